Context: an optimization exercise on an open-source flow, tuned for small area, a short achievable clock period and few clock cycles per item. The choices shown serve that exercise and are no tape-out recipe.
RTL that was checked went through simulation tests only; none was proved equivalent to the original.
Order is by start time. A run may have started before the one above it ended, and the first run may already hold edits.
Not every run is shown, and edits may drop behaviour that the tests do not exercise.
The RTL of runs 5 to 8 and 27 was laid out without a check of its function.

==> flow/design.v <==
`default_nettype none
package wbps_pkg;
    localparam int CFG_DATA_W  = 64;
    localparam int SIG_BYTES   = 16;
    localparam int SIG_SEL_W   = $clog2(SIG_BYTES);
    localparam int CARE_W      = 16;
    localparam int LENGTH_W    = 5;
    localparam int OFFSET_W    = 32;
    localparam int REG_INDEX_W = 2;
    localparam logic [REG_INDEX_W-1:0] REG_PATTERN_LOW  = 2'd0;
    localparam logic [REG_INDEX_W-1:0] REG_PATTERN_HIGH = 2'd1;
    localparam logic [REG_INDEX_W-1:0] REG_CARE_MASK    = 2'd2;
    localparam logic [REG_INDEX_W-1:0] REG_PATTERN_LEN  = 2'd3;
    localparam logic [CARE_W-1:0]   CARE_MASK_RESET  = 16'hFFFF;
    localparam logic [LENGTH_W-1:0] PATTERN_LEN_RESET = 5'd1;
    typedef struct packed {
        logic [7:0] data_byte;
        logic       last;
    } item_beat_t;
    typedef struct packed {
        logic                found;
        logic [OFFSET_W-1:0] match_offset;
    } result_beat_t;
    typedef struct packed {
        logic       in_use;
        logic       care;
        logic [7:0] sig;
    } cell_ref_t;
endpackage
`default_nettype wire
`default_nettype none
module wbps_cell
(
    input  wire logic       clk,
    input  wire logic       shift,
    input  wire logic [7:0] byte_in,
    input  wire wbps_pkg::cell_ref_t  cmp_ref,
    output logic [7:0]      byte_out,
    output logic            hit
);
    logic [7:0] byte_reg;
    always_ff @(posedge clk)
    begin
        if (shift)
        begin
            byte_reg <= byte_in;
        end
    end
    assign byte_out = byte_reg;
    assign hit = !cmp_ref.in_use || !cmp_ref.care || (byte_in == cmp_ref.sig);
endmodule
`default_nettype wire
`default_nettype none
module wbps_out_buf
(
    input  wire logic          clk,
    input  wire logic          rst_n,
    input  wire logic          push,
    input  wire wbps_pkg::result_beat_t  push_beat,
    input  wire logic          out_ready,
    output logic               out_valid,
    output wbps_pkg::result_beat_t       out_beat,
    output logic               full
);
    logic         head_valid_reg;
    logic         head_valid_next;
    logic         skid_valid_reg;
    logic         skid_valid_next;
    wbps_pkg::result_beat_t head_reg;
    wbps_pkg::result_beat_t skid_reg;
    logic         pop;
    assign pop = head_valid_reg && out_ready;
    always_comb
    begin
        head_valid_next = head_valid_reg;
        skid_valid_next = skid_valid_reg;
        if (pop)
        begin
            head_valid_next = skid_valid_reg || push;
            skid_valid_next = skid_valid_reg && push;
        end
        else if (push)
        begin
            head_valid_next = 1'b1;
            skid_valid_next = head_valid_reg;
        end
    end
    always_ff @(posedge clk or negedge rst_n)
    begin
        if (!rst_n)
        begin
            head_valid_reg <= 1'b0;
            skid_valid_reg <= 1'b0;
        end
        else
        begin
            head_valid_reg <= head_valid_next;
            skid_valid_reg <= skid_valid_next;
        end
    end
    always_ff @(posedge clk)
    begin
        if (pop)
        begin
            if (skid_valid_reg)
            begin
                head_reg <= skid_reg;
                if (push)
                begin
                    skid_reg <= push_beat;
                end
            end
            else if (push)
            begin
                head_reg <= push_beat;
            end
        end
        else if (push)
        begin
            if (head_valid_reg)
            begin
                skid_reg <= push_beat;
            end
            else
            begin
                head_reg <= push_beat;
            end
        end
    end
    assign out_valid = head_valid_reg;
    assign out_beat  = head_reg;
    assign full      = skid_valid_reg;
endmodule
`default_nettype wire
`default_nettype none
module wildcard_byte_pattern_scan
#(
    parameter int MAX_PATTERN = 16,
    parameter int OFFSET_BITS = 32
)
(
    input  wire logic          clk,
    input  wire logic          rst_n,
    input  wire logic          cfg_write,
    input  wire logic [1:0]    cfg_index,
    input  wire logic [63:0]   cfg_data,
    input  wire logic          item_valid,
    output logic               item_ready,
    input  wire logic [8:0]    item_in,
    output logic               result_valid,
    input  wire logic          result_ready,
    output logic [32:0]        result_out
);
    wbps_pkg::item_beat_t   item;
    wbps_pkg::result_beat_t result;
    assign item       = item_in;
    assign result_out = result;
    localparam int LEN_BITS = $clog2(MAX_PATTERN + 1);
    localparam int WIDE_W   = (OFFSET_BITS > wbps_pkg::OFFSET_W) ? OFFSET_BITS : wbps_pkg::OFFSET_W;
    logic [wbps_pkg::CFG_DATA_W-1:0] pattern_low_reg;
    logic [wbps_pkg::CFG_DATA_W-1:0] pattern_high_reg;
    logic [wbps_pkg::CARE_W-1:0]     care_mask_reg;
    logic [wbps_pkg::LENGTH_W-1:0]   pattern_len_reg;
    always_ff @(posedge clk or negedge rst_n)
    begin
        if (!rst_n)
        begin
            pattern_low_reg  <= '0;
            pattern_high_reg <= '0;
            care_mask_reg    <= wbps_pkg::CARE_MASK_RESET;
            pattern_len_reg  <= wbps_pkg::PATTERN_LEN_RESET;
        end
        else if (cfg_write)
        begin
            unique case (cfg_index)
                wbps_pkg::REG_PATTERN_LOW:  pattern_low_reg  <= cfg_data;
                wbps_pkg::REG_PATTERN_HIGH: pattern_high_reg <= cfg_data;
                wbps_pkg::REG_CARE_MASK:    care_mask_reg    <= cfg_data[wbps_pkg::CARE_W-1:0];
                wbps_pkg::REG_PATTERN_LEN:  pattern_len_reg  <= cfg_data[wbps_pkg::LENGTH_W-1:0];
                default:          pattern_low_reg  <= pattern_low_reg;
            endcase
        end
    end
    logic [LEN_BITS-1:0] len_used;
    always_comb
    begin
        if (pattern_len_reg == '0)
        begin
            len_used = LEN_BITS'(1);
        end
        else if (pattern_len_reg > wbps_pkg::LENGTH_W'(MAX_PATTERN))
        begin
            len_used = LEN_BITS'(MAX_PATTERN);
        end
        else
        begin
            len_used = LEN_BITS'(pattern_len_reg);
        end
    end
    logic [8*wbps_pkg::SIG_BYTES-1:0] pattern_bits;
    assign pattern_bits = {pattern_high_reg, pattern_low_reg};
    logic buf_full;
    logic item_fire;
    assign item_ready = !buf_full;
    assign item_fire  = item_valid && item_ready;
    logic [7:0]             chain [MAX_PATTERN];
    logic [MAX_PATTERN-1:0] cell_hit;
    assign chain[0] = item.data_byte;
    for (genvar k = 0; k < MAX_PATTERN; k++)
    begin : g_cell
        logic [wbps_pkg::SIG_SEL_W-1:0] sel;
        wbps_pkg::cell_ref_t            cmp_ref;
        assign sel            = wbps_pkg::SIG_SEL_W'(int'(len_used) - 1 - k);
        assign cmp_ref.in_use = LEN_BITS'(k) < len_used;
        assign cmp_ref.care   = care_mask_reg[sel];
        assign cmp_ref.sig    = pattern_bits[8*sel +: 8];
        if (k < MAX_PATTERN - 1)
        begin : g_mid
            wbps_cell u_cell (
                .clk      (clk),
                .shift    (item_fire),
                .byte_in  (chain[k]),
                .cmp_ref  (cmp_ref),
                .byte_out (chain[k+1]),
                .hit      (cell_hit[k])
            );
        end
        else
        begin : g_end
            wbps_cell u_cell (
                .clk      (clk),
                .shift    (item_fire),
                .byte_in  (chain[k]),
                .cmp_ref  (cmp_ref),
                .byte_out (),
                .hit      (cell_hit[k])
            );
        end
    end
    logic [LEN_BITS-1:0]    fill_reg;
    logic [LEN_BITS-1:0]    fill_next;
    logic [OFFSET_BITS-1:0] pos_reg;
    logic [OFFSET_BITS-1:0] pos_next;
    logic                   reported_reg;
    logic                   reported_next;
    logic                   window_full_enough;
    logic                   match;
    logic                   push;
    logic [WIDE_W-1:0]      off_wide;
    wbps_pkg::result_beat_t           push_beat;
    assign window_full_enough =
        (LEN_BITS+1)'(fill_reg) + (LEN_BITS+1)'(1) >= (LEN_BITS+1)'(len_used);
    assign match = !reported_reg && window_full_enough && (&cell_hit);
    assign push  = item_fire && (match || (item.last && !reported_reg));
    assign off_wide = WIDE_W'(pos_reg) - WIDE_W'(len_used) + WIDE_W'(1);
    always_comb
    begin
        push_beat.found = match;
        if (!match)
        begin
            push_beat.match_offset = '0;
        end
        else if (off_wide > WIDE_W'({wbps_pkg::OFFSET_W{1'b1}}))
        begin
            push_beat.match_offset = '1;
        end
        else
        begin
            push_beat.match_offset = off_wide[wbps_pkg::OFFSET_W-1:0];
        end
    end
    always_comb
    begin
        fill_next     = fill_reg;
        pos_next      = pos_reg;
        reported_next = reported_reg;
        if (item_fire)
        begin
            if (item.last)
            begin
                fill_next     = '0;
                pos_next      = '0;
                reported_next = 1'b0;
            end
            else
            begin
                if (fill_reg != LEN_BITS'(MAX_PATTERN))
                begin
                    fill_next = fill_reg + LEN_BITS'(1);
                end
                if (pos_reg != '1)
                begin
                    pos_next = pos_reg + OFFSET_BITS'(1);
                end
                reported_next = reported_reg || match;
            end
        end
    end
    always_ff @(posedge clk or negedge rst_n)
    begin
        if (!rst_n)
        begin
            fill_reg     <= '0;
            pos_reg      <= '0;
            reported_reg <= 1'b0;
        end
        else
        begin
            fill_reg     <= fill_next;
            pos_reg      <= pos_next;
            reported_reg <= reported_next;
        end
    end
    wbps_out_buf u_out_buf (
        .clk       (clk),
        .rst_n     (rst_n),
        .push      (push),
        .push_beat (push_beat),
        .out_ready (result_ready),
        .out_valid (result_valid),
        .out_beat  (result),
        .full      (buf_full)
    );
endmodule
`default_nettype wire
==> flow/run.sh <==
#!/bin/bash
# synth_recipe.tcl (not shown) runs the flow's synth.tcl, then flattens the netlist and writes it again
# the make line also repeats each setting of config.mk as NAME=value (left out here)
make -C /OpenROAD-flow-scripts/flow DESIGN_CONFIG=/design/flow/config.mk WORK_HOME=/design/flow/orfs CLKGATE_MAP_FILE= SYNTH_SCRIPT=/design/flow/synth_recipe.tcl finish
==> flow/config.mk <==
export PLATFORM = sky130hd
export DESIGN_NAME = wildcard_byte_pattern_scan
export DESIGN_NICKNAME = wildcard_byte_pattern_scan
export VERILOG_FILES = /design/flow/design.v
export SDC_FILE = /design/flow/constraint.sdc
export NUM_CORES = 4
export LEC_CHECK = 0
export CAP_MARGIN = 20
export CORE_MARGIN = 2
export CORE_UTILIZATION = 40
export SLEW_MARGIN = 20
==> flow/constraint.sdc <==
create_clock -name core_clock -period 6.0 [get_ports {clk}]
set_input_delay 1.2000 -clock core_clock [delete_from_list [all_inputs] [get_ports {clk}]]
set_output_delay 1.2000 -clock core_clock [all_outputs]
set_load 0.01 [all_outputs]
==> results of run 1 <==
[critical path, stage by stage (launching register included)]
cell and delay [ns]:
dfrtp_1 0.38, buf_4 0.19, nand2_1 0.14, ha_1 0.29, a21boi_0 0.23, o21ai_4 0.35
buf_4 0.30, buf_4 0.31, mux2i_1 0.27, mux2i_1 0.12, xor2_1 0.15, nor4_1 0.76
a211oi_1 0.27, a211oi_1 0.26, o2111ai_1 0.15, or4b_4 0.61, a211oi_4 0.34, buf_4 0.25
[cell usage after synthesis, types with 18 or more instances]
master / number
a21oi_1: 48
a222oi_1: 26
buf_2: 25
clkbuf_1: 56
dfrtp_1: 172
edfxtp_1: 186
ha_1: 79
inv_1: 50
mux2_2: 176
mux2i_1: 149
mux4_2: 164
nand2_1: 91
nand3_1: 18
nand4_1: 25
nor2_1: 104
nor2b_1: 21
o21ai_0: 32
o31ai_2: 32
xnor2_1: 123
xor2_1: 69
[cell families (layout without fill, tap and decap cells)]
| logic type | Yosys count | count (layout) | synth area share [%] |
|---|---|---|---|
| AOI/OAI and AO/OA | 246 | 246 | 7.84 |
| xor gates and xnor gates | 196 | 196 | 7.16 |
| adders and majority gates | 80 | 80 | 4.14 |
| buffers and inverters | 161 | 316 | 2.90 |
| DFF | 375 | 375 | 42.4 |
| muxes | 489 | 489 | 29.4 |
| and+or+nand+nor | 320 | 320 | 6.16 |
[cell type report]
type                       instances  area share, %
timing repair buffer             185           6.31
multi-input combinational       1331           48.0
sequential                       375           36.7
clock buffer                      59           4.28
inverter                          55          0.750
clock inverter                    17          0.559
tap                              782           3.47
[layer usage]
metal	wire, um	vias up	track usage, %
met3	6330	109	4.65
met4	2440	0	7.69
met5	0	-	0
met2	33200	785	35.9
met1	32300	8656	34.0
li1	-	7452	-
[final timing paths]
path	to	slack [ns]
worst max-delay path	u_out_buf.head_reg[26]$_DFFE_PP_	0.30
worst min-delay path	g_cell[2].g_mid.u_cell.byte_reg[7]$_DFFE_PP_	0.47
worst max register to register	u_out_buf.head_reg[26]$_DFFE_PP_	0.30
worst min register to register	g_cell[2].g_mid.u_cell.byte_reg[7]$_DFFE_PP_	0.47
max in group asynchronous	pattern_low_reg[24]$_DFFE_PN0P_	4.33
min in group asynchronous	pos_reg[31]$_DFFE_PN0P_	0.66
[through the flow]
stage / utilization (%) / setup slack, ns
floorplan: - / 0.000263
global placement: 44.4 / 0.296
detailed placement: 44.4 / 0.305
CTS: 46.7 / 0.311
global route: 46.7 / 0.0713
finish: 46.7 / 0.299
==> results.txt, run 1 <==
* Outcome: complete, no violations
* HP Start: g_cell[1].g_mid.u_cell.byte_reg[7]$_DFFE_PP_
* Max-cap violations at 0
* Commonest non-fill, non-tap cell in the layout: edfxtp_1
* Die Wd at 251 um
* Post-CTS Setup Bufs at 0
* Row count at 90
* Drt drc at 0
* First-pass DRT Iterations at 8
* Synth cell types at 68
* First-pass GRT wire length at 111 mm
* Initial antenna violation count at 2
* Area of placed instances at 26,800 sq um
* Top-Level Pins at 115
* Share of Yosys cell area claimed by the top area cell type at 22.9%
* Vias in the first global route at 16,700
* CP Data Required Time at 6.27 ns
* Synthesis warning total at 5
* Maximum fanout along the worst path at 15
* R2R cell count at 17
* Cts repair resizes at 0
* Die area at 62,900 sq um
* Final ANT Viol Nets at 0
* Worst-margin pin slew at 1.18 ns
* Post-synthesis instance area at 24,400 sq um
* Worst hold stages at 0
* Post-synth EDFFs at 186
* Clk latency of the worst-skew pair at 0.58 ns
* Worst Path Arrival at 5.97 ns
* Tmin final at 5.70 ns
* Hold WS at 0.468 ns
* CORE AREA at 60,400 sq um
* Number of setup violations in the final report at 0
* Critical Path Sink Type: flop
* Syn Inst Count at 1,867
* Yosys reg bits at 375
* Fmax at 175 MHz
* Class of the worst hold path: reg -> reg
* Worst setup SP type: flop
* # H-tree levels at 2
* Top cell type by total area after synthesis: edfxtp_1
* CTS Buf Count at 43
* Setup TNS at 0 ns
* Final non-filler cell total at 2,804
* Aggregate global routing overflow at 0
* Routed via count at 17,000
* Syn_nets at 2,027
* Area occupied by registers at 10,300 sq um
* RSZ-0062 raised after global routing: false
* Clock-pin slew on the worst setup and hold paths at 0.06 ns
* Maximum clock insertion buffer count at 3
* Post-synthesis sequential area ratio at 42.4%
* Diode count at 0
* Port buffer count at 114
* CTS tree: built
* Most common flop cell mapped by yosys: edfxtp_1
* Starting Density at 40.4%
* Fill cell count at 5,368
* Avg Inst Size Synth at 13.1 sq um
* DR vias/cell at 6.06
* Post-CTS Hold Buffers at 0
* Final worst clock skew at 0.0171 ns
* Final Hold Viols at 0
* Inst Count DP at 2,728
* Final estimated routing congestion in global placement at 1.03
* Most frequent cells in the layout: edfxtp_1 (186), mux2_2 (176), dfrtp_1 (172), mux4_2 (164), mux2i_1 (149)
* Post-Route WL at 74.3 mm
* Reg-to-reg startpoint: pattern_len_reg[2]$_DFFE_PN0P_
* Largest net degree at the start of global routing at 119
* Ranking of synthesized cells by area: edfxtp_1 (23%), dfrtp_1 (18%), mux4_2 (15%)
* CTS Sinks at 375
* Multi-input logic area at 13,500 sq um
* FFs w/ async S/R, synth at 50.4%
* Slew headroom at 21.2%
* Max FFs per register at 120
* Clk root buf: clkbuf_16
* Max-slew violations at 0
* Layout cell share with drive strength beyond 1 at 27.5%
* Nets at 2,151
* Post-DP HPWL at 57.1 mm
* Layout area overhead at 15.6%
* CP Launch Point: pattern_len_reg[2]$_DFFE_PN0P_
* Fin crit share at 95.0%
* Gr usage total at 23.6%
* Crit path kind: reg -> reg
* DR iter-0 viols at 1,826
* Drt wl/cell at 26.5 um
* Die height at 251 um
* Final instance area at 28,200 sq um
Testbench counts, summed over its fixed seeds: cycles 112,133, bytes 110,795.
Power of run 1 is not shown: the default activity estimate is doubtful for this run.
==> inputs of run 2 (changes only) <==
==> flow/design.v (replaced) <==
`default_nettype none
package wbps_pkg;
    typedef struct packed {
        logic [7:0] data_byte;
        logic       last;
    } item_beat_t;
    typedef struct packed {
        logic        found;
        logic [31:0] match_offset;
    } result_beat_t;
endpackage
`default_nettype wire
`default_nettype none
module wildcard_byte_pattern_scan
(
    input  wire logic          clk,
    input  wire logic          rst_n,
    input  wire logic          cfg_write,
    input  wire logic [1:0]    cfg_index,
    input  wire logic [63:0]   cfg_data,
    input  wire logic          item_valid,
    output logic               item_ready,
    input  wire logic [8:0]    item_in,
    output logic               result_valid,
    input  wire logic          result_ready,
    output logic [32:0]        result_out
);
    logic [63:0] pat_lo_reg;
    logic [63:0] pat_hi_reg;
    logic [15:0] care_reg;
    logic        lo_written_reg;
    logic        hi_written_reg;
    logic        care_written_reg;
    logic [3:0]  lm1_reg;            
    always_ff @(posedge clk)
    begin
        if (cfg_write && cfg_index == 2'd0) pat_lo_reg <= cfg_data;
        if (cfg_write && cfg_index == 2'd1) pat_hi_reg <= cfg_data;
        if (cfg_write && cfg_index == 2'd2) care_reg   <= cfg_data[15:0];
    end
    always_ff @(posedge clk or negedge rst_n)
    begin
        if (!rst_n)
        begin
            lo_written_reg   <= 1'b0;
            hi_written_reg   <= 1'b0;
            care_written_reg <= 1'b0;
            lm1_reg          <= 4'd0;
        end
        else if (cfg_write)
        begin
            if (cfg_index == 2'd0) lo_written_reg   <= 1'b1;
            if (cfg_index == 2'd1) hi_written_reg   <= 1'b1;
            if (cfg_index == 2'd2) care_written_reg <= 1'b1;
            if (cfg_index == 2'd3)
            begin
                if (cfg_data[4:0] == 5'd0)
                    lm1_reg <= 4'd0;
                else if (cfg_data[4])
                    lm1_reg <= 4'd15;
                else
                    lm1_reg <= cfg_data[3:0] - 4'd1;
            end
        end
    end
    logic       sk_valid_reg;
    logic [8:0] sk_item_reg;
    logic       s_valid_reg;        
    logic       out_valid_reg;
    logic       out_found_reg;
    logic       accept;
    logic       decide;
    logic       load_s;
    assign item_ready = !sk_valid_reg;
    assign accept     = item_valid && !sk_valid_reg;
    assign decide     = s_valid_reg && (!out_valid_reg || result_ready);
    assign load_s     = sk_valid_reg ? decide : (accept && (!s_valid_reg || decide));
    always_ff @(posedge clk)
    begin
        if (!sk_valid_reg) sk_item_reg <= item_in;
    end
    logic [8:0] s_in;
    assign s_in = sk_valid_reg ? sk_item_reg : item_in;
    logic [7:0]  b;
    logic [15:0] eq;
    logic        b_zero;
    assign b      = s_in[8:1];
    assign b_zero = (b == 8'd0);
    for (genvar j = 0; j < 16; j++)
    begin : g_cmp
        logic [7:0] sig;
        logic       written;
        assign sig     = (j < 8) ? pat_lo_reg[8*(j%8) +: 8] : pat_hi_reg[8*(j%8) +: 8];
        assign written = (j < 8) ? lo_written_reg : hi_written_reg;
        assign eq[j]   = (care_written_reg && !care_reg[j])
                      || (written ? (b == sig) : b_zero);
    end
    logic [15:0] p_reg;
    logic        s_first_reg;
    logic        s_last_reg;
    always_ff @(posedge clk)
    begin
        if (load_s)
        begin
            p_reg       <= eq & {{15{!s_last_reg}} & p_reg[14:0], 1'b1};
            s_first_reg <= s_last_reg;
        end
    end
    always_ff @(posedge clk or negedge rst_n)
    begin
        if (!rst_n)
        begin
            s_last_reg   <= 1'b1;
            s_valid_reg  <= 1'b0;
            sk_valid_reg <= 1'b0;
        end
        else
        begin
            if (load_s) s_last_reg <= s_in[0];
            s_valid_reg  <= load_s || (s_valid_reg && !decide);
            sk_valid_reg <= sk_valid_reg ? !decide : (accept && s_valid_reg && !decide);
        end
    end
    logic        rep_reg;           
    logic        rep_eff;
    logic        match;
    logic        push;
    logic [31:0] off_reg;
    assign rep_eff = rep_reg && !s_first_reg;
    assign match   = p_reg[lm1_reg] && !rep_eff;
    assign push    = match || (s_last_reg && !rep_eff);
    always_ff @(posedge clk)
    begin
        if (decide)
        begin
            rep_reg <= rep_eff || match;
            if (s_first_reg)
                off_reg <= match ? 32'd0 : 32'd1 - 32'(lm1_reg);
            else if (!rep_eff && !match)
                off_reg <= off_reg + 32'd1;
            if (push)
                out_found_reg <= match;
        end
    end
    always_ff @(posedge clk or negedge rst_n)
    begin
        if (!rst_n)
            out_valid_reg <= 1'b0;
        else if (decide && push)
            out_valid_reg <= 1'b1;
        else if (result_ready)
            out_valid_reg <= 1'b0;
    end
    assign result_valid = out_valid_reg;
    assign result_out   = {out_found_reg, off_reg & {32{out_found_reg}}};
endmodule
`default_nettype wire
==> run 2 against run 1 <==
  * Critical endpoint is now p_reg[14]$_DFFE_PP_
  * Critical path type unchanged
  * Highest routed layer unchanged
  * Still clean on timing, DRC and antenna
  * Worst hold slack better by 0.020 ns
  * Register-to-register slack better by 2.4 ns
  * Area after synthesis decreased by 59%
==> results.txt, run 2 <==
* Layout area overhead at 24.0%
* Nets at 948 (-56%)
* CTS tree: built
* CTS Buf Count at 24 (-44%)
* GR Util met1 at 21.9% (-12 points)
* Clk latency of the worst-skew pair at 0.54 ns (-0.04 ns)
* Final estimated routing congestion in global placement at 0.786 (-24%)
* DR iter-0 viols at 292 (-84%)
* Aggregate global routing overflow at 0 (unchanged)
* Critical path destination: p_reg[14]$_DFFE_PP_
* Post-Route WL at 21.6 mm (-71%)
* Post-CTS Setup Bufs at 0 (unchanged)
* Post-synthesis adder-cell area fraction at 0.501% (-3.6 points)
* Most common cell in the netlist: edfxtp_1
* Drt drc at 0 (unchanged)
* Number of setup violations in the final report at 0 (unchanged)
* Diode count at 0 (unchanged)
* Worst Path Arrival at 3.69 ns (-2.28 ns)
* Initial antenna violation count at 0 (-2)
* DR vias/cell at 5.01 (-17%)
* Setup TNS at 0 ns (unchanged)
* Worst-margin pin slew at 1.04 ns (-0.141 ns)
* Synth top cells by count: edfxtp_1 (195), xnor2_1 (78), xor2_1 (75)
* Final Hold Viols at 0 (unchanged)
* Cts repair resizes at 0 (unchanged)
* Max-slew violations at 0 (unchanged)
* CORE AREA at 24,400 sq um (-60%)
* CP Launch Point: sk_valid_reg$_DFF_PN0_
* Avg Inst Size Synth at 13.5 sq um (+3.8%)
* Clk root buf: clkbuf_16
* CTS Sinks at 215 (-43%)
* Synth cell types at 53 (-22%)
* Vias in the first global route at 6,020 (-64%)
* Top cell type by total area after synthesis: edfxtp_1
* Top-Level Pins at 115 (unchanged)
* Post-DP HPWL at 14.6 mm (-74%)
* Maximum clock insertion buffer count at 3 (unchanged)
* Row count at 57 (-37%)
* HP Start: sk_item_reg[0]$_DFF_P_
* Most frequent cells in the layout: edfxtp_1 (195), clkdlybuf4s50_1 (114), xnor2_1 (78), xor2_1 (75), inv_1 (37)
* Final worst clock skew at 0.0355 ns (+0.0184 ns)
* Compound-Gate Fraction of Synth Area at 6.10% (-1.7 points)
* Share of Yosys cell area claimed by the top area cell type at 58.6% (+36 points)
* Tmin final at 3.33 ns (-2.38 ns)
* Post-synth EDFFs at 195 (+4.8%)
* Worst setup SP type: flop
* Area of placed instances at 11,500 sq um (-57%)
* R2R cell count at 5 (-12)
* # H-tree levels at 1 (-1)
* Outcome: complete, no violations
* Busiest grt layer: met2
* Routed via count at 6,041 (-64%)
* Gr usage total at 16.5% (-7.1 points)
* Final ANT Viol Nets at 0 (unchanged)
* Xor/xnor cell area share of the yosys netlist at 13.4% (+6.3 points)
* Commonest non-fill, non-tap cell in the layout: edfxtp_1
* RSZ-0062 raised after global routing: false
* Reg-to-reg startpoint: sk_valid_reg$_DFF_PN0_
* Largest family of logic cells by synthesized area: XOR/XNOR gates
* Crit path kind: reg -> reg
* Most common flop cell mapped by yosys: edfxtp_1
* Simple-gate share of the synthesized area at 11.2% (+5.0 points)
* Synthesis warning total at 1 (-4)
* FFs w/ async S/R, synth at 5.12% (-45 points)
* Post-synthesis instance area at 9980 sq um (-59%)
* Critical Path Sink Type: flop
* First-pass GRT wire length at 33.7 mm (-70%)
* Max-cap violations at 0 (unchanged)
* Post-CTS Hold Buffers at 0 (unchanged)
* Post-synthesis mux area share at 2.73% (-27 points)
* Drt wl/cell at 17.9 um (-32%)
* Fmax at 301 MHz (+71%)
* Met3 usage at 2.43% (-2.2 points)
* Clock-pin slew on the worst setup and hold paths at 0.06 ns (about the same)
* Class of the worst hold path: reg -> reg
* Ranking of synthesized cells by area: edfxtp_1 (59%), xnor2_1 (6.8%), xor2_1 (6.6%)
* First-pass DRT Iterations at 4 (-4)
* Die area at 26,200 sq um (-58%)
* Grt met2 use at 28.3% (-7.6 points)
* CP Data Required Time at 6.36 ns (+0.09 ns)
* Layout cell share with drive strength beyond 1 at 9.30% (-18 points)
* Syn_nets at 821 (-59%)
* Post-synthesis sequential area ratio at 63.2% (+21 points)
* Slew headroom at 30.6% (+9.3 points)
* Port buffer count at 114 (unchanged)
* Maximum fanout along the worst path at 18 (+3)
* Yosys reg bits at 215 (-43%)
* Die height at 162 um (-35%)
* Die Wd at 162 um (-35%)
* Final instance area at 12,400 sq um (-56%)
* Fin crit share at 55.4% (-40 points)
* Starting Density at 40.9% (+0.55 points)
* R2r setup slk at 2.67 ns (+2.38 ns)
* Largest net degree at the start of global routing at 66 (-45%)
* Syn Inst Count at 737 (-61%)
* Reg2reg end: p_reg[14]$_DFFE_PP_
run 2: worst min-delay path by stage:
stage | endpoint | slack, ns | cells past startpoint
floorplan | sk_item_reg[0]$_DFF_P_ | 0.45 | 1
global placement | sk_item_reg[0]$_DFF_P_ | 0.48 | 1
detailed placement | sk_item_reg[0]$_DFF_P_ | 0.48 | 1
CTS | sk_item_reg[0]$_DFF_P_ | 0.50 | 1
global route | sk_item_reg[0]$_DFF_P_ | 0.51 | 1
finish | sk_item_reg[0]$_DFF_P_ | 0.49 | 1
run 2: worst max-delay path, cell delays in order (launching register included):
cell     delay, ns
dfrtp_1       0.98
mux2i_4       0.92
nand2_1       0.30
nor4_4        0.63
a21oi_1       0.11
o32ai_2       0.22
run 2: layer usage:
| layer | routed length [um] | share of wire (%) |
|---|---|---|
| met1 | 9630 | 45 |
| met2 | 10500 | 49 |
| met4 | 535 | 2.5 |
| met3 | 889 | 4.1 |
| met5 | 0 | 0 |
run 2: final cells by class:
cell class	count	area, sq um
clock buffers	29	619
clock inverters	15	246
fillers	2153	12000
inverters	37	139
multi-input cells	459	3420
flip-flops and latches	215	6310
well taps	324	405
repair buffers	127	1240
run 2: cell families after synthesis:
| logic type | after synthesis |
|---|---|
| flops | 215 |
| simple gates | 194 |
| xor+xnor | 153 |
| compound gates | 90 |
| buf+inv | 63 |
| mux | 18 |
| fa+ha+maj | 4 |
run 2: stage by stage:
stage	setup WS, ns	instances	utilization [%]	hold WS, ns
2_1_floorplan	1.54	737	-	0.445
3_3_place_gp	2.15	1162	47.2	0.483
3_5_place_dp	2.09	1162	47.2	0.482
4_1_cts	2.61	1206	50.7	0.496
5_1_grt	2.43	1206	50.8	0.508
6_report	2.67	1206	50.8	0.487
Testbench counts for the RTL of run 2, summed over its fixed seeds: cycles 112,139, bytes 110,795.
Power of run 2 is not shown: the default activity estimate is doubtful for this run.
==> inputs of run 3 (changes only) <==
--- a/flow/config.mk
+++ b/flow/config.mk
@@ -8,4 +8,5 @@
 export CAP_MARGIN = 20
 export CORE_MARGIN = 2
 export CORE_UTILIZATION = 40
+export SETUP_SLACK_MARGIN = 3.0
 export SLEW_MARGIN = 20
==> run 3 against run 2 <==
  * Flip-flop and latch count did not move
  * Synthesized cell count did not move
  * Maximum frequency rose by 13%
  * Cell area fell by 0.99%
  * Cell count barely moved
  * First-iteration DRC count rose by 1.7%
  * Non-clock buffer count rose by 4
  * Utilization fell by 0.50 points
  * Count of clock-buffer cells in the layout fell by 4
  * Sequential share of layout area rose by 0.54 points
  * Via count fell by 0.43%
  * Still clean
  * Setup slack improved by 0.38 ns
==> results.txt, run 3 <==
* CP bufs+invs at 2 (+2)
* Syn Inst Count at 737 (unchanged)
* Worst Path Arrival at 1.75 ns (-1.94 ns)
* Post-synthesis sequential area ratio at 63.2% (unchanged)
* Final worst clock skew at 0.00922 ns (-0.0263 ns)
* Commonest non-fill, non-tap cell in the layout: edfxtp_1
* Routed via count at 6,015 (-0.43%)
* First-pass GRT wire length at 34.2 mm (+1.5%)
* CP peak stage delay at 0.62 ns (-0.36 ns)
* Synthesis warning total at 1 (unchanged)
* Met3 usage at 2.45% (+0.026 points)
* Post-synthesis instance area at 9980 sq um (unchanged)
* Yosys reg bits at 215 (unchanged)
* # H-tree levels at 1 (unchanged)
* CORE AREA at 24,400 sq um (unchanged)
* Drt wl/cell at 18.3 um (+2.1%)
* DR vias/cell at 4.98 (-0.51%)
* Top cell type by total area after synthesis: edfxtp_1
* Row count at 57 (unchanged)
* Number of setup violations in the final report at 0 (unchanged)
* Initial antenna violation count at 0 (unchanged)
* Area of placed instances at 11,500 sq um (about the same)
* Final Hold Viols at 0 (unchanged)
* Vias in the first global route at 6,107 (+1.4%)
* CP Data Required Time at 4.80 ns (-1.56 ns)
* CTS tree: built
* Die area at 26,200 sq um (unchanged)
* Die height at 162 um (unchanged)
* Top-Level Pins at 115 (unchanged)
* Diode count at 0 (unchanged)
* Hold WS at 0.496 ns (+0.00813 ns)
* Starting Density at 40.9% (unchanged)
* Fill cell count at 2,180 (+1.3%)
* Max-cap violations at 0 (unchanged)
* Final ANT Viol Nets at 0 (unchanged)
* Setup TNS at 0 ns (unchanged)
* Busiest grt layer: met2
* Worst-margin pin slew at 1.00 ns (-0.0363 ns)
* Most common cell in the netlist: edfxtp_1
* Worst setup SP type: flop
* Slew headroom at 33.0% (+2.4 points)
* Ranking of synthesized cells by area: edfxtp_1 (59%), xnor2_1 (6.8%), xor2_1 (6.6%)
* Gr usage total at 16.6% (+0.091 points)
* Grt met2 use at 28.0% (-0.29 points)
* Avg Inst Size Synth at 13.5 sq um (unchanged)
* RSZ-0062 raised after global routing: true
* Outcome: complete, no violations
* First-pass DRT Iterations at 4 (unchanged)
* Syn_nets at 821 (unchanged)
* Most frequent cells in the layout: edfxtp_1 (195), clkdlybuf4s50_1 (114), xnor2_1 (78), xor2_1 (75), inv_1 (37)
* Die Wd at 162 um (unchanged)
* Layout area overhead at 22.8%
* DR iter-0 viols at 297 (+1.7%)
* Synth top cells by count: edfxtp_1 (195), xnor2_1 (78), xor2_1 (75)
* Critical Path Slowest Stage Cell: dfrtp_4
* CTS Buf Count at 23 (-4.2%)
* Clock-pin slew on the worst setup and hold paths at 0.06 ns (about the same)
* Layout cell share with drive strength beyond 1 at 9.74% (+0.44 points)
* Drt drc at 0 (unchanged)
* Fmax at 339 MHz (+13%)
* Class of the worst hold path: reg -> reg
* Port buffer count at 114 (unchanged)
* Post-Route WL at 22.1 mm (+2.2%)
* Maximum fanout along the worst path at 18 (unchanged)
* Post-synth EDFFs at 195 (unchanged)
* Tmin final at 2.95 ns (-0.380 ns)
* Share of Yosys cell area claimed by the top area cell type at 58.6% (unchanged)
* Critical path, cell by cell: inv_1 > clkdlybuf4s50_1
* Synth cell types at 53 (unchanged)
* CTS Sinks at 215 (unchanged)
* Most common flop cell mapped by yosys: edfxtp_1
* Post-DP HPWL at 14.6 mm (about the same)
* GR Util met1 at 22.8% (+0.89 points)
* Clk latency of the worst-skew pair at 0.51 ns (-0.03 ns)
* Fin crit share at 49.1% (-6.3 points)
* Final estimated routing congestion in global placement at 0.796 (+1.3%)
* Max-slew violations at 0 (unchanged)
* Maximum clock insertion buffer count at 3 (unchanged)
* FFs w/ async S/R, synth at 5.12% (unchanged)
* Critical Path Sink Type: primary output
* Largest net degree at the start of global routing at 66 (unchanged)
* Clk root buf: clkbuf_16
* Crit path kind: reg -> out
* Nets at 952 (+0.42%)
* Aggregate global routing overflow at 0 (unchanged)
* CP top delay family: flip-flops
* Final instance area at 12,300 sq um (-0.99%)
[run 3: cell type report]
type | instances | area [sq um] | share of cell area (%)
Clock buffer | 25 | 583 | 4.76
Clock inverter | 15 | 120 | 0.980
Inverter | 37 | 139 | 1.13
Multi-Input combinational cell | 460 | 3430 | 27.9
Sequential cell | 215 | 6320 | 51.5
Tap cell | 324 | 405 | 3.31
Timing Repair Buffer | 131 | 1270 | 10.4
[run 3: cells by family after synthesis]
| group | share of synthesized area [%] |
|---|---|
| DFF | 63.2 |
| AOI/OAI and AO/OA | 6.10 |
| buffers and inverters | 2.83 |
| muxes | 2.73 |
| xor gates and xnor gates | 13.4 |
| and+or+nand+nor | 11.2 |
| adders and majority gates | 0.501 |
[run 3: layer usage]
layer / up-vias / wire, um
met5: - / 0
met4: 0 / 422
met3: 34 / 1090
met2: 158 / 10500
met1: 2874 / 10100
li1: 2949 / -
[run 3: final timing paths]
check,depth (start not counted),slack (ns),start,to
setup reg to reg,6,3.34,lm1_reg[0]$_DFFE_PN0P_,off_reg[20]$_DFFE_PP_
hold reg to reg,1,0.50,sk_item_reg[0]$_DFF_P_,sk_item_reg[0]$_DFF_P_
max in group asynchronous,1,4.56,rst_n,sk_valid_reg$_DFF_PN0_
setup / recovery,2,3.05,sk_valid_reg$_DFF_PN0_,item_ready
hold / removal,1,0.50,sk_item_reg[0]$_DFF_P_,sk_item_reg[0]$_DFF_P_
min in group asynchronous,1,1.04,rst_n,out_valid_reg$_DFFE_PN0P_
[run 3: metrics by stage]
| step | worst slack (ns) | cells | utilization [%] |
|---|---|---|---|
| floorplan | 2.70 | 737 | - |
| global placement | 2.49 | 1161 | 47.1 |
| detailed placement | 2.50 | 1161 | 47.1 |
| CTS | 3.03 | 1203 | 50.1 |
| global route | 2.96 | 1207 | 50.3 |
| finish | 3.05 | 1207 | 50.3 |
[run 3: what timing repair did]
item	4_1_cts	5_1_grt
pin swaps	0	3
gates resized for setup	2	0
endpoints found under the setup margin	40	69
setup buffers	2	3
hold buffers	0	0
gates cloned	0	1
Power of run 3 is not shown: the default activity estimate is doubtful for this run.
==> inputs of run 4 (changes only) <==
--- a/flow/config.mk
+++ b/flow/config.mk
@@ -8,5 +8,5 @@
 export CAP_MARGIN = 20
 export CORE_MARGIN = 2
 export CORE_UTILIZATION = 40
-export SETUP_SLACK_MARGIN = 3.0
+export SETUP_SLACK_MARGIN = 4.0
 export SLEW_MARGIN = 20
==> run 4 against run 3 <==
  * Routed wire length increased by 14%
  * First-iteration DRC count increased by 25%
  * Die area unchanged
  * Non-clock buffer count increased by 77
  * Critical endpoint is now result_out[8]
  * Largest cell class unchanged
  * Highest routed layer unchanged
==> results.txt, run 4 <==
* Routed via count at 6,578 (+9.4%)
* Share of Yosys cell area claimed by the top area cell type at 58.6% (unchanged)
* Drt wl/cell at 19.4 um (+6.4%)
* Post-CTS Hold Buffers at 0 (unchanged)
* Die height at 162 um (unchanged)
* Ranking of synthesized cells by area: edfxtp_1 (59%), xnor2_1 (6.8%), xor2_1 (6.6%)
* Post-synthesis instance area at 9980 sq um (unchanged)
* Synth top cells by count: edfxtp_1 (195), xnor2_1 (78), xor2_1 (75)
* RSZ-0062 raised after global routing: true
* Final Hold Viols at 0 (unchanged)
* CORE AREA at 24,400 sq um (unchanged)
* CP Data Required Time at 4.80 ns (about the same)
* Synthesis warning total at 1 (unchanged)
* Layout cell share with drive strength beyond 1 at 29.5% (+20 points)
* Fin crit share at 46.4% (-2.7 points)
* Tmin final at 2.79 ns (-0.160 ns)
* Die Wd at 162 um (unchanged)
* Largest net degree at the start of global routing at 66 (unchanged)
* CP top delay family: buffers and inverters
* Final estimated routing congestion in global placement at 0.782 (-1.8%)
* Syn Inst Count at 737 (unchanged)
* Gr usage total at 18.8% (+2.2 points)
* CP bufs+invs at 4 (+2)
* Layout area overhead at 37.8%
* # H-tree levels at 1 (unchanged)
* Initial antenna violation count at 0 (unchanged)
* Drt drc at 0 (unchanged)
* Yosys reg bits at 215 (unchanged)
* Critical Path Slowest Stage Cell: edfxtp_1
* First-pass DRT Iterations at 4 (unchanged)
* Post-DP HPWL at 15.0 mm (+3.2%)
* Most common cell in the netlist: edfxtp_1
* Final ANT Viol Nets at 0 (unchanged)
* CTS Sinks at 215 (unchanged)
* Syn_nets at 821 (unchanged)
* Diode count at 0 (unchanged)
* Commonest non-fill, non-tap cell in the layout: edfxtp_1
* Most frequent cell on the critical path: buf_6
* Nets at 1,034 (+8.6%)
* Number of setup violations in the final report at 0 (unchanged)
* Critical path, cell by cell: buf_6 > buf_12 > buf_6 > and2_4 > buf_6
* Slew headroom at 41.2% (+8.3 points)
* Top-Level Pins at 115 (unchanged)
* Worst Path Arrival at 1.59 ns (-0.16 ns)
* Synth cell types at 53 (unchanged)
* Setup TNS at 0 ns (unchanged)
* CTS tree: built
* Maximum clock insertion buffer count at 3 (unchanged)
* Maximum fanout along the worst path at 7 (-11)
* Most frequent cells in the layout: edfxtp_1 (195), xnor2_1 (78), xor2_1 (75), clkdlybuf4s50_1 (62), buf_6 (54)
* Post-synthesis sequential area ratio at 63.2% (unchanged)
* Die area at 26,200 sq um (unchanged)
* First-pass GRT wire length at 37.6 mm (+10%)
* Fmax at 359 MHz (+5.7%)
* Final worst clock skew at 0.0113 ns (+0.00208 ns)
* Avg Inst Size Synth at 13.5 sq um (unchanged)
* Worst setup SP type: flop
* Outcome: complete, no violations
* Critical Path Sink Type: primary output
* DR iter-0 viols at 372 (+25%)
* Clock-pin slew on the worst setup and hold paths at 0.06 ns (about the same)
* Port buffer count at 114 (unchanged)
* Post-Route WL at 25.1 mm (+14%)
* Aggregate global routing overflow at 0 (unchanged)
* Top cell type by total area after synthesis: edfxtp_1
* Clk latency of the worst-skew pair at 0.51 ns (about the same)
* Max-slew violations at 0 (unchanged)
* CTS Buf Count at 24 (+4.3%)
* Clk root buf: clkbuf_16
* Row count at 57 (unchanged)
* Crit path kind: reg -> out
* Max-cap violations at 0 (unchanged)
* DR vias/cell at 5.09 (+2.2%)
* Post-synth EDFFs at 195 (unchanged)
* Most common flop cell mapped by yosys: edfxtp_1
* Vias in the first global route at 6,568 (+7.5%)
* Worst-margin pin slew at 0.880 ns (-0.125 ns)
* Starting Density at 40.9% (unchanged)
* FFs w/ async S/R, synth at 5.12% (unchanged)
* CP peak stage delay at 0.41 ns (-0.21 ns)
* Class of the worst hold path: reg -> reg
==> run 4: stage by stage <==
step	hold WS [ns]	cell area (sq um)	setup slack [ns]	util, %	instances
after floorplan	0.450	10100	2.70	-	737
after global placement	0.471	11600	2.48	47.5	1159
after detailed placement	0.470	11600	2.46	47.5	1159
after CTS	0.484	13400	3.20	54.9	1280
after global routing	0.507	13800	3.16	56.4	1292
final	0.485	13800	3.21	56.4	1292
==> run 4: cell type report <==
cell class,instances,area [sq um]
clock buffer,35,703
clock inverter,9,45.0
fill,2067,10600
inverter,37,143
multi-input combinational,463,3870
sequential,215,6320
tap,324,405
timing repair buffer,208,2260
timing repair inverter,1,7.51
==> run 4: timing repair <==
action | in CTS | in global routing
gates resized for setup | 269 | 68
setup buffers | 67 | 12
endpoints found under the setup margin | 292 | 217
hold endpoints to repair | 0 | 0
gates cloned | 10 | 0
pin swaps | 24 | 10
==> run 4: kinds of logic after synthesis <==
group,count (synthesis),share of synthesized area (%)
buf+inv,63,2.83
simple gates,194,11.2
xor+xnor,153,13.4
fa+ha+maj,4,0.501
mux,18,2.73
flops,215,63.2
compound gates,90,6.10
==> run 4: worst paths after layout <==
path,startpoint,slack (ns),cells after the start,endpoint
max,out_found_reg$_DFFE_PP_,3.21,5,result_out[8]
min,sk_item_reg[0]$_DFF_P_,0.48,1,sk_item_reg[0]$_DFF_P_
max reg2reg,sk_valid_reg$_DFF_PN0_,3.56,8,p_reg[14]$_DFFE_PP_
min reg2reg,sk_item_reg[0]$_DFF_P_,0.48,1,sk_item_reg[0]$_DFF_P_
max in group asynchronous,rst_n,4.50,1,sk_valid_reg$_DFF_PN0_
min in group asynchronous,rst_n,1.06,1,lo_written_reg$_DFFE_PN0P_
==> run 4: worst register-to-register path, stage by stage (launching register included) <==
cell,delay (ns)
dfrtp_4,0.48
buf_6,0.14
buf_12,0.12
or4_4,0.53
o22a_4,0.23
nor4_4,0.29
buf_6,0.19
a21oi_1,0.07
o32ai_2,0.22
==> run 4: metal layers <==
layer  GRT usage, %  share of wire [%]  wire, um  vias to the layer above
met3           2.71                4.2      1060                       38
li1               -                  -         -                     3124
met1           25.4                 44     11000                     3240
met2           31.8                 50     12500                      176
met4           5.31                2.5       633                        0
met5              0                  0         0                        -
Power of run 4 is not shown: the default activity estimate is doubtful for this run.
==> inputs of run 5 (changes only) <==
--- a/flow/design.v
+++ b/flow/design.v
@@ -63,7 +63,8 @@
             end
         end
     end
-    logic       sk_valid_reg;
+    logic       ready_reg;          
+    logic       sk_valid;
     logic [8:0] sk_item_reg;
     logic       s_valid_reg;        
     logic       out_valid_reg;
@@ -71,16 +72,17 @@
     logic       accept;
     logic       decide;
     logic       load_s;
-    assign item_ready = !sk_valid_reg;
-    assign accept     = item_valid && !sk_valid_reg;
+    assign item_ready = ready_reg;
+    assign sk_valid   = !ready_reg;
+    assign accept     = item_valid && ready_reg;
     assign decide     = s_valid_reg && (!out_valid_reg || result_ready);
-    assign load_s     = sk_valid_reg ? decide : (accept && (!s_valid_reg || decide));
+    assign load_s     = sk_valid ? decide : (accept && (!s_valid_reg || decide));
     always_ff @(posedge clk)
     begin
-        if (!sk_valid_reg) sk_item_reg <= item_in;
+        if (ready_reg) sk_item_reg <= item_in;
     end
     logic [8:0] s_in;
-    assign s_in = sk_valid_reg ? sk_item_reg : item_in;
+    assign s_in = sk_valid ? sk_item_reg : item_in;
     logic [7:0]  b;
     logic [15:0] eq;
     logic        b_zero;
@@ -112,30 +114,34 @@
         begin
             s_last_reg   <= 1'b1;
             s_valid_reg  <= 1'b0;
-            sk_valid_reg <= 1'b0;
+            ready_reg    <= 1'b1;
         end
         else
         begin
             if (load_s) s_last_reg <= s_in[0];
             s_valid_reg  <= load_s || (s_valid_reg && !decide);
-            sk_valid_reg <= sk_valid_reg ? !decide : (accept && s_valid_reg && !decide);
+            ready_reg    <= sk_valid ? decide : !(accept && s_valid_reg && !decide);
         end
     end
     logic        rep_reg;           
     logic        rep_eff;
     logic        match;
     logic        push;
+    logic        nf_push;
     logic [31:0] off_reg;
     assign rep_eff = rep_reg && !s_first_reg;
     assign match   = p_reg[lm1_reg] && !rep_eff;
-    assign push    = match || (s_last_reg && !rep_eff);
+    assign nf_push = s_last_reg && !rep_eff && !match;
+    assign push    = match || nf_push;
     always_ff @(posedge clk)
     begin
         if (decide)
         begin
             rep_reg <= rep_eff || match;
-            if (s_first_reg)
-                off_reg <= match ? 32'd0 : 32'd1 - 32'(lm1_reg);
+            if (nf_push || (s_first_reg && match))
+                off_reg <= 32'd0;
+            else if (s_first_reg)
+                off_reg <= 32'd1 - 32'(lm1_reg);
             else if (!rep_eff && !match)
                 off_reg <= off_reg + 32'd1;
             if (push)
@@ -152,6 +158,6 @@
             out_valid_reg <= 1'b0;
     end
     assign result_valid = out_valid_reg;
-    assign result_out   = {out_found_reg, off_reg & {32{out_found_reg}}};
+    assign result_out   = {out_found_reg, off_reg};
 endmodule
 `default_nettype wire
--- a/flow/config.mk
+++ b/flow/config.mk
@@ -8,5 +8,6 @@
 export CAP_MARGIN = 20
 export CORE_MARGIN = 2
 export CORE_UTILIZATION = 40
-export SETUP_SLACK_MARGIN = 4.0
+export CTS_BUF_LIST = sky130_fd_sc_hd__clkbuf_4 sky130_fd_sc_hd__clkbuf_8
+export SETUP_SLACK_MARGIN = 3.5
 export SLEW_MARGIN = 20
==> run 5 against run 4 <==
  * Die area is 0.75% higher
  * Via count up 3.4%
  * Register-to-register slack worse by 0.13 ns
  * Maximum frequency is 8.3% higher
  * Sequential share of layout area decreased by 0.39 points
  * Critical path type is now reg -> reg
==> results.txt, run 5 <==
* CORE AREA at 25,000 sq um (+2.3%)
* Critical Path Sink Type: flop
* RSZ-0062 raised after global routing: true
* CTS tree: built
* R2r setup slk at 3.43 ns (-0.13 ns)
* Starting Density at 40.3% (-0.63 points)
* FFs w/ async S/R, synth at 5.12% (unchanged)
* Drt wl/cell at 18.9 um (-2.6%)
* Row count at 58 (+1.8%)
* DR iter-0 viols at 418 (+12%)
* Worst Path Arrival at 2.94 ns (+1.35 ns)
* Worst setup SP type: flop
* Nets at 1,078 (+4.3%)
* Maximum clock insertion buffer count at 3 (unchanged)
* Top cell type by total area after synthesis: edfxtp_1
* Post-CTS Hold Buffers at 0 (unchanged)
* Aggregate global routing overflow at 0 (unchanged)
* Top-Level Pins at 115 (unchanged)
* Syn Inst Count at 736 (-0.14%)
* Clk latency of the worst-skew pair at 0.54 ns (+0.03 ns)
* WHS Endpoint: sk_item_reg[0]$_DFF_P_
* Reg2reg end: p_reg[13]$_DFFE_PP_
* Synth top cells by count: edfxtp_1 (195), xnor2_1 (122), nor3_1 (44)
* CTS Buf Count at 39 (+63%)
* Final estimated routing congestion in global placement at 0.778 (-0.52%)
* Post-synthesis instance area at 10,100 sq um (+0.76%)
* Setup TNS at 0 ns (unchanged)
* Multi-input logic area at 3720 sq um (-3.8%)
* CTS Sinks at 215 (unchanged)
* Class of the worst hold path: reg -> reg
* Layout area overhead at 38.0%
* Post-Route WL at 25.6 mm (+1.8%)
* Synthesis warning total at 1 (unchanged)
* Worst hold stages at 1 (unchanged)
* Max-slew violations at 0 (unchanged)
* Fill cell count at 2,131 (+3.1%)
* Crit path kind: reg -> reg
* Yosys reg bits at 215 (unchanged)
* Fmax at 389 MHz (+8.3%)
* Commonest non-fill, non-tap cell in the layout: edfxtp_1
* Diode count at 0 (unchanged)
* Tmin final at 2.57 ns (-0.214 ns)
* Clk root buf: clkbuf_8
* Ranking of synthesized cells by area: edfxtp_1 (58%), xnor2_1 (11%), dfrtp_1 (2.2%)
* Final ANT Viol Nets at 0 (unchanged)
* Routed via count at 6,799 (+3.4%)
* Initial antenna violation count at 0 (unchanged)
* Max-cap violations at 0 (unchanged)
* Post-DP HPWL at 14.8 mm (-1.7%)
* HP Start: sk_item_reg[0]$_DFF_P_
* # H-tree levels at 2 (+1)
* Number of setup violations in the final report at 0 (unchanged)
* Worst-margin pin slew at 0.628 ns (-0.252 ns)
* Post-synth EDFFs at 195 (unchanged)
* First-pass GRT wire length at 38.3 mm (+1.8%)
* Maximum fanout along the worst path at 5 (-2)
* Area occupied by registers at 6320 sq um (about the same)
* Slew headroom at 58.1% (+17 points)
* Most frequent cells in the layout: edfxtp_1 (195), xnor2_1 (113), buf_4 (98), clkdlybuf4s50_1 (72), clkbuf_8 (45)
* Outcome: complete, no violations
* Largest net degree at the start of global routing at 66 (unchanged)
* Final worst clock skew at 0.0289 ns (+0.0176 ns)
* Share of Yosys cell area claimed by the top area cell type at 58.2% (-0.44 points)
* Die height at 163 um (+0.37%)
* Vias in the first global route at 6,818 (+3.8%)
* Gr usage total at 19.2% (+0.42 points)
* DR vias/cell at 5.04 (-1.1%)
* Post-synthesis sequential area ratio at 62.8% (-0.47 points)
* Most common flop cell mapped by yosys: edfxtp_1
* Die Wd at 163 um (+0.37%)
* Avg Inst Size Synth at 13.7 sq um (+0.90%)
* Synth cell types at 55 (+3.8%)
* Layout cell share with drive strength beyond 1 at 27.0% (-2.6 points)
* Die area at 26,400 sq um (+0.75%)
* Clock-pin slew on the worst setup and hold paths at 0.06 ns (about the same)
* First-pass DRT Iterations at 4 (unchanged)
* CP Data Required Time at 6.37 ns (+1.57 ns)
* Port buffer count at 114 (unchanged)
* Syn_nets at 820 (-0.12%)
* Reg-to-reg startpoint: ready_reg$_DFF_PN1_
* Most common cell in the netlist: edfxtp_1
* Drt drc at 0 (unchanged)
* Fin crit share at 42.9% (-3.6 points)
* R2R cell count at 11 (+3)
* Hold WS at 0.471 ns (-0.0144 ns)
* Final Hold Viols at 0 (unchanged)
[run 5: cell count changes after synthesis, moves of 10 or more]
cell	before	now
nand2b_1	2	23
nor4_1	17	27
and2_1	35	6
o21ai_0	24	6
xor2_1	75	21
a311oi_1	0	11
xnor2_1	78	122
nor3_1	5	44
nand3_1	23	12
[run 5: how the worst max path moves through the flow]
stage	start	end	slack, ns
2_1_floorplan	cfg_write	pat_lo_reg[0]$_DFFE_PP_	2.70
3_3_place_gp	item_in[8]	p_reg[3]$_DFFE_PP_	2.28
3_5_place_dp	item_in[8]	p_reg[2]$_DFFE_PP_	2.25
4_1_cts	ready_reg$_DFF_PN1_	item_ready	3.33
5_1_grt	ready_reg$_DFF_PN1_	p_reg[13]$_DFFE_PP_	3.35
6_report	ready_reg$_DFF_PN1_	p_reg[13]$_DFFE_PP_	3.43
[run 5: what timing repair did]
item	4_1_cts	5_1_grt
cloned	6	2
pin swaps	39	32
gates resized for setup	87	40
setup buffers	86	37
endpoints found under the setup margin	254	103
[run 5: layout make-up]
class / instances / area share (%)
Sequential cell: 215 / 45.5
Multi-Input combinational cell: 456 / 26.8
Timing Repair Buffer: 248 / 18.0
Clock buffer: 54 / 4.95
Tap cell: 330 / 2.97
Inverter: 34 / 0.919
Clock inverter: 13 / 0.838
[run 5: per-stage QoR]
step / setup WS (ns) / std cells / utilization, % / cell area (sq um)
after floorplan: 2.70 / 736 / - / 10100
after global placement: 2.28 / 1152 / 46.0 / 11500
after detailed placement: 2.25 / 1152 / 46.0 / 11500
after CTS: 3.33 / 1311 / 53.5 / 13400
after global routing: 3.35 / 1350 / 55.6 / 13900
final: 3.43 / 1350 / 55.6 / 13900
[run 5: kinds of logic (layout without fill, tap and decap cells)]
kind of cell               after synthesis  count (layout)  share of synthesized area, %
AOI/OAI and AO/OA                       81              81                          6.14
xor gates and xnor gates               143             143                          12.4
adders and majority gates                4               4                         0.497
buffers and inverters                   69             349                          3.62
DFF                                    215             215                          62.8
muxes                                   21              21                          3.30
and+or+nand+nor                        203             207                          11.2
[run 5: routing by layer]
metal | global-route usage, % | wire length [um] | vias to the layer above | part of all wire (%)
met3 | 3.64 | 1330 | 43 | 5.2
li1 | - | - | 3260 | -
met1 | 25.3 | 11100 | 3317 | 43
met2 | 32.7 | 12600 | 179 | 49
met4 | 5.23 | 531 | 0 | 2.1
met5 | 0 | 0 | - | 0
[run 5: worst max-delay path, cell delays in order (launching register included)]
cell and delay (ns):
dfstp_4 0.64, buf_12 0.11, buf_12 0.11, buf_8 0.11
mux2i_4 0.32, buf_6 0.16, buf_16 0.11, buf_12 0.11
xnor2_4 0.06, nor3_2 0.17, nand4_1 0.21, a311oi_1 0.28
Power of run 5 is not shown: the default activity estimate is doubtful for this run.
==> inputs of run 6 (changes only) <==
--- a/flow/config.mk
+++ b/flow/config.mk
@@ -8,6 +8,5 @@
 export CAP_MARGIN = 20
 export CORE_MARGIN = 2
 export CORE_UTILIZATION = 40
-export CTS_BUF_LIST = sky130_fd_sc_hd__clkbuf_4 sky130_fd_sc_hd__clkbuf_8
 export SETUP_SLACK_MARGIN = 3.5
 export SLEW_MARGIN = 20
==> run 6 against run 5 <==
  * First-iteration DRC count shrank 3.3%
  * Maximum frequency up 0.87%
  * Still clean on timing, DRC and antenna
  * Count of clock-buffer cells in the layout shrank 24
==> results.txt, run 6 <==
* Outcome: complete, no violations
* First-pass DRT Iterations at 5 (+1)
* Class of the worst hold path: reg -> reg
* Syn_nets at 820 (unchanged)
* Reg2reg end: p_reg[4]$_DFFE_PP_
* DR iter-0 viols at 404 (-3.3%)
* Worst Path Arrival at 1.35 ns (-1.59 ns)
* # H-tree levels at 1 (-1)
* DR vias/cell at 5.09 (+1.0%)
* Final Hold Viols at 0 (unchanged)
* FFs w/ async S/R, synth at 5.12% (unchanged)
* CP Launch Point: ready_reg$_DFF_PN1_
* Die height at 163 um (unchanged)
* Worst setup SP type: flop
* Maximum fanout along the worst path at 2 (-3)
* R2R cell count at 10 (-1)
* Reg-to-reg startpoint: ready_reg$_DFF_PN1_
* Tmin final at 2.55 ns (-0.0222 ns)
* Clk latency of the worst-skew pair at 0.52 ns (-0.02 ns)
* Die area at 26,400 sq um (unchanged)
* Nets at 1,046 (-3.0%)
* Top-Level Pins at 115 (unchanged)
* Diode count at 0 (unchanged)
* CORE AREA at 25,000 sq um (unchanged)
* Layout cell share with drive strength beyond 1 at 23.4% (-3.6 points)
* CTS tree: built
* Max-cap violations at 0 (unchanged)
* Post-DP HPWL at 14.8 mm (unchanged)
* Routed via count at 6,659 (-2.1%)
* Post-synthesis sequential area ratio at 62.8% (unchanged)
* Critical Path Sink Type: primary output
* RSZ-0062 raised after global routing: true
* Maximum clock insertion buffer count at 3 (unchanged)
* Share of Yosys cell area claimed by the top area cell type at 58.2% (unchanged)
* Vias in the first global route at 6,557 (-3.8%)
* CTS Sinks at 215 (unchanged)
* Critical path destination: item_ready
* Commonest non-fill, non-tap cell in the layout: edfxtp_1
* Fill cell count at 2,121 (-0.47%)
* CTS Buf Count at 24 (-38%)
* Ranking of synthesized cells by area: edfxtp_1 (58%), xnor2_1 (11%), dfrtp_1 (2.2%)
* Syn Inst Count at 736 (unchanged)
* Final estimated routing congestion in global placement at 0.778 (unchanged)
* Slew headroom at 50.0% (-8.1 points)
* Initial antenna violation count at 0 (unchanged)
* Max-slew violations at 0 (unchanged)
* Drt wl/cell at 19.2 um (+1.2%)
* Synthesis warning total at 1 (unchanged)
* Most common flop cell mapped by yosys: edfxtp_1
* Yosys reg bits at 215 (unchanged)
* Drt drc at 0 (unchanged)
* Die Wd at 163 um (unchanged)
* Top cell type by total area after synthesis: edfxtp_1
* Synth cell types at 55 (unchanged)
* R2r setup slk at 3.48 ns (+0.05 ns)
* Clk root buf: clkbuf_16
* Post-synth EDFFs at 195 (unchanged)
* Port buffer count at 114 (unchanged)
* Largest net degree at the start of global routing at 66 (unchanged)
* CP Data Required Time at 4.80 ns (-1.57 ns)
* Most frequent cells in the layout: edfxtp_1 (195), xnor2_1 (117), buf_4 (87), clkdlybuf4s50_1 (71), nor3_1 (38)
* Fmax at 392 MHz (+0.87%)
* Post-synthesis instance area at 10,100 sq um (unchanged)
* Worst-margin pin slew at 0.746 ns (+0.118 ns)
* Final worst clock skew at 0.00751 ns (-0.0214 ns)
* Setup TNS at 0 ns (unchanged)
* Starting Density at 40.3% (unchanged)
* First-pass GRT wire length at 37.3 mm (-2.5%)
* Clock-pin slew on the worst setup and hold paths at 0.06 ns (about the same)
* Post-Route WL at 25.1 mm (-1.8%)
* Layout area overhead at 35.2%
* Gr usage total at 18.5% (-0.76 points)
* Synth top cells by count: edfxtp_1 (195), xnor2_1 (122), nor3_1 (44)
* Avg Inst Size Synth at 13.7 sq um (unchanged)
* Most common cell in the netlist: edfxtp_1
* Crit path kind: reg -> out
* Final ANT Viol Nets at 0 (unchanged)
* Fin crit share at 42.5% (-0.37 points)
* Number of setup violations in the final report at 0 (unchanged)
* Post-CTS Hold Buffers at 0 (unchanged)
* Aggregate global routing overflow at 0 (unchanged)
* Row count at 58 (unchanged)
## run 6: cell counts after synthesis
No cell type changed its count.
## run 6: cell type report
class                           count  area [sq um]  area share, %
Inverter                           34           128          0.938
Clock inverter                     13           166           1.22
Clock buffer                       30           644           4.74
Timing Repair Buffer              231          2290           16.8
Multi-Input combinational cell    456          3640           26.8
Sequential cell                   215          6320           46.5
Tap cell                          330           413           3.04
## run 6: metrics by stage
stage / instance area [sq um] / worst slack (ns) / instances / hold WS [ns] / utilization [%]
floorplan: 10100 / 2.70 / 736 / 0.446 / -
global placement: 11500 / 2.28 / 1152 / 0.455 / 46.0
detailed placement: 11500 / 2.25 / 1152 / 0.459 / 46.0
CTS: 13200 / 3.35 / 1280 / 0.473 / 53.0
global route: 13600 / 3.39 / 1309 / 0.481 / 54.5
finish: 13600 / 3.45 / 1309 / 0.472 / 54.5
## run 6: per-layer routing
layer	GRT usage (%)	routed length [um]	part of all wire (%)
met5	0	0	0
met2	31.8	12400	50
met3	2.47	1110	4.4
met4	3.30	284	1.1
met1	25.3	11300	45
## run 6: timing repair
item                       CTS  global route
gates cloned                 5             3
setup endpoints to repair  278            90
pin swaps                   31            31
gates resized for setup     72            34
setup buffers               80            26
## run 6: how the worst min path moves through the flow
stage	startpoint	slack [ns]	to	depth (start not counted)
6_report	sk_item_reg[0]$_DFF_P_	0.47	sk_item_reg[0]$_DFF_P_	1
5_1_grt	sk_item_reg[0]$_DFF_P_	0.48	sk_item_reg[0]$_DFF_P_	1
4_1_cts	sk_item_reg[0]$_DFF_P_	0.47	sk_item_reg[0]$_DFF_P_	1
3_5_place_dp	sk_item_reg[0]$_DFF_P_	0.46	sk_item_reg[0]$_DFF_P_	1
3_3_place_gp	sk_item_reg[0]$_DFF_P_	0.46	sk_item_reg[0]$_DFF_P_	1
2_1_floorplan	sk_item_reg[0]$_DFF_P_	0.45	sk_item_reg[0]$_DFF_P_	1
## run 6: cells by family after synthesis
logic type | count (synthesis) | synth area share (%)
adder cells (fa/ha/maj) | 4 | 0.497
AND/OR/NAND/NOR | 203 | 11.2
AO/OA/AOI/OAI | 81 | 6.14
XOR/XNOR | 143 | 12.4
flip-flops | 215 | 62.8
multiplexers | 21 | 3.30
buffers and inverters | 69 | 3.62
## run 6: critical path: stages, from the launching register on
cell and delay, ns:
dfstp_4 0.62, buf_4 0.12, buf_6 0.09
Power of run 6 is not shown: the default activity estimate is doubtful for this run.
==> inputs of run 7 (changes only) <==
--- a/flow/design.v
+++ b/flow/design.v
@@ -63,30 +63,14 @@
             end
         end
     end
-    logic       ready_reg;          
-    logic       sk_valid;
-    logic [8:0] sk_item_reg;
-    logic       s_valid_reg;        
-    logic       out_valid_reg;
-    logic       out_found_reg;
-    logic       accept;
-    logic       decide;
-    logic       load_s;
+    logic ready_reg;                 
+    logic accept;
     assign item_ready = ready_reg;
-    assign sk_valid   = !ready_reg;
     assign accept     = item_valid && ready_reg;
-    assign decide     = s_valid_reg && (!out_valid_reg || result_ready);
-    assign load_s     = sk_valid ? decide : (accept && (!s_valid_reg || decide));
-    always_ff @(posedge clk)
-    begin
-        if (ready_reg) sk_item_reg <= item_in;
-    end
-    logic [8:0] s_in;
-    assign s_in = sk_valid ? sk_item_reg : item_in;
     logic [7:0]  b;
     logic [15:0] eq;
     logic        b_zero;
-    assign b      = s_in[8:1];
+    assign b      = item_in[8:1];
     assign b_zero = (b == 8'd0);
     for (genvar j = 0; j < 16; j++)
     begin : g_cmp
@@ -98,52 +82,92 @@
                       || (written ? (b == sig) : b_zero);
     end
     logic [15:0] p_reg;
-    logic        s_first_reg;
-    logic        s_last_reg;
+    logic [3:0]  fill_reg;           
+    logic        last_reg;           
+    logic [15:0] p_keep;             
+    logic [15:0] p_next;
+    logic [15:0] len_sel;
+    logic [3:0]  fill_eff;
+    logic        tok_match;
+    logic        tok_full;
+    assign p_keep   = {p_reg[14:0] & {15{!last_reg}}, 1'b1};
+    assign p_next   = eq & p_keep;
+    assign fill_eff = last_reg ? 4'd0 : fill_reg;
+    for (genvar j = 0; j < 16; j++)
+    begin : g_sel
+        assign len_sel[j] = (lm1_reg == 4'(j));
+    end
+    assign tok_match = |(p_next & len_sel);
+    assign tok_full  = (fill_eff >= lm1_reg);
     always_ff @(posedge clk)
     begin
-        if (load_s)
+        if (accept)
         begin
-            p_reg       <= eq & {{15{!s_last_reg}} & p_reg[14:0], 1'b1};
-            s_first_reg <= s_last_reg;
+            p_reg    <= p_next;
+            fill_reg <= (fill_eff == 4'd15) ? 4'd15 : fill_eff + 4'd1;
         end
     end
     always_ff @(posedge clk or negedge rst_n)
     begin
         if (!rst_n)
+            last_reg <= 1'b1;
+        else if (accept)
+            last_reg <= item_in[0];
+    end
+    logic       a_valid_reg;
+    logic [3:0] a_tok_reg;
+    logic       b_valid;
+    logic [3:0] b_tok_reg;
+    logic [3:0] new_tok;
+    logic       out_valid_reg;
+    logic       out_found_reg;
+    logic       decide;
+    logic       load_a;
+    assign new_tok = {tok_match, last_reg, item_in[0], tok_full};
+    assign b_valid = !ready_reg;
+    assign decide  = a_valid_reg && (!out_valid_reg || result_ready);
+    assign load_a  = !a_valid_reg || decide;
+    always_ff @(posedge clk)
+    begin
+        if (load_a)    a_tok_reg <= b_valid ? b_tok_reg : new_tok;
+        if (ready_reg) b_tok_reg <= new_tok;
+    end
+    always_ff @(posedge clk or negedge rst_n)
+    begin
+        if (!rst_n)
         begin
-            s_last_reg   <= 1'b1;
-            s_valid_reg  <= 1'b0;
-            ready_reg    <= 1'b1;
+            a_valid_reg <= 1'b0;
+            ready_reg   <= 1'b1;
         end
         else
         begin
-            if (load_s) s_last_reg <= s_in[0];
-            s_valid_reg  <= load_s || (s_valid_reg && !decide);
-            ready_reg    <= sk_valid ? decide : !(accept && s_valid_reg && !decide);
+            if (load_a) a_valid_reg <= b_valid || accept;
+            ready_reg <= b_valid ? load_a : !(accept && !load_a);
         end
     end
+    logic        a_match, a_first, a_last, a_full;
     logic        rep_reg;           
     logic        rep_eff;
     logic        match;
     logic        push;
     logic        nf_push;
     logic [31:0] off_reg;
-    assign rep_eff = rep_reg && !s_first_reg;
-    assign match   = p_reg[lm1_reg] && !rep_eff;
-    assign nf_push = s_last_reg && !rep_eff && !match;
+    assign {a_match, a_first, a_last, a_full} = a_tok_reg;
+    assign rep_eff = rep_reg && !a_first;
+    assign match   = a_match && !rep_eff;
+    assign nf_push = a_last && !rep_eff && !match;
     assign push    = match || nf_push;
     always_ff @(posedge clk)
     begin
         if (decide)
         begin
             rep_reg <= rep_eff || match;
-            if (nf_push || (s_first_reg && match))
+            if (nf_push || (a_first && (match || !a_full)))
                 off_reg <= 32'd0;
-            else if (s_first_reg)
-                off_reg <= 32'd1 - 32'(lm1_reg);
+            else if (a_first)
+                off_reg <= 32'd1;
             else if (!rep_eff && !match)
-                off_reg <= off_reg + 32'd1;
+                off_reg <= a_full ? off_reg + 32'd1 : 32'd0;
             if (push)
                 out_found_reg <= match;
         end
--- a/flow/config.mk
+++ b/flow/config.mk
@@ -8,5 +8,5 @@
 export CAP_MARGIN = 20
 export CORE_MARGIN = 2
 export CORE_UTILIZATION = 40
-export SETUP_SLACK_MARGIN = 3.5
+export SETUP_SLACK_MARGIN = 3.0
 export SLEW_MARGIN = 20
==> run 7 against run 6 <==
  * Cell area is 11% lower
  * Critical path depth grew 7
  * Count of clock-buffer cells in the layout grew 3
  * Routed wire length decreased by 9.5%
  * First-iteration DRC count rose by 45%
  * Via count is 8.2% lower
  * Die area shrank 3.6%
  * Largest cell class unchanged
==> results.txt, run 7 <==
* Outcome: complete, no violations
* CORE AREA at 23,600 sq um (-5.4%)
* Crit path kind: in -> reg
* Most common flop cell mapped by yosys: edfxtp_1
* Final ANT Viol Nets at 0 (unchanged)
* Die area at 25,500 sq um (-3.6%)
* Post-CTS Hold Buffers at 0 (unchanged)
* Number of setup violations in the final report at 0 (unchanged)
* Clk latency of the worst-skew pair at 0.53 ns (about the same)
* Largest net degree at the start of global routing at 41 (-38%)
* Nets at 937 (-10%)
* First-pass DRT Iterations at 5 (unchanged)
* # H-tree levels at 1 (unchanged)
* First-pass GRT wire length at 35.8 mm (-4.0%)
* Layout cell share with drive strength beyond 1 at 9.57% (-14 points)
* Ranking of synthesized cells by area: edfxtp_1 (62%), xnor2_1 (7.6%), xor2_1 (6.3%)
* Largest family of logic cells by synthesized area: XOR/XNOR gates
* R2r setup slk at 3.31 ns (-0.17 ns)
* Drt wl/cell at 19.1 um (about the same)
* Starting Density at 41.0% (+0.72 points)
* Most common cell in the netlist: edfxtp_1
* Worst-margin pin slew at 1.02 ns (+0.273 ns)
* Post-synthesis adder-cell area fraction at 1.03% (+0.54 points)
* Vias in the first global route at 6,391 (-2.5%)
* Fill cell count at 2,031 (-4.2%)
* Worst Path Arrival at 3.40 ns (+2.05 ns)
* Post-DP HPWL at 16.1 mm (+9.2%)
* Share of Yosys cell area claimed by the top area cell type at 62.3% (+4.1 points)
* Class of the worst hold path: reg -> reg
* R2R cell count at 7 (-3)
* Worst hold stages at 1 (unchanged)
* Commonest non-fill, non-tap cell in the layout: edfxtp_1
* Die height at 160 um (-1.8%)
* Max-cap violations at 0 (unchanged)
* Synthesis warning total at 1 (unchanged)
* Gr usage total at 17.8% (-0.62 points)
* Post-synthesis mux area share at 0.336% (-3.0 points)
* Avg Inst Size Synth at 13.5 sq um (-1.2%)
* Maximum fanout along the worst path at 4 (+2)
* Max-slew violations at 0 (unchanged)
* Reg-to-reg startpoint: off_reg[3]$_SDFFCE_PP0P_
* Syn_nets at 805 (-1.8%)
* CTS Buf Count at 24 (unchanged)
* Initial antenna violation count at 0 (unchanged)
* DR iter-0 viols at 587 (+45%)
* Syn Inst Count at 717 (-2.6%)
* Top-Level Pins at 115 (unchanged)
* Port buffer count at 114 (unchanged)
* Layout area overhead at 24.4%
* CTS tree: built
* Maximum clock insertion buffer count at 3 (unchanged)
* RSZ-0062 raised after global routing: true
* Clock-pin slew on the worst setup and hold paths at 0.06 ns (about the same)
* Simple-gate share of the synthesized area at 12.3% (+1.1 points)
* Final instance area at 12,000 sq um (-11%)
* Tmin final at 3.06 ns (+0.515 ns)
* FFs w/ async S/R, synth at 5.09% (-0.024 points)
* Area of placed instances at 11,200 sq um (-2.5%)
* CP Data Required Time at 6.34 ns (+1.54 ns)
* Post-synthesis instance area at 9690 sq um (-3.7%)
* DR vias/cell at 5.15 (+1.3%)
* Final estimated routing congestion in global placement at 0.875 (+12%)
* Clk root buf: clkbuf_16
* HP Start: a_valid_reg$_DFFE_PN0P_
* Post-synthesis sequential area ratio at 66.0% (+3.3 points)
* Post-synth EDFFs at 201 (+3.1%)
* Most frequent cells in the layout: edfxtp_1 (201), clkdlybuf4s50_1 (106), xnor2_1 (84), xor2_1 (70), nor2_1 (56)
* Final Hold Viols at 0 (unchanged)
* Diode count at 0 (unchanged)
* Synth top cells by count: edfxtp_1 (201), xnor2_1 (84), xor2_1 (70)
* Worst setup SP type: input pin
* Post-Route WL at 22.7 mm (-9.5%)
* Critical Path Sink Type: flop
* Reg2reg end: off_reg[31]$_SDFFCE_PP0P_
* Aggregate global routing overflow at 0 (unchanged)
* Synth cell types at 56 (+1.8%)
* Xor/xnor cell area share of the yosys netlist at 13.9% (+1.5 points)
* Final worst clock skew at 0.0202 ns (+0.0127 ns)
* Compound-Gate Fraction of Synth Area at 4.28% (-1.9 points)
* Fin crit share at 51.1% (+8.6 points)
* Routed via count at 6,111 (-8.2%)
* Row count at 56 (-3.4%)
* Die Wd at 160 um (-1.8%)
* Slew headroom at 31.9% (-18 points)
* Setup TNS at 0 ns (unchanged)
* Drt drc at 0 (unchanged)
* Yosys reg bits at 216 (+0.47%)
* WHS Endpoint: ready_reg$_DFF_PN1_
* CTS Sinks at 216 (+0.47%)
* Fmax at 326 MHz (-17%)
* Top cell type by total area after synthesis: edfxtp_1
## run 7: cell types whose count changed in the layout (fill, tap and decap cells not counted), sizes merged, moves of 14 or more
cell           delta
buf              -88
xor2             +49
nor2             +41
xnor2            -38
dlygate4sd2      -36
clkdlybuf4s50    +35
nor3             -23
inv              -17
nand2b           -15
a21oi            -14
a311oi           -14
mux2i            -14
## run 7: cell type report
| cell class | instances | area (sq um) | share of cell area [%] |
|---|---|---|---|
| sequential | 216 | 6390 | 53.1 |
| multi-input combinational | 456 | 3150 | 26.1 |
| timing repair buffer | 134 | 1300 | 10.8 |
| clock buffer | 33 | 654 | 5.43 |
| tap | 319 | 399 | 3.31 |
| clock inverter | 11 | 90.1 | 0.748 |
| inverter | 17 | 63.8 | 0.530 |
## run 7: repair_timing
item / in CTS / in global routing
pin swaps: 4 / 6
setup buffers: 5 / 3
endpoints found under the setup margin: 50 / 39
cloned: 1 / 0
resized for setup: 35 / 19
## run 7: stage by stage
stage / std cells / worst slack [ns] / util, % / hold slack (ns)
2_1_floorplan: 717 / 2.70 / - / 0.413
3_3_place_gp: 1133 / 1.82 / 47.5 / 0.436
3_5_place_dp: 1133 / 1.79 / 47.5 / 0.466
4_1_cts: 1183 / 2.93 / 51.0 / 0.484
5_1_grt: 1186 / 2.84 / 51.0 / 0.502
6_report: 1186 / 2.94 / 51.0 / 0.473
## run 7: how the worst max path moves through the flow
stage                          start                      end  slack (ns)  depth (start not counted)
final                     item_in[4]   a_tok_reg[3]$_DFFE_PP_        2.94                          9
after CTS                 item_in[1]   a_tok_reg[3]$_DFFE_PP_        2.93                          9
after global placement    item_in[1]   a_tok_reg[3]$_DFFE_PP_        1.82                          9
after detailed placement  item_in[1]   a_tok_reg[3]$_DFFE_PP_        1.79                          9
after floorplan            cfg_write  pat_lo_reg[0]$_DFFE_PP_        2.70                          1
after global routing      item_in[4]   a_tok_reg[3]$_DFFE_PP_        2.84                          9
## run 7: worst max-delay path, cell delays in order
cell      delay [ns]
buf_6           0.09
buf_12          0.12
or4_4           0.55
or3_4           0.41
o311ai_4        0.08
nand4_1         0.11
and3_1          0.21
or4_4           0.50
o211ai_1        0.12
## run 7: logic make-up (layout without fill, tap and decap cells)
kind of cell,count (synthesis),after routing
muxes,3,3
and+or+nand+nor,231,232
adders and majority gates,8,8
AOI/OAI and AO/OA,59,59
buffers and inverters,46,195
xor gates and xnor gates,154,154
DFF,216,216
## run 7: per-layer routing
layer	GRT usage (%)	part of all wire [%]	vias up
li1	-	-	2883
met2	29.2	47	177
met4	4.71	2.3	0
met3	2.55	4.8	34
met5	0	0	-
met1	25.1	46	3017
Power of run 7 is not shown: the default activity estimate is doubtful for this run.
==> inputs of run 8 (changes only) <==
--- a/flow/config.mk
+++ b/flow/config.mk
@@ -8,5 +8,5 @@
 export CAP_MARGIN = 20
 export CORE_MARGIN = 2
 export CORE_UTILIZATION = 40
-export SETUP_SLACK_MARGIN = 3.0
+export SETUP_SLACK_MARGIN = 3.5
 export SLEW_MARGIN = 20
==> run 8 against run 7 <==
  * Area after synthesis unchanged
  * Cell area increased by 3.0%
  * Still clean
  * Setup slack improved by 0.00050 ns
  * Non-clock buffer count increased by 36
  * Global-route usage increased by 0.13 points
  * Flip-flop and latch count unchanged
  * Critical path depth unchanged
  * Cell count increased by 3.1%
  * Clock skew decreased by 0.0094 ns
  * Sequential share of layout area decreased by 1.6 points
  * Register-to-register slack improved by 0.17 ns
  * Critical path type unchanged
==> results.txt, run 8 <==
* Diode count at 0 (unchanged)
* CTS Sinks at 216 (unchanged)
* Critical Path Sink Type: flop
* Xor/xnor cell area share of the yosys netlist at 13.9% (unchanged)
* DR top layer: met4
* Fin crit share at 51.1% (about the same)
* Number of setup violations in the final report at 0 (unchanged)
* Worst setup SP type: input pin
* Commonest non-fill, non-tap cell in the layout: edfxtp_1
* Worst-margin pin slew at 1.01 ns (-0.0101 ns)
* Nets at 974 (+3.9%)
* Met1 wire length at 10.2 mm (-1.6%)
* Hold WS at 0.450 ns (-0.0238 ns)
* CORE AREA at 23,600 sq um (unchanged)
* Die area at 25,500 sq um (unchanged)
* Metal3 WL at 1.28 mm (+18%)
* CTS Buf Count at 24 (unchanged)
* Clk latency of the worst-skew pair at 0.51 ns (-0.02 ns)
* Aggregate global routing overflow at 0 (unchanged)
* Final estimated routing congestion in global placement at 0.882 (+0.79%)
* Most common cell in the netlist: edfxtp_1
* Crit path kind: in -> reg
* Met2 WL at 11.4 mm (+6.6%)
* Starting Density at 41.0% (unchanged)
* Drt drc at 0 (unchanged)
* Vias in the first global route at 6,294 (-1.5%)
* DR vias/cell at 5.15 (about the same)
* Largest net degree at the start of global routing at 66 (+61%)
* Maximum fanout along the worst path at 4 (unchanged)
* Post-synthesis mux area share at 0.336% (unchanged)
* Drt wl/cell at 19.2 um (+0.18%)
* # H-tree levels at 1 (unchanged)
* DR iter-0 viols at 445 (-24%)
* Syn_nets at 805 (unchanged)
* Layout area overhead at 28.2%
* Compound-Gate Fraction of Synth Area at 4.28% (unchanged)
* Post-CTS Hold Buffers at 0 (unchanged)
* Max-cap violations at 0 (unchanged)
* Clock-pin slew on the worst setup and hold paths at 0.06 ns (about the same)
* Clk root buf: clkbuf_16
* Fin util at 52.6% (+1.6 points)
* Share of Yosys cell area claimed by the top area cell type at 62.3% (unchanged)
* CP Launch Point: item_in[4]
* Layout cell share with drive strength beyond 1 at 14.4% (+4.8 points)
* Top-Level Pins at 115 (unchanged)
* RSZ-0062 raised after global routing: true
* Max-slew violations at 0 (unchanged)
* Worst Path Arrival at 3.39 ns (about the same)
* Fmax at 326 MHz (about the same)
* Yosys reg bits at 216 (unchanged)
* Simple-gate share of the synthesized area at 12.3% (unchanged)
* Syn Inst Count at 717 (unchanged)
* Die height at 160 um (unchanged)
* CP Data Required Time at 6.33 ns (about the same)
* Tmin final at 3.06 ns (-0.000500 ns)
* Reg-to-reg startpoint: hi_written_reg$_DFFE_PN0P_
* Slew headroom at 32.8% (+0.82 points)
* Final worst clock skew at 0.0108 ns (-0.00943 ns)
* Final Hold Viols at 0 (unchanged)
* Synthesis warning total at 1 (unchanged)
* Area of placed instances at 11,200 sq um (+0.37%)
* Most frequent cells in the layout: edfxtp_1 (201), xnor2_1 (84), xor2_1 (70), clkdlybuf4s50_1 (70), nor2_1 (56)
* Post-synthesis sequential area ratio at 66.0% (unchanged)
* Routed via count at 6,304 (+3.2%)
* Post-Route WL at 23.5 mm (+3.3%)
* Maximum clock insertion buffer count at 3 (unchanged)
* FFs w/ async S/R, synth at 5.09% (unchanged)
* Final instance area at 12,400 sq um (+3.0%)
* Post-DP HPWL at 16.0 mm (-0.91%)
* Die Wd at 160 um (unchanged)
* First-pass DRT Iterations at 5 (unchanged)
* Setup TNS at 0 ns (unchanged)
* Final ANT Viol Nets at 0 (unchanged)
* Largest family of logic cells by synthesized area: XOR/XNOR gates
* Row count at 56 (unchanged)
* Ranking of synthesized cells by area: edfxtp_1 (62%), xnor2_1 (7.6%), xor2_1 (6.3%)
* CTS tree: built
* Outcome: complete, no violations
* Post-synthesis adder-cell area fraction at 1.03% (unchanged)
* Port buffer count at 114 (unchanged)
* HP Start: a_valid_reg$_DFFE_PN0P_
* Most common flop cell mapped by yosys: edfxtp_1
* Synth cell types at 56 (unchanged)
* Class of the worst hold path: reg -> reg
* Top cell type by total area after synthesis: edfxtp_1
* First-pass GRT wire length at 35.8 mm (about the same)
* Post-synthesis instance area at 9690 sq um (unchanged)
* Gr usage total at 18.0% (+0.13 points)
* Synth top cells by count: edfxtp_1 (201), xnor2_1 (84), xor2_1 (70)
* Initial antenna violation count at 0 (unchanged)
* Avg Inst Size Synth at 13.5 sq um (unchanged)
* Post-synth EDFFs at 201 (unchanged)
[run 8: worst paths after layout]
| check | to | slack [ns] | depth (start not counted) |
|---|---|---|---|
| min in group asynchronous | care_written_reg$_DFFE_PN0P_ | 1.10 | 1 |
| max in group asynchronous | lm1_reg[2]$_DFFE_PN0P_ | 4.48 | 1 |
| setup / recovery | a_tok_reg[3]$_DFFE_PP_ | 2.94 | 9 |
| setup reg to reg | a_tok_reg[3]$_DFFE_PP_ | 3.48 | 6 |
| hold / removal | ready_reg$_DFF_PN1_ | 0.45 | 1 |
| hold reg to reg | ready_reg$_DFF_PN1_ | 0.45 | 1 |
[run 8: timing repair]
action / in CTS / in global routing
pin swaps: 9 / 10
setup buffers: 26 / 18
resized for setup: 97 / 10
setup endpoints to repair: 221 / 28
gates cloned: 2 / 0
[run 8: stage by stage]
| step | cells | worst slack, ns |
|---|---|---|
| 2_1_floorplan | 717 | 2.70 |
| 3_3_place_gp | 1133 | 1.87 |
| 3_5_place_dp | 1133 | 1.82 |
| 4_1_cts | 1205 | 2.97 |
| 5_1_grt | 1223 | 2.87 |
| 6_report | 1223 | 2.94 |
[run 8: final cells by class]
cell class              count  area (sq um)
well taps                 319           399
flip-flops and latches    216          6390
multi-input cells         457          3260
fillers                  2052         11200
clock inverters            15           120
inverters                  17          67.6
clock buffers              29           641
repair buffers            170          1540
[run 8: critical path: stages]
cell and delay, ns:
buf_6 0.09, buf_12 0.12, or4_4 0.57, or3_4 0.41
buf_6 0.14, o211ai_1 0.12, a221oi_1 0.11, or4_1 0.49
o211ai_1 0.13
[run 8: routing by layer]
layer	track usage, %	vias up
li1	-	2960
met1	24.2	3093
met2	30.0	210
met3	3.27	41
met4	4.83	0
met5	0	-
[run 8: cell families (layout without fill, tap and decap cells)]
kind of cell               after synthesis  count (layout)
and+or+nand+nor                        231             232
DFF                                    216             216
xor gates and xnor gates               154             154
AOI/OAI and AO/OA                       59              60
buffers and inverters                   46             231
adders and majority gates                8               8
muxes                                    3               3
Power of run 8 is not shown: the default activity estimate is doubtful for this run.
==> inputs of run 9 (changes only) <==
--- a/flow/design.v
+++ b/flow/design.v
@@ -88,7 +88,6 @@
     logic [15:0] p_next;
     logic [15:0] len_sel;
     logic [3:0]  fill_eff;
-    logic        tok_match;
     logic        tok_full;
     assign p_keep   = {p_reg[14:0] & {15{!last_reg}}, 1'b1};
     assign p_next   = eq & p_keep;
@@ -97,7 +96,6 @@
     begin : g_sel
         assign len_sel[j] = (lm1_reg == 4'(j));
     end
-    assign tok_match = |(p_next & len_sel);
     assign tok_full  = (fill_eff >= lm1_reg);
     always_ff @(posedge clk)
     begin
@@ -123,14 +121,28 @@
     logic       out_found_reg;
     logic       decide;
     logic       load_a;
-    assign new_tok = {tok_match, last_reg, item_in[0], tok_full};
+    logic       fresh_a_reg;        
+    logic       fresh_b_reg;        
+    logic       m_late;             
+    logic       a_m;
+    logic       b_m;
+    assign new_tok = {1'b0, last_reg, item_in[0], tok_full};
+    assign m_late  = |(p_reg & len_sel);
+    assign a_m     = fresh_a_reg ? m_late : a_tok_reg[3];
+    assign b_m     = fresh_b_reg ? m_late : b_tok_reg[3];
     assign b_valid = !ready_reg;
     assign decide  = a_valid_reg && (!out_valid_reg || result_ready);
     assign load_a  = !a_valid_reg || decide;
     always_ff @(posedge clk)
     begin
-        if (load_a)    a_tok_reg <= b_valid ? b_tok_reg : new_tok;
-        if (ready_reg) b_tok_reg <= new_tok;
+        if (load_a)
+            a_tok_reg <= b_valid ? {b_m, b_tok_reg[2:0]} : new_tok;
+        else
+            a_tok_reg[3] <= a_m;
+        if (ready_reg)
+            b_tok_reg <= new_tok;
+        else
+            b_tok_reg[3] <= b_m;
     end
     always_ff @(posedge clk or negedge rst_n)
     begin
@@ -138,9 +150,13 @@
         begin
             a_valid_reg <= 1'b0;
             ready_reg   <= 1'b1;
+            fresh_a_reg <= 1'b0;
+            fresh_b_reg <= 1'b0;
         end
         else
         begin
+            fresh_a_reg <= accept && load_a;
+            fresh_b_reg <= accept && !load_a;
             if (load_a) a_valid_reg <= b_valid || accept;
             ready_reg <= b_valid ? load_a : !(accept && !load_a);
         end
@@ -152,7 +168,8 @@
     logic        push;
     logic        nf_push;
     logic [31:0] off_reg;
-    assign {a_match, a_first, a_last, a_full} = a_tok_reg;
+    assign a_match = a_m;
+    assign {a_first, a_last, a_full} = a_tok_reg[2:0];
     assign rep_eff = rep_reg && !a_first;
     assign match   = a_match && !rep_eff;
     assign nf_push = a_last && !rep_eff && !match;
==> run 9 against run 8 <==
  * Count of clock-buffer cells in the layout up 1
  * Register-to-register slack better by 0.11 ns
  * Cell area up 2.1%
  * Utilization about the same
  * Area after synthesis up 0.58%
  * Via count down 1.3%
  * Flip-flop and latch count up 3
  * Routed wire length down 0.92%
  * Synthesized cell count down 4.2%
  * Critical path depth down 2
  * Worst hold slack better by 0.028 ns
==> results.txt, run 9 <==
* Met2 WL at 11.7 mm (+2.9%)
* Post-Route WL at 23.2 mm (-0.92%)
* Die height at 160 um (+0.28%)
* Tmin final at 2.47 ns (-0.592 ns)
* Post-synthesis sequential area ratio at 66.6% (+0.65 points)
* DR top layer: met4
* CTS Buf Count at 24 (unchanged)
* Number of setup violations in the final report at 0 (unchanged)
* Die area at 25,600 sq um (+0.56%)
* Synth top cells by count: edfxtp_1 (204), xnor2_1 (93), xor2_1 (66)
* Post-CTS Hold Buffers at 0 (unchanged)
* Clock-pin slew on the worst setup and hold paths at 0.06 ns (about the same)
* Final estimated routing congestion in global placement at 0.827 (-6.2%)
* Die Wd at 160 um (+0.28%)
* Final ANT Viol Nets at 0 (unchanged)
* DR vias/cell at 5.18 (+0.51%)
* Port buffer count at 114 (unchanged)
* CP Data Required Time at 6.34 ns (about the same)
* Aggregate global routing overflow at 0 (unchanged)
* Synth cell types at 46 (-18%)
* Drt drc at 0 (unchanged)
* Layout area overhead at 30.1%
* Crit path kind: in -> reg
* Share of Yosys cell area claimed by the top area cell type at 62.9% (+0.56 points)
* First-pass DRT Iterations at 4 (-1)
* Metal3 WL at 1.23 mm (-4.0%)
* DR iter-0 viols at 359 (-19%)
* Largest net degree at the start of global routing at 66 (unchanged)
* Most frequent cells in the layout: edfxtp_1 (204), xnor2_1 (92), clkdlybuf4s50_1 (71), xor2_1 (66), nor2_1 (47)
* Final worst clock skew at 0.0170 ns (+0.00622 ns)
* Routed via count at 6,222 (-1.3%)
* Clk root buf: clkbuf_16
* Maximum clock insertion buffer count at 3 (unchanged)
* Syn_nets at 775 (-3.7%)
* RSZ-0062 raised after global routing: true
* Gr usage total at 17.9% (-0.10 points)
* Max-slew violations at 0 (unchanged)
* FFs w/ async S/R, synth at 5.94% (+0.84 points)
* Fin crit share at 41.2% (-9.9 points)
* Worst setup SP type: input pin
* Final Hold Viols at 0 (unchanged)
* Worst Path Arrival at 2.81 ns (-0.58 ns)
* Critical Path Sink Type: flop
* Drt wl/cell at 19.4 um (+0.90%)
* Nets at 947 (-2.8%)
* CP peak stage delay at 0.50 ns (-0.07 ns)
* Ranking of synthesized cells by area: edfxtp_1 (63%), xnor2_1 (8.4%), xor2_1 (5.9%)
* Synthesis warning total at 1 (unchanged)
* Top cell type by total area after synthesis: edfxtp_1
* Setup TNS at 0 ns (unchanged)
* Max-cap violations at 0 (unchanged)
* Critical path, cell by cell: dlygate4sd2_1 > buf_12 > buf_4 > xor2_1 > nor4_1 > a31oi_1 > nor3b_1
* Post-DP HPWL at 14.6 mm (-8.4%)
* Most common flop cell mapped by yosys: edfxtp_1
* Syn Inst Count at 687 (-4.2%)
* Maximum fanout along the worst path at 5 (+1)
* Avg Inst Size Synth at 14.2 sq um (+5.0%)
* CTS tree: built
* Fmax at 405 MHz (+24%)
* Clk latency of the worst-skew pair at 0.51 ns (about the same)
* Commonest non-fill, non-tap cell in the layout: edfxtp_1
* CORE AREA at 24,100 sq um (+2.1%)
* Class of the worst hold path: reg -> reg
* Post-synth EDFFs at 204 (+1.5%)
* Critical Path Slowest Stage Cell: nor4_1
* Post-synthesis instance area at 9740 sq um (+0.58%)
* Slew headroom at 41.3% (+8.6 points)
* Diode count at 0 (unchanged)
* Initial antenna violation count at 0 (unchanged)
* Top-Level Pins at 115 (unchanged)
* Met1 wire length at 9.71 mm (-5.3%)
* CTS Sinks at 219 (+1.4%)
* Starting Density at 40.4% (-0.61 points)
* First-pass GRT wire length at 35.8 mm (about the same)
* Outcome: complete, no violations
* Vias in the first global route at 6,579 (+4.5%)
* Most common cell in the netlist: edfxtp_1
* Worst-margin pin slew at 0.879 ns (-0.129 ns)
* Hold WS at 0.478 ns (+0.0282 ns)
* Layout cell share with drive strength beyond 1 at 15.8% (+1.5 points)
* Yosys reg bits at 219 (+1.4%)
* Row count at 57 (+1.8%)
* # H-tree levels at 1 (unchanged)
[run 9: cell count changes after synthesis, moves of 5 or more]
cell	before	now
nor4_1	15	23
o21ai_0	15	21
nor3b_1	7	16
buf_2	14	7
nand2_1	38	23
nor3_1	20	2
clkbuf_1	11	16
nor2_1	57	48
a31oi_1	2	19
xnor2_1	84	93
or3_1	6	0
a21oi_1	14	3
[run 9: cell type report]
cell class                      instances  area [sq um]
Clock inverter                         14           121
Clock buffer                           30           654
Timing Repair Buffer                  171          1660
Fill cell                            2043         11400
Inverter                               14          52.6
Multi-Input combinational cell        429          3290
Tap cell                              324           405
Sequential cell                       219          6500
[run 9: path summary, 6_finish.rpt]
check	from	slack, ns	end	cells past startpoint
worst max-delay path	item_in[4]	3.53	p_reg[3]$_DFFE_PP_	7
worst min-delay path	fresh_b_reg$_DFF_PN0_	0.48	b_tok_reg[3]$_SDFF_PP0_	1
worst max register to register	last_reg$_DFFE_PN1P_	3.59	a_tok_reg[0]$_DFFE_PP_	7
worst min register to register	fresh_b_reg$_DFF_PN0_	0.48	b_tok_reg[3]$_SDFF_PP0_	1
max in group asynchronous	rst_n	4.41	lm1_reg[0]$_DFFE_PN0P_	1
min in group asynchronous	rst_n	1.12	care_written_reg$_DFFE_PN0P_	1
[run 9: cell families after synthesis]
kind of cell	count (synthesis)	share of synthesized area [%]
simple gates	189	10.6
buf+inv	41	1.94
mux	10	1.48
xor+xnor	159	14.3
compound gates	61	4.01
fa+ha+maj	8	1.03
flops	219	66.6
[run 9: what timing repair did]
action                                  in CTS  in global routing
gates cloned                                 3                  0
setup buffers                               43                  6
pin swaps                                   11                  5
endpoints found under the setup margin     244                132
resized for setup                           95                 16
[run 9: critical path: cells and delay by family]
family                    cells  cell delay, ns
xor gates and xnor gates      1            0.17
AOI/OAI and AO/OA             1            0.18
and+or+nand+nor               2            0.69
buffers and inverters         3            0.57
[run 9: per-layer routing]
layer / up-vias / global-route usage [%]
li1: 2890 / -
met1: 3097 / 22.6
met2: 200 / 31.3
met3: 35 / 3.09
met4: 0 / 5.65
met5: - / 0
[run 9: through the flow]
| step | cells | instance area, sq um | setup slack [ns] | utilization (%) |
|---|---|---|---|---|
| after detailed placement | 1105 | 11200 | 2.04 | 46.7 |
| after floorplan | 687 | 9810 | 2.70 | - |
| after CTS | 1195 | 12600 | 3.43 | 52.1 |
| final | 1201 | 12700 | 3.53 | 52.6 |
| after global routing | 1201 | 12700 | 3.44 | 52.6 |
| after global placement | 1105 | 11200 | 2.12 | 46.7 |
Testbench counts for the RTL of run 9, summed over its fixed seeds: cycles 112,139, bytes 110,795.
Power of run 9 is not shown: the default activity estimate is doubtful for this run.
==> inputs of run 10 (changes only) <==
==> flow/flow/run.sh (new file) <==
#!/bin/bash
# Layout flow: the standard flow (standard.sh), except that the port
# buffers that global placement inserts are plain sky130 buffers (buf_1,
# resized later where timing needs it) instead of the delay buffer that
# buffer_ports picks by default. Each step's full output goes to its own log.
set -euo pipefail
export BUFFER_PORTS_ARGS="-buffer_cell sky130_fd_sc_hd__buf_1"
bash standard.sh synth > synth.log 2>&1
bash standard.sh finish > finish.log 2>&1
==> flow/standard.sh (new file) <==
#!/bin/bash
# synth_recipe.tcl (not shown) runs the flow's synth.tcl, then flattens the netlist and writes it again
# the make line also repeats each setting of config.mk as NAME=value (left out here)
make -C /OpenROAD-flow-scripts/flow DESIGN_CONFIG=/design/flow/config.mk WORK_HOME=/design/flow/orfs CLKGATE_MAP_FILE= SYNTH_SCRIPT=/design/flow/synth_recipe.tcl "${@:-finish}"
removed: flow/run.sh
==> run 10 against run 9 <==
  * Register-to-register slack improved by 0.05 ns
  * Critical path depth fell by 6
  * Maximum frequency rose by 3.5%
  * Global-route usage fell by 0.50 points
  * Flip-flop and latch count did not move
  * Cell area fell by 9.2%
  * Clock skew fell by 0.0045 ns
  * Critical path type is now reg -> out
  * Largest cell class unchanged
==> results.txt, run 10 <==
* Outcome: complete, no violations
* Yosys reg bits at 219 (unchanged)
* CP peak stage delay at 0.52 ns (+0.02 ns)
* CP Data Required Time at 4.80 ns (-1.54 ns)
* # H-tree levels at 1 (unchanged)
* Tmin final at 2.39 ns (-0.0835 ns)
* Fin util at 47.8% (-4.8 points)
* Avg Inst Size Synth at 14.2 sq um (unchanged)
* Final Hold Viols at 0 (unchanged)
* Layout area overhead at 18.2%
* Maximum clock insertion buffer count at 3 (unchanged)
* Drt wl/cell at 18.9 um (-2.4%)
* Post-CTS Hold Buffers at 0 (unchanged)
* Largest net degree at the start of global routing at 66 (unchanged)
* Max-slew violations at 0 (unchanged)
* Gr usage total at 17.4% (-0.50 points)
* Critical path, cell by cell: buf_1
* Syn Inst Count at 687 (unchanged)
* RSZ-0062 raised after global routing: false
* Clk latency of the worst-skew pair at 0.53 ns (+0.02 ns)
* Clock-pin slew on the worst setup and hold paths at 0.05 ns (about the same)
* Port buffer count at 114 (unchanged)
* Most common cell in the netlist: edfxtp_1
* FFs w/ async S/R, synth at 5.94% (unchanged)
* Final worst clock skew at 0.0125 ns (-0.00450 ns)
* Synth top cells by count: edfxtp_1 (204), xnor2_1 (93), xor2_1 (66)
* Crit path kind: reg -> out
* Top-Level Pins at 115 (unchanged)
* Die Wd at 160 um (unchanged)
* Clk root buf: clkbuf_16
* CTS tree: built
* Worst-margin pin slew at 1.08 ns (+0.196 ns)
* Critical Path Sink Type: primary output
* Post-DP HPWL at 14.1 mm (-3.5%)
* Final worst slack at 3.61 ns (+0.0835 ns)
* Fin crit share at 39.8% (-1.4 points)
* DR iter-0 viols at 410 (+14%)
* Nets at 910 (-3.9%)
* Class of the worst hold path: reg -> reg
* First-pass DRT Iterations at 5 (+1)
* Most frequent cells in the layout: edfxtp_1 (204), buf_1 (113), xnor2_1 (93), xor2_1 (66), nor2_1 (47)
* Initial antenna violation count at 1 (+1)
* DR vias/cell at 5.11 (-1.4%)
* Fmax at 419 MHz (+3.5%)
* Max-cap violations at 0 (unchanged)
* Number of setup violations in the final report at 0 (unchanged)
* Share of Yosys cell area claimed by the top area cell type at 62.9% (unchanged)
* Top cell type by total area after synthesis: edfxtp_1
* CP top delay family: flip-flops
* Hold WS at 0.468 ns (-0.00938 ns)
* Slew headroom at 28.2% (-13 points)
* Row count at 57 (unchanged)
* Post-synth EDFFs at 204 (unchanged)
* Drt drc at 0 (unchanged)
* Most common flop cell mapped by yosys: edfxtp_1
* Maximum fanout along the worst path at 2 (-3)
* Final ANT Viol Nets at 0 (unchanged)
* Commonest non-fill, non-tap cell in the layout: edfxtp_1
* Post-synthesis sequential area ratio at 66.6% (unchanged)
* Vias in the first global route at 6,004 (-8.7%)
* Critical Path Slowest Stage Cell: dfstp_2
* Ranking of synthesized cells by area: edfxtp_1 (63%), xnor2_1 (8.4%), xor2_1 (5.9%)
* CP bufs+invs at 1 (-2)
* R2r setup slk at 3.64 ns (+0.05 ns)
* Post-Route WL at 22.0 mm (-5.3%)
* Post-placement setup slack at 2.61 ns (+0.564 ns)
* CTS Buf Count at 25 (+4.2%)
* Setup TNS at 0 ns (unchanged)
* CORE AREA at 24,100 sq um (unchanged)
* Routed via count at 5,954 (-4.3%)
* First-pass GRT wire length at 34.6 mm (-3.3%)
* Synthesis warning total at 1 (unchanged)
* Synth cell types at 46 (unchanged)
* Syn_nets at 775 (unchanged)
* Worst setup SP type: flop
* Final estimated routing congestion in global placement at 0.755 (-8.7%)
* CTS Sinks at 219 (unchanged)
* Post-synthesis instance area at 9740 sq um (unchanged)
* Aggregate global routing overflow at 0 (unchanged)
* Layout cell share with drive strength beyond 1 at 9.75% (-6.1 points)
* Starting Density at 40.4% (unchanged)
* Die height at 160 um (unchanged)
* Worst Path Arrival at 1.19 ns (-1.62 ns)
* Die area at 25,600 sq um (unchanged)
## run 10: metal layers
| layer | vias to the layer above | share of wire (%) | global-route usage, % |
|---|---|---|---|
| met1 | 2911 | 43 | 23.2 |
| met4 | 0 | 3.0 | 5.90 |
| li1 | 2818 | - | - |
| met2 | 183 | 48 | 28.7 |
| met5 | - | 0 | 0 |
| met3 | 42 | 5.5 | 3.27 |
## run 10: timing repair
item,4_1_cts,5_1_grt
gates resized for setup,10,4
gates cloned,4,1
setup buffers,2,3
setup endpoints to repair,106,70
pin swaps,4,2
## run 10: logic make-up after synthesis
group	synth area share [%]
buf+inv	1.94
flops	66.6
compound gates	4.01
simple gates	10.6
fa+ha+maj	1.03
mux	1.48
xor+xnor	14.3
## run 10: stage by stage
| stage | instance area (sq um) | cells |
|---|---|---|
| floorplan | 9810 | 687 |
| detailed placement | 10600 | 1109 |
| finish | 11500 | 1166 |
| CTS | 11500 | 1161 |
| global placement | 10600 | 1109 |
| global route | 11500 | 1165 |
## run 10: cell type report
cell class,count,area [sq um]
antenna,1,2.50
clock buffer,29,641
clock inverter,17,144
fill,2211,12600
inverter,14,52.6
multi-input combinational,432,3220
sequential,219,6500
tap,324,405
timing repair buffer,130,556
## run 10: worst paths after layout
path	start	endpoint	cells after the start
max	ready_reg$_DFF_PN1_	item_ready	1
min	fresh_b_reg$_DFF_PN0_	b_tok_reg[3]$_SDFF_PP0_	1
max reg2reg	lm1_reg[0]$_DFFE_PN0P_	off_reg[0]$_SDFFCE_PP0P_	6
min reg2reg	fresh_b_reg$_DFF_PN0_	b_tok_reg[3]$_SDFF_PP0_	1
max in group asynchronous	rst_n	lm1_reg[0]$_DFFE_PN0P_	1
min in group asynchronous	rst_n	hi_written_reg$_DFFE_PN0P_	1
Power of run 10 is not shown: the default activity estimate is doubtful for this run.
==> inputs of run 11 (changes only) <==
--- a/flow/config.mk
+++ b/flow/config.mk
@@ -8,5 +8,5 @@
 export CAP_MARGIN = 20
 export CORE_MARGIN = 2
 export CORE_UTILIZATION = 40
-export SETUP_SLACK_MARGIN = 3.5
+export SETUP_SLACK_MARGIN = 4.0
 export SLEW_MARGIN = 20
==> run 11 against run 10 <==
  * Maximum frequency up 2.0%
  * Area after synthesis unchanged
  * Cell area up 15%
  * Worst hold slack better by 0.025 ns
  * Via count up 7.6%
  * Flip-flop and latch count unchanged
  * First-iteration DRC count down 7.1%
  * Die area unchanged
  * Non-clock buffer count up 80
  * Routed wire length up 11%
  * Cell count up 6.9%
  * Largest cell class unchanged
  * Highest routed layer unchanged
==> results.txt, run 11 <==
* Routed via count at 6,404 (+7.6%)
* First-pass GRT wire length at 37.1 mm (+7.2%)
* DR iter-0 viols at 381 (-7.1%)
* Aggregate global routing overflow at 0 (unchanged)
* Critical Path Slowest Stage Cell: edfxtp_1
* Largest net degree at the start of global routing at 66 (unchanged)
* Worst Path Arrival at 1.14 ns (-0.05 ns)
* Final ANT Viol Nets at 0 (unchanged)
* Clock-pin slew on the worst setup and hold paths at 0.06 ns (about the same)
* Yosys reg bits at 219 (unchanged)
* CP top delay family: flip-flops
* Die height at 160 um (unchanged)
* Max-cap violations at 0 (unchanged)
* CP Data Required Time at 4.80 ns (about the same)
* Post-synthesis instance area at 9740 sq um (unchanged)
* Avg Inst Size Synth at 14.2 sq um (unchanged)
* Area of placed instances at 10,600 sq um (+0.67%)
* Port buffer count at 114 (unchanged)
* Worst-margin pin slew at 0.851 ns (-0.224 ns)
* CTS tree: built
* Critical path, cell by cell: buf_1
* Final Hold Viols at 0 (unchanged)
* Slew headroom at 42.6% (+14 points)
* Setup TNS at 0 ns (unchanged)
* Die area at 25,600 sq um (unchanged)
* Drt wl/cell at 19.6 um (+3.7%)
* Crit path kind: reg -> out
* Layout area overhead at 35.7%
* FFs w/ async S/R, synth at 5.94% (unchanged)
* CP peak stage delay at 0.46 ns (-0.06 ns)
* Worst setup SP type: flop
* Drt drc at 0 (unchanged)
* Post-synth EDFFs at 204 (unchanged)
* Diode count at 0 (-1)
* RSZ-0062 raised after global routing: true
* CTS Sinks at 219 (unchanged)
* Most common flop cell mapped by yosys: edfxtp_1
* Tmin final at 2.34 ns (-0.0478 ns)
* Most common cell in the netlist: edfxtp_1
* Critical Path Sink Type: primary output
* Starting Density at 40.4% (unchanged)
* Post-Route WL at 24.4 mm (+11%)
* Syn_nets at 775 (unchanged)
* Syn Inst Count at 687 (unchanged)
* Ranking of synthesized cells by area: edfxtp_1 (63%), xnor2_1 (8.4%), xor2_1 (5.9%)
* CTS Buf Count at 25 (unchanged)
* Nets at 992 (+9.0%)
* Initial antenna violation count at 0 (-1)
* DR vias/cell at 5.14 (+0.65%)
* Maximum clock insertion buffer count at 3 (unchanged)
* Top cell type by total area after synthesis: edfxtp_1
* Final instance area at 13,200 sq um (+15%)
* Synth top cells by count: edfxtp_1 (204), xnor2_1 (93), xor2_1 (66)
* Post-synthesis sequential area ratio at 66.6% (unchanged)
* Final worst clock skew at 0.0177 ns (+0.00524 ns)
* Clk root buf: clkbuf_16
* Class of the worst hold path: reg -> reg
* Outcome: complete, no violations
* Fin crit share at 39.0% (-0.80 points)
* Clk latency of the worst-skew pair at 0.53 ns (about the same)
* Gr usage total at 18.8% (+1.4 points)
* Post-DP HPWL at 13.2 mm (-6.7%)
* CP bufs+invs at 1 (unchanged)
* Synthesis warning total at 1 (unchanged)
* Commonest non-fill, non-tap cell in the layout: edfxtp_1
* Max-slew violations at 0 (unchanged)
* Share of Yosys cell area claimed by the top area cell type at 62.9% (unchanged)
* Fmax at 427 MHz (+2.0%)
* Final estimated routing congestion in global placement at 0.744 (-1.4%)
* CORE AREA at 24,100 sq um (unchanged)
* Row count at 57 (unchanged)
* Number of setup violations in the final report at 0 (unchanged)
* # H-tree levels at 1 (unchanged)
* Die Wd at 160 um (unchanged)
* Top-Level Pins at 115 (unchanged)
* First-pass DRT Iterations at 5 (unchanged)
* Maximum fanout along the worst path at 5 (+3)
* Vias in the first global route at 6,444 (+7.3%)
* Layout cell share with drive strength beyond 1 at 31.3% (+22 points)
* Synth cell types at 46 (unchanged)
* Most frequent cells in the layout: edfxtp_1 (204), buf_1 (76), xnor2_1 (72), xor2_1 (65), buf_4 (63)
## run 11: cell counts after synthesis
Identical to the previous run, type by type.
## run 11: path summary, 6_finish.rpt
kind,cells after the start,startpoint,endpoint,slack [ns]
hold reg to reg,2,lm1_reg[2]$_DFFE_PN0P_,lm1_reg[2]$_DFFE_PN0P_,0.49
max in group asynchronous,1,rst_n,lm1_reg[0]$_DFFE_PN0P_,4.66
hold / removal,2,lm1_reg[2]$_DFFE_PN0P_,lm1_reg[2]$_DFFE_PN0P_,0.49
setup / recovery,1,off_reg[22]$_SDFFCE_PP0P_,result_out[22],3.66
min in group asynchronous,1,rst_n,hi_written_reg$_DFFE_PN0P_,0.76
setup reg to reg,6,lm1_reg[0]$_DFFE_PN0P_,off_reg[0]$_SDFFCE_PP0P_,3.73
## run 11: metrics by stage
stage	setup WS (ns)	hold slack [ns]	utilization (%)	cells
after global routing	3.60	0.525	54.8	1246
final	3.66	0.493	54.8	1246
after detailed placement	2.68	0.474	44.1	1108
after floorplan	2.70	0.439	-	687
after global placement	2.72	0.460	44.1	1108
after CTS	3.63	0.493	53.1	1229
## run 11: cells by family (layout without fill, tap and decap cells)
family | Yosys count | after routing | synth area share, %
and+or+nand+nor | 189 | 190 | 10.6
adders and majority gates | 8 | 8 | 1.03
DFF | 219 | 219 | 66.6
xor gates and xnor gates | 159 | 159 | 14.3
buffers and inverters | 41 | 269 | 1.94
AOI/OAI and AO/OA | 61 | 67 | 4.01
muxes | 10 | 10 | 1.48
## run 11: worst min-delay path: stages, from the launching register on
cell     delay [ns]
dfrtp_1        0.36
nand2_1        0.05
nand2_1        0.05
## run 11: final cells by class
class | instances | area, sq um
fill | 2037 | 10900
sequential | 219 | 6500
multi-input combinational | 434 | 3830
timing repair buffer | 210 | 1590
clock buffer | 32 | 662
tap | 324 | 405
clock inverter | 13 | 183
inverter | 14 | 56.3
## run 11: routing by layer
layer  GRT usage, %  vias up  wire length [um]
li1               -     3008                 -
met1           23.4     3154              9740
met2           33.5      197             12600
met3           2.99       45              1350
met4           6.14        0               747
met5              0        -                 0
## run 11: repair_timing
action | 4_1_cts | 5_1_grt
setup endpoints to repair | 253 | 231
hold buffers | 0 | 0
gates cloned | 12 | 1
pin swaps | 48 | 32
setup buffers | 64 | 16
gates resized for setup | 136 | 86
Power of run 11 is not shown: the default activity estimate is doubtful for this run.
==> inputs of run 12 (changes only) <==
--- a/flow/config.mk
+++ b/flow/config.mk
@@ -7,6 +7,6 @@
 export LEC_CHECK = 0
 export CAP_MARGIN = 20
 export CORE_MARGIN = 2
-export CORE_UTILIZATION = 40
-export SETUP_SLACK_MARGIN = 4.0
+export CORE_UTILIZATION = 60
+export SETUP_SLACK_MARGIN = 3.5
 export SLEW_MARGIN = 20
==> run 12 against run 11 <==
  * Critical path depth is 5 higher
  * Synthesized cell count stayed put
  * Setup slack got worse by 0.068 ns
  * Cell area shrank 14%
  * Register-to-register slack worse by 0.14 ns
  * Count of clock-buffer cells in the layout unchanged
  * First-iteration DRC count up 13%
  * Sequential share of layout area increased by 7.8 points
  * Cell count decreased by 15%
  * Critical path type is now reg -> reg
  * Largest cell class unchanged
==> results.txt, run 12 <==
* Nets at 920 (-7.3%)
* Aggregate global routing overflow at 0 (unchanged)
* Routed via count at 6,007 (-6.2%)
* Drt drc at 0 (unchanged)
* Commonest non-fill, non-tap cell in the layout: edfxtp_1
* Starting Density at 61.3% (+21 points)
* DR iter-0 viols at 431 (+13%)
* Max-slew violations at 0 (unchanged)
* Syn_nets at 775 (unchanged)
* Tmin final at 2.41 ns (+0.0676 ns)
* Most common cell in the netlist: edfxtp_1
* Share of Yosys cell area claimed by the top area cell type at 62.9% (unchanged)
* Row count at 46 (-19%)
* Post-placement setup slack at 2.67 ns (-0.00540 ns)
* Final worst clock skew at 0.0175 ns (-0.000258 ns)
* Drt wl/cell at 19.2 um (-2.1%)
* Die Wd at 131 um (-18%)
* Critical Path Sink Type: flop
* Maximum clock insertion buffer count at 3 (unchanged)
* Fmax at 415 MHz (-2.8%)
* Avg Inst Size Synth at 14.2 sq um (unchanged)
* Area occupied by registers at 6490 sq um (about the same)
* Slew headroom at 36.5% (-6.1 points)
* Clock-pin slew on the worst setup and hold paths at 0.06 ns (about the same)
* Synth cell types at 46 (unchanged)
* # H-tree levels at 1 (unchanged)
* Final worst slack at 3.59 ns (-0.0676 ns)
* RSZ-0062 raised after global routing: false
* CTS Sinks at 219 (unchanged)
* Largest net degree at the start of global routing at 66 (unchanged)
* Top cell type by total area after synthesis: edfxtp_1
* Ranking of synthesized cells by area: edfxtp_1 (63%), xnor2_1 (8.4%), xor2_1 (5.9%)
* Most frequent cells in the layout: edfxtp_1 (204), buf_1 (114), xnor2_1 (93), xor2_1 (66), nor2_1 (47)
* Worst-margin pin slew at 0.951 ns (+0.0995 ns)
* Post-DP HPWL at 13.0 mm (-1.3%)
* FFs w/ async S/R, synth at 5.94% (unchanged)
* Post-Route WL at 20.4 mm (-16%)
* First-pass GRT wire length at 31.8 mm (-14%)
* Most common flop cell mapped by yosys: edfxtp_1
* Yosys reg bits at 219 (unchanged)
* Fin util at 71.8% (+17 points)
* Gr usage total at 23.3% (+4.5 points)
* Post-synthesis sequential area ratio at 66.6% (unchanged)
* Layout area overhead at 17.1%
* CTS tree: built
* Port buffer count at 114 (unchanged)
* Setup TNS at 0 ns (unchanged)
* First-pass DRT Iterations at 5 (unchanged)
* Maximum fanout along the worst path at 9 (+4)
* Synth top cells by count: edfxtp_1 (204), xnor2_1 (93), xor2_1 (66)
* Post-CTS Hold Buffers at 0 (unchanged)
* Class of the worst hold path: reg -> reg
* Worst setup SP type: flop
* Die area at 17,300 sq um (-33%)
* Number of setup violations in the final report at 0 (unchanged)
* Synthesis warning total at 1 (unchanged)
* Layout cell share with drive strength beyond 1 at 11.1% (-20 points)
* Syn Inst Count at 687 (unchanged)
* CORE AREA at 15,900 sq um (-34%)
* Max-cap violations at 0 (unchanged)
* Outcome: complete, no violations
* Top-Level Pins at 115 (unchanged)
* Final Hold Viols at 0 (unchanged)
* Fin crit share at 40.1% (+1.1 points)
* Final ANT Viol Nets at 0 (unchanged)
* CP Data Required Time at 6.20 ns (+1.40 ns)
* Final estimated routing congestion in global placement at 0.808 (+8.6%)
* Crit path kind: reg -> reg
* CTS Buf Count at 23 (-8.0%)
* Worst Path Arrival at 2.60 ns (+1.46 ns)
* Multi-input logic area at 3210 sq um (-16%)
* Post-synthesis instance area at 9740 sq um (unchanged)
* Fill cell count at 1,092 (-46%)
* Post-synth EDFFs at 204 (unchanged)
* Vias in the first global route at 5,943 (-7.8%)
* Diode count at 0 (unchanged)
* DR vias/cell at 5.64 (+9.7%)
* Die height at 131 um (-18%)
* Initial antenna violation count at 0 (unchanged)
* Clk root buf: clkbuf_16
* Clk latency of the worst-skew pair at 0.52 ns (about the same)
==> run 12: cell counts after synthesis <==
No cell type changed its count.
==> run 12: logic make-up after synthesis <==
family | after synthesis | share of synthesized area, %
AOI/OAI and AO/OA | 61 | 4.01
and+or+nand+nor | 189 | 10.6
xor gates and xnor gates | 159 | 14.3
muxes | 10 | 1.48
adders and majority gates | 8 | 1.03
DFF | 219 | 66.6
buffers and inverters | 41 | 1.94
==> run 12: worst paths after layout <==
path,startpoint,end,slack (ns),cells after the start
worst max-delay path,lm1_reg[0]$_DFFE_PN0P_,off_reg[6]$_SDFFCE_PP0P_,3.59,6
worst min-delay path,lm1_reg[2]$_DFFE_PN0P_,lm1_reg[2]$_DFFE_PN0P_,0.47,2
worst max register to register,lm1_reg[0]$_DFFE_PN0P_,off_reg[6]$_SDFFCE_PP0P_,3.59,6
worst min register to register,lm1_reg[2]$_DFFE_PN0P_,lm1_reg[2]$_DFFE_PN0P_,0.47,2
max in group asynchronous,rst_n,lm1_reg[0]$_DFFE_PN0P_,4.74,1
min in group asynchronous,rst_n,care_written_reg$_DFFE_PN0P_,0.74,1
==> run 12: timing repair <==
item                                    4_1_cts  5_1_grt
setup buffers                                 1       16
gates cloned                                  2        3
resized for setup                             2        8
hold endpoints to repair                      0        0
pin swaps                                     2        6
endpoints found under the setup margin       95      107
==> run 12: per-layer routing <==
metal  part of all wire [%]  track usage [%]  vias to the layer above  wire length [um]
met5                      0                0                        -                 0
met4                    2.1             5.25                        0               425
met3                    6.5             3.86                       40              1330
met2                     51             39.7                      216             10400
met1                     41             31.8                     2915              8310
li1                       -                -                     2836                 -
==> run 12: critical path: stages, from the launching register on <==
cell and delay, ns:
dfrtp_2 0.49, mux4_2 0.52, mux2_2 0.28, a22oi_2 0.15, buf_4 0.18, a21o_4 0.20, a22o_2 0.28
==> run 12: stage by stage <==
stage | hold WS (ns) | cells | instance area (sq um)
after global placement | 0.455 | 1001 | 10400
after detailed placement | 0.458 | 1001 | 10400
after floorplan | 0.439 | 687 | 9810
after global routing | 0.498 | 1065 | 11400
final | 0.466 | 1065 | 11400
after CTS | 0.471 | 1046 | 11200
==> run 12: area by class of cell <==
cell class,instances,area share (%)
Sequential cell,219,57.0
Multi-Input combinational cell,432,28.1
Clock inverter,10,0.713
Clock buffer,32,5.69
Inverter,14,0.461
Timing Repair Buffer,142,5.70
Tap cell,216,2.37
Power of run 12 is not shown: the default activity estimate is doubtful for this run.
==> inputs of run 13 (changes only) <==
--- a/flow/config.mk
+++ b/flow/config.mk
@@ -7,6 +7,9 @@
 export LEC_CHECK = 0
 export CAP_MARGIN = 20
 export CORE_MARGIN = 2
-export CORE_UTILIZATION = 60
+export CORE_UTILIZATION = 40
+export CTS_BUF_LIST = sky130_fd_sc_hd__clkbuf_8 sky130_fd_sc_hd__clkbuf_16
+export CTS_CLUSTER_DIAMETER = 80
+export CTS_CLUSTER_SIZE = 18
 export SETUP_SLACK_MARGIN = 3.5
 export SLEW_MARGIN = 20
==> run 13 against run 12 <==
  * Area after synthesis stayed put
  * Setup slack better by 0.029 ns
  * Critical path depth is 1 higher
  * Global-route usage is 6.5 points lower
  * Worst hold slack better by 0.020 ns
  * Clock skew hardly changed
  * Critical path type is now in -> reg
==> results.txt, run 13 <==
* Worst Path Arrival at 2.72 ns (+0.12 ns)
* Post-synthesis instance area at 9740 sq um (unchanged)
* Post-CTS Hold Buffers at 0 (unchanged)
* Post-synth EDFFs at 204 (unchanged)
* Final ANT Viol Nets at 0 (unchanged)
* Worst-margin pin slew at 0.962 ns (+0.0116 ns)
* Post-Route WL at 21.8 mm (+6.5%)
* Die area at 25,600 sq um (+48%)
* Number of setup violations in the final report at 0 (unchanged)
* Max-cap violations at 0 (unchanged)
* Nets at 905 (-1.6%)
* Synth top cells by count: edfxtp_1 (204), xnor2_1 (93), xor2_1 (66)
* Port buffer count at 114 (unchanged)
* Die Wd at 160 um (+22%)
* Fin util at 46.5% (-25 points)
* # H-tree levels at 1 (unchanged)
* Yosys reg bits at 219 (unchanged)
* Final estimated routing congestion in global placement at 0.755 (-6.6%)
* Vias in the first global route at 5,866 (-1.3%)
* Hold WS at 0.486 ns (+0.0204 ns)
* Synthesis warning total at 1 (unchanged)
* CTS tree: built
* Die height at 160 um (+22%)
* Gr usage total at 16.8% (-6.5 points)
* Routed via count at 5,876 (-2.2%)
* Clk latency of the worst-skew pair at 0.49 ns (-0.03 ns)
* Initial antenna violation count at 0 (unchanged)
* Setup TNS at 0 ns (unchanged)
* Ranking of synthesized cells by area: edfxtp_1 (63%), xnor2_1 (8.4%), xor2_1 (5.9%)
* Layout cell share with drive strength beyond 1 at 8.74% (-2.3 points)
* Top cell type by total area after synthesis: edfxtp_1
* Most common cell in the netlist: edfxtp_1
* Outcome: complete, no violations
* Final non-filler cell total at 1,149 (+7.9%)
* Class of the worst hold path: reg -> reg
* Commonest non-fill, non-tap cell in the layout: edfxtp_1
* Clock-pin slew on the worst setup and hold paths at 0.08 ns (+0.02 ns)
* Syn_nets at 775 (unchanged)
* Fin crit share at 39.7% (-0.49 points)
* Avg Inst Size Synth at 14.2 sq um (unchanged)
* Aggregate global routing overflow at 0 (unchanged)
* CORE AREA at 24,100 sq um (+52%)
* Post-synthesis sequential area ratio at 66.6% (unchanged)
* Most common flop cell mapped by yosys: edfxtp_1
* Most frequent cells in the layout: edfxtp_1 (204), buf_1 (113), xnor2_1 (93), xor2_1 (66), nor2_1 (47)
* Max-slew violations at 0 (unchanged)
* Top-Level Pins at 115 (unchanged)
* Slew headroom at 35.8% (-0.77 points)
* CTS Buf Count at 16 (-30%)
* Crit path kind: in -> reg
* Drt wl/cell at 18.9 um (-1.3%)
* Tmin final at 2.38 ns (-0.0294 ns)
* Syn Inst Count at 687 (unchanged)
* First-pass GRT wire length at 33.5 mm (+5.4%)
* Inst Count DP at 1,109 (+11%)
* Row count at 57 (+24%)
* Fmax at 420 MHz (+1.2%)
* Clk root buf: clkbuf_16
* CTS Sinks at 219 (unchanged)
* Drt drc at 0 (unchanged)
* Critical Path Sink Type: flop
* Fill cell count at 2,221 (+100%)
* RSZ-0062 raised after global routing: true
* Layout area overhead at 15.0%
* CP Data Required Time at 6.34 ns (+0.14 ns)
* FFs w/ async S/R, synth at 5.94% (unchanged)
* DR iter-0 viols at 424 (-1.6%)
* Starting Density at 40.4% (-21 points)
* Final Hold Viols at 0 (unchanged)
* Synth cell types at 46 (unchanged)
* Share of Yosys cell area claimed by the top area cell type at 62.9% (unchanged)
* First-pass DRT Iterations at 5 (unchanged)
* Post-DP HPWL at 14.1 mm (+8.6%)
* Largest net degree at the start of global routing at 66 (unchanged)
* Maximum clock insertion buffer count at 3 (unchanged)
* Final worst clock skew at 0.0178 ns (+0.000328 ns)
* Maximum fanout along the worst path at 11 (+2)
* Worst setup SP type: input pin
* DR vias/cell at 5.11 (-9.3%)
run 13: cell types whose count changed in the layout (fill, tap and decap cells not counted), sizes merged:
| cell | change |
|---|---|
| a22o | -1 |
| buf | -8 |
| bufinv | -1 |
| clkbuf | -15 |
| clkdlybuf4s15 | +1 |
| clkinv | -5 |
| clkinvlp | -1 |
| diode | +1 |
| inv | +5 |
run 13: stage by stage:
| step | worst slack (ns) | area (sq um) |
|---|---|---|
| 2_1_floorplan | 2.70 | 9810 |
| 3_3_place_gp | 2.66 | 10600 |
| 3_5_place_dp | 2.61 | 10600 |
| 4_1_cts | 3.52 | 11100 |
| 5_1_grt | 3.48 | 11200 |
| 6_report | 3.62 | 11200 |
run 13: cell families (layout without fill, tap and decap cells):
| kind of cell | after synthesis | count (layout) | synth area share [%] |
|---|---|---|---|
| adders and majority gates | 8 | 8 | 1.03 |
| and+or+nand+nor | 189 | 190 | 10.6 |
| xor gates and xnor gates | 159 | 159 | 14.3 |
| muxes | 10 | 10 | 1.48 |
| other | 0 | 1 | 0 |
| DFF | 219 | 219 | 66.6 |
| AOI/OAI and AO/OA | 61 | 64 | 4.01 |
| buffers and inverters | 41 | 174 | 1.94 |
run 13: area by class of cell:
class                           count  area (sq um)  area share (%)
Sequential cell                   219          6500            58.0
Multi-Input combinational cell    431          3190            28.5
Timing Repair Buffer              135           593            5.29
Clock buffer                       17           425            3.80
Tap cell                          324           405            3.62
Inverter                           14          52.6           0.469
Clock inverter                      8          38.8           0.346
Antenna cell                        1          2.50          0.0223
run 13: critical path, stage by stage:
cell	delay, ns
clkdlybuf4s15_2	0.44
buf_4	0.27
xnor2_1	0.14
nand4_1	0.11
nor4_1	0.24
a31oi_1	0.13
nor3b_1	0.19
run 13: what timing repair did:
item | in CTS | in global routing
pin swaps | 3 | 4
endpoints found under the setup margin | 111 | 73
hold endpoints to repair | 0 | 0
setup buffers | 3 | 7
gates resized for setup | 6 | 6
gates cloned | 2 | 2
run 13: worst paths after layout:
check                                       start                         end  slack (ns)  depth (start not counted)
setup / recovery                       item_in[7]          p_reg[6]$_DFFE_PP_        3.62                          7
hold / removal             lm1_reg[2]$_DFFE_PN0P_      lm1_reg[2]$_DFFE_PN0P_        0.49                          2
setup reg to reg           lm1_reg[0]$_DFFE_PN0P_   off_reg[25]$_SDFFCE_PP0P_        3.66                          6
hold reg to reg            lm1_reg[2]$_DFFE_PN0P_      lm1_reg[2]$_DFFE_PN0P_        0.49                          2
max in group asynchronous                   rst_n      lm1_reg[0]$_DFFE_PN0P_        4.66                          1
min in group asynchronous                   rst_n  hi_written_reg$_DFFE_PN0P_        0.78                          1
run 13: per-layer routing:
layer  part of all wire (%)  track usage [%]  wire length (um)
met1                     45             22.6              9720
met2                     48             27.7             10500
met3                    4.9             3.30              1060
met4                    2.3             4.83               504
met5                      0                0                 0
Power of run 13 is not shown: the default activity estimate is doubtful for this run.
==> inputs of run 14 (changes only) <==
--- a/flow/config.mk
+++ b/flow/config.mk
@@ -8,8 +8,8 @@
 export CAP_MARGIN = 20
 export CORE_MARGIN = 2
 export CORE_UTILIZATION = 40
-export CTS_BUF_LIST = sky130_fd_sc_hd__clkbuf_8 sky130_fd_sc_hd__clkbuf_16
-export CTS_CLUSTER_DIAMETER = 80
-export CTS_CLUSTER_SIZE = 18
+export CTS_BUF_LIST = sky130_fd_sc_hd__clkbuf_16
+export CTS_CLUSTER_DIAMETER = 100
+export CTS_CLUSTER_SIZE = 24
 export SETUP_SLACK_MARGIN = 3.5
 export SLEW_MARGIN = 20
==> run 14 against run 13 <==
  * Still clean on timing, DRC and antenna
  * Register-to-register slack got worse by 0.02 ns
  * Via count about the same
  * Die area unchanged
  * Area after synthesis unchanged
  * Count of clock-buffer cells in the layout decreased by 4
  * Cell count decreased by 0.35%
  * Worst hold slack got worse by 0.011 ns
  * First-iteration DRC count increased by 11%
  * Utilization decreased by 0.35 points
  * Global-route usage decreased by 0.063 points
  * Cell area decreased by 0.75%
  * Synthesized cell count unchanged
  * Largest cell class unchanged
==> results.txt, run 14 <==
* Outcome: complete, no violations
* Critical Path Sink Type: flop
* Tmin final at 2.41 ns (+0.0313 ns)
* Inst Count DP at 1,109 (unchanged)
* DR top layer: met4
* Initial antenna violation count at 0 (unchanged)
* Post-synthesis instance area at 9740 sq um (unchanged)
* Final Hold Viols at 0 (unchanged)
* Syn Inst Count at 687 (unchanged)
* Met1 wire length at 9.52 mm (-2.1%)
* CTS tree: built
* Layout cell share with drive strength beyond 1 at 8.29% (-0.45 points)
* Post-synth EDFFs at 204 (unchanged)
* Final non-filler cell total at 1,145 (-0.35%)
* Die Wd at 160 um (unchanged)
* Largest net degree at the start of global routing at 66 (unchanged)
* WHS Endpoint: b_tok_reg[3]$_SDFF_PP0_
* Class of the worst hold path: reg -> reg
* Ranking of synthesized cells by area: edfxtp_1 (63%), xnor2_1 (8.4%), xor2_1 (5.9%)
* Avg Inst Size Synth at 14.2 sq um (unchanged)
* Most common cell in the netlist: edfxtp_1
* Fmax at 415 MHz (-1.3%)
* CTS Buf Count at 13 (-3)
* Syn_nets at 775 (unchanged)
* Aggregate global routing overflow at 0 (unchanged)
* Final estimated routing congestion in global placement at 0.755 (unchanged)
* Maximum clock insertion buffer count at 3 (unchanged)
* Die height at 160 um (unchanged)
* Fin util at 46.1% (-0.35 points)
* Drt drc at 0 (unchanged)
* Max-slew violations at 0 (unchanged)
* Metal3 WL at 1.12 mm (+5.7%)
* Worst Path Arrival at 2.74 ns (+0.02 ns)
* Reg2reg end: off_reg[11]$_SDFFCE_PP0P_
* Starting Density at 40.4% (unchanged)
* Post-synthesis sequential area ratio at 66.6% (unchanged)
* Die area at 25,600 sq um (unchanged)
* Worst-margin pin slew at 1.02 ns (+0.0587 ns)
* Commonest non-fill, non-tap cell in the layout: edfxtp_1
* Most frequent cells in the layout: edfxtp_1 (204), buf_1 (113), xnor2_1 (93), xor2_1 (66), nor2_1 (47)
* Final worst clock skew at 0.0412 ns (+0.0234 ns)
* Final instance area at 11,100 sq um (-0.75%)
* Top-Level Pins at 115 (unchanged)
* Maximum fanout along the worst path at 11 (unchanged)
* Post-Route WL at 21.7 mm (-0.42%)
* Reg-to-reg startpoint: lm1_reg[0]$_DFFE_PN0P_
* Post-DP HPWL at 14.1 mm (unchanged)
* Clk root buf: clkbuf_16
* Synthesis warning total at 1 (unchanged)
* First-pass DRT Iterations at 5 (unchanged)
* Port buffer count at 114 (unchanged)
* Worst setup SP type: input pin
* Post-CTS Hold Buffers at 0 (unchanged)
* Row count at 57 (unchanged)
* Number of setup violations in the final report at 0 (unchanged)
* Met2 WL at 10.5 mm (+0.19%)
* Most common flop cell mapped by yosys: edfxtp_1
* Yosys reg bits at 219 (unchanged)
* # H-tree levels at 1 (unchanged)
* Top cell type by total area after synthesis: edfxtp_1
* Synth cell types at 46 (unchanged)
* Drt wl/cell at 18.9 um (about the same)
* Vias in the first global route at 5,838 (-0.48%)
* Crit path kind: in -> reg
* R2r setup slk at 3.64 ns (-0.02 ns)
* DR iter-0 viols at 470 (+11%)
* Routed via count at 5,874 (-0.034%)
* Max-cap violations at 0 (unchanged)
* DR vias/cell at 5.13 (+0.32%)
* RSZ-0062 raised after global routing: true
* Clk latency of the worst-skew pair at 0.49 ns (about the same)
* Share of Yosys cell area claimed by the top area cell type at 62.9% (unchanged)
* CP Data Required Time at 6.33 ns (about the same)
* HP Start: fresh_b_reg$_DFF_PN0_
* Final ANT Viol Nets at 0 (unchanged)
* Setup TNS at 0 ns (unchanged)
* FFs w/ async S/R, synth at 5.94% (unchanged)
* Layout area overhead at 14.1%
* R2R cell count at 6 (unchanged)
* Fin crit share at 40.2% (+0.52 points)
* Clock-pin slew on the worst setup and hold paths at 0.10 ns (+0.02 ns)
* Nets at 901 (-0.44%)
* Area of placed instances at 10,600 sq um (unchanged)
* CTS Sinks at 219 (unchanged)
* Slew headroom at 31.9% (-3.9 points)
* Worst hold stages at 1 (-1)
* Gr usage total at 16.7% (-0.063 points)
* First-pass GRT wire length at 33.3 mm (-0.54%)
* CORE AREA at 24,100 sq um (unchanged)
* Synth top cells by count: edfxtp_1 (204), xnor2_1 (93), xor2_1 (66)
[run 14: cell counts after synthesis]
No cell type changed its count.
[run 14: layout make-up]
| class | count | area (sq um) |
|---|---|---|
| diodes | 1 | 2.50 |
| clock buffers | 13 | 325 |
| clock inverters | 9 | 55.1 |
| fillers | 2240 | 13000 |
| inverters | 14 | 52.6 |
| multi-input cells | 431 | 3200 |
| flip-flops and latches | 219 | 6500 |
| well taps | 324 | 405 |
| repair buffers | 134 | 586 |
[run 14: logic make-up after synthesis]
group,share of synthesized area (%)
multiplexers,1.48
XOR/XNOR,14.3
AO/OA/AOI/OAI,4.01
flip-flops,66.6
adder cells (fa/ha/maj),1.03
AND/OR/NAND/NOR,10.6
buffers and inverters,1.94
[run 14: critical path, cell delays in order]
cell,delay (ns)
clkdlybuf4s15_2,0.43
buf_4,0.27
xnor2_1,0.14
nand4_1,0.11
nor4_1,0.27
a31oi_1,0.13
nor3b_1,0.20
[run 14: stage by stage]
step	worst slack, ns	hold WS, ns
after floorplan	2.70	0.439
after global placement	2.66	0.459
after detailed placement	2.61	0.460
after CTS	3.51	0.471
after global routing	3.48	0.485
final	3.59	0.476
[run 14: worst max path at each step]
stage	from	end	slack [ns]	depth (start not counted)
final	item_in[7]	p_reg[6]$_DFFE_PP_	3.59	7
after global routing	item_in[7]	p_reg[6]$_DFFE_PP_	3.48	7
after CTS	lm1_reg[0]$_DFFE_PN0P_	off_reg[23]$_SDFFCE_PP0P_	3.51	5
after detailed placement	cfg_index[0]	pat_hi_reg[51]$_DFFE_PP_	2.61	4
after global placement	cfg_index[0]	pat_hi_reg[51]$_DFFE_PP_	2.66	4
after floorplan	cfg_write	pat_lo_reg[0]$_DFFE_PP_	2.70	1
[run 14: what timing repair did]
| item | 4_1_cts | 5_1_grt |
|---|---|---|
| endpoints found under the setup margin | 111 | 73 |
| pin swaps | 3 | 4 |
| setup buffers | 3 | 6 |
| gates resized for setup | 6 | 7 |
| gates cloned | 2 | 2 |
[run 14: layer usage]
metal	GRT usage (%)	vias to the layer above
li1	-	2791
met1	23.0	2869
met2	27.5	176
met3	2.88	38
met4	4.71	0
met5	0	-
Power of run 14 is not shown: the default activity estimate is doubtful for this run.
==> inputs of run 15 (changes only) <==
--- a/flow/config.mk
+++ b/flow/config.mk
@@ -8,7 +8,7 @@
 export CAP_MARGIN = 20
 export CORE_MARGIN = 2
 export CORE_UTILIZATION = 40
-export CTS_BUF_LIST = sky130_fd_sc_hd__clkbuf_16
+export CTS_BUF_LIST = sky130_fd_sc_hd__clkbuf_8 sky130_fd_sc_hd__clkbuf_16
 export CTS_CLUSTER_DIAMETER = 100
 export CTS_CLUSTER_SIZE = 24
 export SETUP_SLACK_MARGIN = 3.5
==> run 15 against run 14 <==
  * Critical path depth unchanged
  * Global-route usage unchanged
  * Count of clock-buffer cells in the layout unchanged
  * Clock skew unchanged
  * Non-clock buffer count unchanged
  * Critical endpoint unchanged
  * Still clean on timing, DRC and antenna
  * First-iteration DRC count unchanged
  * Setup slack unchanged
==> results.txt, run 15 <==
* Post-DP HPWL at 14.1 mm (unchanged)
* Layout area overhead at 14.1% (unchanged)
* Critical Path Sink Type: flop
* DR iter-0 viols at 470 (unchanged)
* Largest net degree at the start of global routing at 66 (unchanged)
* Most common cell in the netlist: edfxtp_1
* Starting Density at 40.4% (unchanged)
* Fmax at 415 MHz (unchanged)
* Number of setup violations in the final report at 0 (unchanged)
* Layout cell share with drive strength beyond 1 at 8.29% (unchanged)
* Gr usage total at 16.7% (unchanged)
* Worst-margin pin slew at 1.02 ns (unchanged)
* Critical path, cell by cell: clkdlybuf4s15_2 > buf_4 > xnor2_1 > nand4_1 > nor4_1 > a31oi_1 > nor3b_1
* CORE AREA at 24,100 sq um (unchanged)
* Maximum clock insertion buffer count at 3 (unchanged)
* First-pass GRT wire length at 33.3 mm (unchanged)
* Slew headroom at 31.9% (unchanged)
* Syn_nets at 775 (unchanged)
* Outcome: complete, no violations
* CP top delay family: buffers and inverters
* RSZ-0062 raised after global routing: true
* Top cell type by total area after synthesis: edfxtp_1
* Yosys reg bits at 219 (unchanged)
* Synth top cells by count: edfxtp_1 (204), xnor2_1 (93), xor2_1 (66)
* Fin crit share at 40.2% (unchanged)
* Avg Inst Size Synth at 14.2 sq um (unchanged)
* Clock-pin slew on the worst setup and hold paths at 0.10 ns (about the same)
* Tmin final at 2.41 ns (unchanged)
* Fill cell count at 2,240 (unchanged)
* Drt drc at 0 (unchanged)
* Max-slew violations at 0 (unchanged)
* Post-synthesis instance area at 9740 sq um (unchanged)
* FFs w/ async S/R, synth at 5.94% (unchanged)
* Die Wd at 160 um (unchanged)
* Clk latency of the worst-skew pair at 0.49 ns (about the same)
* Class of the worst hold path: reg -> reg
* Synthesis warning total at 1 (unchanged)
* CTS Sinks at 219 (unchanged)
* Port buffer count at 114 (unchanged)
* Maximum fanout along the worst path at 11 (unchanged)
* Ranking of synthesized cells by area: edfxtp_1 (63%), xnor2_1 (8.4%), xor2_1 (5.9%)
* Critical Path Slowest Stage Cell: clkdlybuf4s15_2
* Crit path kind: in -> reg
* Setup TNS at 0 ns (unchanged)
* Nets at 901 (unchanged)
* Most common flop cell mapped by yosys: edfxtp_1
* Die area at 25,600 sq um (unchanged)
* First-pass DRT Iterations at 5 (unchanged)
* Clk root buf: clkbuf_16
* CTS tree: built
* Final Hold Viols at 0 (unchanged)
* Most frequent cells in the layout: edfxtp_1 (204), buf_1 (113), xnor2_1 (93), xor2_1 (66), nor2_1 (47)
* Initial antenna violation count at 0 (unchanged)
* Max-cap violations at 0 (unchanged)
* CP peak stage delay at 0.43 ns (about the same)
* Worst setup SP type: input pin
* DR vias/cell at 5.13 (unchanged)
* Share of Yosys cell area claimed by the top area cell type at 62.9% (unchanged)
* Final worst clock skew at 0.0412 ns (unchanged)
* Drt wl/cell at 18.9 um (unchanged)
* # H-tree levels at 1 (unchanged)
* Final estimated routing congestion in global placement at 0.755 (unchanged)
* Post-synthesis sequential area ratio at 66.6% (unchanged)
* Row count at 57 (unchanged)
* Final ANT Viol Nets at 0 (unchanged)
* CP bufs+invs at 2 (unchanged)
* CTS Buf Count at 13 (unchanged)
* Area occupied by registers at 6500 sq um (unchanged)
* Routed via count at 5,874 (unchanged)
* Worst Path Arrival at 2.74 ns (about the same)
* Post-synth EDFFs at 204 (unchanged)
* Post-CTS Hold Buffers at 0 (unchanged)
* Synth cell types at 46 (unchanged)
* Die height at 160 um (unchanged)
* Commonest non-fill, non-tap cell in the layout: edfxtp_1
* Top-Level Pins at 115 (unchanged)
* Multi-input logic area at 3200 sq um (unchanged)
* Vias in the first global route at 5,838 (unchanged)
* Syn Inst Count at 687 (unchanged)
* Aggregate global routing overflow at 0 (unchanged)
* CP Data Required Time at 6.33 ns (about the same)
* Post-Route WL at 21.7 mm (unchanged)
[run 15: cell counts in the layout (fill, tap and decap cells not counted)]
Identical to the previous run, type by type.
[run 15: layout make-up]
cell class	count	area share [%]
flip-flops and latches	219	58.4
well taps	324	3.65
multi-input cells	431	28.7
repair buffers	134	5.27
clock inverters	9	0.495
diodes	1	0.0225
inverters	14	0.473
clock buffers	13	2.93
[run 15: final timing paths]
| check | slack, ns | from | end | depth (start not counted) |
|---|---|---|---|---|
| min in group asynchronous | 0.76 | rst_n | lm1_reg[2]$_DFFE_PN0P_ | 1 |
| worst min register to register | 0.48 | fresh_b_reg$_DFF_PN0_ | b_tok_reg[3]$_SDFF_PP0_ | 1 |
| worst min-delay path | 0.48 | fresh_b_reg$_DFF_PN0_ | b_tok_reg[3]$_SDFF_PP0_ | 1 |
| worst max register to register | 3.64 | lm1_reg[0]$_DFFE_PN0P_ | off_reg[11]$_SDFFCE_PP0P_ | 6 |
| worst max-delay path | 3.59 | item_in[7] | p_reg[6]$_DFFE_PP_ | 7 |
| max in group asynchronous | 4.68 | rst_n | lm1_reg[0]$_DFFE_PN0P_ | 1 |
[run 15: kinds of logic after synthesis]
kind of cell,Yosys count,share of synthesized area (%)
flip-flops,219,66.6
AND/OR/NAND/NOR,189,10.6
XOR/XNOR,159,14.3
AO/OA/AOI/OAI,61,4.01
buffers and inverters,41,1.94
multiplexers,10,1.48
adder cells (fa/ha/maj),8,1.03
[run 15: repair_timing]
item,in CTS,in global routing
hold endpoints to repair,0,0
resized for setup,6,7
endpoints found under the setup margin,111,73
cloned,2,2
setup buffers,3,6
pin swaps,3,4
[run 15: stage by stage]
stage	hold slack, ns	setup slack (ns)	cell area, sq um	util (%)	cells
finish	0.476	3.59	11100	46.1	1145
global route	0.485	3.48	11100	46.1	1144
CTS	0.471	3.51	11000	45.7	1136
detailed placement	0.460	2.61	10600	43.8	1109
global placement	0.459	2.66	10600	43.8	1109
floorplan	0.439	2.70	9810	-	687
[run 15: layer usage]
metal / share of wire [%] / wire length, um / up-vias / global-route usage, %
met4: 2.5 / 535 / 0 / 4.71
li1: - / - / 2791 / -
met2: 48 / 10500 / 176 / 27.5
met1: 44 / 9520 / 2869 / 23.0
met3: 5.2 / 1120 / 38 / 2.88
met5: 0 / 0 / - / 0
Power of run 15 is not shown: the default activity estimate is doubtful for this run.
==> inputs of run 16 (changes only) <==
--- a/flow/config.mk
+++ b/flow/config.mk
@@ -8,8 +8,8 @@
 export CAP_MARGIN = 20
 export CORE_MARGIN = 2
 export CORE_UTILIZATION = 40
-export CTS_BUF_LIST = sky130_fd_sc_hd__clkbuf_8 sky130_fd_sc_hd__clkbuf_16
-export CTS_CLUSTER_DIAMETER = 100
-export CTS_CLUSTER_SIZE = 24
-export SETUP_SLACK_MARGIN = 3.5
+export CTS_BUF_LIST = sky130_fd_sc_hd__clkbuf_4 sky130_fd_sc_hd__clkbuf_8 sky130_fd_sc_hd__clkbuf_16
+export CTS_CLUSTER_DIAMETER = 80
+export CTS_CLUSTER_SIZE = 20
+export SETUP_SLACK_MARGIN = 3.25
 export SLEW_MARGIN = 20
==> run 16 against run 15 <==
  * Still clean on timing, DRC and antenna
  * Non-clock buffer count decreased by 9
  * Cell count decreased by 0.70%
  * Routed wire length decreased by 3.2%
  * Worst hold slack improved by 0.0033 ns
  * Register-to-register slack got worse by 0.17 ns
  * Critical path depth decreased by 3
  * Via count decreased by 1.8%
  * Global-route usage decreased by 0.28 points
==> results.txt, run 16 <==
* Most frequent cells in the layout: edfxtp_1 (204), buf_1 (114), xnor2_1 (93), xor2_1 (66), nor2_1 (47)
* Yosys reg bits at 219 (unchanged)
* Fin crit share at 42.4% (+2.3 points)
* Post-synth EDFFs at 204 (unchanged)
* Clk root buf: clkbuf_16
* CTS tree: built
* R2r setup slk at 3.47 ns (-0.17 ns)
* Gr usage total at 16.4% (-0.28 points)
* Starting Density at 40.4% (unchanged)
* Reg2reg end: off_reg[23]$_SDFFCE_PP0P_
* Final estimated routing congestion in global placement at 0.799 (+5.9%)
* Class of the worst hold path: reg -> reg
* Vias in the first global route at 5,730 (-1.8%)
* RSZ-0062 raised after global routing: false
* Synthesis warning total at 1 (unchanged)
* Post-synthesis adder-cell area fraction at 1.03% (unchanged)
* Commonest non-fill, non-tap cell in the layout: edfxtp_1
* Syn_nets at 775 (unchanged)
* Compound-Gate Fraction of Synth Area at 4.01% (unchanged)
* Top cell type by total area after synthesis: edfxtp_1
* Area occupied by registers at 6490 sq um (about the same)
* Routed via count at 5,770 (-1.8%)
* Row count at 57 (unchanged)
* Worst Path Arrival at 2.69 ns (-0.05 ns)
* Worst setup SP type: input pin
* Port buffer count at 114 (unchanged)
* Clock-pin slew on the worst setup and hold paths at 0.08 ns (-0.02 ns)
* Xor/xnor cell area share of the yosys netlist at 14.3% (unchanged)
* Post-synthesis sequential area ratio at 66.6% (unchanged)
* Reg-to-reg startpoint: lm1_reg[0]$_DFFE_PN0P_
* Post-CTS Hold Buffers at 0 (unchanged)
* Diode count at 0 (-1)
* Most common cell in the netlist: edfxtp_1
* Number of setup violations in the final report at 0 (unchanged)
* Share of Yosys cell area claimed by the top area cell type at 62.9% (unchanged)
* # H-tree levels at 1 (unchanged)
* Post-Route WL at 21.0 mm (-3.2%)
* Outcome: complete, no violations
* Drt wl/cell at 18.4 um (-2.5%)
* Worst-margin pin slew at 0.911 ns (-0.110 ns)
* Maximum clock insertion buffer count at 3 (unchanged)
* Tmin final at 2.55 ns (+0.136 ns)
* DR iter-0 viols at 373 (-21%)
* Multi-input logic area at 3120 sq um (-2.3%)
* Clk latency of the worst-skew pair at 0.48 ns (about the same)
* Synth top cells by count: edfxtp_1 (204), xnor2_1 (93), xor2_1 (66)
* Syn Inst Count at 687 (unchanged)
* Layout cell share with drive strength beyond 1 at 7.50% (-0.79 points)
* R2R cell count at 5 (-1)
* Die area at 25,600 sq um (unchanged)
* Ranking of synthesized cells by area: edfxtp_1 (63%), xnor2_1 (8.4%), xor2_1 (5.9%)
* Drt drc at 0 (unchanged)
* Die height at 160 um (unchanged)
* CP Data Required Time at 6.14 ns (-0.19 ns)
* Setup TNS at 0 ns (unchanged)
* Largest net degree at the start of global routing at 66 (unchanged)
* Post-synthesis mux area share at 1.48% (unchanged)
* Maximum fanout along the worst path at 37 (+26)
* CP Launch Point: cfg_index[0]
* Crit path kind: in -> reg
* Post-synthesis instance area at 9740 sq um (unchanged)
* Fmax at 393 MHz (-5.3%)
* Final worst clock skew at 0.0153 ns (-0.0259 ns)
* Layout area overhead at 14.0%
* Fill cell count at 2,202 (-1.7%)
* Post-DP HPWL at 13.5 mm (-4.3%)
* CTS Buf Count at 16 (+3)
* Most common flop cell mapped by yosys: edfxtp_1
* Synth cell types at 46 (unchanged)
* HP Start: fresh_b_reg$_DFF_PN0_
* DR vias/cell at 5.07 (-1.1%)
* Final Hold Viols at 0 (unchanged)
* Critical Path Sink Type: flop
* Nets at 893 (-0.89%)
* First-pass GRT wire length at 32.8 mm (-1.7%)
* Die Wd at 160 um (unchanged)
* Max-slew violations at 0 (unchanged)
* FFs w/ async S/R, synth at 5.94% (unchanged)
* Largest family of logic cells by synthesized area: XOR/XNOR gates
* Avg Inst Size Synth at 14.2 sq um (unchanged)
* Simple-gate share of the synthesized area at 10.6% (unchanged)
* Critical path destination: pat_hi_reg[30]$_DFFE_PP_
* Max-cap violations at 0 (unchanged)
* CTS Sinks at 219 (unchanged)
* Final ANT Viol Nets at 0 (unchanged)
* First-pass DRT Iterations at 5 (unchanged)
* Slew headroom at 39.3% (+7.4 points)
* Initial antenna violation count at 0 (unchanged)
* Top-Level Pins at 115 (unchanged)
* Aggregate global routing overflow at 0 (unchanged)
* CORE AREA at 24,100 sq um (unchanged)
run 16: area by class of cell:
class / count / share of cell area (%)
tap: 324 / 3.65
clock inverter: 3 / 0.383
inverter: 14 / 0.473
clock buffer: 23 / 4.29
sequential: 219 / 58.5
multi-input combinational: 429 / 28.1
timing repair buffer: 125 / 4.63
run 16: timing repair:
item | 4_1_cts | 5_1_grt
cloned | 2 | 0
setup buffers | 0 | 0
gates resized for setup | 3 | 3
setup endpoints to repair | 99 | 89
pin swaps | 2 | 0
run 16: cell families (layout without fill, tap and decap cells):
kind of cell             after synthesis  in the layout
AND/OR/NAND/NOR                      189            190
multiplexers                          10             10
buffers and inverters                 41            165
AO/OA/AOI/OAI                         61             62
adder cells (fa/ha/maj)                8              8
XOR/XNOR                             159            159
flip-flops                           219            219
run 16: how the worst min path moves through the flow:
stage	end	cells after the start	slack, ns
2_1_floorplan	lm1_reg[2]$_DFFE_PN0P_	2	0.44
3_3_place_gp	lm1_reg[2]$_DFFE_PN0P_	2	0.46
3_5_place_dp	lm1_reg[2]$_DFFE_PN0P_	2	0.46
4_1_cts	b_tok_reg[3]$_SDFF_PP0_	1	0.48
5_1_grt	b_tok_reg[3]$_SDFF_PP0_	1	0.49
6_report	b_tok_reg[3]$_SDFF_PP0_	1	0.48
run 16: critical path, cell delays in order:
cell and delay, ns:
buf_1 0.28, nand2_1 0.25, nor2_4 0.54, buf_6 0.39
run 16: layer usage:
layer  wire length (um)  track usage [%]
met1               9450             23.1
met2               9900             26.5
met3               1220             2.78
met4                408             4.50
met5                  0                0
run 16: per-stage QoR:
stage / cells / area [sq um] / hold WS (ns) / util [%] / setup slack (ns)
5_1_grt: 1137 / 11100 / 0.486 / 46.1 / 3.30
2_1_floorplan: 687 / 9760 / 0.439 / - / 2.70
3_3_place_gp: 1109 / 10500 / 0.459 / 43.7 / 2.69
4_1_cts: 1137 / 11100 / 0.478 / 46.1 / 3.26
6_report: 1137 / 11100 / 0.479 / 46.1 / 3.45
3_5_place_dp: 1109 / 10500 / 0.464 / 43.7 / 2.68
Power of run 16 is not shown: the default activity estimate is doubtful for this run.
==> inputs of run 17 (changes only) <==
--- a/flow/config.mk
+++ b/flow/config.mk
@@ -11,5 +11,5 @@
 export CTS_BUF_LIST = sky130_fd_sc_hd__clkbuf_4 sky130_fd_sc_hd__clkbuf_8 sky130_fd_sc_hd__clkbuf_16
 export CTS_CLUSTER_DIAMETER = 80
 export CTS_CLUSTER_SIZE = 20
-export SETUP_SLACK_MARGIN = 3.25
+export SETUP_SLACK_MARGIN = 3.75
 export SLEW_MARGIN = 20
==> run 17 against run 16 <==
  * Still clean on timing, DRC and antenna
  * Utilization increased by 4.2 points
  * Register-to-register slack improved by 0.26 ns
  * Maximum frequency grew 10%
  * Die area did not move
  * Routed wire length is 7.7% higher
  * Cell count up 6.1%
  * Flip-flop and latch count stayed put
  * Critical path type is now reg -> out
  * Critical endpoint is now item_ready
==> results.txt, run 17 <==
* Post-synthesis instance area at 9740 sq um (unchanged)
* Nets at 964 (+8.0%)
* Synthesis warning total at 1 (unchanged)
* Die area at 25,600 sq um (unchanged)
* Synth cell types at 46 (unchanged)
* CP top delay family: flip-flops
* Final estimated routing congestion in global placement at 0.738 (-7.7%)
* Avg Inst Size Synth at 14.2 sq um (unchanged)
* Clk latency of the worst-skew pair at 0.48 ns (about the same)
* Tmin final at 2.31 ns (-0.239 ns)
* Die height at 160 um (unchanged)
* Clock-pin slew on the worst setup and hold paths at 0.08 ns (about the same)
* Post-synth EDFFs at 204 (unchanged)
* CP bufs+invs at 1 (-1)
* Top-Level Pins at 115 (unchanged)
* Vias in the first global route at 6,138 (+7.1%)
* Max-slew violations at 0 (unchanged)
* # H-tree levels at 1 (unchanged)
* Max-cap violations at 0 (unchanged)
* Setup TNS at 0 ns (unchanged)
* Multi-input logic area at 3510 sq um (+12%)
* Class of the worst hold path: reg -> reg
* Worst Path Arrival at 1.11 ns (-1.58 ns)
* Commonest non-fill, non-tap cell in the layout: edfxtp_1
* Share of Yosys cell area claimed by the top area cell type at 62.9% (unchanged)
* Post-DP HPWL at 13.6 mm (+0.85%)
* FFs w/ async S/R, synth at 5.94% (unchanged)
* First-pass GRT wire length at 34.4 mm (+4.9%)
* DR vias/cell at 5.15 (+1.4%)
* Final ANT Viol Nets at 0 (unchanged)
* Syn_nets at 775 (unchanged)
* First-pass DRT Iterations at 5 (unchanged)
* Die Wd at 160 um (unchanged)
* Port buffer count at 114 (unchanged)
* Synth top cells by count: edfxtp_1 (204), xnor2_1 (93), xor2_1 (66)
* Fin crit share at 38.5% (-4.0 points)
* Clk root buf: clkbuf_16
* Area occupied by registers at 6500 sq um (about the same)
* Worst-margin pin slew at 0.835 ns (-0.0758 ns)
* Fill cell count at 2,153 (-2.2%)
* Number of setup violations in the final report at 0 (unchanged)
* Worst setup SP type: flop
* Outcome: complete, no violations
* Maximum fanout along the worst path at 2 (-95%)
* Ranking of synthesized cells by area: edfxtp_1 (63%), xnor2_1 (8.4%), xor2_1 (5.9%)
* Fmax at 433 MHz (+10%)
* Layout cell share with drive strength beyond 1 at 21.9% (+14 points)
* Largest net degree at the start of global routing at 66 (unchanged)
* Top cell type by total area after synthesis: edfxtp_1
* Post-Route WL at 22.6 mm (+7.7%)
* CORE AREA at 24,100 sq um (unchanged)
* RSZ-0062 raised after global routing: true
* Starting Density at 40.4% (unchanged)
* Post-CTS Hold Buffers at 0 (unchanged)
* Most frequent cells in the layout: edfxtp_1 (204), xnor2_1 (86), buf_1 (86), xor2_1 (66), buf_4 (61)
* Layout area overhead at 24.5%
* Yosys reg bits at 219 (unchanged)
* Row count at 57 (unchanged)
* Most common cell in the netlist: edfxtp_1
* Syn Inst Count at 687 (unchanged)
* Final Hold Viols at 0 (unchanged)
* Critical Path Sink Type: primary output
* Post-synthesis sequential area ratio at 66.6% (unchanged)
* Maximum clock insertion buffer count at 3 (unchanged)
* CTS Sinks at 219 (unchanged)
* Most common flop cell mapped by yosys: edfxtp_1
* Drt wl/cell at 18.7 um (+1.6%)
* Initial antenna violation count at 1 (+1)
* Drt drc at 0 (unchanged)
* CTS tree: built
* DR iter-0 viols at 428 (+15%)
* CP Data Required Time at 4.80 ns (-1.34 ns)
* Final worst clock skew at 0.0164 ns (+0.00109 ns)
* CP peak stage delay at 0.54 ns (about the same)
* Routed via count at 6,208 (+7.6%)
* Slew headroom at 44.3% (+5.0 points)
* Crit path kind: reg -> out
* Critical path, cell by cell: buf_6
* CTS Buf Count at 15 (-1)
* Aggregate global routing overflow at 0 (unchanged)
* Critical Path Slowest Stage Cell: dfstp_2
* Gr usage total at 17.1% (+0.72 points)
-- run 17: cell counts after synthesis --
No cell type changed its count.
-- run 17: final cells by class --
type,count,area share [%]
sequential,219,53.6
tap,324,3.34
inverter,14,0.433
clock inverter,4,0.237
antenna,1,0.0206
multi-input combinational,434,29.0
clock buffer,18,3.28
timing repair buffer,192,10.1
-- run 17: what timing repair did --
item                                    in CTS  in global routing
endpoints found under the hold margin        0                  0
resized for setup                           40                 72
setup buffers                               42                 24
cloned                                       6                  3
endpoints found under the setup margin     226                165
pin swaps                                    8                 20
-- run 17: cell families (layout without fill, tap and decap cells) --
logic type	after synthesis	count (layout)	share of synthesized area (%)
AO/OA/AOI/OAI	61	67	4.01
multiplexers	10	10	1.48
AND/OR/NAND/NOR	189	190	10.6
flip-flops	219	219	66.6
adder cells (fa/ha/maj)	8	8	1.03
XOR/XNOR	159	159	14.3
buffers and inverters	41	228	1.94
other	0	1	0
-- run 17: metrics by stage --
| step | area (sq um) | worst slack (ns) | utilization [%] | hold slack (ns) | cells |
|---|---|---|---|---|---|
| 3_3_place_gp | 10600 | 2.68 | 44.1 | 0.463 | 1108 |
| 4_1_cts | 11600 | 3.66 | 48.1 | 0.483 | 1178 |
| 6_report | 12100 | 3.69 | 50.3 | 0.480 | 1206 |
| 5_1_grt | 12100 | 3.65 | 50.3 | 0.542 | 1205 |
| 3_5_place_dp | 10600 | 2.66 | 44.1 | 0.472 | 1108 |
| 2_1_floorplan | 10100 | 2.70 | - | 0.439 | 687 |
-- run 17: routing by layer --
metal | part of all wire (%) | wire, um | GRT usage, % | up-vias
met1 | 43 | 9810 | 23.0 | 3081
met2 | 50 | 11300 | 29.3 | 171
met5 | 0 | 0 | 0 | -
met4 | 1.5 | 344 | 4.30 | 0
li1 | - | - | - | 2930
met3 | 5.2 | 1180 | 2.65 | 26
-- run 17: final timing paths --
kind                                        start                        to  slack [ns]  cells after the start
setup / recovery              ready_reg$_DFF_PN1_                item_ready        3.69                      1
hold / removal              fresh_b_reg$_DFF_PN0_   b_tok_reg[3]$_SDFF_PP0_        0.48                      1
setup reg to reg           lm1_reg[0]$_DFFE_PN0P_  off_reg[0]$_SDFFCE_PP0P_        3.73                      7
hold reg to reg             fresh_b_reg$_DFF_PN0_   b_tok_reg[3]$_SDFF_PP0_        0.48                      1
max in group asynchronous                   rst_n    lm1_reg[0]$_DFFE_PN0P_        4.66                      1
min in group asynchronous                   rst_n    lm1_reg[3]$_DFFE_PN0P_        0.79                      1
Power of run 17 is not shown: the default activity estimate is doubtful for this run.
==> inputs of run 18 (changes only) <==
--- a/flow/config.mk
+++ b/flow/config.mk
@@ -11,5 +11,5 @@
 export CTS_BUF_LIST = sky130_fd_sc_hd__clkbuf_4 sky130_fd_sc_hd__clkbuf_8 sky130_fd_sc_hd__clkbuf_16
 export CTS_CLUSTER_DIAMETER = 80
 export CTS_CLUSTER_SIZE = 20
-export SETUP_SLACK_MARGIN = 3.75
+export SETUP_SLACK_MARGIN = 3.5
 export SLEW_MARGIN = 20
==> run 18 against run 17 <==
  * Area after synthesis unchanged
  * Die area unchanged
  * Count of clock-buffer cells in the layout decreased by 2
  * Cell count decreased by 5.0%
  * Global-route usage decreased by 0.40 points
  * Highest routed layer unchanged
  * Critical path depth increased by 6
  * Cell area decreased by 7.6%
  * Flip-flop and latch count unchanged
  * Utilization decreased by 3.8 points
  * First-iteration DRC count decreased by 1.4%
  * Synthesized cell count unchanged
==> results.txt, run 18 <==
* Outcome: complete, no violations
* # H-tree levels at 1 (unchanged)
* Worst-margin pin slew at 0.982 ns (+0.147 ns)
* Post-synthesis sequential area ratio at 66.6% (unchanged)
* DR vias/cell at 5.11 (-0.65%)
* Final estimated routing congestion in global placement at 0.755 (+2.3%)
* Maximum clock insertion buffer count at 3 (unchanged)
* Final Hold Viols at 0 (unchanged)
* Final instance area at 11,200 sq um (-7.6%)
* Most frequent cells in the layout: edfxtp_1 (204), buf_1 (113), xnor2_1 (93), xor2_1 (66), nor2_1 (47)
* CORE AREA at 24,100 sq um (unchanged)
* Fin util at 46.5% (-3.8 points)
* Max-slew violations at 0 (unchanged)
* Die Wd at 160 um (unchanged)
* Drt wl/cell at 19.1 um (+1.7%)
* Most common cell in the netlist: edfxtp_1
* Post-synthesis instance area at 9740 sq um (unchanged)
* Setup TNS at 0 ns (unchanged)
* Ranking of synthesized cells by area: edfxtp_1 (63%), xnor2_1 (8.4%), xor2_1 (5.9%)
* Synth cell types at 46 (unchanged)
* Critical Path Sink Type: flop
* Xor/xnor cell area share of the yosys netlist at 14.3% (unchanged)
* Drt drc at 0 (unchanged)
* Inst Count DP at 1,109 (+0.090%)
* Commonest non-fill, non-tap cell in the layout: edfxtp_1
* Layout area overhead at 15.1%
* Clock-pin slew on the worst setup and hold paths at 0.09 ns (about the same)
* Aggregate global routing overflow at 0 (unchanged)
* RSZ-0062 raised after global routing: true
* Fmax at 420 MHz (-3.1%)
* Avg Inst Size Synth at 14.2 sq um (unchanged)
* Number of setup violations in the final report at 0 (unchanged)
* Die area at 25,600 sq um (unchanged)
* Largest family of logic cells by synthesized area: XOR/XNOR gates
* Worst Path Arrival at 2.71 ns (+1.60 ns)
* Top-Level Pins at 115 (unchanged)
* CTS tree: built
* Row count at 57 (unchanged)
* Share of Yosys cell area claimed by the top area cell type at 62.9% (unchanged)
* Top cell type by total area after synthesis: edfxtp_1
* DR iter-0 viols at 422 (-1.4%)
* Syn_nets at 775 (unchanged)
* Clk latency of the worst-skew pair at 0.48 ns (about the same)
* Final ANT Viol Nets at 0 (unchanged)
* Syn Inst Count at 687 (unchanged)
* Starting Density at 40.4% (unchanged)
* Maximum fanout along the worst path at 11 (+9)
* Post-DP HPWL at 14.1 mm (+3.6%)
* Fin crit share at 39.7% (+1.2 points)
* Final non-filler cell total at 1,146 (-5.0%)
* Synth top cells by count: edfxtp_1 (204), xnor2_1 (93), xor2_1 (66)
* First-pass DRT Iterations at 4 (-1)
* Slew headroom at 34.4% (-9.8 points)
* Initial antenna violation count at 0 (-1)
* First-pass GRT wire length at 33.4 mm (-2.7%)
* Final worst clock skew at 0.0201 ns (+0.00367 ns)
* Tmin final at 2.38 ns (+0.0747 ns)
* Worst setup SP type: input pin
* Synthesis warning total at 1 (unchanged)
* Post-Route WL at 21.8 mm (-3.4%)
* Simple-gate share of the synthesized area at 10.6% (unchanged)
* Routed via count at 5,861 (-5.6%)
* Vias in the first global route at 5,846 (-4.8%)
* Gr usage total at 16.7% (-0.40 points)
* Post-synthesis mux area share at 1.48% (unchanged)
* Die height at 160 um (unchanged)
* Most common flop cell mapped by yosys: edfxtp_1
* CP Data Required Time at 6.32 ns (+1.52 ns)
* Compound-Gate Fraction of Synth Area at 4.01% (unchanged)
* Class of the worst hold path: reg -> reg
* Post-synthesis adder-cell area fraction at 1.03% (unchanged)
* CTS Sinks at 219 (unchanged)
* Layout cell share with drive strength beyond 1 at 9.14% (-13 points)
* Yosys reg bits at 219 (unchanged)
* FFs w/ async S/R, synth at 5.94% (unchanged)
* Post-synth EDFFs at 204 (unchanged)
* Clk root buf: clkbuf_16
* CTS Buf Count at 15 (unchanged)
* Largest net degree at the start of global routing at 66 (unchanged)
* Max-cap violations at 0 (unchanged)
* Nets at 904 (-6.2%)
* Crit path kind: in -> reg
* Area of placed instances at 10,600 sq um (-0.53%)
* Port buffer count at 114 (unchanged)
## run 18: cell type report
type,count,area (sq um)
Timing Repair Buffer,135,593
Tap cell,324,405
Clock buffer,16,383
Fill cell,2223,12900
Antenna cell,1,2.50
Multi-Input combinational cell,431,3210
Inverter,14,52.6
Sequential cell,219,6500
Clock inverter,6,63.8
## run 18: worst paths after layout
check                                         start                         to  slack (ns)  cells after the start
setup reg to reg           off_reg[0]$_SDFFCE_PP0P_  off_reg[30]$_SDFFCE_PP0P_        3.64                      6
setup / recovery                         item_in[7]         p_reg[6]$_DFFE_PP_        3.62                      7
max in group asynchronous                     rst_n     lm1_reg[0]$_DFFE_PN0P_        4.64                      1
min in group asynchronous                     rst_n     lm1_reg[2]$_DFFE_PN0P_        0.79                      1
hold reg to reg               fresh_b_reg$_DFF_PN0_    b_tok_reg[3]$_SDFF_PP0_        0.49                      1
hold / removal                fresh_b_reg$_DFF_PN0_    b_tok_reg[3]$_SDFF_PP0_        0.49                      1
## run 18: cells by family after synthesis
| group | Yosys count |
|---|---|
| DFF | 219 |
| and+or+nand+nor | 189 |
| xor gates and xnor gates | 159 |
| AOI/OAI and AO/OA | 61 |
| buffers and inverters | 41 |
| muxes | 10 |
| adders and majority gates | 8 |
## run 18: layer usage
layer	track usage, %	up-vias	part of all wire [%]
met5	0	-	0
met2	27.9	165	48
met3	2.78	33	4.8
met4	4.46	0	2.5
li1	-	2796	-
met1	22.9	2867	45
## run 18: through the flow
stage | hold slack [ns] | setup WS [ns]
after floorplan | 0.439 | 2.70
after global placement | 0.459 | 2.66
after detailed placement | 0.460 | 2.61
after CTS | 0.487 | 3.52
after global routing | 0.504 | 3.47
final | 0.487 | 3.62
## run 18: what timing repair did
action,4_1_cts,5_1_grt
hold buffers,0,0
setup buffers,3,7
pin swaps,3,5
cloned,2,2
endpoints found under the setup margin,110,75
resized for setup,6,9
## run 18: critical path: stages
cell and delay [ns]:
clkdlybuf4s15_2 0.43, buf_4 0.27, xnor2_1 0.14, nand4_1 0.11
nor4_1 0.24, a31oi_1 0.13, nor3b_1 0.19
Power of run 18 is not shown: the default activity estimate is doubtful for this run.
==> inputs of run 19 (changes only) <==
--- a/flow/design.v
+++ b/flow/design.v
@@ -121,15 +121,18 @@
     logic       out_found_reg;
     logic       decide;
     logic       load_a;
-    logic       fresh_a_reg;        
-    logic       fresh_b_reg;        
+    logic       fresh_reg;          
+    logic       fresh_a;            
+    logic       fresh_b;            
     logic       m_late;             
     logic       a_m;
     logic       b_m;
     assign new_tok = {1'b0, last_reg, item_in[0], tok_full};
     assign m_late  = |(p_reg & len_sel);
-    assign a_m     = fresh_a_reg ? m_late : a_tok_reg[3];
-    assign b_m     = fresh_b_reg ? m_late : b_tok_reg[3];
+    assign fresh_a = fresh_reg && ready_reg;
+    assign fresh_b = fresh_reg && !ready_reg;
+    assign a_m     = fresh_a ? m_late : a_tok_reg[3];
+    assign b_m     = fresh_b ? m_late : b_tok_reg[3];
     assign b_valid = !ready_reg;
     assign decide  = a_valid_reg && (!out_valid_reg || result_ready);
     assign load_a  = !a_valid_reg || decide;
@@ -150,13 +153,11 @@
         begin
             a_valid_reg <= 1'b0;
             ready_reg   <= 1'b1;
-            fresh_a_reg <= 1'b0;
-            fresh_b_reg <= 1'b0;
+            fresh_reg   <= 1'b0;
         end
         else
         begin
-            fresh_a_reg <= accept && load_a;
-            fresh_b_reg <= accept && !load_a;
+            fresh_reg   <= accept;
             if (load_a) a_valid_reg <= b_valid || accept;
             ready_reg <= b_valid ? load_a : !(accept && !load_a);
         end
--- a/flow/config.mk
+++ b/flow/config.mk
@@ -8,8 +8,8 @@
 export CAP_MARGIN = 20
 export CORE_MARGIN = 2
 export CORE_UTILIZATION = 40
-export CTS_BUF_LIST = sky130_fd_sc_hd__clkbuf_4 sky130_fd_sc_hd__clkbuf_8 sky130_fd_sc_hd__clkbuf_16
-export CTS_CLUSTER_DIAMETER = 80
-export CTS_CLUSTER_SIZE = 20
+export CTS_BUF_LIST = sky130_fd_sc_hd__clkbuf_8
+export CTS_CLUSTER_DIAMETER = 60
+export CTS_CLUSTER_SIZE = 14
 export SETUP_SLACK_MARGIN = 3.5
 export SLEW_MARGIN = 20
==> run 19 against run 18 <==
  * Sequential share of layout area shrank 0.16 points
  * Routed wire length hardly changed
  * Flip-flop and latch count shrank 1
  * Via count grew 1.0%
  * Maximum frequency fell by 2.4%
  * Area after synthesis rose by 0.19%
  * Die area rose by 0.19%
  * Non-clock buffer count grew 2
  * Synthesized cell count rose by 0.73%
==> results.txt, run 19 <==
* Critical Path Slowest Stage Cell: dfstp_2
* CORE AREA at 24,100 sq um (unchanged)
* First-pass DRT Iterations at 5 (+1)
* Post-DP HPWL at 14.0 mm (-0.91%)
* Worst-margin pin slew at 0.931 ns (-0.0516 ns)
* Drt drc at 0 (unchanged)
* Top cell type by total area after synthesis: edfxtp_1
* Final worst clock skew at 0.0384 ns (+0.0184 ns)
* Post-synthesis instance area at 9760 sq um (+0.19%)
* Most common flop cell mapped by yosys: edfxtp_1
* Synth top cells by count: edfxtp_1 (204), xnor2_1 (91), xor2_1 (70)
* RSZ-0062 raised after global routing: false
* CP bufs+invs at 1 (-1)
* Layout cell share with drive strength beyond 1 at 10.7% (+1.6 points)
* Clk root buf: clkbuf_8
* CP peak stage delay at 0.54 ns (+0.11 ns)
* Fill cell count at 2,195 (-1.3%)
* Most common cell in the netlist: edfxtp_1
* Layout area overhead at 14.7%
* Post-synth EDFFs at 204 (unchanged)
* Die height at 160 um (about the same)
* Final instance area at 11,200 sq um (-0.10%)
* Post-synthesis sequential area ratio at 66.3% (-0.38 points)
* Maximum clock insertion buffer count at 3 (unchanged)
* Slew headroom at 38.0% (+3.5 points)
* Avg Inst Size Synth at 14.1 sq um (-0.53%)
* CP Data Required Time at 4.80 ns (-1.52 ns)
* Aggregate global routing overflow at 0 (unchanged)
* Most frequent cells in the layout: edfxtp_1 (204), buf_1 (111), xnor2_1 (91), xor2_1 (70), nor2_1 (44)
* Final ANT Viol Nets at 0 (unchanged)
* Clock-pin slew on the worst setup and hold paths at 0.09 ns (about the same)
* CTS Buf Count at 23 (+8)
* Clk latency of the worst-skew pair at 0.56 ns (+0.08 ns)
* FFs w/ async S/R, synth at 5.50% (-0.43 points)
* Tmin final at 2.44 ns (+0.0583 ns)
* Syn_nets at 780 (+0.65%)
* CTS tree: built
* Post-CTS Hold Buffers at 0 (unchanged)
* Largest net degree at the start of global routing at 66 (unchanged)
* Outcome: complete, no violations
* Synth cell types at 51 (+11%)
* Fin crit share at 40.7% (+0.97 points)
* Final estimated routing congestion in global placement at 0.769 (+1.9%)
* Nets at 915 (+1.2%)
* Area of placed instances at 10,600 sq um (about the same)
* Commonest non-fill, non-tap cell in the layout: edfxtp_1
* Share of Yosys cell area claimed by the top area cell type at 62.8% (-0.12 points)
* Vias in the first global route at 5,945 (+1.7%)
* Class of the worst hold path: reg -> reg
* Max-slew violations at 0 (unchanged)
* Fmax at 410 MHz (-2.4%)
* Synthesis warning total at 1 (unchanged)
* Die area at 25,700 sq um (+0.19%)
* Starting Density at 40.5% (+0.078 points)
* Top-Level Pins at 115 (unchanged)
* Final Hold Viols at 0 (unchanged)
* Crit path kind: reg -> out
* Number of setup violations in the final report at 0 (unchanged)
* Initial antenna violation count at 1 (+1)
* DR iter-0 viols at 363 (-14%)
* Setup TNS at 0 ns (unchanged)
* Max-cap violations at 0 (unchanged)
* Ranking of synthesized cells by area: edfxtp_1 (63%), xnor2_1 (8.2%), xor2_1 (6.3%)
* DR vias/cell at 5.09 (-0.47%)
* Port buffer count at 114 (unchanged)
* Diode count at 0 (-1)
* Maximum fanout along the worst path at 2 (-9)
* # H-tree levels at 1 (unchanged)
* Routed via count at 5,920 (+1.0%)
* Drt wl/cell at 18.8 um (-1.5%)
* Worst setup SP type: flop
* Critical Path Sink Type: primary output
* Row count at 57 (unchanged)
* First-pass GRT wire length at 33.9 mm (+1.4%)
* Critical path, cell by cell: buf_1
* Gr usage total at 17.1% (+0.31 points)
* Yosys reg bits at 218 (-0.46%)
* Syn Inst Count at 692 (+0.73%)
* CP top delay family: flip-flops
* CTS Sinks at 218 (-0.46%)
* Die Wd at 160 um (about the same)
* Post-Route WL at 21.8 mm (about the same)
* Worst Path Arrival at 1.24 ns (-1.47 ns)
## run 19: metrics by stage
stage / instances / hold WS, ns / utilization [%] / worst slack (ns)
floorplan: 692 / 0.512 / - / 2.70
finish: 1163 / 0.513 / 46.5 / 3.56
global route: 1163 / 0.534 / 46.5 / 3.50
global placement: 1112 / 0.526 / 43.9 / 2.70
detailed placement: 1112 / 0.534 / 43.9 / 2.74
CTS: 1160 / 0.526 / 46.3 / 3.53
## run 19: routing by layer
metal / wire length [um] / up-vias / global-route usage [%]
met3: 1240 / 40 / 3.51
li1: - / 2803 / -
met4: 518 / 2 / 5.12
met5: 14 / - / 0
met1: 9660 / 2909 / 23.0
met2: 10400 / 166 / 28.0
## run 19: cells by family (layout without fill, tap and decap cells)
group / after synthesis / in the layout / synth area share (%)
buffers and inverters: 48 / 193 / 2.29
XOR/XNOR: 161 / 161 / 14.4
AND/OR/NAND/NOR: 191 / 191 / 10.7
AO/OA/AOI/OAI: 56 / 58 / 3.67
flip-flops: 218 / 218 / 66.3
multiplexers: 10 / 10 / 1.60
adder cells (fa/ha/maj): 8 / 8 / 1.03
## run 19: timing repair
action                                  4_1_cts  5_1_grt
gates resized for setup                       6        4
endpoints found under the setup margin       80       77
cloned                                        2        0
pin swaps                                     4        3
setup buffers                                 9        3
## run 19: path summary, 6_finish.rpt
path,from,endpoint,slack (ns),cells after the start
max reg2reg,lm1_reg[0]$_DFFE_PN0P_,off_reg[20]$_SDFFCE_PP0P_,3.67,5
min,b_tok_reg[0]$_DFFE_PP_,a_tok_reg[0]$_DFFE_PP_,0.51,1
max,ready_reg$_DFF_PN1_,item_ready,3.56,1
min in group asynchronous,rst_n,out_valid_reg$_DFFE_PN0P_,0.67,1
min reg2reg,b_tok_reg[0]$_DFFE_PP_,a_tok_reg[0]$_DFFE_PP_,0.51,1
max in group asynchronous,rst_n,lm1_reg[0]$_DFFE_PN0P_,4.79,1
## run 19: layout make-up
type	count	area, sq um	area share, %
Clock buffer	23	317	2.83
Clock inverter	14	121	1.08
Inverter	19	71.3	0.637
Tap cell	324	405	3.62
Multi-Input combinational cell	428	3180	28.4
Timing Repair Buffer	137	629	5.62
Sequential cell	218	6470	57.8
Testbench counts for the RTL of run 19, summed over its fixed seeds: cycles 112,139, bytes 110,795.
Power of run 19 is not shown: the default activity estimate is doubtful for this run.
==> inputs of run 20 (changes only) <==
--- a/flow/config.mk
+++ b/flow/config.mk
@@ -8,8 +8,9 @@
 export CAP_MARGIN = 20
 export CORE_MARGIN = 2
 export CORE_UTILIZATION = 40
-export CTS_BUF_LIST = sky130_fd_sc_hd__clkbuf_8
-export CTS_CLUSTER_DIAMETER = 60
-export CTS_CLUSTER_SIZE = 14
+export CTS_BUF_LIST = sky130_fd_sc_hd__clkbuf_4 sky130_fd_sc_hd__clkbuf_8 sky130_fd_sc_hd__clkbuf_16
+export CTS_CLUSTER_DIAMETER = 80
+export CTS_CLUSTER_SIZE = 20
 export SETUP_SLACK_MARGIN = 3.5
 export SLEW_MARGIN = 20
+export TNS_END_PERCENT = 10
==> run 20 against run 19 <==
  * Worst hold slack gained 0.033 ns
  * Clock skew shrank 0.019 ns
  * Utilization grew 0.093 points
  * Largest cell class unchanged
  * Sequential share of layout area shrank 0.082 points
  * Routed wire length grew 1.7%
  * Global-route usage grew 0.085 points
  * Maximum frequency shrank 1.5%
  * Critical path depth grew 4
==> results.txt, run 20 <==
* Post-synth EDFFs at 204 (unchanged)
* Maximum clock insertion buffer count at 3 (unchanged)
* Post-Route WL at 22.2 mm (+1.7%)
* CP Data Required Time at 6.18 ns (+1.38 ns)
* Number of setup violations in the final report at 0 (unchanged)
* CTS Sinks at 218 (unchanged)
* Post-synthesis sequential area ratio at 66.3% (unchanged)
* First-pass DRT Iterations at 5 (unchanged)
* Hold WS at 0.545 ns (+0.0325 ns)
* Class of the worst hold path: reg -> reg
* Synthesis warning total at 1 (unchanged)
* Most common flop cell mapped by yosys: edfxtp_1
* Diode count at 0 (unchanged)
* Post-DP HPWL at 14.4 mm (+2.9%)
* Max-slew violations at 0 (unchanged)
* Fill cell count at 2,203 (+0.36%)
* Clk latency of the worst-skew pair at 0.48 ns (-0.08 ns)
* Worst Path Arrival at 2.66 ns (+1.42 ns)
* Port buffer count at 114 (unchanged)
* Initial antenna violation count at 0 (-1)
* RSZ-0062 raised after global routing: true
* Ranking of synthesized cells by area: edfxtp_1 (63%), xnor2_1 (8.2%), xor2_1 (6.3%)
* CORE AREA at 24,100 sq um (unchanged)
* Maximum fanout along the worst path at 16 (+14)
* Die area at 25,700 sq um (unchanged)
* Final non-filler cell total at 1,152 (-0.95%)
* DR vias/cell at 5.06 (-0.53%)
* DR iter-0 viols at 350 (-3.6%)
* Syn_nets at 780 (unchanged)
* Most common cell in the netlist: edfxtp_1
* Final Hold Viols at 0 (unchanged)
* Final estimated routing congestion in global placement at 0.773 (+0.52%)
* Critical Path Sink Type: flop
* Die Wd at 160 um (unchanged)
* Tmin final at 2.48 ns (+0.0361 ns)
* Setup TNS at 0 ns (unchanged)
* Post-CTS Hold Buffers at 0 (unchanged)
* Worst setup SP type: flop
* Top cell type by total area after synthesis: edfxtp_1
* Synth cell types at 51 (unchanged)
* Outcome: complete, no violations
* Yosys reg bits at 218 (unchanged)
* Worst-margin pin slew at 0.923 ns (-0.00784 ns)
* Layout cell share with drive strength beyond 1 at 9.18% (-1.5 points)
* Synth top cells by count: edfxtp_1 (204), xnor2_1 (91), xor2_1 (70)
* Share of Yosys cell area claimed by the top area cell type at 62.8% (unchanged)
* Gr usage total at 17.1% (+0.085 points)
* Routed via count at 5,833 (-1.5%)
* Largest net degree at the start of global routing at 66 (unchanged)
* Commonest non-fill, non-tap cell in the layout: edfxtp_1
* First-pass GRT wire length at 33.7 mm (-0.57%)
* Vias in the first global route at 5,804 (-2.4%)
* Top-Level Pins at 115 (unchanged)
* Area occupied by registers at 6480 sq um (about the same)
* Nets at 908 (-0.77%)
* Slew headroom at 38.5% (+0.52 points)
* CTS tree: built
* Die height at 160 um (unchanged)
* Inst Count DP at 1,113 (+0.090%)
* CTS Buf Count at 15 (-35%)
* Post-synthesis instance area at 9760 sq um (unchanged)
* Row count at 57 (unchanged)
* Drt wl/cell at 19.3 um (+2.6%)
* Final ANT Viol Nets at 0 (unchanged)
* Fin util at 46.6% (+0.093 points)
* Most frequent cells in the layout: edfxtp_1 (204), buf_1 (112), xnor2_1 (91), xor2_1 (70), nor2_1 (44)
* Fin crit share at 41.3% (+0.60 points)
* Syn Inst Count at 692 (unchanged)
* Multi-input logic area at 3160 sq um (-0.83%)
* Clock-pin slew on the worst setup and hold paths at 0.09 ns (about the same)
* Avg Inst Size Synth at 14.1 sq um (unchanged)
* Final worst clock skew at 0.0189 ns (-0.0195 ns)
* Drt drc at 0 (unchanged)
* Max-cap violations at 0 (unchanged)
* Starting Density at 40.5% (unchanged)
* Aggregate global routing overflow at 0 (unchanged)
* FFs w/ async S/R, synth at 5.50% (unchanged)
* # H-tree levels at 1 (unchanged)
* Fmax at 404 MHz (-1.5%)
* Crit path kind: reg -> reg
* Layout area overhead at 15.0%
* Clk root buf: clkbuf_16
## run 20: cell counts after synthesis
Identical to the previous run, type by type.
## run 20: stage by stage
step / instance area, sq um / worst slack, ns
after floorplan: 9780 / 2.70
after global placement: 10600 / 2.79
after detailed placement: 10600 / 2.73
after CTS: 11200 / 3.40
after global routing: 11200 / 3.41
final: 11200 / 3.52
## run 20: layout make-up
cell class,count,area share [%]
clock buffer,23,4.04
clock inverter,2,0.178
inverter,19,0.636
multi-input combinational,429,28.1
sequential,218,57.7
tap,324,3.61
timing repair buffer,137,5.70
## run 20: kinds of logic (layout without fill, tap and decap cells)
group                    count (synthesis)  in the layout  synth area share [%]
adder cells (fa/ha/maj)                  8              8                  1.03
AND/OR/NAND/NOR                        191            192                  10.7
AO/OA/AOI/OAI                           56             58                  3.67
buffers and inverters                   48            181                  2.29
flip-flops                             218            218                  66.3
XOR/XNOR                               161            161                  14.4
multiplexers                            10             10                  1.60
## run 20: repair_timing
item / in CTS / in global routing
endpoints found under the setup margin: 113 / 112
setup buffers: 7 / 4
resized for setup: 7 / 2
pin swaps: 5 / 2
gates cloned: 3 / 0
## run 20: worst max-delay path, stage by stage, from the launching register on
cell and delay [ns]:
dfrtp_2 0.49, mux4_1 0.61, o22ai_1 0.34, o221ai_4 0.29, a21oi_4 0.25, buf_12 0.17
## run 20: final timing paths
| path | from | endpoint | slack (ns) | cells past startpoint |
|---|---|---|---|---|
| max in group asynchronous | rst_n | lm1_reg[0]$_DFFE_PN0P_ | 4.77 | 1 |
| max reg2reg | lm1_reg[0]$_DFFE_PN0P_ | off_reg[13]$_SDFFCE_PP0P_ | 3.52 | 5 |
| min in group asynchronous | rst_n | fresh_reg$_DFF_PN0_ | 0.74 | 1 |
| min reg2reg | out_valid_reg$_DFFE_PN0P_ | out_valid_reg$_DFFE_PN0P_ | 0.55 | 2 |
| max | lm1_reg[0]$_DFFE_PN0P_ | off_reg[13]$_SDFFCE_PP0P_ | 3.52 | 5 |
| min | out_valid_reg$_DFFE_PN0P_ | out_valid_reg$_DFFE_PN0P_ | 0.55 | 2 |
## run 20: per-layer routing
layer  wire (um)  share of wire [%]  GRT usage (%)  up-vias
li1            -                  -              -     2795
met1       10000                 45           23.2     2879
met2       10800                 49           28.9      130
met3        1000                4.5           2.88       29
met4         384                1.7           4.50        0
met5           0                  0              0        -
Power of run 20 is not shown: the default activity estimate is doubtful for this run.
==> inputs of run 21 (changes only) <==
--- a/flow/config.mk
+++ b/flow/config.mk
@@ -11,6 +11,6 @@
 export CTS_BUF_LIST = sky130_fd_sc_hd__clkbuf_4 sky130_fd_sc_hd__clkbuf_8 sky130_fd_sc_hd__clkbuf_16
 export CTS_CLUSTER_DIAMETER = 80
 export CTS_CLUSTER_SIZE = 20
-export SETUP_SLACK_MARGIN = 3.5
+export SETUP_SLACK_MARGIN = 3.75
 export SLEW_MARGIN = 20
 export TNS_END_PERCENT = 10
==> run 21 against run 20 <==
  * Die area unchanged
  * Count of clock-buffer cells in the layout unchanged
  * Highest routed layer unchanged
  * Flip-flop and latch count unchanged
==> results.txt, run 21 <==
* Maximum clock insertion buffer count at 3 (unchanged)
* Final Hold Viols at 0 (unchanged)
* Post-DP HPWL at 14.4 mm (unchanged)
* Fmax at 424 MHz (+4.9%)
* Synth top cells by count: edfxtp_1 (204), xnor2_1 (91), xor2_1 (70)
* CP Data Required Time at 4.80 ns (-1.38 ns)
* Syn Inst Count at 692 (unchanged)
* Post-synthesis sequential area ratio at 66.3% (unchanged)
* First-pass DRT Iterations at 5 (unchanged)
* Post-synthesis instance area at 9760 sq um (unchanged)
* Top-Level Pins at 115 (unchanged)
* Final instance area at 11,500 sq um (+2.7%)
* Die height at 160 um (unchanged)
* Final ANT Viol Nets at 0 (unchanged)
* Fill cell count at 2,185 (-0.82%)
* CORE AREA at 24,100 sq um (unchanged)
* # H-tree levels at 1 (unchanged)
* Final estimated routing congestion in global placement at 0.773 (unchanged)
* Most frequent cells in the layout: edfxtp_1 (204), buf_1 (111), xnor2_1 (91), xor2_1 (70), nor2_1 (44)
* Max-slew violations at 0 (unchanged)
* Met3 usage at 3.01% (+0.13 points)
* CP bufs+invs at 1 (unchanged)
* Final worst slack at 3.64 ns (+0.117 ns)
* Initial antenna violation count at 0 (unchanged)
* Layout area overhead at 18.0%
* Synth cell types at 51 (unchanged)
* Tmin final at 2.36 ns (-0.117 ns)
* Most common cell in the netlist: edfxtp_1
* Final worst clock skew at 0.0202 ns (+0.00123 ns)
* Worst Path Arrival at 1.16 ns (-1.50 ns)
* Largest net degree at the start of global routing at 66 (unchanged)
* Slew headroom at 45.1% (+6.6 points)
* CTS Sinks at 218 (unchanged)
* Gr usage total at 17.2% (+0.091 points)
* Hold WS at 0.545 ns (-0.000782 ns)
* Class of the worst hold path: reg -> reg
* Top cell type by total area after synthesis: edfxtp_1
* Crit path kind: reg -> out
* Ranking of synthesized cells by area: edfxtp_1 (63%), xnor2_1 (8.2%), xor2_1 (6.3%)
* Max-cap violations at 0 (unchanged)
* Yosys reg bits at 218 (unchanged)
* Maximum fanout along the worst path at 2 (-14)
* Post-CTS Hold Buffers at 0 (unchanged)
* Post-synth EDFFs at 204 (unchanged)
* CTS Buf Count at 15 (unchanged)
* Grt met2 use at 28.7% (-0.16 points)
* Vias in the first global route at 5,827 (+0.40%)
* Drt drc at 0 (unchanged)
* GR Util met1 at 23.3% (+0.16 points)
* Most common flop cell mapped by yosys: edfxtp_1
* Synthesis warning total at 1 (unchanged)
* Clock-pin slew on the worst setup and hold paths at 0.09 ns (about the same)
* Worst setup SP type: flop
* Starting Density at 40.5% (unchanged)
* Area of placed instances at 10,600 sq um (unchanged)
* CP peak stage delay at 0.53 ns (-0.08 ns)
* Drt wl/cell at 19.4 um (+0.50%)
* Clk root buf: clkbuf_16
* Post-placement setup slack at 2.73 ns (unchanged)
* Fin crit share at 39.3% (-1.9 points)
* Commonest non-fill, non-tap cell in the layout: edfxtp_1
* Layout cell share with drive strength beyond 1 at 13.0% (+3.8 points)
* CP top delay family: flip-flops
* Routed via count at 5,895 (+1.1%)
* Row count at 57 (unchanged)
* Worst-margin pin slew at 0.818 ns (-0.104 ns)
* Die area at 25,700 sq um (unchanged)
* Post-Route WL at 22.5 mm (+1.6%)
* Die Wd at 160 um (unchanged)
* RSZ-0062 raised after global routing: true
* FFs w/ async S/R, synth at 5.50% (unchanged)
* Syn_nets at 780 (unchanged)
* Share of Yosys cell area claimed by the top area cell type at 62.8% (unchanged)
* Critical Path Slowest Stage Cell: dfstp_2
* Diode count at 0 (unchanged)
* DR iter-0 viols at 362 (+3.4%)
* Number of setup violations in the final report at 0 (unchanged)
* Area occupied by registers at 6470 sq um (about the same)
* Aggregate global routing overflow at 0 (unchanged)
* Multi-input logic area at 3280 sq um (+3.8%)
* Nets at 921 (+1.4%)
* First-pass GRT wire length at 33.9 mm (+0.53%)
* Setup TNS at 0 ns (unchanged)
* DR vias/cell at 5.06 (about the same)
* Clk latency of the worst-skew pair at 0.48 ns (about the same)
* CTS tree: built
* Avg Inst Size Synth at 14.1 sq um (unchanged)
* Critical path, cell by cell: buf_1
* Outcome: complete, no violations
* Busiest grt layer: met2
* Critical Path Sink Type: primary output
* Port buffer count at 114 (unchanged)
[run 21: metal layers]
layer  vias to the layer above  wire, um
li1                       2818         -
met3                        31      1150
met5                         -         0
met2                       148     10900
met1                      2898     10100
met4                         0       462
[run 21: final cells by class]
| cell class | instances | share of cell area [%] |
|---|---|---|
| clock buffer | 23 | 3.93 |
| clock inverter | 2 | 0.174 |
| inverter | 19 | 0.619 |
| multi-input combinational | 429 | 28.4 |
| sequential | 218 | 56.2 |
| tap | 324 | 3.52 |
| timing repair buffer | 150 | 7.13 |
[run 21: path summary, 6_finish.rpt]
check	start	endpoint	slack (ns)	depth (start not counted)
worst max-delay path	ready_reg$_DFF_PN1_	item_ready	3.64	1
worst min-delay path	out_valid_reg$_DFFE_PN0P_	out_valid_reg$_DFFE_PN0P_	0.54	2
worst max register to register	lm1_reg[0]$_DFFE_PN0P_	off_reg[13]$_SDFFCE_PP0P_	3.76	5
worst min register to register	out_valid_reg$_DFFE_PN0P_	out_valid_reg$_DFFE_PN0P_	0.54	2
max in group asynchronous	rst_n	lm1_reg[0]$_DFFE_PN0P_	4.76	1
min in group asynchronous	rst_n	fresh_reg$_DFF_PN0_	0.74	1
[run 21: cell families after synthesis]
logic type      Yosys count  synth area share (%)
compound gates           56                  3.67
xor+xnor                161                  14.4
simple gates            191                  10.7
fa+ha+maj                 8                  1.03
flops                   218                  66.3
buf+inv                  48                  2.29
mux                      10                  1.60
[run 21: metrics by stage]
step	instances	util (%)
4_1_cts	1153	46.6
3_5_place_dp	1113	43.8
3_3_place_gp	1112	43.8
5_1_grt	1165	47.8
6_report	1165	47.8
2_1_floorplan	692	-
[run 21: worst min-delay path, stage by stage, from the launching register on]
cell      delay, ns
dfrtp_1        0.35
nand2b_1       0.09
o21ai_0        0.07
[run 21: repair_timing]
action,CTS,global route
resized for setup,16,41
setup buffers,12,12
endpoints found under the setup margin,156,230
pin swaps,7,4
cloned,3,0
Power of run 21 is not shown: the default activity estimate is doubtful for this run.
==> inputs of run 22 (changes only) <==
==> flow/config.mk (replaced) <==
export PLATFORM = sky130hd
export DESIGN_NAME = wildcard_byte_pattern_scan
export DESIGN_NICKNAME = wildcard_byte_pattern_scan
export VERILOG_FILES = /design/flow/design.v
export SDC_FILE = /design/flow/constraint.sdc
export NUM_CORES = 4
export LEC_CHECK = 0
export CAP_MARGIN = 50
export CORE_MARGIN = 2
export CORE_UTILIZATION = 40
export CTS_BUF_LIST = sky130_fd_sc_hd__clkbuf_4 sky130_fd_sc_hd__clkbuf_8 sky130_fd_sc_hd__clkbuf_16
export CTS_CLUSTER_DIAMETER = 80
export CTS_CLUSTER_SIZE = 20
export SETUP_SLACK_MARGIN = 3.5
export SLEW_MARGIN = 70
==> run 22 against run 21 <==
  * Cell count shrank 1.5%
  * First-iteration DRC count grew 17%
  * Non-clock buffer count shrank 10
  * Sequential share of layout area grew 1.2 points
  * Critical path depth grew 5
  * Flip-flop and latch count is the same
  * Clock skew grew 0.0018 ns
  * Utilization shrank 1.0 points
  * Register-to-register slack lost 0.14 ns
  * Cell area shrank 2.1%
  * Die area is the same
  * Worst hold slack gained 0.0024 ns
  * Largest cell class unchanged
==> results.txt, run 22 <==
* Outcome: complete, no violations
* First-pass GRT wire length at 33.4 mm (-1.5%)
* Post-synthesis instance area at 9760 sq um (unchanged)
* Final estimated routing congestion in global placement at 0.769 (-0.52%)
* Worst setup SP type: flop
* Largest net degree at the start of global routing at 37 (-44%)
* DR vias/cell at 5.07 (+0.29%)
* Fmax at 420 MHz (-0.87%)
* Reg2reg end: off_reg[6]$_SDFFCE_PP0P_
* Yosys reg bits at 218 (unchanged)
* First-pass DRT Iterations at 4 (-1)
* Number of setup violations in the final report at 0 (unchanged)
* Ranking of synthesized cells by area: edfxtp_1 (63%), xnor2_1 (8.2%), xor2_1 (6.3%)
* Layout area overhead at 15.5%
* Starting Density at 40.5% (unchanged)
* Class of the worst hold path: reg -> reg
* Avg Inst Size Synth at 14.1 sq um (unchanged)
* Final worst clock skew at 0.0219 ns (+0.00176 ns)
* CP Launch Point: lm1_reg[0]$_DFFE_PN0P_
* Most common cell in the netlist: edfxtp_1
* DR iter-0 viols at 424 (+17%)
* Max-cap violations at 0 (unchanged)
* R2R cell count at 6 (+1)
* CTS Sinks at 218 (unchanged)
* Drt drc at 0 (unchanged)
* Critical Path Slowest Stage Cell: mux4_1
* Fin crit share at 39.7% (+0.34 points)
* Number of cells on the critical path at 6 (+5)
* Initial antenna violation count at 0 (unchanged)
* Drt wl/cell at 18.4 um (-4.9%)
* CTS tree: built
* Maximum clock insertion buffer count at 3 (unchanged)
* Max-slew violations at 0 (unchanged)
* Top-Level Pins at 115 (unchanged)
* Synth cell types at 51 (unchanged)
* Critical path, cell by cell: mux4_1 > mux2i_4 > o221ai_4 > a21oi_4 > buf_4 > buf_4
* Post-Route WL at 21.1 mm (-6.2%)
* RSZ-0062 raised after global routing: false
* Gr usage total at 16.6% (-0.61 points)
* Slew headroom at 72.8% (+28 points)
* CP Data Required Time at 6.19 ns (+1.39 ns)
* Post-DP HPWL at 14.5 mm (+0.60%)
* Syn_nets at 780 (unchanged)
* Vias in the first global route at 5,845 (+0.31%)
* Most common flop cell mapped by yosys: edfxtp_1
* Post-CTS Hold Buffers at 0 (unchanged)
* Inst Count DP at 1,123 (+0.90%)
* Commonest non-fill, non-tap cell in the layout: edfxtp_1
* Most frequent cells in the layout: edfxtp_1 (204), buf_1 (109), xnor2_1 (91), xor2_1 (70), nor2_1 (43)
* Worst hold stages at 2 (unchanged)
* Port buffer count at 114 (unchanged)
* Crit path kind: reg -> reg
* R2r setup slk at 3.62 ns (-0.14 ns)
* Fill cell count at 2,197 (+0.55%)
* Top cell type by total area after synthesis: edfxtp_1
* Clk root buf: clkbuf_16
* Worst Path Arrival at 2.57 ns (+1.41 ns)
* CTS Buf Count at 15 (unchanged)
* Final non-filler cell total at 1,148 (-1.5%)
* Routed via count at 5,826 (-1.2%)
* CP bufs+invs at 2 (+1)
* Post-synth EDFFs at 204 (unchanged)
* Layout cell share with drive strength beyond 1 at 11.7% (-1.3 points)
* Critical Path Sink Type: flop
* Row count at 57 (unchanged)
* Synthesis warning total at 1 (unchanged)
* Post-synthesis sequential area ratio at 66.3% (unchanged)
* Critical path destination: off_reg[6]$_SDFFCE_PP0P_
* Maximum fanout along the worst path at 8 (+6)
* Syn Inst Count at 692 (unchanged)
* Nets at 908 (-1.4%)
* CP peak stage delay at 0.63 ns (+0.10 ns)
* Synth top cells by count: edfxtp_1 (204), xnor2_1 (91), xor2_1 (70)
* Die area at 25,700 sq um (unchanged)
* Setup TNS at 0 ns (unchanged)
* Clk latency of the worst-skew pair at 0.49 ns (about the same)
* Diode count at 0 (unchanged)
* Reg-to-reg startpoint: lm1_reg[0]$_DFFE_PN0P_
* Aggregate global routing overflow at 0 (unchanged)
* Clock-pin slew on the worst setup and hold paths at 0.08 ns (about the same)
* Die Wd at 160 um (unchanged)
* # H-tree levels at 1 (unchanged)
* Worst-margin pin slew at 0.404 ns (-0.415 ns)
* Final Hold Viols at 0 (unchanged)
* FFs w/ async S/R, synth at 5.50% (unchanged)
* Die height at 160 um (unchanged)
* Most frequent cell on the critical path: buf_4
* Share of Yosys cell area claimed by the top area cell type at 62.8% (unchanged)
* CORE AREA at 24,100 sq um (unchanged)
* Final ANT Viol Nets at 0 (unchanged)
* CP top delay family: multiplexers
* Tmin final at 2.38 ns (+0.0206 ns)
## run 22: changes by cell type in the layout (fill, tap and decap cells not counted), moves of 3 or more
| cell | change |
|---|---|
| clkbuf_4 | -6 |
| nor4_4 | -3 |
| o21ai_0 | +3 |
| mux4_1 | +3 |
| buf_12 | -3 |
| buf_2 | +6 |
| buf_6 | -6 |
| mux4_2 | -3 |
| buf_4 | -3 |
## run 22: kinds of logic (layout without fill, tap and decap cells)
logic type	after synthesis	count (layout)	synth area share, %
AND/OR/NAND/NOR	191	191	10.7
multiplexers	10	10	1.60
buffers and inverters	48	180	2.29
XOR/XNOR	161	161	14.4
flip-flops	218	218	66.3
AO/OA/AOI/OAI	56	56	3.67
adder cells (fa/ha/maj)	8	8	1.03
## run 22: worst min path at each step
stage                                         start                        end  slack, ns
after floorplan                a_tok_reg[3]$_DFF_P_       a_tok_reg[3]$_DFF_P_       0.51
after global placement    out_valid_reg$_DFFE_PN0P_  out_valid_reg$_DFFE_PN0P_       0.53
after detailed placement  out_valid_reg$_DFFE_PN0P_  out_valid_reg$_DFFE_PN0P_       0.53
after global routing         b_tok_reg[0]$_DFFE_PP_     a_tok_reg[0]$_DFFE_PP_       0.58
final                     out_valid_reg$_DFFE_PN0P_  out_valid_reg$_DFFE_PN0P_       0.55
after CTS                 out_valid_reg$_DFFE_PN0P_  out_valid_reg$_DFFE_PN0P_       0.55
## run 22: routing by layer
| metal | GRT usage (%) | up-vias | wire length [um] |
|---|---|---|---|
| met2 | 27.1 | 171 | 10100 |
| met4 | 4.67 | 0 | 530 |
| met5 | 0 | - | 0 |
| li1 | - | 2782 | - |
| met1 | 23.1 | 2837 | 9310 |
| met3 | 2.81 | 36 | 1180 |
## run 22: per-stage QoR
stage / cell area, sq um / utilization, % / setup slack (ns) / hold slack [ns]
after floorplan: 9840 / - / 2.70 / 0.512
after global placement: 10600 / 43.9 / 2.70 / 0.526
after global routing: 11300 / 46.8 / 3.51 / 0.576
after detailed placement: 10800 / 44.6 / 3.04 / 0.528
after CTS: 11200 / 46.5 / 3.53 / 0.554
final: 11300 / 46.8 / 3.62 / 0.547
## run 22: repair_timing
item | 4_1_cts | 5_1_grt
resized for setup | 3 | 3
setup buffers | 1 | 2
endpoints found under the setup margin | 36 | 27
## run 22: cell type report
| type | count | area (sq um) | area share (%) |
|---|---|---|---|
| Tap cell | 324 | 405 | 3.59 |
| Clock inverter | 3 | 33.8 | 0.299 |
| Clock buffer | 18 | 404 | 3.58 |
| Timing Repair Buffer | 140 | 662 | 5.87 |
| Multi-Input combinational cell | 426 | 3230 | 28.6 |
| Sequential cell | 218 | 6480 | 57.4 |
| Inverter | 19 | 71.3 | 0.632 |
## run 22: tightest hold or removal path, delay by kind of cell, from the launching register on
family	cells	cell delay, ns
flops	1	0.35
simple gates	1	0.09
compound gates	1	0.07
Power of run 22 is not shown: the default activity estimate is doubtful for this run.
==> inputs of run 23 (changes only) <==
==> flow/flow/run.sh (replaced) <==
#!/bin/bash
# Layout flow: the standard flow (standard.sh) with two changes after the
# standard synthesis, which runs unchanged:
#  - the port buffers that global placement inserts are plain sky130 buffers
#    (buf_1, resized later where timing needs it) instead of the delay buffer
#    that buffer_ports picks by default;
#  - the delay cells are not used by the placement, CTS and routing repairs,
#    so that a resized port or fanout buffer is a plain buffer.
# Each step's full output goes to its own log in this folder.
set -euo pipefail
bash standard.sh synth > synth.log 2>&1
export BUFFER_PORTS_ARGS="-buffer_cell sky130_fd_sc_hd__buf_1"
DLY=""
for c in clkdlybuf4s15_1 clkdlybuf4s15_2 clkdlybuf4s18_1 clkdlybuf4s18_2 \
         clkdlybuf4s25_1 clkdlybuf4s25_2 clkdlybuf4s50_1 clkdlybuf4s50_2 \
         dlygate4sd1_1 dlygate4sd2_1 dlygate4sd3_1 \
         dlymetal6s2s_1 dlymetal6s4s_1 dlymetal6s6s_1; do
  DLY="$DLY sky130_fd_sc_hd__$c"
done
export DONT_USE_CELLS="$DLY"
bash standard.sh finish > finish.log 2>&1
--- a/flow/config.mk
+++ b/flow/config.mk
@@ -5,11 +5,11 @@
 export SDC_FILE = /design/flow/constraint.sdc
 export NUM_CORES = 4
 export LEC_CHECK = 0
-export CAP_MARGIN = 50
+export CAP_MARGIN = 20
 export CORE_MARGIN = 2
 export CORE_UTILIZATION = 40
 export CTS_BUF_LIST = sky130_fd_sc_hd__clkbuf_4 sky130_fd_sc_hd__clkbuf_8 sky130_fd_sc_hd__clkbuf_16
 export CTS_CLUSTER_DIAMETER = 80
 export CTS_CLUSTER_SIZE = 20
-export SETUP_SLACK_MARGIN = 3.5
-export SLEW_MARGIN = 70
+export SETUP_SLACK_MARGIN = 3.75
+export SLEW_MARGIN = 20
==> run 23 against run 22 <==
  * Clock skew up 0.0040 ns
  * Critical endpoint is now p_reg[8]$_DFFE_PP_
  * First-iteration DRC count up 5.0%
  * Utilization up 4.2 points
  * Maximum frequency up 2.8%
==> results.txt, run 23 <==
* Die Wd at 160 um (unchanged)
* Inst Count DP at 1,112 (-0.98%)
* CORE AREA at 24,100 sq um (unchanged)
* Post-synth EDFFs at 204 (unchanged)
* Critical Path Slowest Stage Cell: nor4_1
* Simple-gate share of the synthesized area at 10.7% (unchanged)
* Row count at 57 (unchanged)
* Class of the worst hold path: reg -> reg
* Routed via count at 6,222 (+6.8%)
* HP Start: b_tok_reg[0]$_DFFE_PP_
* RSZ-0062 raised after global routing: true
* Clk latency of the worst-skew pair at 0.48 ns (about the same)
* Commonest non-fill, non-tap cell in the layout: edfxtp_1
* Setup TNS at 0 ns (unchanged)
* Clk root buf: clkbuf_16
* Clock-pin slew on the worst setup and hold paths at 0.08 ns (about the same)
* Post-CTS Hold Buffers at 0 (unchanged)
* Starting Density at 40.5% (unchanged)
* Yosys reg bits at 218 (unchanged)
* Post-synthesis adder-cell area fraction at 1.03% (unchanged)
* Post-Route WL at 22.5 mm (+6.3%)
* Critical path, cell by cell: buf_6 > buf_12 > buf_4 > buf_12 > xnor2_1 > nand4_1 > nor4_1 > a31oi_1 > nor3b_1
* Vias in the first global route at 6,095 (+4.3%)
* CP bufs+invs at 4 (+2)
* Post-synthesis mux area share at 1.60% (unchanged)
* Ranking of synthesized cells by area: edfxtp_1 (63%), xnor2_1 (8.2%), xor2_1 (6.3%)
* Reg2reg end: off_reg[12]$_SDFFCE_PP0P_
* Post-synthesis instance area at 9760 sq um (unchanged)
* CP top delay family: simple AND/OR/NAND/NOR gates
* Synthesis warning total at 1 (unchanged)
* Drt drc at 0 (unchanged)
* Fin crit share at 38.6% (-1.1 points)
* Worst hold stages at 1 (-1)
* CP Data Required Time at 6.31 ns (+0.12 ns)
* Die area at 25,700 sq um (unchanged)
* DR vias/cell at 5.09 (+0.33%)
* Compound-Gate Fraction of Synth Area at 3.67% (unchanged)
* Final non-filler cell total at 1,222 (+6.4%)
* Diode count at 0 (unchanged)
* Synth cell types at 51 (unchanged)
* WHS Endpoint: a_tok_reg[0]$_DFFE_PP_
* Post-DP HPWL at 13.9 mm (-4.3%)
* Largest net degree at the start of global routing at 66 (+78%)
* Maximum fanout along the worst path at 7 (-1)
* Most frequent cell on the critical path: buf_12
* Gr usage total at 17.2% (+0.56 points)
* Grt met2 use at 28.7% (+1.6 points)
* Final Hold Viols at 0 (unchanged)
* Outcome: complete, no violations
* Fin util at 50.9% (+4.2 points)
* Die height at 160 um (unchanged)
* Aggregate global routing overflow at 0 (unchanged)
* Fmax at 432 MHz (+2.8%)
* Final ANT Viol Nets at 0 (unchanged)
* Syn Inst Count at 692 (unchanged)
* Port buffer count at 114 (unchanged)
* Crit path kind: in -> reg
* Max-slew violations at 0 (unchanged)
* FFs w/ async S/R, synth at 5.50% (unchanged)
* Avg Inst Size Synth at 14.1 sq um (unchanged)
* Most common cell in the netlist: edfxtp_1
* Layout cell share with drive strength beyond 1 at 23.7% (+12 points)
* DR iter-0 viols at 445 (+5.0%)
* Met3 usage at 2.52% (-0.29 points)
* Synth top cells by count: edfxtp_1 (204), xnor2_1 (91), xor2_1 (70)
* Final worst clock skew at 0.0259 ns (+0.00401 ns)
* Worst-margin pin slew at 0.704 ns (+0.301 ns)
* GR Util met1 at 23.9% (+0.74 points)
* Most frequent cells in the layout: edfxtp_1 (204), xnor2_1 (85), buf_1 (82), buf_4 (74), xor2_1 (68)
* CP peak stage delay at 0.25 ns (-0.38 ns)
* Busiest grt layer: met2
* Most common flop cell mapped by yosys: edfxtp_1
* First-pass DRT Iterations at 5 (+1)
* Initial antenna violation count at 0 (unchanged)
* # H-tree levels at 1 (unchanged)
* Worst setup SP type: input pin
* Final estimated routing congestion in global placement at 0.784 (+2.0%)
* Top cell type by total area after synthesis: edfxtp_1
* Largest family of logic cells by synthesized area: XOR/XNOR gates
* R2R cell count at 6 (unchanged)
* First-pass GRT wire length at 34.6 mm (+3.7%)
* Drt wl/cell at 18.4 um (-0.14%)
* Xor/xnor cell area share of the yosys netlist at 14.4% (unchanged)
* Share of Yosys cell area claimed by the top area cell type at 62.8% (unchanged)
* Layout area overhead at 25.8%
* Tmin final at 2.32 ns (-0.0638 ns)
* Number of setup violations in the final report at 0 (unchanged)
* Critical Path Sink Type: flop
* Nets at 981 (+8.0%)
* Post-synthesis sequential area ratio at 66.3% (unchanged)
* Reg-to-reg startpoint: lm1_reg[0]$_DFFE_PN0P_
* Maximum clock insertion buffer count at 3 (unchanged)
* CTS Buf Count at 15 (unchanged)
* R2r setup slk at 3.79 ns (+0.17 ns)
* Top-Level Pins at 115 (unchanged)
* Slew headroom at 53.0% (-20 points)
* Syn_nets at 780 (unchanged)
* Worst Path Arrival at 2.63 ns (+0.06 ns)
* Max-cap violations at 0 (unchanged)
* CTS tree: built
* CTS Sinks at 218 (unchanged)
[run 23: repair_timing]
action,4_1_cts,5_1_grt
endpoints found under the setup margin,250,227
resized for setup,42,71
pin swaps,9,24
setup buffers,46,39
cloned,2,1
hold endpoints to repair,0,0
[run 23: worst reg2reg max path: stages, from the launching register on]
cell	delay [ns]
dfrtp_2	0.46
mux4_2	0.57
o22ai_4	0.22
o221ai_4	0.15
buf_4	0.20
a21oi_4	0.14
buf_12	0.17
[run 23: layer usage]
layer,up-vias,part of all wire [%]
li1,2924,-
met1,3114,45
met2,155,49
met3,29,4.5
met4,0,1.7
met5,-,0
[run 23: worst max path at each step]
stage | startpoint | end | slack [ns] | cells past startpoint
finish | item_in[4] | p_reg[8]$_DFFE_PP_ | 3.68 | 9
global route | item_in[4] | p_reg[12]$_DFFE_PP_ | 3.59 | 7
CTS | ready_reg$_DFF_PN1_ | item_ready | 3.66 | 1
detailed placement | item_in[3] | p_reg[14]$_DFFE_PP_ | 2.82 | 7
global placement | item_in[3] | p_reg[12]$_DFFE_PP_ | 2.85 | 6
floorplan | cfg_write | pat_lo_reg[0]$_DFFE_PP_ | 2.70 | 1
[run 23: kinds of logic after synthesis]
kind of cell / Yosys count
AO/OA/AOI/OAI: 56
AND/OR/NAND/NOR: 191
XOR/XNOR: 161
buffers and inverters: 48
flip-flops: 218
adder cells (fa/ha/maj): 8
multiplexers: 10
[run 23: metrics by stage]
step,hold slack (ns),area (sq um),setup slack (ns)
floorplan,0.512,10100,2.70
global placement,0.529,10600,2.85
detailed placement,0.537,10600,2.82
CTS,0.536,11700,3.66
global route,0.568,12300,3.59
finish,0.537,12300,3.68
[run 23: cell type report]
class                      instances  area [sq um]
timing repair buffer             211          1440
sequential                       218          6470
multi-input combinational        428          3440
fill                            2077         11800
inverter                          19          71.3
tap                              324           405
clock inverter                     2          17.5
clock buffer                      20           430
Power of run 23 is not shown: the default activity estimate is doubtful for this run.
==> inputs of run 24 (changes only) <==
--- a/flow/config.mk
+++ b/flow/config.mk
@@ -11,5 +11,5 @@
 export CTS_BUF_LIST = sky130_fd_sc_hd__clkbuf_4 sky130_fd_sc_hd__clkbuf_8 sky130_fd_sc_hd__clkbuf_16
 export CTS_CLUSTER_DIAMETER = 80
 export CTS_CLUSTER_SIZE = 20
-export SETUP_SLACK_MARGIN = 3.75
+export SETUP_SLACK_MARGIN = 3.5
 export SLEW_MARGIN = 20
==> run 24 against run 23 <==
  * Via count is 5.8% lower
  * Global-route usage down 0.28 points
  * Utilization shrank 4.2 points
  * Highest routed layer is now met5
==> results.txt, run 24 <==
* Most common flop cell mapped by yosys: edfxtp_1
* Post-synthesis mux area share at 1.60% (unchanged)
* Vias in the first global route at 5,873 (-3.6%)
* Final estimated routing congestion in global placement at 0.769 (-2.0%)
* Final worst clock skew at 0.0306 ns (+0.00463 ns)
* Post-Route WL at 21.6 mm (-3.9%)
* Die area at 25,700 sq um (unchanged)
* CTS tree: built
* Worst setup SP type: input pin
* Starting Density at 40.5% (unchanged)
* Port buffer count at 114 (unchanged)
* Crit path kind: in -> reg
* Aggregate global routing overflow at 0 (unchanged)
* Die height at 160 um (unchanged)
* Post-DP HPWL at 14.0 mm (+1.0%)
* Avg Inst Size Synth at 14.1 sq um (unchanged)
* Reg2reg end: off_reg[6]$_SDFFCE_PP0P_
* First-pass GRT wire length at 33.7 mm (-2.7%)
* Final ANT Viol Nets at 0 (unchanged)
* Critical Path Sink Type: flop
* Final Hold Viols at 0 (unchanged)
* Yosys reg bits at 218 (unchanged)
* Nets at 904 (-7.8%)
* Clk latency of the worst-skew pair at 0.50 ns (+0.02 ns)
* Worst hold stages at 1 (unchanged)
* Post-placement setup slack at 2.74 ns (-0.0849 ns)
* Worst-margin pin slew at 0.902 ns (+0.197 ns)
* Layout cell share with drive strength beyond 1 at 10.1% (-14 points)
* Outcome: complete, no violations
* FFs w/ async S/R, synth at 5.50% (unchanged)
* Most frequent cells in the layout: edfxtp_1 (204), buf_1 (111), xnor2_1 (91), xor2_1 (70), nor2_1 (44)
* Routed via count at 5,862 (-5.8%)
* Number of setup violations in the final report at 0 (unchanged)
* Largest net degree at the start of global routing at 66 (unchanged)
* CTS Buf Count at 15 (unchanged)
* Post-synth EDFFs at 204 (unchanged)
* Ranking of synthesized cells by area: edfxtp_1 (63%), xnor2_1 (8.2%), xor2_1 (6.3%)
* Top cell type by total area after synthesis: edfxtp_1
* DR vias/cell at 5.10 (+0.20%)
* Xor/xnor cell area share of the yosys netlist at 14.4% (unchanged)
* RSZ-0062 raised after global routing: true
* Drt wl/cell at 18.8 um (+2.2%)
* Most common cell in the netlist: edfxtp_1
* Final worst slack at 3.57 ns (-0.110 ns)
* First-pass DRT Iterations at 4 (-1)
* Setup TNS at 0 ns (unchanged)
* Post-synthesis sequential area ratio at 66.3% (unchanged)
* Class of the worst hold path: reg -> reg
* CP Launch Point: item_in[2]
* Top-Level Pins at 115 (unchanged)
* HP Start: b_tok_reg[0]$_DFFE_PP_
* Fin util at 46.7% (-4.2 points)
* Syn Inst Count at 692 (unchanged)
* Worst Path Arrival at 2.75 ns (+0.12 ns)
* Clock-pin slew on the worst setup and hold paths at 0.08 ns (about the same)
* Largest family of logic cells by synthesized area: XOR/XNOR gates
* Synth top cells by count: edfxtp_1 (204), xnor2_1 (91), xor2_1 (70)
* CP Data Required Time at 6.32 ns (about the same)
* Slew headroom at 39.5% (-14 points)
* Reg-to-reg startpoint: lm1_reg[0]$_DFFE_PN0P_
* Post-synthesis instance area at 9760 sq um (unchanged)
* Drt drc at 0 (unchanged)
* Die Wd at 160 um (unchanged)
* Synth cell types at 51 (unchanged)
* Fmax at 412 MHz (-4.5%)
* Diode count at 0 (unchanged)
* DR iter-0 viols at 380 (-15%)
* Area of placed instances at 10,600 sq um (-0.57%)
* Maximum clock insertion buffer count at 3 (unchanged)
* R2R cell count at 5 (-1)
* Tmin final at 2.43 ns (+0.110 ns)
* Maximum fanout along the worst path at 11 (+4)
* Share of Yosys cell area claimed by the top area cell type at 62.8% (unchanged)
* Initial antenna violation count at 1 (+1)
* Simple-gate share of the synthesized area at 10.7% (unchanged)
* Clk root buf: clkbuf_16
* CORE AREA at 24,100 sq um (unchanged)
* Post-synthesis adder-cell area fraction at 1.03% (unchanged)
* Compound-Gate Fraction of Synth Area at 3.67% (unchanged)
* Fin crit share at 40.4% (+1.8 points)
* Synthesis warning total at 1 (unchanged)
* Max-cap violations at 0 (unchanged)
* WHS Endpoint: a_tok_reg[0]$_DFFE_PP_
* R2r setup slk at 3.63 ns (-0.16 ns)
* Commonest non-fill, non-tap cell in the layout: edfxtp_1
* Row count at 57 (unchanged)
* Gr usage total at 16.9% (-0.28 points)
* # H-tree levels at 1 (unchanged)
* CTS Sinks at 218 (unchanged)
* Final instance area at 11,300 sq um (-8.3%)
* Max-slew violations at 0 (unchanged)
* Syn_nets at 780 (unchanged)
* Layout area overhead at 15.4%
-- run 24: cell types whose count changed in the layout (fill, tap and decap cells not counted), moves of 11 or more --
cell | before | now
clkbuf_2 | 26 | 0
buf_6 | 12 | 1
buf_1 | 82 | 111
buf_4 | 74 | 16
-- run 24: through the flow --
step / hold slack (ns) / instances
2_1_floorplan: 0.512 / 692
3_3_place_gp: 0.526 / 1112
3_5_place_dp: 0.534 / 1112
4_1_cts: 0.535 / 1147
5_1_grt: 0.548 / 1149
6_report: 0.534 / 1149
-- run 24: kinds of logic after synthesis --
family,count (synthesis)
AOI/OAI and AO/OA,56
xor gates and xnor gates,161
adders and majority gates,8
buffers and inverters,48
DFF,218
muxes,10
and+or+nand+nor,191
-- run 24: worst max-delay path, stage by stage --
cell and delay [ns]:
buf_2 0.18, buf_4 0.24, nor4_1 0.38, nand3b_1 0.13, buf_4 0.18, o21ai_0 0.13
a31oi_1 0.10, nor3b_1 0.21
-- run 24: worst max-delay path by stage --
stage,endpoint,cells after the start,slack (ns)
floorplan,pat_lo_reg[0]$_DFFE_PP_,1,2.70
finish,p_reg[7]$_DFFE_PP_,8,3.57
global route,p_reg[2]$_DFFE_PP_,8,3.48
global placement,p_reg[2]$_DFFE_PP_,7,2.70
CTS,p_reg[15]$_DFFE_PP_,7,3.50
detailed placement,p_reg[2]$_DFFE_PP_,7,2.74
-- run 24: layout make-up --
cell class	instances	area, sq um
Fill cell	2183	12800
Sequential cell	218	6470
Multi-Input combinational cell	428	3200
Timing Repair Buffer	134	623
Clock buffer	23	459
Tap cell	324	405
Inverter	19	71.3
Clock inverter	3	30.0
-- run 24: layer usage --
layer / part of all wire [%] / routed length, um / vias to the layer above / global-route usage [%]
li1: - / - / 2776 / -
met1: 45 / 9670 / 2892 / 22.7
met2: 48 / 10300 / 151 / 28.2
met3: 4.6 / 997 / 41 / 2.96
met4: 2.6 / 569 / 2 / 5.20
met5: 0.065 / 14 / - / 0
-- run 24: repair_timing --
item	CTS	global route
cloned	2	0
resized for setup	7	7
endpoints found under the setup margin	80	86
hold buffers	0	0
pin swaps	4	2
setup buffers	7	2
Power of run 24 is not shown: the default activity estimate is doubtful for this run.
==> inputs of run 25 (changes only) <==
==> flow/flow/run.sh (replaced) <==
#!/bin/bash
# Layout flow: the standard flow (standard.sh), except that the port
# buffers that global placement inserts are plain sky130 buffers (buf_1,
# resized later where timing needs it) instead of the delay buffer that
# buffer_ports picks by default. Each step's full output goes to its own log.
set -euo pipefail
export BUFFER_PORTS_ARGS="-buffer_cell sky130_fd_sc_hd__buf_1"
bash standard.sh synth > synth.log 2>&1
bash standard.sh finish > finish.log 2>&1
--- a/flow/config.mk
+++ b/flow/config.mk
@@ -12,4 +12,4 @@
 export CTS_CLUSTER_DIAMETER = 80
 export CTS_CLUSTER_SIZE = 20
 export SETUP_SLACK_MARGIN = 3.5
-export SLEW_MARGIN = 20
+export SLEW_MARGIN = 70
==> run 25 against run 24 <==
  * Still clean on timing, DRC and antenna
  * Utilization rose by 0.067 points
  * Global-route usage fell by 0.28 points
  * Setup slack improved by 0.046 ns
  * Worst hold slack improved by 0.013 ns
  * First-iteration DRC count rose by 12%
  * Cell area rose by 0.14%
  * Critical path depth fell by 2
  * Flip-flop and latch count did not move
  * Non-clock buffer count rose by 6
  * Cell count barely moved
  * Maximum frequency rose by 1.9%
  * Via count fell by 0.61%
  * Critical path type is now reg -> reg
==> results.txt, run 25 <==
* DR vias/cell at 5.07 (-0.53%)
* Slew headroom at 72.8% (+33 points)
* Worst Path Arrival at 2.57 ns (-0.18 ns)
* Worst setup SP type: flop
* Largest net degree at the start of global routing at 37 (-44%)
* Post-Route WL at 21.1 mm (-2.1%)
* CTS Sinks at 218 (unchanged)
* # H-tree levels at 1 (unchanged)
* Top-Level Pins at 115 (unchanged)
* Ranking of synthesized cells by area: edfxtp_1 (63%), xnor2_1 (8.2%), xor2_1 (6.3%)
* Synth cell types at 51 (unchanged)
* Tmin final at 2.38 ns (-0.0460 ns)
* FFs w/ async S/R, synth at 5.50% (unchanged)
* R2r setup slk at 3.62 ns (about the same)
* Critical Path Slowest Stage Cell: mux4_1
* Clk latency of the worst-skew pair at 0.49 ns (about the same)
* Post-CTS Hold Buffers at 0 (unchanged)
* Max-cap violations at 0 (unchanged)
* Hold WS at 0.547 ns (+0.0133 ns)
* Aggregate global routing overflow at 0 (unchanged)
* Most common cell in the netlist: edfxtp_1
* Initial antenna violation count at 0 (-1)
* Outcome: complete, no violations
* Starting Density at 40.5% (unchanged)
* WHS Endpoint: out_valid_reg$_DFFE_PN0P_
* Drt wl/cell at 18.4 um (-2.0%)
* Number of setup violations in the final report at 0 (unchanged)
* Yosys reg bits at 218 (unchanged)
* Synth top cells by count: edfxtp_1 (204), xnor2_1 (91), xor2_1 (70)
* Maximum fanout along the worst path at 8 (-3)
* DR iter-0 viols at 424 (+12%)
* Maximum clock insertion buffer count at 3 (unchanged)
* Syn_nets at 780 (unchanged)
* Final worst clock skew at 0.0219 ns (-0.00864 ns)
* Layout cell share with drive strength beyond 1 at 11.7% (+1.6 points)
* Gr usage total at 16.6% (-0.28 points)
* Max-slew violations at 0 (unchanged)
* CP bufs+invs at 2 (-1)
* CP Data Required Time at 6.19 ns (-0.13 ns)
* Synthesis warning total at 1 (unchanged)
* Routed via count at 5,826 (-0.61%)
* RSZ-0062 raised after global routing: false
* Post-synth EDFFs at 204 (unchanged)
* Clock-pin slew on the worst setup and hold paths at 0.08 ns (about the same)
* Reg-to-reg startpoint: lm1_reg[0]$_DFFE_PN0P_
* Reg2reg end: off_reg[6]$_SDFFCE_PP0P_
* CTS tree: built
* Drt drc at 0 (unchanged)
* R2R cell count at 6 (+1)
* Diode count at 0 (unchanged)
* Worst-margin pin slew at 0.404 ns (-0.498 ns)
* Port buffer count at 114 (unchanged)
* Commonest non-fill, non-tap cell in the layout: edfxtp_1
* First-pass GRT wire length at 33.4 mm (-0.94%)
* Final ANT Viol Nets at 0 (unchanged)
* Nets at 908 (+0.44%)
* CORE AREA at 24,100 sq um (unchanged)
* CP peak stage delay at 0.63 ns (+0.25 ns)
* Final Hold Viols at 0 (unchanged)
* Class of the worst hold path: reg -> reg
* Most common flop cell mapped by yosys: edfxtp_1
* Most frequent cell on the critical path: buf_4
* Syn Inst Count at 692 (unchanged)
* Die Wd at 160 um (unchanged)
* Vias in the first global route at 5,845 (-0.48%)
* Fin util at 46.8% (+0.067 points)
* Clk root buf: clkbuf_16
* Post-synthesis instance area at 9760 sq um (unchanged)
* Worst hold stages at 2 (+1)
* Fmax at 420 MHz (+1.9%)
* CTS Buf Count at 15 (unchanged)
* Post-DP HPWL at 14.5 mm (+3.5%)
* CP Launch Point: lm1_reg[0]$_DFFE_PN0P_
* Die area at 25,700 sq um (unchanged)
* Fin crit share at 39.7% (-0.77 points)
* First-pass DRT Iterations at 4 (unchanged)
* Critical Path Sink Type: flop
* Crit path kind: reg -> reg
* Top cell type by total area after synthesis: edfxtp_1
* Row count at 57 (unchanged)
* Final estimated routing congestion in global placement at 0.769 (unchanged)
* Share of Yosys cell area claimed by the top area cell type at 62.8% (unchanged)
* Post-synthesis sequential area ratio at 66.3% (unchanged)
* Die height at 160 um (unchanged)
* Layout area overhead at 15.5%
* Critical path, cell by cell: mux4_1 > mux2i_4 > o221ai_4 > a21oi_4 > buf_4 > buf_4
* Most frequent cells in the layout: edfxtp_1 (204), buf_1 (109), xnor2_1 (91), xor2_1 (70), nor2_1 (43)
* Avg Inst Size Synth at 14.1 sq um (unchanged)
* HP Start: out_valid_reg$_DFFE_PN0P_
* Setup TNS at 0 ns (unchanged)
* CP top delay family: multiplexers
## run 25: cell families (layout without fill, tap and decap cells)
kind of cell | after synthesis | count (layout) | share of synthesized area (%)
muxes | 10 | 10 | 1.60
and+or+nand+nor | 191 | 191 | 10.7
xor gates and xnor gates | 161 | 161 | 14.4
DFF | 218 | 218 | 66.3
AOI/OAI and AO/OA | 56 | 56 | 3.67
buffers and inverters | 48 | 180 | 2.29
adders and majority gates | 8 | 8 | 1.03
## run 25: worst max path at each step
stage                                to  slack (ns)  cells after the start
2_1_floorplan   pat_lo_reg[0]$_DFFE_PP_        2.70                      1
3_3_place_gp         p_reg[2]$_DFFE_PP_        2.70                      7
3_5_place_dp        p_reg[13]$_DFFE_PP_        3.04                      7
5_1_grt        off_reg[9]$_SDFFCE_PP0P_        3.51                      6
4_1_cts        off_reg[9]$_SDFFCE_PP0P_        3.53                      6
6_report       off_reg[6]$_SDFFCE_PP0P_        3.62                      6
## run 25: what timing repair did
item / 4_1_cts / 5_1_grt
setup buffers: 1 / 2
pin swaps: 0 / 0
endpoints found under the setup margin: 36 / 27
gates resized for setup: 3 / 3
## run 25: area by class of cell
| type | instances | area [sq um] |
|---|---|---|
| Clock inverter | 3 | 33.8 |
| Tap cell | 324 | 405 |
| Timing Repair Buffer | 140 | 662 |
| Inverter | 19 | 71.3 |
| Sequential cell | 218 | 6480 |
| Clock buffer | 18 | 404 |
| Multi-Input combinational cell | 426 | 3230 |
| Fill cell | 2197 | 12800 |
## run 25: worst reg2reg max path, cell delays in order (launching register included)
cell	delay (ns)
dfrtp_2	0.43
mux4_1	0.63
mux2i_4	0.22
o221ai_4	0.20
a21oi_4	0.22
buf_4	0.20
buf_4	0.19
## run 25: through the flow
| step | area (sq um) | std cells | setup WS, ns |
|---|---|---|---|
| 5_1_grt | 11300 | 1148 | 3.51 |
| 4_1_cts | 11200 | 1145 | 3.53 |
| 2_1_floorplan | 9840 | 692 | 2.70 |
| 3_3_place_gp | 10600 | 1112 | 2.70 |
| 3_5_place_dp | 10800 | 1123 | 3.04 |
| 6_report | 11300 | 1148 | 3.62 |
## run 25: routing by layer
| layer | part of all wire (%) | GRT usage [%] | wire, um | vias up |
|---|---|---|---|---|
| met3 | 5.6 | 2.81 | 1180 | 36 |
| met1 | 44 | 23.1 | 9310 | 2837 |
| li1 | - | - | - | 2782 |
| met4 | 2.5 | 4.67 | 530 | 0 |
| met2 | 48 | 27.1 | 10100 | 171 |
| met5 | 0 | 0 | 0 | - |
Power of run 25 is not shown: the default activity estimate is doubtful for this run.
==> inputs of run 26 (changes only) <==
--- a/flow/config.mk
+++ b/flow/config.mk
@@ -8,8 +8,8 @@
 export CAP_MARGIN = 20
 export CORE_MARGIN = 2
 export CORE_UTILIZATION = 40
-export CTS_BUF_LIST = sky130_fd_sc_hd__clkbuf_4 sky130_fd_sc_hd__clkbuf_8 sky130_fd_sc_hd__clkbuf_16
-export CTS_CLUSTER_DIAMETER = 80
-export CTS_CLUSTER_SIZE = 20
+export CTS_BUF_LIST = sky130_fd_sc_hd__clkbuf_16
+export CTS_CLUSTER_DIAMETER = 120
+export CTS_CLUSTER_SIZE = 30
 export SETUP_SLACK_MARGIN = 3.5
 export SLEW_MARGIN = 70
==> run 26 against run 25 <==
  * First-iteration DRC count is 5.2% lower
  * Count of clock-buffer cells in the layout is 7 lower
  * Routed wire length is 0.49% higher
  * Synthesized cell count stayed put
  * Cell area is 1.1% lower
==> results.txt, run 26 <==
* Max-slew violations at 0 (unchanged)
* Fill cell count at 2,203 (+0.27%)
* Clock-pin slew on the worst setup and hold paths at 0.12 ns (+0.04 ns)
* Most common cell in the netlist: edfxtp_1
* Setup TNS at 0 ns (unchanged)
* Initial antenna violation count at 1 (+1)
* Final worst clock skew at 0.0232 ns (+0.00125 ns)
* FFs w/ async S/R, synth at 5.50% (unchanged)
* Routed via count at 5,803 (-0.39%)
* Critical Path Slowest Stage Cell: nor4_2
* Clk root buf: clkbuf_16
* Clk latency of the worst-skew pair at 0.48 ns (about the same)
* Class of the worst hold path: reg -> reg
* CTS Buf Count at 11 (-4)
* Yosys reg bits at 218 (unchanged)
* CTS Sinks at 218 (unchanged)
* Most frequent cells in the layout: edfxtp_1 (204), buf_1 (109), xnor2_1 (91), xor2_1 (70), nor2_1 (43)
* # H-tree levels at 1 (unchanged)
* Syn Inst Count at 692 (unchanged)
* Final Hold Viols at 0 (unchanged)
* Post-DP HPWL at 14.5 mm (unchanged)
* Post-synthesis instance area at 9760 sq um (unchanged)
* Worst setup SP type: input pin
* Synth top cells by count: edfxtp_1 (204), xnor2_1 (91), xor2_1 (70)
* Maximum clock insertion buffer count at 3 (unchanged)
* Avg Inst Size Synth at 14.1 sq um (unchanged)
* Worst Path Arrival at 2.71 ns (+0.14 ns)
* Share of Yosys cell area claimed by the top area cell type at 62.8% (unchanged)
* RSZ-0062 raised after global routing: false
* Layout cell share with drive strength beyond 1 at 10.6% (-1.0 points)
* Critical Path Sink Type: flop
* First-pass DRT Iterations at 4 (unchanged)
* Met3 usage at 2.96% (+0.16 points)
* Post-synth EDFFs at 204 (unchanged)
* CP bufs+invs at 3 (+1)
* Outcome: complete, no violations
* CP peak stage delay at 0.31 ns (-0.32 ns)
* Die area at 25,700 sq um (unchanged)
* Commonest non-fill, non-tap cell in the layout: edfxtp_1
* Port buffer count at 114 (unchanged)
* Layout area overhead at 14.3%
* Syn_nets at 780 (unchanged)
* Critical path, cell by cell: buf_2 > buf_4 > nor4_2 > nand3b_1 > buf_4 > o21ai_0 > a31oi_1 > nor3b_1
* Final estimated routing congestion in global placement at 0.769 (unchanged)
* Most common flop cell mapped by yosys: edfxtp_1
* First-pass GRT wire length at 33.3 mm (-0.16%)
* Drt wl/cell at 18.6 um (+0.93%)
* Busiest grt layer: met2
* GR Util met1 at 22.9% (-0.26 points)
* Most frequent cell on the critical path: buf_4
* Number of setup violations in the final report at 0 (unchanged)
* Starting Density at 40.5% (unchanged)
* Drt drc at 0 (unchanged)
* Row count at 57 (unchanged)
* CP top delay family: simple AND/OR/NAND/NOR gates
* Synthesis warning total at 1 (unchanged)
* Worst-margin pin slew at 0.422 ns (+0.0183 ns)
* CP Data Required Time at 6.32 ns (+0.13 ns)
* Gr usage total at 16.6% (+0.017 points)
* Fmax at 419 MHz (-0.35%)
* Die Wd at 160 um (unchanged)
* Aggregate global routing overflow at 0 (unchanged)
* CORE AREA at 24,100 sq um (unchanged)
* Maximum fanout along the worst path at 11 (+3)
* Post-synthesis sequential area ratio at 66.3% (unchanged)
* Area of placed instances at 10,800 sq um (unchanged)
* Die height at 160 um (unchanged)
* Synth cell types at 51 (unchanged)
* CTS tree: built
* Fin crit share at 39.8% (+0.14 points)
* Vias in the first global route at 5,832 (-0.22%)
* Grt met2 use at 27.2% (+0.059 points)
* DR iter-0 viols at 402 (-5.2%)
* DR vias/cell at 5.08 (about the same)
* Tmin final at 2.39 ns (+0.00831 ns)
* Nets at 904 (-0.44%)
* Post-CTS Hold Buffers at 0 (unchanged)
* Fin util at 46.3% (-0.49 points)
* Top cell type by total area after synthesis: edfxtp_1
* Crit path kind: in -> reg
* Top-Level Pins at 115 (unchanged)
* Largest net degree at the start of global routing at 37 (unchanged)
* Slew headroom at 71.6% (-1.2 points)
* Ranking of synthesized cells by area: edfxtp_1 (63%), xnor2_1 (8.2%), xor2_1 (6.3%)
* Post-Route WL at 21.2 mm (+0.49%)
* Max-cap violations at 0 (unchanged)
* Final ANT Viol Nets at 0 (unchanged)
* Final instance area at 11,200 sq um (-1.1%)
-- run 26: area by class of cell --
cell class              count  area, sq um  share of cell area (%)
flip-flops and latches    218         6480                    58.0
well taps                 324          405                    3.63
inverters                  19         71.3                   0.639
clock buffers              11          275                    2.47
repair buffers            140          662                    5.93
multi-input cells         426         3230                    28.9
clock inverters             4         41.3                   0.370
diodes                      1         2.50                  0.0224
-- run 26: cell families after synthesis --
family / after synthesis / synth area share (%)
DFF: 218 / 66.3
and+or+nand+nor: 191 / 10.7
xor gates and xnor gates: 161 / 14.4
buffers and inverters: 48 / 2.29
adders and majority gates: 8 / 1.03
AOI/OAI and AO/OA: 56 / 3.67
muxes: 10 / 1.60
-- run 26: timing repair --
| item | 4_1_cts | 5_1_grt |
|---|---|---|
| setup endpoints to repair | 36 | 27 |
| hold endpoints to repair | 0 | 0 |
| setup buffers | 1 | 2 |
| pin swaps | 0 | 0 |
| resized for setup | 3 | 3 |
-- run 26: stage by stage --
| step | cells | hold slack, ns | setup slack [ns] |
|---|---|---|---|
| 5_1_grt | 1142 | 0.581 | 3.52 |
| 3_5_place_dp | 1123 | 0.528 | 3.04 |
| 4_1_cts | 1139 | 0.561 | 3.53 |
| 6_report | 1143 | 0.553 | 3.61 |
| 3_3_place_gp | 1112 | 0.526 | 2.70 |
| 2_1_floorplan | 692 | 0.512 | 2.70 |
-- run 26: routing by layer --
metal  share of wire (%)  routed length, um
met1                  45               9530
met5                   0                  0
met2                  48              10100
met3                 5.1               1070
met4                 2.4                511
-- run 26: final timing paths --
path / startpoint / endpoint / slack [ns] / depth (start not counted)
hold / removal: out_valid_reg$_DFFE_PN0P_ / out_valid_reg$_DFFE_PN0P_ / 0.55 / 2
setup / recovery: item_in[2] / p_reg[7]$_DFFE_PP_ / 3.61 / 8
min in group asynchronous: rst_n / out_valid_reg$_DFFE_PN0P_ / 0.58 / 1
hold reg to reg: out_valid_reg$_DFFE_PN0P_ / out_valid_reg$_DFFE_PN0P_ / 0.55 / 2
setup reg to reg: lm1_reg[0]$_DFFE_PN0P_ / off_reg[7]$_SDFFCE_PP0P_ / 3.62 / 6
max in group asynchronous: rst_n / ready_reg$_DFF_PN1_ / 5.13 / 1
-- run 26: worst register-to-register path, cell delays in order, from the launching register on --
cell	delay [ns]
dfrtp_2	0.44
mux4_1	0.63
mux2i_4	0.22
o221ai_4	0.20
a21oi_4	0.22
buf_4	0.20
buf_4	0.19
Power of run 26 is not shown: the default activity estimate is doubtful for this run.
==> inputs of run 27 (changes only) <==
--- a/flow/design.v
+++ b/flow/design.v
@@ -63,14 +63,27 @@
             end
         end
     end
-    logic ready_reg;                 
-    logic accept;
+    logic       ready_reg;           
+    logic       accept;
+    logic       in_valid_reg;        
+    logic [8:0] in_item_reg;
     assign item_ready = ready_reg;
     assign accept     = item_valid && ready_reg;
+    always_ff @(posedge clk)
+    begin
+        in_item_reg <= item_in;
+    end
+    always_ff @(posedge clk or negedge rst_n)
+    begin
+        if (!rst_n)
+            in_valid_reg <= 1'b0;
+        else
+            in_valid_reg <= accept;
+    end
     logic [7:0]  b;
     logic [15:0] eq;
     logic        b_zero;
-    assign b      = item_in[8:1];
+    assign b      = in_item_reg[8:1];
     assign b_zero = (b == 8'd0);
     for (genvar j = 0; j < 16; j++)
     begin : g_cmp
@@ -89,6 +102,7 @@
     logic [15:0] len_sel;
     logic [3:0]  fill_eff;
     logic        tok_full;
+    logic        tok_match;
     assign p_keep   = {p_reg[14:0] & {15{!last_reg}}, 1'b1};
     assign p_next   = eq & p_keep;
     assign fill_eff = last_reg ? 4'd0 : fill_reg;
@@ -97,9 +111,10 @@
         assign len_sel[j] = (lm1_reg == 4'(j));
     end
     assign tok_full  = (fill_eff >= lm1_reg);
-    always_ff @(posedge clk)
-    begin
-        if (accept)
+    assign tok_match = |(p_next & len_sel);
+    always_ff @(posedge clk)
+    begin
+        if (in_valid_reg)
         begin
             p_reg    <= p_next;
             fill_reg <= (fill_eff == 4'd15) ? 4'd15 : fill_eff + 4'd1;
@@ -109,43 +124,33 @@
     begin
         if (!rst_n)
             last_reg <= 1'b1;
-        else if (accept)
-            last_reg <= item_in[0];
+        else if (in_valid_reg)
+            last_reg <= in_item_reg[0];
     end
     logic       a_valid_reg;
     logic [3:0] a_tok_reg;
     logic       b_valid;
     logic [3:0] b_tok_reg;
+    logic       c_valid_reg;
+    logic [3:0] c_tok_reg;
     logic [3:0] new_tok;
     logic       out_valid_reg;
     logic       out_found_reg;
     logic       decide;
-    logic       load_a;
-    logic       fresh_reg;          
-    logic       fresh_a;            
-    logic       fresh_b;            
-    logic       m_late;             
-    logic       a_m;
-    logic       b_m;
-    assign new_tok = {1'b0, last_reg, item_in[0], tok_full};
-    assign m_late  = |(p_reg & len_sel);
-    assign fresh_a = fresh_reg && ready_reg;
-    assign fresh_b = fresh_reg && !ready_reg;
-    assign a_m     = fresh_a ? m_late : a_tok_reg[3];
-    assign b_m     = fresh_b ? m_late : b_tok_reg[3];
-    assign b_valid = !ready_reg;
-    assign decide  = a_valid_reg && (!out_valid_reg || result_ready);
-    assign load_a  = !a_valid_reg || decide;
-    always_ff @(posedge clk)
-    begin
-        if (load_a)
-            a_tok_reg <= b_valid ? {b_m, b_tok_reg[2:0]} : new_tok;
-        else
-            a_tok_reg[3] <= a_m;
-        if (ready_reg)
-            b_tok_reg <= new_tok;
-        else
-            b_tok_reg[3] <= b_m;
+    logic       a_keep_v, b_keep_v;
+    assign new_tok  = {tok_match, last_reg, in_item_reg[0], tok_full};
+    assign b_valid  = !ready_reg;
+    assign decide   = a_valid_reg && (!out_valid_reg || result_ready);
+    assign a_keep_v = decide ? b_valid : a_valid_reg;
+    assign b_keep_v = decide ? c_valid_reg : b_valid;
+    always_ff @(posedge clk)
+    begin
+        if (decide || !a_valid_reg)
+            a_tok_reg <= b_valid ? b_tok_reg : new_tok;
+        if (decide || !b_valid)
+            b_tok_reg <= c_valid_reg ? c_tok_reg : new_tok;
+        if (!c_valid_reg)
+            c_tok_reg <= new_tok;
     end
     always_ff @(posedge clk or negedge rst_n)
     begin
@@ -153,13 +158,14 @@
         begin
             a_valid_reg <= 1'b0;
             ready_reg   <= 1'b1;
-            fresh_reg   <= 1'b0;
+            c_valid_reg <= 1'b0;
         end
         else
         begin
-            fresh_reg   <= accept;
-            if (load_a) a_valid_reg <= b_valid || accept;
-            ready_reg <= b_valid ? load_a : !(accept && !load_a);
+            a_valid_reg <= a_keep_v || in_valid_reg;
+            ready_reg   <= !(b_keep_v || (a_keep_v && in_valid_reg));
+            c_valid_reg <= (decide ? 1'b0 : c_valid_reg)
+                        || (b_keep_v && in_valid_reg);
         end
     end
     logic        a_match, a_first, a_last, a_full;
@@ -169,8 +175,7 @@
     logic        push;
     logic        nf_push;
     logic [31:0] off_reg;
-    assign a_match = a_m;
-    assign {a_first, a_last, a_full} = a_tok_reg[2:0];
+    assign {a_match, a_first, a_last, a_full} = a_tok_reg;
     assign rep_eff = rep_reg && !a_first;
     assign match   = a_match && !rep_eff;
     assign nf_push = a_last && !rep_eff && !match;
--- a/flow/config.mk
+++ b/flow/config.mk
@@ -8,8 +8,8 @@
 export CAP_MARGIN = 20
 export CORE_MARGIN = 2
 export CORE_UTILIZATION = 40
-export CTS_BUF_LIST = sky130_fd_sc_hd__clkbuf_16
-export CTS_CLUSTER_DIAMETER = 120
-export CTS_CLUSTER_SIZE = 30
+export CTS_BUF_LIST = sky130_fd_sc_hd__clkbuf_4 sky130_fd_sc_hd__clkbuf_8 sky130_fd_sc_hd__clkbuf_16
+export CTS_CLUSTER_DIAMETER = 80
+export CTS_CLUSTER_SIZE = 20
 export SETUP_SLACK_MARGIN = 3.5
 export SLEW_MARGIN = 70
==> run 27 against run 26 <==
  * Highest routed layer unchanged
  * Global-route usage grew 0.24 points
  * Worst hold slack worse by 0.097 ns
  * Cell area up 7.6%
  * Critical path type is now reg -> reg
  * Still clean
  * Register-to-register slack got worse by 0.09 ns
==> results.txt, run 27 <==
* Most frequent cells in the layout: edfxtp_1 (205), buf_1 (113), xnor2_1 (98), xor2_1 (50), nor2_1 (48)
* Diode count at 0 (-1)
* Max-slew violations at 0 (unchanged)
* Final ANT Viol Nets at 0 (unchanged)
* Post-DP HPWL at 15.7 mm (+8.5%)
* Synth cell types at 61 (+20%)
* Clk root buf: clkbuf_16
* Avg Inst Size Synth at 13.4 sq um (-5.1%)
* Synthesis warning total at 1 (unchanged)
* Post-CTS Hold Buffers at 0 (unchanged)
* R2R cell count at 6 (unchanged)
* DR vias/cell at 5.13 (+0.97%)
* Gr usage total at 16.9% (+0.24 points)
* Starting Density at 40.9% (+0.36 points)
* Clk latency of the worst-skew pair at 0.48 ns (about the same)
* Final estimated routing congestion in global placement at 0.872 (+13%)
* Syn Inst Count at 771 (+11%)
* Nets at 994 (+10%)
* CTS Buf Count at 15 (+4)
* Syn_nets at 859 (+10%)
* Fin crit share at 41.1% (+1.3 points)
* Die height at 165 um (+2.7%)
* Post-synth EDFFs at 205 (+0.49%)
* Commonest non-fill, non-tap cell in the layout: edfxtp_1
* Largest net degree at the start of global routing at 32 (-14%)
* Fmax at 405 MHz (-3.3%)
* Post-Route WL at 22.8 mm (+7.6%)
* Post-placement setup slack at 3.25 ns (+0.218 ns)
* Drt drc at 0 (unchanged)
* Final non-filler cell total at 1,244 (+8.8%)
* Number of setup violations in the final report at 0 (unchanged)
* DR iter-0 viols at 453 (+13%)
* Fill cell count at 2,325 (+5.5%)
* First-pass GRT wire length at 35.0 mm (+5.2%)
* Aggregate global routing overflow at 0 (unchanged)
* Inst Count DP at 1,202 (+7.0%)
* Crit path kind: reg -> reg
* Ranking of synthesized cells by area: edfxtp_1 (60%), xnor2_1 (8.3%), xor2_1 (4.5%)
* RSZ-0062 raised after global routing: true
* Synth top cells by count: edfxtp_1 (205), xnor2_1 (98), xor2_1 (53)
* Most common flop cell mapped by yosys: edfxtp_1
* First-pass DRT Iterations at 4 (unchanged)
* Maximum clock insertion buffer count at 3 (unchanged)
* Vias in the first global route at 6,222 (+6.7%)
* Yosys reg bits at 231 (+6.0%)
* Initial antenna violation count at 0 (-1)
* Worst Path Arrival at 2.67 ns (-0.04 ns)
* Max-cap violations at 0 (unchanged)
* Worst hold stages at 2 (unchanged)
* Worst setup SP type: flop
* Maximum fanout along the worst path at 7 (-4)
* Post-synthesis instance area at 10,300 sq um (+5.7%)
* Setup TNS at 0 ns (unchanged)
* CORE AREA at 25,300 sq um (+4.8%)
* Final worst clock skew at 0.0116 ns (-0.0115 ns)
* Die area at 27,100 sq um (+5.6%)
* Most common cell in the netlist: edfxtp_1
* Routed via count at 6,377 (+9.9%)
* Critical Path Sink Type: flop
* # H-tree levels at 1 (unchanged)
* Outcome: complete, no violations
* Hold WS at 0.457 ns (-0.0965 ns)
* Slew headroom at 67.8% (-3.8 points)
* Post-synthesis sequential area ratio at 65.4% (-0.91 points)
* Clock-pin slew on the worst setup and hold paths at 0.08 ns (-0.04 ns)
* Final worst slack at 3.53 ns (-0.0803 ns)
* Row count at 58 (+1.8%)
* CTS Sinks at 231 (+6.0%)
* Class of the worst hold path: reg -> reg
* Drt wl/cell at 18.4 um (-1.2%)
* Die Wd at 165 um (+2.7%)
* Top-Level Pins at 115 (unchanged)
* FFs w/ async S/R, synth at 5.63% (+0.12 points)
* Final Hold Viols at 0 (unchanged)
* R2r setup slk at 3.53 ns (-0.09 ns)
* Share of Yosys cell area claimed by the top area cell type at 59.7% (-3.1 points)
* Top cell type by total area after synthesis: edfxtp_1
* CP Data Required Time at 6.21 ns (-0.11 ns)
* Worst-margin pin slew at 0.479 ns (+0.0574 ns)
* Layout cell share with drive strength beyond 1 at 12.7% (+2.1 points)
* Layout area overhead at 16.4%
* Port buffer count at 114 (unchanged)
* Tmin final at 2.47 ns (+0.0803 ns)
* CTS tree: built
## run 27: layout make-up
type,count,area (sq um),share of cell area (%)
sequential,231,6760,56.3
multi-input combinational,488,3450,28.8
timing repair buffer,148,835,6.95
clock buffer,24,455,3.79
tap,330,413,3.44
inverter,22,82.6,0.688
clock inverter,1,6.26,0.0521
## run 27: per-layer routing
| metal | vias up | wire length (um) | track usage (%) |
|---|---|---|---|
| met3 | 24 | 1180 | 2.26 |
| met2 | 193 | 11200 | 29.1 |
| met1 | 3100 | 10000 | 22.4 |
| met4 | 0 | 447 | 4.74 |
| li1 | 3060 | - | - |
| met5 | - | 0 | 0 |
## run 27: path summary, 6_finish.rpt
check | start | endpoint
min | in_item_reg[0]$_DFF_P_ | last_reg$_DFFE_PN1P_
min reg2reg | in_item_reg[0]$_DFF_P_ | last_reg$_DFFE_PN1P_
max reg2reg | last_reg$_DFFE_PN1P_ | b_tok_reg[3]$_DFFE_PP_
max in group asynchronous | rst_n | last_reg$_DFFE_PN1P_
max | last_reg$_DFFE_PN1P_ | b_tok_reg[3]$_DFFE_PP_
min in group asynchronous | rst_n | out_valid_reg$_DFFE_PN0P_
## run 27: kinds of logic after synthesis
| family | share of synthesized area, % |
|---|---|
| adder cells (fa/ha/maj) | 0.970 |
| multiplexers | 0.436 |
| XOR/XNOR | 12.8 |
| AO/OA/AOI/OAI | 4.80 |
| flip-flops | 65.4 |
| buffers and inverters | 2.51 |
| AND/OR/NAND/NOR | 13.1 |
## run 27: metrics by stage
step / instance area [sq um] / util, %
after floorplan: 10400 / -
after global placement: 11100 / 44.0
after detailed placement: 11300 / 44.6
after CTS: 11800 / 46.6
after global routing: 12000 / 47.6
final: 12000 / 47.6
## run 27: timing repair
| action | 4_1_cts | 5_1_grt |
|---|---|---|
| setup buffers | 3 | 14 |
| setup endpoints to repair | 4 | 2 |
| pin swaps | 1 | 9 |
| resized for setup | 4 | 31 |
## run 27: critical path, stage by stage (launching register included)
cell and delay [ns]:
dfstp_4 0.68, and3b_1 0.24, nand3_2 0.12, nor4_1 0.06, or4_4 0.53, a2111oi_4 0.41, a31oi_1 0.16
Power of run 27 is not shown: the default activity estimate is doubtful for this run.
==> inputs of run 28 (changes only) <==
==> flow/design.v: back to that of run 19 <==
--- a/flow/config.mk
+++ b/flow/config.mk
@@ -11,5 +11,5 @@
 export CTS_BUF_LIST = sky130_fd_sc_hd__clkbuf_4 sky130_fd_sc_hd__clkbuf_8 sky130_fd_sc_hd__clkbuf_16
 export CTS_CLUSTER_DIAMETER = 80
 export CTS_CLUSTER_SIZE = 20
-export SETUP_SLACK_MARGIN = 3.5
+export SETUP_SLACK_MARGIN = 3.6
 export SLEW_MARGIN = 70
==> run 28 against run 27 <==
  * Still clean on timing, DRC and antenna
  * Clock skew grew 0.012 ns
  * Worst hold slack better by 0.10 ns
  * Routed wire length down 9.5%
  * Via count decreased by 8.6%
  * Global-route usage decreased by 0.82 points
  * Die area shrank 5.3%
  * Register-to-register slack improved by 0.17 ns
  * Sequential share of layout area increased by 0.67 points
  * Cell area fell by 5.4%
  * Critical path depth decreased by 5
  * Maximum frequency up 5.1%
  * Critical path type is now reg -> out
==> results.txt, run 28 <==
* FFs w/ async S/R, synth at 5.50% (-0.12 points)
* Worst-margin pin slew at 0.407 ns (-0.0721 ns)
* Fin crit share at 39.2% (-2.0 points)
* HP Start: b_tok_reg[0]$_DFFE_PP_
* CTS tree: built
* Fin util at 47.1% (-0.42 points)
* Synthesis warning total at 1 (unchanged)
* Share of Yosys cell area claimed by the top area cell type at 62.8% (+3.1 points)
* Most common flop cell mapped by yosys: edfxtp_1
* CORE AREA at 24,100 sq um (-4.5%)
* Fill cell count at 2,200 (-5.4%)
* Drt drc at 0 (unchanged)
* Tmin final at 2.35 ns (-0.119 ns)
* Critical Path Slowest Stage Cell: edfxtp_1
* CTS Buf Count at 15 (unchanged)
* Final estimated routing congestion in global placement at 0.755 (-13%)
* Area of placed instances at 10,800 sq um (-4.3%)
* Final worst slack at 3.65 ns (+0.119 ns)
* CP Launch Point: off_reg[0]$_SDFFCE_PP0P_
* First-pass DRT Iterations at 4 (unchanged)
* Clk root buf: clkbuf_16
* Aggregate global routing overflow at 0 (unchanged)
* Top cell type by total area after synthesis: edfxtp_1
* Nets at 917 (-7.7%)
* Port buffer count at 114 (unchanged)
* Met3 usage at 2.26% (about the same)
* Final ANT Viol Nets at 0 (unchanged)
* Vias in the first global route at 5,826 (-6.4%)
* Drt wl/cell at 17.9 um (-2.6%)
* Outcome: complete, no violations
* Routed via count at 5,828 (-8.6%)
* Post-placement setup slack at 3.10 ns (-0.153 ns)
* Final instance area at 11,400 sq um (-5.4%)
* Post-synthesis sequential area ratio at 66.3% (+0.91 points)
* Initial antenna violation count at 0 (unchanged)
* Syn_nets at 780 (-9.2%)
* GR Util met1 at 22.2% (-0.21 points)
* DR iter-0 viols at 329 (-27%)
* Most frequent cells in the layout: edfxtp_1 (204), buf_1 (113), xnor2_1 (91), xor2_1 (70), nor2_1 (43)
* Busiest grt layer: met2
* CP top delay family: flip-flops
* Clock-pin slew on the worst setup and hold paths at 0.08 ns (about the same)
* Ranking of synthesized cells by area: edfxtp_1 (63%), xnor2_1 (8.2%), xor2_1 (6.3%)
* Maximum fanout along the worst path at 6 (-1)
* Number of setup violations in the final report at 0 (unchanged)
* Maximum clock insertion buffer count at 3 (unchanged)
* Die area at 25,700 sq um (-5.3%)
* RSZ-0062 raised after global routing: false
* CP peak stage delay at 0.51 ns (-0.17 ns)
* Gr usage total at 16.1% (-0.82 points)
* Setup TNS at 0 ns (unchanged)
* Most common cell in the netlist: edfxtp_1
* # H-tree levels at 1 (unchanged)
* Syn Inst Count at 692 (-10%)
* Worst setup SP type: flop
* Slew headroom at 72.6% (+4.8 points)
* CP Data Required Time at 4.80 ns (-1.41 ns)
* Layout cell share with drive strength beyond 1 at 11.9% (-0.81 points)
* Layout area overhead at 16.4% (about the same)
* Largest net degree at the start of global routing at 36 (+13%)
* Class of the worst hold path: reg -> reg
* Critical Path Sink Type: primary output
* Yosys reg bits at 218 (-5.6%)
* Post-synth EDFFs at 204 (-0.49%)
* Crit path kind: reg -> out
* Clk latency of the worst-skew pair at 0.48 ns (about the same)
* Post-synthesis instance area at 9760 sq um (-5.4%)
* CP bufs+invs at 1 (+1)
* CTS Sinks at 218 (-5.6%)
* Worst Path Arrival at 1.15 ns (-1.52 ns)
* Synth cell types at 51 (-16%)
* Grt met2 use at 27.3% (-1.8 points)
* First-pass GRT wire length at 32.4 mm (-7.5%)
* Starting Density at 40.5% (-0.36 points)
* Final Hold Viols at 0 (unchanged)
* Post-DP HPWL at 14.2 mm (-9.4%)
* Die height at 160 um (-2.7%)
* Row count at 57 (-1.7%)
* Top-Level Pins at 115 (unchanged)
* Final worst clock skew at 0.0238 ns (+0.0121 ns)
* DR vias/cell at 5.04 (-1.7%)
* Synth top cells by count: edfxtp_1 (204), xnor2_1 (91), xor2_1 (70)
* Avg Inst Size Synth at 14.1 sq um (+5.4%)
* Critical path, cell by cell: buf_1
* Max-cap violations at 0 (unchanged)
* Max-slew violations at 0 (unchanged)
* Fmax at 426 MHz (+5.1%)
* Post-Route WL at 20.7 mm (-9.5%)
* Diode count at 0 (unchanged)
* Commonest non-fill, non-tap cell in the layout: edfxtp_1
* Reg-to-reg startpoint: lm1_reg[0]$_DFFE_PN0P_
* Die Wd at 160 um (-2.7%)
-- run 28: cell count changes after synthesis, sizes merged, moves of 9 or more --
cell / before / now
a21oi: 20 / 5
a31oi: 6 / 15
and3: 12 / 3
dfxtp: 13 / 2
nand2: 47 / 24
nand3: 34 / 20
nor3: 17 / 7
xor2: 53 / 70
-- run 28: logic make-up (layout without fill, tap and decap cells) --
family / after synthesis / in the layout / share of synthesized area [%]
XOR/XNOR: 161 / 161 / 14.4
multiplexers: 10 / 10 / 1.60
AO/OA/AOI/OAI: 56 / 56 / 3.67
flip-flops: 218 / 218 / 66.3
AND/OR/NAND/NOR: 191 / 191 / 10.7
adder cells (fa/ha/maj): 8 / 8 / 1.03
buffers and inverters: 48 / 189 / 2.29
-- run 28: final timing paths --
kind,cells past startpoint,slack (ns),to
worst min register to register,1,0.56,a_tok_reg[0]$_DFFE_PP_
worst max register to register,6,3.70,off_reg[10]$_SDFFCE_PP0P_
worst max-delay path,1,3.65,result_out[0]
min in group asynchronous,1,0.60,lm1_reg[3]$_DFFE_PN0P_
worst min-delay path,1,0.56,a_tok_reg[0]$_DFFE_PP_
max in group asynchronous,1,5.09,last_reg$_DFFE_PN1P_
-- run 28: repair_timing --
item	CTS	global route
pin swaps	0	4
resized for setup	3	6
endpoints found under the setup margin	15	31
setup buffers	3	9
hold buffers	0	0
-- run 28: area by class of cell --
type                            instances  area (sq um)  share of cell area (%)
Clock buffer                           16           383                    3.37
Clock inverter                          5          38.8                   0.341
Inverter                               19          71.3                   0.628
Multi-Input combinational cell        426          3230                    28.5
Sequential cell                       218          6470                    57.0
Tap cell                              324           405                    3.57
Timing Repair Buffer                  149           754                    6.64
-- run 28: stage by stage --
step,hold WS [ns],std cells
floorplan,0.512,692
global placement,0.532,1112
detailed placement,0.539,1124
CTS,0.556,1148
global route,0.582,1157
finish,0.558,1157
-- run 28: routing by layer --
| layer | vias to the layer above | share of wire [%] |
|---|---|---|
| met2 | 132 | 49 |
| li1 | 2802 | - |
| met4 | 0 | 1.6 |
| met5 | - | 0 |
| met1 | 2871 | 45 |
| met3 | 23 | 4.0 |
Testbench counts for the RTL of run 28, summed over its fixed seeds: cycles 112,139, bytes 110,795.
Power of run 28 is not shown: the default activity estimate is doubtful for this run.
==> inputs of run 29 (changes only) <==
--- a/flow/config.mk
+++ b/flow/config.mk
@@ -11,5 +11,6 @@
 export CTS_BUF_LIST = sky130_fd_sc_hd__clkbuf_4 sky130_fd_sc_hd__clkbuf_8 sky130_fd_sc_hd__clkbuf_16
 export CTS_CLUSTER_DIAMETER = 80
 export CTS_CLUSTER_SIZE = 20
-export SETUP_SLACK_MARGIN = 3.6
+export SETUP_SLACK_MARGIN = 3.65
 export SLEW_MARGIN = 70
+export TNS_END_PERCENT = 10
==> run 29 against run 28 <==
  * Maximum frequency down 0.33%
  * Routed wire length is 4.2% higher
  * Via count is 0.93% higher
  * Register-to-register slack got worse by 0.03 ns
  * Utilization down 0.22 points
  * Cell area down 0.47%
  * Highest routed layer unchanged
  * Setup slack worse by 0.0077 ns
  * Clock skew fell by 0.00067 ns
  * Flip-flop and latch count unchanged
  * Cell count decreased by 0.17%
  * Still clean
==> results.txt, run 29 <==
* Outcome: complete, no violations
* CP Launch Point: ready_reg$_DFF_PN1_
* Number of cells on the critical path at 1 (unchanged)
* Reg2reg end: off_reg[4]$_SDFFCE_PP0P_
* Critical path destination: item_ready
* Die area at 25,700 sq um (unchanged)
* Worst Path Arrival at 1.16 ns (about the same)
* Post-synthesis sequential area ratio at 66.3% (unchanged)
* Setup TNS at 0 ns (unchanged)
* Layout cell share with drive strength beyond 1 at 11.9% (+0.029 points)
* DR vias/cell at 5.09 (+1.1%)
* Post-synthesis instance area at 9760 sq um (unchanged)
* Vias in the first global route at 5,833 (+0.12%)
* CP Data Required Time at 4.80 ns (about the same)
* Post-Route WL at 21.6 mm (+4.2%)
* Syn_nets at 780 (unchanged)
* Final Hold Viols at 0 (unchanged)
* # H-tree levels at 1 (unchanged)
* First-pass GRT wire length at 33.1 mm (+2.2%)
* Commonest non-fill, non-tap cell in the layout: edfxtp_1
* Synth cell types at 51 (unchanged)
* CTS Sinks at 218 (unchanged)
* Yosys reg bits at 218 (unchanged)
* Post-placement setup slack at 3.01 ns (-0.0964 ns)
* Ranking of synthesized cells by area: edfxtp_1 (63%), xnor2_1 (8.2%), xor2_1 (6.3%)
* Synth top cells by count: edfxtp_1 (204), xnor2_1 (91), xor2_1 (70)
* R2R cell count at 6 (unchanged)
* Row count at 57 (unchanged)
* Gr usage total at 16.7% (+0.65 points)
* RSZ-0062 raised after global routing: true
* Top-Level Pins at 115 (unchanged)
* Post-synth EDFFs at 204 (unchanged)
* Worst-margin pin slew at 0.420 ns (+0.0131 ns)
* Final estimated routing congestion in global placement at 0.773 (+2.3%)
* Most frequent cells in the layout: edfxtp_1 (204), buf_1 (112), xnor2_1 (91), xor2_1 (70), nor2_1 (43)
* Critical Path Sink Type: primary output
* Layout area overhead at 15.8%
* Share of Yosys cell area claimed by the top area cell type at 62.8% (unchanged)
* Final worst clock skew at 0.0231 ns (-0.000671 ns)
* Slew headroom at 71.7% (-0.88 points)
* Number of setup violations in the final report at 0 (unchanged)
* Port buffer count at 114 (unchanged)
* Fin crit share at 39.3% (+0.13 points)
* Starting Density at 40.5% (unchanged)
* Final worst slack at 3.64 ns (-0.00769 ns)
* First-pass DRT Iterations at 6 (+2)
* CP peak stage delay at 0.53 ns (+0.02 ns)
* R2r setup slk at 3.67 ns (-0.03 ns)
* Fmax at 424 MHz (-0.33%)
* Clk latency of the worst-skew pair at 0.49 ns (about the same)
* CORE AREA at 24,100 sq um (unchanged)
* CP top delay family: flip-flops
* Diode count at 0 (unchanged)
* Final ANT Viol Nets at 0 (unchanged)
* Final instance area at 11,300 sq um (-0.47%)
* DR iter-0 viols at 439 (+33%)
* Crit path kind: reg -> out
* Clock-pin slew on the worst setup and hold paths at 0.08 ns (about the same)
* Nets at 915 (-0.22%)
* Syn Inst Count at 692 (unchanged)
* Fin util at 46.9% (-0.22 points)
* Max-slew violations at 0 (unchanged)
* Initial antenna violation count at 0 (unchanged)
* Class of the worst hold path: reg -> reg
* Drt drc at 0 (unchanged)
* Maximum fanout along the worst path at 2 (-4)
* Critical Path Slowest Stage Cell: dfstp_2
* Post-DP HPWL at 14.7 mm (+3.4%)
* CTS Buf Count at 15 (unchanged)
* Worst setup SP type: flop
* CP bufs+invs at 1 (unchanged)
* Reg-to-reg startpoint: lm1_reg[0]$_DFFE_PN0P_
* Die Wd at 160 um (unchanged)
* Post-CTS Hold Buffers at 0 (unchanged)
* Drt wl/cell at 18.7 um (+4.4%)
* CTS tree: built
* Most common flop cell mapped by yosys: edfxtp_1
* Top cell type by total area after synthesis: edfxtp_1
* Routed via count at 5,882 (+0.93%)
* FFs w/ async S/R, synth at 5.50% (unchanged)
* Most common cell in the netlist: edfxtp_1
* Die height at 160 um (unchanged)
* Area of placed instances at 10,700 sq um (-0.52%)
* Aggregate global routing overflow at 0 (unchanged)
* Tmin final at 2.36 ns (+0.00769 ns)
* Critical path, cell by cell: buf_1
* Max-cap violations at 0 (unchanged)
* Synthesis warning total at 1 (unchanged)
* Avg Inst Size Synth at 14.1 sq um (unchanged)
* Largest net degree at the start of global routing at 42 (+17%)
* Clk root buf: clkbuf_16
* Maximum clock insertion buffer count at 3 (unchanged)
[run 29: stage by stage]
step / hold slack, ns / cells
2_1_floorplan: 0.512 / 692
3_3_place_gp: 0.522 / 1112
3_5_place_dp: 0.524 / 1125
4_1_cts: 0.545 / 1150
5_1_grt: 0.580 / 1155
6_report: 0.533 / 1155
[run 29: kinds of logic (layout without fill, tap and decap cells)]
kind of cell	count (synthesis)	count (layout)	synth area share, %
AOI/OAI and AO/OA	56	56	3.67
xor gates and xnor gates	161	161	14.4
adders and majority gates	8	8	1.03
buffers and inverters	48	187	2.29
DFF	218	218	66.3
muxes	10	10	1.60
and+or+nand+nor	191	191	10.7
[run 29: cell type report]
type / count / area (sq um)
fillers: 2190 / 12800
repair buffers: 147 / 719
inverters: 19 / 71.3
flip-flops and latches: 218 / 6480
multi-input cells: 426 / 3210
clock inverters: 4 / 35.0
well taps: 324 / 405
clock buffers: 17 / 390
[run 29: how the worst min path moves through the flow]
stage	startpoint	endpoint	slack (ns)	depth (start not counted)
after global placement	out_valid_reg$_DFFE_PN0P_	out_valid_reg$_DFFE_PN0P_	0.52	2
after global routing	a_tok_reg[3]$_DFF_P_	a_tok_reg[3]$_DFF_P_	0.58	2
after CTS	out_valid_reg$_DFFE_PN0P_	out_valid_reg$_DFFE_PN0P_	0.55	2
final	out_valid_reg$_DFFE_PN0P_	out_valid_reg$_DFFE_PN0P_	0.53	2
after detailed placement	out_valid_reg$_DFFE_PN0P_	out_valid_reg$_DFFE_PN0P_	0.52	2
after floorplan	a_tok_reg[3]$_DFF_P_	a_tok_reg[3]$_DFF_P_	0.51	2
[run 29: what timing repair did]
action / in CTS / in global routing
setup endpoints to repair: 77 / 87
pin swaps: 2 / 4
resized for setup: 4 / 17
setup buffers: 4 / 5
[run 29: routing by layer]
metal	part of all wire (%)	wire length [um]	vias up	GRT usage [%]
met5	0	0	-	0
met4	2.4	510	0	4.75
met3	5.4	1160	35	2.68
met2	48	10300	172	27.9
met1	45	9620	2880	22.7
li1	-	-	2795	-
Power of run 29 is not shown: the default activity estimate is doubtful for this run.
==> inputs of run 30 (changes only) <==
--- a/flow/config.mk
+++ b/flow/config.mk
@@ -11,6 +11,6 @@
 export CTS_BUF_LIST = sky130_fd_sc_hd__clkbuf_4 sky130_fd_sc_hd__clkbuf_8 sky130_fd_sc_hd__clkbuf_16
 export CTS_CLUSTER_DIAMETER = 80
 export CTS_CLUSTER_SIZE = 20
-export SETUP_SLACK_MARGIN = 3.65
+export SETUP_SLACK_MARGIN = 3.7
 export SLEW_MARGIN = 70
 export TNS_END_PERCENT = 10
==> run 30 against run 29 <==
  * Global-route usage is 0.11 points higher
  * Area after synthesis stayed put
  * Utilization is 0.51 points higher
  * Critical path depth stayed put
  * Worst hold slack hardly changed
  * Clock skew is 0.00095 ns lower
  * Die area stayed put
  * First-iteration DRC count is 14% lower
  * Non-clock buffer count is 9 higher
  * Cell area is 1.1% higher
  * Synthesized cell count stayed put
  * Largest cell class unchanged
  * Highest routed layer unchanged
==> results.txt, run 30 <==
* CTS Buf Count at 15 (unchanged)
* Tmin final at 2.35 ns (-0.00268 ns)
* Maximum clock insertion buffer count at 3 (unchanged)
* Fin crit share at 39.2% (-0.045 points)
* R2r setup slk at 3.68 ns (about the same)
* Die height at 160 um (unchanged)
* Max-cap violations at 0 (unchanged)
* DR iter-0 viols at 377 (-14%)
* Setup TNS at 0 ns (unchanged)
* Synthesis warning total at 1 (unchanged)
* Worst hold stages at 2 (unchanged)
* First-pass DRT Iterations at 5 (-1)
* Clk root buf: clkbuf_16
* Critical Path Sink Type: primary output
* Final estimated routing congestion in global placement at 0.773 (unchanged)
* Most common cell in the netlist: edfxtp_1
* Post-synth EDFFs at 204 (unchanged)
* Class of the worst hold path: reg -> reg
* Fmax at 425 MHz (+0.11%)
* Yosys reg bits at 218 (unchanged)
* Final non-filler cell total at 1,165 (+0.87%)
* Number of setup violations in the final report at 0 (unchanged)
* Clock-pin slew on the worst setup and hold paths at 0.08 ns (about the same)
* Drt wl/cell at 18.5 um (-0.62%)
* FFs w/ async S/R, synth at 5.50% (unchanged)
* HP Start: out_valid_reg$_DFFE_PN0P_
* CP peak stage delay at 0.50 ns (-0.03 ns)
* Ranking of synthesized cells by area: edfxtp_1 (63%), xnor2_1 (8.2%), xor2_1 (6.3%)
* Port buffer count at 114 (unchanged)
* Critical path, cell by cell: buf_1
* First-pass GRT wire length at 33.3 mm (+0.52%)
* Clk latency of the worst-skew pair at 0.49 ns (about the same)
* R2R cell count at 8 (+2)
* DR vias/cell at 5.07 (-0.44%)
* WHS Endpoint: out_valid_reg$_DFFE_PN0P_
* CORE AREA at 24,100 sq um (unchanged)
* Post-synthesis sequential area ratio at 66.3% (unchanged)
* RSZ-0062 raised after global routing: true
* Starting Density at 40.5% (unchanged)
* Most common flop cell mapped by yosys: edfxtp_1
* Reg2reg end: a_tok_reg[0]$_DFFE_PP_
* Final worst clock skew at 0.0222 ns (-0.000951 ns)
* Worst setup SP type: flop
* Outcome: complete, no violations
* Syn_nets at 780 (unchanged)
* CP Data Required Time at 4.80 ns (about the same)
* Avg Inst Size Synth at 14.1 sq um (unchanged)
* Post-DP HPWL at 14.7 mm (unchanged)
* Reg-to-reg startpoint: last_reg$_DFFE_PN1P_
* Post-CTS Hold Buffers at 0 (unchanged)
* Worst Path Arrival at 1.15 ns (about the same)
* Final ANT Viol Nets at 0 (unchanged)
* Synth top cells by count: edfxtp_1 (204), xnor2_1 (91), xor2_1 (70)
* Die area at 25,700 sq um (unchanged)
* Commonest non-fill, non-tap cell in the layout: edfxtp_1
* Synth cell types at 51 (unchanged)
* Layout area overhead at 17.1%
* Row count at 57 (unchanged)
* Nets at 924 (+0.98%)
* Gr usage total at 16.8% (+0.11 points)
* Maximum fanout along the worst path at 6 (+4)
* Number of cells on the critical path at 1 (unchanged)
* Initial antenna violation count at 1 (+1)
* Top cell type by total area after synthesis: edfxtp_1
* CP top delay family: flip-flops
* CTS tree: built
* Share of Yosys cell area claimed by the top area cell type at 62.8% (unchanged)
* CTS Sinks at 218 (unchanged)
* Layout cell share with drive strength beyond 1 at 13.5% (+1.5 points)
* Inst Count DP at 1,125 (unchanged)
* Fill cell count at 2,191 (+0.046%)
* Die Wd at 160 um (unchanged)
* Most frequent cells in the layout: edfxtp_1 (204), buf_1 (110), xnor2_1 (91), xor2_1 (70), nor2_1 (43)
* Post-synthesis instance area at 9760 sq um (unchanged)
* Max-slew violations at 0 (unchanged)
* Slew headroom at 72.6% (+0.90 points)
* Largest net degree at the start of global routing at 42 (unchanged)
* CP bufs+invs at 1 (unchanged)
* Aggregate global routing overflow at 0 (unchanged)
* Crit path kind: reg -> out
* Routed via count at 5,907 (+0.43%)
* Top-Level Pins at 115 (unchanged)
* Worst-margin pin slew at 0.408 ns (-0.0124 ns)
* Vias in the first global route at 5,848 (+0.26%)
* Drt drc at 0 (unchanged)
* Post-placement setup slack at 3.01 ns (unchanged)
* Critical Path Slowest Stage Cell: edfxtp_1
* Post-Route WL at 21.6 mm (+0.24%)
* Final Hold Viols at 0 (unchanged)
* Syn Inst Count at 692 (unchanged)
* # H-tree levels at 1 (unchanged)
* Final worst slack at 3.65 ns (+0.00268 ns)
[run 30: kinds of logic after synthesis]
kind of cell | synth area share (%)
buffers and inverters | 2.29
xor gates and xnor gates | 14.4
and+or+nand+nor | 10.7
AOI/OAI and AO/OA | 3.67
adders and majority gates | 1.03
muxes | 1.60
DFF | 66.3
[run 30: worst min-delay path, stage by stage (launching register included)]
cell,delay (ns)
dfrtp_1,0.35
nand2b_1,0.08
o21ai_0,0.07
[run 30: worst max-delay path by stage]
stage / start / to
6_report: off_reg[6]$_SDFFCE_PP0P_ / result_out[6]
5_1_grt: off_reg[6]$_SDFFCE_PP0P_ / result_out[6]
4_1_cts: off_reg[6]$_SDFFCE_PP0P_ / result_out[6]
3_5_place_dp: item_in[5] / p_reg[14]$_DFFE_PP_
3_3_place_gp: cfg_index[0] / pat_hi_reg[27]$_DFFE_PP_
2_1_floorplan: cfg_write / pat_lo_reg[0]$_DFFE_PP_
[run 30: layout make-up]
cell class	instances	area, sq um	share of cell area (%)
Antenna cell	1	2.50	0.0219
Clock buffer	17	390	3.42
Clock inverter	4	35.0	0.306
Inverter	19	71.3	0.624
Multi-Input combinational cell	426	3230	28.3
Sequential cell	218	6480	56.7
Tap cell	324	405	3.55
Timing Repair Buffer	156	817	7.15
[run 30: what timing repair did]
item                                    in CTS  in global routing
resized for setup                            7                 27
endpoints found under the setup margin     102                137
pin swaps                                    4                  3
setup buffers                                7                 11
[run 30: layer usage]
layer / track usage (%) / wire, um / vias up
met5: 0 / 0 / -
met4: 4.71 / 428 / 0
met3: 2.65 / 1240 / 32
met2: 28.1 / 10500 / 155
met1: 22.9 / 9450 / 2908
li1: - / - / 2812
[run 30: stage by stage]
| stage | hold WS, ns | utilization, % | cell area [sq um] |
|---|---|---|---|
| after CTS | 0.545 | 46.6 | 11200 |
| after detailed placement | 0.524 | 44.5 | 10700 |
| final | 0.534 | 47.4 | 11400 |
| after global routing | 0.580 | 47.4 | 11400 |
| after floorplan | 0.512 | - | 9780 |
| after global placement | 0.522 | 43.8 | 10600 |
Power of run 30 is not shown: the default activity estimate is doubtful for this run.
==> inputs of run 31 (changes only) <==
--- a/flow/config.mk
+++ b/flow/config.mk
@@ -11,6 +11,6 @@
 export CTS_BUF_LIST = sky130_fd_sc_hd__clkbuf_4 sky130_fd_sc_hd__clkbuf_8 sky130_fd_sc_hd__clkbuf_16
 export CTS_CLUSTER_DIAMETER = 80
 export CTS_CLUSTER_SIZE = 20
-export SETUP_SLACK_MARGIN = 3.7
+export SETUP_SLACK_MARGIN = 3.65
 export SLEW_MARGIN = 70
-export TNS_END_PERCENT = 10
+export TNS_END_PERCENT = 3
==> run 31 against run 30 <==
  * Flip-flop and latch count unchanged
  * Worst hold slack is essentially flat
  * Largest cell class unchanged
  * Die area unchanged
  * Sequential share of layout area up 0.76 points
  * Highest routed layer unchanged
  * Still clean on timing, DRC and antenna
  * Global-route usage decreased by 0.11 points
==> results.txt, run 31 <==
* Outcome: complete, no violations
* CP top delay family: flip-flops
* Ranking of synthesized cells by area: edfxtp_1 (63%), xnor2_1 (8.2%), xor2_1 (6.3%)
* Most frequent cells in the layout: edfxtp_1 (204), buf_1 (112), xnor2_1 (91), xor2_1 (70), nor2_1 (43)
* Post-CTS Hold Buffers at 0 (unchanged)
* CP Data Required Time at 4.80 ns (about the same)
* Syn_nets at 780 (unchanged)
* Reg-to-reg startpoint: lm1_reg[0]$_DFFE_PN0P_
* Final ANT Viol Nets at 0 (unchanged)
* Critical path, cell by cell: buf_1
* Final Hold Viols at 0 (unchanged)
* Clk latency of the worst-skew pair at 0.49 ns (about the same)
* Most common cell in the netlist: edfxtp_1
* Gr usage total at 16.7% (-0.11 points)
* Synth top cells by count: edfxtp_1 (204), xnor2_1 (91), xor2_1 (70)
* Final estimated routing congestion in global placement at 0.773 (unchanged)
* DR vias/cell at 5.09 (+0.34%)
* Nets at 913 (-1.2%)
* DR iter-0 viols at 433 (+15%)
* Share of Yosys cell area claimed by the top area cell type at 62.8% (unchanged)
* R2R cell count at 6 (-2)
* CTS Sinks at 218 (unchanged)
* Avg Inst Size Synth at 14.1 sq um (unchanged)
* Clock-pin slew on the worst setup and hold paths at 0.09 ns (about the same)
* Maximum fanout along the worst path at 6 (unchanged)
* CTS Buf Count at 15 (unchanged)
* Post-DP HPWL at 14.7 mm (unchanged)
* Drt drc at 0 (unchanged)
* Post-synthesis instance area at 9760 sq um (unchanged)
* Maximum clock insertion buffer count at 3 (unchanged)
* Crit path kind: reg -> out
* Post-placement setup slack at 3.01 ns (unchanged)
* Critical Path Sink Type: primary output
* Aggregate global routing overflow at 0 (unchanged)
* CP bufs+invs at 1 (unchanged)
* CP peak stage delay at 0.50 ns (about the same)
* Fin util at 46.8% (-0.63 points)
* Syn Inst Count at 692 (unchanged)
* Synthesis warning total at 1 (unchanged)
* Top-Level Pins at 115 (unchanged)
* First-pass GRT wire length at 33.1 mm (-0.52%)
* CP Launch Point: off_reg[6]$_SDFFCE_PP0P_
* Most common flop cell mapped by yosys: edfxtp_1
* Setup TNS at 0 ns (unchanged)
* Hold WS at 0.533 ns (-0.000115 ns)
* Port buffer count at 114 (unchanged)
* Layout cell share with drive strength beyond 1 at 11.5% (-2.0 points)
* Commonest non-fill, non-tap cell in the layout: edfxtp_1
* Critical path destination: result_out[6]
* CTS tree: built
* RSZ-0062 raised after global routing: true
* Initial antenna violation count at 0 (-1)
* Synth cell types at 51 (unchanged)
* Worst Path Arrival at 1.16 ns (about the same)
* Final worst clock skew at 0.0212 ns (-0.000912 ns)
* Post-synth EDFFs at 204 (unchanged)
* Yosys reg bits at 218 (unchanged)
* Diode count at 0 (-1)
* Worst setup SP type: flop
* Fin crit share at 39.3% (+0.054 points)
* Row count at 57 (unchanged)
* Layout area overhead at 15.5%
* Die Wd at 160 um (unchanged)
* Max-slew violations at 0 (unchanged)
* Tmin final at 2.36 ns (+0.00323 ns)
* Die height at 160 um (unchanged)
* Die area at 25,700 sq um (unchanged)
* Clk root buf: clkbuf_16
* Starting Density at 40.5% (unchanged)
* Slew headroom at 72.7% (+0.11 points)
* First-pass DRT Iterations at 4 (-1)
* Max-cap violations at 0 (unchanged)
* Largest net degree at the start of global routing at 42 (unchanged)
* # H-tree levels at 1 (unchanged)
* Critical Path Slowest Stage Cell: edfxtp_1
* Post-Route WL at 21.6 mm (-0.15%)
* Top cell type by total area after synthesis: edfxtp_1
* Drt wl/cell at 18.7 um (+0.89%)
* Number of setup violations in the final report at 0 (unchanged)
* Vias in the first global route at 5,833 (-0.26%)
* Routed via count at 5,866 (-0.69%)
* Fmax at 424 MHz (-0.14%)
* Reg2reg end: off_reg[4]$_SDFFCE_PP0P_
* Worst-margin pin slew at 0.406 ns (-0.00161 ns)
* Number of cells on the critical path at 1 (unchanged)
* CORE AREA at 24,100 sq um (unchanged)
* R2r setup slk at 3.67 ns (about the same)
* Final worst slack at 3.64 ns (-0.00323 ns)
* Post-synthesis sequential area ratio at 66.3% (unchanged)
* Class of the worst hold path: reg -> reg
* FFs w/ async S/R, synth at 5.50% (unchanged)
==> run 31: cell counts after synthesis <==
No cell type changed its count.
==> run 31: worst register-to-register path: stages (launching register included) <==
cell and delay (ns):
dfrtp_2 0.45, mux4_1 0.62, mux2i_4 0.22, o221ai_4 0.20, a21oi_4 0.15, buf_4 0.21, buf_4 0.20
==> run 31: kinds of logic (layout without fill, tap and decap cells) <==
logic type | count (synthesis) | after routing | synth area share, %
buf+inv | 48 | 185 | 2.29
compound gates | 56 | 56 | 3.67
simple gates | 191 | 191 | 10.7
mux | 10 | 10 | 1.60
fa+ha+maj | 8 | 8 | 1.03
flops | 218 | 218 | 66.3
xor+xnor | 161 | 161 | 14.4
==> run 31: metal layers <==
metal / global-route usage, % / share of wire (%)
met1: 22.7 / 45
met5: 0 / 0
met4: 4.75 / 2.2
met2: 27.9 / 48
met3: 2.68 / 5.4
==> run 31: repair_timing <==
action                     in CTS  in global routing
setup buffers                   4                  3
resized for setup               4                 12
setup endpoints to repair      77                 87
pin swaps                       2                  3
==> run 31: layout make-up <==
cell class	count	area [sq um]
Clock buffer	17	390
Clock inverter	4	35.0
Fill cell	2190	12800
Inverter	19	71.3
Multi-Input combinational cell	426	3200
Sequential cell	218	6480
Tap cell	324	405
Timing Repair Buffer	145	701
==> run 31: worst min path at each step <==
stage / from / endpoint / slack (ns) / cells past startpoint
floorplan: a_tok_reg[3]$_DFF_P_ / a_tok_reg[3]$_DFF_P_ / 0.51 / 2
global placement: out_valid_reg$_DFFE_PN0P_ / out_valid_reg$_DFFE_PN0P_ / 0.52 / 2
detailed placement: out_valid_reg$_DFFE_PN0P_ / out_valid_reg$_DFFE_PN0P_ / 0.52 / 2
CTS: out_valid_reg$_DFFE_PN0P_ / out_valid_reg$_DFFE_PN0P_ / 0.55 / 2
global route: a_tok_reg[3]$_DFF_P_ / a_tok_reg[3]$_DFF_P_ / 0.58 / 2
finish: out_valid_reg$_DFFE_PN0P_ / out_valid_reg$_DFFE_PN0P_ / 0.53 / 2
==> run 31: through the flow <==
stage	instance area (sq um)	cells
after global placement	10600	1112
after global routing	11300	1153
after detailed placement	10700	1125
after floorplan	9780	692
after CTS	11200	1150
final	11300	1153
Power of run 31 is not shown: the default activity estimate is doubtful for this run.
==> inputs of run 32 (changes only) <==
--- a/flow/config.mk
+++ b/flow/config.mk
@@ -11,6 +11,6 @@
 export CTS_BUF_LIST = sky130_fd_sc_hd__clkbuf_4 sky130_fd_sc_hd__clkbuf_8 sky130_fd_sc_hd__clkbuf_16
 export CTS_CLUSTER_DIAMETER = 80
 export CTS_CLUSTER_SIZE = 20
-export SETUP_SLACK_MARGIN = 3.65
+export SETUP_SLACK_MARGIN = 3.8
 export SLEW_MARGIN = 70
 export TNS_END_PERCENT = 3
==> run 32 against run 31 <==
  * Cell count grew 2.9%
  * Utilization rose by 1.6 points
  * Non-clock buffer count increased by 34
  * Global-route usage is 0.25 points higher
  * Cell area up 3.4%
  * Setup slack improved by 0.038 ns
  * Critical path depth unchanged
  * Worst hold slack better by 0.00052 ns
  * Clock skew decreased by 0.0012 ns
  * First-iteration DRC count is 7.9% lower
  * Die area did not move
  * Count of clock-buffer cells in the layout unchanged
==> results.txt, run 32 <==
* CP top delay family: flip-flops
* Post-synth EDFFs at 204 (unchanged)
* Largest net degree at the start of global routing at 42 (unchanged)
* Critical Path Slowest Stage Cell: dfstp_2
* Die Wd at 160 um (unchanged)
* Gr usage total at 17.0% (+0.25 points)
* CP peak stage delay at 0.55 ns (+0.05 ns)
* Aggregate global routing overflow at 0 (unchanged)
* First-pass GRT wire length at 33.6 mm (+1.6%)
* Layout cell share with drive strength beyond 1 at 15.5% (+4.1 points)
* Drt wl/cell at 18.5 um (-1.2%)
* Yosys reg bits at 218 (unchanged)
* Drt drc at 0 (unchanged)
* Final Hold Viols at 0 (unchanged)
* Post-DP HPWL at 14.7 mm (unchanged)
* Clk root buf: clkbuf_16
* Most frequent cells in the layout: edfxtp_1 (204), buf_1 (111), xnor2_1 (91), xor2_1 (70), buf_4 (48)
* Largest family of logic cells by synthesized area: XOR/XNOR gates
* Slew headroom at 72.5% (-0.20 points)
* CP bufs+invs at 1 (unchanged)
* Syn Inst Count at 692 (unchanged)
* Critical path, cell by cell: buf_6
* Simple-gate share of the synthesized area at 10.7% (unchanged)
* CORE AREA at 24,100 sq um (unchanged)
* Row count at 57 (unchanged)
* Post-CTS Hold Buffers at 0 (unchanged)
* Clock-pin slew on the worst setup and hold paths at 0.08 ns (about the same)
* Synth top cells by count: edfxtp_1 (204), xnor2_1 (91), xor2_1 (70)
* Post-Route WL at 21.9 mm (+1.7%)
* CP Data Required Time at 4.80 ns (about the same)
* Initial antenna violation count at 0 (unchanged)
* Class of the worst hold path: reg -> reg
* Routed via count at 6,030 (+2.8%)
* CTS tree: built
* Nets at 947 (+3.7%)
* Crit path kind: reg -> out
* Setup TNS at 0 ns (unchanged)
* FFs w/ async S/R, synth at 5.50% (unchanged)
* Synth cell types at 51 (unchanged)
* # H-tree levels at 1 (unchanged)
* Maximum clock insertion buffer count at 3 (unchanged)
* Final ANT Viol Nets at 0 (unchanged)
* Max-slew violations at 0 (unchanged)
* Die area at 25,700 sq um (unchanged)
* Synthesis warning total at 1 (unchanged)
* Port buffer count at 114 (unchanged)
* Critical Path Sink Type: primary output
* DR vias/cell at 5.08 (-0.15%)
* Vias in the first global route at 5,921 (+1.5%)
* RSZ-0062 raised after global routing: true
* Fill cell count at 2,160 (-1.4%)
* First-pass DRT Iterations at 5 (+1)
* Tmin final at 2.32 ns (-0.0378 ns)
* Clk latency of the worst-skew pair at 0.49 ns (about the same)
* Most common cell in the netlist: edfxtp_1
* Top cell type by total area after synthesis: edfxtp_1
* Maximum fanout along the worst path at 2 (-4)
* Final estimated routing congestion in global placement at 0.773 (unchanged)
* Layout area overhead at 19.5%
* Syn_nets at 780 (unchanged)
* Die height at 160 um (unchanged)
* Xor/xnor cell area share of the yosys netlist at 14.4% (unchanged)
* Post-synthesis instance area at 9760 sq um (unchanged)
* Post-synthesis adder-cell area fraction at 1.03% (unchanged)
* Compound-Gate Fraction of Synth Area at 3.67% (unchanged)
* CTS Buf Count at 15 (unchanged)
* Commonest non-fill, non-tap cell in the layout: edfxtp_1
* CTS Sinks at 218 (unchanged)
* Share of Yosys cell area claimed by the top area cell type at 62.8% (unchanged)
* Final worst clock skew at 0.0200 ns (-0.00121 ns)
* Fmax at 431 MHz (+1.6%)
* Post-synthesis mux area share at 1.60% (unchanged)
* Starting Density at 40.5% (unchanged)
* Max-cap violations at 0 (unchanged)
* Diode count at 0 (unchanged)
* Top-Level Pins at 115 (unchanged)
* DR iter-0 viols at 399 (-7.9%)
* Worst setup SP type: flop
* Worst Path Arrival at 1.12 ns (-0.04 ns)
* Post-synthesis sequential area ratio at 66.3% (unchanged)
* Avg Inst Size Synth at 14.1 sq um (unchanged)
* Outcome: complete, no violations
* Ranking of synthesized cells by area: edfxtp_1 (63%), xnor2_1 (8.2%), xor2_1 (6.3%)
* Number of setup violations in the final report at 0 (unchanged)
* Most common flop cell mapped by yosys: edfxtp_1
* Fin crit share at 38.7% (-0.63 points)
* Worst-margin pin slew at 0.409 ns (+0.00300 ns)
==> run 32: what timing repair did <==
item / CTS / global route
resized for setup: 14 / 32
pin swaps: 4 / 5
setup buffers: 20 / 21
setup endpoints to repair: 157 / 147
==> run 32: per-layer routing <==
metal  vias to the layer above  wire (um)  GRT usage (%)
met3                        32       1030           2.52
met4                         0        431           4.67
met1                      2980       9820           23.1
met2                       165      10600           28.5
li1                       2853          -              -
met5                         -          0              0
==> run 32: final cells by class <==
type / count / area, sq um / share of cell area [%]
clock buffers: 17 / 390 / 3.35
well taps: 324 / 405 / 3.47
flip-flops and latches: 218 / 6480 / 55.5
inverters: 19 / 71.3 / 0.611
clock inverters: 4 / 35.0 / 0.300
repair buffers: 179 / 1060 / 9.09
multi-input cells: 426 / 3230 / 27.7
==> run 32: kinds of logic (layout without fill, tap and decap cells) <==
| group | after synthesis | after routing |
|---|---|---|
| AOI/OAI and AO/OA | 56 | 56 |
| xor gates and xnor gates | 161 | 161 |
| adders and majority gates | 8 | 8 |
| buffers and inverters | 48 | 219 |
| DFF | 218 | 218 |
| muxes | 10 | 10 |
| and+or+nand+nor | 191 | 191 |
==> run 32: metrics by stage <==
stage | cells | worst slack [ns] | hold WS, ns | cell area, sq um | util, %
6_report | 1187 | 3.68 | 0.534 | 11700 | 48.4
5_1_grt | 1187 | 3.64 | 0.580 | 11700 | 48.4
4_1_cts | 1166 | 3.66 | 0.545 | 11300 | 47.1
3_5_place_dp | 1125 | 3.01 | 0.524 | 10700 | 44.5
3_3_place_gp | 1112 | 2.79 | 0.522 | 10600 | 43.8
2_1_floorplan | 692 | 2.70 | 0.512 | 9780 | -
==> run 32: worst paths after layout <==
check / startpoint / end / slack (ns) / depth (start not counted)
setup / recovery: ready_reg$_DFF_PN1_ / item_ready / 3.68 / 1
hold / removal: out_valid_reg$_DFFE_PN0P_ / out_valid_reg$_DFFE_PN0P_ / 0.53 / 2
setup reg to reg: lm1_reg[0]$_DFFE_PN0P_ / off_reg[4]$_SDFFCE_PP0P_ / 3.77 / 6
hold reg to reg: out_valid_reg$_DFFE_PN0P_ / out_valid_reg$_DFFE_PN0P_ / 0.53 / 2
max in group asynchronous: rst_n / ready_reg$_DFF_PN1_ / 5.12 / 1
min in group asynchronous: rst_n / a_valid_reg$_DFFE_PN0P_ / 0.60 / 1
Power of run 32 is not shown: the default activity estimate is doubtful for this run.
==> inputs of run 33 (changes only) <==
==> flow/config.mk (replaced) <==
export PLATFORM = sky130hd
export DESIGN_NAME = wildcard_byte_pattern_scan
export DESIGN_NICKNAME = wildcard_byte_pattern_scan
export VERILOG_FILES = /design/flow/design.v
export SDC_FILE = /design/flow/constraint.sdc
export NUM_CORES = 4
export LEC_CHECK = 0
export CAP_MARGIN = 20
export CORE_MARGIN = 2
export CORE_UTILIZATION = 40
export CTS_BUF_LIST = sky130_fd_sc_hd__clkbuf_16
export CTS_CLUSTER_DIAMETER = 100
export CTS_CLUSTER_SIZE = 24
export SETUP_SLACK_MARGIN = 3.65
export SLEW_MARGIN = 70
export TNS_END_PERCENT = 3
==> run 33 against run 32 <==
  * Clock skew rose by 0.0079 ns
  * Cell area shrank 4.0%
  * Global-route usage is 0.31 points lower
  * Flip-flop and latch count unchanged
  * Still clean on timing, DRC and antenna
  * Die area unchanged
  * Setup slack worse by 0.043 ns
  * Highest routed layer unchanged
  * Cell count decreased by 3.1%
  * Critical path type unchanged
==> results.txt, run 33 <==
* Outcome: complete, no violations
* Inst Count DP at 1,125 (unchanged)
* Port buffer count at 114 (unchanged)
* Setup TNS at 0 ns (unchanged)
* Top cell type by total area after synthesis: edfxtp_1
* CTS Sinks at 218 (unchanged)
* Gr usage total at 16.7% (-0.31 points)
* First-pass DRT Iterations at 5 (unchanged)
* Final non-filler cell total at 1,150 (-3.1%)
* Worst Path Arrival at 1.16 ns (+0.04 ns)
* CP peak stage delay at 0.51 ns (-0.04 ns)
* Synthesis warning total at 1 (unchanged)
* R2r setup slk at 3.70 ns (-0.07 ns)
* Commonest non-fill, non-tap cell in the layout: edfxtp_1
* Number of setup violations in the final report at 0 (unchanged)
* Max-slew violations at 0 (unchanged)
* Maximum clock insertion buffer count at 3 (unchanged)
* CTS tree: built
* Routed via count at 5,859 (-2.8%)
* Slew headroom at 69.1% (-3.4 points)
* Nets at 911 (-3.8%)
* Most common flop cell mapped by yosys: edfxtp_1
* Class of the worst hold path: reg -> reg
* Critical Path Sink Type: primary output
* Clk root buf: clkbuf_16
* Critical path, cell by cell: buf_1
* Clk latency of the worst-skew pair at 0.48 ns (about the same)
* Worst setup SP type: flop
* Tmin final at 2.36 ns (+0.0431 ns)
* CORE AREA at 24,100 sq um (unchanged)
* # H-tree levels at 1 (unchanged)
* CP bufs+invs at 1 (unchanged)
* Reg-to-reg startpoint: lm1_reg[0]$_DFFE_PN0P_
* Vias in the first global route at 5,803 (-2.0%)
* Drt wl/cell at 18.8 um (+1.6%)
* Die height at 160 um (unchanged)
* Die Wd at 160 um (unchanged)
* Starting Density at 40.5% (unchanged)
* Drt drc at 0 (unchanged)
* Share of Yosys cell area claimed by the top area cell type at 62.8% (unchanged)
* Post-synthesis sequential area ratio at 66.3% (unchanged)
* WHS Endpoint: a_tok_reg[2]$_DFFE_PP_
* Synth cell types at 51 (unchanged)
* FFs w/ async S/R, synth at 5.50% (unchanged)
* Post-Route WL at 21.6 mm (-1.6%)
* Syn Inst Count at 692 (unchanged)
* Post-synth EDFFs at 204 (unchanged)
* Syn_nets at 780 (unchanged)
* Worst-margin pin slew at 0.459 ns (+0.0499 ns)
* Layout area overhead at 14.8%
* Post-DP HPWL at 14.7 mm (unchanged)
* Yosys reg bits at 218 (unchanged)
* Post-placement setup slack at 3.01 ns (unchanged)
* CTS Buf Count at 13 (-2)
* Top-Level Pins at 115 (unchanged)
* Fin crit share at 39.4% (+0.72 points)
* Final ANT Viol Nets at 0 (unchanged)
* Post-synthesis instance area at 9760 sq um (unchanged)
* DR iter-0 viols at 437 (+9.5%)
* Most frequent cells in the layout: edfxtp_1 (204), buf_1 (113), xnor2_1 (91), xor2_1 (70), nor2_1 (43)
* CP top delay family: flip-flops
* Crit path kind: reg -> out
* Reg2reg end: off_reg[13]$_SDFFCE_PP0P_
* Layout cell share with drive strength beyond 1 at 10.3% (-5.2 points)
* Ranking of synthesized cells by area: edfxtp_1 (63%), xnor2_1 (8.2%), xor2_1 (6.3%)
* Final worst clock skew at 0.0280 ns (+0.00795 ns)
* Max-cap violations at 0 (unchanged)
* Synth top cells by count: edfxtp_1 (204), xnor2_1 (91), xor2_1 (70)
* Initial antenna violation count at 0 (unchanged)
* R2R cell count at 6 (unchanged)
* CP Data Required Time at 4.80 ns (about the same)
* First-pass GRT wire length at 33.1 mm (-1.6%)
* Diode count at 0 (unchanged)
* Largest net degree at the start of global routing at 42 (unchanged)
* Row count at 57 (unchanged)
* DR vias/cell at 5.09 (+0.29%)
* Die area at 25,700 sq um (unchanged)
* Worst hold stages at 1 (-1)
* HP Start: b_tok_reg[2]$_DFFE_PP_
* RSZ-0062 raised after global routing: true
* Clock-pin slew on the worst setup and hold paths at 0.10 ns (+0.02 ns)
* Most common cell in the netlist: edfxtp_1
* Final Hold Viols at 0 (unchanged)
* Critical Path Slowest Stage Cell: edfxtp_1
* Avg Inst Size Synth at 14.1 sq um (unchanged)
* Aggregate global routing overflow at 0 (unchanged)
* Fill cell count at 2,210 (+2.3%)
* Final worst slack at 3.64 ns (-0.0431 ns)
* Fmax at 423 MHz (-1.8%)
* Final estimated routing congestion in global placement at 0.773 (unchanged)
* Maximum fanout along the worst path at 7 (+5)
==> run 33: worst register-to-register path, cell delays in order, from the launching register on <==
cell and delay [ns]:
dfrtp_2 0.45, mux4_1 0.60, o22ai_2 0.26, o221ai_4 0.19
a21oi_4 0.16, buf_6 0.17, buf_4 0.19
==> run 33: repair_timing <==
action | in CTS | in global routing
resized for setup | 5 | 5
setup endpoints to repair | 80 | 72
setup buffers | 4 | 3
hold buffers | 0 | 0
pin swaps | 2 | 2
==> run 33: metrics by stage <==
stage | hold WS [ns] | cell area (sq um) | util [%]
global route | 0.542 | 11200 | 46.5
CTS | 0.528 | 11100 | 46.2
global placement | 0.522 | 10600 | 43.8
finish | 0.528 | 11200 | 46.5
detailed placement | 0.524 | 10700 | 44.5
floorplan | 0.512 | 9780 | -
==> run 33: logic make-up after synthesis <==
logic type	share of synthesized area [%]
flip-flops	66.3
AND/OR/NAND/NOR	10.7
XOR/XNOR	14.4
AO/OA/AOI/OAI	3.67
buffers and inverters	2.29
multiplexers	1.60
adder cells (fa/ha/maj)	1.03
==> run 33: how the worst max path moves through the flow <==
stage	start	to	slack [ns]	cells past startpoint
3_5_place_dp	item_in[5]	p_reg[14]$_DFFE_PP_	3.01	7
4_1_cts	item_in[5]	p_reg[14]$_DFFE_PP_	3.49	7
2_1_floorplan	cfg_write	pat_lo_reg[0]$_DFFE_PP_	2.70	1
5_1_grt	lm1_reg[0]$_DFFE_PN0P_	off_reg[4]$_SDFFCE_PP0P_	3.58	6
3_3_place_gp	cfg_index[0]	pat_hi_reg[27]$_DFFE_PP_	2.79	4
6_report	off_reg[17]$_SDFFCE_PP0P_	result_out[17]	3.64	1
==> run 33: metal layers <==
layer	wire, um	vias to the layer above	track usage, %
met3	1160	33	2.36
met1	9550	2872	22.8
met5	0	-	0
met4	518	0	4.30
met2	10400	171	28.1
li1	-	2783	-
==> run 33: area by class of cell <==
cell class / count / area [sq um] / area share, %
clock inverters: 5 / 35.0 / 0.313
clock buffers: 13 / 325 / 2.90
well taps: 324 / 405 / 3.62
multi-input cells: 426 / 3190 / 28.5
repair buffers: 145 / 701 / 6.25
inverters: 19 / 71.3 / 0.637
flip-flops and latches: 218 / 6480 / 57.8
Power of run 33 is not shown: the default activity estimate is doubtful for this run.
==> inputs of run 34 (changes only) <==
--- a/flow/config.mk
+++ b/flow/config.mk
@@ -8,9 +8,9 @@
 export CAP_MARGIN = 20
 export CORE_MARGIN = 2
 export CORE_UTILIZATION = 40
-export CTS_BUF_LIST = sky130_fd_sc_hd__clkbuf_16
-export CTS_CLUSTER_DIAMETER = 100
-export CTS_CLUSTER_SIZE = 24
+export CTS_BUF_LIST = sky130_fd_sc_hd__clkbuf_8 sky130_fd_sc_hd__clkbuf_16
+export CTS_CLUSTER_DIAMETER = 90
+export CTS_CLUSTER_SIZE = 22
 export SETUP_SLACK_MARGIN = 3.65
 export SLEW_MARGIN = 70
 export TNS_END_PERCENT = 3
==> run 34 against run 33 <==
  * Routed wire length decreased by 0.51%
  * Clock skew decreased by 0.0066 ns
  * First-iteration DRC count rose by 0.23%
  * Via count shrank 0.53%
  * Flip-flop and latch count is the same
  * Count of clock-buffer cells in the layout is 1 higher
  * Worst hold slack better by 0.0067 ns
  * Highest routed layer unchanged
  * Register-to-register slack about the same
  * Sequential share of layout area decreased by 0.51 points
  * Area after synthesis did not move
  * Critical endpoint is now result_out[6]
==> results.txt, run 34 <==
* Outcome: complete, no violations
* CTS tree: built
* CP top delay family: flip-flops
* CP bufs+invs at 1 (unchanged)
* Worst-margin pin slew at 0.405 ns (-0.0542 ns)
* Setup TNS at 0 ns (unchanged)
* Nets at 912 (+0.11%)
* Share of Yosys cell area claimed by the top area cell type at 62.8% (unchanged)
* Drt wl/cell at 18.6 um (-1.0%)
* Clock-pin slew on the worst setup and hold paths at 0.09 ns (about the same)
* Maximum clock insertion buffer count at 3 (unchanged)
* DR iter-0 viols at 438 (+0.23%)
* Syn Inst Count at 692 (unchanged)
* Aggregate global routing overflow at 0 (unchanged)
* Post-DP HPWL at 14.7 mm (unchanged)
* Most frequent cells in the layout: edfxtp_1 (204), buf_1 (111), xnor2_1 (91), xor2_1 (70), nor2_1 (43)
* Clk root buf: clkbuf_16
* Routed via count at 5,828 (-0.53%)
* RSZ-0062 raised after global routing: true
* Area of placed instances at 10,700 sq um (unchanged)
* Fin util at 46.9% (+0.42 points)
* Post-synth EDFFs at 204 (unchanged)
* Layout area overhead at 15.8%
* Slew headroom at 72.8% (+3.6 points)
* Die height at 160 um (unchanged)
* Critical Path Slowest Stage Cell: edfxtp_1
* Port buffer count at 114 (unchanged)
* Top-Level Pins at 115 (unchanged)
* Post-CTS Hold Buffers at 0 (unchanged)
* Tmin final at 2.35 ns (-0.0101 ns)
* Row count at 57 (unchanged)
* First-pass GRT wire length at 33.1 mm (+0.12%)
* Worst Path Arrival at 1.15 ns (about the same)
* Crit path kind: reg -> out
* Drt drc at 0 (unchanged)
* Class of the worst hold path: reg -> reg
* Area occupied by registers at 6480 sq um (unchanged)
* Gr usage total at 16.6% (-0.051 points)
* Critical path, cell by cell: buf_1
* Hold WS at 0.534 ns (+0.00669 ns)
* DR vias/cell at 5.04 (-1.0%)
* Yosys reg bits at 218 (unchanged)
* Critical Path Sink Type: primary output
* Fin crit share at 39.2% (-0.17 points)
* Post-synthesis sequential area ratio at 66.3% (unchanged)
* Maximum fanout along the worst path at 6 (-1)
* Post-synthesis instance area at 9760 sq um (unchanged)
* Most common cell in the netlist: edfxtp_1
* Synth cell types at 51 (unchanged)
* Layout cell share with drive strength beyond 1 at 10.9% (+0.65 points)
* Number of setup violations in the final report at 0 (unchanged)
* Fill cell count at 2,202 (-0.36%)
* Top cell type by total area after synthesis: edfxtp_1
* Final estimated routing congestion in global placement at 0.773 (unchanged)
* CTS Buf Count at 14 (+1)
* Vias in the first global route at 5,852 (+0.84%)
* # H-tree levels at 1 (unchanged)
* Post-Route WL at 21.5 mm (-0.51%)
* Initial antenna violation count at 0 (unchanged)
* Multi-input logic area at 3210 sq um (+0.71%)
* Diode count at 0 (unchanged)
* Syn_nets at 780 (unchanged)
* CTS Sinks at 218 (unchanged)
* CORE AREA at 24,100 sq um (unchanged)
* CP peak stage delay at 0.51 ns (about the same)
* Most common flop cell mapped by yosys: edfxtp_1
* Die area at 25,700 sq um (unchanged)
* Synth top cells by count: edfxtp_1 (204), xnor2_1 (91), xor2_1 (70)
* Fmax at 425 MHz (+0.43%)
* First-pass DRT Iterations at 4 (-1)
* Commonest non-fill, non-tap cell in the layout: edfxtp_1
* Final worst clock skew at 0.0214 ns (-0.00658 ns)
* Final instance area at 11,300 sq um (+0.89%)
* Final ANT Viol Nets at 0 (unchanged)
* Largest net degree at the start of global routing at 42 (unchanged)
* Avg Inst Size Synth at 14.1 sq um (unchanged)
* FFs w/ async S/R, synth at 5.50% (unchanged)
* Starting Density at 40.5% (unchanged)
* Ranking of synthesized cells by area: edfxtp_1 (63%), xnor2_1 (8.2%), xor2_1 (6.3%)
* Max-cap violations at 0 (unchanged)
* Final Hold Viols at 0 (unchanged)
* Synthesis warning total at 1 (unchanged)
* Max-slew violations at 0 (unchanged)
* CP Data Required Time at 4.80 ns (about the same)
* Clk latency of the worst-skew pair at 0.49 ns (about the same)
* Die Wd at 160 um (unchanged)
* Worst setup SP type: flop
==> run 34: changes by cell type in the layout (fill, tap and decap cells not counted), moves of 2 or more <==
cell      before  now
nor4_4         0    2
buf_6          4    8
inv_1         21   24
o21ai_0       20   18
buf_4         22   18
buf_1        113  111
nor4_2         7    5
o21ai_1        0    2
clkbuf_2       0    2
==> run 34: final timing paths <==
path | slack (ns) | cells past startpoint | to | from
max in group asynchronous | 5.12 | 1 | ready_reg$_DFF_PN1_ | rst_n
min in group asynchronous | 0.59 | 1 | care_written_reg$_DFFE_PN0P_ | rst_n
max | 3.65 | 1 | result_out[6] | off_reg[6]$_SDFFCE_PP0P_
min reg2reg | 0.53 | 2 | out_valid_reg$_DFFE_PN0P_ | out_valid_reg$_DFFE_PN0P_
min | 0.53 | 2 | out_valid_reg$_DFFE_PN0P_ | out_valid_reg$_DFFE_PN0P_
max reg2reg | 3.69 | 8 | a_tok_reg[0]$_DFFE_PP_ | last_reg$_DFFE_PN1P_
==> run 34: cells by family after synthesis <==
| logic type | Yosys count | synth area share, % |
|---|---|---|
| adders and majority gates | 8 | 1.03 |
| muxes | 10 | 1.60 |
| xor gates and xnor gates | 161 | 14.4 |
| and+or+nand+nor | 191 | 10.7 |
| DFF | 218 | 66.3 |
| buffers and inverters | 48 | 2.29 |
| AOI/OAI and AO/OA | 56 | 3.67 |
==> run 34: per-layer routing <==
layer | vias up | global-route usage [%] | routed length, um
met5 | - | 0 | 0
met4 | 0 | 4.34 | 378
met3 | 29 | 2.39 | 1090
met2 | 156 | 28.0 | 10400
met1 | 2850 | 22.7 | 9630
li1 | 2793 | - | -
==> run 34: cell type report <==
type                    instances  area share [%]
clock buffers                  14            3.10
inverters                      19           0.631
repair buffers                145            6.38
multi-input cells             426            28.4
clock inverters                10           0.598
flip-flops and latches        218            57.3
well taps                     324            3.59
==> run 34: worst register-to-register path, stage by stage, from the launching register on <==
cell and delay, ns:
dfstp_4 0.73, inv_1 0.11, nand2_1 0.09, ha_1 0.22, nand2b_1 0.14, a21o_1 0.18
a21o_1 0.16, a21o_1 0.18, mux2_2 0.26
==> run 34: metrics by stage <==
step,instances,setup WS [ns]
6_report,1156,3.65
2_1_floorplan,692,2.70
5_1_grt,1156,3.60
4_1_cts,1154,3.59
3_5_place_dp,1125,3.01
3_3_place_gp,1112,2.79
==> run 34: repair_timing <==
action	CTS	global route
pin swaps	3	3
resized for setup	5	17
setup buffers	5	2
endpoints found under the setup margin	75	81
Power of run 34 is not shown: the default activity estimate is doubtful for this run.

what the ideal ports hide:
The flow's constraints put no driver on any port. The routed layouts listed below were extracted and timed again, unchanged, in two steps. Step 1: set_driving_cell puts a clkbuf_16 on clk and a buf_2 on each other input, an assumption about the parent block. Step 2 moves the port delays by t, midway between the first and last clock arrival at a register: inputs arrive t later, outputs are due t later. That takes back most of the time a late clock gives input paths. Three values: ideal, step 1, step 2; two values: the first two.
run | t (ns) | setup WS [ns] | clock arrival spread, ns | cell pins on the clock port's net
run 1 | 0.635 | 0.299 / 0.299 / 0.299 | 0.019 / 0.019 | 1
run 2 | 0.567 | 2.674 / 2.638 / 2.157 | 0.038 / 0.038 | 1
run 3 | 0.546 | 3.054 / 3.010 / 2.603 | 0.010 / 0.011 | 1
run 4 | 0.552 | 3.214 / 3.170 / 2.989 | 0.011 / 0.011 | 1
run 5 | 0.575 | 3.428 / 3.385 / 2.925 | 0.035 / 0.035 | 1
run 6 | 0.560 | 3.450 / 3.402 / 2.996 | 0.010 / 0.009 | 1
run 7 | 0.564 | 2.935 / 2.950 / 2.386 | 0.021 / 0.022 | 1
run 8 | 0.548 | 2.936 / 2.948 / 2.400 | 0.012 / 0.012 | 1
run 9 | 0.548 | 3.528 / 3.482 / 3.009 | 0.018 / 0.019 | 1
run 10 | 0.576 | 3.611 / 3.565 / 3.073 | 0.017 / 0.016 | 1
run 11 | 0.568 | 3.659 / 3.613 / 3.244 | 0.020 / 0.020 | 1
run 12 | 0.550 | 3.592 / 3.570 / 3.089 | 0.018 / 0.018 | 1
run 13 | 0.526 | 3.621 / 3.598 / 3.108 | 0.020 / 0.019 | 1
run 14 | 0.516 | 3.590 / 3.605 / 3.091 | 0.042 / 0.042 | 1
run 15 | 0.516 | 3.590 / 3.605 / 3.091 | 0.042 / 0.042 | 1
run 16 | 0.514 | 3.453 / 3.430 / 2.954 | 0.016 / 0.017 | 1
run 17 | 0.514 | 3.693 / 3.649 / 3.295 | 0.017 / 0.017 | 1
run 18 | 0.521 | 3.618 / 3.614 / 3.114 | 0.024 / 0.024 | 1
run 19 | 0.587 | 3.560 / 3.516 / 3.011 | 0.039 / 0.038 | 1
run 20 | 0.516 | 3.524 / 3.512 / 3.098 | 0.019 / 0.019 | 1
run 21 | 0.518 | 3.640 / 3.596 / 3.226 | 0.020 / 0.020 | 1
run 22 | 0.520 | 3.620 / 3.592 / 3.142 | 0.023 / 0.022 | 1
run 23 | 0.513 | 3.684 / 3.641 / 3.184 | 0.029 / 0.028 | 1
run 24 | 0.532 | 3.574 / 3.587 / 3.072 | 0.033 / 0.033 | 1
run 25 | 0.520 | 3.620 / 3.592 / 3.142 | 0.023 / 0.022 | 1
run 26 | 0.520 | 3.611 / 3.571 / 3.122 | 0.033 / 0.033 | 1
run 27 | 0.527 | 3.531 / 3.531 / 3.258 | 0.014 / 0.014 | 1
run 28 | 0.516 | 3.650 / 3.606 / 3.232 | 0.026 / 0.027 | 1
run 29 | 0.528 | 3.642 / 3.595 / 3.210 | 0.023 / 0.023 | 1
run 30 | 0.528 | 3.645 / 3.598 / 3.269 | 0.023 / 0.023 | 1
run 31 | 0.528 | 3.642 / 3.595 / 3.175 | 0.021 / 0.021 | 1
run 32 | 0.528 | 3.680 / 3.632 / 3.255 | 0.020 / 0.020 | 1
run 33 | 0.510 | 3.637 / 3.589 / 3.190 | 0.027 / 0.028 | 1
run 34 | 0.526 | 3.647 / 3.601 / 3.180 | 0.023 / 0.023 | 1
After both steps setup and hold are still met in every run listed.
